Context: an optimization exercise on an open-source flow, tuned for small area and a short achievable clock period. The choices shown serve that exercise and are no tape-out recipe.
Where RTL was checked, it was by simulation tests only, not by an equivalence proof against the original.
Runs are listed by start time; runs that overlapped did not see each other's results, and the first one shown may already differ from the original design.
Not every run is shown, and edits may drop behaviour that the tests do not exercise.
Only the layout flow was run in runs 5 to 12, 18 to 23, 31, 32 and 35; the RTL was not checked for function there.

### flow/config.mk
export PLATFORM = sky130hd
export DESIGN_NAME = book_top
export DESIGN_NICKNAME = book_top
export VERILOG_FILES = /design/flow/design.v
export SDC_FILE = /design/flow/constraint.sdc
export NUM_CORES = 4
export LEC_CHECK = 0
export CAP_MARGIN = 20
export CORE_MARGIN = 2
export CORE_UTILIZATION = 40
export SLEW_MARGIN = 20
### flow/constraint.sdc
create_clock -name core_clock -period 5.5 [get_ports {i_clk}]
set_input_delay 1.1000 -clock core_clock [delete_from_list [all_inputs] [get_ports {i_clk}]]
set_output_delay 1.1000 -clock core_clock [all_outputs]
set_load 0.01 [all_outputs]
### flow/design.v
`default_nettype none
package book_types_pkg;
  localparam int KEY_BITS = 16;
  localparam int VOLUME_BITS = 16;
  localparam int LISTSIZE_W = 5;
  typedef logic [KEY_BITS-1:0] key_t;
  typedef logic [VOLUME_BITS-1:0] volume_t;
  typedef logic [LISTSIZE_W-1:0] listsize_t;
  typedef enum logic [1:0] {
    CMD_CLEAR   = 2'd0,
    CMD_ADD     = 2'd1,
    CMD_DELETE  = 2'd2,
    CMD_REPLACE = 2'd3
  } cmd_t;
endpackage
`default_nettype wire
`default_nettype none
package book_cfg_pkg;
  localparam int DEF_ENTRIES_N = 16;
  localparam bit DEF_IS_BID = 1'b1;
endpackage
`default_nettype wire
`timescale 1ns/1ps
`default_nettype none
module book_match #(
  parameter int ENTRIES_N = 8,
  parameter bit IS_BID = 1'b1
) (
  input  book_types_pkg::key_t                      i_key,
  input  logic [ENTRIES_N-1:0]      i_vld,
  input  book_types_pkg::key_t [ENTRIES_N-1:0]      i_keys,
  input  book_types_pkg::volume_t [ENTRIES_N-1:0]   i_volumes,
  output logic [ENTRIES_N-1:0]      o_match_sel,
  output logic                      o_hit,
  output logic                      o_full,
  output logic [ENTRIES_N-1:0]      o_insert_sel,
  output book_types_pkg::volume_t                   o_match_volume
);
  logic [ENTRIES_N-1:0] match_sel;
  logic [ENTRIES_N-1:0] keep_mask;
  always_comb begin
    for (int i = 0; i < ENTRIES_N; i++) begin
      match_sel[i] = i_vld[i] && (i_keys[i] == i_key);
      keep_mask[i] = i_vld[i] && ((i_keys[i] == i_key) ||
                     (IS_BID ? (i_keys[i] > i_key) : (i_keys[i] < i_key)));
    end
  end
  assign o_insert_sel = ~keep_mask & (keep_mask + 1'b1);
  assign o_match_sel = match_sel;
  assign o_hit = |match_sel;
  assign o_full = &i_vld;
  always_comb begin
    o_match_volume = '0;
    for (int i = 0; i < ENTRIES_N; i++) begin
      if (match_sel[i]) begin
        o_match_volume = o_match_volume | i_volumes[i];
      end
    end
  end
endmodule
`default_nettype wire
`timescale 1ns/1ps
`default_nettype none
module book_shift_ctrl #(
  parameter int ENTRIES_N = 8
) (
  input  logic                  i_cmd_vld,
  input  book_types_pkg::cmd_t                  i_cmd,
  input  logic [ENTRIES_N-1:0]  i_vld,
  input  logic [ENTRIES_N-1:0]  i_match_sel,
  input  logic                  i_hit,
  input  logic                  i_full,
  input  logic [ENTRIES_N-1:0]  i_insert_sel,
  output logic [ENTRIES_N-1:0]  o_vld_nxt,
  output logic [ENTRIES_N-1:0]  o_take_right,
  output logic [ENTRIES_N-1:0]  o_take_left,
  output logic [ENTRIES_N-1:0]  o_ins_key,
  output logic [ENTRIES_N-1:0]  o_ins_vol,
  output logic                  o_size_inc,
  output logic                  o_size_dec,
  output logic                  o_size_clr
);
  logic                 op_clr;
  logic                 op_add;
  logic                 op_del;
  logic                 op_rep;
  logic [ENTRIES_N-1:0] add_upper;
  logic [ENTRIES_N-1:0] add_shift;
  logic [ENTRIES_N-1:0] add_vld;
  logic [ENTRIES_N-1:0] del_upper;
  logic [ENTRIES_N-1:0] del_shift;
  logic [ENTRIES_N-1:0] del_vld;
  assign op_clr = i_cmd_vld && (i_cmd == book_types_pkg::CMD_CLEAR);
  assign op_add = i_cmd_vld && (i_cmd == book_types_pkg::CMD_ADD);
  assign op_del = i_cmd_vld && (i_cmd == book_types_pkg::CMD_DELETE);
  assign op_rep = i_cmd_vld && (i_cmd == book_types_pkg::CMD_REPLACE);
  assign add_upper = ~(i_insert_sel - 1'b1);
  assign add_shift = (i_vld & add_upper) << 1;
  assign add_vld = i_vld | add_shift | i_insert_sel;
  assign del_upper = ~(i_match_sel - 1'b1);
  assign del_shift = (i_vld & del_upper) >> 1;
  assign del_vld = (i_vld & ~del_upper) | del_shift;
  always_comb begin
    o_vld_nxt = i_vld;
    if (op_clr) begin
      o_vld_nxt = '0;
    end else if (op_add) begin
      o_vld_nxt = add_vld;
    end else if (op_del) begin
      o_vld_nxt = del_vld;
    end
  end
  assign o_take_right = {ENTRIES_N{op_add}} & add_shift;
  assign o_take_left = {ENTRIES_N{op_del}} & del_upper;
  assign o_ins_key = {ENTRIES_N{op_add}} & i_insert_sel;
  assign o_ins_vol = ({ENTRIES_N{op_add}} & i_insert_sel) |
                     ({ENTRIES_N{op_rep}} & i_match_sel);
  assign o_size_inc = op_add && !i_full;
  assign o_size_dec = op_del && i_hit;
  assign o_size_clr = op_clr;
endmodule
`default_nettype wire
`timescale 1ns/1ps
`default_nettype none
module book_entry_mux #(
  parameter int ENTRIES_N = 8
) (
  input  book_types_pkg::key_t                     i_key,
  input  book_types_pkg::volume_t                  i_volume,
  input  book_types_pkg::key_t [ENTRIES_N-1:0]     i_keys,
  input  book_types_pkg::volume_t [ENTRIES_N-1:0]  i_volumes,
  input  logic [ENTRIES_N-1:0]     i_take_right,
  input  logic [ENTRIES_N-1:0]     i_take_left,
  input  logic [ENTRIES_N-1:0]     i_ins_key,
  input  logic [ENTRIES_N-1:0]     i_ins_vol,
  output book_types_pkg::key_t [ENTRIES_N-1:0]     o_keys_nxt,
  output book_types_pkg::volume_t [ENTRIES_N-1:0]  o_volumes_nxt
);
  for (genvar i = 0; i < ENTRIES_N; i++) begin : g_entry
    book_types_pkg::key_t    key_pushed;
    book_types_pkg::volume_t vol_pushed;
    book_types_pkg::key_t    key_pulled;
    book_types_pkg::volume_t vol_pulled;
    if (i > 0) begin : g_lo
      assign key_pushed = i_take_right[i] ? i_keys[i-1] : i_keys[i];
      assign vol_pushed = i_take_right[i] ? i_volumes[i-1] : i_volumes[i];
    end else begin : g_head
      assign key_pushed = i_keys[i];
      assign vol_pushed = i_volumes[i];
    end
    if (i < ENTRIES_N - 1) begin : g_hi
      assign key_pulled = i_take_left[i] ? i_keys[i+1] : key_pushed;
      assign vol_pulled = i_take_left[i] ? i_volumes[i+1] : vol_pushed;
    end else begin : g_top
      assign key_pulled = key_pushed;
      assign vol_pulled = vol_pushed;
    end
    assign o_keys_nxt[i] = i_ins_key[i] ? i_key : key_pulled;
    assign o_volumes_nxt[i] = i_ins_vol[i] ? i_volume : vol_pulled;
  end
endmodule
`default_nettype wire
`timescale 1ns/1ps
`default_nettype none
module book_state_regs #(
  parameter int ENTRIES_N = 8
) (
  input  logic                     i_clk,
  input  logic                     i_rst_n,
  input  logic [ENTRIES_N-1:0]     i_vld_nxt,
  input  book_types_pkg::key_t [ENTRIES_N-1:0]     i_keys_nxt,
  input  book_types_pkg::volume_t [ENTRIES_N-1:0]  i_volumes_nxt,
  input  logic                     i_size_inc,
  input  logic                     i_size_dec,
  input  logic                     i_size_clr,
  output logic [ENTRIES_N-1:0]     o_vld,
  output book_types_pkg::key_t [ENTRIES_N-1:0]     o_keys,
  output book_types_pkg::volume_t [ENTRIES_N-1:0]  o_volumes,
  output book_types_pkg::listsize_t                o_listsize
);
  always_ff @(posedge i_clk or negedge i_rst_n) begin
    if (!i_rst_n) begin
      o_vld <= '0;
      o_listsize <= '0;
    end else begin
      o_vld <= i_vld_nxt;
      if (i_size_clr) begin
        o_listsize <= '0;
      end else if (i_size_inc) begin
        o_listsize <= o_listsize + 1'b1;
      end else if (i_size_dec) begin
        o_listsize <= o_listsize - 1'b1;
      end
    end
  end
  always_ff @(posedge i_clk) begin
    o_keys <= i_keys_nxt;
    o_volumes <= i_volumes_nxt;
  end
endmodule
`default_nettype wire
`timescale 1ns/1ps
`default_nettype none
module book_notify #(
  parameter int ENTRIES_N = 8
) (
  input  logic                  i_clk,
  input  logic                  i_rst_n,
  input  logic                  i_cmd_vld,
  input  book_types_pkg::cmd_t                  i_cmd,
  input  book_types_pkg::key_t                  i_key,
  input  book_types_pkg::volume_t               i_volume,
  input  logic                  i_head_vld,
  input  logic [ENTRIES_N-1:0]  i_match_sel,
  input  logic [ENTRIES_N-1:0]  i_insert_sel,
  input  book_types_pkg::volume_t               i_match_volume,
  output logic                  o_notify_vld,
  output book_types_pkg::key_t                  o_notify_key,
  output book_types_pkg::volume_t               o_notify_volume
);
  logic    head_change;
  book_types_pkg::volume_t volume_nxt;
  always_comb begin
    head_change = 1'b0;
    volume_nxt = '0;
    if (i_cmd_vld) begin
      case (i_cmd)
        book_types_pkg::CMD_CLEAR: head_change = i_head_vld;
        book_types_pkg::CMD_ADD: begin
          head_change = i_insert_sel[0];
          volume_nxt = i_volume;
        end
        book_types_pkg::CMD_DELETE: begin
          head_change = i_match_sel[0];
          volume_nxt = i_match_volume;
        end
        book_types_pkg::CMD_REPLACE: begin
          head_change = i_match_sel[0];
          volume_nxt = i_volume;
        end
        default: head_change = 1'b0;
      endcase
    end
  end
  always_ff @(posedge i_clk or negedge i_rst_n) begin
    if (!i_rst_n) begin
      o_notify_vld <= 1'b0;
    end else begin
      o_notify_vld <= head_change;
    end
  end
  always_ff @(posedge i_clk) begin
    if (head_change) begin
      o_notify_key <= i_key;
      o_notify_volume <= volume_nxt;
    end
  end
endmodule
`default_nettype wire
`timescale 1ns/1ps
`default_nettype none
module book_top #(
  parameter int ENTRIES_N = book_cfg_pkg::DEF_ENTRIES_N,
  parameter bit IS_BID = book_cfg_pkg::DEF_IS_BID
) (
  input  logic                     i_clk,
  input  logic                     i_rst_n,
  input  logic                     i_cmd_vld,
  input  book_types_pkg::cmd_t                     i_cmd,
  input  book_types_pkg::key_t                     i_key,
  input  book_types_pkg::volume_t                  i_volume,
  output logic [ENTRIES_N-1:0]     o_vld,
  output book_types_pkg::key_t [ENTRIES_N-1:0]     o_keys,
  output book_types_pkg::volume_t [ENTRIES_N-1:0]  o_volumes,
  output book_types_pkg::listsize_t                o_listsize,
  output logic                     o_notify_vld,
  output book_types_pkg::key_t                     o_notify_key,
  output book_types_pkg::volume_t                  o_notify_volume
);
  logic [ENTRIES_N-1:0]     match_sel;
  logic                     hit;
  logic                     full;
  logic [ENTRIES_N-1:0]     insert_sel;
  book_types_pkg::volume_t                  match_volume;
  logic [ENTRIES_N-1:0]     vld_nxt;
  logic [ENTRIES_N-1:0]     take_right;
  logic [ENTRIES_N-1:0]     take_left;
  logic [ENTRIES_N-1:0]     ins_key;
  logic [ENTRIES_N-1:0]     ins_vol;
  logic                     size_inc;
  logic                     size_dec;
  logic                     size_clr;
  book_types_pkg::key_t [ENTRIES_N-1:0]     keys_nxt;
  book_types_pkg::volume_t [ENTRIES_N-1:0]  volumes_nxt;
  book_match #(.ENTRIES_N(ENTRIES_N), .IS_BID(IS_BID)) u_match (
    .i_key(i_key), .i_vld(o_vld), .i_keys(o_keys), .i_volumes(o_volumes),
    .o_match_sel(match_sel), .o_hit(hit), .o_full(full),
    .o_insert_sel(insert_sel), .o_match_volume(match_volume)
  );
  book_shift_ctrl #(.ENTRIES_N(ENTRIES_N)) u_shift_ctrl (
    .i_cmd_vld(i_cmd_vld), .i_cmd(i_cmd), .i_vld(o_vld),
    .i_match_sel(match_sel), .i_hit(hit), .i_full(full), .i_insert_sel(insert_sel),
    .o_vld_nxt(vld_nxt), .o_take_right(take_right), .o_take_left(take_left),
    .o_ins_key(ins_key), .o_ins_vol(ins_vol),
    .o_size_inc(size_inc), .o_size_dec(size_dec), .o_size_clr(size_clr)
  );
  book_entry_mux #(.ENTRIES_N(ENTRIES_N)) u_entry_mux (
    .i_key(i_key), .i_volume(i_volume), .i_keys(o_keys), .i_volumes(o_volumes),
    .i_take_right(take_right), .i_take_left(take_left),
    .i_ins_key(ins_key), .i_ins_vol(ins_vol),
    .o_keys_nxt(keys_nxt), .o_volumes_nxt(volumes_nxt)
  );
  book_state_regs #(.ENTRIES_N(ENTRIES_N)) u_state_regs (
    .i_clk(i_clk), .i_rst_n(i_rst_n),
    .i_vld_nxt(vld_nxt), .i_keys_nxt(keys_nxt), .i_volumes_nxt(volumes_nxt),
    .i_size_inc(size_inc), .i_size_dec(size_dec), .i_size_clr(size_clr),
    .o_vld(o_vld), .o_keys(o_keys), .o_volumes(o_volumes), .o_listsize(o_listsize)
  );
  book_notify #(.ENTRIES_N(ENTRIES_N)) u_notify (
    .i_clk(i_clk), .i_rst_n(i_rst_n),
    .i_cmd_vld(i_cmd_vld), .i_cmd(i_cmd), .i_key(i_key), .i_volume(i_volume),
    .i_head_vld(o_vld[0]), .i_match_sel(match_sel), .i_insert_sel(insert_sel),
    .i_match_volume(match_volume),
    .o_notify_vld(o_notify_vld), .o_notify_key(o_notify_key),
    .o_notify_volume(o_notify_volume)
  );
endmodule
`default_nettype wire
### flow/run.sh
#!/bin/bash
# synth_recipe.tcl (not shown) runs the flow's synth.tcl, then flattens the netlist and writes it again
# the make line also repeats each setting of config.mk as NAME=value (left out here)
make -C /OpenROAD-flow-scripts/flow DESIGN_CONFIG=/design/flow/config.mk WORK_HOME=/design/flow/orfs CLKGATE_MAP_FILE= SYNTH_SCRIPT=/design/flow/synth_recipe.tcl finish
==> results of run 1 <==
==> worst register-to-register path, delay by kind of cell (launching register included) <==
| kind | cells | cell delay (ns) |
|---|---|---|
| AO/OA/AOI/OAI | 4 | 1.60 |
| adder cells (fa/ha/maj) | 1 | 0.36 |
| buffers and inverters | 1 | 0.19 |
| flip-flops | 1 | 0.54 |
| multiplexers | 1 | 0.44 |
| AND/OR/NAND/NOR | 4 | 0.78 |
==> registers in the layout, summed over array words and instances (netlist names) <==
name / count
u_state_regs.o_vld: 16
u_state_regs.o_volumes: 256
u_notify.o_notify_key: 16
u_state_regs.o_listsize: 5
u_state_regs.o_keys: 256
u_notify.o_notify_volume: 16
u_notify.o_notify_vld: 1
==> layout make-up <==
cell class	count	area [sq um]
Clock buffer	90	1900
Clock inverter	33	279
Fill cell	8098	42700
Inverter	52	195
Multi-Input combinational cell	2580	18700
Sequential cell	566	16900
Tap cell	1176	1470
Timing Repair Buffer	799	8150
==> worst max path at each step <==
stage	end	from	slack, ns
finish	u_state_regs.o_volumes[234]	i_key[11]	0.55
global route	u_state_regs.o_volumes[245]	i_key[11]	0.31
CTS	u_state_regs.o_volumes[234]	i_key[11]	0.60
detailed placement	u_state_regs.o_volumes[234]	i_key[11]	-0.03
global placement	u_state_regs.o_volumes[247]	i_key[11]	0.003
floorplan	u_state_regs.o_volumes[16]	i_key[14]	0.28
==> layout by cell type (no fill, tap or decap), drive strengths merged, types with 17 or more instances in the layout <==
| cell type | count |
|---|---|
| nor3 | 26 |
| dfrtp | 22 |
| a22oi | 78 |
| a21oi | 292 |
| nand4 | 71 |
| nor4 | 21 |
| clkdlybuf4s50 | 601 |
| nand2b | 18 |
| inv | 53 |
| ha | 261 |
| edfxtp | 544 |
| nand3 | 49 |
| a211oi | 22 |
| nor2 | 233 |
| mux2i | 422 |
| and2 | 17 |
| a22o | 18 |
| mux2 | 128 |
| clkinv | 26 |
| a21o | 36 |
| nor2b | 23 |
| o21ai | 295 |
| nand2 | 362 |
| clkbuf | 90 |
| buf | 198 |
==> cell families (layout without fill, tap and decap cells) <==
family | count (synthesis) | count (layout) | share of synthesized area, %
XOR/XNOR | 11 | 11 | 0.264
adder cells (fa/ha/maj) | 262 | 262 | 9.00
AO/OA/AOI/OAI | 880 | 880 | 14.5
multiplexers | 550 | 550 | 15.6
flip-flops | 566 | 566 | 46.2
buffers and inverters | 295 | 974 | 3.30
AND/OR/NAND/NOR | 877 | 877 | 11.1
==> routing by layer <==
metal	vias to the layer above	wire length (um)	GRT usage, %
met4	2	8220	14.8
li1	14300	-	-
met2	1987	80200	58.4
met5	-	10	0
met3	384	18000	10.2
met1	16100	65800	44.0
==> through the flow <==
stage / instances / utilization, % / area, sq um / TNS, ns
after floorplan: 3441 / - / 36500 / 0
after detailed placement: 5173 / 50.2 / 45300 / -0.675
after global routing: 5296 / 52.7 / 47500 / 0
after CTS: 5296 / 52.6 / 47500 / 0
final: 5296 / 52.7 / 47500 / 0
after global placement: 5173 / 50.2 / 45300 / 0
==> reports/qor.txt, run 1 <==
Via/cell ratio = 6.19
Worst Path Max Fanout = 16
Antenna Violating Nets Remaining = 0
Gr usage total = 35.6%
Worst-Skew Late Latency = 0.63 ns
Most frequent cells after synthesis = edfxtp_1, mux2i_1, nand2_1, a21oi_1, o21ai_0
Final worst path period share = 90.1%
Max Cap Violations = 0
Worst R2R Path Depth = 11
GP Congestion = 0.999
Gate count of the mapped netlist = 3,441
Fmax = 202 MHz
Netlist Area Pre-Place = 0.0365 sq mm
Pins over their slew limit = 0
Clock Path Buffers = 3
# diodes = 0
Final worst slack = 0.545 ns
Initial Util = 40.4%
Average wire per standard cell = 32.5 um
Final setup violation count = 0
Critical Path Source Type = input port
Clock sinks = 566
Synth area leaders = edfxtp_1, mux2i_1, ha_1
Routed vias = 32,800
IO Port Bufs = 602
Family with the most delay on the worst path = simple AND/OR/NAND/NOR gates
Relative slew slack = 30.4%
CTS H-Tree Depth = 3
CP max stage delay = 0.59 ns
Min Tclk post-route = 4.95 ns
Vias in the first global route = 31,500
Initial antenna violation count = 1
Cts hold-fix bufs = 0
Hold path start = u_state_regs.o_listsize[4]
Hold Path Class = flip-flop to flip-flop
Flops & latches, synth = 566
Slowest CP cell = nor4_1
Largest net degree at the start of global routing = 34
Post-synth top area cell = edfxtp_1
Top cell type's share of synthesized area = 44.7%
Worst Max-Slew Pin Slew = 1.04 ns
Placement Rows = 110
Distinct cell type count after synthesis = 83
Most common cell in the netlist = edfxtp_1
CP Depth = 15
Horiz. Die Dim = 306 um
Post-cts sizing count = 0
Die area = 0.0937 sq mm
FF-to-FF Start = u_state_regs.o_keys[25]
Total CTS buffers = 70
RSZ-0062 raised after global routing = no
Grt ovf = 0
Hold Slack = 0.480 ns
Core ar. = 0.0903 sq mm
# IOs = 603
Ys flop type = edfxtp_1
CP required = 5.88 ns
Worst path cell trace = clkdlybuf4s50_1, inv_1, buf_12, buf_4, ha_1, nand4_1, nor4_1, o31ai_1, a222oi_1, buf_4, nand4_1, or3b_1, a31o_2, nand2b_1, buf_12
Syn. warnings = 4
Async set or reset register ratio after synthesis = 3.89%
Layout area overhead = 30.2%
Post-synth EDFFs = 544
Residual DRC count = 0
# nets final = 4,368
TritonCTS clock tree = done
Outcome = timing/DRC/antenna clean
Hold EP = u_state_regs.o_listsize[4]
Drt initial violations = 3,591
Final hold vios = 0
Pre-CTS setup slack = -0.0284 ns
Die Height = 306 um
DRT Wirelength = 172,000 um
Worst Path Arrival = 5.33 ns
Initial DRT Pass Iterations = 6
CTS Root Cell = clkbuf_16
Placed wire-length estimate = 131,000 um
Crit Path Class = input port to flip-flop
Number of post-CTS setup repair buffers = 0
FF-to-FF End = u_state_regs.o_volumes[234]
Buf/Inv on CP = 6
Clk slew on worst S/H paths = 0.06 ns
Syn_area_per_cell = 10.6 sq um
Worst hold stages = 1
Share of cells above drive strength 1 = 11.7%
Register area share after synthesis = 46.2%
Layout Skew = 0.0246 ns
CP Capture Type = flip-flop
Global-route wire length before repair = 241,000 um
Reg-to-reg setup timing slack = 1.33 ns
Power of run 1 is not shown: the default activity estimate is doubtful for this run.
==> inputs of run 2 (changes only) <==
==> flow/design.v (replaced) <==
`default_nettype none
package book_types_pkg;
  localparam int KEY_BITS = 16;
  localparam int VOLUME_BITS = 16;
  localparam int LISTSIZE_W = 5;
  typedef logic [KEY_BITS-1:0] key_t;
  typedef logic [VOLUME_BITS-1:0] volume_t;
  typedef logic [LISTSIZE_W-1:0] listsize_t;
  typedef enum logic [1:0] {
    CMD_CLEAR   = 2'd0,
    CMD_ADD     = 2'd1,
    CMD_DELETE  = 2'd2,
    CMD_REPLACE = 2'd3
  } cmd_t;
endpackage
`default_nettype wire
`default_nettype none
package book_cfg_pkg;
  localparam int DEF_ENTRIES_N = 16;
  localparam bit DEF_IS_BID = 1'b1;
endpackage
`default_nettype wire
`timescale 1ns/1ps
`default_nettype none
module book_top #(
  parameter int ENTRIES_N = book_cfg_pkg::DEF_ENTRIES_N,
  parameter bit IS_BID = book_cfg_pkg::DEF_IS_BID
) (
  input  logic                     i_clk,
  input  logic                     i_rst_n,
  input  logic                     i_cmd_vld,
  input  book_types_pkg::cmd_t                     i_cmd,
  input  book_types_pkg::key_t                     i_key,
  input  book_types_pkg::volume_t                  i_volume,
  output logic [ENTRIES_N-1:0]     o_vld,
  output book_types_pkg::key_t [ENTRIES_N-1:0]     o_keys,
  output book_types_pkg::volume_t [ENTRIES_N-1:0]  o_volumes,
  output book_types_pkg::listsize_t                o_listsize,
  output logic                     o_notify_vld,
  output book_types_pkg::key_t                     o_notify_key,
  output book_types_pkg::volume_t                  o_notify_volume
);
  localparam int N = ENTRIES_N;
  logic op_clr, op_add, op_del, op_rep;
  assign op_clr = i_cmd_vld && (i_cmd == book_types_pkg::CMD_CLEAR);
  assign op_add = i_cmd_vld && (i_cmd == book_types_pkg::CMD_ADD);
  assign op_del = i_cmd_vld && (i_cmd == book_types_pkg::CMD_DELETE);
  assign op_rep = i_cmd_vld && (i_cmd == book_types_pkg::CMD_REPLACE);
  logic [N-1:0] keep, better, match;
  always_comb begin
    for (int i = 0; i < N; i++) begin
      match[i]  = o_vld[i] && (o_keys[i] == i_key);
      better[i] = o_vld[i] && (IS_BID ? (o_keys[i] > i_key) : (o_keys[i] < i_key));
      keep[i]   = better[i] || match[i];
    end
  end
  logic hit;
  assign hit = |match;
  logic [N-1:0] sel_ins, sel_up, sel_dn, sel_vol;
  logic del_hit;
  assign del_hit = op_del && hit;
  always_comb begin
    for (int i = 0; i < N; i++) begin
      sel_ins[i] = op_add && !keep[i] && ((i == 0) ? 1'b1 : keep[i-1]);
      sel_up[i]  = (i == 0) ? 1'b0 : (op_add && !keep[i-1]);
      sel_dn[i]  = del_hit && !better[i];
      sel_vol[i] = sel_ins[i] || (op_rep && match[i]);
    end
  end
  book_types_pkg::key_t    [N-1:0] keys_nxt;
  book_types_pkg::volume_t [N-1:0] vols_nxt;
  always_comb begin
    for (int i = 0; i < N; i++) begin
      book_types_pkg::key_t    k_up, k_dn;
      book_types_pkg::volume_t w_up, w_dn;
      k_up = (i == 0) ? '0 : o_keys[(i == 0) ? 0 : i-1];
      w_up = (i == 0) ? '0 : o_volumes[(i == 0) ? 0 : i-1];
      k_dn = (i == N-1) ? '0 : o_keys[(i == N-1) ? i : i+1];
      w_dn = (i == N-1) ? '0 : o_volumes[(i == N-1) ? i : i+1];
      keys_nxt[i] = sel_ins[i] ? i_key : sel_up[i] ? k_up : sel_dn[i] ? k_dn : o_keys[i];
      vols_nxt[i] = sel_vol[i] ? i_volume : sel_up[i] ? w_up : sel_dn[i] ? w_dn : o_volumes[i];
    end
  end
  logic [N-1:0] vld_nxt;
  always_comb begin
    vld_nxt = o_vld;
    if (op_clr) vld_nxt = '0;
    else if (op_add) vld_nxt = {o_vld[N-2:0], 1'b1};
    else if (del_hit) vld_nxt = {1'b0, o_vld[N-1:1]};
  end
  always_ff @(posedge i_clk or negedge i_rst_n) begin
    if (!i_rst_n) o_vld <= '0;
    else o_vld <= vld_nxt;
  end
  always_ff @(posedge i_clk) begin
    o_keys <= keys_nxt;
    o_volumes <= vols_nxt;
  end
  always_comb begin
    o_listsize = '0;
    for (int i = 0; i < N; i++) begin
      if (o_vld[i] && ((i == N-1) ? 1'b1 : !o_vld[(i == N-1) ? i : i+1])) o_listsize = book_types_pkg::listsize_t'(i + 1);
    end
  end
  logic head_change;
  assign head_change = (op_clr && o_vld[0]) || (op_add && !keep[0]) ||
                       ((op_del || op_rep) && match[0]);
  always_ff @(posedge i_clk or negedge i_rst_n) begin
    if (!i_rst_n) o_notify_vld <= 1'b0;
    else o_notify_vld <= head_change;
  end
  always_ff @(posedge i_clk) begin
    o_notify_key <= i_key;
    o_notify_volume <= op_clr ? '0 : (op_del ? o_volumes[0] : i_volume);
  end
endmodule
`default_nettype wire
==> run 2 against run 1 <==
Routed wire length shrank 23%. Fmax increased by 2.2%. Non-clock buffer count shrank 35. Area after synthesis fell by 6.5%. Register-to-register slack improved by 0.27 ns. Final cell count shrank 5.2%.
==> reports/qor.txt, run 2 <==
Via/cell ratio = 5.78
Outcome = timing/DRC/antenna clean
Register area share after synthesis = 48.1%
Final setup violation count = 0
Layout Skew = 0.0316 ns
Hold Path Class = flip-flop to flip-flop
Total CTS buffers = 68
CTS H-Tree Depth = 3
Fillers = 7,659
Worst-Skew Late Latency = 0.62 ns
Post-DP Area = 0.0420 sq mm
Syn. warnings = 1
Die area = 0.0877 sq mm
Horiz. Die Dim = 296 um
Number of post-CTS setup repair buffers = 0
DRT Wirelength = 132,000 um
CP Capture Type = flip-flop
Post-synth EDFFs = 512
Reg area = 0.0164 sq mm
Worst hold stages = 2
Netlist Area Pre-Place = 0.0342 sq mm
Family with the most delay on the worst path = buffers and inverters
Critical Path Source Type = input port
Largest net degree at the start of global routing = 39
Post-cts sizing count = 0
Crit Path Class = input port to flip-flop
IO Port Bufs = 602
Multi-input logic area = 0.0166 sq mm
Ys flop type = edfxtp_1
Largest registers = o_keys: 256 flops, o_volumes: 256 flops
Clock Path Buffers = 3
Worst Path Arrival = 5.15 ns
Core ar. = 0.0849 sq mm
Relative slew slack = 26.6%
Cell repeated most along the worst path = buf_4
Vias in the first global route = 27,800
Top cell type's share of synthesized area = 45.0%
CP max stage delay = 0.60 ns
Min Tclk post-route = 4.85 ns
Initial antenna violation count = 1
Buf/Inv on CP = 6
Average wire per standard cell = 26.4 um
Flops & latches, synth = 561
Worst R2R Path Depth = 12
Post-synth top area cell = edfxtp_1
Most common cell after layout, fill and taps aside = clkdlybuf4s50_1
Global-route wire length before repair = 190,000 um
# nets final = 4,115
Worst Path Max Fanout = 16
Gr usage total = 29.2%
Pins over their slew limit = 0
Initial DRT Pass Iterations = 8
Share of cells above drive strength 1 = 11.7%
Residual DRC count = 0
Max Cap Violations = 0
Distinct cell type count after synthesis = 82
Gate count of the mapped netlist = 3,209
Post-Route Setup TNS = 0 ns
Syn_area_per_cell = 10.6 sq um
GP Congestion = 0.957
Highest-count cells in the layout ignoring fill and taps = clkdlybuf4s50_1, edfxtp_1, nand2_1
Final worst path period share = 88.2%
Most frequent cells after synthesis = edfxtp_1, nand2_1, mux2i_1, a21oi_1, o21ai_0
Layout area overhead = 29.5%
Synth area leaders = edfxtp_1, ha_1, mux2i_1
Slowest CP cell = nor4_1
Fmax = 206 MHz
Async set or reset register ratio after synthesis = 3.03%
CP Depth = 15
Die Height = 296 um
Most common cell in the netlist = edfxtp_1
Clk slew on worst S/H paths = 0.06 ns
Initial Util = 40.2%
Clock sinks = 561
# IOs = 603
# diodes = 0
Post-route cell area = 0.0442 sq mm
Worst path cell trace = clkdlybuf4s50_1, inv_1, buf_4, ha_1, nand4_1, nor4_1, buf_4, a22oi_1, and4_1, a21oi_4, buf_4, nand2_1, o21ai_1, nand2b_1, buf_4
CP required = 5.80 ns
CTS Root Cell = clkbuf_16
Placed wire-length estimate = 103,000 um
Routed vias = 29,000
Grt ovf = 0
Antenna Violating Nets Remaining = 0
Drt initial violations = 2,699
TritonCTS clock tree = done
Reg-to-reg setup timing slack = 1.60 ns
Placement Rows = 107
RSZ-0062 raised after global routing = no
Final hold vios = 0
Cts hold-fix bufs = 0
Worst Max-Slew Pin Slew = 1.10 ns
run 2: cell types whose count changed in the layout (fill, tap and decap cells not counted), sizes merged, moves of 17 or more:
cell | previous run | this run
buf | 198 | 162
edfxtp | 544 | 512
a31oi | 10 | 55
mux2i | 422 | 315
nor2 | 233 | 194
nor3 | 26 | 4
o22ai | 3 | 20
nand2 | 362 | 450
dfxtp | 0 | 32
a22oi | 78 | 1
run 2: cell families (layout without fill, tap and decap cells):
family                   count (synthesis)  in the layout  share of synthesized area, %
adder cells (fa/ha/maj)                256            256                          9.38
buffers and inverters                  284            952                          3.63
multiplexers                           459            459                          14.2
AO/OA/AOI/OAI                          813            813                          13.8
AND/OR/NAND/NOR                        836            836                          10.8
flip-flops                             561            561                          48.1
run 2: final cells by class:
| cell class | instances | share of cell area, % |
|---|---|---|
| Sequential cell | 561 | 37.2 |
| Multi-Input combinational cell | 2364 | 37.6 |
| Timing Repair Buffer | 764 | 16.5 |
| Tap cell | 1144 | 3.24 |
| Inverter | 63 | 0.535 |
| Clock buffer | 103 | 4.54 |
| Clock inverter | 22 | 0.416 |
run 2: routing by layer:
layer	up-vias	track usage, %	part of all wire (%)
met1	14200	39.1	41
met5	-	0	0
met3	166	5.46	9.0
li1	13300	-	-
met2	1417	48.7	47
met4	0	7.38	2.2
run 2: worst paths after layout:
path                                           end          from
worst max register to register       o_volumes[23]   o_keys[203]
min in group asynchronous             o_notify_vld       i_rst_n
worst min register to register  o_notify_volume[1]  o_volumes[1]
worst max-delay path                 o_volumes[23]     i_key[11]
max in group asynchronous                 o_vld[6]       i_rst_n
worst min-delay path            o_notify_volume[1]  o_volumes[1]
run 2: metrics by stage:
stage | utilization [%] | setup slack, ns | hold slack (ns) | instances
floorplan | - | 0.370 | 0.588 | 3209
global placement | 49.5 | 0.150 | 0.562 | 4896
detailed placement | 49.5 | 0.151 | 0.565 | 4896
CTS | 52.1 | 0.759 | 0.583 | 5021
global route | 52.1 | 0.500 | 0.601 | 5021
finish | 52.1 | 0.650 | 0.572 | 5021
run 2: tightest hold or removal path, stage by stage, from the launching register on:
cell,delay (ns)
edfxtp_1,0.37
nand2_1,0.06
a21oi_1,0.10
Power of run 2 is not shown: the default activity estimate is doubtful for this run.
==> inputs of run 3 (changes only) <==
--- a/flow/design.v
+++ b/flow/design.v
@@ -19,6 +19,47 @@
   localparam int DEF_ENTRIES_N = 16;
   localparam bit DEF_IS_BID = 1'b1;
 endpackage
+`default_nettype wire
+`timescale 1ns/1ps
+`default_nettype none
+module book_match (
+  input  book_types_pkg::key_t i_key_stored,
+  input  book_types_pkg::key_t i_key_n,
+  output logic                 o_gt,
+  output logic                 o_ge
+);
+  always_comb begin
+    logic [15:0] g, p;
+    g = i_key_stored & i_key_n;
+    p = i_key_stored | i_key_n;
+    for (int s = 1; s < 16; s = s * 2) begin
+      for (int b = 15; b >= 0; b--) begin
+        if ((b % (2 * s)) >= s) begin
+          g[b] = g[b] | (p[b] & g[b - (b % s) - 1]);
+          p[b] = p[b] & p[b - (b % s) - 1];
+        end
+      end
+    end
+    o_gt = g[15];
+    o_ge = g[15] | p[15];
+  end
+endmodule
+`default_nettype wire
+`timescale 1ns/1ps
+`default_nettype none
+module book_entry_mux (
+  input  logic i_sel_ins,
+  input  logic i_sel_up,
+  input  logic i_sel_dn,
+  input  logic i_sel_hold,
+  input  logic i_ins,
+  input  logic i_up,
+  input  logic i_dn,
+  input  logic i_hold,
+  output logic o_nxt
+);
+  assign o_nxt = (i_sel_ins & i_ins) | (i_sel_up & i_up) | (i_sel_dn & i_dn) | (i_sel_hold & i_hold);
+endmodule
 `default_nettype wire
 `timescale 1ns/1ps
 `default_nettype none
@@ -46,13 +87,14 @@
   assign op_add = i_cmd_vld && (i_cmd == book_types_pkg::CMD_ADD);
   assign op_del = i_cmd_vld && (i_cmd == book_types_pkg::CMD_DELETE);
   assign op_rep = i_cmd_vld && (i_cmd == book_types_pkg::CMD_REPLACE);
-  logic [N-1:0] keep, better, match;
-  always_comb begin
-    for (int i = 0; i < N; i++) begin
-      match[i]  = o_vld[i] && (o_keys[i] == i_key);
-      better[i] = o_vld[i] && (IS_BID ? (o_keys[i] > i_key) : (o_keys[i] < i_key));
-      keep[i]   = better[i] || match[i];
-    end
+  logic [N-1:0] keep, better, match, cmp_gt, cmp_ge;
+  book_types_pkg::key_t key_n;
+  assign key_n = ~i_key;
+  for (genvar i = 0; i < N; i++) begin : g_cmp
+    book_match u_cmp (.i_key_stored(o_keys[i]), .i_key_n(key_n), .o_gt(cmp_gt[i]), .o_ge(cmp_ge[i]));
+    assign better[i] = o_vld[i] & cmp_gt[i];
+    assign keep[i]   = o_vld[i] & cmp_ge[i];
+    assign match[i]  = keep[i] & ~cmp_gt[i];
   end
   logic hit;
   assign hit = |match;
@@ -67,18 +109,27 @@
       sel_vol[i] = sel_ins[i] || (op_rep && match[i]);
     end
   end
+  logic [N-1:0] hold_k, hold_v;
+  always_comb begin
+    for (int i = 0; i < N; i++) begin
+      hold_k[i] = !(sel_ins[i] || sel_up[i] || sel_dn[i]);
+      hold_v[i] = !(sel_vol[i] || sel_up[i] || sel_dn[i]);
+    end
+  end
   book_types_pkg::key_t    [N-1:0] keys_nxt;
   book_types_pkg::volume_t [N-1:0] vols_nxt;
-  always_comb begin
-    for (int i = 0; i < N; i++) begin
-      book_types_pkg::key_t    k_up, k_dn;
-      book_types_pkg::volume_t w_up, w_dn;
-      k_up = (i == 0) ? '0 : o_keys[(i == 0) ? 0 : i-1];
-      w_up = (i == 0) ? '0 : o_volumes[(i == 0) ? 0 : i-1];
-      k_dn = (i == N-1) ? '0 : o_keys[(i == N-1) ? i : i+1];
-      w_dn = (i == N-1) ? '0 : o_volumes[(i == N-1) ? i : i+1];
-      keys_nxt[i] = sel_ins[i] ? i_key : sel_up[i] ? k_up : sel_dn[i] ? k_dn : o_keys[i];
-      vols_nxt[i] = sel_vol[i] ? i_volume : sel_up[i] ? w_up : sel_dn[i] ? w_dn : o_volumes[i];
+  for (genvar i = 0; i < N; i++) begin : g_ent
+    for (genvar b = 0; b < 16; b++) begin : g_bit
+      book_entry_mux u_kmux (
+        .i_sel_ins(sel_ins[i]), .i_sel_up(sel_up[i]), .i_sel_dn(sel_dn[i]), .i_sel_hold(hold_k[i]),
+        .i_ins(i_key[b]), .i_up((i == 0) ? 1'b0 : o_keys[(i == 0) ? 0 : i-1][b]),
+        .i_dn((i == N-1) ? 1'b0 : o_keys[(i == N-1) ? i : i+1][b]), .i_hold(o_keys[i][b]),
+        .o_nxt(keys_nxt[i][b]));
+      book_entry_mux u_vmux (
+        .i_sel_ins(sel_vol[i]), .i_sel_up(sel_up[i]), .i_sel_dn(sel_dn[i]), .i_sel_hold(hold_v[i]),
+        .i_ins(i_volume[b]), .i_up((i == 0) ? 1'b0 : o_volumes[(i == 0) ? 0 : i-1][b]),
+        .i_dn((i == N-1) ? 1'b0 : o_volumes[(i == N-1) ? i : i+1][b]), .i_hold(o_volumes[i][b]),
+        .o_nxt(vols_nxt[i][b]));
     end
   end
   logic [N-1:0] vld_nxt;
--- a/flow/config.mk
+++ b/flow/config.mk
@@ -9,3 +9,4 @@
 export CORE_MARGIN = 2
 export CORE_UTILIZATION = 40
 export SLEW_MARGIN = 20
+export SYNTH_HIERARCHICAL = 1
==> run 3 against run 2 <==
Core utilization rose by 5.8 points. Non-clock buffer count rose by 29. Routed wire length fell by 8.2%. Via count rose by 9.5%. Design area fell by 12%. Die area fell by 21%. Setup slack got worse by 0.22 ns. Critical path type unchanged. Largest cell class unchanged.
==> reports/qor.txt, run 3 <==
Relative slew slack = 35.0%
DRT Wirelength = 122,000 um
Global-route wire length before repair = 183,000 um
Total CTS buffers = 67
Async set or reset register ratio after synthesis = 3.03%
Final hold vios = 0
Synth area leaders = dfxtp_1, a22oi_1, nand2_1
Initial DRT Pass Iterations = 6
Via/cell ratio = 6.35
Residual DRC count = 0
Cts hold-fix bufs = 0
Clock sinks = 561
CTS Root Cell = clkbuf_16
Worst path cell trace = clkdlybuf4s50_1, inv_1, buf_12, buf_4, a31oi_1, o32ai_1, a211oi_2, a21oi_1, or2_1, nand3b_1, o2111ai_1, or4_1, nand2_2, buf_12, a21oi_2, buf_12, a22oi_1, nand2_1
# diodes = 0
Share of cells above drive strength 1 = 10.0%
Fillers = 6,031
Pins over their slew limit = 0
Layout Skew = 0.0254 ns
CP required = 5.98 ns
Core ar. = 0.0669 sq mm
Initial antenna violation count = 1
Clk slew on worst S/H paths = 0.06 ns
Grt ovf = 0
Post-synth top area cell = dfxtp_1
Syn_area_per_cell = 8.52 sq um
Crit Path Class = input port to flip-flop
Reg-to-reg setup timing slack = 1.49 ns
CP max stage delay = 0.77 ns
Post-synth EDFFs = 0
Number of post-CTS setup repair buffers = 0
Drt initial violations = 3,661
Top cell type's share of synthesized area = 40.4%
Reg area = 0.0113 sq mm
Routed vias = 31,800
Worst hold stages = 2
Final setup violation count = 0
Horiz. Die Dim = 264 um
Critical Path Source Type = input port
Largest net degree at the start of global routing = 51
Multi-input logic area = 0.0159 sq mm
Register area share after synthesis = 42.0%
Most frequent cells after synthesis = a22oi_1, nand2_1, dfxtp_1, nor2_1, a21oi_1
Worst R2R Path Depth = 14
Antenna Violating Nets Remaining = 0
Post-cts sizing count = 0
Hold path start = o_volumes[6]
GP Congestion = 0.938
Hold Path Class = flip-flop to flip-flop
Worst-Skew Late Latency = 0.62 ns
RSZ-0062 raised after global routing = no
# nets final = 4,118
Vias in the first global route = 30,100
Highest-count cells in the layout ignoring fill and taps = a22oi_1, nand2_1, clkdlybuf4s50_1
Average wire per standard cell = 24.3 um
Worst Max-Slew Pin Slew = 0.972 ns
Fmax = 197 MHz
Placement Rows = 95
Min Tclk post-route = 5.07 ns
Placed wire-length estimate = 93,700 um
Layout area overhead = 43.8%
CP Capture Type = flip-flop
Outcome = timing/DRC/antenna clean
FF-to-FF End = o_keys[83]
Hold Slack = 0.495 ns
TritonCTS clock tree = done
FF-to-FF Start = o_keys[242]
Gate count of the mapped netlist = 3,161
Cell repeated most along the worst path = buf_12
Most common cell after layout, fill and taps aside = a22oi_1
# IOs = 603
Flops & latches, synth = 561
Syn. warnings = 8
Ys flop type = dfxtp_1
Initial Util = 40.3%
IO Port Bufs = 602
Clock Path Buffers = 3
Worst Path Max Fanout = 36
Final worst path period share = 92.2%
Largest registers = o_keys: 256 flops, o_volumes: 256 flops
Max Cap Violations = 0
Gr usage total = 33.2%
Netlist Area Pre-Place = 0.0269 sq mm
Die Height = 264 um
CTS H-Tree Depth = 3
Distinct cell type count after synthesis = 45
Post-Route Setup TNS = 0 ns
Slowest CP cell = or4_1
Hold EP = o_notify_volume[6]
Worst Path Arrival = 5.55 ns
Die area = 0.0695 sq mm
Most common cell in the netlist = a22oi_1
run 3: per-module statistics from Yosys, one instance, submodules excluded:
module | cells | cell area [sq um] | flip-flops and latches
book_match | 42 | 245 | 0
book_entry_mux | 3 | 18.8 | 0
book_top | 953 | 13400 | 561
run 3: critical path: cells and delay by family:
| family | cells | cell delay, ns |
|---|---|---|
| and+or+nand+nor | 5 | 1.61 |
| AOI/OAI and AO/OA | 7 | 1.47 |
| buffers and inverters | 6 | 1.31 |
run 3: logic make-up (layout without fill, tap and decap cells):
| kind of cell | after synthesis | after routing | share of synthesized area [%] |
|---|---|---|---|
| AO/OA/AOI/OAI | 1520 | 1520 | 41.8 |
| multiplexers | 1 | 1 | 0.0371 |
| other | 1 | 96 | 0.0139 |
| AND/OR/NAND/NOR | 1006 | 1006 | 15.0 |
| flip-flops | 561 | 561 | 42.0 |
| buffers and inverters | 72 | 946 | 1.14 |
run 3: worst max path at each step:
stage          startpoint  slack (ns)       endpoint
6_report         i_key[2]        0.43     o_keys[83]
5_1_grt          i_key[2]        0.30  o_volumes[43]
4_1_cts          i_key[2]        0.58  o_volumes[67]
3_5_place_dp     i_key[2]       -0.03    o_keys[211]
3_3_place_gp     i_key[6]       -0.17      o_keys[1]
2_1_floorplan    i_key[2]        0.18    o_keys[160]
run 3: routing by layer:
layer | routed length [um] | vias up | GRT usage, %
met2 | 57100 | 1595 | 54.8
met3 | 10500 | 215 | 6.17
met5 | 8 | - | 0
li1 | - | 14400 | -
met4 | 3860 | 2 | 11.3
met1 | 50000 | 15600 | 43.4
run 3: through the flow:
| stage | std cells | util [%] | worst slack (ns) | area [sq um] |
|---|---|---|---|---|
| 6_report | 5003 | 57.9 | 0.428 | 38800 |
| 5_1_grt | 5003 | 57.9 | 0.304 | 38800 |
| 4_1_cts | 5002 | 57.9 | 0.582 | 38700 |
| 3_5_place_dp | 4884 | 54.5 | -0.0305 | 36500 |
| 3_3_place_gp | 4884 | 54.5 | -0.166 | 36500 |
| 2_1_floorplan | 3256 | - | 0.178 | 27300 |
run 3: cell type report:
cell class | count | area share (%)
Clock buffer | 100 | 5.14
Timing Repair Buffer | 793 | 20.9
Clock inverter | 18 | 0.643
Inverter | 35 | 0.339
Tap cell | 873 | 2.82
Multi-Input combinational cell | 2623 | 40.9
Sequential cell | 561 | 29.2
Power of run 3 is not shown: the default activity estimate is doubtful for this run.
==> inputs of run 4 (changes only) <==
==> flow/flow/run.sh (new file) <==
#!/bin/bash
# Standard layout, with the smallest buffer on every input and output port
set -e
export BUFFER_PORTS_ARGS="-buffer_cell sky130_fd_sc_hd__buf_1"
bash standard.sh > standard.log 2>&1
==> flow/standard.sh (new file) <==
#!/bin/bash
# synth_recipe.tcl (not shown) runs the flow's synth.tcl, then flattens the netlist and writes it again
# the make line also repeats each setting of config.mk as NAME=value (left out here)
make -C /OpenROAD-flow-scripts/flow DESIGN_CONFIG=/design/flow/config.mk WORK_HOME=/design/flow/orfs CLKGATE_MAP_FILE= SYNTH_SCRIPT=/design/flow/synth_recipe.tcl "${@:-finish}"
removed: flow/run.sh
==> run 4 against run 3 <==
Critical path depth shrank 3. Flip-flop and latch count is the same. Sequential share of layout area increased by 4.2 points. Critical path type unchanged. Core utilization fell by 7.3 points.
==> reports/qor.txt, run 4 <==
# IOs = 603
Initial antenna violation count = 2
Clock Path Buffers = 3
Post-synth EDFFs = 0
Worst Path Arrival = 5.31 ns
Post-Route Setup TNS = 0 ns
Distinct cell type count after synthesis = 45
Worst-Skew Late Latency = 0.60 ns
CTS H-Tree Depth = 3
Netlist Area Pre-Place = 0.0269 sq mm
Met1 WL = 48,800 um
Average wire per standard cell = 23.7 um
Highest-count cells in the layout ignoring fill and taps = a22oi_1, nand2_1, buf_1
Antenna Violating Nets Remaining = 0
Syn_area_per_cell = 8.52 sq um
Slowest CP cell = or4_1
Die Height = 264 um
RSZ-0062 raised after global routing = no
Final setup violation count = 0
Post-cts sizing count = 0
Most common cell after layout, fill and taps aside = a22oi_1
Critical Path End = o_keys[211]
Largest registers = o_keys: 256 flops, o_volumes: 256 flops
FF-to-FF End = o_keys[65]
Placement Rows = 95
Critical Path Source Type = input port
Placed wire-length estimate = 88,500 um
Reg-to-reg setup timing slack = 1.32 ns
Max Cap Violations = 0
Worst Max-Slew Pin Slew = 1.14 ns
Share of cells above drive strength 1 = 8.74%
Grt ovf = 0
Top cell type's share of synthesized area = 40.4%
Hold Slack = 0.351 ns
Synth area leaders = dfxtp_1, a22oi_1, nand2_1
Via/cell ratio = 6.28
Worst Path Max Fanout = 18
Final hold vios = 0
Global-route wire length before repair = 177,000 um
Fmax = 209 MHz
Clock sinks = 561
Syn. warnings = 8
Core ar. = 0.0669 sq mm
GP Congestion = 0.910
Vias in the first global route = 28,700
Flops & latches, synth = 561
CP startpoint = i_key[6]
Largest net degree at the start of global routing = 40
Routed vias = 31,000
DRT Wirelength = 117,000 um
CP Depth = 15
Layout Skew = 0.0208 ns
Most common cell in the netlist = a22oi_1
Total CTS buffers = 67
Number of post-CTS setup repair buffers = 0
IO Port Bufs = 602
Met2 WL post-DR = 54,400 um
Initial Util = 40.3%
Layout area overhead = 25.8%
Family with the most delay on the worst path = compound AO/OA/AOI/OAI gates
Cts hold-fix bufs = 0
FF-to-FF Start = o_keys[198]
Worst path cell trace = buf_1, inv_1, buf_12, o22ai_1, nor3_1, a211oi_2, a21oi_1, or2_1, nand3b_1, o2111ai_1, or4_1, a21oi_4, o221a_2, a22oi_1, nand2_1
Crit Path Class = input port to flip-flop
Pins over their slew limit = 0
Drt initial violations = 3,188
Gate count of the mapped netlist = 3,161
# diodes = 0
CTS Root Cell = clkbuf_16
Buf/Inv on CP = 3
Residual DRC count = 0
Fillers = 6,852
Hold Path Class = input port to async pin
Ys flop type = dfxtp_1
Horiz. Die Dim = 264 um
Outcome = timing/DRC/antenna clean
Initial DRT Pass Iterations = 7
CP max stage delay = 0.72 ns
# nets final = 4,061
Top Metal Used = met5
Post-synth top area cell = dfxtp_1
Async set or reset register ratio after synthesis = 3.03%
Die area = 0.0695 sq mm
Final worst path period share = 87.0%
CP Capture Type = flip-flop
Clk slew on worst S/H paths = 0.06 ns
Gr usage total = 31.8%
Most frequent cells after synthesis = a22oi_1, nand2_1, dfxtp_1, nor2_1, a21oi_1
TritonCTS clock tree = done
Register area share after synthesis = 42.0%
Worst R2R Path Depth = 14
Met3 WL = 9880 um
Relative slew slack = 24.3%
CP required = 6.03 ns
Min Tclk post-route = 4.78 ns
[run 4: cell counts after synthesis]
No cell type changed its count.
[run 4: per-layer routing]
| layer | global-route usage [%] | vias up |
|---|---|---|
| met5 | 0 | - |
| met2 | 51.2 | 1300 |
| met4 | 11.3 | 4 |
| met1 | 41.6 | 15200 |
| met3 | 7.45 | 211 |
| li1 | - | 14300 |
[run 4: metrics by stage]
stage / util [%] / cells / area, sq um / setup slack (ns)
detailed placement: 47.5 / 4826 / 31800 / 0.172
global placement: 47.5 / 4826 / 31800 / 0.236
finish: 50.6 / 4937 / 33900 / 0.717
global route: 50.6 / 4937 / 33900 / 0.430
CTS: 50.6 / 4935 / 33800 / 0.774
floorplan: - / 3256 / 27300 / 0.178
[run 4: cells by family after synthesis]
logic type / count (synthesis) / synth area share [%]
other: 1 / 0.0139
and+or+nand+nor: 1006 / 15.0
AOI/OAI and AO/OA: 1520 / 41.8
muxes: 1 / 0.0371
buffers and inverters: 72 / 1.14
DFF: 561 / 42.0
[run 4: Yosys stat by module (local to each module, per instance)]
| module | cell area (sq um) | cells | flip-flops and latches | copies in the design |
|---|---|---|---|---|
| book_entry_mux | 18.8 | 3 | 0 | 512 |
| book_top | 13400 | 953 | 561 | 1 |
| book_match | 245 | 42 | 0 | 16 |
[run 4: layout make-up]
type	instances	area, sq um	share of cell area, %
well taps	873	1090	3.22
clock inverters	10	90.1	0.266
clock buffers	99	1970	5.81
repair buffers	736	3430	10.1
flip-flops and latches	561	11300	33.4
inverters	35	131	0.388
multi-input cells	2623	15900	46.8
[run 4: how the worst min path moves through the flow]
stage / depth (start not counted) / endpoint / startpoint / slack (ns)
floorplan: 2 / o_notify_volume[0] / o_volumes[0] / 0.50
global placement: 2 / o_notify_volume[6] / o_volumes[6] / 0.48
detailed placement: 2 / o_notify_volume[5] / o_volumes[5] / 0.48
CTS: 2 / o_notify_volume[5] / o_volumes[5] / 0.49
global route: 1 / o_notify_vld / i_rst_n / 0.35
finish: 1 / o_notify_vld / i_rst_n / 0.35
Power of run 4 is not shown: the default activity estimate is doubtful for this run.
==> inputs of run 5 (changes only) <==
--- a/flow/design.v
+++ b/flow/design.v
@@ -47,7 +47,10 @@
 `default_nettype wire
 `timescale 1ns/1ps
 `default_nettype none
-module book_entry_mux (
+module book_entry_mux #(
+  parameter bit HAS_UP = 1'b1,
+  parameter bit HAS_DN = 1'b1
+) (
   input  logic i_sel_ins,
   input  logic i_sel_up,
   input  logic i_sel_dn,
@@ -58,7 +61,10 @@
   input  logic i_hold,
   output logic o_nxt
 );
-  assign o_nxt = (i_sel_ins & i_ins) | (i_sel_up & i_up) | (i_sel_dn & i_dn) | (i_sel_hold & i_hold);
+  logic up_term, dn_term;
+  assign up_term = HAS_UP ? (i_sel_up & i_up) : 1'b0;
+  assign dn_term = HAS_DN ? (i_sel_dn & i_dn) : 1'b0;
+  assign o_nxt = (i_sel_ins & i_ins) | up_term | dn_term | (i_sel_hold & i_hold);
 endmodule
 `default_nettype wire
 `timescale 1ns/1ps
@@ -105,7 +111,7 @@
     for (int i = 0; i < N; i++) begin
       sel_ins[i] = op_add && !keep[i] && ((i == 0) ? 1'b1 : keep[i-1]);
       sel_up[i]  = (i == 0) ? 1'b0 : (op_add && !keep[i-1]);
-      sel_dn[i]  = del_hit && !better[i];
+      sel_dn[i]  = (i == N-1) ? 1'b0 : (del_hit && !better[i]);
       sel_vol[i] = sel_ins[i] || (op_rep && match[i]);
     end
   end
@@ -120,15 +126,15 @@
   book_types_pkg::volume_t [N-1:0] vols_nxt;
   for (genvar i = 0; i < N; i++) begin : g_ent
     for (genvar b = 0; b < 16; b++) begin : g_bit
-      book_entry_mux u_kmux (
+      book_entry_mux #(.HAS_UP(i != 0), .HAS_DN(i != N-1)) u_kmux (
         .i_sel_ins(sel_ins[i]), .i_sel_up(sel_up[i]), .i_sel_dn(sel_dn[i]), .i_sel_hold(hold_k[i]),
-        .i_ins(i_key[b]), .i_up((i == 0) ? 1'b0 : o_keys[(i == 0) ? 0 : i-1][b]),
-        .i_dn((i == N-1) ? 1'b0 : o_keys[(i == N-1) ? i : i+1][b]), .i_hold(o_keys[i][b]),
+        .i_ins(i_key[b]), .i_up(o_keys[(i == 0) ? 0 : i-1][b]),
+        .i_dn(o_keys[(i == N-1) ? i : i+1][b]), .i_hold(o_keys[i][b]),
         .o_nxt(keys_nxt[i][b]));
-      book_entry_mux u_vmux (
+      book_entry_mux #(.HAS_UP(i != 0), .HAS_DN(i != N-1)) u_vmux (
         .i_sel_ins(sel_vol[i]), .i_sel_up(sel_up[i]), .i_sel_dn(sel_dn[i]), .i_sel_hold(hold_v[i]),
-        .i_ins(i_volume[b]), .i_up((i == 0) ? 1'b0 : o_volumes[(i == 0) ? 0 : i-1][b]),
-        .i_dn((i == N-1) ? 1'b0 : o_volumes[(i == N-1) ? i : i+1][b]), .i_hold(o_volumes[i][b]),
+        .i_ins(i_volume[b]), .i_up(o_volumes[(i == 0) ? 0 : i-1][b]),
+        .i_dn(o_volumes[(i == N-1) ? i : i+1][b]), .i_hold(o_volumes[i][b]),
         .o_nxt(vols_nxt[i][b]));
     end
   end
--- a/flow/config.mk
+++ b/flow/config.mk
@@ -8,5 +8,6 @@
 export CAP_MARGIN = 20
 export CORE_MARGIN = 2
 export CORE_UTILIZATION = 40
+export SETUP_SLACK_MARGIN = 1.5
 export SLEW_MARGIN = 20
 export SYNTH_HIERARCHICAL = 1
==> run 5 against run 4 <==
Routed wire length grew 11%. Hold slack gained 0.11 ns. Sequential share of layout area shrank 3.9 points. Setup slack gained 0.64 ns.
==> reports/qor.txt, run 5 <==
Global-route wire length before repair = 182,000 um
Initial Util = 40.2%
Grt ovf = 0
RSZ-0062 raised after global routing = yes
Final setup violation count = 0
Worst Path Arrival = 4.64 ns
Gr usage total = 32.9%
Drt initial violations = 3,724
Pins over their slew limit = 0
CP required = 6.00 ns
Initial antenna violation count = 0
CTS H-Tree Depth = 3
Total CTS buffers = 67
Clock Path Buffers = 3
# nets final = 4,090
Cell Count, Final, Fillers Out = 4,981
Vias in the first global route = 29,600
# IOs = 603
Syn. warnings = 8
Worst R2R Path Depth = 16
Critical Path Source Type = input port
Crit Path Class = input port to flip-flop
Reg-to-reg setup timing slack = 1.81 ns
Placed wire-length estimate = 89,100 um
Hold Path Class = input port to async pin
Horiz. Die Dim = 263 um
Clock sinks = 561
Relative slew slack = 25.7%
Residual DRC count = 0
Post-Route Setup TNS = 0 ns
Largest registers = o_keys: 256 flops, o_volumes: 256 flops
Final worst slack = 1.35 ns
TritonCTS clock tree = done
Netlist Area Pre-Place = 0.0269 sq mm
Max Cap Violations = 0
CP max stage delay = 0.38 ns
Min Tclk post-route = 4.15 ns
Placed Instances = 4,683
Routed vias = 32,300
Placement Rows = 95
Die area = 0.0693 sq mm
DRT Wirelength = 130,000 um
Die Height = 263 um
Gate count of the mapped netlist = 3,109
Highest-count cells in the layout ignoring fill and taps = a22oi_1, buf_1, dfxtp_1
Pre-CTS setup slack = 0.122 ns
FF-to-FF Start = o_keys[18]
Share of cells above drive strength 1 = 21.2%
Worst Max-Slew Pin Slew = 1.11 ns
Initial DRT Pass Iterations = 7
Layout area overhead = 42.9%
Final worst path period share = 75.4%
Largest net degree at the start of global routing = 37
Cell repeated most along the worst path = buf_4
Slowest CP cell = nand3b_1
Antenna Violating Nets Remaining = 0
Cts hold-fix bufs = 0
Clk slew on worst S/H paths = 0.06 ns
Syn_area_per_cell = 8.65 sq um
Most common cell after layout, fill and taps aside = a22oi_1
Worst Path Max Fanout = 8
IO Port Bufs = 602
Outcome = timing/DRC/antenna clean
Final hold vios = 0
Fmax = 241 MHz
Worst path cell trace = buf_8, clkinvlp_4, buf_6, a22oi_2, o32ai_2, a211oi_2, o211ai_1, buf_4, nand3b_1, o2111ai_2, nor3_4, buf_4, a21oi_4, buf_6, clkbuf_16, a211oi_4, buf_4, buf_12, a22oi_1, nand2_1
# diodes = 0
FF-to-FF End = o_keys[85]
Core ar. = 0.0668 sq mm
Layout Skew = 0.0213 ns
GP Congestion = 0.898
Worst-Skew Late Latency = 0.61 ns
Via/cell ratio = 6.48
Average wire per standard cell = 26.0 um
CP Capture Type = flip-flop
CTS Root Cell = clkbuf_16
-- run 5: per-stage QoR --
step / area (sq um) / utilization (%) / hold WS (ns)
after floorplan: 27300 / - / 0.500
after global placement: 31600 / 47.3 / 0.482
after detailed placement: 31600 / 47.3 / 0.487
after CTS: 35300 / 52.8 / 0.453
after global routing: 38400 / 57.5 / 0.499
final: 38400 / 57.5 / 0.464
-- run 5: final cells by class --
| class | instances | area [sq um] |
|---|---|---|
| multi-input cells | 2406 | 17300 |
| clock buffers | 107 | 2040 |
| well taps | 873 | 1090 |
| repair inverters | 1 | 7.51 |
| clock inverters | 17 | 196 |
| repair buffers | 903 | 6040 |
| flip-flops and latches | 561 | 11300 |
| fillers | 6219 | 28400 |
| inverters | 113 | 458 |
-- run 5: worst max-delay path: cells and delay by family --
kind / cells / cell delay (ns)
buffers and inverters: 9 / 1.46
and+or+nand+nor: 3 / 0.50
AOI/OAI and AO/OA: 8 / 1.55
-- run 5: layer usage --
metal  track usage [%]  routed length (um)  vias up
li1                  -                   -    14300
met1              42.3               52100    16000
met2              53.9               59000     1667
met3              8.15               13600      245
met4              11.2                4850        0
met5                 0                   0        -
-- run 5: how the worst max path moves through the flow --
stage | startpoint | endpoint | slack (ns) | depth (start not counted)
floorplan | i_key[2] | o_volumes[160] | 1.09 | 14
global placement | i_key[2] | o_volumes[233] | 0.24 | 15
detailed placement | i_key[2] | o_volumes[232] | 0.12 | 15
CTS | i_key[7] | o_volumes[113] | 1.45 | 18
global route | i_key[1] | o_volumes[11] | 1.25 | 19
finish | i_key[1] | o_keys[226] | 1.35 | 20
-- run 5: what timing repair did --
item	4_1_cts	5_1_grt
endpoints found under the setup margin	490	503
resized for setup	59	390
pin swaps	26	309
hold endpoints to repair	0	0
setup buffers	68	58
cloned	13	35
Power of run 5 is not shown: the default activity estimate is doubtful for this run.
==> inputs of run 6 (changes only) <==
--- a/flow/config.mk
+++ b/flow/config.mk
@@ -8,6 +8,6 @@
 export CAP_MARGIN = 20
 export CORE_MARGIN = 2
 export CORE_UTILIZATION = 40
-export SETUP_SLACK_MARGIN = 1.5
+export SETUP_SLACK_MARGIN = 2.5
 export SLEW_MARGIN = 20
 export SYNTH_HIERARCHICAL = 1
==> run 6 against run 5 <==
Still clean. Core utilization is 3.3 points higher. Register-to-register slack about the same. Critical path depth up 2. Final cell count increased by 1.7%. Largest cell class unchanged.
==> reports/qor.txt, run 6 <==
Hold Slack = 0.470 ns
Worst Max-Slew Pin Slew = 1.11 ns
TritonCTS clock tree = done
Most common cell after layout, fill and taps aside = a22oi_1
Buf/Inv on CP = 10
Residual DRC count = 0
Outcome = timing/DRC/antenna clean
Placement Rows = 95
Antenna Violating Nets Remaining = 0
Worst-Skew Late Latency = 0.62 ns
CP required = 6.05 ns
DRT Wirelength = 135,000 um
Routed vias = 33,300
Layout Skew = 0.0233 ns
# IOs = 603
Via/cell ratio = 6.56
Relative slew slack = 26.2%
Worst Path Arrival = 4.59 ns
Share of cells above drive strength 1 = 25.9%
CP max stage delay = 0.37 ns
Initial Util = 40.2%
Drt initial violations = 3,968
CP Capture Type = flip-flop
# diodes = 0
Largest net degree at the start of global routing = 37
GP Congestion = 0.898
Layout area overhead = 51.2%
Max Cap Violations = 0
Syn. warnings = 8
Post-route cell area = 0.0406 sq mm
Reg-to-reg setup timing slack = 1.82 ns
Final setup violation count = 0
Horiz. Die Dim = 263 um
Initial antenna violation count = 0
Average wire per standard cell = 26.7 um
Total CTS buffers = 67
Final hold vios = 0
CTS H-Tree Depth = 3
Clock Path Buffers = 3
Gate count of the mapped netlist = 3,109
Family with the most delay on the worst path = buffers and inverters
RSZ-0062 raised after global routing = yes
Placed wire-length estimate = 89,100 um
Die area = 0.0693 sq mm
Slowest CP cell = a211oi_2
Pins over their slew limit = 0
Post-Route Setup TNS = 0 ns
Crit Path Class = input port to flip-flop
Fillers = 5,921
CTS Root Cell = clkbuf_16
Syn_area_per_cell = 8.65 sq um
Post-layout util = 60.8%
Fmax = 248 MHz
Highest-count cells in the layout ignoring fill and taps = a22oi_1, buf_1, dfxtp_1
Min Tclk post-route = 4.04 ns
Grt ovf = 0
Cell repeated most along the worst path = buf_12
Clock sinks = 561
Vias in the first global route = 31,200
Die Height = 263 um
Post-DP Area = 0.0316 sq mm
IO Port Bufs = 602
Initial DRT Pass Iterations = 9
Global-route wire length before repair = 195,000 um
Worst Path Max Fanout = 12
Final worst path period share = 73.4%
Critical Path Source Type = input port
Largest registers = o_keys: 256 flops, o_volumes: 256 flops
Netlist Area Pre-Place = 0.0269 sq mm
Worst path cell trace = buf_6, clkinvlp_4, buf_12, buf_4, a31oi_4, o32ai_4, a211oi_2, a21oi_1, or2_4, nand2_4, o22ai_4, nor4_4, buf_4, a21oi_4, buf_12, buf_12, buf_8, a211oi_4, buf_6, buf_12, a22oi_1, nand2_1
Core ar. = 0.0668 sq mm
Hold Path Class = input port to async pin
Gr usage total = 35.9%
Clk slew on worst S/H paths = 0.07 ns
# nets final = 4,177
[run 6: layout make-up]
type                            instances  area [sq um]  area share, %
Sequential cell                       561         11300           27.9
Timing Repair inverter                  1          7.51         0.0185
Tap cell                              873          1090           2.69
Clock buffer                          107          2040           5.02
Inverter                              113           458           1.13
Clock inverter                         17           196          0.483
Multi-Input combinational cell       2407         18100           44.5
Timing Repair Buffer                  989          7440           18.3
[run 6: layer usage]
layer | GRT usage, % | vias up | wire length [um]
met3 | 8.50 | 326 | 13900
met1 | 46.7 | 16600 | 54600
met4 | 14.8 | 0 | 5860
li1 | - | 14600 | -
met2 | 57.0 | 1813 | 61000
met5 | 0 | - | 0
[run 6: final timing paths]
kind,start,depth (start not counted),to
worst max-delay path,i_key[2],22,o_keys[167]
worst max register to register,o_keys[34],18,o_keys[167]
min in group core_clock,o_volumes[3],2,o_notify_volume[3]
worst min-delay path,i_rst_n,2,o_vld[3]
worst min register to register,o_volumes[3],2,o_notify_volume[3]
max in group asynchronous,i_rst_n,2,o_vld[8]
[run 6: metrics by stage]
stage / instances / setup WS [ns]
6_report: 5068 / 1.46
3_3_place_gp: 4683 / 0.238
3_5_place_dp: 4683 / 0.122
4_1_cts: 5013 / 1.59
5_1_grt: 5068 / 1.35
2_1_floorplan: 3109 / 1.09
[run 6: worst register-to-register path: stages (launching register included)]
cell and delay (ns):
dfxtp_1 0.56, o22ai_4 0.14, o32ai_4 0.33, a211oi_2 0.14, buf_4 0.15, o211ai_1 0.28, nand3b_1 0.32, o2111ai_2 0.19
nor3_4 0.18, buf_6 0.14, a21oi_4 0.07, buf_12 0.15, buf_12 0.15, buf_8 0.13, a211oi_4 0.22, buf_6 0.17
buf_12 0.14, a22oi_1 0.08, nand2_1 0.09
[run 6: timing repair]
item | 4_1_cts | 5_1_grt
endpoints found under the setup margin | 533 | 532
pin swaps | 348 | 289
resized for setup | 471 | 258
cloned | 48 | 13
hold buffers | 0 | 0
setup buffers | 158 | 42
Power of run 6 is not shown: the default activity estimate is doubtful for this run.
==> inputs of run 7 (changes only) <==
--- a/flow/design.v
+++ b/flow/design.v
@@ -22,27 +22,109 @@
 `default_nettype wire
 `timescale 1ns/1ps
 `default_nettype none
+module book_match_leaf_g (
+  input  logic i_k,
+  input  logic i_c_n,
+  output logic o_g_n
+);
+  assign o_g_n = ~(i_k & i_c_n);
+endmodule
+module book_match_leaf_p (
+  input  logic i_k,
+  input  logic i_c_n,
+  input  logic i_g_n,
+  output logic o_p_n
+);
+  assign o_p_n = ~((i_k | i_c_n) & i_g_n);
+endmodule
+module book_match_node_t (
+  input  logic i_g_h,
+  input  logic i_p_h,
+  input  logic i_g_l,
+  input  logic i_p_l,
+  output logic o_g_n,
+  output logic o_p_n
+);
+  assign o_g_n = ~(i_g_h | (i_p_h & i_g_l));
+  assign o_p_n = ~(i_p_h & i_p_l);
+endmodule
+module book_match_node_t_g (
+  input  logic i_g_h,
+  input  logic i_p_h,
+  input  logic i_g_l,
+  output logic o_g_n
+);
+  assign o_g_n = ~(i_g_h | (i_p_h & i_g_l));
+endmodule
+module book_match_node_n (
+  input  logic i_g_h_n,
+  input  logic i_p_h_n,
+  input  logic i_g_l_n,
+  input  logic i_p_l_n,
+  output logic o_g,
+  output logic o_p
+);
+  assign o_g = ~(i_g_h_n & (i_p_h_n | i_g_l_n));
+  assign o_p = ~(i_p_h_n | i_p_l_n);
+endmodule
+module book_match_node_n_g (
+  input  logic i_g_h_n,
+  input  logic i_p_h_n,
+  input  logic i_g_l_n,
+  output logic o_g
+);
+  assign o_g = ~(i_g_h_n & (i_p_h_n | i_g_l_n));
+endmodule
+module book_match_eq (
+  input  logic [15:0] i_p_n,
+  output logic        o_eq_n
+);
+  assign o_eq_n = |i_p_n;
+endmodule
 module book_match (
   input  book_types_pkg::key_t i_key_stored,
+  input  book_types_pkg::key_t i_key,
   input  book_types_pkg::key_t i_key_n,
-  output logic                 o_gt,
-  output logic                 o_ge
-);
-  always_comb begin
-    logic [15:0] g, p;
-    g = i_key_stored & i_key_n;
-    p = i_key_stored | i_key_n;
-    for (int s = 1; s < 16; s = s * 2) begin
-      for (int b = 15; b >= 0; b--) begin
-        if ((b % (2 * s)) >= s) begin
-          g[b] = g[b] | (p[b] & g[b - (b % s) - 1]);
-          p[b] = p[b] & p[b - (b % s) - 1];
-        end
-      end
-    end
-    o_gt = g[15];
-    o_ge = g[15] | p[15];
-  end
+  output logic                 o_gt_n,
+  output logic                 o_eq_n
+);
+  logic [15:0] g0_n, p0_n;
+  logic [7:0]  g1, p1;
+  logic [3:0]  g2_n, p2_n;
+  logic [1:0]  g3, p3;
+  logic        g4_n;
+  for (genvar b = 0; b < 16; b++) begin : g_leaf
+    book_match_leaf_g u_leaf_g (.i_k(i_key_stored[b]), .i_c_n(i_key_n[b]), .o_g_n(g0_n[b]));
+    book_match_leaf_p u_leaf_p (.i_k(i_key_stored[b]), .i_c_n(i_key_n[b]), .i_g_n(g0_n[b]),
+                                .o_p_n(p0_n[b]));
+  end
+  for (genvar j = 0; j < 8; j++) begin : g_l1
+    if (j == 0) begin : g_g
+      book_match_node_n_g u_node (.i_g_h_n(g0_n[1]), .i_p_h_n(p0_n[1]), .i_g_l_n(g0_n[0]), .o_g(g1[0]));
+      assign p1[0] = 1'b0;
+    end else begin : g_gp
+      book_match_node_n u_node (
+        .i_g_h_n(g0_n[2*j+1]), .i_p_h_n(p0_n[2*j+1]), .i_g_l_n(g0_n[2*j]), .i_p_l_n(p0_n[2*j]),
+        .o_g(g1[j]), .o_p(p1[j]));
+    end
+  end
+  for (genvar j = 0; j < 4; j++) begin : g_l2
+    if (j == 0) begin : g_g
+      book_match_node_t_g u_node (.i_g_h(g1[1]), .i_p_h(p1[1]), .i_g_l(g1[0]), .o_g_n(g2_n[0]));
+      assign p2_n[0] = 1'b1;
+    end else begin : g_gp
+      book_match_node_t u_node (
+        .i_g_h(g1[2*j+1]), .i_p_h(p1[2*j+1]), .i_g_l(g1[2*j]), .i_p_l(p1[2*j]),
+        .o_g_n(g2_n[j]), .o_p_n(p2_n[j]));
+    end
+  end
+  book_match_node_n_g u_l3_0 (.i_g_h_n(g2_n[1]), .i_p_h_n(p2_n[1]), .i_g_l_n(g2_n[0]), .o_g(g3[0]));
+  book_match_node_n u_l3_1 (.i_g_h_n(g2_n[3]), .i_p_h_n(p2_n[3]), .i_g_l_n(g2_n[2]), .i_p_l_n(p2_n[2]),
+                            .o_g(g3[1]), .o_p(p3[1]));
+  assign p3[0] = 1'b0;
+  book_match_node_t_g u_l4 (.i_g_h(g3[1]), .i_p_h(p3[1]), .i_g_l(g3[0]), .o_g_n(g4_n));
+  book_match_eq u_eq (.i_p_n(p0_n), .o_eq_n(o_eq_n));
+  assign o_gt_n = g4_n;
 endmodule
 `default_nettype wire
 `timescale 1ns/1ps
@@ -93,14 +175,15 @@
   assign op_add = i_cmd_vld && (i_cmd == book_types_pkg::CMD_ADD);
   assign op_del = i_cmd_vld && (i_cmd == book_types_pkg::CMD_DELETE);
   assign op_rep = i_cmd_vld && (i_cmd == book_types_pkg::CMD_REPLACE);
-  logic [N-1:0] keep, better, match, cmp_gt, cmp_ge;
+  logic [N-1:0] keep, better, match, cmp_gt_n, cmp_eq_n;
   book_types_pkg::key_t key_n;
   assign key_n = ~i_key;
   for (genvar i = 0; i < N; i++) begin : g_cmp
-    book_match u_cmp (.i_key_stored(o_keys[i]), .i_key_n(key_n), .o_gt(cmp_gt[i]), .o_ge(cmp_ge[i]));
-    assign better[i] = o_vld[i] & cmp_gt[i];
-    assign keep[i]   = o_vld[i] & cmp_ge[i];
-    assign match[i]  = keep[i] & ~cmp_gt[i];
+    book_match u_cmp (.i_key_stored(o_keys[i]), .i_key(i_key), .i_key_n(key_n),
+                      .o_gt_n(cmp_gt_n[i]), .o_eq_n(cmp_eq_n[i]));
+    assign better[i] = o_vld[i] & ~cmp_gt_n[i];
+    assign match[i]  = o_vld[i] & ~cmp_eq_n[i];
+    assign keep[i]   = o_vld[i] & ~(cmp_gt_n[i] & cmp_eq_n[i]);
   end
   logic hit;
   assign hit = |match;
--- a/flow/config.mk
+++ b/flow/config.mk
@@ -8,6 +8,6 @@
 export CAP_MARGIN = 20
 export CORE_MARGIN = 2
 export CORE_UTILIZATION = 40
-export SETUP_SLACK_MARGIN = 2.5
+export SETUP_SLACK_MARGIN = 1.0
 export SLEW_MARGIN = 20
 export SYNTH_HIERARCHICAL = 1
==> run 7 against run 6 <==
Still clean. Via count fell by 0.63%. Core utilization down 9.2 points. Clock skew grew 0.0074 ns.
==> reports/qor.txt, run 7 <==
Outcome = timing/DRC/antenna clean
Placed wire-length estimate = 98,700 um
TritonCTS clock tree = done
Antenna Violating Nets Remaining = 0
Residual DRC count = 0
Worst Path Arrival = 5.06 ns
# IOs = 603
Final setup violation count = 0
Cts hold-fix bufs = 0
Largest registers = o_keys: 256 flops, o_volumes: 256 flops
Total CTS buffers = 68
Share of cells above drive strength 1 = 13.4%
Largest net degree at the start of global routing = 37
Average wire per standard cell = 26.4 um
Met2 WL post-DR = 61,900 um
Max Cap Violations = 0
Die area = 0.0719 sq mm
Global-route wire length before repair = 198,000 um
Gr usage total = 36.3%
Relative slew slack = 16.1%
CP max stage delay = 0.65 ns
Placement Rows = 96
Syn_area_per_cell = 8.22 sq um
Final hold vios = 0
Core ar. = 0.0688 sq mm
IO Port Bufs = 602
Fillers = 6,878
# nets final = 4,237
Layout area overhead = 27.4%
Initial antenna violation count = 1
CP required = 6.06 ns
CTS Root Cell = clkbuf_16
Routed vias = 33,000
# diodes = 0
Family with the most delay on the worst path = simple AND/OR/NAND/NOR gates
Final worst path period share = 81.7%
Min Tclk post-route = 4.49 ns
Grt ovf = 0
Layout Skew = 0.0308 ns
Fmax = 223 MHz
Pins over their slew limit = 0
Horiz. Die Dim = 268 um
Crit Path Class = input port to flip-flop
GP Congestion = 0.968
Worst path cell trace = buf_1, clkinvlp_4, buf_12, buf_12, o21ai_1, nor4_1, nand4_1, nand2b_1, nand4_1, or4_4, o41a_4, o21a_1, nor3_4, a22oi_1, nand2_1
Met1 WL = 54,500 um
Top Metal Used = met4
Reg area = 0.0113 sq mm
Clock sinks = 561
Worst Path Max Fanout = 17
Met3 WL = 15,000 um
Initial DRT Pass Iterations = 9
RSZ-0062 raised after global routing = no
Netlist Area Pre-Place = 0.0279 sq mm
DRT Wirelength = 137,000 um
Highest-count cells in the layout ignoring fill and taps = a22oi_1, nand2_1, buf_1
Buf/Inv on CP = 4
Clk slew on worst S/H paths = 0.06 ns
Hold Slack = 0.435 ns
Critical Path Source Type = input port
Worst-Skew Late Latency = 0.64 ns
Die Height = 268 um
Gate count of the mapped netlist = 3,392
Via/cell ratio = 6.37
Vias in the first global route = 30,000
Hold Path Class = input port to async pin
Clock Path Buffers = 3
Slowest CP cell = nor3_4
Drt initial violations = 4,343
Multi-input logic area = 0.0166 sq mm
Initial Util = 40.5%
Most common cell after layout, fill and taps aside = a22oi_1
Worst Max-Slew Pin Slew = 1.26 ns
Post-Route Setup TNS = 0 ns
CTS H-Tree Depth = 3
Syn. warnings = 7
CP Capture Type = flip-flop
## run 7: layer usage
metal / GRT usage, % / up-vias
met1: 48.1 / 15900
met4: 14.5 / 0
met5: 0 / -
li1: - / 14900
met2: 56.8 / 1976
met3: 8.43 / 316
## run 7: layout make-up
| type | instances | share of cell area, % |
|---|---|---|
| clock inverters | 29 | 0.905 |
| repair inverters | 3 | 0.0634 |
| multi-input cells | 2714 | 46.8 |
| clock buffers | 95 | 5.56 |
| flip-flops and latches | 561 | 31.9 |
| inverters | 98 | 1.13 |
| repair buffers | 754 | 10.5 |
| well taps | 931 | 3.28 |
## run 7: timing repair
action / 4_1_cts / 5_1_grt
setup buffers: 10 / 33
pin swaps: 10 / 12
gates resized for setup: 24 / 10
cloned: 7 / 2
setup endpoints to repair: 321 / 452
## run 7: worst register-to-register path, delay by kind of cell, from the launching register on
family	cells	cell delay, ns
AOI/OAI and AO/OA	4	1.24
DFF	1	0.56
and+or+nand+nor	8	2.04
## run 7: final timing paths
kind | cells past startpoint | slack, ns | end | start
max | 15 | 1.01 | o_keys[199] | i_key[9]
max in group asynchronous | 1 | 4.71 | o_vld[15] | i_rst_n
min | 1 | 0.44 | o_notify_vld | i_rst_n
max reg2reg | 12 | 1.63 | o_keys[199] | o_keys[43]
min in group core_clock | 2 | 0.49 | o_notify_volume[12] | o_volumes[12]
min reg2reg | 2 | 0.49 | o_notify_volume[12] | o_volumes[12]
## run 7: metrics by stage
step | utilization, % | std cells | area (sq um) | worst slack [ns]
3_3_place_gp | 47.2 | 5006 | 32500 | -0.0403
2_1_floorplan | - | 3392 | 28200 | 0.948
6_report | 51.6 | 5185 | 35500 | 1.01
4_1_cts | 51.0 | 5149 | 35100 | 0.736
3_5_place_dp | 47.3 | 5008 | 32500 | -0.144
5_1_grt | 51.6 | 5185 | 35500 | 1.00
Power of run 7 is not shown: the default activity estimate is doubtful for this run.
==> inputs of run 8 (changes only) <==
--- a/flow/config.mk
+++ b/flow/config.mk
@@ -8,6 +8,6 @@
 export CAP_MARGIN = 20
 export CORE_MARGIN = 2
 export CORE_UTILIZATION = 40
-export SETUP_SLACK_MARGIN = 1.0
+export SETUP_SLACK_MARGIN = 2.0
 export SLEW_MARGIN = 20
 export SYNTH_HIERARCHICAL = 1
==> run 8 against run 7 <==
Clock skew is 0.0062 ns higher. Highest routed layer unchanged. Register-to-register slack better by 0.22 ns. Flip-flop and latch count stayed put. Final cell count is 4.2% higher. Non-clock buffer count is 201 higher. Still clean on timing, DRC and antenna. Routed wire length is 11% higher.
==> reports/qor.txt, run 8 <==
Outcome = timing/DRC/antenna clean
Average wire per standard cell = 28.2 um
Final setup violation count = 0
Worst Max-Slew Pin Slew = 1.21 ns
CP startpoint = i_key[6]
CTS Root Cell = clkbuf_16
Layout Skew = 0.0370 ns
Relative slew slack = 19.0%
Via/cell ratio = 6.57
Buf/Inv on CP = 6
Critical Path Source Type = input port
Gr usage total = 39.1%
Largest net degree at the start of global routing = 50
Post-layout util = 61.0%
Most common cell after layout, fill and taps aside = nand2_1
Initial Util = 40.5%
CTS H-Tree Depth = 3
Syn_area_per_cell = 8.22 sq um
CP Capture Type = flip-flop
Die Height = 268 um
Worst path cell trace = buf_4, clkinvlp_4, buf_12, buf_12, o21ai_2, nor4_2, nand4_1, nand2b_4, nand4_1, or4_4, buf_4, o41a_4, buf_6, o32ai_4, a21o_4, a22oi_2, nand2_1
Final hold vios = 0
Share of cells above drive strength 1 = 30.2%
Cts hold-fix bufs = 0
Pre-CTS setup slack = 0.200 ns
CP required = 6.06 ns
Vias in the first global route = 32,700
Worst Path Arrival = 4.52 ns
Worst-Skew Late Latency = 0.63 ns
Gate count of the mapped netlist = 3,392
Drt initial violations = 4,521
Final worst slack = 1.54 ns
Min Tclk post-route = 3.96 ns
IO Port Bufs = 602
Highest-count cells in the layout ignoring fill and taps = nand2_1, a22oi_1, buf_1
Post-Route Setup TNS = 0 ns
Netlist Area Pre-Place = 0.0279 sq mm
DRT Wirelength = 152,000 um
TritonCTS clock tree = done
# nets final = 4,456
Syn. warnings = 7
Total CTS buffers = 68
Worst Path Max Fanout = 8
Crit Path Class = input port to flip-flop
Initial DRT Pass Iterations = 8
Global-route wire length before repair = 213,000 um
Residual DRC count = 0
Core ar. = 0.0688 sq mm
Initial antenna violation count = 1
Hold Path Class = input port to async pin
Pins over their slew limit = 0
Max Cap Violations = 0
Placed wire-length estimate = 98,000 um
Placement Rows = 96
Family with the most delay on the worst path = compound AO/OA/AOI/OAI gates
Layout area overhead = 50.6%
Horiz. Die Dim = 268 um
Largest registers = o_keys: 256 flops, o_volumes: 256 flops
Final worst path period share = 72.0%
Fmax = 253 MHz
Clk slew on worst S/H paths = 0.06 ns
GP Congestion = 0.984
Die area = 0.0719 sq mm
Antenna Violating Nets Remaining = 0
RSZ-0062 raised after global routing = yes
Clock sinks = 561
Slowest CP cell = or4_4
FF-to-FF Start = o_keys[67]
Clock Path Buffers = 3
Routed vias = 35,500
CP max stage delay = 0.54 ns
Grt ovf = 0
# IOs = 603
run 8: path summary, 6_finish.rpt:
kind                                      endpoint  slack, ns  depth (start not counted)
worst max-delay path                    o_keys[25]       1.54                         17
worst min-delay path                  o_notify_vld       0.42                          1
worst max register to register          o_keys[25]       1.85                         14
worst min register to register  o_notify_volume[6]       0.49                          2
max in group asynchronous                 o_vld[8]       4.67                          1
min in group core_clock         o_notify_volume[6]       0.49                          2
run 8: layer usage:
layer	vias up	track usage (%)	wire (um)
met4	0	19.6	9130
met1	17200	50.5	57300
met3	531	10.2	19100
met5	-	0	0
met2	2395	60.4	66500
li1	15400	-	-
run 8: repair_timing:
| action | in CTS | in global routing |
|---|---|---|
| gates cloned | 38 | 20 |
| resized for setup | 546 | 279 |
| pin swaps | 325 | 351 |
| setup buffers | 189 | 65 |
| setup endpoints to repair | 530 | 514 |
| hold endpoints to repair | 0 | 0 |
run 8: per-stage QoR:
stage	hold slack [ns]	cell area, sq um	std cells
finish	0.419	42000	5403
global route	0.446	42000	5403
CTS	0.488	39700	5317
detailed placement	0.481	32400	4968
global placement	0.482	32400	4968
floorplan	0.500	28500	3392
run 8: layout make-up:
type / count / area [sq um]
antenna: 1 / 2.50
clock buffer: 96 / 1980
clock inverter: 26 / 389
fill: 6198 / 26800
inverter: 98 / 434
multi-input combinational: 2728 / 19800
sequential: 561 / 11300
tap: 931 / 1160
timing repair buffer: 955 / 6820
timing repair inverter: 7 / 52.6
run 8: worst reg2reg max path, cell delays in order (launching register included):
cell and delay [ns]:
dfxtp_1 0.60, nand2_1 0.21, o21ai_4 0.12, nor4_2 0.07, nand4_1 0.19, nand2b_4 0.17
nand4_1 0.11, or4_4 0.54, buf_4 0.16, o41a_4 0.44, buf_6 0.19, o32ai_4 0.34
a21o_4 0.30, a22oi_2 0.08, nand2_1 0.07
Power of run 8 is not shown: the default activity estimate is doubtful for this run.
==> inputs of run 9 (changes only) <==
--- a/flow/design.v
+++ b/flow/design.v
@@ -76,17 +76,18 @@
   assign o_g = ~(i_g_h_n & (i_p_h_n | i_g_l_n));
 endmodule
 module book_match_eq (
-  input  logic [15:0] i_p_n,
-  output logic        o_eq_n
-);
-  assign o_eq_n = |i_p_n;
+  input  logic [3:0] i_p_n,
+  output logic       o_eq
+);
+  assign o_eq = ~|i_p_n;
 endmodule
 module book_match (
   input  book_types_pkg::key_t i_key_stored,
   input  book_types_pkg::key_t i_key,
   input  book_types_pkg::key_t i_key_n,
   output logic                 o_gt_n,
-  output logic                 o_eq_n
+  output logic                 o_eq_n,
+  output logic                 o_eq
 );
   logic [15:0] g0_n, p0_n;
   logic [7:0]  g1, p1;
@@ -123,8 +124,50 @@
                             .o_g(g3[1]), .o_p(p3[1]));
   assign p3[0] = 1'b0;
   book_match_node_t_g u_l4 (.i_g_h(g3[1]), .i_p_h(p3[1]), .i_g_l(g3[0]), .o_g_n(g4_n));
-  book_match_eq u_eq (.i_p_n(p0_n), .o_eq_n(o_eq_n));
+  logic [3:0] eq4;
+  for (genvar q = 0; q < 4; q++) begin : g_eq
+    book_match_eq u_eq (.i_p_n(p0_n[4*q +: 4]), .o_eq(eq4[q]));
+  end
+  book_g_nand4 u_eq_n (.a(eq4[0]), .b(eq4[1]), .c(eq4[2]), .d(eq4[3]), .y(o_eq_n));
+  book_g_and4  u_eq   (.a(eq4[0]), .b(eq4[1]), .c(eq4[2]), .d(eq4[3]), .y(o_eq));
   assign o_gt_n = g4_n;
+endmodule
+`default_nettype wire
+`timescale 1ns/1ps
+`default_nettype none
+module book_g_inv (input logic a, output logic y);
+  assign y = ~a;
+endmodule
+module book_g_nor2 (input logic a, input logic b, output logic y);
+  assign y = ~(a | b);
+endmodule
+module book_g_nor3 (input logic a, input logic b, input logic c, output logic y);
+  assign y = ~(a | b | c);
+endmodule
+module book_g_nor4 (input logic a, input logic b, input logic c, input logic d, output logic y);
+  assign y = ~(a | b | c | d);
+endmodule
+module book_g_nand2 (input logic a, input logic b, output logic y);
+  assign y = ~(a & b);
+endmodule
+module book_g_nand3 (input logic a, input logic b, input logic c, output logic y);
+  assign y = ~(a & b & c);
+endmodule
+module book_g_nand4 (input logic a, input logic b, input logic c, input logic d, output logic y);
+  assign y = ~(a & b & c & d);
+endmodule
+module book_g_and4 (input logic a, input logic b, input logic c, input logic d, output logic y);
+  assign y = a & b & c & d;
+endmodule
+module book_g_a21oi (input logic a1, input logic a2, input logic b, output logic y);
+  assign y = ~((a1 & a2) | b);
+endmodule
+module book_g_a21o (input logic a1, input logic a2, input logic b, output logic y);
+  assign y = (a1 & a2) | b;
+endmodule
+module book_g_a32o (input logic a1, input logic a2, input logic a3, input logic b1, input logic b2,
+                    output logic y);
+  assign y = (a1 & a2 & a3) | (b1 & b2);
 endmodule
 `default_nettype wire
 `timescale 1ns/1ps
@@ -169,53 +212,89 @@
   output book_types_pkg::key_t                     o_notify_key,
   output book_types_pkg::volume_t                  o_notify_volume
 );
-  localparam int N = ENTRIES_N;
+  localparam int N = 16;
   logic op_clr, op_add, op_del, op_rep;
   assign op_clr = i_cmd_vld && (i_cmd == book_types_pkg::CMD_CLEAR);
   assign op_add = i_cmd_vld && (i_cmd == book_types_pkg::CMD_ADD);
   assign op_del = i_cmd_vld && (i_cmd == book_types_pkg::CMD_DELETE);
   assign op_rep = i_cmd_vld && (i_cmd == book_types_pkg::CMD_REPLACE);
-  logic [N-1:0] keep, better, match, cmp_gt_n, cmp_eq_n;
+  logic add_n, del_n, rep_n;
+  assign add_n = ~op_add;
+  assign del_n = ~op_del;
+  assign rep_n = ~op_rep;
+  logic [N-1:0] vld_n;
+  assign vld_n = ~o_vld;
   book_types_pkg::key_t key_n;
   assign key_n = ~i_key;
+  logic [N-1:0] gt_n, eq_n, eq, keep, keep_n, dm, r_rep;
   for (genvar i = 0; i < N; i++) begin : g_cmp
     book_match u_cmp (.i_key_stored(o_keys[i]), .i_key(i_key), .i_key_n(key_n),
-                      .o_gt_n(cmp_gt_n[i]), .o_eq_n(cmp_eq_n[i]));
-    assign better[i] = o_vld[i] & ~cmp_gt_n[i];
-    assign match[i]  = o_vld[i] & ~cmp_eq_n[i];
-    assign keep[i]   = o_vld[i] & ~(cmp_gt_n[i] & cmp_eq_n[i]);
-  end
-  logic hit;
-  assign hit = |match;
-  logic [N-1:0] sel_ins, sel_up, sel_dn, sel_vol;
-  logic del_hit;
-  assign del_hit = op_del && hit;
-  always_comb begin
-    for (int i = 0; i < N; i++) begin
-      sel_ins[i] = op_add && !keep[i] && ((i == 0) ? 1'b1 : keep[i-1]);
-      sel_up[i]  = (i == 0) ? 1'b0 : (op_add && !keep[i-1]);
-      sel_dn[i]  = (i == N-1) ? 1'b0 : (del_hit && !better[i]);
-      sel_vol[i] = sel_ins[i] || (op_rep && match[i]);
-    end
-  end
-  logic [N-1:0] hold_k, hold_v;
-  always_comb begin
-    for (int i = 0; i < N; i++) begin
-      hold_k[i] = !(sel_ins[i] || sel_up[i] || sel_dn[i]);
-      hold_v[i] = !(sel_vol[i] || sel_up[i] || sel_dn[i]);
-    end
+                      .o_gt_n(gt_n[i]), .o_eq_n(eq_n[i]), .o_eq(eq[i]));
+    book_g_a21oi u_keep   (.a1(gt_n[i]), .a2(eq_n[i]), .b(vld_n[i]), .y(keep[i]));
+    book_g_a21o  u_keep_n (.a1(gt_n[i]), .a2(eq_n[i]), .b(vld_n[i]), .y(keep_n[i]));
+    book_g_nor3  u_dm     (.a(del_n), .b(vld_n[i]), .c(eq_n[i]), .y(dm[i]));
+    book_g_nor3  u_rep    (.a(rep_n), .b(vld_n[i]), .c(eq_n[i]), .y(r_rep[i]));
+  end
+  logic [N-1:0] pn, sel_dn_k, sel_dn_v;
+  logic [3:0] gn;
+  for (genvar g = 0; g < 4; g++) begin : g_grp
+    book_g_inv  u_p0 (.a(dm[4*g]), .y(pn[4*g]));
+    book_g_nor2 u_p1 (.a(dm[4*g]), .b(dm[4*g+1]), .y(pn[4*g+1]));
+    book_g_nor3 u_p2 (.a(dm[4*g]), .b(dm[4*g+1]), .c(dm[4*g+2]), .y(pn[4*g+2]));
+    book_g_nor4 u_p3 (.a(dm[4*g]), .b(dm[4*g+1]), .c(dm[4*g+2]), .d(dm[4*g+3]), .y(pn[4*g+3]));
+    assign gn[g] = pn[4*g+3];
+  end
+  for (genvar i = 0; i < N; i++) begin : g_dn
+    localparam int G = i / 4;
+    for (genvar c = 0; c < 2; c++) begin : g_copy
+      logic s;
+      if (G == 0) begin : g0
+        book_g_inv   u_s (.a(pn[i]), .y(s));
+      end else if (G == 1) begin : g1
+        book_g_nand2 u_s (.a(pn[i]), .b(gn[0]), .y(s));
+      end else if (G == 2) begin : g2
+        book_g_nand3 u_s (.a(pn[i]), .b(gn[0]), .c(gn[1]), .y(s));
+      end else begin : g3
+        book_g_nand4 u_s (.a(pn[i]), .b(gn[0]), .c(gn[1]), .d(gn[2]), .y(s));
+      end
+      if (c == 0) begin : g_k
+        assign sel_dn_k[i] = s;
+      end else begin : g_v
+        assign sel_dn_v[i] = s;
+      end
+    end
+  end
+  logic [N-1:0] sel_ins, sel_vol, sel_up_k, sel_up_v, mv, hold_k, hold_v;
+  logic [N-1:0] rv;
+  assign rv = {N{op_rep}} & o_vld;
+  for (genvar i = 0; i < N; i++) begin : g_sel
+    book_g_nor2 u_mv (.a(add_n), .b(keep[i]), .y(mv[i]));
+    if (i == 0) begin : g_head
+      assign sel_ins[i] = mv[i];
+      assign sel_up_k[i] = 1'b0;
+      assign sel_up_v[i] = 1'b0;
+      assign sel_vol[i] = mv[i] | r_rep[i];
+    end else begin : g_rest
+      book_g_nor3 u_ins (.a(add_n), .b(keep_n[i-1]), .c(keep[i]), .y(sel_ins[i]));
+      book_g_nor2 u_up_k (.a(add_n), .b(keep[i-1]), .y(sel_up_k[i]));
+      book_g_nor2 u_up_v (.a(add_n), .b(keep[i-1]), .y(sel_up_v[i]));
+      book_g_a32o u_vol (.a1(op_add), .a2(keep[i-1]), .a3(keep_n[i]), .b1(rv[i]), .b2(eq[i]),
+                         .y(sel_vol[i]));
+    end
+    book_g_nor2 u_hold_k (.a(mv[i]), .b(sel_dn_k[i]), .y(hold_k[i]));
+    book_g_nor3 u_hold_v (.a(mv[i]), .b(sel_dn_v[i]), .c(r_rep[i]), .y(hold_v[i]));
   end
   book_types_pkg::key_t    [N-1:0] keys_nxt;
   book_types_pkg::volume_t [N-1:0] vols_nxt;
   for (genvar i = 0; i < N; i++) begin : g_ent
     for (genvar b = 0; b < 16; b++) begin : g_bit
       book_entry_mux #(.HAS_UP(i != 0), .HAS_DN(i != N-1)) u_kmux (
-        .i_sel_ins(sel_ins[i]), .i_sel_up(sel_up[i]), .i_sel_dn(sel_dn[i]), .i_sel_hold(hold_k[i]),
+        .i_sel_ins(sel_ins[i]), .i_sel_up(sel_up_k[i]), .i_sel_dn(sel_dn_k[i]), .i_sel_hold(hold_k[i]),
         .i_ins(i_key[b]), .i_up(o_keys[(i == 0) ? 0 : i-1][b]),
         .i_dn(o_keys[(i == N-1) ? i : i+1][b]), .i_hold(o_keys[i][b]),
         .o_nxt(keys_nxt[i][b]));
       book_entry_mux #(.HAS_UP(i != 0), .HAS_DN(i != N-1)) u_vmux (
-        .i_sel_ins(sel_vol[i]), .i_sel_up(sel_up[i]), .i_sel_dn(sel_dn[i]), .i_sel_hold(hold_v[i]),
+        .i_sel_ins(sel_vol[i]), .i_sel_up(sel_up_v[i]), .i_sel_dn(sel_dn_v[i]), .i_sel_hold(hold_v[i]),
         .i_ins(i_volume[b]), .i_up(o_volumes[(i == 0) ? 0 : i-1][b]),
         .i_dn(o_volumes[(i == N-1) ? i : i+1][b]), .i_hold(o_volumes[i][b]),
         .o_nxt(vols_nxt[i][b]));
@@ -223,10 +302,12 @@
   end
   logic [N-1:0] vld_nxt;
   always_comb begin
-    vld_nxt = o_vld;
-    if (op_clr) vld_nxt = '0;
-    else if (op_add) vld_nxt = {o_vld[N-2:0], 1'b1};
-    else if (del_hit) vld_nxt = {1'b0, o_vld[N-1:1]};
+    for (int i = 0; i < N; i++) begin
+      if (op_clr) vld_nxt[i] = 1'b0;
+      else if (op_add) vld_nxt[i] = (i == 0) ? 1'b1 : o_vld[(i == 0) ? 0 : i-1];
+      else if (sel_dn_k[i]) vld_nxt[i] = (i == N-1) ? 1'b0 : o_vld[(i == N-1) ? i : i+1];
+      else vld_nxt[i] = o_vld[i];
+    end
   end
   always_ff @(posedge i_clk or negedge i_rst_n) begin
     if (!i_rst_n) o_vld <= '0;
@@ -243,8 +324,7 @@
     end
   end
   logic head_change;
-  assign head_change = (op_clr && o_vld[0]) || (op_add && !keep[0]) ||
-                       ((op_del || op_rep) && match[0]);
+  assign head_change = (op_clr && o_vld[0]) || mv[0] || ((op_del || op_rep) && o_vld[0] && eq[0]);
   always_ff @(posedge i_clk or negedge i_rst_n) begin
     if (!i_rst_n) o_notify_vld <= 1'b0;
     else o_notify_vld <= head_change;
--- a/flow/config.mk
+++ b/flow/config.mk
@@ -8,6 +8,6 @@
 export CAP_MARGIN = 20
 export CORE_MARGIN = 2
 export CORE_UTILIZATION = 40
-export SETUP_SLACK_MARGIN = 2.0
+export SETUP_SLACK_MARGIN = 0.5
 export SLEW_MARGIN = 20
 export SYNTH_HIERARCHICAL = 1
==> run 9 against run 8 <==
Largest cell class unchanged. Clock skew is 0.015 ns lower. Die area up 4.3%. Design area fell by 15%. Area after synthesis rose by 4.4%.
==> reports/qor.txt, run 9 <==
Clk slew on worst S/H paths = 0.06 ns
Initial Util = 40.6%
Min Tclk post-route = 4.64 ns
CTS H-Tree Depth = 3
Routed vias = 31,900
Final hold vios = 0
Fmax = 215 MHz
Total CTS buffers = 69
CTS Root Cell = clkbuf_16
RSZ-0062 raised after global routing = no
Met3 WL = 11,100 um
Via/cell ratio = 6.08
Final worst path period share = 84.4%
Highest-count cells in the layout ignoring fill and taps = a22oi_1, nand2_1, buf_1
Post-Route Setup TNS = 0 ns
CP required = 6.04 ns
Residual DRC count = 0
CP Capture Type = flip-flop
# IOs = 603
Share of cells above drive strength 1 = 14.2%
Antenna Violating Nets Remaining = 0
Horiz. Die Dim = 274 um
Worst Max-Slew Pin Slew = 1.17 ns
Hold Path Class = input port to async pin
Syn_area_per_cell = 8.38 sq um
Layout area overhead = 22.9%
Largest net degree at the start of global routing = 36
Fillers = 7,269
# diodes = 0
Worst Path Arrival = 5.18 ns
Max Cap Violations = 0
Met2 WL post-DR = 56,500 um
GP Congestion = 0.944
Family with the most delay on the worst path = simple AND/OR/NAND/NOR gates
Critical Path Source Type = input port
Drt initial violations = 3,197
Syn. warnings = 7
Vias in the first global route = 29,800
Initial antenna violation count = 0
Initial DRT Pass Iterations = 8
Average wire per standard cell = 23.2 um
Placement Rows = 98
Clock sinks = 561
Gate count of the mapped netlist = 3,471
Core ar. = 0.0717 sq mm
CP max stage delay = 0.95 ns
Number of post-CTS setup repair buffers = 0
Placed wire-length estimate = 95,300 um
Layout Skew = 0.0218 ns
Worst path cell trace = buf_1, inv_1, nand2_1, o21ai_1, nor4_2, nand4_1, nor3_2, nor4_4, nand2_1, nor3_2, a22oi_1, nand2_1
Netlist Area Pre-Place = 0.0291 sq mm
Most common cell after layout, fill and taps aside = a22oi_1
DRT Wirelength = 122,000 um
Worst-Skew Late Latency = 0.61 ns
Slowest CP cell = nor3_2
Die area = 0.0749 sq mm
Gr usage total = 31.1%
Outcome = timing/DRC/antenna clean
TritonCTS clock tree = done
Worst Path Max Fanout = 25
Grt ovf = 0
Largest registers = o_keys: 256 flops, o_volumes: 256 flops
Top Metal Used = met4
Die Height = 274 um
IO Port Bufs = 602
# nets final = 4,275
Pins over their slew limit = 0
Clock Path Buffers = 3
Crit Path Class = input port to flip-flop
Buf/Inv on CP = 2
Met1 WL = 51,500 um
Relative slew slack = 21.9%
Final setup violation count = 0
Cell repeated most along the worst path = nand2_1
Global-route wire length before repair = 184,000 um
[run 9: timing repair]
action / 4_1_cts / 5_1_grt
setup endpoints to repair: 0 / 1
resized for setup: 0 / 1
hold buffers: 0 / 0
[run 9: worst paths after layout]
check,startpoint,to,slack [ns],cells past startpoint
setup / recovery,i_key[9],o_volumes[80],0.86,12
hold / removal,i_rst_n,o_notify_vld,0.44,2
hold reg to reg,o_volumes[8],o_notify_volume[8],0.51,2
min in group core_clock,o_volumes[8],o_notify_volume[8],0.51,2
setup reg to reg,o_keys[29],o_volumes[80],1.61,10
max in group asynchronous,i_rst_n,o_vld[9],4.83,2
[run 9: through the flow]
step	utilization (%)	area (sq um)	std cells	worst slack, ns	hold WS [ns]
2_1_floorplan	-	29100	3471	0.632	0.511
3_5_place_dp	46.4	33300	5114	0.264	0.499
5_1_grt	49.9	35800	5243	0.507	0.442
6_report	49.9	35800	5243	0.859	0.442
4_1_cts	49.6	35600	5240	0.915	0.419
3_3_place_gp	46.4	33300	5114	0.334	0.493
[run 9: layer usage]
layer	track usage (%)	vias to the layer above
li1	-	15100
met1	40.8	15400
met2	50.5	1175
met3	8.31	155
met4	8.24	0
met5	0	-
[run 9: area by class of cell]
cell class	instances	area [sq um]	share of cell area (%)
clock buffers	106	2100	5.87
multi-input cells	2787	17500	48.9
repair buffers	709	3070	8.57
clock inverters	20	199	0.556
well taps	950	1190	3.32
inverters	110	413	1.15
flip-flops and latches	561	11300	31.6
[run 9: worst register-to-register path: stages, from the launching register on]
cell	delay, ns
dfxtp_1	0.46
nand2_1	0.12
o21ai_1	0.23
nor4_2	0.13
nand4_1	0.32
nor3_2	0.13
nor4_4	0.64
nand2_1	0.55
nor3_2	0.95
a22oi_1	0.18
nand2_1	0.11
Power of run 9 is not shown: the default activity estimate is doubtful for this run.
==> inputs of run 10 (changes only) <==
--- a/flow/config.mk
+++ b/flow/config.mk
@@ -8,6 +8,6 @@
 export CAP_MARGIN = 20
 export CORE_MARGIN = 2
 export CORE_UTILIZATION = 40
-export SETUP_SLACK_MARGIN = 0.5
+export SETUP_SLACK_MARGIN = 1.5
 export SLEW_MARGIN = 20
 export SYNTH_HIERARCHICAL = 1
==> run 10 against run 9 <==
Area after synthesis is the same. Setup slack improved by 0.78 ns. Design area grew 2.8%. Clock-buffer cell count is 8 lower. Register-to-register slack improved by 0.66 ns. Core utilization rose by 1.4 points. Via count grew 2.1%. Sequential share of layout area is 0.85 points lower. Flip-flop and latch count is the same. Critical path type unchanged. Largest cell class unchanged.
==> reports/qor.txt, run 10 <==
Outcome = timing/DRC/antenna clean
RSZ-0062 raised after global routing = no
Worst Max-Slew Pin Slew = 1.19 ns
Layout Skew = 0.0314 ns
Initial antenna violation count = 1
Via/cell ratio = 6.14
Crit Path Class = input port to flip-flop
IO Port Bufs = 602
# nets final = 4,341
Layout area overhead = 26.3%
TritonCTS clock tree = done
Initial DRT Pass Iterations = 9
Share of cells above drive strength 1 = 16.7%
Placed wire-length estimate = 95,700 um
Residual DRC count = 0
CP required = 6.00 ns
Reg-to-reg setup timing slack = 2.27 ns
Total CTS buffers = 68
Die Height = 274 um
Final hold vios = 0
Clk slew on worst S/H paths = 0.06 ns
Gr usage total = 31.6%
Post-layout util = 51.3%
Placement Rows = 98
CP Capture Type = flip-flop
Post-route cell area = 0.0368 sq mm
Gate count of the mapped netlist = 3,471
# diodes = 0
Min Tclk post-route = 3.86 ns
Clock Path Buffers = 3
Highest-count cells in the layout ignoring fill and taps = a22oi_1, nand2_1, buf_1
Largest net degree at the start of global routing = 57
Worst-Skew Late Latency = 0.61 ns
Die area = 0.0749 sq mm
DRT Wirelength = 126,000 um
Core ar. = 0.0717 sq mm
Routed vias = 32,600
Grt ovf = 0
Global-route wire length before repair = 186,000 um
Vias in the first global route = 29,800
Relative slew slack = 20.4%
Hold Path Class = input port to async pin
Fillers = 7,276
Average wire per standard cell = 23.7 um
Drt initial violations = 3,380
Most common cell after layout, fill and taps aside = a22oi_1
Pins over their slew limit = 0
Worst Path Arrival = 4.36 ns
# IOs = 603
Hold Slack = 0.442 ns
Initial Util = 40.6%
Horiz. Die Dim = 274 um
CTS H-Tree Depth = 3
Worst Path Max Fanout = 17
CTS Root Cell = clkbuf_16
Final setup violation count = 0
Clock sinks = 561
Syn. warnings = 7
FF-to-FF Start = o_keys[61]
Largest registers = o_keys: 256 flops, o_volumes: 256 flops
Syn_area_per_cell = 8.38 sq um
Post-DP Area = 0.0334 sq mm
Post-Route Setup TNS = 0 ns
Max Cap Violations = 0
Netlist Area Pre-Place = 0.0291 sq mm
Worst R2R Path Depth = 12
Antenna Violating Nets Remaining = 0
Critical Path Source Type = input port
Final worst path period share = 70.2%
FF-to-FF End = o_volumes[74]
Fmax = 259 MHz
GP Congestion = 0.920
run 10: cell count changes in the layout (fill, tap and decap cells not counted), moves of 16 or more:
| cell | change |
|---|---|
| buf_4 | +40 |
| o21ai_1 | -16 |
| o21ai_2 | +17 |
| buf_12 | +19 |
| inv_1 | -19 |
| clkinvlp_4 | +29 |
run 10: metrics by stage:
stage               worst slack [ns]  cells
finish                          1.64   5303
global route                    1.47   5303
CTS                             1.50   5239
detailed placement             0.338   5085
global placement               0.368   5085
floorplan                       1.17   3471
run 10: per-layer routing:
| layer | share of wire (%) | up-vias | wire length (um) | GRT usage [%] |
|---|---|---|---|---|
| li1 | - | 15300 | - | - |
| met1 | 41 | 15900 | 51900 | 40.8 |
| met2 | 47 | 1210 | 58900 | 51.7 |
| met3 | 8.5 | 201 | 10700 | 8.07 |
| met4 | 3.2 | 0 | 4030 | 9.85 |
| met5 | 0 | - | 0 | 0 |
run 10: worst max-delay path, cell delays in order:
cell        delay (ns)
buf_2             0.23
clkinvlp_4        0.12
buf_4             0.20
nand2_1           0.11
o21ai_1           0.12
nor4_2            0.55
nand4_1           0.39
nor3_4            0.34
buf_4             0.19
nor4_4            0.06
nand4_1           0.18
buf_4             0.30
nor2_4            0.07
buf_12            0.16
a22oi_1           0.14
nand2_1           0.07
run 10: repair_timing:
action,CTS,global route
gates resized for setup,31,20
hold buffers,0,0
setup buffers,29,57
endpoints found under the setup margin,517,498
cloned,6,3
pin swaps,13,22
run 10: worst max path at each step:
stage / startpoint / endpoint / slack [ns] / depth (start not counted)
2_1_floorplan: i_cmd[0] / o_volumes[192] / 1.17 / 9
3_3_place_gp: i_key[13] / o_keys[253] / 0.37 / 11
3_5_place_dp: i_key[13] / o_volumes[118] / 0.34 / 11
4_1_cts: i_key[3] / o_volumes[144] / 1.50 / 12
5_1_grt: i_key[12] / o_keys[208] / 1.47 / 18
6_report: i_key[13] / o_keys[223] / 1.64 / 16
run 10: area by class of cell:
class,instances,area [sq um],share of cell area (%)
Timing Repair Buffer,767,3750,10.2
Clock inverter,21,199,0.541
Sequential cell,561,11300,30.8
Timing Repair inverter,8,60.1,0.163
Clock buffer,98,1970,5.35
Multi-Input combinational cell,2788,17800,48.4
Inverter,110,484,1.32
Tap cell,950,1190,3.23
Power of run 10 is not shown: the default activity estimate is doubtful for this run.
==> inputs of run 11 (changes only) <==
--- a/flow/config.mk
+++ b/flow/config.mk
@@ -8,6 +8,6 @@
 export CAP_MARGIN = 20
 export CORE_MARGIN = 2
 export CORE_UTILIZATION = 40
-export SETUP_SLACK_MARGIN = 1.5
+export SETUP_SLACK_MARGIN = 2.5
 export SLEW_MARGIN = 20
 export SYNTH_HIERARCHICAL = 1
==> run 11 against run 10 <==
Still clean on timing, DRC and antenna. Non-clock buffer count rose by 298. First-iteration DRC count grew 18%. Die area stayed put. Setup slack better by 0.27 ns. Fmax is 7.4% higher. Final cell count increased by 5.7%. Routed wire length up 15%. Register-to-register slack improved by 0.05 ns. Clock-buffer cell count grew 3. Highest routed layer is now met5.
==> reports/qor.txt, run 11 <==
Critical Path End = o_volumes[253]
Grt ovf = 0
Pre-CTS setup slack = 0.169 ns
Clk slew on worst S/H paths = 0.06 ns
Residual DRC count = 0
Initial Util = 40.6%
Crit Path Class = input port to flip-flop
Clock sinks = 561
Total CTS buffers = 68
CTS H-Tree Depth = 3
# nets final = 4,644
RSZ-0062 raised after global routing = yes
Gr usage total = 35.1%
Final hold vios = 0
Pins over their slew limit = 0
CP startpoint = i_key[15]
Final worst slack = 1.90 ns
Horiz. Die Dim = 274 um
Final setup violation count = 0
Antenna Violating Nets Remaining = 0
Placed wire-length estimate = 95,300 um
Global-route wire length before repair = 205,000 um
Layout area overhead = 55.8%
Fillers = 6,037
Average wire per standard cell = 25.8 um
Placement Rows = 98
# IOs = 603
Worst-Skew Late Latency = 0.61 ns
Layout Skew = 0.0212 ns
Worst Max-Slew Pin Slew = 1.23 ns
Largest net degree at the start of global routing = 37
Worst Path Arrival = 4.09 ns
Via/cell ratio = 6.35
Final worst path period share = 65.4%
Reg-to-reg setup timing slack = 2.32 ns
Outcome = timing/DRC/antenna clean
Die area = 0.0749 sq mm
Drt initial violations = 3,981
DRT Wirelength = 145,000 um
Min Tclk post-route = 3.60 ns
Highest-count cells in the layout ignoring fill and taps = nand2_1, buf_1, dfxtp_1
Worst Path Max Fanout = 8
Initial antenna violation count = 1
Clock Path Buffers = 3
# diodes = 0
IO Port Bufs = 602
Critical Path Source Type = input port
Share of cells above drive strength 1 = 36.3%
TritonCTS clock tree = done
Post-layout util = 63.2%
GP Congestion = 0.907
Syn. warnings = 7
Fmax = 278 MHz
Most common cell after layout, fill and taps aside = nand2_1
Max Cap Violations = 0
Die Height = 274 um
CTS Root Cell = clkbuf_16
Largest registers = o_keys: 256 flops, o_volumes: 256 flops
Initial DRT Pass Iterations = 7
CP Capture Type = flip-flop
FF-to-FF Start = o_keys[31]
CP required = 5.99 ns
Core ar. = 0.0717 sq mm
Cts hold-fix bufs = 0
Hold Path Class = input port to async pin
Netlist Area Pre-Place = 0.0291 sq mm
Gate count of the mapped netlist = 3,471
FF-to-FF End = o_volumes[253]
Worst R2R Path Depth = 13
Syn_area_per_cell = 8.38 sq um
Routed vias = 35,600
Vias in the first global route = 32,800
Relative slew slack = 18.2%
run 11: cell types whose count changed in the layout (fill, tap and decap cells not counted), moves of 56 or more:
| cell | delta |
|---|---|
| nand2_1 | -56 |
| o21ai_2 | +62 |
| buf_12 | +68 |
| a22oi_1 | -405 |
| o21ai_1 | -93 |
| buf_6 | +119 |
| a22oi_2 | +405 |
| buf_4 | +69 |
run 11: how the worst min path moves through the flow:
stage	from	cells past startpoint	to	slack, ns
6_report	i_rst_n	1	o_notify_vld	0.44
5_1_grt	i_rst_n	1	o_vld[1]	0.45
4_1_cts	i_rst_n	1	o_notify_vld	0.43
3_5_place_dp	o_volumes[249]	2	o_volumes[249]	0.50
3_3_place_gp	o_volumes[250]	2	o_volumes[250]	0.50
2_1_floorplan	o_volumes[0]	2	o_notify_volume[0]	0.51
run 11: per-layer routing:
layer  share of wire (%)  up-vias  track usage, %
li1                    -    15900               -
met1                  39    17400            44.8
met2                  46     1843            55.9
met3                  10      380            9.40
met4                 4.7        2            14.6
met5              0.0048        -               0
run 11: critical path, cell delays in order:
cell        delay [ns]
buf_8             0.10
clkinvlp_4        0.09
buf_12            0.11
buf_16            0.11
buf_6             0.09
o21ai_4           0.06
nor4_4            0.42
nand4_1           0.31
nor3_4            0.34
nor4_4            0.07
buf_6             0.14
buf_12            0.14
buf_6             0.12
nand4_1           0.17
nor3_4            0.09
buf_6             0.16
a222oi_1          0.35
inv_1             0.08
run 11: cell type report:
class,instances,area (sq um),area share [%]
Sequential cell,561,11300,25.0
Multi-Input combinational cell,2793,21800,48.2
Tap cell,950,1190,2.62
Inverter,110,543,1.20
Clock inverter,16,110,0.243
Timing Repair inverter,8,55.1,0.121
Timing Repair Buffer,1065,8260,18.2
Clock buffer,101,2020,4.45
run 11: timing repair:
item	4_1_cts	5_1_grt
setup buffers	255	81
endpoints found under the setup margin	533	533
gates cloned	44	14
gates resized for setup	708	475
pin swaps	346	433
run 11: per-stage QoR:
step	TNS (ns)	cells	instance area, sq um	hold WS (ns)
4_1_cts	0	5509	42100	0.429
3_3_place_gp	-8.50	5092	33400	0.496
5_1_grt	0	5604	45300	0.454
2_1_floorplan	0	3471	29500	0.510
3_5_place_dp	0	5093	33400	0.495
6_report	0	5604	45300	0.435
Power of run 11 is not shown: the default activity estimate is doubtful for this run.
==> inputs of run 12 (changes only) <==
--- a/flow/config.mk
+++ b/flow/config.mk
@@ -8,6 +8,6 @@
 export CAP_MARGIN = 20
 export CORE_MARGIN = 2
 export CORE_UTILIZATION = 40
-export SETUP_SLACK_MARGIN = 2.5
+export SETUP_SLACK_MARGIN = 2.0
 export SLEW_MARGIN = 20
 export SYNTH_HIERARCHICAL = 1
==> run 12 against run 11 <==
Routed wire length shrank 11%. Design area decreased by 15%. First-iteration DRC count decreased by 13%. Critical endpoint is now o_keys[253]. Highest routed layer is now met4. Critical path type unchanged. Die area stayed put. Sequential share of layout area is 4.2 points higher. Hold slack worse by 0.029 ns. Clock skew rose by 0.0012 ns. Non-clock buffer count down 197. Register-to-register slack gained 0.15 ns. Clock-buffer cell count decreased by 3. Core utilization is 9.2 points lower.
==> reports/qor.txt, run 12 <==
Post-Route Setup TNS = 0 ns
Die area = 0.0749 sq mm
# diodes = 0
CP max stage delay = 0.36 ns
Clock sinks = 561
TritonCTS clock tree = done
Pins over their slew limit = 0
Hold Path Class = input port to async pin
Layout area overhead = 33.1%
Largest registers = o_keys: 256 flops, o_volumes: 256 flops
Initial DRT Pass Iterations = 9
Fmax = 287 MHz
GP Congestion = 0.901
Netlist Area Pre-Place = 0.0291 sq mm
Worst-Skew Late Latency = 0.61 ns
Die Height = 274 um
Gr usage total = 32.3%
Worst Max-Slew Pin Slew = 1.17 ns
Grt ovf = 0
Worst path cell trace = buf_6, clkinvlp_4, buf_4, nand2_2, o21ai_2, nor4_4, nand4_1, nor3_4, nor4_4, buf_4, buf_4, nand4_1, buf_4, nor2_4, a222oi_1, inv_1
Highest-count cells in the layout ignoring fill and taps = a22oi_1, nand2_1, buf_1
Layout Skew = 0.0224 ns
Largest net degree at the start of global routing = 33
DRT Wirelength = 129,000 um
Core ar. = 0.0717 sq mm
Outcome = timing/DRC/antenna clean
# IOs = 603
Share of cells above drive strength 1 = 20.9%
Residual DRC count = 0
Max Cap Violations = 0
Gate count of the mapped netlist = 3,471
Min Tclk post-route = 3.48 ns
Routed vias = 33,000
Vias in the first global route = 30,500
Clk slew on worst S/H paths = 0.07 ns
Syn_area_per_cell = 8.38 sq um
Slowest CP cell = nor4_4
CP Capture Type = flip-flop
Global-route wire length before repair = 189,000 um
Final setup violation count = 0
CP required = 5.99 ns
Average wire per standard cell = 23.9 um
IO Port Bufs = 602
Final hold vios = 0
Critical Path Source Type = input port
Total CTS buffers = 67
Cell repeated most along the worst path = buf_4
Relative slew slack = 22.2%
Placement Rows = 98
Most common cell after layout, fill and taps aside = a22oi_1
Clock Path Buffers = 3
Final worst path period share = 63.3%
Placed wire-length estimate = 94,900 um
CTS Root Cell = clkbuf_16
Horiz. Die Dim = 274 um
RSZ-0062 raised after global routing = yes
# nets final = 4,448
CTS H-Tree Depth = 3
Worst Path Max Fanout = 12
Via/cell ratio = 6.11
Initial Util = 40.6%
Worst Path Arrival = 3.97 ns
Drt initial violations = 3,460
Fillers = 6,848
Syn. warnings = 7
Crit Path Class = input port to flip-flop
Antenna Violating Nets Remaining = 0
Initial antenna violation count = 0
run 12: repair_timing:
action	4_1_cts	5_1_grt
endpoints found under the hold margin	0	0
setup endpoints to repair	529	519
pin swaps	42	82
gates cloned	15	4
hold buffers	0	0
setup buffers	104	80
gates resized for setup	99	193
run 12: final cells by class:
class | instances | area (sq um) | area share [%]
timing repair buffer | 868 | 5010 | 12.9
multi-input combinational | 2788 | 18500 | 47.7
timing repair inverter | 15 | 113 | 0.291
clock buffer | 98 | 1990 | 5.13
inverter | 110 | 492 | 1.27
tap | 950 | 1190 | 3.07
sequential | 561 | 11300 | 29.2
clock inverter | 15 | 161 | 0.417
run 12: worst paths after layout:
| check | endpoint | from | cells after the start | slack, ns |
|---|---|---|---|---|
| setup / recovery | o_keys[253] | i_key[15] | 16 | 2.02 |
| hold / removal | o_notify_vld | i_rst_n | 1 | 0.41 |
| setup reg to reg | o_keys[253] | o_keys[110] | 12 | 2.47 |
| hold reg to reg | o_notify_volume[6] | o_volumes[6] | 2 | 0.50 |
| max in group asynchronous | o_vld[15] | i_rst_n | 2 | 4.58 |
| min in group core_clock | o_notify_volume[6] | o_volumes[6] | 2 | 0.50 |
run 12: metrics by stage:
stage | hold slack [ns] | std cells | instance area [sq um] | util [%] | setup WS, ns
floorplan | 0.510 | 3471 | 29500 | - | 1.17
global placement | 0.494 | 5087 | 33400 | 46.6 | 0.501
detailed placement | 0.499 | 5089 | 33400 | 46.6 | 0.542
CTS | 0.399 | 5321 | 37100 | 51.8 | 1.95
global route | 0.429 | 5405 | 38700 | 54.0 | 1.94
finish | 0.407 | 5405 | 38700 | 54.0 | 2.02
run 12: routing by layer:
| layer | part of all wire, % | global-route usage [%] | up-vias |
|---|---|---|---|
| met5 | 0 | 0 | - |
| li1 | - | - | 15500 |
| met1 | 40 | 41.0 | 16100 |
| met2 | 47 | 52.9 | 1326 |
| met3 | 8.9 | 8.19 | 182 |
| met4 | 3.6 | 11.7 | 0 |
run 12: worst max-delay path: cells and delay by family:
kind,cells,cell delay [ns]
AOI/OAI and AO/OA,2,0.39
buffers and inverters,7,1.02
and+or+nand+nor,7,1.44
Power of run 12 is not shown: the default activity estimate is doubtful for this run.
==> inputs of run 13 (changes only) <==
--- a/flow/design.v
+++ b/flow/design.v
@@ -75,19 +75,17 @@
 );
   assign o_g = ~(i_g_h_n & (i_p_h_n | i_g_l_n));
 endmodule
-module book_match_eq (
-  input  logic [3:0] i_p_n,
+module book_match_eq2 (
+  input  logic [1:0] i_p_n,
   output logic       o_eq
 );
   assign o_eq = ~|i_p_n;
 endmodule
 module book_match (
   input  book_types_pkg::key_t i_key_stored,
-  input  book_types_pkg::key_t i_key,
   input  book_types_pkg::key_t i_key_n,
   output logic                 o_gt_n,
-  output logic                 o_eq_n,
-  output logic                 o_eq
+  output logic [1:0]           o_eq8_n
 );
   logic [15:0] g0_n, p0_n;
   logic [7:0]  g1, p1;
@@ -124,12 +122,12 @@
                             .o_g(g3[1]), .o_p(p3[1]));
   assign p3[0] = 1'b0;
   book_match_node_t_g u_l4 (.i_g_h(g3[1]), .i_p_h(p3[1]), .i_g_l(g3[0]), .o_g_n(g4_n));
-  logic [3:0] eq4;
-  for (genvar q = 0; q < 4; q++) begin : g_eq
-    book_match_eq u_eq (.i_p_n(p0_n[4*q +: 4]), .o_eq(eq4[q]));
+  logic [7:0] eq2;
+  for (genvar q = 0; q < 8; q++) begin : g_eq
+    book_match_eq2 u_eq (.i_p_n(p0_n[2*q +: 2]), .o_eq(eq2[q]));
   end
-  book_g_nand4 u_eq_n (.a(eq4[0]), .b(eq4[1]), .c(eq4[2]), .d(eq4[3]), .y(o_eq_n));
-  book_g_and4  u_eq   (.a(eq4[0]), .b(eq4[1]), .c(eq4[2]), .d(eq4[3]), .y(o_eq));
+  book_g_nand4 u_eq8_0 (.a(eq2[0]), .b(eq2[1]), .c(eq2[2]), .d(eq2[3]), .y(o_eq8_n[0]));
+  book_g_nand4 u_eq8_1 (.a(eq2[4]), .b(eq2[5]), .c(eq2[6]), .d(eq2[7]), .y(o_eq8_n[1]));
   assign o_gt_n = g4_n;
 endmodule
 `default_nettype wire
@@ -165,6 +163,14 @@
 module book_g_a21o (input logic a1, input logic a2, input logic b, output logic y);
   assign y = (a1 & a2) | b;
 endmodule
+module book_g_a221oi (input logic a1, input logic a2, input logic b1, input logic b2, input logic c,
+                      output logic y);
+  assign y = ~((a1 & a2) | (b1 & b2) | c);
+endmodule
+module book_g_a221o (input logic a1, input logic a2, input logic b1, input logic b2, input logic c,
+                     output logic y);
+  assign y = (a1 & a2) | (b1 & b2) | c;
+endmodule
 module book_g_a32o (input logic a1, input logic a2, input logic a3, input logic b1, input logic b2,
                     output logic y);
   assign y = (a1 & a2 & a3) | (b1 & b2);
@@ -226,14 +232,23 @@
   assign vld_n = ~o_vld;
   book_types_pkg::key_t key_n;
   assign key_n = ~i_key;
-  logic [N-1:0] gt_n, eq_n, eq, keep, keep_n, dm, r_rep;
+  logic [N-1:0] dv_n, rv_n;
+  assign dv_n = ~({N{op_del}} & o_vld);
+  assign rv_n = ~({N{op_rep}} & o_vld);
+  logic [N-1:0] rv;
+  assign rv = {N{op_rep}} & o_vld;
+  logic [N-1:0] gt_n, eq, keep, keep_n, dm, r_rep;
+  logic [1:0] eq8_n [N];
   for (genvar i = 0; i < N; i++) begin : g_cmp
-    book_match u_cmp (.i_key_stored(o_keys[i]), .i_key(i_key), .i_key_n(key_n),
-                      .o_gt_n(gt_n[i]), .o_eq_n(eq_n[i]), .o_eq(eq[i]));
-    book_g_a21oi u_keep   (.a1(gt_n[i]), .a2(eq_n[i]), .b(vld_n[i]), .y(keep[i]));
-    book_g_a21o  u_keep_n (.a1(gt_n[i]), .a2(eq_n[i]), .b(vld_n[i]), .y(keep_n[i]));
-    book_g_nor3  u_dm     (.a(del_n), .b(vld_n[i]), .c(eq_n[i]), .y(dm[i]));
-    book_g_nor3  u_rep    (.a(rep_n), .b(vld_n[i]), .c(eq_n[i]), .y(r_rep[i]));
+    book_match u_cmp (.i_key_stored(o_keys[i]), .i_key_n(key_n),
+                      .o_gt_n(gt_n[i]), .o_eq8_n(eq8_n[i]));
+    book_g_a221oi u_keep   (.a1(gt_n[i]), .a2(eq8_n[i][0]), .b1(gt_n[i]), .b2(eq8_n[i][1]),
+                            .c(vld_n[i]), .y(keep[i]));
+    book_g_a221o  u_keep_n (.a1(gt_n[i]), .a2(eq8_n[i][0]), .b1(gt_n[i]), .b2(eq8_n[i][1]),
+                            .c(vld_n[i]), .y(keep_n[i]));
+    book_g_nor2   u_eq  (.a(eq8_n[i][0]), .b(eq8_n[i][1]), .y(eq[i]));
+    book_g_nor3   u_dm  (.a(dv_n[i]), .b(eq8_n[i][0]), .c(eq8_n[i][1]), .y(dm[i]));
+    book_g_nor3   u_rep (.a(rv_n[i]), .b(eq8_n[i][0]), .c(eq8_n[i][1]), .y(r_rep[i]));
   end
   logic [N-1:0] pn, sel_dn_k, sel_dn_v;
   logic [3:0] gn;
@@ -265,8 +280,6 @@
     end
   end
   logic [N-1:0] sel_ins, sel_vol, sel_up_k, sel_up_v, mv, hold_k, hold_v;
-  logic [N-1:0] rv;
-  assign rv = {N{op_rep}} & o_vld;
   for (genvar i = 0; i < N; i++) begin : g_sel
     book_g_nor2 u_mv (.a(add_n), .b(keep[i]), .y(mv[i]));
     if (i == 0) begin : g_head
--- a/flow/config.mk
+++ b/flow/config.mk
@@ -7,7 +7,9 @@
 export LEC_CHECK = 0
 export CAP_MARGIN = 20
 export CORE_MARGIN = 2
-export CORE_UTILIZATION = 40
+export CORE_UTILIZATION = 55
+export CTS_BUF_LIST = sky130_fd_sc_hd__clkbuf_8
+export CTS_CLUSTER_SIZE = 20
 export SETUP_SLACK_MARGIN = 2.0
 export SLEW_MARGIN = 20
 export SYNTH_HIERARCHICAL = 1
==> run 13 against run 12 <==
Sequential share of layout area is 1.2 points higher. Routed wire length is 11% lower. Area after synthesis is 0.24% higher. Critical endpoint is now o_volumes[140]. Still clean. Setup slack worse by 0.064 ns. Clock-buffer cell count is 28 higher. First-iteration DRC count is 6.7% higher. Fmax is 1.8% lower. Core utilization is 17 points higher. Flip-flop and latch count stayed put.
==> reports/qor.txt, run 13 <==
Placement Rows = 84
Gate count of the mapped netlist = 3,598
Worst-Skew Late Latency = 0.73 ns
GP Congestion = 0.949
Fmax = 282 MHz
Post-route cell area = 0.0372 sq mm
Layout area overhead = 27.4%
Die area = 0.0549 sq mm
Post-Route Setup TNS = 0 ns
Hold Path Class = input port to async pin
CTS H-Tree Depth = 3
Initial DRT Pass Iterations = 10
CP Capture Type = flip-flop
Via/cell ratio = 6.44
Worst Path Arrival = 4.20 ns
Clk slew on worst S/H paths = 0.06 ns
DRT Wirelength = 116,000 um
Final setup violation count = 0
Horiz. Die Dim = 234 um
IO Port Bufs = 602
TritonCTS clock tree = done
Relative slew slack = 25.9%
Reg area = 0.0113 sq mm
Placed wire-length estimate = 84,900 um
Average wire per standard cell = 22.1 um
Pre-CTS setup slack = 0.400 ns
Hold Slack = 0.247 ns
Critical Path Source Type = input port
Initial antenna violation count = 0
Grt ovf = 0
Clock Path Buffers = 3
CP required = 6.16 ns
Post-DP Area = 0.0329 sq mm
Highest-count cells in the layout ignoring fill and taps = a22oi_1, nand2_1, buf_1
Cts hold-fix bufs = 0
Multi-input logic area = 0.0180 sq mm
FF-to-FF Start = o_keys[63]
Worst Path Max Fanout = 17
RSZ-0062 raised after global routing = yes
Syn_area_per_cell = 8.11 sq um
Syn. warnings = 8
Largest registers = o_keys: 256 flops, o_volumes: 256 flops
Clock sinks = 561
Worst R2R Path Depth = 11
Most common cell after layout, fill and taps aside = a22oi_1
Final hold vios = 0
Total CTS buffers = 97
Die Height = 234 um
CTS Root Cell = clkbuf_8
Gr usage total = 39.2%
Reg-to-reg setup timing slack = 2.42 ns
# nets final = 4,502
Largest net degree at the start of global routing = 72
Fillers = 4,350
Worst Max-Slew Pin Slew = 1.11 ns
Crit Path Class = input port to flip-flop
Netlist Area Pre-Place = 0.0292 sq mm
Drt initial violations = 3,693
Pins over their slew limit = 0
Core ar. = 0.0526 sq mm
Final worst slack = 1.95 ns
Outcome = timing/DRC/antenna clean
Layout Skew = 0.0346 ns
Min Tclk post-route = 3.55 ns
Initial Util = 55.5%
Share of cells above drive strength 1 = 17.0%
FF-to-FF End = o_keys[121]
Max Cap Violations = 0
Routed vias = 33,700
# IOs = 603
Vias in the first global route = 29,900
Global-route wire length before repair = 171,000 um
Antenna Violating Nets Remaining = 0
Final worst path period share = 64.5%
Residual DRC count = 0
[run 13: worst max-delay path by stage]
stage                  start              to  cells after the start
floorplan           i_key[3]  o_volumes[192]                     10
global placement    i_key[6]  o_volumes[182]                     12
detailed placement  i_key[6]  o_volumes[186]                     12
CTS                 i_key[7]  o_volumes[150]                     12
global route        i_key[2]  o_volumes[128]                     15
finish              i_key[2]  o_volumes[140]                     15
[run 13: metal layers]
layer	global-route usage [%]	vias up	wire length, um
li1	-	15700	-
met3	10.9	325	12700
met1	50.2	15900	44800
met5	0	-	52
met4	16.5	2	5150
met2	61.8	1765	52800
[run 13: layout make-up]
| type | instances | share of cell area [%] |
|---|---|---|
| antenna | 1 | 0.00673 |
| clock buffer | 126 | 4.67 |
| clock inverter | 50 | 0.808 |
| inverter | 125 | 1.47 |
| multi-input combinational | 2885 | 48.6 |
| sequential | 561 | 30.5 |
| tap | 688 | 2.32 |
| timing repair buffer | 788 | 11.5 |
| timing repair inverter | 7 | 0.135 |
[run 13: critical path, cell delays in order]
cell and delay [ns]:
buf_1 0.16, clkinvlp_4 0.27, buf_4 0.28, nand2_1 0.11
o21ai_1 0.10, nor2_1 0.17, a21oi_2 0.10, o21ai_1 0.29
a21oi_2 0.19, a221oi_4 0.56, nor2_1 0.26, nor3_4 0.25
buf_12 0.17, a22oi_1 0.08, nand2_1 0.09
[run 13: timing repair]
item / CTS / global route
cloned: 4 / 3
pin swaps: 28 / 33
setup buffers: 57 / 72
resized for setup: 83 / 58
endpoints found under the setup margin: 522 / 513
[run 13: per-stage QoR]
stage	util, %	instances
5_1_grt	70.7	5230
4_1_cts	68.5	5151
3_5_place_dp	62.5	4914
3_3_place_gp	62.5	4913
6_report	70.7	5231
2_1_floorplan	-	3598
Power of run 13 is not shown: the default activity estimate is doubtful for this run.
==> inputs of run 14 (changes only) <==
--- a/flow/config.mk
+++ b/flow/config.mk
@@ -7,9 +7,7 @@
 export LEC_CHECK = 0
 export CAP_MARGIN = 20
 export CORE_MARGIN = 2
-export CORE_UTILIZATION = 55
-export CTS_BUF_LIST = sky130_fd_sc_hd__clkbuf_8
-export CTS_CLUSTER_SIZE = 20
+export CORE_UTILIZATION = 40
 export SETUP_SLACK_MARGIN = 2.0
 export SLEW_MARGIN = 20
 export SYNTH_HIERARCHICAL = 1
==> run 14 against run 13 <==
Flip-flop and latch count is the same. Die area is 37% higher. Fmax rose by 2.7%. Routed wire length up 10%. Core utilization fell by 18 points. Setup slack improved by 0.092 ns. Clock-buffer cell count down 27. Synthesized cell count unchanged. Clock skew down 0.0052 ns. Critical path depth shrank 10. Sequential share of layout area fell by 1.2 points. Largest cell class unchanged.
==> reports/qor.txt, run 14 <==
Outcome = timing/DRC/antenna clean
Post-route cell area = 0.0386 sq mm
Drt initial violations = 3,357
RSZ-0062 raised after global routing = yes
Family with the most delay on the worst path = compound AO/OA/AOI/OAI gates
Final worst slack = 2.05 ns
CP required = 4.40 ns
Initial antenna violation count = 0
Max Cap Violations = 0
Placed wire-length estimate = 93,100 um
Placed Instances = 5,191
Syn. warnings = 8
Slowest CP cell = dfrtp_1
Largest registers = o_keys: 256 flops, o_volumes: 256 flops
GR Util met3 = 7.75%
Share of cells above drive strength 1 = 18.0%
Die Height = 274 um
Clock Path Buffers = 3
Min Tclk post-route = 3.45 ns
# nets final = 4,540
Fillers = 7,128
Most common cell after layout, fill and taps aside = a22oi_1
CTS Root Cell = clkbuf_16
Total CTS buffers = 68
Cts hold-fix bufs = 0
CP max stage delay = 0.47 ns
IO Port Bufs = 602
TritonCTS clock tree = done
Buf/Inv on CP = 1
Relative slew slack = 20.4%
Layout Skew = 0.0294 ns
Vias in the first global route = 30,800
Netlist Area Pre-Place = 0.0292 sq mm
Clk slew on worst S/H paths = 0.07 ns
Die area = 0.0751 sq mm
# IOs = 603
CP Capture Type = primary output
Via/cell ratio = 6.08
Highest-count cells in the layout ignoring fill and taps = a22oi_1, nand2_1, buf_1
CTS H-Tree Depth = 3
Layout area overhead = 32.4%
DRT Wirelength = 127,000 um
Critical Path Source Type = flip-flop
Residual DRC count = 0
Average wire per standard cell = 23.1 um
Worst path cell trace = or2_1, a311oi_1, o41ai_2, a21oi_2, buf_1
Busiest grt layer = met2
Pre-CTS setup slack = 0.602 ns
Worst Max-Slew Pin Slew = 1.19 ns
Horiz. Die Dim = 274 um
Final hold vios = 0
Post-DP Area = 0.0332 sq mm
Global-route wire length before repair = 187,000 um
Post-Route Setup TNS = 0 ns
Antenna Violating Nets Remaining = 0
Clock sinks = 561
Gr usage total = 31.7%
Routed vias = 33,500
M1 GR Usage = 39.7%
Largest net degree at the start of global routing = 92
# diodes = 0
Initial Util = 40.2%
Cell Count, Final, Fillers Out = 5,514
Hold Path Class = input port to async pin
Initial DRT Pass Iterations = 6
Syn_area_per_cell = 8.11 sq um
Grt ovf = 0
Final setup violation count = 0
Worst Path Max Fanout = 9
Placement Rows = 99
Worst-Skew Late Latency = 0.62 ns
Pins over their slew limit = 0
Core ar. = 0.0726 sq mm
GP Congestion = 0.928
GRT met2 Usage = 51.9%
Worst Path Arrival = 2.35 ns
Gate count of the mapped netlist = 3,598
Final worst path period share = 62.8%
Crit Path Class = flip-flop to primary output
Fmax = 289 MHz
-- run 14: cell type report --
class | count | area [sq um] | area share, %
Timing Repair Buffer | 845 | 4760 | 12.3
Timing Repair inverter | 15 | 113 | 0.292
Tap cell | 959 | 1200 | 3.11
Clock inverter | 23 | 398 | 1.03
Clock buffer | 99 | 2020 | 5.23
Sequential cell | 561 | 11300 | 29.3
Inverter | 125 | 559 | 1.45
Multi-Input combinational cell | 2887 | 18200 | 47.2
-- run 14: what timing repair did --
item / CTS / global route
pin swaps: 50 / 50
resized for setup: 127 / 78
gates cloned: 15 / 2
setup endpoints to repair: 530 / 527
setup buffers: 104 / 79
-- run 14: path summary, 6_finish.rpt --
kind                         startpoint                  to  slack [ns]  depth (start not counted)
min in group core_clock    o_volumes[8]  o_notify_volume[8]        0.51                          2
max in group asynchronous       i_rst_n           o_vld[10]        4.80                          2
min                             i_rst_n           o_vld[15]        0.44                          2
max                            o_vld[8]       o_listsize[1]        2.05                          5
max reg2reg                  o_keys[61]          o_keys[94]        2.65                         13
min reg2reg                o_volumes[8]  o_notify_volume[8]        0.51                          2
-- run 14: per-stage QoR --
stage	util [%]	hold slack (ns)
after floorplan	-	0.511
after global placement	45.8	0.494
after detailed placement	45.8	0.504
after CTS	51.5	0.425
after global routing	53.2	0.452
final	53.2	0.444
-- run 14: worst reg2reg max path: cells and delay by family (launching register included) --
kind	cells	cell delay, ns
AOI/OAI and AO/OA	2	0.28
buffers and inverters	3	0.75
DFF	1	0.52
and+or+nand+nor	8	1.24
-- run 14: layer usage --
layer | routed length [um] | vias up | share of wire [%]
met5 | 0 | - | 0
met4 | 5210 | 0 | 4.1
met3 | 11500 | 262 | 9.0
met2 | 59800 | 1408 | 47
met1 | 50900 | 16100 | 40
li1 | - | 15700 | -
Power of run 14 is not shown: the default activity estimate is doubtful for this run.
==> inputs of run 15 (changes only) <==
--- a/flow/config.mk
+++ b/flow/config.mk
@@ -11,3 +11,4 @@
 export SETUP_SLACK_MARGIN = 2.0
 export SLEW_MARGIN = 20
 export SYNTH_HIERARCHICAL = 1
+export TNS_END_PERCENT = 10
==> run 15 against run 14 <==
Critical path depth is the same. Flip-flop and latch count is the same. First-iteration DRC count shrank 2.8%. Critical endpoint is now o_listsize[0]. Routed wire length shrank 1.5%. Synthesized cell count is the same. Fmax shrank 1.0%. Register-to-register slack lost 0.04 ns. Highest routed layer unchanged. Core utilization shrank 0.81 points.
==> reports/qor.txt, run 15 <==
Initial antenna violation count = 0
Placement Rows = 99
Clk slew on worst S/H paths = 0.06 ns
Fmax = 287 MHz
Grt ovf = 0
Post-Route Setup TNS = 0 ns
CP max stage delay = 0.48 ns
Worst-Skew Late Latency = 0.61 ns
Largest net degree at the start of global routing = 35
Vias in the first global route = 30,300
Die Height = 274 um
Syn_area_per_cell = 8.11 sq um
Global-route wire length before repair = 186,000 um
Initial DRT Pass Iterations = 9
Clock sinks = 561
Final hold vios = 0
Worst Path Arrival = 2.39 ns
Post-route cell area = 0.0380 sq mm
Reg-to-reg setup timing slack = 2.61 ns
Worst Max-Slew Pin Slew = 1.13 ns
Worst path cell trace = nand2b_4, a311oi_4, o221ai_2, a221oi_2, buf_1
Gr usage total = 31.5%
Critical Path End = o_listsize[0]
RSZ-0062 raised after global routing = yes
Hold Slack = 0.459 ns
Horiz. Die Dim = 274 um
Outcome = timing/DRC/antenna clean
Worst Path Max Fanout = 9
Final setup violation count = 0
Gate count of the mapped netlist = 3,598
Critical Path Source Type = flip-flop
CP startpoint = o_vld[1]
Reg area = 0.0113 sq mm
Relative slew slack = 24.4%
Final worst path period share = 63.5%
Drt initial violations = 3,264
Cts hold-fix bufs = 0
# diodes = 0
GP Congestion = 0.928
Clock Path Buffers = 3
Routed vias = 33,100
Most common cell after layout, fill and taps aside = a22oi_1
Total CTS buffers = 67
FF-to-FF End = o_volumes[169]
Layout Skew = 0.0197 ns
Largest registers = o_keys: 256 flops, o_volumes: 256 flops
TritonCTS clock tree = done
IO Port Bufs = 602
CTS H-Tree Depth = 3
Slowest CP cell = dfrtp_2
Core ar. = 0.0726 sq mm
Fillers = 7,213
Initial Util = 40.2%
CTS Root Cell = clkbuf_16
CP Capture Type = primary output
Average wire per standard cell = 22.8 um
Netlist Area Pre-Place = 0.0292 sq mm
# IOs = 603
Worst R2R Path Depth = 14
Multi-input logic area = 0.0182 sq mm
Min Tclk post-route = 3.49 ns
Highest-count cells in the layout ignoring fill and taps = a22oi_1, nand2_1, buf_1
# nets final = 4,523
Hold Path Class = input port to async pin
DRT Wirelength = 125,000 um
FF-to-FF Start = o_keys[55]
Pins over their slew limit = 0
Layout area overhead = 30.4%
Max Cap Violations = 0
Share of cells above drive strength 1 = 17.5%
Placed wire-length estimate = 93,900 um
CP required = 4.40 ns
Post-DP Area = 0.0333 sq mm
Syn. warnings = 8
Residual DRC count = 0
Antenna Violating Nets Remaining = 0
Crit Path Class = flip-flop to primary output
Die area = 0.0751 sq mm
Via/cell ratio = 6.03
==> run 15: area by class of cell <==
cell class	count	share of cell area (%)
Multi-Input combinational cell	2886	47.7
Sequential cell	561	29.8
Timing Repair inverter	13	0.257
Clock buffer	102	5.45
Clock inverter	18	0.530
Timing Repair Buffer	832	11.7
Tap cell	959	3.15
Inverter	125	1.47
==> run 15: per-layer routing <==
metal	vias up	GRT usage, %	part of all wire [%]
li1	15700	-	-
met1	16000	39.9	41
met2	1244	51.1	47
met3	231	7.62	8.3
met4	0	13.3	4.1
met5	-	0	0
==> run 15: worst min path at each step <==
stage | to | start | cells after the start | slack, ns
after global placement | o_notify_volume[2] | o_volumes[2] | 2 | 0.50
after detailed placement | o_notify_volume[4] | o_volumes[4] | 2 | 0.50
after global routing | o_vld[6] | i_rst_n | 2 | 0.47
after floorplan | o_notify_volume[0] | o_volumes[0] | 2 | 0.51
after CTS | o_notify_vld | i_rst_n | 2 | 0.45
final | o_notify_vld | i_rst_n | 2 | 0.46
==> run 15: stage by stage <==
step	cells	worst slack (ns)	util, %
2_1_floorplan	3598	1.19	-
3_3_place_gp	5205	0.566	45.8
3_5_place_dp	5207	0.458	45.8
4_1_cts	5403	1.90	50.5
5_1_grt	5496	1.90	52.4
6_report	5496	2.01	52.4
==> run 15: timing repair <==
item	CTS	global route
gates cloned	13	1
gates resized for setup	93	94
hold endpoints to repair	0	0
setup buffers	63	91
pin swaps	22	62
setup endpoints to repair	531	526
==> run 15: worst max-delay path: cells and delay by family, from the launching register on <==
| family | cells | cell delay (ns) |
|---|---|---|
| flip-flops | 1 | 0.48 |
| AND/OR/NAND/NOR | 1 | 0.19 |
| buffers and inverters | 1 | 0.19 |
| AO/OA/AOI/OAI | 3 | 0.93 |
Power of run 15 is not shown: the default activity estimate is doubtful for this run.
==> inputs of run 16 (changes only) <==
--- a/flow/config.mk
+++ b/flow/config.mk
@@ -8,7 +8,7 @@
 export CAP_MARGIN = 20
 export CORE_MARGIN = 2
 export CORE_UTILIZATION = 40
-export SETUP_SLACK_MARGIN = 2.0
+export SETUP_SLACK_MARGIN = 2.5
 export SLEW_MARGIN = 20
 export SYNTH_HIERARCHICAL = 1
 export TNS_END_PERCENT = 10
==> run 16 against run 15 <==
Largest cell class unchanged. Hold slack lost 0.0019 ns. Via count grew 6.7%. Clock skew grew 0.0028 ns. Global-route usage grew 1.1 points. Critical path type is now input port to flip-flop. Sequential share of layout area shrank 3.2 points. Critical endpoint is now o_keys[247]. First-iteration DRC count grew 21%. Design area grew 12%. Non-clock buffer count grew 187. Routed wire length grew 11%. Fmax grew 2.1%.
==> reports/qor.txt, run 16 <==
Highest-count cells in the layout ignoring fill and taps = a22oi_1, nand2_1, buf_1
GP Congestion = 0.928
Core ar. = 0.0726 sq mm
Syn. warnings = 8
Drt initial violations = 3,961
Slowest CP cell = nor4_4
Final hold vios = 0
Worst Max-Slew Pin Slew = 1.16 ns
Initial Util = 40.2%
FF-to-FF Start = o_keys[45]
Placed wire-length estimate = 93,900 um
Largest net degree at the start of global routing = 35
Die Height = 274 um
Via/cell ratio = 6.21
Global-route wire length before repair = 192,000 um
Die area = 0.0751 sq mm
Initial DRT Pass Iterations = 8
Worst Path Arrival = 3.98 ns
Horiz. Die Dim = 274 um
DRT Wirelength = 139,000 um
Clock Path Buffers = 3
Average wire per standard cell = 24.5 um
Worst Path Max Fanout = 7
Pins over their slew limit = 0
Hold Path Class = input port to async pin
FF-to-FF End = o_keys[247]
CP required = 6.06 ns
Most common cell after layout, fill and taps aside = a22oi_1
Post-DP Area = 0.0333 sq mm
Share of cells above drive strength 1 = 27.2%
Final worst slack = 2.08 ns
Pre-CTS setup slack = 0.458 ns
Clock sinks = 561
Worst path cell trace = buf_12, buf_12, clkinvlp_4, buf_8, buf_8, o21ai_4, nor2_2, nand4_1, buf_6, nor3_4, nor4_4, buf_4, nand4_1, nor2_4, clkbuf_16, a222oi_1, inv_1
Relative slew slack = 22.6%
Outcome = timing/DRC/antenna clean
Placement Rows = 99
Worst-Skew Late Latency = 0.62 ns
Min Tclk post-route = 3.42 ns
Final worst path period share = 62.2%
Total CTS buffers = 67
Grt ovf = 0
CTS H-Tree Depth = 3
Residual DRC count = 0
Final setup violation count = 0
Gr usage total = 32.6%
Critical Path Source Type = input port
# diodes = 0
Layout Skew = 0.0225 ns
Post-route cell area = 0.0426 sq mm
Routed vias = 35,300
Gate count of the mapped netlist = 3,598
Largest registers = o_keys: 256 flops, o_volumes: 256 flops
# nets final = 4,717
RSZ-0062 raised after global routing = yes
Clk slew on worst S/H paths = 0.07 ns
Crit Path Class = input port to flip-flop
Netlist Area Pre-Place = 0.0292 sq mm
Fillers = 6,584
Fmax = 293 MHz
Max Cap Violations = 0
Layout area overhead = 46.1%
TritonCTS clock tree = done
Worst R2R Path Depth = 15
Reg-to-reg setup timing slack = 2.56 ns
CP Capture Type = flip-flop
# IOs = 603
Syn_area_per_cell = 8.11 sq um
Initial antenna violation count = 1
CP max stage delay = 0.40 ns
Post-Route Setup TNS = 0 ns
Vias in the first global route = 31,300
IO Port Bufs = 602
CTS Root Cell = clkbuf_16
Antenna Violating Nets Remaining = 0
run 16: metal layers:
metal | up-vias | wire length [um] | track usage (%)
met4 | 2 | 7190 | 13.0
met2 | 1712 | 64900 | 53.6
met5 | - | 13 | 0
met3 | 371 | 13100 | 7.55
li1 | 16100 | - | -
met1 | 17200 | 54200 | 41.3
run 16: worst max-delay path: cells and delay by family:
| family | cells | cell delay, ns |
|---|---|---|
| and+or+nand+nor | 6 | 1.24 |
| buffers and inverters | 9 | 1.34 |
| AOI/OAI and AO/OA | 2 | 0.28 |
run 16: how the worst max path moves through the flow:
stage | start | endpoint | slack (ns)
final | i_key[11] | o_keys[247] | 2.08
after global routing | o_vld[11] | o_listsize[2] | 2.04
after CTS | o_vld[4] | o_listsize[1] | 2.14
after detailed placement | i_key[11] | o_volumes[85] | 0.46
after global placement | i_key[11] | o_keys[254] | 0.57
after floorplan | i_key[3] | o_volumes[192] | 1.19
run 16: final cells by class:
class                   count  area [sq um]  share of cell area [%]
clock buffers             102          2070                    4.86
inverters                 125           567                    1.33
multi-input cells        2891         20100                    47.2
repair buffers           1019          7050                    16.5
well taps                 959          1200                    2.81
clock inverters            18           201                   0.472
repair inverters           15           110                   0.258
flip-flops and latches    561         11300                    26.6
run 16: repair_timing:
| action | in CTS | in global routing |
|---|---|---|
| pin swaps | 89 | 242 |
| hold buffers | 0 | 0 |
| gates resized for setup | 288 | 527 |
| cloned | 20 | 28 |
| setup buffers | 175 | 140 |
| endpoints found under the setup margin | 533 | 531 |
run 16: stage by stage:
| step | util, % | std cells | hold WS, ns |
|---|---|---|---|
| after CTS | 53.1 | 5522 | 0.447 |
| final | 58.7 | 5690 | 0.457 |
| after floorplan | - | 3598 | 0.511 |
| after global routing | 58.7 | 5690 | 0.475 |
| after global placement | 45.8 | 5205 | 0.495 |
| after detailed placement | 45.8 | 5207 | 0.498 |
Power of run 16 is not shown: the default activity estimate is doubtful for this run.
==> inputs of run 17 (changes only) <==
--- a/flow/config.mk
+++ b/flow/config.mk
@@ -7,8 +7,8 @@
 export LEC_CHECK = 0
 export CAP_MARGIN = 20
 export CORE_MARGIN = 2
-export CORE_UTILIZATION = 40
-export SETUP_SLACK_MARGIN = 2.5
+export CORE_UTILIZATION = 55
+export SETUP_SLACK_MARGIN = 2.0
 export SLEW_MARGIN = 20
 export SYNTH_HIERARCHICAL = 1
 export TNS_END_PERCENT = 10
==> run 17 against run 16 <==
Clock-buffer cell count shrank 8. Setup slack lost 0.21 ns. Flip-flop and latch count is the same. Global-route usage grew 7.4 points. Sequential share of layout area grew 4.0 points. Critical path depth shrank 12. Non-clock buffer count shrank 226. Clock skew grew 0.0099 ns. Hold slack lost 0.060 ns. Largest cell class unchanged.
==> reports/qor.txt, run 17 <==
Residual DRC count = 0
Syn. warnings = 8
Horiz. Die Dim = 234 um
Core ar. = 0.0526 sq mm
# IOs = 603
Syn_area_per_cell = 8.11 sq um
Drt initial violations = 4,030
Final hold vios = 0
GP Congestion = 0.976
Final worst path period share = 66.0%
Gr usage total = 40.0%
Via/cell ratio = 6.53
Die Height = 234 um
GR Util met3 = 9.56%
Cts hold-fix bufs = 0
Antenna Violating Nets Remaining = 0
Placed wire-length estimate = 85,300 um
Clock Path Buffers = 3
Fmax = 275 MHz
Relative slew slack = 29.1%
# nets final = 4,470
RSZ-0062 raised after global routing = yes
Average wire per standard cell = 22.5 um
Gate count of the mapped netlist = 3,598
IO Port Bufs = 602
TritonCTS clock tree = done
Worst-Skew Late Latency = 0.66 ns
Final worst slack = 1.87 ns
Largest registers = o_keys: 256 flops, o_volumes: 256 flops
Worst Path Max Fanout = 9
Die area = 0.0549 sq mm
Netlist Area Pre-Place = 0.0292 sq mm
FF-to-FF Start = o_keys[127]
Initial Util = 55.5%
# diodes = 0
Busiest grt layer = met2
DRT Wirelength = 116,000 um
Clk slew on worst S/H paths = 0.07 ns
Global-route wire length before repair = 175,000 um
Most common cell after layout, fill and taps aside = a22oi_1
Initial DRT Pass Iterations = 10
Placement Rows = 84
Layout area overhead = 26.9%
CTS Root Cell = clkbuf_16
CP required = 4.40 ns
Min Tclk post-route = 3.63 ns
Layout Skew = 0.0324 ns
Worst Max-Slew Pin Slew = 1.06 ns
Clock sinks = 561
Max Cap Violations = 0
Outcome = timing/DRC/antenna clean
M1 GR Usage = 52.2%
Largest net degree at the start of global routing = 48
Grt ovf = 0
Initial antenna violation count = 0
Pins over their slew limit = 0
Crit Path Class = flip-flop to primary output
Pre-CTS setup slack = 0.189 ns
CTS H-Tree Depth = 2
Worst Path Arrival = 2.53 ns
CP startpoint = o_vld[11]
CP Capture Type = primary output
Post-Route Setup TNS = 0 ns
Final setup violation count = 0
Routed vias = 33,800
Critical Path Source Type = flip-flop
Share of cells above drive strength 1 = 15.6%
Total CTS buffers = 60
Hold Path Class = input port to async pin
GRT met2 Usage = 62.6%
Highest-count cells in the layout ignoring fill and taps = a22oi_1, nand2_1, buf_1
Vias in the first global route = 30,300
## run 17: area by class of cell
class,count,area (sq um)
Sequential cell,561,11300
Inverter,125,552
Tap cell,688,861
Timing Repair inverter,7,52.6
Clock inverter,18,199
Fill cell,4509,15500
Clock buffer,94,1800
Timing Repair Buffer,793,4280
Multi-Input combinational cell,2885,18000
## run 17: metal layers
| layer | up-vias | wire length, um |
|---|---|---|
| li1 | 15600 | - |
| met1 | 15900 | 45600 |
| met2 | 1891 | 52500 |
| met3 | 336 | 12800 |
| met4 | 2 | 5540 |
| met5 | - | 37 |
## run 17: path summary, 6_finish.rpt
path	slack, ns	depth (start not counted)	endpoint
setup / recovery	1.87	5	o_listsize[2]
hold / removal	0.40	1	o_vld[6]
setup reg to reg	2.52	14	o_keys[151]
hold reg to reg	0.51	2	o_notify_volume[10]
max in group asynchronous	4.73	1	o_vld[2]
min in group core_clock	0.51	2	o_notify_volume[10]
## run 17: through the flow
stage	util [%]	cell area (sq um)	hold slack [ns]	cells
after detailed placement	62.5	32800	0.500	4921
after floorplan	-	29400	0.511	3598
final	70.4	37000	0.397	5171
after global routing	70.4	37000	0.426	5171
after global placement	62.4	32800	0.495	4916
after CTS	68.4	35900	0.511	5099
## run 17: timing repair
action / 4_1_cts / 5_1_grt
gates resized for setup: 86 / 45
setup endpoints to repair: 530 / 524
setup buffers: 59 / 68
pin swaps: 26 / 44
gates cloned: 7 / 0
## run 17: critical path: stages, from the launching register on
cell      delay, ns
dfrtp_1        0.53
inv_1          0.22
a211oi_1       0.35
o32ai_1        0.17
a41oi_1        0.27
buf_1          0.33
Power of run 17 is not shown: the default activity estimate is doubtful for this run.
==> inputs of run 18 (changes only) <==
--- a/flow/design.v
+++ b/flow/design.v
@@ -330,11 +330,14 @@
     o_keys <= keys_nxt;
     o_volumes <= vols_nxt;
   end
-  always_comb begin
-    o_listsize = '0;
-    for (int i = 0; i < N; i++) begin
-      if (o_vld[i] && ((i == N-1) ? 1'b1 : !o_vld[(i == N-1) ? i : i+1])) o_listsize = book_types_pkg::listsize_t'(i + 1);
-    end
+  book_types_pkg::listsize_t size_inc, size_dec;
+  assign size_inc = o_listsize + 1'b1;
+  assign size_dec = o_listsize - 1'b1;
+  always_ff @(posedge i_clk or negedge i_rst_n) begin
+    if (!i_rst_n) o_listsize <= '0;
+    else if (op_clr) o_listsize <= '0;
+    else if (op_add && !o_vld[N-1]) o_listsize <= size_inc;
+    else if (sel_dn_k[N-1]) o_listsize <= size_dec;
   end
   logic head_change;
   assign head_change = (op_clr && o_vld[0]) || mv[0] || ((op_del || op_rep) && o_vld[0] && eq[0]);
--- a/flow/config.mk
+++ b/flow/config.mk
@@ -7,8 +7,8 @@
 export LEC_CHECK = 0
 export CAP_MARGIN = 20
 export CORE_MARGIN = 2
-export CORE_UTILIZATION = 55
-export SETUP_SLACK_MARGIN = 2.0
+export CORE_UTILIZATION = 40
+export SETUP_SLACK_MARGIN = 2.5
 export SLEW_MARGIN = 20
 export SYNTH_HIERARCHICAL = 1
 export TNS_END_PERCENT = 10
==> run 18 against run 17 <==
Still clean. Die area rose by 37%. Register-to-register slack improved by 0.16 ns. Global-route usage fell by 7.4 points. First-iteration DRC count fell by 8.2%. Sequential share of layout area fell by 2.3 points. Synthesized cell count barely moved. Fmax rose by 11%. Final cell count rose by 8.0%. Clock-buffer cell count rose by 6. Critical path type is now input port to flip-flop. Critical endpoint is now o_keys[240].
==> reports/qor.txt, run 18 <==
Worst-Skew Late Latency = 0.62 ns
Horiz. Die Dim = 274 um
Gr usage total = 32.6%
Syn_area_per_cell = 8.13 sq um
Share of cells above drive strength 1 = 22.3%
Pins over their slew limit = 0
CTS Root Cell = clkbuf_16
Post-DP Area = 0.0334 sq mm
IO Port Bufs = 602
Fillers = 6,937
Clock Path Buffers = 3
Die Height = 274 um
# nets final = 4,617
Syn. warnings = 8
Core ar. = 0.0727 sq mm
Fmax = 306 MHz
Final worst slack = 2.23 ns
# IOs = 603
Drt initial violations = 3,698
Crit Path Class = input port to flip-flop
TritonCTS clock tree = done
Antenna Violating Nets Remaining = 0
Post-layout util = 55.6%
GP Congestion = 0.925
Placement Rows = 99
CTS H-Tree Depth = 3
Post-route cell area = 0.0404 sq mm
RSZ-0062 raised after global routing = yes
Final setup violation count = 0
Most common cell after layout, fill and taps aside = a22oi_1
Vias in the first global route = 31,300
Min Tclk post-route = 3.27 ns
Die area = 0.0753 sq mm
CP required = 5.98 ns
Outcome = timing/DRC/antenna clean
Worst Path Arrival = 3.75 ns
Clk slew on worst S/H paths = 0.06 ns
Grt ovf = 0
Gate count of the mapped netlist = 3,597
DRT Wirelength = 131,000 um
Pre-CTS setup slack = 0.256 ns
Via/cell ratio = 6.13
Relative slew slack = 25.2%
Initial DRT Pass Iterations = 9
Layout Skew = 0.0230 ns
Hold Path Class = input port to async pin
Initial Util = 40.2%
Netlist Area Pre-Place = 0.0292 sq mm
Global-route wire length before repair = 192,000 um
Worst Max-Slew Pin Slew = 1.12 ns
Residual DRC count = 0
Clock sinks = 566
Critical Path Source Type = input port
Highest-count cells in the layout ignoring fill and taps = a22oi_1, nand2_1, buf_1
Largest registers = o_keys: 256 flops, o_volumes: 256 flops
Max Cap Violations = 0
Final hold vios = 0
Placed wire-length estimate = 94,200 um
Largest net degree at the start of global routing = 63
Worst Path Max Fanout = 17
Average wire per standard cell = 23.5 um
Final worst path period share = 59.4%
# diodes = 0
Initial antenna violation count = 0
Layout area overhead = 38.1%
CP Capture Type = flip-flop
Post-Route Setup TNS = 0 ns
Total CTS buffers = 68
Routed vias = 34,300
-- run 18: worst paths after layout --
path / to / slack (ns) / depth (start not counted) / start
max: o_keys[240] / 2.23 / 17 / i_key[5]
min: o_listsize[3] / 0.47 / 2 / i_rst_n
max reg2reg: o_keys[93] / 2.68 / 10 / o_keys[66]
min reg2reg: o_notify_volume[7] / 0.49 / 2 / o_volumes[7]
max in group asynchronous: o_vld[6] / 4.74 / 2 / i_rst_n
min in group core_clock: o_notify_volume[7] / 0.49 / 2 / o_volumes[7]
-- run 18: layout make-up --
class	count	area, sq um	area share [%]
Multi-Input combinational cell	2894	18900	46.9
Sequential cell	566	11400	28.3
Clock buffer	100	2000	4.94
Tap cell	959	1200	2.97
Timing Repair inverter	7	50.0	0.124
Clock inverter	22	339	0.839
Timing Repair Buffer	913	5870	14.5
Inverter	125	552	1.37
-- run 18: repair_timing --
action / CTS / global route
setup endpoints to repair: 534 / 530
setup buffers: 194 / 33
endpoints found under the hold margin: 0 / 0
pin swaps: 144 / 90
hold buffers: 0 / 0
resized for setup: 324 / 166
cloned: 14 / 3
-- run 18: layer usage --
layer  vias to the layer above  GRT usage [%]  wire length [um]
met5                         -              0                 0
met4                         0           11.8              4790
met3                       240           7.43             12000
met2                      1529           53.0             61300
met1                     16600           42.3             52900
li1                      15900              -                 -
-- run 18: per-stage QoR --
step	std cells	hold WS [ns]
2_1_floorplan	3597	0.499
5_1_grt	5586	0.489
6_report	5586	0.472
3_5_place_dp	5220	0.481
3_3_place_gp	5217	0.483
4_1_cts	5550	0.457
-- run 18: critical path, stage by stage --
cell	delay, ns
buf_4	0.12
clkinvlp_4	0.10
buf_12	0.16
buf_12	0.15
nand2_2	0.08
o21ai_2	0.07
nor2_1	0.15
nand4_1	0.26
nor3_4	0.35
nor4_4	0.07
buf_4	0.17
nand4_1	0.10
buf_4	0.14
nor2_4	0.06
buf_12	0.15
a222oi_1	0.37
inv_1	0.11
Power of run 18 is not shown: the default activity estimate is doubtful for this run.
==> inputs of run 19 (changes only) <==
--- a/flow/config.mk
+++ b/flow/config.mk
@@ -8,7 +8,7 @@
 export CAP_MARGIN = 20
 export CORE_MARGIN = 2
 export CORE_UTILIZATION = 40
-export SETUP_SLACK_MARGIN = 2.5
+export SETUP_SLACK_MARGIN = 2.0
 export SLEW_MARGIN = 20
 export SYNTH_HIERARCHICAL = 1
 export TNS_END_PERCENT = 10
==> run 19 against run 18 <==
Still clean. First-iteration DRC count shrank 4.9%. Register-to-register slack worse by 0.18 ns. Area after synthesis stayed put. Core utilization fell by 3.3 points. Routed wire length down 4.2%. Synthesized cell count is the same. Global-route usage shrank 1.3 points. Hold slack gained 0.0020 ns. Clock-buffer cell count unchanged. Via count fell by 3.0%. Critical endpoint is now o_listsize[2]. Largest cell class unchanged. Highest routed layer unchanged.
==> reports/qor.txt, run 19 <==
Outcome = timing/DRC/antenna clean
Via/cell ratio = 6.05
Initial Util = 40.2%
CP Capture Type = flip-flop
# nets final = 4,521
CP max stage delay = 0.31 ns
Initial DRT Pass Iterations = 6
Crit Path Class = input port to flip-flop
Clock sinks = 566
Reg-to-reg setup timing slack = 2.50 ns
Worst Path Arrival = 4.01 ns
Most common cell after layout, fill and taps aside = a22oi_1
Global-route wire length before repair = 185,000 um
Placement Rows = 99
Fmax = 284 MHz
Clock Path Buffers = 3
Worst R2R Path Depth = 16
Layout Skew = 0.0204 ns
Worst Max-Slew Pin Slew = 1.12 ns
Critical Path Source Type = input port
Multi-input logic area = 0.0180 sq mm
Largest registers = o_keys: 256 flops, o_volumes: 256 flops
Hold Path Class = input port to async pin
Placed wire-length estimate = 94,200 um
Netlist Area Pre-Place = 0.0292 sq mm
IO Port Bufs = 602
Die Height = 274 um
Total CTS buffers = 68
Residual DRC count = 0
Min Tclk post-route = 3.52 ns
Gr usage total = 31.3%
Worst-Skew Late Latency = 0.61 ns
Relative slew slack = 25.2%
Cell repeated most along the worst path = buf_4
Routed vias = 33,200
FF-to-FF Start = o_keys[73]
Layout area overhead = 30.0%
Pins over their slew limit = 0
Post-layout util = 52.3%
Core ar. = 0.0727 sq mm
Final worst path period share = 64.0%
CTS Root Cell = clkbuf_16
CTS H-Tree Depth = 3
Reg area = 0.0114 sq mm
Initial antenna violation count = 0
Syn_area_per_cell = 8.13 sq um
Worst path cell trace = clkbuf_2, clkinvlp_4, buf_4, buf_4, o21ai_2, nor2_1, nand4_1, buf_4, nor3_2, nor4_4, buf_8, nand4_1, buf_4, a21o_2, o221a_1
Slowest CP cell = nor4_4
DRT Wirelength = 126,000 um
Syn. warnings = 8
Clk slew on worst S/H paths = 0.06 ns
Die area = 0.0753 sq mm
Hold Slack = 0.474 ns
Share of cells above drive strength 1 = 16.6%
# diodes = 0
Largest net degree at the start of global routing = 63
GP Congestion = 0.925
Horiz. Die Dim = 274 um
Drt initial violations = 3,517
Final setup violation count = 0
RSZ-0062 raised after global routing = yes
Antenna Violating Nets Remaining = 0
Max Cap Violations = 0
Vias in the first global route = 30,100
Average wire per standard cell = 22.9 um
# IOs = 603
Fillers = 7,252
CP required = 5.99 ns
Gate count of the mapped netlist = 3,597
Grt ovf = 0
TritonCTS clock tree = done
FF-to-FF End = o_keys[213]
Post-Route Setup TNS = 0 ns
Worst Path Max Fanout = 26
Final hold vios = 0
Highest-count cells in the layout ignoring fill and taps = a22oi_1, nand2_1, buf_1
-- run 19: changes by cell type in the layout (fill, tap and decap cells not counted), moves of 27 or more --
cell     delta
buf_12     -35
buf_6      -43
nand2_1    +40
nand2_2    -32
nor2_1     +38
nor2_2     -27
o21ai_1    +77
o21ai_2    -67
-- run 19: how the worst max path moves through the flow --
| stage | startpoint | to | slack [ns] | cells after the start |
|---|---|---|---|---|
| 2_1_floorplan | i_key[3] | o_volumes[192] | 1.19 | 10 |
| 3_3_place_gp | i_key[11] | o_volumes[115] | 0.31 | 11 |
| 3_5_place_dp | i_key[11] | o_volumes[119] | 0.26 | 11 |
| 4_1_cts | i_key[7] | o_keys[223] | 1.91 | 17 |
| 5_1_grt | i_key[10] | o_volumes[15] | 1.90 | 15 |
| 6_report | i_key[13] | o_listsize[2] | 1.98 | 15 |
-- run 19: critical path: cells and delay by family --
kind / cells / cell delay [ns]
buf+inv: 7 / 1.44
simple gates: 5 / 0.77
compound gates: 3 / 0.66
-- run 19: layout make-up --
class | instances | share of cell area (%)
Tap cell | 959 | 3.16
Inverter | 125 | 1.45
Multi-Input combinational cell | 2891 | 47.5
Sequential cell | 566 | 30.1
Timing Repair inverter | 8 | 0.151
Clock buffer | 100 | 5.25
Clock inverter | 22 | 0.892
Timing Repair Buffer | 819 | 11.5
-- run 19: metrics by stage --
stage                     setup WS [ns]  cell area, sq um  cells
final                              1.98             38000   5490
after CTS                          1.91             36900   5417
after global routing               1.90             38000   5490
after floorplan                    1.19             29500   3597
after detailed placement          0.256             33400   5220
after global placement            0.308             33400   5217
-- run 19: per-layer routing --
metal	global-route usage, %	part of all wire, %
met5	0	0
met1	40.7	41
met3	7.23	8.6
met4	9.83	3.0
met2	51.3	47
-- run 19: what timing repair did --
item | in CTS | in global routing
gates resized for setup | 77 | 72
setup endpoints to repair | 516 | 529
setup buffers | 69 | 69
hold buffers | 0 | 0
hold endpoints to repair | 0 | 0
pin swaps | 35 | 34
cloned | 6 | 3
Power of run 19 is not shown: the default activity estimate is doubtful for this run.
==> inputs of run 20 (changes only) <==
--- a/flow/design.v
+++ b/flow/design.v
@@ -171,6 +171,12 @@
                      output logic y);
   assign y = (a1 & a2) | (b1 & b2) | c;
 endmodule
+module book_g_o21ai (input logic a1, input logic a2, input logic b, output logic y);
+  assign y = ~((a1 | a2) & b);
+endmodule
+module book_g_a22o (input logic a1, input logic a2, input logic b1, input logic b2, output logic y);
+  assign y = (a1 & a2) | (b1 & b2);
+endmodule
 module book_g_a32o (input logic a1, input logic a2, input logic a3, input logic b1, input logic b2,
                     output logic y);
   assign y = (a1 & a2 & a3) | (b1 & b2);
@@ -237,21 +243,22 @@
   assign rv_n = ~({N{op_rep}} & o_vld);
   logic [N-1:0] rv;
   assign rv = {N{op_rep}} & o_vld;
-  logic [N-1:0] gt_n, eq, keep, keep_n, dm, r_rep;
+  logic [N-1:0] gt_n, eq, ge, keep, keep_n, dm, r_rep;
   logic [1:0] eq8_n [N];
   for (genvar i = 0; i < N; i++) begin : g_cmp
     book_match u_cmp (.i_key_stored(o_keys[i]), .i_key_n(key_n),
                       .o_gt_n(gt_n[i]), .o_eq8_n(eq8_n[i]));
     book_g_a221oi u_keep   (.a1(gt_n[i]), .a2(eq8_n[i][0]), .b1(gt_n[i]), .b2(eq8_n[i][1]),
                             .c(vld_n[i]), .y(keep[i]));
-    book_g_a221o  u_keep_n (.a1(gt_n[i]), .a2(eq8_n[i][0]), .b1(gt_n[i]), .b2(eq8_n[i][1]),
-                            .c(vld_n[i]), .y(keep_n[i]));
+    book_g_o21ai  u_ge     (.a1(eq8_n[i][0]), .a2(eq8_n[i][1]), .b(gt_n[i]), .y(ge[i]));
+    book_g_nand2  u_keep_n (.a(o_vld[i]), .b(ge[i]), .y(keep_n[i]));
     book_g_nor2   u_eq  (.a(eq8_n[i][0]), .b(eq8_n[i][1]), .y(eq[i]));
     book_g_nor3   u_dm  (.a(dv_n[i]), .b(eq8_n[i][0]), .c(eq8_n[i][1]), .y(dm[i]));
     book_g_nor3   u_rep (.a(rv_n[i]), .b(eq8_n[i][0]), .c(eq8_n[i][1]), .y(r_rep[i]));
   end
-  logic [N-1:0] pn, sel_dn_k, sel_dn_v;
+  logic [N-1:0] pn;
   logic [3:0] gn;
+  logic [3:0] sel_dn [N];
   for (genvar g = 0; g < 4; g++) begin : g_grp
     book_g_inv  u_p0 (.a(dm[4*g]), .y(pn[4*g]));
     book_g_nor2 u_p1 (.a(dm[4*g]), .b(dm[4*g+1]), .y(pn[4*g+1]));
@@ -261,53 +268,63 @@
   end
   for (genvar i = 0; i < N; i++) begin : g_dn
     localparam int G = i / 4;
-    for (genvar c = 0; c < 2; c++) begin : g_copy
-      logic s;
+    for (genvar c = 0; c < 4; c++) begin : g_copy
       if (G == 0) begin : g0
-        book_g_inv   u_s (.a(pn[i]), .y(s));
+        book_g_inv   u_s (.a(pn[i]), .y(sel_dn[i][c]));
       end else if (G == 1) begin : g1
-        book_g_nand2 u_s (.a(pn[i]), .b(gn[0]), .y(s));
+        book_g_nand2 u_s (.a(pn[i]), .b(gn[0]), .y(sel_dn[i][c]));
       end else if (G == 2) begin : g2
-        book_g_nand3 u_s (.a(pn[i]), .b(gn[0]), .c(gn[1]), .y(s));
+        book_g_nand3 u_s (.a(pn[i]), .b(gn[0]), .c(gn[1]), .y(sel_dn[i][c]));
       end else begin : g3
-        book_g_nand4 u_s (.a(pn[i]), .b(gn[0]), .c(gn[1]), .d(gn[2]), .y(s));
-      end
-      if (c == 0) begin : g_k
-        assign sel_dn_k[i] = s;
-      end else begin : g_v
-        assign sel_dn_v[i] = s;
+        book_g_nand4 u_s (.a(pn[i]), .b(gn[0]), .c(gn[1]), .d(gn[2]), .y(sel_dn[i][c]));
       end
     end
   end
-  logic [N-1:0] sel_ins, sel_vol, sel_up_k, sel_up_v, mv, hold_k, hold_v;
+  logic [N-1:0] mv;
+  logic [3:0] sel_ins [N];
+  logic [3:0] sel_up [N];
+  logic [3:0] sel_hold [N];
   for (genvar i = 0; i < N; i++) begin : g_sel
     book_g_nor2 u_mv (.a(add_n), .b(keep[i]), .y(mv[i]));
-    if (i == 0) begin : g_head
-      assign sel_ins[i] = mv[i];
-      assign sel_up_k[i] = 1'b0;
-      assign sel_up_v[i] = 1'b0;
-      assign sel_vol[i] = mv[i] | r_rep[i];
-    end else begin : g_rest
-      book_g_nor3 u_ins (.a(add_n), .b(keep_n[i-1]), .c(keep[i]), .y(sel_ins[i]));
-      book_g_nor2 u_up_k (.a(add_n), .b(keep[i-1]), .y(sel_up_k[i]));
-      book_g_nor2 u_up_v (.a(add_n), .b(keep[i-1]), .y(sel_up_v[i]));
-      book_g_a32o u_vol (.a1(op_add), .a2(keep[i-1]), .a3(keep_n[i]), .b1(rv[i]), .b2(eq[i]),
-                         .y(sel_vol[i]));
+    for (genvar c = 0; c < 4; c++) begin : g_copy
+      if (i == 0) begin : g_head
+        assign sel_up[i][c] = 1'b0;
+        if (c < 2) begin : g_k
+          book_g_nor2 u_ins (.a(add_n), .b(keep[i]), .y(sel_ins[i][c]));
+        end else begin : g_v
+          book_g_a22o u_ins (.a1(op_add), .a2(keep_n[i]), .b1(rv[i]), .b2(eq[i]), .y(sel_ins[i][c]));
+        end
+      end else begin : g_rest
+        book_g_nor2 u_up (.a(add_n), .b(keep[i-1]), .y(sel_up[i][c]));
+        if (c < 2) begin : g_k
+          book_g_nor3 u_ins (.a(add_n), .b(keep_n[i-1]), .c(keep[i]), .y(sel_ins[i][c]));
+        end else begin : g_v
+          book_g_a32o u_ins (.a1(op_add), .a2(keep[i-1]), .a3(keep_n[i]), .b1(rv[i]), .b2(eq[i]),
+                             .y(sel_ins[i][c]));
+        end
+      end
+      if (c < 2) begin : g_hk
+        book_g_nor2 u_hold (.a(mv[i]), .b(sel_dn[i][c]), .y(sel_hold[i][c]));
+      end else begin : g_hv
+        book_g_nor3 u_hold (.a(mv[i]), .b(sel_dn[i][c]), .c(r_rep[i]), .y(sel_hold[i][c]));
+      end
     end
-    book_g_nor2 u_hold_k (.a(mv[i]), .b(sel_dn_k[i]), .y(hold_k[i]));
-    book_g_nor3 u_hold_v (.a(mv[i]), .b(sel_dn_v[i]), .c(r_rep[i]), .y(hold_v[i]));
   end
   book_types_pkg::key_t    [N-1:0] keys_nxt;
   book_types_pkg::volume_t [N-1:0] vols_nxt;
   for (genvar i = 0; i < N; i++) begin : g_ent
     for (genvar b = 0; b < 16; b++) begin : g_bit
+      localparam int CK = b / 8;
+      localparam int CV = 2 + b / 8;
       book_entry_mux #(.HAS_UP(i != 0), .HAS_DN(i != N-1)) u_kmux (
-        .i_sel_ins(sel_ins[i]), .i_sel_up(sel_up_k[i]), .i_sel_dn(sel_dn_k[i]), .i_sel_hold(hold_k[i]),
+        .i_sel_ins(sel_ins[i][CK]), .i_sel_up(sel_up[i][CK]), .i_sel_dn(sel_dn[i][CK]),
+        .i_sel_hold(sel_hold[i][CK]),
         .i_ins(i_key[b]), .i_up(o_keys[(i == 0) ? 0 : i-1][b]),
         .i_dn(o_keys[(i == N-1) ? i : i+1][b]), .i_hold(o_keys[i][b]),
         .o_nxt(keys_nxt[i][b]));
       book_entry_mux #(.HAS_UP(i != 0), .HAS_DN(i != N-1)) u_vmux (
-        .i_sel_ins(sel_vol[i]), .i_sel_up(sel_up_v[i]), .i_sel_dn(sel_dn_v[i]), .i_sel_hold(hold_v[i]),
+        .i_sel_ins(sel_ins[i][CV]), .i_sel_up(sel_up[i][CV]), .i_sel_dn(sel_dn[i][CV]),
+        .i_sel_hold(sel_hold[i][CV]),
         .i_ins(i_volume[b]), .i_up(o_volumes[(i == 0) ? 0 : i-1][b]),
         .i_dn(o_volumes[(i == N-1) ? i : i+1][b]), .i_hold(o_volumes[i][b]),
         .o_nxt(vols_nxt[i][b]));
@@ -318,7 +335,7 @@
     for (int i = 0; i < N; i++) begin
       if (op_clr) vld_nxt[i] = 1'b0;
       else if (op_add) vld_nxt[i] = (i == 0) ? 1'b1 : o_vld[(i == 0) ? 0 : i-1];
-      else if (sel_dn_k[i]) vld_nxt[i] = (i == N-1) ? 1'b0 : o_vld[(i == N-1) ? i : i+1];
+      else if (sel_dn[i][0]) vld_nxt[i] = (i == N-1) ? 1'b0 : o_vld[(i == N-1) ? i : i+1];
       else vld_nxt[i] = o_vld[i];
     end
   end
@@ -337,7 +354,7 @@
     if (!i_rst_n) o_listsize <= '0;
     else if (op_clr) o_listsize <= '0;
     else if (op_add && !o_vld[N-1]) o_listsize <= size_inc;
-    else if (sel_dn_k[N-1]) o_listsize <= size_dec;
+    else if (sel_dn[N-1][0]) o_listsize <= size_dec;
   end
   logic head_change;
   assign head_change = (op_clr && o_vld[0]) || mv[0] || ((op_del || op_rep) && o_vld[0] && eq[0]);
--- a/flow/config.mk
+++ b/flow/config.mk
@@ -8,7 +8,7 @@
 export CAP_MARGIN = 20
 export CORE_MARGIN = 2
 export CORE_UTILIZATION = 40
-export SETUP_SLACK_MARGIN = 2.0
+export SETUP_SLACK_MARGIN = 2.5
 export SLEW_MARGIN = 20
 export SYNTH_HIERARCHICAL = 1
 export TNS_END_PERCENT = 10
==> run 20 against run 19 <==
Final cell count grew 4.6%. Die area grew 2.6%. Still clean on timing, DRC and antenna. Flip-flop and latch count is the same. Design area grew 9.0%. Clock skew grew 0.0039 ns. Critical path depth grew 1.
==> reports/qor.txt, run 20 <==
Largest registers = o_keys: 256 flops, o_volumes: 256 flops
Routed vias = 37,100
DRT Wirelength = 157,000 um
Worst Max-Slew Pin Slew = 1.21 ns
Clock sinks = 566
Syn_area_per_cell = 8.03 sq um
Horiz. Die Dim = 278 um
Final setup violation count = 0
Antenna Violating Nets Remaining = 0
Max Cap Violations = 0
Pins over their slew limit = 0
GP Congestion = 0.969
Core ar. = 0.0744 sq mm
Layout Skew = 0.0243 ns
Worst-Skew Late Latency = 0.63 ns
Gate count of the mapped netlist = 3,741
Placed wire-length estimate = 113,000 um
Total CTS buffers = 69
Placement Rows = 100
Worst Path Arrival = 3.83 ns
TritonCTS clock tree = done
Fmax = 306 MHz
Worst hold stages = 2
Met2 WL post-DR = 68,900 um
Grt ovf = 0
Post-Route Setup TNS = 0 ns
Min Tclk post-route = 3.27 ns
RSZ-0062 raised after global routing = yes
Outcome = timing/DRC/antenna clean
Largest net degree at the start of global routing = 35
Syn. warnings = 13
Gr usage total = 38.0%
Initial DRT Pass Iterations = 9
Drt initial violations = 4,964
Die area = 0.0773 sq mm
Crit Path Class = input port to flip-flop
Share of cells above drive strength 1 = 23.3%
Relative slew slack = 19.6%
Average wire per standard cell = 27.4 um
Final hold vios = 0
Top Metal Used = met5
Layout area overhead = 37.9%
Clk slew on worst S/H paths = 0.07 ns
Residual DRC count = 0
Met3 WL = 19,200 um
# IOs = 603
Hold Path Class = flip-flop to flip-flop
CP required = 6.07 ns
Highest-count cells in the layout ignoring fill and taps = a22oi_1, nand2_1, buf_1
Met1 WL = 59,700 um
Cts hold-fix bufs = 0
Most common cell after layout, fill and taps aside = a22oi_1
Netlist Area Pre-Place = 0.0300 sq mm
CTS Root Cell = clkbuf_16
Fillers = 7,118
Worst R2R Path Depth = 12
Worst Path Max Fanout = 8
Final worst path period share = 59.4%
# nets final = 4,759
Initial antenna violation count = 4
IO Port Bufs = 602
CP Capture Type = flip-flop
Critical Path Source Type = input port
Die Height = 278 um
Global-route wire length before repair = 223,000 um
Clock Path Buffers = 3
Via/cell ratio = 6.46
Initial Util = 40.3%
CTS H-Tree Depth = 3
Vias in the first global route = 33,500
## run 20: path summary, 6_finish.rpt
check | from | to | slack, ns
worst max-delay path | i_key[1] | o_volumes[88] | 2.23
worst min-delay path | o_volumes[8] | o_notify_volume[8] | 0.50
worst max register to register | o_keys[60] | o_keys[134] | 2.66
worst min register to register | o_volumes[8] | o_notify_volume[8] | 0.50
max in group asynchronous | i_rst_n | o_vld[1] | 4.30
min in group asynchronous | i_rst_n | o_vld[13] | 0.61
## run 20: area by class of cell
class | instances | area [sq um] | area share [%]
clock inverters | 32 | 469 | 1.13
repair inverters | 10 | 75.1 | 0.181
inverters | 134 | 592 | 1.43
repair buffers | 909 | 5700 | 13.8
multi-input cells | 3027 | 20000 | 48.3
flip-flops and latches | 566 | 11400 | 27.6
diodes | 1 | 2.50 | 0.00604
well taps | 969 | 1210 | 2.93
clock buffers | 94 | 1940 | 4.69
## run 20: metal layers
layer  track usage [%]  vias to the layer above
met5                 0                        -
met4              20.2                        8
met3              9.96                      505
met2              58.1                     2498
met1              49.1                    17700
li1                  -                    16400
## run 20: timing repair
action	CTS	global route
endpoints found under the hold margin	0	0
cloned	14	9
setup buffers	181	54
endpoints found under the setup margin	534	532
pin swaps	105	72
resized for setup	304	263
## run 20: critical path, cell delays in order
cell and delay (ns):
buf_8 0.11, clkinvlp_4 0.12, buf_4 0.17, clkbuf_16 0.16, nand2_1 0.07, o21ai_1 0.09, o21ai_1 0.19, a21oi_2 0.10
o21ai_4 0.23, a21oi_2 0.13, a221oi_2 0.35, buf_4 0.20, buf_4 0.18, a32o_2 0.37, a22oi_1 0.15, nand2_1 0.10
## run 20: metrics by stage
step / util [%] / cell area, sq um / hold WS [ns] / instances / setup slack (ns)
2_1_floorplan: - / 30300 / 0.499 / 3741 / 0.867
5_1_grt: 55.6 / 41400 / 0.523 / 5741 / 2.16
4_1_cts: 53.2 / 39600 / 0.501 / 5678 / 2.42
6_report: 55.6 / 41400 / 0.500 / 5742 / 2.23
3_3_place_gp: 45.9 / 34100 / 0.490 / 5356 / 0.280
3_5_place_dp: 45.9 / 34100 / 0.495 / 5357 / 0.221
Power of run 20 is not shown: the default activity estimate is doubtful for this run.
==> inputs of run 21 (changes only) <==
--- a/flow/config.mk
+++ b/flow/config.mk
@@ -8,7 +8,7 @@
 export CAP_MARGIN = 20
 export CORE_MARGIN = 2
 export CORE_UTILIZATION = 40
-export SETUP_SLACK_MARGIN = 2.5
+export SETUP_SLACK_MARGIN = 2.0
 export SLEW_MARGIN = 20
 export SYNTH_HIERARCHICAL = 1
 export TNS_END_PERCENT = 10
==> run 21 against run 20 <==
Synthesized cell count did not move. Fmax fell by 10%. Flip-flop and latch count did not move. Clock skew rose by 0.0054 ns. Sequential share of layout area rose by 2.2 points. Critical path depth fell by 4. Hold slack improved by 0.0036 ns. Design area fell by 7.2%. Non-clock buffer count fell by 116. First-iteration DRC count fell by 4.1%. Via count fell by 3.3%. Global-route usage fell by 0.93 points. Critical path type unchanged. Critical endpoint is now o_keys[166]. Largest cell class unchanged. Highest routed layer unchanged.
==> reports/qor.txt, run 21 <==
Largest net degree at the start of global routing = 53
Horiz. Die Dim = 278 um
Fmax = 275 MHz
Gr usage total = 37.1%
Min Tclk post-route = 3.63 ns
Placement Rows = 100
Placed wire-length estimate = 113,000 um
Worst Path Arrival = 4.20 ns
Hold Path Class = flip-flop to flip-flop
Clock sinks = 566
Cts hold-fix bufs = 0
Antenna Violating Nets Remaining = 0
Largest registers = o_keys: 256 flops, o_volumes: 256 flops
CP required = 6.07 ns
Total CTS buffers = 69
Final worst path period share = 66.0%
Worst Max-Slew Pin Slew = 1.19 ns
Initial Util = 40.3%
Global-route wire length before repair = 218,000 um
Core ar. = 0.0744 sq mm
Drt initial violations = 4,758
Layout Skew = 0.0298 ns
Average wire per standard cell = 27.0 um
DRT Wirelength = 152,000 um
Slowest CP cell = nor3_2
Netlist Area Pre-Place = 0.0300 sq mm
CP max stage delay = 0.56 ns
Layout area overhead = 28.0%
Worst-Skew Late Latency = 0.64 ns
Die Height = 278 um
RSZ-0062 raised after global routing = yes
CP Capture Type = flip-flop
Most common cell after layout, fill and taps aside = a22oi_1
Residual DRC count = 0
Highest-count cells in the layout ignoring fill and taps = a22oi_1, nand2_1, buf_1
Via/cell ratio = 6.38
Syn_area_per_cell = 8.03 sq um
Clk slew on worst S/H paths = 0.06 ns
TritonCTS clock tree = done
Initial antenna violation count = 4
Crit Path Class = input port to flip-flop
Share of cells above drive strength 1 = 17.2%
Critical Path Source Type = input port
Max Cap Violations = 0
IO Port Bufs = 602
CTS H-Tree Depth = 3
Outcome = timing/DRC/antenna clean
Post-Route Setup TNS = 0 ns
Final hold vios = 0
Cell repeated most along the worst path = nor3_2
Relative slew slack = 20.8%
# IOs = 603
Grt ovf = 0
GP Congestion = 0.969
Routed vias = 35,900
Vias in the first global route = 32,500
Pins over their slew limit = 0
CTS Root Cell = clkbuf_16
Final setup violation count = 0
# nets final = 4,642
# diodes = 0
Clock Path Buffers = 3
Worst Path Max Fanout = 16
Worst path cell trace = buf_1, clkinvlp_4, buf_4, o21ai_1, nor2_1, nand4_1, nor3_2, nor3_2, nand3_2, nor2_2, a22oi_1, nand2_1
Die area = 0.0773 sq mm
Syn. warnings = 13
Gate count of the mapped netlist = 3,741
Initial DRT Pass Iterations = 6
[run 21: stage by stage]
step,cell area [sq um],hold WS (ns),setup WS (ns),std cells,utilization (%)
3_5_place_dp,34100,0.495,0.221,5357,45.9
5_1_grt,38400,0.523,1.80,5624,51.6
3_3_place_gp,34100,0.490,0.280,5356,45.9
4_1_cts,37700,0.501,1.82,5584,50.6
2_1_floorplan,30300,0.499,0.867,3741,-
6_report,38400,0.503,1.87,5624,51.6
[run 21: path summary, 6_finish.rpt]
| path | cells after the start | end | startpoint | slack (ns) |
|---|---|---|---|---|
| worst max-delay path | 12 | o_keys[166] | i_key[7] | 1.87 |
| worst min-delay path | 2 | o_notify_volume[8] | o_volumes[8] | 0.50 |
| worst max register to register | 12 | o_keys[120] | o_keys[59] | 2.37 |
| worst min register to register | 2 | o_notify_volume[8] | o_volumes[8] | 0.50 |
| max in group asynchronous | 1 | o_listsize[1] | i_rst_n | 4.31 |
| min in group asynchronous | 1 | o_vld[13] | i_rst_n | 0.61 |
[run 21: final cells by class]
cell class,instances,area [sq um]
fill,7499,36000
clock buffer,94,1940
clock inverter,32,469
tap,969,1210
sequential,566,11400
multi-input combinational,3026,18800
inverter,134,567
timing repair inverter,10,75.1
timing repair buffer,793,3940
[run 21: metal layers]
metal	vias to the layer above	global-route usage [%]	share of wire (%)
met5	-	0	0.028
met4	8	18.6	5.8
met1	17100	48.7	39
li1	16200	-	-
met2	2158	56.5	43
met3	436	9.38	12
[run 21: what timing repair did]
action                                  CTS  global route
gates resized for setup                  71           105
endpoints found under the setup margin  532           530
setup buffers                            91            39
cloned                                   10             1
pin swaps                                27            33
[run 21: worst max-delay path, delay by kind of cell]
family | cells | cell delay, ns
compound gates | 2 | 0.41
buf+inv | 3 | 0.68
simple gates | 7 | 2.01
Power of run 21 is not shown: the default activity estimate is doubtful for this run.
==> inputs of run 22 (changes only) <==
--- a/flow/design.v
+++ b/flow/design.v
@@ -236,17 +236,21 @@
   assign rep_n = ~op_rep;
   logic [N-1:0] vld_n;
   assign vld_n = ~o_vld;
-  book_types_pkg::key_t key_n;
-  assign key_n = ~i_key;
+  book_types_pkg::key_t key_n [4];
+  for (genvar q = 0; q < 4; q++) begin : g_key_n
+    for (genvar b = 0; b < 16; b++) begin : g_bit
+      book_g_inv u_inv (.a(i_key[b]), .y(key_n[q][b]));
+    end
+  end
   logic [N-1:0] dv_n, rv_n;
   assign dv_n = ~({N{op_del}} & o_vld);
   assign rv_n = ~({N{op_rep}} & o_vld);
   logic [N-1:0] rv;
   assign rv = {N{op_rep}} & o_vld;
-  logic [N-1:0] gt_n, eq, ge, keep, keep_n, dm, r_rep;
+  logic [N-1:0] gt_n, eq, ge, keep, keep_n, dm, dm2, r_rep;
   logic [1:0] eq8_n [N];
   for (genvar i = 0; i < N; i++) begin : g_cmp
-    book_match u_cmp (.i_key_stored(o_keys[i]), .i_key_n(key_n),
+    book_match u_cmp (.i_key_stored(o_keys[i]), .i_key_n(key_n[i / 4]),
                       .o_gt_n(gt_n[i]), .o_eq8_n(eq8_n[i]));
     book_g_a221oi u_keep   (.a1(gt_n[i]), .a2(eq8_n[i][0]), .b1(gt_n[i]), .b2(eq8_n[i][1]),
                             .c(vld_n[i]), .y(keep[i]));
@@ -254,21 +258,28 @@
     book_g_nand2  u_keep_n (.a(o_vld[i]), .b(ge[i]), .y(keep_n[i]));
     book_g_nor2   u_eq  (.a(eq8_n[i][0]), .b(eq8_n[i][1]), .y(eq[i]));
     book_g_nor3   u_dm  (.a(dv_n[i]), .b(eq8_n[i][0]), .c(eq8_n[i][1]), .y(dm[i]));
+    book_g_nor3   u_dm2 (.a(dv_n[i]), .b(eq8_n[i][0]), .c(eq8_n[i][1]), .y(dm2[i]));
     book_g_nor3   u_rep (.a(rv_n[i]), .b(eq8_n[i][0]), .c(eq8_n[i][1]), .y(r_rep[i]));
   end
-  logic [N-1:0] pn;
-  logic [3:0] gn;
   logic [3:0] sel_dn [N];
-  for (genvar g = 0; g < 4; g++) begin : g_grp
-    book_g_inv  u_p0 (.a(dm[4*g]), .y(pn[4*g]));
-    book_g_nor2 u_p1 (.a(dm[4*g]), .b(dm[4*g+1]), .y(pn[4*g+1]));
-    book_g_nor3 u_p2 (.a(dm[4*g]), .b(dm[4*g+1]), .c(dm[4*g+2]), .y(pn[4*g+2]));
-    book_g_nor4 u_p3 (.a(dm[4*g]), .b(dm[4*g+1]), .c(dm[4*g+2]), .d(dm[4*g+3]), .y(pn[4*g+3]));
-    assign gn[g] = pn[4*g+3];
-  end
-  for (genvar i = 0; i < N; i++) begin : g_dn
-    localparam int G = i / 4;
-    for (genvar c = 0; c < 4; c++) begin : g_copy
+  for (genvar c = 0; c < 4; c++) begin : g_pfx
+    logic [N-1:0] pn;
+    logic [3:0] gn;
+    logic [N-1:0] d;
+    if (c % 2 == 0) begin : g_d0
+      assign d = dm;
+    end else begin : g_d1
+      assign d = dm2;
+    end
+    for (genvar g = 0; g < 4; g++) begin : g_grp
+      book_g_inv  u_p0 (.a(d[4*g]), .y(pn[4*g]));
+      book_g_nor2 u_p1 (.a(d[4*g]), .b(d[4*g+1]), .y(pn[4*g+1]));
+      book_g_nor3 u_p2 (.a(d[4*g]), .b(d[4*g+1]), .c(d[4*g+2]), .y(pn[4*g+2]));
+      book_g_nor4 u_p3 (.a(d[4*g]), .b(d[4*g+1]), .c(d[4*g+2]), .d(d[4*g+3]), .y(pn[4*g+3]));
+      assign gn[g] = pn[4*g+3];
+    end
+    for (genvar i = 0; i < N; i++) begin : g_dn
+      localparam int G = i / 4;
       if (G == 0) begin : g0
         book_g_inv   u_s (.a(pn[i]), .y(sel_dn[i][c]));
       end else if (G == 1) begin : g1
==> run 22 against run 21 <==
Critical path type unchanged. Clock-buffer cell count is 3 lower. Via count is 3.3% lower. First-iteration DRC count is 29% lower. Fmax is 4.0% higher. Core utilization is 0.48 points lower. Setup slack better by 0.14 ns. Global-route usage is 5.5 points lower. Critical path depth is 5 higher. Clock skew is 0.0069 ns lower.
==> reports/qor.txt, run 22 <==
Fillers = 7,648
Routed vias = 34,700
Initial Util = 40.5%
Worst Path Arrival = 3.99 ns
RSZ-0062 raised after global routing = yes
Initial antenna violation count = 0
Horiz. Die Dim = 281 um
Drt initial violations = 3,387
Worst Path Max Fanout = 20
CP required = 6.00 ns
TritonCTS clock tree = done
Syn. warnings = 14
Pins over their slew limit = 0
GP Congestion = 0.928
CP Capture Type = flip-flop
Residual DRC count = 0
Global-route wire length before repair = 194,000 um
Hold Path Class = input port to async pin
# diodes = 0
Final setup violation count = 0
Average wire per standard cell = 22.8 um
Highest-count cells in the layout ignoring fill and taps = a22oi_1, nand2_1, buf_1
Max Cap Violations = 0
Gr usage total = 31.6%
Worst-Skew Late Latency = 0.62 ns
Antenna Violating Nets Remaining = 0
Via/cell ratio = 6.00
Buf/Inv on CP = 7
# IOs = 603
CTS H-Tree Depth = 3
Initial DRT Pass Iterations = 7
Post-layout util = 51.1%
Share of cells above drive strength 1 = 16.1%
Post-DP Area = 0.0349 sq mm
Layout Skew = 0.0229 ns
DRT Wirelength = 132,000 um
Relative slew slack = 20.7%
Cts hold-fix bufs = 0
Min Tclk post-route = 3.49 ns
# nets final = 4,736
Final hold vios = 0
Worst Max-Slew Pin Slew = 1.19 ns
Critical Path Source Type = input port
Post-Route Setup TNS = 0 ns
Clock Path Buffers = 3
Netlist Area Pre-Place = 0.0307 sq mm
Outcome = timing/DRC/antenna clean
Fmax = 286 MHz
Core ar. = 0.0759 sq mm
Final worst path period share = 63.5%
Cell repeated most along the worst path = buf_4
Most common cell after layout, fill and taps aside = a22oi_1
CP max stage delay = 0.35 ns
Vias in the first global route = 31,400
CTS Root Cell = clkbuf_16
Largest net degree at the start of global routing = 63
Placement Rows = 101
Syn_area_per_cell = 7.98 sq um
Family with the most delay on the worst path = buffers and inverters
Slowest CP cell = nor3_4
Layout area overhead = 26.4%
Total CTS buffers = 69
Grt ovf = 0
Die area = 0.0791 sq mm
Placed wire-length estimate = 104,000 um
Die Height = 281 um
IO Port Bufs = 602
Clock sinks = 566
Gate count of the mapped netlist = 3,853
Worst path cell trace = buf_1, buf_6, inv_1, nand2_1, o21ai_2, nor2_1, nand4_1, buf_4, nor3_4, nor4_2, buf_4, nand4_1, buf_4, nor3_4, buf_12, a22oi_1, nand2_1
Largest registers = o_keys: 256 flops, o_volumes: 256 flops
Clk slew on worst S/H paths = 0.06 ns
Crit Path Class = input port to flip-flop
Post-route cell area = 0.0388 sq mm
[run 22: timing repair]
action                     4_1_cts  5_1_grt
setup endpoints to repair      500      518
pin swaps                       25       52
setup buffers                   45       51
gates resized for setup         71      105
[run 22: final cells by class]
type                    instances  area (sq um)  area share [%]
repair buffers                785          3750            9.66
inverters                     194           736            1.89
well taps                    1030          1290            3.32
multi-input cells            3078         19300            49.6
flip-flops and latches        566         11400            29.5
clock buffers                  91          1940            4.99
clock inverters                31           429            1.10
[run 22: final timing paths]
path                       slack, ns             endpoint  depth (start not counted)          start
setup / recovery                2.01       o_volumes[224]                         17       i_key[7]
hold / removal                  0.47             o_vld[1]                          2        i_rst_n
setup reg to reg                2.58           o_keys[85]                         13     o_keys[61]
max in group asynchronous       4.75             o_vld[9]                          2        i_rst_n
hold reg to reg                 0.50  o_notify_volume[14]                          2  o_volumes[14]
min in group core_clock         0.50  o_notify_volume[14]                          2  o_volumes[14]
[run 22: per-layer routing]
| layer | vias up | GRT usage (%) | wire (um) |
|---|---|---|---|
| li1 | 16400 | - | - |
| met1 | 16700 | 42.3 | 55900 |
| met2 | 1384 | 49.2 | 59000 |
| met3 | 186 | 8.43 | 13000 |
| met4 | 0 | 10.1 | 3790 |
| met5 | - | 0 | 0 |
[run 22: per-stage QoR]
| stage | worst slack [ns] | instances | hold slack (ns) |
|---|---|---|---|
| global placement | 0.501 | 5556 | 0.482 |
| detailed placement | 0.373 | 5556 | 0.487 |
| floorplan | 1.78 | 3853 | 0.499 |
| CTS | 1.83 | 5723 | 0.458 |
| finish | 2.01 | 5775 | 0.469 |
| global route | 1.86 | 5775 | 0.492 |
Power of run 22 is not shown: the default activity estimate is doubtful for this run.
==> inputs of run 23 (changes only) <==
--- a/flow/config.mk
+++ b/flow/config.mk
@@ -8,7 +8,7 @@
 export CAP_MARGIN = 20
 export CORE_MARGIN = 2
 export CORE_UTILIZATION = 40
-export SETUP_SLACK_MARGIN = 2.0
+export SETUP_SLACK_MARGIN = 2.5
 export SLEW_MARGIN = 20
 export SYNTH_HIERARCHICAL = 1
 export TNS_END_PERCENT = 10
==> run 23 against run 22 <==
Register-to-register slack gained 0.06 ns. Routed wire length grew 3.2%. Setup slack gained 0.27 ns. Final cell count grew 2.5%. Non-clock buffer count grew 144. Critical endpoint is now o_listsize[2]. Area after synthesis is the same. Global-route usage grew 0.96 points. Highest routed layer unchanged. Via count grew 2.5%.
==> reports/qor.txt, run 23 <==
IO Port Bufs = 602
Highest-count cells in the layout ignoring fill and taps = a22oi_1, nand2_1, buf_1
Critical Path Source Type = input port
Reg-to-reg setup timing slack = 2.64 ns
Core ar. = 0.0759 sq mm
Relative slew slack = 23.7%
Gate count of the mapped netlist = 3,853
# nets final = 4,881
# diodes = 0
FF-to-FF Start = o_keys[37]
Cts hold-fix bufs = 0
Outcome = timing/DRC/antenna clean
Routed vias = 35,500
Pre-CTS setup slack = 0.0981 ns
Drt initial violations = 3,818
Buf/Inv on CP = 9
Total CTS buffers = 69
Layout area overhead = 35.8%
Max Cap Violations = 0
Most common cell after layout, fill and taps aside = a22oi_1
Clock sinks = 566
CP max stage delay = 0.32 ns
TritonCTS clock tree = done
Fmax = 311 MHz
Placement Rows = 101
Horiz. Die Dim = 281 um
CTS Root Cell = clkbuf_16
Post-route cell area = 0.0417 sq mm
Vias in the first global route = 32,700
Clock Path Buffers = 3
Syn. warnings = 14
Die area = 0.0791 sq mm
Min Tclk post-route = 3.22 ns
RSZ-0062 raised after global routing = yes
Final setup violation count = 0
Crit Path Class = input port to flip-flop
CTS H-Tree Depth = 3
Gr usage total = 32.6%
Placed Instances = 5,547
Initial Util = 40.5%
Worst-Skew Late Latency = 0.62 ns
Initial DRT Pass Iterations = 6
Family with the most delay on the worst path = buffers and inverters
Cell Count, Final, Fillers Out = 5,920
Post-Route Setup TNS = 0 ns
Largest net degree at the start of global routing = 66
Antenna Violating Nets Remaining = 0
Worst R2R Path Depth = 14
Die Height = 281 um
Pins over their slew limit = 0
Syn_area_per_cell = 7.98 sq um
Worst Path Arrival = 3.72 ns
Placed wire-length estimate = 104,000 um
GP Congestion = 0.933
Share of cells above drive strength 1 = 22.9%
Initial antenna violation count = 0
Layout Skew = 0.0270 ns
Clk slew on worst S/H paths = 0.06 ns
Worst Path Max Fanout = 8
Final worst slack = 2.28 ns
Post-DP Area = 0.0352 sq mm
DRT Wirelength = 136,000 um
CP required = 6.00 ns
Average wire per standard cell = 23.0 um
CP Capture Type = flip-flop
Residual DRC count = 0
Worst path cell trace = buf_2, buf_12, clkinvlp_4, buf_12, o21ai_4, nor2_1, nand4_1, buf_6, nor3_4, buf_6, nor4_4, buf_12, buf_4, nand4_1, buf_6, a21o_4, o221a_1
Largest registers = o_keys: 256 flops, o_volumes: 256 flops
Final hold vios = 0
Via/cell ratio = 6.00
Netlist Area Pre-Place = 0.0307 sq mm
# IOs = 603
Final worst path period share = 58.5%
Grt ovf = 0
Global-route wire length before repair = 200,000 um
FF-to-FF End = o_listsize[2]
Worst Max-Slew Pin Slew = 1.14 ns
Slowest CP cell = nor4_4
Hold Path Class = input port to async pin
## run 23: cell count changes in the layout (fill, tap and decap cells not counted), sizes merged
cell,before,now
clkinv,14,17
buf,780,925
bufbuf,0,2
inv,199,150
bufinv,8,4
clkinvlp,4,52
## run 23: final cells by class
type                       count  area, sq um
clock buffer                  94         1970
clock inverter                28          282
fill                        7392        34200
inverter                     194          905
multi-input combinational   3078        20300
sequential                   566        11400
tap                         1030         1290
timing repair buffer         929         5530
timing repair inverter         1         7.51
## run 23: routing by layer
metal | vias to the layer above | track usage, % | routed length (um)
met5 | - | 0 | 0
met1 | 17000 | 42.8 | 55700
met4 | 0 | 12.0 | 4910
met2 | 1513 | 51.6 | 61600
met3 | 239 | 7.99 | 13700
li1 | 16700 | - | -
## run 23: worst register-to-register path, cell delays in order (launching register included)
cell,delay [ns]
dfxtp_1,0.60
nand2_2,0.15
o21ai_4,0.10
nor2_1,0.07
nand4_1,0.08
buf_6,0.14
nor3_4,0.06
buf_6,0.13
nor4_4,0.32
buf_12,0.18
buf_4,0.13
nand4_1,0.14
buf_6,0.20
a21o_4,0.21
o221a_1,0.23
## run 23: worst max path at each step
stage / endpoint / cells after the start / from
finish: o_listsize[2] / 17 / i_key[5]
detailed placement: o_volumes[198] / 11 / i_key[7]
floorplan: o_volumes[128] / 10 / i_key[3]
global route: o_listsize[2] / 15 / i_key[15]
global placement: o_volumes[196] / 11 / i_key[7]
CTS: o_keys[26] / 16 / i_key[1]
## run 23: repair_timing
| action | 4_1_cts | 5_1_grt |
|---|---|---|
| gates cloned | 3 | 2 |
| setup buffers | 201 | 45 |
| gates resized for setup | 285 | 202 |
| setup endpoints to repair | 534 | 532 |
| pin swaps | 129 | 60 |
## run 23: metrics by stage
| step | util, % | hold WS, ns |
|---|---|---|
| 6_report | 55.0 | 0.464 |
| 5_1_grt | 55.0 | 0.483 |
| 4_1_cts | 53.3 | 0.452 |
| 3_5_place_dp | 46.3 | 0.489 |
| 3_3_place_gp | 46.3 | 0.483 |
| 2_1_floorplan | - | 0.499 |
Power of run 23 is not shown: the default activity estimate is doubtful for this run.
==> inputs of run 24 (changes only) <==
--- a/flow/design.v
+++ b/flow/design.v
@@ -64,8 +64,8 @@
   output logic o_g,
   output logic o_p
 );
-  assign o_g = ~(i_g_h_n & (i_p_h_n | i_g_l_n));
-  assign o_p = ~(i_p_h_n | i_p_l_n);
+  book_match_node_n_g u_g (.i_g_h_n(i_g_h_n), .i_p_h_n(i_p_h_n), .i_g_l_n(i_g_l_n), .o_g(o_g));
+  book_g_nor2         u_p (.a(i_p_h_n), .b(i_p_l_n), .y(o_p));
 endmodule
 module book_match_node_n_g (
   input  logic i_g_h_n,
@@ -171,12 +171,6 @@
                      output logic y);
   assign y = (a1 & a2) | (b1 & b2) | c;
 endmodule
-module book_g_o21ai (input logic a1, input logic a2, input logic b, output logic y);
-  assign y = ~((a1 | a2) & b);
-endmodule
-module book_g_a22o (input logic a1, input logic a2, input logic b1, input logic b2, output logic y);
-  assign y = (a1 & a2) | (b1 & b2);
-endmodule
 module book_g_a32o (input logic a1, input logic a2, input logic a3, input logic b1, input logic b2,
                     output logic y);
   assign y = (a1 & a2 & a3) | (b1 & b2);
@@ -236,106 +230,84 @@
   assign rep_n = ~op_rep;
   logic [N-1:0] vld_n;
   assign vld_n = ~o_vld;
-  book_types_pkg::key_t key_n [4];
-  for (genvar q = 0; q < 4; q++) begin : g_key_n
-    for (genvar b = 0; b < 16; b++) begin : g_bit
-      book_g_inv u_inv (.a(i_key[b]), .y(key_n[q][b]));
-    end
-  end
+  book_types_pkg::key_t key_n;
+  assign key_n = ~i_key;
   logic [N-1:0] dv_n, rv_n;
   assign dv_n = ~({N{op_del}} & o_vld);
   assign rv_n = ~({N{op_rep}} & o_vld);
   logic [N-1:0] rv;
   assign rv = {N{op_rep}} & o_vld;
-  logic [N-1:0] gt_n, eq, ge, keep, keep_n, dm, dm2, r_rep;
+  logic [N-1:0] gt_n, eq, keep, keep_n, dm, r_rep;
   logic [1:0] eq8_n [N];
   for (genvar i = 0; i < N; i++) begin : g_cmp
-    book_match u_cmp (.i_key_stored(o_keys[i]), .i_key_n(key_n[i / 4]),
+    book_match u_cmp (.i_key_stored(o_keys[i]), .i_key_n(key_n),
                       .o_gt_n(gt_n[i]), .o_eq8_n(eq8_n[i]));
     book_g_a221oi u_keep   (.a1(gt_n[i]), .a2(eq8_n[i][0]), .b1(gt_n[i]), .b2(eq8_n[i][1]),
                             .c(vld_n[i]), .y(keep[i]));
-    book_g_o21ai  u_ge     (.a1(eq8_n[i][0]), .a2(eq8_n[i][1]), .b(gt_n[i]), .y(ge[i]));
-    book_g_nand2  u_keep_n (.a(o_vld[i]), .b(ge[i]), .y(keep_n[i]));
+    book_g_a221o  u_keep_n (.a1(gt_n[i]), .a2(eq8_n[i][0]), .b1(gt_n[i]), .b2(eq8_n[i][1]),
+                            .c(vld_n[i]), .y(keep_n[i]));
     book_g_nor2   u_eq  (.a(eq8_n[i][0]), .b(eq8_n[i][1]), .y(eq[i]));
     book_g_nor3   u_dm  (.a(dv_n[i]), .b(eq8_n[i][0]), .c(eq8_n[i][1]), .y(dm[i]));
-    book_g_nor3   u_dm2 (.a(dv_n[i]), .b(eq8_n[i][0]), .c(eq8_n[i][1]), .y(dm2[i]));
     book_g_nor3   u_rep (.a(rv_n[i]), .b(eq8_n[i][0]), .c(eq8_n[i][1]), .y(r_rep[i]));
   end
-  logic [3:0] sel_dn [N];
-  for (genvar c = 0; c < 4; c++) begin : g_pfx
-    logic [N-1:0] pn;
-    logic [3:0] gn;
-    logic [N-1:0] d;
-    if (c % 2 == 0) begin : g_d0
-      assign d = dm;
-    end else begin : g_d1
-      assign d = dm2;
-    end
-    for (genvar g = 0; g < 4; g++) begin : g_grp
-      book_g_inv  u_p0 (.a(d[4*g]), .y(pn[4*g]));
-      book_g_nor2 u_p1 (.a(d[4*g]), .b(d[4*g+1]), .y(pn[4*g+1]));
-      book_g_nor3 u_p2 (.a(d[4*g]), .b(d[4*g+1]), .c(d[4*g+2]), .y(pn[4*g+2]));
-      book_g_nor4 u_p3 (.a(d[4*g]), .b(d[4*g+1]), .c(d[4*g+2]), .d(d[4*g+3]), .y(pn[4*g+3]));
-      assign gn[g] = pn[4*g+3];
-    end
-    for (genvar i = 0; i < N; i++) begin : g_dn
-      localparam int G = i / 4;
+  logic [N-1:0] pn, sel_dn_k, sel_dn_v;
+  logic [3:0] gn;
+  for (genvar g = 0; g < 4; g++) begin : g_grp
+    book_g_inv  u_p0 (.a(dm[4*g]), .y(pn[4*g]));
+    book_g_nor2 u_p1 (.a(dm[4*g]), .b(dm[4*g+1]), .y(pn[4*g+1]));
+    book_g_nor3 u_p2 (.a(dm[4*g]), .b(dm[4*g+1]), .c(dm[4*g+2]), .y(pn[4*g+2]));
+    book_g_nor4 u_p3 (.a(dm[4*g]), .b(dm[4*g+1]), .c(dm[4*g+2]), .d(dm[4*g+3]), .y(pn[4*g+3]));
+    assign gn[g] = pn[4*g+3];
+  end
+  for (genvar i = 0; i < N; i++) begin : g_dn
+    localparam int G = i / 4;
+    for (genvar c = 0; c < 2; c++) begin : g_copy
+      logic s;
       if (G == 0) begin : g0
-        book_g_inv   u_s (.a(pn[i]), .y(sel_dn[i][c]));
+        book_g_inv   u_s (.a(pn[i]), .y(s));
       end else if (G == 1) begin : g1
-        book_g_nand2 u_s (.a(pn[i]), .b(gn[0]), .y(sel_dn[i][c]));
+        book_g_nand2 u_s (.a(pn[i]), .b(gn[0]), .y(s));
       end else if (G == 2) begin : g2
-        book_g_nand3 u_s (.a(pn[i]), .b(gn[0]), .c(gn[1]), .y(sel_dn[i][c]));
+        book_g_nand3 u_s (.a(pn[i]), .b(gn[0]), .c(gn[1]), .y(s));
       end else begin : g3
-        book_g_nand4 u_s (.a(pn[i]), .b(gn[0]), .c(gn[1]), .d(gn[2]), .y(sel_dn[i][c]));
+        book_g_nand4 u_s (.a(pn[i]), .b(gn[0]), .c(gn[1]), .d(gn[2]), .y(s));
+      end
+      if (c == 0) begin : g_k
+        assign sel_dn_k[i] = s;
+      end else begin : g_v
+        assign sel_dn_v[i] = s;
       end
     end
   end
-  logic [N-1:0] mv;
-  logic [3:0] sel_ins [N];
-  logic [3:0] sel_up [N];
-  logic [3:0] sel_hold [N];
+  logic [N-1:0] sel_ins, sel_vol, sel_up_k, sel_up_v, mv, hold_k, hold_v;
   for (genvar i = 0; i < N; i++) begin : g_sel
     book_g_nor2 u_mv (.a(add_n), .b(keep[i]), .y(mv[i]));
-    for (genvar c = 0; c < 4; c++) begin : g_copy
-      if (i == 0) begin : g_head
-        assign sel_up[i][c] = 1'b0;
-        if (c < 2) begin : g_k
-          book_g_nor2 u_ins (.a(add_n), .b(keep[i]), .y(sel_ins[i][c]));
-        end else begin : g_v
-          book_g_a22o u_ins (.a1(op_add), .a2(keep_n[i]), .b1(rv[i]), .b2(eq[i]), .y(sel_ins[i][c]));
-        end
-      end else begin : g_rest
-        book_g_nor2 u_up (.a(add_n), .b(keep[i-1]), .y(sel_up[i][c]));
-        if (c < 2) begin : g_k
-          book_g_nor3 u_ins (.a(add_n), .b(keep_n[i-1]), .c(keep[i]), .y(sel_ins[i][c]));
-        end else begin : g_v
-          book_g_a32o u_ins (.a1(op_add), .a2(keep[i-1]), .a3(keep_n[i]), .b1(rv[i]), .b2(eq[i]),
-                             .y(sel_ins[i][c]));
-        end
-      end
-      if (c < 2) begin : g_hk
-        book_g_nor2 u_hold (.a(mv[i]), .b(sel_dn[i][c]), .y(sel_hold[i][c]));
-      end else begin : g_hv
-        book_g_nor3 u_hold (.a(mv[i]), .b(sel_dn[i][c]), .c(r_rep[i]), .y(sel_hold[i][c]));
-      end
+    if (i == 0) begin : g_head
+      assign sel_ins[i] = mv[i];
+      assign sel_up_k[i] = 1'b0;
+      assign sel_up_v[i] = 1'b0;
+      assign sel_vol[i] = mv[i] | r_rep[i];
+    end else begin : g_rest
+      book_g_nor3 u_ins (.a(add_n), .b(keep_n[i-1]), .c(keep[i]), .y(sel_ins[i]));
+      book_g_nor2 u_up_k (.a(add_n), .b(keep[i-1]), .y(sel_up_k[i]));
+      book_g_nor2 u_up_v (.a(add_n), .b(keep[i-1]), .y(sel_up_v[i]));
+      book_g_a32o u_vol (.a1(op_add), .a2(keep[i-1]), .a3(keep_n[i]), .b1(rv[i]), .b2(eq[i]),
+                         .y(sel_vol[i]));
     end
+    book_g_nor2 u_hold_k (.a(mv[i]), .b(sel_dn_k[i]), .y(hold_k[i]));
+    book_g_nor3 u_hold_v (.a(mv[i]), .b(sel_dn_v[i]), .c(r_rep[i]), .y(hold_v[i]));
   end
   book_types_pkg::key_t    [N-1:0] keys_nxt;
   book_types_pkg::volume_t [N-1:0] vols_nxt;
   for (genvar i = 0; i < N; i++) begin : g_ent
     for (genvar b = 0; b < 16; b++) begin : g_bit
-      localparam int CK = b / 8;
-      localparam int CV = 2 + b / 8;
       book_entry_mux #(.HAS_UP(i != 0), .HAS_DN(i != N-1)) u_kmux (
-        .i_sel_ins(sel_ins[i][CK]), .i_sel_up(sel_up[i][CK]), .i_sel_dn(sel_dn[i][CK]),
-        .i_sel_hold(sel_hold[i][CK]),
+        .i_sel_ins(sel_ins[i]), .i_sel_up(sel_up_k[i]), .i_sel_dn(sel_dn_k[i]), .i_sel_hold(hold_k[i]),
         .i_ins(i_key[b]), .i_up(o_keys[(i == 0) ? 0 : i-1][b]),
         .i_dn(o_keys[(i == N-1) ? i : i+1][b]), .i_hold(o_keys[i][b]),
         .o_nxt(keys_nxt[i][b]));
       book_entry_mux #(.HAS_UP(i != 0), .HAS_DN(i != N-1)) u_vmux (
-        .i_sel_ins(sel_ins[i][CV]), .i_sel_up(sel_up[i][CV]), .i_sel_dn(sel_dn[i][CV]),
-        .i_sel_hold(sel_hold[i][CV]),
+        .i_sel_ins(sel_vol[i]), .i_sel_up(sel_up_v[i]), .i_sel_dn(sel_dn_v[i]), .i_sel_hold(hold_v[i]),
         .i_ins(i_volume[b]), .i_up(o_volumes[(i == 0) ? 0 : i-1][b]),
         .i_dn(o_volumes[(i == N-1) ? i : i+1][b]), .i_hold(o_volumes[i][b]),
         .o_nxt(vols_nxt[i][b]));
@@ -346,7 +318,7 @@
     for (int i = 0; i < N; i++) begin
       if (op_clr) vld_nxt[i] = 1'b0;
       else if (op_add) vld_nxt[i] = (i == 0) ? 1'b1 : o_vld[(i == 0) ? 0 : i-1];
-      else if (sel_dn[i][0]) vld_nxt[i] = (i == N-1) ? 1'b0 : o_vld[(i == N-1) ? i : i+1];
+      else if (sel_dn_k[i]) vld_nxt[i] = (i == N-1) ? 1'b0 : o_vld[(i == N-1) ? i : i+1];
       else vld_nxt[i] = o_vld[i];
     end
   end
@@ -358,14 +330,11 @@
     o_keys <= keys_nxt;
     o_volumes <= vols_nxt;
   end
-  book_types_pkg::listsize_t size_inc, size_dec;
-  assign size_inc = o_listsize + 1'b1;
-  assign size_dec = o_listsize - 1'b1;
-  always_ff @(posedge i_clk or negedge i_rst_n) begin
-    if (!i_rst_n) o_listsize <= '0;
-    else if (op_clr) o_listsize <= '0;
-    else if (op_add && !o_vld[N-1]) o_listsize <= size_inc;
-    else if (sel_dn[N-1][0]) o_listsize <= size_dec;
+  always_comb begin
+    o_listsize = '0;
+    for (int i = 0; i < N; i++) begin
+      if (o_vld[i] && ((i == N-1) ? 1'b1 : !o_vld[(i == N-1) ? i : i+1])) o_listsize = book_types_pkg::listsize_t'(i + 1);
+    end
   end
   logic head_change;
   assign head_change = (op_clr && o_vld[0]) || mv[0] || ((op_del || op_rep) && o_vld[0] && eq[0]);
--- a/flow/config.mk
+++ b/flow/config.mk
@@ -8,7 +8,7 @@
 export CAP_MARGIN = 20
 export CORE_MARGIN = 2
 export CORE_UTILIZATION = 40
-export SETUP_SLACK_MARGIN = 2.5
+export SETUP_SLACK_MARGIN = 2.0
 export SLEW_MARGIN = 20
 export SYNTH_HIERARCHICAL = 1
 export TNS_END_PERCENT = 10
==> run 24 against run 23 <==
Clock-buffer cell count up 3. Clock skew up 0.00095 ns. Non-clock buffer count down 113. Still clean. Design area down 11%. Die area down 6.5%. Flip-flop and latch count down 5. Area after synthesis down 6.6%. Fmax down 9.2%. Sequential share of layout area up 2.9 points. Critical path type is now flip-flop to primary output. Register-to-register slack about the same.
==> reports/qor.txt, run 24 <==
Worst Path Arrival = 2.45 ns
Syn_area_per_cell = 7.97 sq um
# diodes = 0
Most common cell after layout, fill and taps aside = a22oi_1
TritonCTS clock tree = done
Horiz. Die Dim = 272 um
Via/cell ratio = 6.02
Die Height = 272 um
Clk slew on worst S/H paths = 0.07 ns
GR Util met3 = 7.14%
Post-DP Area = 0.0328 sq mm
Average wire per standard cell = 22.5 um
CP required = 4.40 ns
Initial antenna violation count = 0
Largest net degree at the start of global routing = 76
CP Capture Type = primary output
Placement Rows = 98
Crit Path Class = flip-flop to primary output
Total CTS buffers = 68
Hold Path Class = input port to async pin
Final worst path period share = 64.5%
Layout area overhead = 30.1%
Global-route wire length before repair = 182,000 um
# IOs = 603
Reg area = 0.0113 sq mm
Critical Path Source Type = flip-flop
CTS H-Tree Depth = 3
# nets final = 4,498
Pins over their slew limit = 0
Routed vias = 32,900
Share of cells above drive strength 1 = 13.6%
Clock sinks = 561
Min Tclk post-route = 3.55 ns
Initial DRT Pass Iterations = 7
Drt initial violations = 3,488
Post-Route Setup TNS = 0 ns
Busiest grt layer = met2
Residual DRC count = 0
RSZ-0062 raised after global routing = yes
Highest-count cells in the layout ignoring fill and taps = a22oi_1, nand2_1, buf_1
Worst-Skew Late Latency = 0.62 ns
Outcome = timing/DRC/antenna clean
Worst Max-Slew Pin Slew = 1.14 ns
Vias in the first global route = 29,500
IO Port Bufs = 602
DRT Wirelength = 123,000 um
Final hold vios = 0
Core ar. = 0.0712 sq mm
Post-route cell area = 0.0373 sq mm
Netlist Area Pre-Place = 0.0287 sq mm
Fmax = 282 MHz
Cts hold-fix bufs = 0
Layout Skew = 0.0279 ns
Antenna Violating Nets Remaining = 0
Syn. warnings = 8
Initial Util = 40.3%
Gate count of the mapped netlist = 3,598
Multi-input logic area = 0.0176 sq mm
Max Cap Violations = 0
Clock Path Buffers = 3
Final setup violation count = 0
M1 GR Usage = 40.6%
CTS Root Cell = clkbuf_16
Gr usage total = 31.1%
GRT met2 Usage = 50.4%
Die area = 0.0739 sq mm
Placed wire-length estimate = 93,100 um
Worst Path Max Fanout = 9
Largest registers = o_keys: 256 flops, o_volumes: 256 flops
GP Congestion = 0.933
Grt ovf = 0
Fillers = 6,998
Relative slew slack = 23.7%
-- run 24: cell count changes in the layout (fill, tap and decap cells not counted), moves of 34 or more --
cell	delta
buf_6	-41
nand2_2	-34
o21ai_1	+152
o21ai_2	-161
nor3_4	-37
buf_4	-78
-- run 24: final timing paths --
kind                         startpoint                  to  slack, ns  depth (start not counted)
hold reg to reg            o_volumes[0]  o_notify_volume[0]       0.51                          2
setup reg to reg             o_keys[19]         o_keys[247]       2.65                         13
setup / recovery               o_vld[1]       o_listsize[0]       1.95                          5
hold / removal                  i_rst_n           o_vld[12]       0.44                          2
min in group core_clock    o_volumes[0]  o_notify_volume[0]       0.51                          2
max in group asynchronous       i_rst_n            o_vld[2]       4.80                          2
-- run 24: layout make-up --
class | count | area share [%]
Clock buffer | 97 | 5.31
Clock inverter | 24 | 0.684
Inverter | 125 | 1.46
Multi-Input combinational cell | 2885 | 47.2
Sequential cell | 561 | 30.3
Tap cell | 950 | 3.18
Timing Repair Buffer | 816 | 11.8
Timing Repair inverter | 4 | 0.0737
-- run 24: critical path, stage by stage, from the launching register on --
cell and delay (ns):
dfrtp_1 0.50, nand2b_4 0.21, a311oi_2 0.37, o221ai_2 0.22
a221oi_2 0.35, buf_1 0.20
-- run 24: repair_timing --
item / CTS / global route
hold endpoints to repair: 0 / 0
pin swaps: 15 / 55
setup buffers: 28 / 106
endpoints found under the setup margin: 530 / 527
cloned: 2 / 2
gates resized for setup: 64 / 78
-- run 24: per-stage QoR --
step	hold slack [ns]	utilization (%)	setup slack [ns]	cells
final	0.445	52.4	1.95	5462
after CTS	0.427	50.2	1.81	5351
after global placement	0.499	46.0	0.262	5198
after floorplan	0.511	-	1.22	3598
after detailed placement	0.502	46.0	0.208	5200
after global routing	0.449	52.4	1.90	5462
-- run 24: layer usage --
layer,share of wire [%],vias to the layer above,wire (um)
li1,-,15600,-
met1,41,15700,50800
met2,47,1335,57800
met3,8.5,211,10500
met4,3.2,0,3970
met5,0,-,0
Power of run 24 is not shown: the default activity estimate is doubtful for this run.
==> inputs of run 25 (changes only) <==
--- a/flow/design.v
+++ b/flow/design.v
@@ -64,8 +64,8 @@
   output logic o_g,
   output logic o_p
 );
-  book_match_node_n_g u_g (.i_g_h_n(i_g_h_n), .i_p_h_n(i_p_h_n), .i_g_l_n(i_g_l_n), .o_g(o_g));
-  book_g_nor2         u_p (.a(i_p_h_n), .b(i_p_l_n), .y(o_p));
+  assign o_g = ~(i_g_h_n & (i_p_h_n | i_g_l_n));
+  assign o_p = ~(i_p_h_n | i_p_l_n);
 endmodule
 module book_match_node_n_g (
   input  logic i_g_h_n,
--- a/flow/config.mk
+++ b/flow/config.mk
@@ -8,6 +8,9 @@
 export CAP_MARGIN = 20
 export CORE_MARGIN = 2
 export CORE_UTILIZATION = 40
+export CTS_BUF_LIST = sky130_fd_sc_hd__clkbuf_8
+export CTS_CLUSTER_DIAMETER = 60
+export CTS_CLUSTER_SIZE = 20
 export SETUP_SLACK_MARGIN = 2.0
 export SLEW_MARGIN = 20
 export SYNTH_HIERARCHICAL = 1
==> run 25 against run 24 <==
Non-clock buffer count decreased by 13. Flip-flop and latch count stayed put. Critical path depth unchanged. Still clean. Routed wire length increased by 1.2%. Largest cell class unchanged. Synthesized cell count did not move. Core utilization is 2.2 points lower. Critical path type unchanged. Clock-buffer cell count fell by 38. Final cell count down 0.27%. Die area up 1.7%.
==> reports/qor.txt, run 25 <==
Global-route wire length before repair = 185,000 um
Layout Skew = 0.0385 ns
Core ar. = 0.0726 sq mm
Final setup violation count = 0
Clk slew on worst S/H paths = 0.11 ns
CP startpoint = o_vld[7]
Layout area overhead = 24.8%
Initial Util = 40.2%
Crit Path Class = flip-flop to primary output
# nets final = 4,480
Share of cells above drive strength 1 = 16.3%
IO Port Bufs = 602
RSZ-0062 raised after global routing = yes
Grt ovf = 0
Fmax = 281 MHz
Die Height = 274 um
Min Tclk post-route = 3.55 ns
Die area = 0.0751 sq mm
Routed vias = 32,900
FF-to-FF Start = o_keys[55]
Worst Max-Slew Pin Slew = 1.12 ns
Horiz. Die Dim = 274 um
Largest registers = o_keys: 256 flops, o_volumes: 256 flops
CP max stage delay = 0.50 ns
CTS Root Cell = clkbuf_8
Cts hold-fix bufs = 0
Largest net degree at the start of global routing = 35
Worst path cell trace = or2_1, a211oi_2, o32ai_2, a41oi_2, buf_1
Slowest CP cell = dfrtp_2
Worst-Skew Late Latency = 0.73 ns
Netlist Area Pre-Place = 0.0292 sq mm
CTS H-Tree Depth = 2
Hold Path Class = input port to async pin
Critical Path Source Type = flip-flop
GP Congestion = 0.928
Final hold vios = 0
Pre-CTS setup slack = 0.458 ns
Outcome = timing/DRC/antenna clean
Residual DRC count = 0
Worst Path Max Fanout = 10
Fillers = 7,418
Final worst path period share = 64.6%
Initial antenna violation count = 1
Max Cap Violations = 0
Pins over their slew limit = 0
Placed Instances = 5,207
Syn_area_per_cell = 8.11 sq um
Most common cell after layout, fill and taps aside = a22oi_1
Worst Path Arrival = 2.45 ns
Post-Route Setup TNS = 0 ns
Via/cell ratio = 6.04
Average wire per standard cell = 22.8 um
CP required = 4.40 ns
# IOs = 603
TritonCTS clock tree = done
Placement Rows = 99
CP Capture Type = primary output
DRT Wirelength = 124,000 um
Clock sinks = 561
Drt initial violations = 3,388
Total CTS buffers = 54
Final worst slack = 1.95 ns
Syn. warnings = 8
Placed wire-length estimate = 93,900 um
Highest-count cells in the layout ignoring fill and taps = a22oi_1, nand2_1, buf_1
Antenna Violating Nets Remaining = 0
Gate count of the mapped netlist = 3,598
Clock Path Buffers = 3
Relative slew slack = 25.1%
Vias in the first global route = 30,000
Cell Count, Final, Fillers Out = 5,447
Post-layout util = 50.2%
Gr usage total = 31.4%
Initial DRT Pass Iterations = 6
-- run 25: final cells by class --
cell class	count	area (sq um)	share of cell area [%]
Tap cell	959	1200	3.29
Multi-Input combinational cell	2885	17900	49.2
Clock buffer	59	812	2.23
Clock inverter	41	510	1.40
Inverter	125	541	1.48
Sequential cell	561	11300	31.1
Antenna cell	1	2.50	0.00687
Timing Repair Buffer	803	4020	11.0
Timing Repair inverter	13	97.6	0.268
-- run 25: worst paths after layout --
| path | to | slack (ns) | cells past startpoint |
|---|---|---|---|
| max in group asynchronous | o_vld[5] | 4.91 | 2 |
| setup / recovery | o_listsize[2] | 1.95 | 5 |
| hold / removal | o_notify_vld | 0.34 | 2 |
| setup reg to reg | o_volumes[105] | 2.46 | 13 |
| hold reg to reg | o_notify_volume[1] | 0.52 | 2 |
| min in group core_clock | o_notify_volume[1] | 0.52 | 2 |
-- run 25: layer usage --
metal	part of all wire (%)	vias up	track usage [%]
met2	47	1238	51.2
met4	3.9	0	11.9
met1	41	15800	39.8
met5	0	-	0
met3	8.6	223	7.89
li1	-	15600	-
-- run 25: metrics by stage --
stage               area [sq um]  hold slack [ns]
finish                     36400            0.340
global route               36400            0.320
CTS                        35600            0.290
detailed placement         33300            0.498
global placement           33200            0.495
floorplan                  29400            0.511
-- run 25: worst max-delay path: cells and delay by family (launching register included) --
kind | cells | cell delay [ns]
flops | 1 | 0.50
compound gates | 3 | 0.74
buf+inv | 1 | 0.18
simple gates | 1 | 0.32
-- run 25: repair_timing --
item / in CTS / in global routing
pin swaps: 17 / 32
setup endpoints to repair: 528 / 520
resized for setup: 92 / 34
setup buffers: 57 / 67
gates cloned: 13 / 0
Power of run 25 is not shown: the default activity estimate is doubtful for this run.
==> inputs of run 26 (changes only) <==
--- a/flow/design.v
+++ b/flow/design.v
@@ -64,8 +64,8 @@
   output logic o_g,
   output logic o_p
 );
-  assign o_g = ~(i_g_h_n & (i_p_h_n | i_g_l_n));
-  assign o_p = ~(i_p_h_n | i_p_l_n);
+  book_match_node_n_g u_g (.i_g_h_n(i_g_h_n), .i_p_h_n(i_p_h_n), .i_g_l_n(i_g_l_n), .o_g(o_g));
+  book_g_nor2         u_p (.a(i_p_h_n), .b(i_p_l_n), .y(o_p));
 endmodule
 module book_match_node_n_g (
   input  logic i_g_h_n,
--- a/flow/config.mk
+++ b/flow/config.mk
@@ -8,10 +8,7 @@
 export CAP_MARGIN = 20
 export CORE_MARGIN = 2
 export CORE_UTILIZATION = 40
-export CTS_BUF_LIST = sky130_fd_sc_hd__clkbuf_8
-export CTS_CLUSTER_DIAMETER = 60
-export CTS_CLUSTER_SIZE = 20
-export SETUP_SLACK_MARGIN = 2.0
+export SETUP_SLACK_MARGIN = 2.3
 export SLEW_MARGIN = 20
 export SYNTH_HIERARCHICAL = 1
 export TNS_END_PERCENT = 10
==> run 26 against run 25 <==
Clock skew fell by 0.013 ns. Still clean on timing, DRC and antenna. Final cell count rose by 2.1%. Non-clock buffer count rose by 106. Routed wire length rose by 5.2%. Global-route usage rose by 0.50 points. Critical path depth did not move. Via count rose by 3.1%. Register-to-register slack improved by 0.30 ns.
==> reports/qor.txt, run 26 <==
Outcome = timing/DRC/antenna clean
Max Cap Violations = 0
Clock Path Buffers = 3
Worst R2R Path Depth = 14
Via/cell ratio = 6.10
# IOs = 603
Die area = 0.0739 sq mm
CTS H-Tree Depth = 3
Placement Rows = 98
Initial Util = 40.3%
GP Congestion = 0.933
Die Height = 272 um
Total CTS buffers = 68
Crit Path Class = flip-flop to primary output
Slowest CP cell = dfrtp_2
TritonCTS clock tree = done
Family with the most delay on the worst path = compound AO/OA/AOI/OAI gates
Layout Skew = 0.0255 ns
Reg-to-reg setup timing slack = 2.76 ns
Worst Max-Slew Pin Slew = 1.29 ns
Core ar. = 0.0712 sq mm
Hold Slack = 0.441 ns
CP required = 4.40 ns
Worst Path Max Fanout = 6
Hold Path Class = input port to async pin
Syn. warnings = 8
Post-Route Setup TNS = 0 ns
Global-route wire length before repair = 187,000 um
Residual DRC count = 0
Placed wire-length estimate = 93,100 um
Gr usage total = 31.9%
GRT met2 Usage = 52.3%
Clock sinks = 561
Critical Path Source Type = flip-flop
M1 GR Usage = 40.9%
Clk slew on worst S/H paths = 0.07 ns
Worst path cell trace = inv_2, a311oi_4, o221ai_2, a221oi_2, buf_2
Final worst path period share = 61.3%
Initial antenna violation count = 0
Pre-CTS setup slack = 0.208 ns
Grt ovf = 0
Antenna Violating Nets Remaining = 0
CP Capture Type = primary output
Layout area overhead = 37.5%
IO Port Bufs = 602
Worst-Skew Late Latency = 0.63 ns
Final hold vios = 0
Worst Path Arrival = 2.27 ns
RSZ-0062 raised after global routing = yes
DRT Wirelength = 131,000 um
Netlist Area Pre-Place = 0.0287 sq mm
FF-to-FF Start = o_keys[35]
Fmax = 297 MHz
Buf/Inv on CP = 2
Initial DRT Pass Iterations = 9
Final setup violation count = 0
Min Tclk post-route = 3.37 ns
# nets final = 4,600
Final worst slack = 2.13 ns
CTS Root Cell = clkbuf_16
Average wire per standard cell = 23.5 um
Relative slew slack = 14.0%
Fillers = 6,752
Horiz. Die Dim = 272 um
Largest registers = o_keys: 256 flops, o_volumes: 256 flops
Routed vias = 33,900
Highest-count cells in the layout ignoring fill and taps = a22oi_1, nand2_1, buf_1
Syn_area_per_cell = 7.97 sq um
Vias in the first global route = 30,300
Cts hold-fix bufs = 0
# diodes = 0
CP startpoint = o_vld[4]
CP max stage delay = 0.44 ns
Drt initial violations = 3,573
GR Util met3 = 7.63%
Share of cells above drive strength 1 = 18.4%
Busiest grt layer = met2
Pins over their slew limit = 0
Largest net degree at the start of global routing = 76
Gate count of the mapped netlist = 3,598
Most common cell after layout, fill and taps aside = a22oi_1
FF-to-FF End = o_keys[219]
## run 26: changes by cell type in the layout (fill, tap and decap cells not counted), sizes merged
cell,delta
clkinv,+11
a32o,+6
bufbuf,+1
buf,+88
clkbuf,+55
clkinvlp,-8
inv,-26
bufinv,-1
or2,+1
diode,-1
## run 26: worst max-delay path by stage
| stage | endpoint | slack [ns] | cells after the start |
|---|---|---|---|
| 3_3_place_gp | o_volumes[108] | 0.26 | 11 |
| 5_1_grt | o_keys[246] | 2.09 | 17 |
| 4_1_cts | o_listsize[0] | 2.13 | 5 |
| 6_report | o_listsize[0] | 2.13 | 5 |
| 2_1_floorplan | o_volumes[192] | 1.22 | 10 |
| 3_5_place_dp | o_volumes[125] | 0.21 | 11 |
## run 26: per-layer routing
layer	wire length (um)	vias up
met1	53300	16300
met3	12000	253
met5	0	-
li1	-	15900
met4	4690	0
met2	60900	1555
## run 26: what timing repair did
action / 4_1_cts / 5_1_grt
pin swaps: 75 / 88
gates resized for setup: 174 / 215
hold endpoints to repair: 0 / 0
setup buffers: 131 / 81
cloned: 8 / 22
endpoints found under the setup margin: 532 / 525
## run 26: metrics by stage
stage,utilization (%),cells,instance area (sq um)
6_report,55.4,5564,39400
5_1_grt,55.4,5564,39400
4_1_cts,52.5,5460,37400
3_5_place_dp,46.0,5200,32800
3_3_place_gp,46.0,5198,32800
2_1_floorplan,-,3598,28900
## run 26: cell type report
cell class	instances	area (sq um)	share of cell area, %
Clock buffer	97	1980	5.02
Tap cell	950	1190	3.01
Inverter	125	552	1.40
Timing Repair inverter	6	37.5	0.0952
Clock inverter	24	255	0.647
Timing Repair Buffer	909	5760	14.6
Multi-Input combinational cell	2892	18300	46.5
Sequential cell	561	11300	28.7
Power of run 26 is not shown: the default activity estimate is doubtful for this run.
==> inputs of run 27 (changes only) <==
--- a/flow/config.mk
+++ b/flow/config.mk
@@ -8,7 +8,10 @@
 export CAP_MARGIN = 20
 export CORE_MARGIN = 2
 export CORE_UTILIZATION = 40
-export SETUP_SLACK_MARGIN = 2.3
+export CTS_BUF_LIST = sky130_fd_sc_hd__clkbuf_8
+export CTS_CLUSTER_DIAMETER = 50
+export CTS_CLUSTER_SIZE = 16
+export SETUP_SLACK_MARGIN = 2.0
 export SLEW_MARGIN = 20
 export SYNTH_HIERARCHICAL = 1
 export TNS_END_PERCENT = 10
==> run 27 against run 26 <==
Highest routed layer unchanged. Non-clock buffer count decreased by 109. Still clean on timing, DRC and antenna. First-iteration DRC count decreased by 3.0%. Synthesized cell count unchanged.
==> reports/qor.txt, run 27 <==
Outcome = timing/DRC/antenna clean
Largest registers = o_keys: 256 flops, o_volumes: 256 flops
Pins over their slew limit = 0
TritonCTS clock tree = done
Fmax = 282 MHz
Clock Path Buffers = 3
CP max stage delay = 0.48 ns
Reg area = 0.0113 sq mm
Die Height = 272 um
CTS Root Cell = clkbuf_8
Final worst path period share = 64.5%
Core ar. = 0.0712 sq mm
Syn. warnings = 8
CP Capture Type = primary output
Gate count of the mapped netlist = 3,598
Initial DRT Pass Iterations = 9
Routed vias = 32,800
Worst Max-Slew Pin Slew = 1.17 ns
Final setup violation count = 0
Most common cell after layout, fill and taps aside = a22oi_1
RSZ-0062 raised after global routing = yes
Cell Count, Final, Fillers Out = 5,473
Relative slew slack = 22.3%
Via/cell ratio = 5.99
Grt ovf = 0
Post-DP Area = 0.0328 sq mm
Cts hold-fix bufs = 0
Netlist Area Pre-Place = 0.0287 sq mm
Worst Path Max Fanout = 9
Final hold vios = 0
CTS H-Tree Depth = 3
Residual DRC count = 0
CP required = 4.40 ns
Initial antenna violation count = 2
GP Congestion = 0.933
Min Tclk post-route = 3.54 ns
Horiz. Die Dim = 272 um
Hold Path Class = input port to async pin
Share of cells above drive strength 1 = 13.9%
Post-route cell area = 0.0366 sq mm
Multi-input logic area = 0.0175 sq mm
Worst Path Arrival = 2.44 ns
Worst-Skew Late Latency = 0.72 ns
Global-route wire length before repair = 182,000 um
Syn_area_per_cell = 7.97 sq um
Max Cap Violations = 0
Vias in the first global route = 29,500
Critical Path Source Type = flip-flop
Placed wire-length estimate = 93,100 um
Gr usage total = 31.0%
Total CTS buffers = 78
IO Port Bufs = 602
Die area = 0.0739 sq mm
Post-layout util = 51.4%
Antenna Violating Nets Remaining = 0
# IOs = 603
Slowest CP cell = dfrtp_1
Layout Skew = 0.0399 ns
Clk slew on worst S/H paths = 0.09 ns
Crit Path Class = flip-flop to primary output
Initial Util = 40.3%
Clock sinks = 561
Drt initial violations = 3,465
Largest net degree at the start of global routing = 76
DRT Wirelength = 122,000 um
Average wire per standard cell = 22.3 um
Worst path cell trace = or2_1, a311oi_1, o41ai_2, a21oi_1, buf_1
Placement Rows = 98
# nets final = 4,493
Highest-count cells in the layout ignoring fill and taps = a22oi_1, nand2_1, buf_1
Fillers = 7,107
Layout area overhead = 27.7%
Post-Route Setup TNS = 0 ns
Placed Instances = 5,200
==> run 27: through the flow <==
stage / hold slack [ns] / worst slack (ns)
after CTS: 0.312 / 1.87
after floorplan: 0.511 / 1.22
after global routing: 0.322 / 1.86
final: 0.344 / 1.96
after global placement: 0.499 / 0.262
after detailed placement: 0.502 / 0.208
==> run 27: routing by layer <==
layer  share of wire [%]  global-route usage (%)
met1                  41                    40.3
met3                 9.0                    7.72
met2                  47                    50.2
met4                 3.1                    10.2
met5                   0                       0
==> run 27: what timing repair did <==
action,CTS,global route
setup buffers,20,99
cloned,1,4
pin swaps,15,46
hold endpoints to repair,0,0
resized for setup,59,59
endpoints found under the setup margin,523,525
==> run 27: final timing paths <==
path	startpoint	endpoint	slack, ns	cells after the start
min in group core_clock	o_volumes[4]	o_notify_volume[4]	0.51	2
hold reg to reg	o_volumes[4]	o_notify_volume[4]	0.51	2
setup reg to reg	o_keys[59]	o_volumes[226]	2.56	14
hold / removal	i_rst_n	o_notify_vld	0.34	2
max in group asynchronous	i_rst_n	o_vld[7]	4.89	2
setup / recovery	o_vld[8]	o_listsize[1]	1.96	5
==> run 27: area by class of cell <==
class	count	area share [%]
multi-input cells	2885	47.8
well taps	950	3.24
repair buffers	800	11.3
flip-flops and latches	561	30.9
repair inverters	5	0.0820
diodes	3	0.0205
clock buffers	82	3.08
clock inverters	62	2.04
inverters	125	1.48
==> run 27: critical path, delay by kind of cell (launching register included) <==
kind,cells,cell delay [ns]
AOI/OAI and AO/OA,3,0.77
DFF,1,0.48
and+or+nand+nor,1,0.31
buffers and inverters,1,0.19
Power of run 27 is not shown: the default activity estimate is doubtful for this run.
==> inputs of run 28 (changes only) <==
--- a/flow/config.mk
+++ b/flow/config.mk
@@ -11,7 +11,7 @@
 export CTS_BUF_LIST = sky130_fd_sc_hd__clkbuf_8
 export CTS_CLUSTER_DIAMETER = 50
 export CTS_CLUSTER_SIZE = 16
-export SETUP_SLACK_MARGIN = 2.0
+export SETUP_SLACK_MARGIN = 2.3
 export SLEW_MARGIN = 20
 export SYNTH_HIERARCHICAL = 1
 export TNS_END_PERCENT = 10
==> run 28 against run 27 <==
Still clean on timing, DRC and antenna. Hold slack better by 0.00063 ns. Flip-flop and latch count unchanged. Global-route usage up 0.42 points. Routed wire length up 1.8%. Sequential share of layout area down 0.89 points. First-iteration DRC count up 2.8%. Fmax up 1.7%. Synthesized cell count unchanged. Die area unchanged. Area after synthesis unchanged. Via count up 1.7%. Largest cell class unchanged. Highest routed layer unchanged.
==> reports/qor.txt, run 28 <==
Routed vias = 33,300
Final setup violation count = 0
Relative slew slack = 23.1%
Largest registers = o_keys: 256 flops, o_volumes: 256 flops
# IOs = 603
Final worst path period share = 63.4%
Highest-count cells in the layout ignoring fill and taps = a22oi_1, nand2_1, buf_1
Clock Path Buffers = 3
Top Metal Used = met4
Initial antenna violation count = 2
Met3 WL = 11,100 um
Most common cell after layout, fill and taps aside = a22oi_1
Drt initial violations = 3,563
Die Height = 272 um
Initial DRT Pass Iterations = 6
TritonCTS clock tree = done
GP Congestion = 0.933
Met1 WL = 51,200 um
Largest net degree at the start of global routing = 76
Share of cells above drive strength 1 = 16.1%
CP required = 4.40 ns
IO Port Bufs = 602
Fillers = 6,974
Worst Path Max Fanout = 6
Outcome = timing/DRC/antenna clean
Gate count of the mapped netlist = 3,598
Worst Path Arrival = 2.39 ns
Fmax = 287 MHz
Cell Count, Final, Fillers Out = 5,531
CTS H-Tree Depth = 3
Layout area overhead = 31.5%
Clk slew on worst S/H paths = 0.09 ns
Via/cell ratio = 6.02
Placed Instances = 5,200
Post-DP Area = 0.0328 sq mm
Met2 WL post-DR = 58,000 um
CP Capture Type = primary output
Placed wire-length estimate = 93,100 um
Grt ovf = 0
Post-route cell area = 0.0377 sq mm
# nets final = 4,552
Hold Path Class = input port to async pin
Vias in the first global route = 30,100
Residual DRC count = 0
Layout Skew = 0.0399 ns
Initial Util = 40.3%
RSZ-0062 raised after global routing = yes
CTS Root Cell = clkbuf_8
Core ar. = 0.0712 sq mm
Min Tclk post-route = 3.49 ns
Max Cap Violations = 0
Pins over their slew limit = 0
Crit Path Class = flip-flop to primary output
Die area = 0.0739 sq mm
Worst-Skew Late Latency = 0.72 ns
Global-route wire length before repair = 184,000 um
Post-Route Setup TNS = 0 ns
Placement Rows = 98
Gr usage total = 31.4%
Clock sinks = 561
Antenna Violating Nets Remaining = 0
Syn. warnings = 8
Netlist Area Pre-Place = 0.0287 sq mm
Worst Max-Slew Pin Slew = 1.15 ns
Average wire per standard cell = 22.5 um
DRT Wirelength = 124,000 um
Critical Path Source Type = flip-flop
Total CTS buffers = 78
Syn_area_per_cell = 7.97 sq um
Final hold vios = 0
Horiz. Die Dim = 272 um
[run 28: worst paths after layout]
kind	startpoint	cells after the start	endpoint	slack [ns]
worst max-delay path	o_vld[3]	6	o_listsize[1]	2.01
worst min-delay path	i_rst_n	2	o_notify_vld	0.34
worst max register to register	o_keys[35]	15	o_volumes[226]	2.65
worst min register to register	o_volumes[2]	2	o_notify_volume[2]	0.51
min in group core_clock	o_volumes[2]	2	o_notify_volume[2]	0.51
max in group asynchronous	i_rst_n	2	o_vld[9]	4.88
[run 28: stage by stage]
step / util, % / setup slack (ns) / hold WS [ns]
finish: 53.0 / 2.01 / 0.344
global route: 53.0 / 1.98 / 0.329
CTS: 50.9 / 2.02 / 0.312
detailed placement: 46.0 / 0.208 / 0.502
global placement: 46.0 / 0.262 / 0.499
floorplan: - / 1.22 / 0.511
[run 28: what timing repair did]
item	CTS	global route
pin swaps	42	44
setup buffers	100	78
cloned	3	2
setup endpoints to repair	532	526
hold buffers	0	0
resized for setup	121	105
[run 28: routing by layer]
layer | GRT usage (%) | vias up
li1 | - | 15700
met1 | 40.5 | 16000
met2 | 50.7 | 1360
met3 | 7.97 | 214
met4 | 11.1 | 0
met5 | 0 | -
[run 28: final cells by class]
cell class              instances  area (sq um)  area share (%)
clock buffers                  82          1130            2.99
multi-input cells            2886         17800            47.3
diodes                          2          5.00          0.0133
inverters                     125           541            1.43
repair buffers                860          4930            13.1
clock inverters                62           747            1.98
well taps                     950          1190            3.15
flip-flops and latches        561         11300            30.0
repair inverters                3          20.0          0.0531
[run 28: worst max-delay path, stage by stage, from the launching register on]
cell and delay, ns:
dfrtp_2 0.41, buf_4 0.16, inv_1 0.11, o221a_4 0.27
o41ai_4 0.45, a21oi_2 0.13, buf_2 0.16
Power of run 28 is not shown: the default activity estimate is doubtful for this run.
==> inputs of run 29 (changes only) <==
==> flow/config.mk (replaced) <==
export PLATFORM = sky130hd
export DESIGN_NAME = book_top
export DESIGN_NICKNAME = book_top
export VERILOG_FILES = /design/flow/design.v
export SDC_FILE = /design/flow/constraint.sdc
export NUM_CORES = 4
export LEC_CHECK = 0
export CAP_MARGIN = 10
export CORE_MARGIN = 2
export CORE_UTILIZATION = 40
export CTS_BUF_LIST = sky130_fd_sc_hd__clkbuf_8
export CTS_CLUSTER_DIAMETER = 50
export CTS_CLUSTER_SIZE = 16
export SETUP_SLACK_MARGIN = 2.0
export SLEW_MARGIN = 10
export SYNTH_HIERARCHICAL = 1
export TNS_END_PERCENT = 10
==> run 29 against run 28 <==
Setup slack worse by 0.12 ns. Via count down 1.6%. Core utilization down 1.5 points. Critical path type unchanged. Critical endpoint is now o_listsize[0]. Largest cell class unchanged.
==> reports/qor.txt, run 29 <==
Clk slew on worst S/H paths = 0.09 ns
Initial Util = 40.3%
Post-route cell area = 0.0366 sq mm
Routed vias = 32,800
Die Height = 272 um
Crit Path Class = flip-flop to primary output
Worst Path Arrival = 2.51 ns
Share of cells above drive strength 1 = 13.7%
Placement Rows = 98
Core ar. = 0.0712 sq mm
Most common cell after layout, fill and taps aside = a22oi_1
Die area = 0.0739 sq mm
Fmax = 277 MHz
CP required = 4.40 ns
Final worst slack = 1.89 ns
Via/cell ratio = 6.00
Layout Skew = 0.0513 ns
Gr usage total = 31.0%
Min Tclk post-route = 3.61 ns
Critical Path Source Type = flip-flop
Netlist Area Pre-Place = 0.0287 sq mm
Gate count of the mapped netlist = 3,598
Global-route wire length before repair = 182,000 um
RSZ-0062 raised after global routing = yes
CP Capture Type = primary output
Residual DRC count = 0
Layout area overhead = 27.7%
Outcome = timing/DRC/antenna clean
Antenna Violating Nets Remaining = 0
Initial DRT Pass Iterations = 6
Clock sinks = 561
Vias in the first global route = 29,700
Final hold vios = 0
Placed wire-length estimate = 93,200 um
Largest registers = o_keys: 256 flops, o_volumes: 256 flops
Final worst path period share = 65.6%
CTS Root Cell = clkbuf_8
Hold Slack = 0.366 ns
Grt ovf = 0
Pins over their slew limit = 0
# nets final = 4,491
IO Port Bufs = 602
Hold Path Class = input port to async pin
Max Cap Violations = 0
Relative slew slack = 17.6%
Worst-Skew Late Latency = 0.72 ns
Initial antenna violation count = 1
Post-DP Area = 0.0328 sq mm
Post-Route Setup TNS = 0 ns
GP Congestion = 0.933
Final setup violation count = 0
Average wire per standard cell = 22.4 um
Pre-CTS setup slack = 0.210 ns
Clock Path Buffers = 3
Largest net degree at the start of global routing = 76
Syn_area_per_cell = 7.97 sq um
Total CTS buffers = 78
Worst Path Max Fanout = 8
Cts hold-fix bufs = 0
# IOs = 603
DRT Wirelength = 123,000 um
Horiz. Die Dim = 272 um
Drt initial violations = 3,428
Worst Max-Slew Pin Slew = 1.23 ns
Highest-count cells in the layout ignoring fill and taps = a22oi_1, nand2_1, buf_1
CTS H-Tree Depth = 3
TritonCTS clock tree = done
Syn. warnings = 8
[run 29: final cells by class]
type                            instances  area, sq um
Clock buffer                           88         1210
Multi-Input combinational cell       2885        17500
Inverter                              125          541
Tap cell                              950         1190
Antenna cell                            2         5.00
Sequential cell                       561        11300
Fill cell                            7038        34600
Clock inverter                         57          738
Timing Repair Buffer                  797         4140
Timing Repair inverter                  6         37.5
[run 29: metrics by stage]
| stage | utilization [%] | instances |
|---|---|---|
| 2_1_floorplan | - | 3598 |
| 3_3_place_gp | 46.0 | 5198 |
| 3_5_place_dp | 46.0 | 5198 |
| 4_1_cts | 49.6 | 5364 |
| 5_1_grt | 51.4 | 5471 |
| 6_report | 51.4 | 5471 |
[run 29: timing repair]
action	4_1_cts	5_1_grt
gates cloned	1	5
gates resized for setup	50	81
setup buffers	20	99
endpoints found under the setup margin	524	527
pin swaps	15	48
[run 29: critical path, cell delays in order, from the launching register on]
cell and delay [ns]:
dfrtp_1 0.58, nand2b_4 0.09, a311oi_2 0.36, o221ai_2 0.21, a221oi_2 0.39, buf_1 0.19
[run 29: path summary, 6_finish.rpt]
kind / startpoint / end / slack (ns) / cells past startpoint
max: o_vld[0] / o_listsize[0] / 1.89 / 5
min: i_rst_n / o_vld[15] / 0.37 / 2
max reg2reg: o_keys[3] / o_keys[23] / 2.47 / 10
min reg2reg: o_volumes[2] / o_notify_volume[2] / 0.51 / 2
max in group asynchronous: i_rst_n / o_vld[4] / 4.87 / 2
min in group core_clock: o_volumes[2] / o_notify_volume[2] / 0.51 / 2
[run 29: per-layer routing]
layer,track usage (%),wire length [um],up-vias
met5,0,0,-
met4,10.5,3780,0
met3,7.54,10500,190
met2,50.2,57500,1262
met1,40.3,50900,15700
li1,-,-,15600
Power of run 29 is not shown: the default activity estimate is doubtful for this run.
==> inputs of run 30 (changes only) <==
==> flow/config.mk (replaced) <==
export PLATFORM = sky130hd
export DESIGN_NAME = book_top
export DESIGN_NICKNAME = book_top
export VERILOG_FILES = /design/flow/design.v
export SDC_FILE = /design/flow/constraint.sdc
export NUM_CORES = 4
export LEC_CHECK = 0
export CAP_MARGIN = 20
export CORE_MARGIN = 2
export CORE_UTILIZATION = 48
export CTS_BUF_LIST = sky130_fd_sc_hd__clkbuf_8
export CTS_CLUSTER_DIAMETER = 50
export CTS_CLUSTER_SIZE = 16
export SETUP_SLACK_MARGIN = 2.0
export SLEW_MARGIN = 20
export SYNTH_HIERARCHICAL = 1
export TNS_END_PERCENT = 10
==> run 30 against run 29 <==
Still clean on timing, DRC and antenna. Register-to-register slack gained 0.10 ns. Routed wire length shrank 4.3%. Final cell count shrank 3.9%.
==> reports/qor.txt, run 30 <==
Cts hold-fix bufs = 0
Final hold vios = 0
Initial DRT Pass Iterations = 9
IO Port Bufs = 602
Drt initial violations = 3,363
Syn. warnings = 8
TritonCTS clock tree = done
Via/cell ratio = 6.22
Pins over their slew limit = 0
Global-route wire length before repair = 179,000 um
Fillers = 5,656
CP max stage delay = 0.49 ns
DRT Wirelength = 117,000 um
Final setup violation count = 0
Residual DRC count = 0
Post-Route Setup TNS = 0 ns
CTS Root Cell = clkbuf_8
GP Congestion = 0.901
Outcome = timing/DRC/antenna clean
Layout Skew = 0.0405 ns
Clock Path Buffers = 3
Routed vias = 32,700
Max Cap Violations = 0
CP Capture Type = primary output
Fmax = 279 MHz
Share of cells above drive strength 1 = 13.0%
CTS H-Tree Depth = 3
Worst path cell trace = nor2b_4, a311oi_2, o221ai_1, a221oi_1, buf_2
Average wire per standard cell = 22.3 um
Vias in the first global route = 29,800
Clock sinks = 561
Initial Util = 48.6%
Placed wire-length estimate = 88,200 um
Layout area overhead = 25.1%
Initial antenna violation count = 1
Worst Path Max Fanout = 9
Core ar. = 0.0590 sq mm
Worst-Skew Late Latency = 0.71 ns
Multi-input logic area = 0.0175 sq mm
Worst Max-Slew Pin Slew = 1.10 ns
# nets final = 4,467
Netlist Area Pre-Place = 0.0287 sq mm
Gr usage total = 35.9%
Antenna Violating Nets Remaining = 0
Worst Path Arrival = 2.48 ns
Die Height = 248 um
Largest net degree at the start of global routing = 37
Hold Path Class = input port to async pin
Highest-count cells in the layout ignoring fill and taps = a22oi_1, nand2_1, buf_1
RSZ-0062 raised after global routing = yes
Clk slew on worst S/H paths = 0.08 ns
Buf/Inv on CP = 1
Most common cell after layout, fill and taps aside = a22oi_1
Reg area = 0.0113 sq mm
Slowest CP cell = dfrtp_1
# IOs = 603
Grt ovf = 0
Placement Rows = 89
Gate count of the mapped netlist = 3,598
Die area = 0.0617 sq mm
Horiz. Die Dim = 248 um
CP required = 4.40 ns
Syn_area_per_cell = 7.97 sq um
Total CTS buffers = 70
Largest registers = o_keys: 256 flops, o_volumes: 256 flops
Critical Path Source Type = flip-flop
Final worst path period share = 65.1%
Crit Path Class = flip-flop to primary output
Family with the most delay on the worst path = compound AO/OA/AOI/OAI gates
Min Tclk post-route = 3.58 ns
Relative slew slack = 26.4%
[run 30: worst paths after layout]
check,from,end,slack (ns),cells after the start
setup / recovery,o_vld[3],o_listsize[0],1.92,5
hold / removal,i_rst_n,o_vld[0],0.37,2
setup reg to reg,o_keys[87],o_keys[192],2.57,14
hold reg to reg,o_volumes[10],o_notify_volume[10],0.51,2
max in group asynchronous,i_rst_n,o_vld[4],4.88,2
min in group core_clock,o_volumes[10],o_notify_volume[10],0.51,2
[run 30: metrics by stage]
stage          area [sq um]  utilization [%]  instances  setup slack, ns  hold slack [ns]
2_1_floorplan         28900                -       3598             1.22            0.511
3_3_place_gp          32400             54.9       5002            0.176            0.496
3_5_place_dp          32400             54.9       5003            0.211            0.498
4_1_cts               34800             59.0       5177             1.84            0.341
5_1_grt               35900             60.8       5260             1.84            0.374
6_report              35900             60.8       5260             1.92            0.373
[run 30: final cells by class]
class / count / share of cell area, %
diodes: 2 / 0.0139
clock buffers: 76 / 2.91
clock inverters: 51 / 1.33
inverters: 125 / 1.52
multi-input cells: 2886 / 48.7
flip-flops and latches: 561 / 31.5
well taps: 773 / 2.69
repair buffers: 779 / 11.2
repair inverters: 7 / 0.146
[run 30: repair_timing]
action,CTS,global route
gates cloned,8,0
endpoints found under the setup margin,528,526
resized for setup,77,34
pin swaps,16,44
setup buffers,39,81
[run 30: worst register-to-register path, cell delays in order, from the launching register on]
cell,delay [ns]
dfxtp_1,0.48
nand2_1,0.11
o21ai_1,0.15
nor2_1,0.08
nand4_1,0.09
buf_4,0.18
nor3_4,0.08
nor4_4,0.34
buf_6,0.24
buf_4,0.17
nand4_1,0.09
buf_4,0.23
nor2_4,0.38
a22oi_1,0.14
nand2_1,0.10
[run 30: layer usage]
layer,vias up,GRT usage (%),wire length (um)
met1,15600,47.4,49100
met4,0,12.6,4300
met5,-,0,0
met3,220,9.22,10500
met2,1319,56.6,53600
li1,15600,-,-
Power of run 30 is not shown: the default activity estimate is doubtful for this run.
==> inputs of run 31 (changes only) <==
--- a/flow/design.v
+++ b/flow/design.v
@@ -160,6 +160,9 @@
 module book_g_a21oi (input logic a1, input logic a2, input logic b, output logic y);
   assign y = ~((a1 & a2) | b);
 endmodule
+module book_g_a211oi (input logic a1, input logic a2, input logic b, input logic c, output logic y);
+  assign y = ~((a1 & a2) | b | c);
+endmodule
 module book_g_a21o (input logic a1, input logic a2, input logic b, output logic y);
   assign y = (a1 & a2) | b;
 endmodule
@@ -294,8 +297,8 @@
       book_g_a32o u_vol (.a1(op_add), .a2(keep[i-1]), .a3(keep_n[i]), .b1(rv[i]), .b2(eq[i]),
                          .y(sel_vol[i]));
     end
-    book_g_nor2 u_hold_k (.a(mv[i]), .b(sel_dn_k[i]), .y(hold_k[i]));
-    book_g_nor3 u_hold_v (.a(mv[i]), .b(sel_dn_v[i]), .c(r_rep[i]), .y(hold_v[i]));
+    book_g_a21oi  u_hold_k (.a1(op_add), .a2(keep_n[i]), .b(sel_dn_k[i]), .y(hold_k[i]));
+    book_g_a211oi u_hold_v (.a1(op_add), .a2(keep_n[i]), .b(sel_dn_v[i]), .c(r_rep[i]), .y(hold_v[i]));
   end
   book_types_pkg::key_t    [N-1:0] keys_nxt;
   book_types_pkg::volume_t [N-1:0] vols_nxt;
--- a/flow/config.mk
+++ b/flow/config.mk
@@ -7,7 +7,7 @@
 export LEC_CHECK = 0
 export CAP_MARGIN = 20
 export CORE_MARGIN = 2
-export CORE_UTILIZATION = 48
+export CORE_UTILIZATION = 40
 export CTS_BUF_LIST = sky130_fd_sc_hd__clkbuf_8
 export CTS_CLUSTER_DIAMETER = 50
 export CTS_CLUSTER_SIZE = 16
==> run 31 against run 30 <==
Still clean. Core utilization decreased by 9.8 points. First-iteration DRC count increased by 3.6%. Flip-flop and latch count unchanged. Hold slack got worse by 0.020 ns. Fmax decreased by 0.85%. Global-route usage decreased by 4.3 points. Area after synthesis increased by 0.22%.
==> reports/qor.txt, run 31 <==
Outcome = timing/DRC/antenna clean
Worst-Skew Late Latency = 0.72 ns
Fmax = 277 MHz
Initial antenna violation count = 1
Largest registers = o_keys: 256 flops, o_volumes: 256 flops
Critical Path End = o_listsize[0]
Placed wire-length estimate = 92,300 um
Residual DRC count = 0
Gr usage total = 31.6%
Final hold vios = 0
CP Capture Type = primary output
# IOs = 603
Initial Util = 40.3%
CP required = 4.40 ns
Final worst path period share = 65.7%
Clk slew on worst S/H paths = 0.09 ns
Worst Path Max Fanout = 9
# nets final = 4,465
Worst Path Arrival = 2.51 ns
Core ar. = 0.0714 sq mm
Pins over their slew limit = 0
Via/cell ratio = 6.06
CP startpoint = o_vld[3]
Clock Path Buffers = 3
Reg-to-reg setup timing slack = 2.47 ns
Netlist Area Pre-Place = 0.0288 sq mm
Initial DRT Pass Iterations = 10
Layout area overhead = 26.7%
Most common cell after layout, fill and taps aside = a22oi_1
Max Cap Violations = 0
CTS H-Tree Depth = 3
Total CTS buffers = 79
TritonCTS clock tree = done
Crit Path Class = flip-flop to primary output
Routed vias = 33,000
Critical Path Source Type = flip-flop
Placement Rows = 98
Family with the most delay on the worst path = compound AO/OA/AOI/OAI gates
Average wire per standard cell = 22.7 um
Post-Route Setup TNS = 0 ns
Die Height = 272 um
Worst path cell trace = nor2b_4, o221ai_1, o221ai_2, a221oi_2, buf_1
Min Tclk post-route = 3.61 ns
Share of cells above drive strength 1 = 14.0%
RSZ-0062 raised after global routing = yes
Drt initial violations = 3,483
Worst R2R Path Depth = 9
Buf/Inv on CP = 1
Layout Skew = 0.0522 ns
Syn_area_per_cell = 8.03 sq um
Die area = 0.0741 sq mm
CP max stage delay = 0.49 ns
Clock sinks = 561
CP Depth = 5
FF-to-FF End = o_volumes[97]
Horiz. Die Dim = 272 um
Syn. warnings = 8
Hold Path Class = input port to async pin
DRT Wirelength = 123,000 um
Antenna Violating Nets Remaining = 0
IO Port Bufs = 602
CTS Root Cell = clkbuf_8
Worst Max-Slew Pin Slew = 1.17 ns
Slowest CP cell = dfrtp_1
Highest-count cells in the layout ignoring fill and taps = a22oi_1, nand2_1, buf_1
Relative slew slack = 22.0%
Gate count of the mapped netlist = 3,583
FF-to-FF Start = o_keys[80]
Global-route wire length before repair = 185,000 um
Largest net degree at the start of global routing = 76
Cts hold-fix bufs = 0
Grt ovf = 0
Final setup violation count = 0
GP Congestion = 0.897
Vias in the first global route = 30,200
[run 31: cell count changes in the layout (fill, tap and decap cells not counted), sizes merged, moves of 12 or more]
cell,change
clkinv,+12
nor3,-17
nor2,-31
a21oi,+16
clkbuf,+13
a211oi,+16
[run 31: layout make-up]
type,count,area [sq um]
well taps,950,1190
diodes,2,5.00
fillers,7198,34900
flip-flops and latches,561,11300
repair buffers,778,3930
multi-input cells,2870,17500
clock inverters,61,658
inverters,125,553
clock buffers,86,1180
repair inverters,13,97.6
[run 31: routing by layer]
layer | wire length [um] | vias to the layer above | track usage [%]
met1 | 51000 | 15900 | 40.8
li1 | - | 15600 | -
met3 | 10100 | 217 | 6.79
met5 | 0 | - | 0
met2 | 57600 | 1297 | 51.4
met4 | 4760 | 0 | 12.5
[run 31: timing repair]
item,4_1_cts,5_1_grt
pin swaps,15,29
endpoints found under the setup margin,528,529
endpoints found under the hold margin,0,0
setup buffers,47,69
gates resized for setup,90,31
gates cloned,12,1
[run 31: stage by stage]
stage / instance area, sq um / hold slack (ns) / utilization (%) / std cells / setup slack [ns]
3_5_place_dp: 32600 / 0.502 / 45.8 / 5167 / 0.402
2_1_floorplan: 28900 / 0.511 / - / 3583 / 1.01
6_report: 36400 / 0.353 / 51.0 / 5446 / 1.89
4_1_cts: 35500 / 0.309 / 49.8 / 5373 / 1.86
5_1_grt: 36400 / 0.342 / 51.0 / 5446 / 1.82
3_3_place_gp: 32600 / 0.498 / 45.7 / 5167 / 0.414
[run 31: worst min-delay path by stage]
stage | slack [ns] | end | start
floorplan | 0.51 | o_notify_volume[0] | o_volumes[0]
global placement | 0.50 | o_volumes[230] | o_volumes[246]
detailed placement | 0.50 | o_notify_volume[9] | o_volumes[9]
CTS | 0.31 | o_notify_vld | i_rst_n
global route | 0.34 | o_notify_vld | i_rst_n
finish | 0.35 | o_notify_vld | i_rst_n
Power of run 31 is not shown: the default activity estimate is doubtful for this run.
==> inputs of run 32 (changes only) <==
--- a/flow/design.v
+++ b/flow/design.v
@@ -163,6 +163,9 @@
 module book_g_a211oi (input logic a1, input logic a2, input logic b, input logic c, output logic y);
   assign y = ~((a1 & a2) | b | c);
 endmodule
+module book_g_o21ai (input logic a1, input logic a2, input logic b, output logic y);
+  assign y = ~((a1 | a2) & b);
+endmodule
 module book_g_a21o (input logic a1, input logic a2, input logic b, output logic y);
   assign y = (a1 & a2) | b;
 endmodule
@@ -240,15 +243,15 @@
   assign rv_n = ~({N{op_rep}} & o_vld);
   logic [N-1:0] rv;
   assign rv = {N{op_rep}} & o_vld;
-  logic [N-1:0] gt_n, eq, keep, keep_n, dm, r_rep;
+  logic [N-1:0] gt_n, eq, ge, keep, keep_n, dm, r_rep;
   logic [1:0] eq8_n [N];
   for (genvar i = 0; i < N; i++) begin : g_cmp
     book_match u_cmp (.i_key_stored(o_keys[i]), .i_key_n(key_n),
                       .o_gt_n(gt_n[i]), .o_eq8_n(eq8_n[i]));
     book_g_a221oi u_keep   (.a1(gt_n[i]), .a2(eq8_n[i][0]), .b1(gt_n[i]), .b2(eq8_n[i][1]),
                             .c(vld_n[i]), .y(keep[i]));
-    book_g_a221o  u_keep_n (.a1(gt_n[i]), .a2(eq8_n[i][0]), .b1(gt_n[i]), .b2(eq8_n[i][1]),
-                            .c(vld_n[i]), .y(keep_n[i]));
+    book_g_o21ai  u_ge     (.a1(eq8_n[i][0]), .a2(eq8_n[i][1]), .b(gt_n[i]), .y(ge[i]));
+    book_g_nand2  u_keep_n (.a(o_vld[i]), .b(ge[i]), .y(keep_n[i]));
     book_g_nor2   u_eq  (.a(eq8_n[i][0]), .b(eq8_n[i][1]), .y(eq[i]));
     book_g_nor3   u_dm  (.a(dv_n[i]), .b(eq8_n[i][0]), .c(eq8_n[i][1]), .y(dm[i]));
     book_g_nor3   u_rep (.a(rv_n[i]), .b(eq8_n[i][0]), .c(eq8_n[i][1]), .y(r_rep[i]));
@@ -282,16 +285,18 @@
       end
     end
   end
-  logic [N-1:0] sel_ins, sel_vol, sel_up_k, sel_up_v, mv, hold_k, hold_v;
+  logic [N-1:0] sel_ins, sel_ins2, sel_vol, sel_up_k, sel_up_v, mv, hold_k, hold_v;
   for (genvar i = 0; i < N; i++) begin : g_sel
     book_g_nor2 u_mv (.a(add_n), .b(keep[i]), .y(mv[i]));
     if (i == 0) begin : g_head
       assign sel_ins[i] = mv[i];
+      assign sel_ins2[i] = mv[i];
       assign sel_up_k[i] = 1'b0;
       assign sel_up_v[i] = 1'b0;
       assign sel_vol[i] = mv[i] | r_rep[i];
     end else begin : g_rest
-      book_g_nor3 u_ins (.a(add_n), .b(keep_n[i-1]), .c(keep[i]), .y(sel_ins[i]));
+      book_g_nor3 u_ins  (.a(add_n), .b(keep_n[i-1]), .c(keep[i]), .y(sel_ins[i]));
+      book_g_nor3 u_ins2 (.a(add_n), .b(keep_n[i-1]), .c(keep[i]), .y(sel_ins2[i]));
       book_g_nor2 u_up_k (.a(add_n), .b(keep[i-1]), .y(sel_up_k[i]));
       book_g_nor2 u_up_v (.a(add_n), .b(keep[i-1]), .y(sel_up_v[i]));
       book_g_a32o u_vol (.a1(op_add), .a2(keep[i-1]), .a3(keep_n[i]), .b1(rv[i]), .b2(eq[i]),
@@ -305,7 +310,7 @@
   for (genvar i = 0; i < N; i++) begin : g_ent
     for (genvar b = 0; b < 16; b++) begin : g_bit
       book_entry_mux #(.HAS_UP(i != 0), .HAS_DN(i != N-1)) u_kmux (
-        .i_sel_ins(sel_ins[i]), .i_sel_up(sel_up_k[i]), .i_sel_dn(sel_dn_k[i]), .i_sel_hold(hold_k[i]),
+        .i_sel_ins((b < 8) ? sel_ins[i] : sel_ins2[i]), .i_sel_up(sel_up_k[i]), .i_sel_dn(sel_dn_k[i]), .i_sel_hold(hold_k[i]),
         .i_ins(i_key[b]), .i_up(o_keys[(i == 0) ? 0 : i-1][b]),
         .i_dn(o_keys[(i == N-1) ? i : i+1][b]), .i_hold(o_keys[i][b]),
         .o_nxt(keys_nxt[i][b]));
==> run 32 against run 31 <==
Still clean. Routed wire length rose by 1.2%. Clock skew increased by 0.0055 ns. Final cell count increased by 0.22%. Setup slack improved by 0.063 ns. First-iteration DRC count is 7.5% higher. Non-clock buffer count shrank 23. Global-route usage is 0.088 points higher. Critical path type unchanged. Critical endpoint is now o_listsize[1].
==> reports/qor.txt, run 32 <==
Outcome = timing/DRC/antenna clean
Horiz. Die Dim = 273 um
Most common cell after layout, fill and taps aside = a22oi_1
Syn. warnings = 8
# nets final = 4,477
Vias in the first global route = 30,000
Grt ovf = 0
Via/cell ratio = 6.03
Final worst path period share = 64.5%
Gate count of the mapped netlist = 3,614
DRT Wirelength = 125,000 um
Relative slew slack = 23.7%
Met1 WL = 51,500 um
Initial DRT Pass Iterations = 9
Layout area overhead = 25.9%
GP Congestion = 0.933
Antenna Violating Nets Remaining = 0
Final worst slack = 1.95 ns
CTS Root Cell = clkbuf_8
Clock Path Buffers = 3
Met3 WL = 10,900 um
Average wire per standard cell = 22.9 um
Highest-count cells in the layout ignoring fill and taps = a22oi_1, nand2_1, buf_1
CTS H-Tree Depth = 3
Met2 WL post-DR = 58,400 um
Clk slew on worst S/H paths = 0.08 ns
FF-to-FF Start = o_keys[53]
Residual DRC count = 0
Routed vias = 32,900
Slowest CP cell = dfrtp_1
CP required = 4.40 ns
Initial Util = 40.4%
Buf/Inv on CP = 1
Reg area = 0.0113 sq mm
Max Cap Violations = 0
Fillers = 7,229
Worst Path Arrival = 2.45 ns
CP Capture Type = primary output
IO Port Bufs = 602
Post-layout util = 50.9%
Crit Path Class = flip-flop to primary output
Global-route wire length before repair = 186,000 um
Pre-CTS setup slack = 0.437 ns
CP startpoint = o_vld[7]
Final setup violation count = 0
Top Metal Used = met4
Fmax = 282 MHz
Share of cells above drive strength 1 = 13.9%
Critical Path Source Type = flip-flop
Largest registers = o_keys: 256 flops, o_volumes: 256 flops
Pins over their slew limit = 0
Total CTS buffers = 80
Die Height = 273 um
Syn_area_per_cell = 7.99 sq um
Final hold vios = 0
Netlist Area Pre-Place = 0.0289 sq mm
CP max stage delay = 0.53 ns
Largest net degree at the start of global routing = 84
Layout Skew = 0.0577 ns
Core ar. = 0.0715 sq mm
Placement Rows = 98
RSZ-0062 raised after global routing = yes
Family with the most delay on the worst path = compound AO/OA/AOI/OAI gates
Initial antenna violation count = 1
Drt initial violations = 3,744
Worst Max-Slew Pin Slew = 1.14 ns
Worst Path Max Fanout = 11
Clock sinks = 561
Cts hold-fix bufs = 0
TritonCTS clock tree = done
# IOs = 603
Placed wire-length estimate = 93,300 um
Min Tclk post-route = 3.55 ns
Hold Path Class = input port to async pin
Worst path cell trace = or2_1, a311oi_1, o41ai_2, a21oi_1, buf_1
Die area = 0.0744 sq mm
Multi-input logic area = 0.0175 sq mm
Worst-Skew Late Latency = 0.72 ns
Gr usage total = 31.7%
Post-Route Setup TNS = 0 ns
-- run 32: worst register-to-register path: cells and delay by family (launching register included) --
family                 cells  cell delay, ns
AOI/OAI and AO/OA          3            0.69
DFF                        1            0.53
and+or+nand+nor            7            1.10
buffers and inverters      2            0.53
-- run 32: worst paths after layout --
check                                endpoint  slack [ns]  cells past startpoint
hold reg to reg            o_notify_volume[2]        0.51                      2
max in group asynchronous           o_vld[13]        4.87                      2
setup / recovery                o_listsize[1]        1.95                      5
hold / removal                      o_vld[15]        0.36                      2
setup reg to reg                  o_keys[175]        2.59                     12
min in group core_clock    o_notify_volume[2]        0.51                      2
-- run 32: through the flow --
step,hold WS [ns],area [sq um],std cells
after CTS,0.305,35700,5413
after detailed placement,0.505,32800,5196
after global placement,0.496,32700,5195
after global routing,0.332,36400,5458
final,0.356,36400,5458
after floorplan,0.511,29000,3614
-- run 32: cell type report --
class	instances	share of cell area [%]
multi-input cells	2901	48.1
well taps	950	3.27
flip-flops and latches	561	31.1
repair inverters	16	0.330
inverters	125	1.52
clock inverters	60	1.96
repair buffers	755	10.4
diodes	1	0.00688
clock buffers	89	3.37
-- run 32: metal layers --
metal	vias up	global-route usage (%)
met3	192	6.81
met4	0	10.5
met1	15800	41.6
met2	1338	51.6
li1	15600	-
met5	-	0
-- run 32: timing repair --
action	in CTS	in global routing
cloned	13	3
hold endpoints to repair	0	0
pin swaps	10	6
setup endpoints to repair	527	527
setup buffers	55	37
resized for setup	83	36
Power of run 32 is not shown: the default activity estimate is doubtful for this run.
==> inputs of run 33 (changes only) <==
==> flow/design.v: back to that of run 24 <==
--- a/flow/config.mk
+++ b/flow/config.mk
@@ -14,4 +14,4 @@
 export SETUP_SLACK_MARGIN = 2.0
 export SLEW_MARGIN = 20
 export SYNTH_HIERARCHICAL = 1
-export TNS_END_PERCENT = 10
+export TNS_END_PERCENT = 25
==> run 33 against run 32 <==
Still clean on timing, DRC and antenna. Via count is 0.14% higher. Hold slack better by 0.031 ns. Flip-flop and latch count stayed put. Synthesized cell count is 0.44% lower. Routed wire length hardly changed. Register-to-register slack hardly changed. First-iteration DRC count is 5.0% lower. Core utilization is 0.51 points higher. Setup slack better by 0.012 ns. Sequential share of layout area is 0.20 points lower. Area after synthesis is 0.67% lower. Critical endpoint unchanged. Highest routed layer unchanged.
==> reports/qor.txt, run 33 <==
Initial Util = 40.3%
Cts hold-fix bufs = 0
Crit Path Class = flip-flop to primary output
Worst Path Arrival = 2.44 ns
Highest-count cells in the layout ignoring fill and taps = a22oi_1, nand2_1, buf_1
Largest registers = o_keys: 256 flops, o_volumes: 256 flops
Buf/Inv on CP = 2
Pins over their slew limit = 0
Placed wire-length estimate = 92,900 um
Clk slew on worst S/H paths = 0.08 ns
Family with the most delay on the worst path = compound AO/OA/AOI/OAI gates
Syn_area_per_cell = 7.97 sq um
Drt initial violations = 3,558
Worst path cell trace = inv_1, nor2_1, o41ai_2, a21oi_2, buf_1
Pre-CTS setup slack = 0.430 ns
CP Capture Type = primary output
Residual DRC count = 0
Slowest CP cell = o41ai_2
Core ar. = 0.0712 sq mm
# nets final = 4,497
CP max stage delay = 0.54 ns
Initial DRT Pass Iterations = 7
Placement Rows = 98
Outcome = timing/DRC/antenna clean
IO Port Bufs = 602
Die Height = 272 um
Die area = 0.0739 sq mm
Syn. warnings = 8
CP required = 4.40 ns
Routed vias = 33,000
CTS H-Tree Depth = 3
Gate count of the mapped netlist = 3,598
Antenna Violating Nets Remaining = 0
TritonCTS clock tree = done
Layout Skew = 0.0402 ns
Final hold vios = 0
Clock Path Buffers = 3
Total CTS buffers = 76
Post-route cell area = 0.0366 sq mm
Worst Max-Slew Pin Slew = 1.14 ns
Final worst slack = 1.96 ns
Worst-Skew Late Latency = 0.70 ns
Worst Path Max Fanout = 9
Post-DP Area = 0.0327 sq mm
Netlist Area Pre-Place = 0.0287 sq mm
Final worst path period share = 64.3%
Final setup violation count = 0
Via/cell ratio = 6.02
Max Cap Violations = 0
Global-route wire length before repair = 185,000 um
Most common cell after layout, fill and taps aside = a22oi_1
Clock sinks = 561
Hold Slack = 0.387 ns
Share of cells above drive strength 1 = 14.2%
Gr usage total = 31.7%
# IOs = 603
Grt ovf = 0
Initial antenna violation count = 1
Horiz. Die Dim = 272 um
Critical Path Source Type = flip-flop
RSZ-0062 raised after global routing = yes
Layout area overhead = 27.6%
Relative slew slack = 24.3%
CTS Root Cell = clkbuf_8
GP Congestion = 0.917
Post-Route Setup TNS = 0 ns
Min Tclk post-route = 3.54 ns
DRT Wirelength = 125,000 um
Hold Path Class = input port to async pin
Fmax = 283 MHz
Average wire per standard cell = 22.8 um
Vias in the first global route = 30,000
Largest net degree at the start of global routing = 47
run 33: final timing paths:
| path | startpoint | to | slack [ns] | cells after the start |
|---|---|---|---|---|
| max | o_vld[10] | o_listsize[1] | 1.96 | 5 |
| min | i_rst_n | o_vld[6] | 0.39 | 2 |
| max reg2reg | o_keys[71] | o_volumes[84] | 2.59 | 10 |
| min reg2reg | o_volumes[7] | o_notify_volume[7] | 0.51 | 2 |
| max in group asynchronous | i_rst_n | o_vld[7] | 4.86 | 2 |
| min in group core_clock | o_volumes[7] | o_notify_volume[7] | 0.51 | 2 |
run 33: worst register-to-register path, stage by stage (launching register included):
cell and delay (ns):
dfxtp_1 0.51, nand2_1 0.11, o21ai_1 0.15, nor2_1 0.10, a21oi_2 0.13, o21ai_1 0.13, a21oi_2 0.38, a221oi_4 0.19
nor2_1 0.86, a22oi_1 0.19, nand2_1 0.11
run 33: area by class of cell:
| cell class | instances | area (sq um) |
|---|---|---|
| fillers | 7150 | 34600 |
| clock inverters | 57 | 659 |
| clock buffers | 83 | 1140 |
| inverters | 125 | 548 |
| repair buffers | 801 | 4190 |
| well taps | 950 | 1190 |
| repair inverters | 10 | 75.1 |
| flip-flops and latches | 561 | 11300 |
| multi-input cells | 2885 | 17500 |
| diodes | 1 | 2.50 |
run 33: repair_timing:
item | in CTS | in global routing
resized for setup | 101 | 32
setup endpoints to repair | 514 | 528
pin swaps | 15 | 42
setup buffers | 55 | 78
cloned | 10 | 0
run 33: routing by layer:
layer | global-route usage, % | wire length [um] | vias to the layer above | part of all wire, %
met3 | 6.62 | 10500 | 207 | 8.4
met5 | 0 | 0 | - | 0
met1 | 41.1 | 51200 | 15900 | 41
li1 | - | - | 15600 | -
met2 | 52.0 | 59000 | 1267 | 47
met4 | 11.5 | 4110 | 0 | 3.3
run 33: through the flow:
stage          utilization [%]  cells
2_1_floorplan                -   3598
3_3_place_gp              45.9   5188
3_5_place_dp              45.9   5188
4_1_cts                   49.9   5393
5_1_grt                   51.4   5473
6_report                  51.4   5473
Power of run 33 is not shown: the default activity estimate is doubtful for this run.
==> inputs of run 34 (changes only) <==
--- a/flow/config.mk
+++ b/flow/config.mk
@@ -11,7 +11,7 @@
 export CTS_BUF_LIST = sky130_fd_sc_hd__clkbuf_8
 export CTS_CLUSTER_DIAMETER = 50
 export CTS_CLUSTER_SIZE = 16
-export SETUP_SLACK_MARGIN = 2.0
+export SETUP_SLACK_MARGIN = 1.7
 export SLEW_MARGIN = 20
 export SYNTH_HIERARCHICAL = 1
-export TNS_END_PERCENT = 25
+export TNS_END_PERCENT = 10
==> run 34 against run 33 <==
Still clean on timing, DRC and antenna. Setup slack worse by 0.29 ns. Area after synthesis stayed put. Final cell count is 1.6% lower. Via count is 1.9% lower. Clock skew is 0.0058 ns higher. Non-clock buffer count is 84 lower. Hold slack worse by 0.038 ns. First-iteration DRC count is 7.1% lower. Sequential share of layout area is 0.95 points higher. Largest cell class unchanged. Highest routed layer unchanged.
==> reports/qor.txt, run 34 <==
Cts hold-fix bufs = 0
Multi-input logic area = 0.0172 sq mm
Worst Path Max Fanout = 10
Core ar. = 0.0712 sq mm
Min Tclk post-route = 3.83 ns
Crit Path Class = flip-flop to primary output
Worst Max-Slew Pin Slew = 1.19 ns
Via/cell ratio = 6.01
Fillers = 7,223
Post-Route Setup TNS = 0 ns
Initial antenna violation count = 2
Most common cell after layout, fill and taps aside = a22oi_1
Final hold vios = 0
Initial DRT Pass Iterations = 7
Vias in the first global route = 29,400
# IOs = 603
Initial Util = 40.3%
Placed wire-length estimate = 93,100 um
Total CTS buffers = 78
Worst Path Arrival = 2.73 ns
CTS Root Cell = clkbuf_8
Final worst path period share = 69.7%
IO Port Bufs = 602
Clock sinks = 561
Clock Path Buffers = 3
Die Height = 272 um
Hold Slack = 0.349 ns
# nets final = 4,408
Average wire per standard cell = 22.5 um
Pre-CTS setup slack = 0.208 ns
Gr usage total = 30.8%
Fmax = 261 MHz
Global-route wire length before repair = 181,000 um
Largest net degree at the start of global routing = 76
Drt initial violations = 3,306
Horiz. Die Dim = 272 um
Relative slew slack = 20.5%
DRT Wirelength = 121,000 um
Layout Skew = 0.0460 ns
TritonCTS clock tree = done
Gate count of the mapped netlist = 3,598
Syn. warnings = 8
Pins over their slew limit = 0
Critical Path Source Type = flip-flop
Antenna Violating Nets Remaining = 0
Reg area = 0.0113 sq mm
Placement Rows = 98
Grt ovf = 0
Final setup violation count = 0
Netlist Area Pre-Place = 0.0287 sq mm
RSZ-0062 raised after global routing = yes
Die area = 0.0739 sq mm
GP Congestion = 0.933
CP required = 4.40 ns
Final worst slack = 1.67 ns
Worst-Skew Late Latency = 0.72 ns
Share of cells above drive strength 1 = 11.6%
CP Capture Type = primary output
CTS H-Tree Depth = 3
Highest-count cells in the layout ignoring fill and taps = a22oi_1, nand2_1, buf_1
Largest registers = o_keys: 256 flops, o_volumes: 256 flops
Outcome = timing/DRC/antenna clean
Residual DRC count = 0
Post-route cell area = 0.0355 sq mm
Post-DP Area = 0.0328 sq mm
Layout area overhead = 23.7%
Routed vias = 32,400
Syn_area_per_cell = 7.97 sq um
Max Cap Violations = 0
Hold Path Class = input port to async pin
Clk slew on worst S/H paths = 0.09 ns
run 34: layout make-up:
type                            count  area share [%]
Inverter                          125            1.52
Timing Repair inverter              3          0.0493
Timing Repair Buffer              717            9.34
Sequential cell                   561            31.9
Clock buffer                       82            3.18
Multi-Input combinational cell   2885            48.6
Tap cell                          950            3.35
Clock inverter                     62            2.10
Antenna cell                        2          0.0141
run 34: through the flow:
step / utilization [%] / cells
5_1_grt: 49.8 / 5387
3_3_place_gp: 46.0 / 5198
4_1_cts: 48.8 / 5348
6_report: 49.8 / 5387
2_1_floorplan: - / 3598
3_5_place_dp: 46.0 / 5200
run 34: layer usage:
metal / GRT usage [%] / up-vias / part of all wire [%]
li1: - / 15500 / -
met1: 40.2 / 15400 / 42
met2: 49.9 / 1327 / 46
met3: 7.56 / 208 / 8.9
met4: 9.92 / 0 / 3.2
met5: 0 / - / 0
run 34: timing repair:
item / 4_1_cts / 5_1_grt
setup endpoints to repair: 469 / 517
cloned: 0 / 3
setup buffers: 4 / 30
resized for setup: 9 / 36
endpoints found under the hold margin: 0 / 0
pin swaps: 2 / 16
run 34: final timing paths:
| kind | slack [ns] | endpoint | cells after the start | start |
|---|---|---|---|---|
| min in group core_clock | 0.51 | o_notify_volume[2] | 2 | o_volumes[2] |
| worst min register to register | 0.51 | o_notify_volume[2] | 2 | o_volumes[2] |
| max in group asynchronous | 4.90 | o_vld[9] | 2 | i_rst_n |
| worst max-delay path | 1.67 | o_listsize[2] | 5 | o_vld[7] |
| worst min-delay path | 0.35 | o_notify_vld | 2 | i_rst_n |
| worst max register to register | 2.31 | o_volumes[162] | 13 | o_keys[3] |
run 34: worst max-delay path, stage by stage (launching register included):
cell     delay [ns]
dfrtp_1        0.52
or2_1          0.30
nor3_1         0.36
o32ai_1        0.24
a41oi_1        0.43
buf_1          0.19
Power of run 34 is not shown: the default activity estimate is doubtful for this run.
==> inputs of run 35 (changes only) <==
==> flow/design.v: back to that of run 32 <==
--- a/flow/config.mk
+++ b/flow/config.mk
@@ -11,7 +11,7 @@
 export CTS_BUF_LIST = sky130_fd_sc_hd__clkbuf_8
 export CTS_CLUSTER_DIAMETER = 50
 export CTS_CLUSTER_SIZE = 16
-export SETUP_SLACK_MARGIN = 1.7
+export SETUP_SLACK_MARGIN = 2.2
 export SLEW_MARGIN = 20
 export SYNTH_HIERARCHICAL = 1
 export TNS_END_PERCENT = 10
==> run 35 against run 34 <==
Critical path type unchanged. Area after synthesis rose by 0.68%. Clock-buffer cell count rose by 7. Routed wire length rose by 5.4%. Synthesized cell count rose by 0.44%. Core utilization rose by 2.8 points. Global-route usage rose by 1.2 points. Still clean on timing, DRC and antenna.
==> reports/qor.txt, run 35 <==
Outcome = timing/DRC/antenna clean
Worst R2R Path Depth = 14
Core ar. = 0.0715 sq mm
Gate count of the mapped netlist = 3,614
Pins over their slew limit = 0
# nets final = 4,561
Antenna Violating Nets Remaining = 0
CP Capture Type = primary output
Clk slew on worst S/H paths = 0.09 ns
Final hold vios = 0
Layout Skew = 0.0554 ns
Max Cap Violations = 0
Critical Path Source Type = flip-flop
Global-route wire length before repair = 187,000 um
GP Congestion = 0.933
Clock Path Buffers = 3
CP required = 4.40 ns
Gr usage total = 31.9%
Worst-Skew Late Latency = 0.73 ns
Pre-CTS setup slack = 0.437 ns
Drt initial violations = 3,834
Netlist Area Pre-Place = 0.0289 sq mm
Initial DRT Pass Iterations = 10
Residual DRC count = 0
Largest net degree at the start of global routing = 84
TritonCTS clock tree = done
Final worst path period share = 62.2%
Share of cells above drive strength 1 = 16.3%
Vias in the first global route = 30,100
RSZ-0062 raised after global routing = yes
Initial antenna violation count = 1
Post-layout util = 52.6%
Placed wire-length estimate = 93,300 um
Clock sinks = 561
Horiz. Die Dim = 273 um
Worst Path Arrival = 2.32 ns
Die area = 0.0744 sq mm
Layout area overhead = 30.3%
Syn. warnings = 8
Post-Route Setup TNS = 0 ns
Final setup violation count = 0
Crit Path Class = flip-flop to primary output
Cell Count, Final, Fillers Out = 5,542
IO Port Bufs = 602
CTS H-Tree Depth = 3
Reg-to-reg setup timing slack = 2.66 ns
Placement Rows = 98
Placed Instances = 5,196
Hold Path Class = input port to async pin
CTS Root Cell = clkbuf_8
Routed vias = 33,600
Via/cell ratio = 6.05
Grt ovf = 0
Syn_area_per_cell = 7.99 sq um
# IOs = 603
Cts hold-fix bufs = 0
Die Height = 273 um
Largest registers = o_keys: 256 flops, o_volumes: 256 flops
Fmax = 292 MHz
Relative slew slack = 23.5%
DRT Wirelength = 128,000 um
Initial Util = 40.4%
Most common cell after layout, fill and taps aside = a22oi_1
Highest-count cells in the layout ignoring fill and taps = a22oi_1, nand2_1, buf_1
Min Tclk post-route = 3.42 ns
Final worst slack = 2.08 ns
Total CTS buffers = 80
Worst Max-Slew Pin Slew = 1.15 ns
Worst Path Max Fanout = 10
Average wire per standard cell = 23.0 um
==> run 35: critical path: stages (launching register included) <==
cell      delay (ns)
dfrtp_2         0.49
or2_4           0.30
a311oi_2        0.31
o41ai_2         0.14
a21oi_2         0.22
buf_1           0.17
==> run 35: metal layers <==
layer	vias to the layer above	global-route usage (%)	wire length (um)
met5	-	0	0
met4	0	11.0	4560
met3	221	6.96	11400
met2	1424	52.3	59800
met1	16100	41.5	51800
li1	15800	-	-
==> run 35: final cells by class <==
| class | count | area [sq um] |
|---|---|---|
| Antenna cell | 1 | 2.50 |
| Multi-Input combinational cell | 2901 | 17900 |
| Timing Repair Buffer | 839 | 4580 |
| Clock buffer | 89 | 1220 |
| Inverter | 125 | 558 |
| Tap cell | 950 | 1190 |
| Sequential cell | 561 | 11300 |
| Fill cell | 7068 | 33900 |
| Timing Repair inverter | 16 | 120 |
| Clock inverter | 60 | 712 |
==> run 35: final timing paths <==
check,start,to
max,o_vld[8],o_listsize[1]
min,i_rst_n,o_vld[15]
max reg2reg,o_keys[93],o_keys[153]
min reg2reg,o_volumes[2],o_notify_volume[2]
max in group asynchronous,i_rst_n,o_vld[8]
min in group core_clock,o_volumes[2],o_notify_volume[2]
==> run 35: metrics by stage <==
step	instance area (sq um)	hold slack, ns
CTS	36000	0.305
finish	37600	0.355
detailed placement	32800	0.505
global route	37600	0.330
global placement	32700	0.496
floorplan	29000	0.511
==> run 35: timing repair <==
action	4_1_cts	5_1_grt
cloned	16	4
hold endpoints to repair	0	0
setup buffers	71	101
resized for setup	114	106
endpoints found under the setup margin	531	528
pin swaps	13	41
Power of run 35 is not shown: the default activity estimate is doubtful for this run.
==> inputs of run 36 (changes only) <==
==> flow/design.v: back to that of run 24 <==
--- a/flow/config.mk
+++ b/flow/config.mk
@@ -11,7 +11,8 @@
 export CTS_BUF_LIST = sky130_fd_sc_hd__clkbuf_8
 export CTS_CLUSTER_DIAMETER = 50
 export CTS_CLUSTER_SIZE = 16
-export SETUP_SLACK_MARGIN = 2.2
+export GPL_ROUTABILITY_DRIVEN = 0
+export SETUP_SLACK_MARGIN = 2.0
 export SLEW_MARGIN = 20
 export SYNTH_HIERARCHICAL = 1
 export TNS_END_PERCENT = 10
==> run 36 against run 35 <==
Still clean on timing, DRC and antenna. Fmax fell by 4.8%. Critical path depth is the same. Design area shrank 3.8%. Global-route usage fell by 1.2 points. Register-to-register slack lost 0.19 ns. Area after synthesis is 0.67% lower. Sequential share of layout area up 1.2 points. First-iteration DRC count is 17% lower. Die area down 0.66%. Hold slack lost 0.021 ns. Via count decreased by 2.6%. Highest routed layer unchanged.
==> reports/qor.txt, run 36 <==
Outcome = timing/DRC/antenna clean
Most common cell after layout, fill and taps aside = a22oi_1
Min Tclk post-route = 3.59 ns
Syn_area_per_cell = 7.97 sq um
Slowest CP cell = o32ai_1
FF-to-FF Start = o_keys[17]
Hold Path Class = input port to async pin
Worst Path Max Fanout = 10
Share of cells above drive strength 1 = 13.3%
IO Port Bufs = 602
Syn. warnings = 8
Layout area overhead = 26.1%
Initial DRT Pass Iterations = 7
Worst-Skew Late Latency = 0.74 ns
Largest net degree at the start of global routing = 48
Global-route wire length before repair = 180,000 um
Initial antenna violation count = 1
Largest registers = o_keys: 256 flops, o_volumes: 256 flops
Layout Skew = 0.0566 ns
Worst Path Arrival = 2.49 ns
Clk slew on worst S/H paths = 0.09 ns
Initial Util = 40.3%
Post-Route Setup TNS = 0 ns
Final worst path period share = 65.3%
Placed wire-length estimate = 92,700 um
Average wire per standard cell = 22.3 um
Grt ovf = 0
CP required = 4.40 ns
CP max stage delay = 0.53 ns
Max Cap Violations = 0
Pins over their slew limit = 0
CTS H-Tree Depth = 3
Gate count of the mapped netlist = 3,598
Core ar. = 0.0712 sq mm
Routed vias = 32,700
Residual DRC count = 0
Horiz. Die Dim = 272 um
Cts hold-fix bufs = 0
Relative slew slack = 25.7%
# nets final = 4,467
Crit Path Class = flip-flop to primary output
Reg-to-reg setup timing slack = 2.47 ns
CP Capture Type = primary output
Worst Max-Slew Pin Slew = 1.11 ns
Gr usage total = 30.8%
TritonCTS clock tree = done
Die Height = 272 um
Fmax = 278 MHz
Highest-count cells in the layout ignoring fill and taps = a22oi_1, nand2_1, buf_1
Worst path cell trace = or2b_1, o21ai_0, o32ai_1, a41oi_2, buf_1
CP startpoint = o_vld[4]
CTS Root Cell = clkbuf_8
# IOs = 603
Placement Rows = 98
Critical Path Source Type = flip-flop
Via/cell ratio = 6.00
Clock Path Buffers = 3
Final setup violation count = 0
Clock sinks = 561
RSZ-0062 raised after global routing = yes
Final hold vios = 0
Antenna Violating Nets Remaining = 0
Worst R2R Path Depth = 9
Die area = 0.0739 sq mm
Total CTS buffers = 80
DRT Wirelength = 121,000 um
Vias in the first global route = 29,300
FF-to-FF End = o_keys[35]
Drt initial violations = 3,183
Netlist Area Pre-Place = 0.0287 sq mm
==> run 36: cell count changes in the layout (fill, tap and decap cells not counted), sizes merged, moves of 16 or more <==
cell and change:
nor2 +31, o21ai -16, nand2 -16, buf -59, a21oi -16, a211oi -16
a221o +16
==> run 36: worst max-delay path by stage <==
| stage | slack [ns] | end |
|---|---|---|
| after floorplan | 1.22 | o_volumes[192] |
| after global placement | 0.30 | o_volumes[122] |
| after detailed placement | 0.27 | o_volumes[108] |
| after CTS | 1.75 | o_volumes[131] |
| after global routing | 1.81 | o_listsize[0] |
| final | 1.91 | o_listsize[2] |
==> run 36: worst max-delay path: cells and delay by family, from the launching register on <==
family	cells	cell delay, ns
compound gates	3	0.91
buf+inv	1	0.17
flops	1	0.49
simple gates	1	0.24
==> run 36: area by class of cell <==
class	count	area [sq um]
antenna	2	5.00
clock buffer	88	1210
clock inverter	60	653
fill	7186	35000
inverter	125	537
multi-input combinational	2885	17400
sequential	561	11300
tap	950	1190
timing repair buffer	773	3810
timing repair inverter	4	25.0
==> run 36: what timing repair did <==
| item | 4_1_cts | 5_1_grt |
|---|---|---|
| pin swaps | 9 | 38 |
| gates resized for setup | 32 | 58 |
| endpoints found under the setup margin | 495 | 527 |
| setup buffers | 10 | 83 |
| cloned | 1 | 3 |
==> run 36: routing by layer <==
| layer | routed length (um) | global-route usage (%) | share of wire [%] | vias to the layer above |
|---|---|---|---|---|
| met2 | 56600 | 49.5 | 47 | 1297 |
| met4 | 4070 | 11.2 | 3.4 | 0 |
| met5 | 0 | 0 | 0 | - |
| met3 | 9980 | 7.26 | 8.2 | 213 |
| li1 | - | - | - | 15600 |
| met1 | 50700 | 40.2 | 42 | 15600 |
==> run 36: metrics by stage <==
stage               hold slack [ns]  util (%)  setup slack (ns)  cells  cell area (sq um)
finish                        0.334      50.8              1.91   5448              36200
global route                  0.323      50.8              1.81   5448              36200
CTS                           0.307      49.1              1.75   5357              35000
detailed placement            0.505      46.0             0.270   5198              32800
global placement              0.496      46.0             0.301   5197              32800
floorplan                     0.511         -              1.22   3598              28900
Power of run 36 is not shown: the default activity estimate is doubtful for this run.

[static timing again, ports no longer ideal]
In the flow no input, the clock included, has a driving cell. The finished layouts below were timed again as built, in two steps.
Step 1 (the two cells are an assumption about what drives the block):
set clk [get_ports {i_clk}]
set_driving_cell -lib_cell sky130_fd_sc_hd__clkbuf_16 $clk
set_driving_cell -lib_cell sky130_fd_sc_hd__buf_2 [delete_from_list [all_inputs] $clk]
Step 2 moves the port delays by t, midway between the first and last clock arrival at a register: inputs arrive t later, outputs are due t later. That takes back most of the time a late clock gives input paths.
Slacks: no drivers / after step 1 / after step 2; pairs: no drivers / after step 1.
| run | t (ns) | setup WS [ns] | hold slack, ns | latest minus earliest clock arrival (ns) | pins driven straight from the clock port |
|---|---|---|---|---|---|
| run 1 | 0.692 | 0.545 / 0.583 / -0.109 | 0.480 / 0.480 / 0.480 | 0.024 / 0.024 | 1 |
| run 2 | 0.671 | 0.650 / 0.685 / 0.014 | 0.572 / 0.572 / 0.572 | 0.031 / 0.032 | 1 |
| run 3 | 0.673 | 0.428 / 0.469 / -0.204 | 0.495 / 0.495 / 0.495 | 0.025 / 0.025 | 1 |
| run 4 | 0.661 | 0.717 / 0.761 / 0.101 | 0.351 / 0.308 / 0.487 | 0.021 / 0.021 | 1 |
| run 5 | 0.669 | 1.354 / 1.363 / 0.694 | 0.464 / 0.422 / 0.494 | 0.021 / 0.021 | 1 |
| run 6 | 0.675 | 1.462 / 1.465 / 0.790 | 0.470 / 0.425 / 0.493 | 0.023 / 0.023 | 1 |
| run 7 | 0.688 | 1.007 / 1.051 / 0.363 | 0.435 / 0.395 / 0.486 | 0.030 / 0.030 | 1 |
| run 8 | 0.683 | 1.541 / 1.563 / 0.880 | 0.419 / 0.371 / 0.489 | 0.037 / 0.037 | 1 |
| run 9 | 0.674 | 0.859 / 0.909 / 0.235 | 0.442 / 0.393 / 0.507 | 0.022 / 0.022 | 1 |
| run 10 | 0.669 | 1.637 / 1.680 / 1.011 | 0.442 / 0.392 / 0.509 | 0.036 / 0.037 | 1 |
| run 11 | 0.678 | 1.903 / 1.934 / 1.256 | 0.435 / 0.382 / 0.513 | 0.021 / 0.021 | 1 |
| run 12 | 0.673 | 2.017 / 1.997 / 1.377 | 0.407 / 0.359 / 0.502 | 0.023 / 0.023 | 1 |
| run 13 | 0.772 | 1.953 / 1.987 / 1.218 | 0.247 / 0.215 / 0.506 | 0.034 / 0.035 | 1 |
| run 14 | 0.678 | 2.046 / 1.972 / 1.428 | 0.444 / 0.395 / 0.508 | 0.033 / 0.033 | 1 |
| run 15 | 0.674 | 2.010 / 1.941 / 1.464 | 0.459 / 0.411 / 0.506 | 0.021 / 0.020 | 1 |
| run 16 | 0.675 | 2.081 / 2.016 / 1.407 | 0.457 / 0.408 / 0.506 | 0.023 / 0.023 | 1 |
| run 17 | 0.715 | 1.869 / 1.801 / 1.295 | 0.397 / 0.353 / 0.508 | 0.033 / 0.032 | 1 |
| run 18 | 0.675 | 2.234 / 2.274 / 1.599 | 0.472 / 0.432 / 0.492 | 0.023 / 0.023 | 1 |
| run 19 | 0.672 | 1.979 / 2.020 / 1.348 | 0.474 / 0.435 / 0.494 | 0.021 / 0.020 | 1 |
| run 20 | 0.697 | 2.233 / 2.244 / 1.547 | 0.500 / 0.500 / 0.500 | 0.024 / 0.025 | 1 |
| run 21 | 0.699 | 1.868 / 1.922 / 1.223 | 0.503 / 0.503 / 0.503 | 0.030 / 0.030 | 1 |
| run 22 | 0.675 | 2.007 / 1.995 / 1.321 | 0.469 / 0.424 / 0.497 | 0.025 / 0.025 | 1 |
| run 23 | 0.676 | 2.281 / 2.305 / 1.628 | 0.464 / 0.422 / 0.495 | 0.027 / 0.027 | 1 |
| run 24 | 0.680 | 1.955 / 1.885 / 1.413 | 0.445 / 0.400 / 0.511 | 0.028 / 0.027 | 1 |
| run 25 | 0.777 | 1.946 / 1.878 / 1.315 | 0.340 / 0.294 / 0.518 | 0.042 / 0.042 | 1 |
| run 26 | 0.685 | 2.128 / 2.056 / 1.580 | 0.441 / 0.395 / 0.509 | 0.026 / 0.026 | 1 |
| run 27 | 0.763 | 1.955 / 1.890 / 1.374 | 0.344 / 0.304 / 0.512 | 0.040 / 0.040 | 1 |
| run 28 | 0.769 | 2.014 / 1.942 / 1.467 | 0.344 / 0.298 / 0.506 | 0.040 / 0.040 | 1 |
| run 29 | 0.754 | 1.891 / 1.825 / 1.328 | 0.366 / 0.327 / 0.511 | 0.059 / 0.058 | 1 |
| run 30 | 0.754 | 1.918 / 1.855 / 1.286 | 0.373 / 0.332 / 0.510 | 0.048 / 0.047 | 1 |
| run 31 | 0.762 | 1.887 / 1.818 / 1.194 | 0.353 / 0.305 / 0.504 | 0.053 / 0.052 | 1 |
| run 32 | 0.758 | 1.951 / 1.887 / 1.308 | 0.356 / 0.315 / 0.514 | 0.058 / 0.058 | 1 |
| run 33 | 0.742 | 1.963 / 1.898 / 1.331 | 0.387 / 0.343 / 0.507 | 0.043 / 0.043 | 1 |
| run 34 | 0.763 | 1.668 / 1.601 / 0.976 | 0.349 / 0.308 / 0.509 | 0.046 / 0.046 | 1 |
| run 35 | 0.768 | 2.079 / 2.010 / 1.434 | 0.355 / 0.307 / 0.515 | 0.055 / 0.055 | 1 |
| run 36 | 0.776 | 1.909 / 1.841 / 1.262 | 0.334 / 0.291 / 0.515 | 0.057 / 0.057 | 1 |
With both steps, setup timing fails in run 1 and run 3, where it was met with ideal ports. For run 13, which loses most, drivers alone change the setup slack by +0.034 ns; drivers and shift together by -0.735 ns.
